Background: an optimization exercise with open tools, aiming at small area, a short achievable clock period and few clock cycles per item. Do not read the settings as production practice.
Where RTL was checked, it was by simulation tests only, not by an equivalence proof against the original.
Order is by start time. A run may have started before the one above it ended, and the first run may already hold edits.
The series may have gaps, and a smaller design here may also do less where the tests do not look.
Only the layout flow was run in runs 2 to 4, 8, 9, 12, 13, 15 to 28 and 32; the RTL was not checked for function there.
No activity file was given, so power comes from the tool's default toggle rates.

==> flow/design.v <==
`timescale 1ns / 1ps
module tti_cfg #(
	parameter int MAX_BASE = 16
) (
	input  logic                         clk,
	input  logic                         arst_n,
	input  logic                         cfg_valid,
	output logic                         cfg_ready,
	input  logic [1:0]                  cfg_index,
	input  logic [63:0]                 cfg_data,
	output logic [MAX_BASE-1:0][7:0]   alpha,
	output logic [4:0]                  stat_radix,
	output logic                         stat_ok
);
	localparam int CH_W       = 8;
	localparam int BASE_LEN_W = 5;
	localparam int CFG_IDX_W  = 2;
	localparam int CFG_DATA_W = 64;
	localparam int ALPHA_BYTES = CFG_DATA_W / CH_W;
	localparam logic [CFG_IDX_W-1:0] CFG_DIGITS_LOW  = 2'd0;
	localparam logic [CFG_IDX_W-1:0] CFG_DIGITS_HIGH = 2'd1;
	localparam logic [CFG_IDX_W-1:0] CFG_BASE_LENGTH = 2'd2;
	localparam logic [CH_W-1:0] CH_NUL   = 8'h00;
	localparam logic [CH_W-1:0] CH_TAB   = 8'h09;
	localparam logic [CH_W-1:0] CH_CR    = 8'h0D;
	localparam logic [CH_W-1:0] CH_SPACE = 8'h20;
	localparam logic [CH_W-1:0] CH_PLUS  = 8'h2B;
	localparam logic [CH_W-1:0] CH_MINUS = 8'h2D;
	localparam int LOW_N  = (MAX_BASE < ALPHA_BYTES) ? MAX_BASE : ALPHA_BYTES;
	localparam int HIGH_N = MAX_BASE - LOW_N;
	logic [MAX_BASE-1:0][CH_W-1:0] alpha_q;
	logic [BASE_LEN_W-1:0]         radix_q;
	logic                          ok_q;
	logic                          ok_c;
	assign cfg_ready = 1'b1;
	always_ff @(posedge clk or negedge arst_n) begin
		if (!arst_n) begin
			alpha_q <= '0;
			radix_q <= '0;
			ok_q    <= 1'b0;
		end else begin
			ok_q <= ok_c;
			if (cfg_valid) begin
				case (cfg_index)
					CFG_DIGITS_LOW: begin
						for (int k = 0; k < LOW_N; k++)
							alpha_q[k] <= cfg_data[CH_W*k +: CH_W];
					end
					CFG_DIGITS_HIGH: begin
						for (int k = 0; k < HIGH_N; k++)
							alpha_q[LOW_N+k] <= cfg_data[CH_W*k +: CH_W];
					end
					CFG_BASE_LENGTH: begin
						radix_q <= cfg_data[BASE_LEN_W-1:0];
					end
					default: begin
					end
				endcase
			end
		end
	end
	always_comb begin
		ok_c = (radix_q >= BASE_LEN_W'(2)) && (radix_q <= BASE_LEN_W'(MAX_BASE));
		for (int i = 0; i < MAX_BASE; i++) begin
			if (BASE_LEN_W'(i) < radix_q) begin
				if ((alpha_q[i] == CH_NUL) || (((alpha_q[i]) == CH_PLUS) || ((alpha_q[i]) == CH_MINUS)) || ((((alpha_q[i]) >= CH_TAB) && ((alpha_q[i]) <= CH_CR)) || ((alpha_q[i]) == CH_SPACE)))
					ok_c = 1'b0;
				for (int j = i + 1; j < MAX_BASE; j++) begin
					if ((BASE_LEN_W'(j) < radix_q) && (alpha_q[j] == alpha_q[i]))
						ok_c = 1'b0;
				end
			end
		end
	end
	assign alpha      = alpha_q;
	assign stat_radix = radix_q;
	assign stat_ok    = ok_q;
endmodule
`timescale 1ns / 1ps
module tti_parse #(
	parameter int MAX_BASE = 16
) (
	input  logic                          clk,
	input  logic                          arst_n,
	input  logic                          chars_valid,
	output logic                          chars_ready,
	input  logic [7:0]                    chars_ch,
	output logic                          result_valid,
	input  logic                          result_ready,
	output logic signed [31:0]            result_value,
	output logic                          result_base_ok,
	input  logic [MAX_BASE-1:0][7:0]      alpha,
	input  logic [4:0]                    stat_radix,
	input  logic                          stat_ok
);
	localparam int CH_W       = 8;
	localparam int VALUE_W    = 32;
	localparam int BASE_LEN_W = 5;
	localparam logic [CH_W-1:0] CH_NUL   = 8'h00;
	localparam logic [CH_W-1:0] CH_TAB   = 8'h09;
	localparam logic [CH_W-1:0] CH_CR    = 8'h0D;
	localparam logic [CH_W-1:0] CH_SPACE = 8'h20;
	localparam logic [CH_W-1:0] CH_PLUS  = 8'h2B;
	localparam logic [CH_W-1:0] CH_MINUS = 8'h2D;
	localparam int IDX_W = $clog2(MAX_BASE);
	typedef enum logic [1:0] {
		PH_SPACE,
		PH_SIGN,
		PH_DIGITS,
		PH_STOP
	} phase_t;
	logic                      valid_s1;
	logic [CH_W-1:0]           ch_s1;
	phase_t                    phase_q;
	logic                      neg_q;
	logic [VALUE_W-1:0]        acc_q;
	logic                      out_valid_q;
	logic signed [VALUE_W-1:0] out_value_q;
	logic                      out_ok_q;
	logic                      out_free;
	logic                      is_term;
	logic                      s1_fire;
	logic [MAX_BASE-1:0]       match;
	logic                      hit;
	logic [IDX_W-1:0]          idx;
	logic [VALUE_W-1:0]        digit;
	logic [VALUE_W-1:0]        term;
	logic [VALUE_W-1:0]        prod;
	logic [VALUE_W-1:0]        mac;
	assign out_free    = !out_valid_q || result_ready;
	assign is_term     = (ch_s1 == CH_NUL);
	assign s1_fire     = valid_s1 && (!is_term || out_free);
	assign chars_ready = !valid_s1 || s1_fire;
	always_comb begin
		for (int k = 0; k < MAX_BASE; k++)
			match[k] = (BASE_LEN_W'(k) < stat_radix) && (alpha[k] == ch_s1);
	end
	always_comb begin
		idx = '0;
		for (int k = MAX_BASE - 1; k >= 0; k--) begin
			if (match[k])
				idx = IDX_W'(k);
		end
	end
	assign hit   = |match;
	assign digit = VALUE_W'(idx);
	assign term  = neg_q ? (VALUE_W'(0) - digit) : digit;
	assign prod  = acc_q * VALUE_W'(stat_radix);
	assign mac   = prod + term;
	always_ff @(posedge clk or negedge arst_n) begin
		if (!arst_n) begin
			valid_s1    <= 1'b0;
			ch_s1       <= '0;
			phase_q     <= PH_SPACE;
			neg_q       <= 1'b0;
			acc_q       <= '0;
			out_valid_q <= 1'b0;
			out_value_q <= '0;
			out_ok_q    <= 1'b0;
		end else begin
			if (chars_ready) begin
				valid_s1 <= chars_valid;
				ch_s1    <= chars_ch;
			end
			if (result_ready)
				out_valid_q <= 1'b0;
			if (s1_fire) begin
				if (is_term) begin
					out_valid_q <= 1'b1;
					out_value_q <= stat_ok ? $signed(acc_q) : '0;
					out_ok_q    <= stat_ok;
					phase_q     <= PH_SPACE;
					neg_q       <= 1'b0;
					acc_q       <= '0;
				end else if (!((phase_q == PH_SPACE) && ((((ch_s1) >= CH_TAB) && ((ch_s1) <= CH_CR)) || ((ch_s1) == CH_SPACE)))) begin
					if (((phase_q == PH_SPACE) || (phase_q == PH_SIGN)) && (((ch_s1) == CH_PLUS) || ((ch_s1) == CH_MINUS))) begin
						if (ch_s1 == CH_MINUS)
							neg_q <= !neg_q;
						phase_q <= PH_SIGN;
					end else if (phase_q != PH_STOP) begin
						if (hit) begin
							acc_q   <= mac;
							phase_q <= PH_DIGITS;
						end else begin
							phase_q <= PH_STOP;
						end
					end
				end
			end
		end
	end
	assign result_valid   = out_valid_q;
	assign result_value   = out_value_q;
	assign result_base_ok = out_ok_q;
endmodule
`timescale 1ns / 1ps
module text_to_integer_any_base_top (
	input  logic                      clk,
	input  logic                      arst_n,
	input  logic                      chars_valid,
	output logic                      chars_ready,
	input  logic [7:0]                chars_ch,
	output logic                      result_valid,
	input  logic                      result_ready,
	output logic signed [31:0]        result_value,
	output logic                      result_base_ok,
	input  logic                      cfg_valid,
	output logic                      cfg_ready,
	input  logic [1:0]                cfg_index,
	input  logic [63:0]               cfg_data
);
	localparam int CH_W       = 8;
	localparam int BASE_LEN_W = 5;
	localparam int MAX_BASE = 16;
	logic [MAX_BASE-1:0][CH_W-1:0] alpha;
	logic [BASE_LEN_W-1:0]         stat_radix;
	logic                          stat_ok;
	tti_cfg #(
		.MAX_BASE (MAX_BASE)
	) u_cfg (
		.clk       (clk),
		.arst_n    (arst_n),
		.cfg_valid (cfg_valid),
		.cfg_ready (cfg_ready),
		.cfg_index (cfg_index),
		.cfg_data  (cfg_data),
		.alpha     (alpha),
		.stat_radix (stat_radix),
		.stat_ok    (stat_ok)
	);
	tti_parse #(
		.MAX_BASE (MAX_BASE)
	) u_parse (
		.clk            (clk),
		.arst_n         (arst_n),
		.chars_valid    (chars_valid),
		.chars_ready    (chars_ready),
		.chars_ch       (chars_ch),
		.result_valid   (result_valid),
		.result_ready   (result_ready),
		.result_value   (result_value),
		.result_base_ok (result_base_ok),
		.alpha          (alpha),
		.stat_radix     (stat_radix),
		.stat_ok        (stat_ok)
	);
endmodule
==> flow/run.sh <==
#!/bin/bash
# synth_recipe.tcl (not shown) runs the flow's synth.tcl, then flattens the netlist and writes it again
# the make line also repeats each setting of config.mk as NAME=value (left out here)
make -C /OpenROAD-flow-scripts/flow DESIGN_CONFIG=/design/flow/config.mk WORK_HOME=/design/flow/orfs CLKGATE_MAP_FILE= SYNTH_SCRIPT=/design/flow/synth_recipe.tcl finish
==> flow/config.mk <==
export PLATFORM = sky130hd
export DESIGN_NAME = text_to_integer_any_base_top
export DESIGN_NICKNAME = text_to_integer_any_base_top
export VERILOG_FILES = /design/flow/design.v
export SDC_FILE = /design/flow/constraint.sdc
export NUM_CORES = 4
export LEC_CHECK = 0
export CAP_MARGIN = 20
export CORE_MARGIN = 2
export CORE_UTILIZATION = 40
export SLEW_MARGIN = 20
==> flow/constraint.sdc <==
create_clock -name core_clock -period 7.0 [get_ports {clk}]
set_input_delay 1.4000 -clock core_clock [delete_from_list [all_inputs] [get_ports {clk}]]
set_output_delay 1.4000 -clock core_clock [all_outputs]
set_load 0.01 [all_outputs]
==> out/metrics.yaml, run 1 <==
status: "timing/DRC/antenna clean"
wl_um: 112400
worst-endpoint-required_ns: 7.46
netlist_area_um2: 27680
seq_area_frac_synth_pct: 19.16
grt_pass1_vias: 23970
ys_warn_count: 2
synth_area_leaders: "xnor2_1, dfrtp_1, xor2_1"
hold_slack_ns: 0.4728
syn-instance-count: 3158
layout_common_cells: "xnor2_1, xor2_1, nand2_1"
dp_hpwl_um: 74000
layout_commonest_cell: "xnor2_1"
synth_seq_cells: 212
synthFlopType: "dfrtp_1"
rows: 96
ant_nets: 0
antenna_found_initial: 9
worst_slew_pin_slew_ns: 1.098
hold_class: "flip-flop to flip-flop"
root_buffer: "clkbuf_16"
ys_types: 76
initial_core_util_pct: 40.36
maxSlewHeadroom_pct: 24.92
fp.dieW_um: 267.1
top_usage_layer: "met2"
grt.met3_usage_pct: 8.156
final_max_slew_viol_count: 0
grt_max_degree: 112
leakagePower_nw: 11.56
grt_use_met2_pct: 45.35
globalplace.congestion: 0.9913
crit_path_frequent_cell: "fa_1"
fp.dieH_um: 267.1
fin_util_pct: 45.13
drv_cap: 0
max_freq_ghz: 0.1486
synth_area_leader_cell: "xnor2_1"
boundaryPins: 115
p_per_area_nw_per_um2: 252.3
grt_pass1_wl_um: 166600
syn_nets: 3386
drt_pass1_iterations: 5
grt_overflow_total: 0
clk_latency_ns: 0.63
grt_util_all_layers_pct: 31.43
drive_gt1_share_pct: 13.29
crit_path_end_kind: "flip-flop"
cts_tree: "built"
min_period_over_period_pct: 96.12
worstPathArrival_ns: 7.19
min_period_ns: 6.729
critPathMaxFanout: 16
core_region_area_um2: 68590
portBuffers: 113
num_vias: 24657
area_growth_pct: 11.81
cp_slowest_cell: "fa_1"
drtIter0Drc: 3195
netlist.area_leader.share_pct: 22.62
async_reset_ff_share_pct: 100.0
viasPerCell: 6.001
wl_per_cell_um: 27.35
layout.nets: 3383
holdBufCountCts: 0
setup_viol: 0
syn_avg_cell_area_um2: 8.766
max_stage_delay_ns: 0.55
fin_skew_ns: 0.03444
clockBufferDepth: 3
met1_usage_pct: 41.80
clock-sinks: 212
htreeDepth: 1
synth_edf_count: 0
numCtsBuffers: 29
startpoint_type: "flip-flop"
ir_drop_mv: 0.2316
crit_type: "flip-flop to flip-flop"
cts.clk_slew.worst_paths_ns: 0.06
nFillCells: 6688
die-area_um2: 71320
drc: 0
hold_viol: 0
==> sequential cells by signal, indices dropped and copies added, names as in the netlist <==
name and cells:
u_parse.out_ok_q 1, u_cfg.ok_q 1, u_parse.out_valid_q 1, u_parse.ch_s1 8, u_cfg.alpha_q 128, u_parse.out_value_q 32, u_parse.acc_q 32, u_parse.neg_q 1
u_parse.valid_s1 1, u_parse.phase_q 2, u_cfg.radix_q 5
==> layout make-up <==
cell class                 instances  area [um2]  share of cell area, %
antenna                            2       5.005                0.01617
clock buffer                      37       795.8                  2.571
clock inverter                    15       158.9                 0.5134
inverter                         102       382.9                  1.237
multi-input combinational       2503       20440                  66.04
sequential                       212        5311                  17.16
tap                              931        1165                  3.764
timing repair buffer             307        2691                  8.696
==> power breakdown <==
part	switching, mW	internal [mW]
Clock	0.663	0.881
Combinational	2.81	1.82
Sequential	0.265	1.38
==> timing repair <==
item,4_1_cts,5_1_grt
resized for setup,1,24
setup buffers,0,1
endpoints found under the setup margin,1,9
pin swaps,0,7
==> critical path, delay by kind of cell, from the launching register on <==
| kind | cells | cell delay (ns) |
|---|---|---|
| AOI/OAI and AO/OA | 10 | 2.44 |
| adders and majority gates | 5 | 2.01 |
| and+or+nand+nor | 4 | 0.81 |
| buffers and inverters | 4 | 0.54 |
| DFF | 1 | 0.42 |
| xor gates and xnor gates | 2 | 0.34 |
==> routing by layer <==
metal	vias to the layer above	wire (um)
met4	4	8485
met2	1661	45810
met1	12101	44220
met3	393	13840
met5	-	26
li1	10498	-
==> final timing paths <==
path	startpoint	end	slack, ns	cells after the start
setup / recovery	u_parse.ch_s1[7]	u_parse.acc_q[30]	0.27	25
hold / removal	u_parse.out_value_q[6]	u_parse.out_value_q[6]	0.47	2
setup reg to reg	u_parse.ch_s1[7]	u_parse.acc_q[30]	0.27	25
hold reg to reg	u_parse.out_value_q[6]	u_parse.out_value_q[6]	0.47	2
max in group asynchronous	arst_n	u_cfg.radix_q[2]	5.06	2
min in group asynchronous	arst_n	u_cfg.alpha_q[13]	0.79	1
==> Yosys cell counts (all sizes together), types with 2 or more instances <==
cell type  instances
a211o              2
a2111oi            3
o221ai             2
a22o              21
o211ai             5
and4               5
and2              17
o2111ai            3
o41ai              9
nor2              43
or2                4
clkbuf            50
nor3              71
a31oi             41
a311oi             5
mux2             134
o21bai             8
ha                36
a41o               2
xnor2            715
or3                6
nand4            172
a21oi             40
xor2             423
nand3             38
nor3b              2
inv              102
o311ai             3
nor4             142
dfrtp            212
o31ai             11
and3               7
nand3b             3
buf              291
a41oi              2
nand2b            21
o21a               9
a211oi             8
a21o              12
o21ai             74
nor2b             14
nand2            257
fa               113
or4                4
==> metrics by stage <==
stage | TNS (ns) | instance area [um2] | setup WS, ns | total power, mW | instances
floorplan | 0 | 27700 | 0.1087 | 4.799 | 3158
global placement | 0 | 29880 | 0.1470 | 6.019 | 4054
detailed placement | 0 | 29880 | 0.03296 | 6.076 | 4054
CTS | 0 | 30840 | 0.1474 | 7.650 | 4106
global route | -0.01288 | 30950 | -0.01288 | 8.088 | 4109
finish | 0 | 30950 | 0.2714 | 7.809 | 4109
==> cell families (layout without fill, tap and decap cells) <==
| logic type | count (synthesis) | count (layout) | share of synthesized area [%] |
|---|---|---|---|
| fa+ha+maj | 149 | 149 | 9.799 |
| buf+inv | 443 | 461 | 7.426 |
| compound gates | 272 | 272 | 6.875 |
| xor+xnor | 1138 | 1138 | 36.01 |
| simple gates | 809 | 809 | 15.26 |
| other cells | 1 | 3 | 0.01355 |
| flops | 212 | 212 | 19.16 |
| mux | 134 | 134 | 5.451 |
Testbench counts, summed over its fixed seeds: cycles 17,597, chars 17,357.
==> run 2: changes to the inputs <==
==> flow/design.v (replaced) <==
`timescale 1ns / 1ps
module tti_cfg (
	input  logic              clk,
	input  logic              arst_n,
	input  logic              cfg_valid,
	output logic              cfg_ready,
	input  logic [1:0]        cfg_index,
	input  logic [63:0]       cfg_data,
	output logic [15:0][7:0]  alpha,
	output logic [4:0]        radix,
	output logic [1:0]        written,
	output logic              cfg_fire
);
	logic [15:0][7:0] alpha_q;
	assign cfg_ready = 1'b1;
	assign cfg_fire  = cfg_valid;
	always_ff @(posedge clk) begin
		if (cfg_valid && (cfg_index == 2'd0))
			for (int k = 0; k < 8; k++) alpha_q[k] <= cfg_data[8*k +: 8];
		if (cfg_valid && (cfg_index == 2'd1))
			for (int k = 0; k < 8; k++) alpha_q[8+k] <= cfg_data[8*k +: 8];
	end
	always_ff @(posedge clk or negedge arst_n) begin
		if (!arst_n) begin
			radix   <= '0;
			written <= '0;
		end else if (cfg_valid) begin
			if (cfg_index == 2'd0) written[0] <= 1'b1;
			if (cfg_index == 2'd1) written[1] <= 1'b1;
			if (cfg_index == 2'd2) radix <= cfg_data[4:0];
		end
	end
	assign alpha = alpha_q;
endmodule
`timescale 1ns / 1ps
module tti_parse (
	input  logic              clk,
	input  logic              arst_n,
	input  logic              chars_valid,
	output logic              chars_ready,
	input  logic [7:0]        chars_ch,
	output logic              result_valid,
	input  logic              result_ready,
	output logic [31:0]       result_value,
	output logic              result_base_ok,
	input  logic [15:0][7:0]  alpha,
	input  logic [4:0]        radix,
	input  logic [1:0]        written,
	input  logic              cfg_fire
);
	localparam logic [1:0] PH_SPACE = 2'd0;
	localparam logic [1:0] PH_SIGN  = 2'd1;
	localparam logic [1:0] PH_DIGIT = 2'd2;
	localparam logic [1:0] PH_STOP  = 2'd3;
	logic       busy_q;      
	logic [3:0] row_q;       
	logic       bad_q;       
	logic       ok_q;        
	logic       a_v;         
	logic       a_row;       
	logic [3:0] a_idx;
	logic       a_hit, a_nul, a_space, a_sign, a_minus;
	logic [1:0]  ph_q;
	logic        neg_q;
	logic [31:0] acc_q;
	logic        res_q;
	logic        b_fire, a_free, a_load;
	logic [7:0]  x;
	logic [15:0] en, match;
	logic [3:0]  idx;
	logic        radix_ok, last_row, row_bad;
	assign radix_ok = (radix >= 5'd2) && (radix <= 5'd16);
	assign last_row = ({1'b0, row_q} + 5'd1 == radix) || (row_q == 4'd15);
	assign b_fire      = a_v && (!res_q || result_ready);
	assign a_free      = !a_v || b_fire;
	assign chars_ready = a_free && !busy_q;
	assign a_load      = a_free;
	assign x = busy_q ? alpha[row_q] : chars_ch;
	always_comb begin
		for (int k = 0; k < 16; k++) begin
			en[k]    = (5'(k) < radix) && !(busy_q && (row_q == 4'(k)));
			match[k] = en[k] && (alpha[k] == x);
		end
		idx = '0;
		for (int k = 0; k < 16; k++)
			if (match[k]) idx = idx | 4'(k);
	end
	always_ff @(posedge clk) begin
		if (a_load) begin
			a_idx   <= idx;
			a_hit   <= |match;
			a_nul   <= (x == 8'h00);
			a_space <= ((x >= 8'h09) && (x <= 8'h0D)) || (x == 8'h20);
			a_sign  <= (x == 8'h2B) || (x == 8'h2D);
			a_minus <= (x == 8'h2D);
		end
	end
	assign row_bad = a_hit || a_nul || a_space || a_sign;
	always_ff @(posedge clk or negedge arst_n) begin
		if (!arst_n) begin
			busy_q <= 1'b0;
			row_q  <= '0;
			bad_q  <= 1'b0;
			ok_q   <= 1'b0;
			a_v    <= 1'b0;
			a_row  <= 1'b0;
		end else begin
			if (a_load)
				a_v <= chars_valid && !busy_q;
			a_row <= busy_q && !cfg_fire;
			if (cfg_fire) begin
				busy_q <= 1'b1;
				row_q  <= '0;
				bad_q  <= 1'b0;
				ok_q   <= 1'b0;
			end else begin
				if (busy_q) begin
					row_q <= row_q + 4'd1;
					if (last_row)
						busy_q <= 1'b0;
				end
				if (a_row) begin
					bad_q <= bad_q || row_bad;
					if (!busy_q)
						ok_q <= !bad_q && !row_bad && radix_ok && written[0] && ((radix <= 5'd8) || written[1]);
				end
			end
		end
	end
	logic        is_dig, upd;
	logic [4:0]  r_eff;
	logic [3:0]  t_idx;
	logic        t_neg;
	logic [31:0] p0, p1, p2, p3, tx, mac;
	assign is_dig = a_hit && ok_q;
	always_comb begin
		upd   = 1'b0;
		t_idx = '0;
		t_neg = 1'b0;
		if (a_nul) begin
			upd = (ph_q == PH_SPACE) || (ph_q == PH_SIGN);
		end else if ((ph_q == PH_SPACE) && a_space) begin
		end else if (((ph_q == PH_SPACE) || (ph_q == PH_SIGN)) && a_sign) begin
		end else if (ph_q != PH_STOP) begin
			if (is_dig) begin
				upd   = 1'b1;
				t_idx = a_idx;
				t_neg = neg_q;
			end else begin
				upd = (ph_q != PH_DIGIT);
			end
		end
	end
	assign r_eff = (ph_q == PH_DIGIT) ? radix : 5'd0;
	assign p0  = acc_q & {32{r_eff[0]}};
	assign p1  = {acc_q[30:0], 1'b0} & {32{r_eff[1]}};
	assign p2  = {acc_q[29:0], 2'b0} & {32{r_eff[2]}};
	assign p3  = ({acc_q[28:0], 3'b0} & {32{r_eff[3]}}) | ({acc_q[27:0], 4'b0} & {32{r_eff[4]}});
	assign tx  = {{28{t_neg}}, t_idx ^ {4{t_neg}}};
	assign mac = p0 + p1 + p2 + p3 + tx + {31'd0, t_neg};
	always_ff @(posedge clk) begin
		if (b_fire && upd)
			acc_q <= mac;
	end
	always_ff @(posedge clk or negedge arst_n) begin
		if (!arst_n) begin
			ph_q  <= PH_SPACE;
			neg_q <= 1'b0;
			res_q <= 1'b0;
		end else begin
			if (result_ready)
				res_q <= 1'b0;
			if (b_fire) begin
				if (a_nul) begin
					res_q <= 1'b1;
					ph_q  <= PH_SPACE;
					neg_q <= 1'b0;
				end else if ((ph_q == PH_SPACE) && a_space) begin
				end else if (((ph_q == PH_SPACE) || (ph_q == PH_SIGN)) && a_sign) begin
					neg_q <= neg_q ^ a_minus;
					ph_q  <= PH_SIGN;
				end else if (ph_q != PH_STOP) begin
					ph_q <= is_dig ? PH_DIGIT : PH_STOP;
				end
			end
		end
	end
	assign result_valid   = res_q;
	assign result_value   = acc_q;
	assign result_base_ok = ok_q;
endmodule
`timescale 1ns / 1ps
module text_to_integer_any_base_top (
	input  logic                      clk,
	input  logic                      arst_n,
	input  logic                      chars_valid,
	output logic                      chars_ready,
	input  logic [7:0]                chars_ch,
	output logic                      result_valid,
	input  logic                      result_ready,
	output logic signed [31:0]        result_value,
	output logic                      result_base_ok,
	input  logic                      cfg_valid,
	output logic                      cfg_ready,
	input  logic [1:0]                cfg_index,
	input  logic [63:0]               cfg_data
);
	logic [15:0][7:0] alpha;
	logic [4:0]       radix;
	logic [1:0]       written;
	logic             cfg_fire;
	tti_cfg u_cfg (
		.clk       (clk),
		.arst_n    (arst_n),
		.cfg_valid (cfg_valid),
		.cfg_ready (cfg_ready),
		.cfg_index (cfg_index),
		.cfg_data  (cfg_data),
		.alpha     (alpha),
		.radix     (radix),
		.written   (written),
		.cfg_fire  (cfg_fire)
	);
	tti_parse u_parse (
		.clk            (clk),
		.arst_n         (arst_n),
		.chars_valid    (chars_valid),
		.chars_ready    (chars_ready),
		.chars_ch       (chars_ch),
		.result_valid   (result_valid),
		.result_ready   (result_ready),
		.result_value   (result_value),
		.result_base_ok (result_base_ok),
		.alpha          (alpha),
		.radix          (radix),
		.written        (written),
		.cfg_fire       (cfg_fire)
	);
endmodule
==> run 2 against run 1 <==
Still clean. Setup slack gained 0.42 ns. Wire length shrank 63%. Register-to-register slack gained 0.42 ns. Cell area shrank 46%. Worst hold slack lost 0.0055 ns. Critical endpoint is now u_parse.acc_q[30].
==> out/metrics.yaml, run 2 <==
status: "timing/DRC/antenna clean"
critPathMaxFanout: 32
timing.rr.start: "u_parse.ph_q[1]"
drv_cap: 0
ant_nets: 0
largest_reg_flops: 128
grt_pass1_vias: 10844
holdBufCountCts: 0
grt_util_all_layers_pct: 22.27
drtIter0Drc: 825
share_seq_of_total_power_pct: 28.3
reg2regPathDepth: 19
ir_drop_mv: 0.2182
r2r_slack_ns: 0.70
place_ws_ns: 0.7582
syn_nets: 1536
grt_max_degree: 66
intPower_mw: 2.976
dp.cells: 1859
root_buffer: "clkbuf_16"
layout.cells.non_filler: 1891
cp_slowest_cell: "a221oi_1"
layout_common_cells: "edfxtp_1, xnor2_1, clkdlybuf4s50_1"
initial_core_util_pct: 40.38
clk_latency_ns: 0.47
crit_type: "flip-flop to flip-flop"
clock-sinks: 189
drive_gt1_share_pct: 7.309
core_region_area_um2: 36350
leakagePower_nw: 6.503
finalSetupTns_ns: 0
fp.dieW_um: 195.6
clockBufferDepth: 2
syn_avg_cell_area_um2: 10.99
wl_per_cell_um: 22.06
swShare_pct: 43.08
rsz0062_at_grt: "no"
hold_start: "u_cfg.written[0]"
min_period_over_period_pct: 90.06
seq_area_frac_synth_pct: 37.99
post_cts_buffers: 0
ys_warn_count: 2
portBuffers: 113
power_frac_comb_pct: 52.8
fp.dieH_um: 195.6
cts_tree: "built"
wl_um: 41720
max_stage_delay_ns: 0.90
ys_types: 83
drt_pass1_iterations: 5
cts_resized: 0
synth_edf_count: 169
min_period_ns: 6.304
synth_area_leaders: "edfxtp_1, fa_1, xnor2_1"
crit_chain: "nor2b_4 > buf_4 > o21ai_0 > nor2_1 > fa_1 > fa_1 > inv_1 > fa_1 > inv_1 > ha_1 > a211oi_1 > o21bai_1 > a21oi_1 > o21ai_0 > a221oi_1 > o31a_1 > o21ai_0 > o2111a_1 > a211o_1"
rows: 70
hold_class: "flip-flop to flip-flop"
viasPerCell: 5.745
synthFlopType: "edfxtp_1"
worstPathArrival_ns: 6.52
drc: 0
synth_area_leader_cell: "edfxtp_1"
p_per_area_nw_per_um2: 311.5
worst-endpoint-required_ns: 7.22
grt_overflow_total: 0
synth.most_common_cell: "edfxtp_1"
synthTopCellsByCount: "edfxtp_1, xnor2_1, inv_1"
holdPathStages: 1
num_vias: 10863
async_reset_ff_share_pct: 10.58
netlist.area_leader.share_pct: 34.58
max_freq_ghz: 0.1586
synth_seq_cells: 189
die-area_um2: 38240
biggestRegsByFlops: "u_cfg.alpha_q x128, u_parse.acc_q x32, u_cfg.radix x5"
antenna_found_initial: 0
setup_viol: 0
syn-instance-count: 1335
p_clk_share_pct: 18.9
numCtsBuffers: 17
cts.clk_slew.worst_paths_ns: 0.08
final_max_slew_viol_count: 0
htreeDepth: 4
finalPower_mw: 5.228
top_register: "u_cfg.alpha_q"
grt_pass1_wl_um: 64250
area_growth_pct: 14.36
worst_slew_pin_slew_ns: 1.099
boundaryPins: 115
power.switching_mw: 2.252
maxSlewHeadroom_pct: 26.71
hold_path_end: "u_cfg.written[0]"
layout.nets: 1611
hold_viol: 0
startpoint_type: "flip-flop"
layout_commonest_cell: "edfxtp_1"
fin_skew_ns: 0.01507
timing.rr.end: "u_parse.acc_q[30]"
globalplace.congestion: 0.9412
worst_slack_ns: 0.6958
netlist_area_um2: 14680
n_antenna_cell: 0
crit_path_end_kind: "flip-flop"
dp_hpwl_um: 31440
==> run 2: cell families (layout without fill, tap and decap cells) <==
kind of cell,Yosys count,count (layout),synth area share [%]
DFF,189,189,37.99
muxes,52,52,5.703
xor gates and xnor gates,196,196,11.70
and+or+nand+nor,340,340,12.03
adders and majority gates,122,122,14.90
other,1,1,0.02555
buffers and inverters,183,271,5.277
AOI/OAI and AO/OA,252,252,12.38
==> run 2: final cells by class <==
class / instances / area [um2]
clock inverter: 15 / 166.4
clock buffer: 17 / 425.4
inverter: 107 / 401.6
tap: 468 / 585.6
fill: 3360 / 19560
multi-input combinational: 963 / 8359
sequential: 189 / 5578
timing repair buffer: 132 / 1269
==> run 2: worst max-delay path by stage <==
stage | startpoint | endpoint | slack (ns) | cells after the start
detailed placement | u_parse.ph_q[1] | u_parse.acc_q[30] | 0.76 | 19
floorplan | cfg_valid | u_cfg.written[0] | 0.21 | 4
finish | u_parse.ph_q[1] | u_parse.acc_q[30] | 0.70 | 19
CTS | u_cfg.radix[0] | u_parse.acc_q[30] | 0.73 | 16
global route | u_parse.ph_q[1] | u_parse.acc_q[30] | 0.33 | 19
global placement | u_parse.ph_q[1] | u_parse.acc_q[30] | 0.79 | 19
==> run 2: layer usage <==
layer	GRT usage, %	vias to the layer above	routed length (um)
met4	9.358	0	1491
met5	0	-	0
met2	36.40	405	20110
met3	2.729	74	2295
li1	-	4948	-
met1	30.05	5436	17820
==> run 2: critical path: cells and delay by family (launching register included) <==
family	cells	cell delay (ns)
AND/OR/NAND/NOR	2	0.28
AO/OA/AOI/OAI	10	3.15
flip-flops	1	0.44
buffers and inverters	3	0.33
adder cells (fa/ha/maj)	4	1.84
==> run 2: power by group through the flow <==
stage	Clock, mW	Combinational, mW	Sequential (mW)
after global placement	0	2.69	1.50
after detailed placement	0	2.73	1.50
after global routing	1.05	3.05	1.49
after floorplan	0	2.14	1.43
after CTS	1.01	2.75	1.48
final	0.987	2.76	1.48
==> run 2: stage by stage <==
step / instance area (um2) / util (%) / hold WS (ns)
floorplan: 14680 / - / 0.4304
finish: 16780 / 46.18 / 0.4672
CTS: 16790 / 46.19 / 0.4725
detailed placement: 16200 / 44.56 / 0.4518
global placement: 16200 / 44.56 / 0.4481
global route: 16780 / 46.18 / 0.5015
==> run 3: changes to the inputs <==
--- a/flow/config.mk
+++ b/flow/config.mk
@@ -5,7 +5,10 @@
 export SDC_FILE = /design/flow/constraint.sdc
 export NUM_CORES = 4
 export LEC_CHECK = 0
+export ABC_CLOCK_PERIOD_IN_PS = 3000
 export CAP_MARGIN = 20
 export CORE_MARGIN = 2
-export CORE_UTILIZATION = 40
+export CORE_UTILIZATION = 60
+export PLACE_DENSITY = 0.75
+export SETUP_SLACK_MARGIN = 3.5
 export SLEW_MARGIN = 20
==> run 3 against run 2 <==
Still clean. Sequential power about the same. Setup slack better by 1.2 ns. Count of clock-buffer cells in the layout unchanged. Die area shrank 33%. Global-route usage grew 12 points. Cell count is 0.48% lower. Utilization up 32 points. Wire length increased by 7.8%. Critical endpoint unchanged. Largest cell class unchanged. Highest routed layer unchanged.
==> out/metrics.yaml, run 3 <==
max_freq_ghz: 0.1964
ir_drop_mv: 0.1758
syn-instance-count: 1335
p_per_area_nw_per_um2: 334.3
worst-endpoint-required_ns: 7.19
worst_slew_pin_slew_ns: 0.9365
grt.met3_usage_pct: 5.733
synthAdderAreaFrac_pct: 14.90
crit_path_end_kind: "flip-flop"
startpoint_type: "flip-flop"
syn_nets: 1536
wl_per_cell_um: 23.90
min_period_ns: 5.092
synth_compound_area_share_pct: 12.38
critPathMaxFanout: 6
synth_edf_count: 169
drive_gt1_share_pct: 24.45
yosys.area_share.xor_xnor_pct: 11.70
layout_commonest_cell: "edfxtp_1"
ant_nets: 0
top_register: "u_cfg.alpha_q"
clockBufferDepth: 2
grt_util_all_layers_pct: 34.32
num_vias: 12221
globalplace.congestion: 1.034
reg2regPathDepth: 21
synth_comb_area_leader: "adder cells"
holdPathStages: 1
drc: 0
dp_hpwl_um: 28980
fp.dieW_um: 160.4
numCtsBuffers: 17
largest_reg_flops: 128
status: "timing/DRC/antenna clean"
muxShareOfSynthArea_pct: 5.703
finalSetupTns_ns: 0
fp.dieH_um: 160.4
seq_area_frac_synth_pct: 37.99
portBuffers: 113
syn_avg_cell_area_um2: 10.99
fin_skew_ns: 0.01573
synthTopCellsByCount: "edfxtp_1, xnor2_1, inv_1"
clk_latency_ns: 0.44
grt_overflow_total: 0
root_buffer: "clkbuf_16"
ys_warn_count: 2
core_region_area_um2: 24180
ys_types: 83
synth_simple_gate_area_share_pct: 12.03
synth_seq_cells: 189
grt_pass1_wl_um: 67620
netlist.area_leader.share_pct: 34.58
setup_viol: 0
min_period_over_period_pct: 72.74
drt_pass1_iterations: 6
initial_core_util_pct: 60.70
hold_start: "u_cfg.written[0]"
timing.rr.start: "u_parse.ph_q[1]"
leakagePower_nw: 7.361
viasPerCell: 6.494
area_growth_pct: 27.97
rows: 57
synth_area_leader_cell: "edfxtp_1"
cts.clk_slew.worst_paths_ns: 0.08
htreeDepth: 4
grt_use_met2_pct: 59.11
crit_chain: "nor2b_4 > buf_6 > buf_12 > o21ai_4 > nor2_1 > fa_2 > inv_2 > fa_2 > inv_2 > fa_2 > ha_4 > buf_4 > a211oi_2 > o21bai_1 > a21oi_2 > o21ai_4 > a221oi_4 > o31a_1 > o21ai_4 > o2111a_1 > a211o_1"
finalPower_mw: 6.279
biggestRegsByFlops: "u_cfg.alpha_q x128, u_parse.acc_q x32, u_cfg.radix x5"
crit_type: "flip-flop to flip-flop"
cp_slowest_cell: "fa_2"
synth_area_leaders: "edfxtp_1, fa_1, xnor2_1"
met1_usage_pct: 41.53
drv_cap: 0
max_stage_delay_ns: 0.59
clock-sinks: 189
holdBufCountCts: 0
antenna_found_initial: 0
boundaryPins: 115
hold_viol: 0
wl_um: 44970
synth.most_common_cell: "edfxtp_1"
fin_util_pct: 77.68
synthFlopType: "edfxtp_1"
n_antenna_cell: 0
hold_path_end: "u_cfg.written[0]"
die-area_um2: 25730
top_usage_layer: "met2"
grt_max_degree: 66
netlist_area_um2: 14680
cts_tree: "built"
timing.rr.end: "u_parse.acc_q[30]"
hold_class: "flip-flop to flip-flop"
layout_common_cells: "edfxtp_1, xnor2_1, buf_4"
r2r_slack_ns: 1.91
grt_pass1_vias: 12362
maxSlewHeadroom_pct: 37.37
async_reset_ff_share_pct: 10.58
worstPathArrival_ns: 5.28
drtIter0Drc: 1283
rsz0062_at_grt: "yes"
final_max_slew_viol_count: 0
layout.nets: 1746
-- run 3: area by class of cell --
| cell class | instances | area [um2] |
|---|---|---|
| Clock buffer | 17 | 425.4 |
| Clock inverter | 15 | 217.7 |
| Fill cell | 1497 | 5395 |
| Inverter | 107 | 419.2 |
| Multi-Input combinational cell | 969 | 9169 |
| Sequential cell | 189 | 5598 |
| Tap cell | 324 | 405.4 |
| Timing Repair Buffer | 260 | 2542 |
| Timing Repair inverter | 1 | 5.005 |
-- run 3: per-layer routing --
metal  vias to the layer above  wire length [um]
met5                         -                 0
met2                       808             22370
met1                      5993             15920
met4                         0              2727
li1                       5216                 -
met3                       204              3947
-- run 3: kinds of logic after synthesis --
| kind of cell | Yosys count |
|---|---|
| and+or+nand+nor | 340 |
| DFF | 189 |
| buffers and inverters | 183 |
| other | 1 |
| adders and majority gates | 122 |
| xor gates and xnor gates | 196 |
| muxes | 52 |
| AOI/OAI and AO/OA | 252 |
-- run 3: repair_timing --
item                       4_1_cts  5_1_grt
setup buffers                   78       50
hold endpoints to repair         0        0
gates resized for setup        133       82
pin swaps                       49       68
gates cloned                    10        2
setup endpoints to repair       39       32
-- run 3: per-stage QoR --
step	area, um2	instances	setup slack (ns)	hold WS [ns]
CTS	18010	1830	2.001	0.4925
global route	18780	1882	1.760	0.4982
floorplan	15040	1335	2.177	0.4304
global placement	16150	1710	1.465	0.4600
finish	18780	1882	1.908	0.4907
detailed placement	16150	1710	1.275	0.4737
-- run 3: worst max-delay path, delay by kind of cell (launching register included) --
family	cells	cell delay, ns
compound gates	10	2.06
simple gates	2	0.24
fa+ha+maj	4	1.59
flops	1	0.41
buf+inv	5	0.53
-- run 3: where the power goes --
part           total (mW)  internal, mW  switching (mW)
Combinational        3.76          1.74            2.02
Clock                1.04         0.525           0.512
Sequential           1.48          1.37           0.113
-- run 3: worst max path at each step --
stage,start,endpoint,slack [ns],cells past startpoint
6_report,u_parse.ph_q[1],u_parse.acc_q[30],1.91,21
5_1_grt,u_parse.ph_q[1],u_parse.acc_q[30],1.76,21
4_1_cts,u_parse.ph_q[1],u_parse.acc_q[30],2.00,19
3_5_place_dp,u_cfg.radix[1],u_parse.acc_q[31],1.27,18
3_3_place_gp,u_cfg.radix[1],u_parse.acc_q[31],1.46,18
2_1_floorplan,u_cfg.radix[3],u_parse.acc_q[30],2.18,21
==> run 4: changes to the inputs <==
--- a/flow/config.mk
+++ b/flow/config.mk
@@ -8,7 +8,6 @@
 export ABC_CLOCK_PERIOD_IN_PS = 3000
 export CAP_MARGIN = 20
 export CORE_MARGIN = 2
-export CORE_UTILIZATION = 60
-export PLACE_DENSITY = 0.75
+export CORE_UTILIZATION = 40
 export SETUP_SLACK_MARGIN = 3.5
 export SLEW_MARGIN = 20
==> run 4 against run 3 <==
Sequential cell count did not move. Synthesized area did not move. Largest power group unchanged. Cell count grew 9.6%. Total power grew 1.8%. Still clean on timing, DRC and antenna. Utilization down 24 points. Synthesized cell count unchanged. Maximum frequency up 3.4%. Sequential share of layout area is 0.90 points lower. Via count decreased by 2.7%. Largest cell class unchanged. Setup slack gained 0.17 ns. Wire length grew 3.3%.
==> out/metrics.yaml, run 4 <==
core_region_area_um2: 36350
async_reset_ff_share_pct: 10.58
grt_pass1_wl_um: 69670
top_register: "u_cfg.alpha_q"
largest_reg_flops: 128
worstPathArrival_ns: 5.14
leakagePower_nw: 7.554
portBuffers: 113
htreeDepth: 4
root_buffer: "clkbuf_16"
layout_commonest_cell: "edfxtp_1"
grt_pass1_vias: 12118
fp.dieW_um: 195.6
drtIter0Drc: 1276
critPathMaxFanout: 7
clock-sinks: 189
min_period_ns: 4.922
maxSlewHeadroom_pct: 30.15
finalSetupTns_ns: 0
wl_um: 46440
final_max_slew_viol_count: 0
seq_area_frac_synth_pct: 37.99
holdBufCountCts: 0
rows: 70
synth_area_leader_cell: "edfxtp_1"
crit_path_end_kind: "flip-flop"
clk_latency_ns: 0.47
antenna_found_initial: 1
synth_compound_area_share_pct: 12.38
synthTopCellsByCount: "edfxtp_1, xnor2_1, inv_1"
ir_drop_mv: 0.2134
syn_avg_cell_area_um2: 10.99
fp.dieH_um: 195.6
grt_overflow_total: 0
netlist.area_leader.share_pct: 34.58
status: "timing/DRC/antenna clean"
hold_viol: 0
ys_warn_count: 2
wl_per_cell_um: 22.52
p_per_area_nw_per_um2: 329.4
max_freq_ghz: 0.2032
synth_edf_count: 169
die-area_um2: 38240
boundaryPins: 115
synth_seq_cells: 189
setup_viol: 0
drc: 0
globalplace.congestion: 0.9215
final-seq-area_um2: 5608
numCtsBuffers: 17
place_ws_ns: 1.404
ant_nets: 0
yosys.area_share.xor_xnor_pct: 11.70
synth_simple_gate_area_share_pct: 12.03
multi_input_area_um2: 9350
crit_type: "flip-flop to flip-flop"
synthFlopType: "edfxtp_1"
nFillCells: 3073
biggestRegsByFlops: "u_cfg.alpha_q x128, u_parse.acc_q x32, u_cfg.radix x5"
drt_pass1_iterations: 6
worst_slew_pin_slew_ns: 1.045
num_vias: 11888
syn-instance-count: 1335
rsz0062_at_grt: "yes"
drv_cap: 0
ys_types: 83
synth.most_common_cell: "edfxtp_1"
worst-endpoint-required_ns: 7.21
syn_nets: 1536
netlist_area_um2: 14680
hold_class: "flip-flop to flip-flop"
synthAdderAreaFrac_pct: 14.90
synth_area_leaders: "edfxtp_1, fa_1, xnor2_1"
cts_tree: "built"
viasPerCell: 5.765
drive_gt1_share_pct: 27.12
dp_hpwl_um: 31660
cts.clk_slew.worst_paths_ns: 0.07
worst_slack_ns: 2.078
startpoint_type: "flip-flop"
area_growth_pct: 32.19
initial_core_util_pct: 40.38
muxShareOfSynthArea_pct: 5.703
clockBufferDepth: 2
grt_max_degree: 66
fin_skew_ns: 0.01556
layout_common_cells: "edfxtp_1, buf_4, xnor2_1"
min_period_over_period_pct: 70.32
grt_util_all_layers_pct: 24.20
synth_comb_area_leader: "adder cells"
layout.nets: 1781
run 4: per-layer routing:
metal  routed length (um)  share of wire, %  GRT usage (%)  vias to the layer above
li1                     -                 -              -                     5303
met1                18370                40          30.00                     5898
met2                22890                49          41.38                      557
met3                 2864               6.2          3.420                      130
met4                 2319               5.0          12.27                        0
met5                    0                 0              0                        -
run 4: worst max-delay path: stages, from the launching register on:
cell	delay, ns
dfrtp_2	0.47
nor2b_4	0.21
and2_4	0.25
a22o_1	0.18
fa_1	0.45
fa_1	0.53
inv_2	0.05
fa_2	0.55
inv_2	0.05
ha_4	0.22
a211oi_2	0.18
o21bai_1	0.10
a21oi_2	0.24
o21ai_4	0.11
a221oi_4	0.35
o31a_1	0.21
o21ai_2	0.09
o2111a_1	0.24
a211o_1	0.22
run 4: through the flow:
stage          utilization, %  instances  power (mW)  area (um2)  hold WS (ns)
2_1_floorplan               -       1335       3.703       15040        0.4304
3_5_place_dp            44.91       1852       4.288       16320        0.4795
6_report                53.38       2062       6.391       19400        0.5002
3_3_place_gp            44.91       1852       4.247       16320        0.4774
4_1_cts                 50.72       1993       5.944       18430        0.4995
5_1_grt                 53.37       2061       6.773       19400        0.5077
run 4: cell type report:
cell class	count	area share, %
Multi-Input combinational cell	969	48.19
Sequential cell	189	28.90
Timing Repair Buffer	296	14.74
Tap cell	468	3.018
Clock buffer	19	2.231
Inverter	107	2.128
Clock inverter	13	0.7674
Antenna cell	1	0.01290
run 4: cell families after synthesis:
logic type | count (synthesis)
simple gates | 340
compound gates | 252
buf+inv | 183
xor+xnor | 196
other cells | 1
fa+ha+maj | 122
flops | 189
mux | 52
run 4: worst paths after layout:
path / depth (start not counted) / to / start / slack (ns)
max: 18 / u_parse.acc_q[30] / u_parse.ph_q[0] / 2.08
min: 2 / u_parse.bad_q / u_parse.bad_q / 0.50
max reg2reg: 18 / u_parse.acc_q[30] / u_parse.ph_q[0] / 2.08
min reg2reg: 2 / u_parse.bad_q / u_parse.bad_q / 0.50
max in group asynchronous: 1 / u_parse.row_q[0] / arst_n / 5.74
min in group asynchronous: 1 / u_cfg.radix[0] / arst_n / 0.89
run 4: power breakdown:
part	total [mW]	switching [mW]	internal, mW	leakage [nW]
clock network	0.973	0.495	0.479	0.284
registers	1.50	0.125	1.37	1.80
logic	3.92	2.02	1.91	5.47
run 4: repair_timing:
| item | CTS | global route |
|---|---|---|
| setup buffers | 100 | 65 |
| gates cloned | 9 | 2 |
| resized for setup | 162 | 83 |
| endpoints found under the hold margin | 0 | 0 |
| pin swaps | 78 | 69 |
| setup endpoints to repair | 38 | 33 |
==> run 5: changes to the inputs <==
--- a/flow/design.v
+++ b/flow/design.v
@@ -127,66 +127,84 @@
 			end
 		end
 	end
-	logic        is_dig, upd;
-	logic [4:0]  r_eff;
-	logic [3:0]  t_idx;
-	logic        t_neg;
-	logic [31:0] p0, p1, p2, p3, tx, mac;
-	assign is_dig = a_hit && ok_q;
+	logic        in_dig, is_dig, upd, dig_ev, dnz, rep_eff, rep_new;
+	logic [4:0]  r_eff_q;
+	logic        rep_q;
+	logic [3:0]  rm1;
+	logic [4:0]  c_raw, c;
+	logic [31:0] p0, p1, p2, p3, mac;
+	logic [1:0]  ph_n;
+	assign in_dig  = (ph_q == PH_DIGIT);
+	assign is_dig  = a_hit && ok_q;
+	assign dnz     = |a_idx;
+	assign rep_eff = rep_q && in_dig;
+	assign rm1     = radix[3:0] - 4'd1;
 	always_comb begin
-		upd   = 1'b0;
-		t_idx = '0;
-		t_neg = 1'b0;
+		if (rep_eff)
+			c_raw = {1'b0, rm1} + {1'b0, a_idx};
+		else if (neg_q && dnz)
+			c_raw = {1'b0, a_idx} - 5'd1;
+		else
+			c_raw = {1'b0, a_idx};
+	end
+	always_comb begin
+		upd    = 1'b0;
+		dig_ev = 1'b0;
+		ph_n   = ph_q;
 		if (a_nul) begin
-			upd = (ph_q == PH_SPACE) || (ph_q == PH_SIGN);
+			upd  = (ph_q == PH_SPACE) || (ph_q == PH_SIGN);
+			ph_n = PH_SPACE;
 		end else if ((ph_q == PH_SPACE) && a_space) begin
 		end else if (((ph_q == PH_SPACE) || (ph_q == PH_SIGN)) && a_sign) begin
+			ph_n = PH_SIGN;
 		end else if (ph_q != PH_STOP) begin
 			if (is_dig) begin
-				upd   = 1'b1;
-				t_idx = a_idx;
-				t_neg = neg_q;
+				upd    = 1'b1;
+				dig_ev = 1'b1;
+				ph_n   = PH_DIGIT;
 			end else begin
-				upd = (ph_q != PH_DIGIT);
+				upd  = !in_dig;
+				ph_n = PH_STOP;
 			end
 		end
 	end
-	assign r_eff = (ph_q == PH_DIGIT) ? radix : 5'd0;
-	assign p0  = acc_q & {32{r_eff[0]}};
-	assign p1  = {acc_q[30:0], 1'b0} & {32{r_eff[1]}};
-	assign p2  = {acc_q[29:0], 2'b0} & {32{r_eff[2]}};
-	assign p3  = ({acc_q[28:0], 3'b0} & {32{r_eff[3]}}) | ({acc_q[27:0], 4'b0} & {32{r_eff[4]}});
-	assign tx  = {{28{t_neg}}, t_idx ^ {4{t_neg}}};
-	assign mac = p0 + p1 + p2 + p3 + tx + {31'd0, t_neg};
+	assign c       = dig_ev ? c_raw : 5'd0;
+	assign rep_new = dig_ev && (rep_eff || (neg_q && dnz));
+	assign p0  = acc_q & {32{r_eff_q[0]}};
+	assign p1  = {acc_q[30:0], 1'b0} & {32{r_eff_q[1]}};
+	assign p2  = {acc_q[29:0], 2'b0} & {32{r_eff_q[2]}};
+	assign p3  = ({acc_q[28:0], 3'b0} & {32{r_eff_q[3]}}) | ({acc_q[27:0], 4'b0} & {32{r_eff_q[4]}});
+	assign mac = p0 + p1 + p2 + p3 + {27'd0, c};
 	always_ff @(posedge clk) begin
 		if (b_fire && upd)
 			acc_q <= mac;
 	end
 	always_ff @(posedge clk or negedge arst_n) begin
 		if (!arst_n) begin
-			ph_q  <= PH_SPACE;
-			neg_q <= 1'b0;
-			res_q <= 1'b0;
+			ph_q    <= PH_SPACE;
+			neg_q   <= 1'b0;
+			rep_q   <= 1'b0;
+			r_eff_q <= '0;
+			res_q   <= 1'b0;
 		end else begin
 			if (result_ready)
 				res_q <= 1'b0;
 			if (b_fire) begin
+				ph_q    <= ph_n;
+				r_eff_q <= (ph_n == PH_DIGIT) ? radix : 5'd0;
+				if (upd)
+					rep_q <= rep_new;
 				if (a_nul) begin
 					res_q <= 1'b1;
-					ph_q  <= PH_SPACE;
 					neg_q <= 1'b0;
-				end else if ((ph_q == PH_SPACE) && a_space) begin
-				end else if (((ph_q == PH_SPACE) || (ph_q == PH_SIGN)) && a_sign) begin
+				end else if (((ph_q == PH_SPACE) || (ph_q == PH_SIGN)) && a_sign && !((ph_q == PH_SPACE) && a_space)) begin
 					neg_q <= neg_q ^ a_minus;
-					ph_q  <= PH_SIGN;
-				end else if (ph_q != PH_STOP) begin
-					ph_q <= is_dig ? PH_DIGIT : PH_STOP;
 				end
 			end
 		end
 	end
 	assign result_valid   = res_q;
-	assign result_value   = acc_q;
+	assign result_value   = acc_q ^ {32{rep_q}};
 	assign result_base_ok = ok_q;
 endmodule
 `timescale 1ns / 1ps
--- a/flow/config.mk
+++ b/flow/config.mk
@@ -5,9 +5,7 @@
 export SDC_FILE = /design/flow/constraint.sdc
 export NUM_CORES = 4
 export LEC_CHECK = 0
-export ABC_CLOCK_PERIOD_IN_PS = 3000
 export CAP_MARGIN = 20
 export CORE_MARGIN = 2
 export CORE_UTILIZATION = 40
-export SETUP_SLACK_MARGIN = 3.5
 export SLEW_MARGIN = 20
==> run 5 against run 4 <==
Critical endpoint is now u_parse.acc_q[27]. Still clean on timing, DRC and antenna. Setup slack lost 0.99 ns. Largest cell class unchanged. Wire length shrank 8.2%. Sequential cell count grew 6. Count of clock-buffer cells in the layout shrank 2. Cell area shrank 12%.
==> out/metrics.yaml, run 5 <==
biggestRegsByFlops: "u_cfg.alpha_q x128, u_parse.acc_q x32"
finalPower_mw: 3.819
initial_core_util_pct: 40.72
hold_class: "flip-flop to flip-flop"
crit_path_frequent_cell: "fa_1"
grt_util_all_layers_pct: 22.50
synth.most_common_cell: "edfxtp_1"
die-area_um2: 38920
synth_edf_count: 169
viasPerCell: 5.771
netlist.area_leader.share_pct: 33.96
synth_seq_cells: 195
ys_warn_count: 2
syn_nets: 1584
cts.clk_slew.worst_paths_ns: 0.08
n_antenna_cell: 0
async_reset_ff_share_pct: 13.33
area_growth_pct: 14.26
syn-instance-count: 1373
worst-path-buf-inv: 2
grt_use_met2_pct: 38.21
drive_gt1_share_pct: 8.180
top_usage_layer: "met2"
drtIter0Drc: 812
synth_area_leaders: "edfxtp_1, fa_1, xnor2_1"
dp_hpwl_um: 32340
netlist_area_um2: 14940
layout_common_cells: "edfxtp_1, clkdlybuf4s50_1, nand2_1"
ir_drop_mv: 0.2054
min_period_ns: 5.913
worst_slew_pin_slew_ns: 1.160
globalplace.congestion: 1.009
synthFlopType: "edfxtp_1"
met1_usage_pct: 28.58
max_freq_ghz: 0.1691
root_buffer: "clkbuf_16"
status: "timing/DRC/antenna clean"
startpoint_type: "flip-flop"
grt.met3_usage_pct: 2.903
max_stage_delay_ns: 0.62
synthTopCellsByCount: "edfxtp_1, nand2_1, xnor2_1"
critPathMaxFanout: 14
ant_nets: 0
clockBufferDepth: 2
post_cts_buffers: 0
drv_cap: 0
clk_latency_ns: 0.46
worstPathArrival_ns: 6.13
finalSetupTns_ns: 0
wl_per_cell_um: 22.04
p_per_area_nw_per_um2: 223.7
crit_family: "adder cells"
min_period_over_period_pct: 84.47
drt_pass1_iterations: 5
htreeDepth: 4
cp_slowest_cell: "dfrtp_1"
antenna_found_initial: 0
hold_viol: 0
layout.cells.non_filler: 1935
grt_pass1_vias: 11319
layout_commonest_cell: "edfxtp_1"
crit_path_end_kind: "flip-flop"
num_vias: 11166
cts_resized: 0
top_register: "u_cfg.alpha_q"
fin_skew_ns: 0.009714
synth_area_leader_cell: "edfxtp_1"
crit_chain: "inv_1 > ha_1 > fa_1 > a211o_1 > fa_1 > inv_1 > fa_1 > fa_1 > ha_1 > fa_1 > a211oi_1 > o21bai_1 > nor2b_1 > o41a_1 > a41oi_1 > o211ai_1 > a31o_2 > a21oi_1 > xnor2_1"
holdBufCountCts: 0
setup_viol: 0
core_region_area_um2: 36700
numCtsBuffers: 17
wl_um: 42650
grt_pass1_wl_um: 66150
clock-sinks: 195
grt_overflow_total: 0
layout.nets: 1665
rows: 70
leakagePower_nw: 6.860
crit_type: "flip-flop to flip-flop"
seq_area_frac_synth_pct: 38.31
grt_max_degree: 66
cts_tree: "built"
dp.cells: 1903
fp.dieW_um: 197.3
final_max_slew_viol_count: 0
fp.dieH_um: 197.3
maxSlewHeadroom_pct: 22.66
boundaryPins: 115
syn_avg_cell_area_um2: 10.88
drc: 0
ys_types: 90
rsz0062_at_grt: "no"
worst-endpoint-required_ns: 7.21
portBuffers: 113
largest_reg_flops: 128
## run 5: cell types whose count changed after synthesis, sizes merged, moves of 25 or more
cell,before,now
fa,88,63
and2,13,38
ha,34,69
xor2,68,102
nand2,88,114
and3,55,9
## run 5: where the power goes
part / internal [mW] / switching, mW / total (mW)
combinational: 0.548 / 0.825 / 1.37
sequential: 1.33 / 0.109 / 1.44
clock: 0.487 / 0.514 / 1.00
total: 2.37 / 1.45 / 3.82
## run 5: metal layers
| layer | vias to the layer above | routed length, um |
|---|---|---|
| met5 | - | 0 |
| met3 | 80 | 2086 |
| met4 | 0 | 1838 |
| met1 | 5555 | 17680 |
| li1 | 5117 | - |
| met2 | 414 | 21050 |
## run 5: cell families after synthesis
kind of cell,Yosys count,share of synthesized area (%)
buf+inv,159,4.588
fa+ha+maj,132,14.22
xor+xnor,206,12.07
other cells,1,0.02509
flops,195,38.31
simple gates,342,11.64
mux,57,5.995
compound gates,281,13.15
## run 5: final cells by class
| type | instances | area, um2 |
|---|---|---|
| fillers | 3395 | 19620 |
| multi-input cells | 1019 | 8546 |
| flip-flops and latches | 195 | 5729 |
| clock buffers | 17 | 425.4 |
| repair buffers | 133 | 1281 |
| well taps | 468 | 585.6 |
| clock inverters | 15 | 177.7 |
| inverters | 88 | 330.3 |
## run 5: worst paths after layout
path	startpoint	depth (start not counted)	endpoint	slack, ns
min in group asynchronous	arst_n	2	u_parse.a_v	1.33
max in group asynchronous	arst_n	2	u_parse.busy_q	5.37
worst min register to register	u_cfg.written[0]	1	u_cfg.written[0]	0.46
worst max register to register	u_cfg.radix[1]	19	u_parse.acc_q[27]	1.09
worst max-delay path	u_cfg.radix[1]	19	u_parse.acc_q[27]	1.09
worst min-delay path	u_cfg.written[0]	1	u_cfg.written[0]	0.46
## run 5: per-stage QoR
stage,instance area (um2),hold WS (ns),utilization [%],setup WS (ns)
CTS,17080,0.4647,46.53,1.068
floorplan,14950,0.4304,-,1.596
detailed placement,16470,0.4446,44.89,1.095
global route,17080,0.4739,46.53,0.6550
finish,17080,0.4608,46.53,1.087
global placement,16470,0.4645,44.89,1.179
Testbench counts for the RTL of run 5, summed over its fixed seeds: cycles 18,053, chars 17,357.
==> run 6: changes to the inputs <==
--- a/flow/config.mk
+++ b/flow/config.mk
@@ -8,4 +8,5 @@
 export CAP_MARGIN = 20
 export CORE_MARGIN = 2
 export CORE_UTILIZATION = 40
+export SETUP_SLACK_MARGIN = 3.5
 export SLEW_MARGIN = 20
==> run 6 against run 5 <==
Sequential cell count stayed put. Setup slack gained 0.85 ns. Utilization up 3.9 points. Synthesized cell count is the same. Largest power group is now combinational cells. Die area did not move.
==> out/metrics.yaml, run 6 <==
status: "timing/DRC/antenna clean"
critPathMaxFanout: 5
htreeDepth: 4
worst-endpoint-required_ns: 7.21
boundaryPins: 115
biggestRegsByFlops: "u_cfg.alpha_q x128, u_parse.acc_q x32"
syn_avg_cell_area_um2: 10.88
crit_chain: "inv_6 > ha_2 > inv_1 > fa_1 > a211o_1 > fa_2 > inv_2 > fa_2 > fa_2 > ha_4 > fa_2 > a211oi_2 > o21bai_1 > nor2b_4 > o41a_1 > a41oi_2 > o211ai_1 > a31o_2 > a21oi_2 > xnor2_1"
worstPathArrival_ns: 5.27
share_seq_of_total_power_pct: 33.3
final_max_slew_viol_count: 0
portBuffers: 113
fp.dieW_um: 197.3
nFillCells: 3265
cts.clk_slew.worst_paths_ns: 0.08
place_area_um2: 16510
finalSetupTns_ns: 0
die-area_um2: 38920
hold_viol: 0
drive_gt1_share_pct: 19.82
crit_type: "flip-flop to flip-flop"
synth_edf_count: 169
area_growth_pct: 23.77
synth_comb_area_leader: "adder cells"
cp_slowest_cell: "fa_2"
antenna_found_initial: 1
largest_reg_flops: 128
dp_hpwl_um: 33450
drc: 0
fin_skew_ns: 0.009561
clk_latency_ns: 0.46
rows: 70
final-seq-area_um2: 5741
crit_family: "adder cells"
ant_nets: 0
drv_cap: 0
grt_util_all_layers_pct: 24.07
grt_overflow_total: 0
synthFlopType: "edfxtp_1"
yosys.area_share.xor_xnor_pct: 12.07
ys_types: 90
max_freq_ghz: 0.1975
hold_class: "flip-flop to flip-flop"
ys_warn_count: 2
multi_input_area_um2: 9115
startpoint_type: "flip-flop"
crit_path_end_kind: "flip-flop"
power.switching_mw: 1.609
min_period_ns: 5.062
synth_seq_cells: 195
top_register: "u_cfg.alpha_q"
synthAdderAreaFrac_pct: 14.22
grt_pass1_wl_um: 70640
syn-instance-count: 1373
synth_area_leader_cell: "edfxtp_1"
max_stage_delay_ns: 0.45
synthTopCellsByCount: "edfxtp_1, nand2_1, xnor2_1"
syn_nets: 1584
leakagePower_nw: 7.478
netlist.area_leader.share_pct: 33.96
crit_path_frequent_cell: "fa_2"
wl_per_cell_um: 22.94
async_reset_ff_share_pct: 13.33
swShare_pct: 37.43
fin_area_um2: 18500
intPower_mw: 2.690
clock-sinks: 195
viasPerCell: 5.688
globalplace.congestion: 0.9744
fp.dieH_um: 197.3
drtIter0Drc: 987
layout_commonest_cell: "edfxtp_1"
drt_pass1_iterations: 5
initial_core_util_pct: 40.72
worst-path-buf-inv: 3
setup_viol: 0
root_buffer: "clkbuf_16"
grt_pass1_vias: 11675
power_frac_comb_pct: 43.3
synth.most_common_cell: "edfxtp_1"
p_clk_share_pct: 23.4
ir_drop_mv: 0.1836
netlist_area_um2: 14940
layout_common_cells: "edfxtp_1, nand2_1, clkdlybuf4s50_1"
seq_area_frac_synth_pct: 38.31
n_antenna_cell: 0
synth_compound_area_share_pct: 13.15
core_region_area_um2: 36700
wl_um: 46500
numCtsBuffers: 17
rsz0062_at_grt: "yes"
synth_area_leaders: "edfxtp_1, fa_1, xnor2_1"
clockBufferDepth: 2
muxShareOfSynthArea_pct: 5.995
grt_max_degree: 66
synth_simple_gate_area_share_pct: 11.64
num_vias: 11529
worst_slew_pin_slew_ns: 1.006
layout.nets: 1757
cts_tree: "built"
p_per_area_nw_per_um2: 232.4
maxSlewHeadroom_pct: 32.83
min_period_over_period_pct: 72.32
run 6: cell count changes in the layout (fill, tap and decap cells not counted), moves of 5 or more:
| cell | before | now |
|---|---|---|
| clkdlybuf4s50_1 | 113 | 106 |
| xnor2_2 | 0 | 5 |
| o21ai_0 | 46 | 41 |
| nor4_1 | 15 | 7 |
| a21oi_1 | 55 | 44 |
| dfrtp_1 | 23 | 18 |
| xnor2_1 | 104 | 99 |
| buf_12 | 0 | 5 |
| buf_6 | 0 | 14 |
| a21oi_2 | 0 | 10 |
| buf_4 | 20 | 86 |
| inv_1 | 87 | 82 |
run 6: worst paths after layout:
kind / start / end / slack, ns / depth (start not counted)
worst max-delay path: u_cfg.radix[0] / u_parse.acc_q[31] / 1.94 / 20
worst min-delay path: u_cfg.written[0] / u_cfg.written[0] / 0.48 / 1
worst max register to register: u_cfg.radix[0] / u_parse.acc_q[31] / 1.94 / 20
worst min register to register: u_cfg.written[0] / u_cfg.written[0] / 0.48 / 1
max in group asynchronous: arst_n / u_parse.r_eff_q[0] / 5.38 / 2
min in group asynchronous: arst_n / u_parse.row_q[3] / 1.32 / 2
run 6: logic make-up (layout without fill, tap and decap cells):
kind of cell,count (synthesis),count (layout)
other cells,1,1
mux,57,57
fa+ha+maj,132,132
buf+inv,159,343
flops,195,195
compound gates,281,281
simple gates,342,344
xor+xnor,206,206
run 6: repair_timing:
action / CTS / global route
pin swaps: 43 / 38
gates cloned: 2 / 2
hold buffers: 0 / 0
endpoints found under the setup margin: 39 / 33
setup buffers: 47 / 45
gates resized for setup: 87 / 67
run 6: worst register-to-register path: stages, from the launching register on:
cell and delay (ns):
dfrtp_2 0.44, inv_6 0.09, ha_2 0.18, inv_1 0.05, fa_1 0.42, a211o_1 0.29, fa_2 0.34, inv_2 0.07
fa_2 0.21, fa_2 0.45, ha_4 0.19, fa_2 0.40, a211oi_2 0.18, o21bai_1 0.10, nor2b_4 0.14, o41a_1 0.38
a41oi_2 0.25, o211ai_1 0.18, a31o_2 0.26, a21oi_2 0.14, xnor2_1 0.08
run 6: metrics by stage:
stage          instances  total power, mW  hold slack [ns]  util (%)  setup slack [ns]
6_report            2027            4.299           0.4827     50.40             1.938
5_1_grt             2027            4.472           0.4934     50.40             1.701
4_1_cts             1980            4.021           0.4855     48.55             1.880
3_5_place_dp        1899            2.852           0.4590     44.99             1.397
3_3_place_gp        1899            2.848           0.4596     44.99             1.498
2_1_floorplan       1373            2.421           0.4304         -             2.009
run 6: per-layer routing:
layer / GRT usage [%] / wire length, um / share of wire, %
met5: 0 / 0 / 0
met4: 10.83 / 2036 / 4.4
met3: 2.954 / 2131 / 4.6
met2: 39.23 / 22420 / 48
met1: 32.23 / 19920 / 43
run 6: final cells by class:
type,instances,share of cell area [%]
Multi-Input combinational cell,1021,49.28
Sequential cell,195,31.04
Timing Repair Buffer,222,11.42
Tap cell,468,3.166
Clock buffer,18,2.374
Inverter,88,1.833
Clock inverter,14,0.8659
Timing Repair inverter,1,0.02706
run 6: power by group through the flow:
| stage | registers, mW | clock network [mW] | logic, mW |
|---|---|---|---|
| finish | 1.43 | 1.01 | 1.86 |
| global route | 1.44 | 1.07 | 1.96 |
| CTS | 1.42 | 1.03 | 1.57 |
| detailed placement | 1.47 | 0 | 1.39 |
| global placement | 1.46 | 0 | 1.38 |
| floorplan | 1.41 | 0 | 1.02 |
==> run 7: changes to the inputs <==
--- a/flow/design.v
+++ b/flow/design.v
@@ -127,26 +127,14 @@
 			end
 		end
 	end
-	logic        in_dig, is_dig, upd, dig_ev, dnz, rep_eff, rep_new;
+	logic        in_dig, is_dig, upd, dig_ev;
 	logic [4:0]  r_eff_q;
-	logic        rep_q;
-	logic [3:0]  rm1;
-	logic [4:0]  c_raw, c;
-	logic [31:0] p0, p1, p2, p3, mac;
 	logic [1:0]  ph_n;
-	assign in_dig  = (ph_q == PH_DIGIT);
-	assign is_dig  = a_hit && ok_q;
-	assign dnz     = |a_idx;
-	assign rep_eff = rep_q && in_dig;
-	assign rm1     = radix[3:0] - 4'd1;
-	always_comb begin
-		if (rep_eff)
-			c_raw = {1'b0, rm1} + {1'b0, a_idx};
-		else if (neg_q && dnz)
-			c_raw = {1'b0, a_idx} - 5'd1;
-		else
-			c_raw = {1'b0, a_idx};
-	end
+	logic        t_neg;
+	logic [31:0] p0, p1, p2, p3, tx;
+	logic [31:0] s1, k1, s2, k2, s3, k3, mac;
+	assign in_dig = (ph_q == PH_DIGIT);
+	assign is_dig = a_hit && ok_q;
 	always_comb begin
 		upd    = 1'b0;
 		dig_ev = 1'b0;
@@ -168,13 +156,19 @@
 			end
 		end
 	end
-	assign c       = dig_ev ? c_raw : 5'd0;
-	assign rep_new = dig_ev && (rep_eff || (neg_q && dnz));
+	assign t_neg = dig_ev && neg_q;
+	assign tx  = {{28{t_neg}}, (dig_ev ? a_idx : 4'd0) ^ {4{t_neg}}};
 	assign p0  = acc_q & {32{r_eff_q[0]}};
 	assign p1  = {acc_q[30:0], 1'b0} & {32{r_eff_q[1]}};
 	assign p2  = {acc_q[29:0], 2'b0} & {32{r_eff_q[2]}};
 	assign p3  = ({acc_q[28:0], 3'b0} & {32{r_eff_q[3]}}) | ({acc_q[27:0], 4'b0} & {32{r_eff_q[4]}});
-	assign mac = p0 + p1 + p2 + p3 + {27'd0, c};
+	assign s1  = p0 ^ p1 ^ p2;
+	assign k1  = {(p0[30:0] & p1[30:0]) | (p0[30:0] & p2[30:0]) | (p1[30:0] & p2[30:0]), 1'b0};
+	assign s2  = s1 ^ k1 ^ p3;
+	assign k2  = {(s1[30:0] & k1[30:0]) | (s1[30:0] & p3[30:0]) | (k1[30:0] & p3[30:0]), 1'b0};
+	assign s3  = s2 ^ k2 ^ tx;
+	assign k3  = {(s2[30:0] & k2[30:0]) | (s2[30:0] & tx[30:0]) | (k2[30:0] & tx[30:0]), t_neg};
+	assign mac = s3 + k3;
 	always_ff @(posedge clk) begin
 		if (b_fire && upd)
 			acc_q <= mac;
@@ -183,7 +177,6 @@
 		if (!arst_n) begin
 			ph_q    <= PH_SPACE;
 			neg_q   <= 1'b0;
-			rep_q   <= 1'b0;
 			r_eff_q <= '0;
 			res_q   <= 1'b0;
 		end else begin
@@ -192,8 +185,6 @@
 			if (b_fire) begin
 				ph_q    <= ph_n;
 				r_eff_q <= (ph_n == PH_DIGIT) ? radix : 5'd0;
-				if (upd)
-					rep_q <= rep_new;
 				if (a_nul) begin
 					res_q <= 1'b1;
 					neg_q <= 1'b0;
@@ -204,7 +195,7 @@
 		end
 	end
 	assign result_valid   = res_q;
-	assign result_value   = acc_q ^ {32{rep_q}};
+	assign result_value   = acc_q;
 	assign result_base_ok = ok_q;
 endmodule
 `timescale 1ns / 1ps
==> run 7 against run 6 <==
Still clean. Synthesized cell count fell by 10%. Cell count fell by 7.5%. Global-route usage fell by 1.6 points. Synthesized area fell by 6.2%. Total power fell by 8.5%. Via count fell by 9.1%. Die area fell by 6.1%. Critical endpoint is now u_parse.acc_q[29].
==> out/metrics.yaml, run 7 <==
crit_chain: "buf_12 > buf_12 > nand2_1 > fa_1 > fa_1 > inv_1 > fa_1 > ha_4 > a21o_1 > a21o_1 > a21oi_2 > o21bai_1 > a21o_1 > a2111oi_2 > a21boi_2 > a211oi_1 > xor2_1"
startpoint_type: "flip-flop"
hold_path_end: "u_cfg.written[0]"
rsz0062_at_grt: "yes"
area_growth_pct: 26.97
clock-sinks: 194
syn_avg_cell_area_um2: 11.39
worst_slew_pin_slew_ns: 0.9777
seq_area_frac_synth_pct: 40.66
power_frac_comb_pct: 37.7
min_period_over_period_pct: 64.44
cts.clk_slew.worst_paths_ns: 0.09
worstPathArrival_ns: 4.70
synth_edf_count: 169
ir_drop_mv: 0.1643
finalSetupTns_ns: 0
drtIter0Drc: 847
layout_common_cells: "edfxtp_1, nand2_1, clkdlybuf4s50_1"
root_buffer: "clkbuf_16"
nFillCells: 3027
syn_nets: 1436
hold_class: "flip-flop to flip-flop"
holdBufCountCts: 0
wl_um: 40170
fin_skew_ns: 0.02122
ys_types: 79
antenna_found_initial: 0
worst_slack_ns: 2.489
viasPerCell: 5.592
holdPathStages: 1
ant_nets: 0
layout.nets: 1611
maxSlewHeadroom_pct: 34.82
r2r_slack_ns: 2.49
fin_util_pct: 51.53
async_reset_ff_share_pct: 12.89
reg2regPathDepth: 17
syn-instance-count: 1231
crit_path_end_kind: "flip-flop"
max_stage_delay_ns: 0.55
synth_seq_cells: 194
power.switching_mw: 1.418
numCtsBuffers: 17
drive_gt1_share_pct: 21.71
netlist_area_um2: 14020
crit_type: "flip-flop to flip-flop"
status: "timing/DRC/antenna clean"
synth.most_common_cell: "edfxtp_1"
portBuffers: 113
p_clk_share_pct: 26.0
fp.dieW_um: 191.2
hold_viol: 0
intPower_mw: 2.515
drt_pass1_iterations: 5
place_ws_ns: 1.594
num_vias: 10480
swShare_pct: 36.07
drc: 0
cts_tree: "built"
grt_overflow_total: 0
synthFlopType: "edfxtp_1"
htreeDepth: 4
finalPower_mw: 3.933
rows: 68
synthTopCellsByCount: "edfxtp_1, nand2_1, xnor2_1"
worst-endpoint-required_ns: 7.19
top_register: "u_cfg.alpha_q"
max_freq_ghz: 0.2217
dp_hpwl_um: 27730
layout_commonest_cell: "edfxtp_1"
netlist.area_leader.share_pct: 36.20
leakagePower_nw: 6.704
boundaryPins: 115
grt_max_degree: 66
timing.rr.start: "u_parse.r_eff_q[0]"
cp_slowest_cell: "fa_1"
drv_cap: 0
wl_per_cell_um: 21.43
grt_pass1_vias: 10642
share_seq_of_total_power_pct: 36.4
final_max_slew_viol_count: 0
largest_reg_flops: 128
hold_start: "u_cfg.written[0]"
synth_area_leader_cell: "edfxtp_1"
p_per_area_nw_per_um2: 221.0
initial_core_util_pct: 40.58
n_antenna_cell: 0
clockBufferDepth: 2
fp.dieH_um: 191.2
ys_warn_count: 2
timing.rr.end: "u_parse.acc_q[29]"
grt_util_all_layers_pct: 22.42
critPathMaxFanout: 13
die-area_um2: 36560
min_period_ns: 4.511
globalplace.congestion: 0.8889
biggestRegsByFlops: "u_cfg.alpha_q x128, u_parse.acc_q x32"
synth_area_leaders: "edfxtp_1, fa_1, xnor2_1"
core_region_area_um2: 34540
setup_viol: 0
clk_latency_ns: 0.45
grt_pass1_wl_um: 61920
run 7: cell count changes after synthesis, sizes merged, moves of 9 or more:
cell | before | now
xnor2 | 104 | 91
nand2 | 114 | 134
xor2 | 102 | 82
a211oi | 14 | 5
and2 | 38 | 21
fa | 63 | 86
clkbuf | 41 | 28
ha | 69 | 40
o21ai | 52 | 37
run 7: cell type report:
cell class                      count  area, um2  share of cell area (%)
Timing Repair inverter              1      7.507                 0.04218
Clock inverter                     15      178.9                   1.005
Clock buffer                       17      425.4                   2.390
Inverter                           83      324.1                   1.821
Timing Repair Buffer              213       2083                   11.70
Sequential cell                   194       5723                   32.15
Tap cell                          455      569.3                   3.198
Multi-Input combinational cell    896       8488                   47.69
run 7: worst max-delay path by stage:
stage          slack, ns                from  depth (start not counted)           endpoint
2_1_floorplan       2.60     u_parse.ph_q[0]                         17  u_parse.acc_q[30]
3_3_place_gp        1.75  u_parse.r_eff_q[2]                         15  u_parse.acc_q[30]
3_5_place_dp        1.59  u_parse.r_eff_q[2]                         15  u_parse.acc_q[25]
4_1_cts             2.59  u_parse.r_eff_q[1]                         19  u_parse.acc_q[25]
5_1_grt             2.32  u_parse.r_eff_q[0]                         16  u_parse.acc_q[29]
6_report            2.49  u_parse.r_eff_q[0]                         17  u_parse.acc_q[29]
run 7: power by group through the flow:
stage / registers (mW) / logic [mW] / clock network (mW)
6_report: 1.43 / 1.48 / 1.02
5_1_grt: 1.44 / 1.58 / 1.08
4_1_cts: 1.43 / 1.41 / 1.04
3_5_place_dp: 1.46 / 1.20 / 0
3_3_place_gp: 1.46 / 1.20 / 0
2_1_floorplan: 1.39 / 0.937 / 0
run 7: worst max-delay path: cells and delay by family, from the launching register on:
family,cells,cell delay (ns)
DFF,1,0.43
adders and majority gates,4,1.77
AOI/OAI and AO/OA,8,1.48
buffers and inverters,3,0.33
and+or+nand+nor,1,0.08
xor gates and xnor gates,1,0.16
run 7: kinds of logic (layout without fill, tap and decap cells):
group,count (synthesis),after routing,share of synthesized area (%)
AND/OR/NAND/NOR,333,333,11.49
AO/OA/AOI/OAI,208,209,10.14
flip-flops,194,194,40.66
XOR/XNOR,173,173,10.81
buffers and inverters,142,329,4.373
adder cells (fa/ha/maj),126,126,15.85
multiplexers,54,54,6.649
other,1,1,0.02675
run 7: stage by stage:
step / cells / hold slack [ns] / cell area (um2)
6_report: 1874 / 0.4786 / 17800
5_1_grt: 1874 / 0.4806 / 17800
2_1_floorplan: 1231 / 0.4304 / 14180
4_1_cts: 1853 / 0.4727 / 17320
3_3_place_gp: 1756 / 0.4547 / 15670
3_5_place_dp: 1756 / 0.4559 / 15670
run 7: what timing repair did:
| item | 4_1_cts | 5_1_grt |
|---|---|---|
| setup buffers | 62 | 21 |
| endpoints found under the setup margin | 39 | 34 |
| cloned | 3 | 0 |
| resized for setup | 95 | 67 |
| pin swaps | 54 | 54 |
run 7: layer usage:
| layer | vias up | share of wire (%) | wire (um) | GRT usage (%) |
|---|---|---|---|---|
| li1 | 4755 | - | - | - |
| met1 | 5326 | 43 | 17360 | 30.73 |
| met2 | 356 | 49 | 19830 | 37.67 |
| met3 | 43 | 5.6 | 2254 | 3.158 |
| met4 | 0 | 1.8 | 729 | 5.207 |
| met5 | - | 0 | 0 | 0 |
Testbench counts for the RTL of run 7, summed over its fixed seeds: cycles 18,053, chars 17,357.
==> run 8: changes to the inputs <==
--- a/flow/design.v
+++ b/flow/design.v
@@ -130,9 +130,7 @@
 	logic        in_dig, is_dig, upd, dig_ev;
 	logic [4:0]  r_eff_q;
 	logic [1:0]  ph_n;
-	logic        t_neg;
-	logic [31:0] p0, p1, p2, p3, tx;
-	logic [31:0] s1, k1, s2, k2, s3, k3, mac;
+	logic        out_neg;
 	assign in_dig = (ph_q == PH_DIGIT);
 	assign is_dig = a_hit && ok_q;
 	always_comb begin
@@ -156,19 +154,32 @@
 			end
 		end
 	end
-	assign t_neg = dig_ev && neg_q;
-	assign tx  = {{28{t_neg}}, (dig_ev ? a_idx : 4'd0) ^ {4{t_neg}}};
-	assign p0  = acc_q & {32{r_eff_q[0]}};
-	assign p1  = {acc_q[30:0], 1'b0} & {32{r_eff_q[1]}};
-	assign p2  = {acc_q[29:0], 2'b0} & {32{r_eff_q[2]}};
-	assign p3  = ({acc_q[28:0], 3'b0} & {32{r_eff_q[3]}}) | ({acc_q[27:0], 4'b0} & {32{r_eff_q[4]}});
-	assign s1  = p0 ^ p1 ^ p2;
-	assign k1  = {(p0[30:0] & p1[30:0]) | (p0[30:0] & p2[30:0]) | (p1[30:0] & p2[30:0]), 1'b0};
-	assign s2  = s1 ^ k1 ^ p3;
-	assign k2  = {(s1[30:0] & k1[30:0]) | (s1[30:0] & p3[30:0]) | (k1[30:0] & p3[30:0]), 1'b0};
-	assign s3  = s2 ^ k2 ^ tx;
-	assign k3  = {(s2[30:0] & k2[30:0]) | (s2[30:0] & tx[30:0]) | (k2[30:0] & tx[30:0]), t_neg};
-	assign mac = s3 + k3;
+	logic [3:0]  d;
+	logic        big, t8;
+	logic [2:0]  e;
+	logic [5:0]  th;
+	logic        c1a, c1b, c2, c3;
+	logic [31:0] p0, p1, p2, p3;
+	logic [31:0] s1, k1, s2, k2, mac;
+	assign d   = dig_ev ? a_idx : 4'd0;
+	assign big = radix[4];
+	assign t8  = d[3] && !big;
+	assign c3  = d[3] && big;
+	assign c2  = t8 || d[2];
+	assign c1a = t8 || d[1];
+	assign c1b = t8;
+	assign e   = t8 ? d[2:0] : {2'b0, d[0]};
+	always_comb
+		for (int i = 0; i < 6; i++) th[i] = (e > 3'(i));
+	assign p0 = acc_q & {32{r_eff_q[0]}};
+	assign p1 = {acc_q[30:0] & {31{r_eff_q[1]}}, th[0]};
+	assign p2 = {acc_q[29:0] & {30{r_eff_q[2]}}, c1a, th[1]};
+	assign p3 = {(acc_q[28:0] & {29{r_eff_q[3]}}) | ({acc_q[27:0], 1'b0} & {29{r_eff_q[4]}}) | {28'd0, c3}, c2, c1b, th[2]};
+	assign s1 = p0 ^ p1 ^ p2;
+	assign k1 = {(p0[30:0] & p1[30:0]) | (p0[30:0] & p2[30:0]) | (p1[30:0] & p2[30:0]), th[3]};
+	assign s2 = s1 ^ k1 ^ p3;
+	assign k2 = {(s1[30:0] & k1[30:0]) | (s1[30:0] & p3[30:0]) | (k1[30:0] & p3[30:0]), th[4]};
+	assign mac = s2 + k2 + {31'd0, th[5]};
 	always_ff @(posedge clk) begin
 		if (b_fire && upd)
 			acc_q <= mac;
@@ -177,6 +188,7 @@
 		if (!arst_n) begin
 			ph_q    <= PH_SPACE;
 			neg_q   <= 1'b0;
+			out_neg <= 1'b0;
 			r_eff_q <= '0;
 			res_q   <= 1'b0;
 		end else begin
@@ -186,16 +198,22 @@
 				ph_q    <= ph_n;
 				r_eff_q <= (ph_n == PH_DIGIT) ? radix : 5'd0;
 				if (a_nul) begin
-					res_q <= 1'b1;
-					neg_q <= 1'b0;
-				end else if (((ph_q == PH_SPACE) || (ph_q == PH_SIGN)) && a_sign && !((ph_q == PH_SPACE) && a_space)) begin
+					res_q   <= 1'b1;
+					neg_q   <= 1'b0;
+					out_neg <= neg_q;
+				end else if (((ph_q == PH_SPACE) || (ph_q == PH_SIGN)) && a_sign) begin
 					neg_q <= neg_q ^ a_minus;
 				end
 			end
 		end
 	end
+	logic [31:0] low_nz;
+	always_comb begin
+		low_nz[0] = 1'b0;
+		for (int j = 1; j < 32; j++) low_nz[j] = low_nz[j-1] | acc_q[j-1];
+	end
 	assign result_valid   = res_q;
-	assign result_value   = acc_q;
+	assign result_value   = acc_q ^ (low_nz & {32{out_neg}});
 	assign result_base_ok = ok_q;
 endmodule
 `timescale 1ns / 1ps
==> run 8 against run 7 <==
Clock power fell by 4%. Via count rose by 30%. Register-to-register slack got worse by 0.55 ns. Cell area rose by 14%. Setup slack got worse by 1.0 ns. Critical path depth fell by 7. Combinational power rose by 46%.
==> out/metrics.yaml, run 8 <==
netlist_area_um2: 15790
hold_viol: 0
netlist.area_leader.share_pct: 32.15
dp_hpwl_um: 42300
syn_avg_cell_area_um2: 10.39
largest_reg_flops: 128
synth_edf_count: 169
viasPerCell: 6.054
crit_type: "flip-flop to output port"
biggestRegsByFlops: "u_cfg.alpha_q x128, u_parse.acc_q x32"
muxShareOfSynthArea_pct: 5.897
p_per_area_nw_per_um2: 225.6
leakagePower_nw: 7.980
setup_viol: 0
top_register: "u_cfg.alpha_q"
synth_area_leader_cell: "edfxtp_1"
min_period_ns: 5.515
synth_compound_area_share_pct: 15.07
synth_area_leaders: "edfxtp_1, xnor2_1, fa_1"
drive_gt1_share_pct: 26.04
layout_common_cells: "edfxtp_1, xnor2_1, buf_4"
crit_path_end_kind: "output port"
synthTopCellsByCount: "edfxtp_1, xnor2_1, nand2_1"
rows: 72
hold_slack_ns: 0.4672
synth_simple_gate_area_share_pct: 15.26
grt_max_degree: 66
fp.dieH_um: 202.7
root_buffer: "clkbuf_16"
die-area_um2: 41070
layout.nets: 1892
cts.clk_slew.worst_paths_ns: 0.08
wl_per_cell_um: 26.18
n_antenna_cell: 0
worstPathArrival_ns: 4.12
fp.dieW_um: 202.7
seq_area_frac_synth_pct: 36.27
wl_um: 58800
clk_latency_ns: 0.47
place_ws_ns: 1.409
finalSetupTns_ns: 0
yosys.area_share.xor_xnor_pct: 13.15
synth_seq_cells: 195
numCtsBuffers: 17
async_reset_ff_share_pct: 13.33
synthFlopType: "edfxtp_1"
grt_pass1_wl_um: 87590
hold_class: "flip-flop to flip-flop"
final_max_slew_viol_count: 0
max_freq_ghz: 0.1813
boundaryPins: 115
layout_commonest_cell: "edfxtp_1"
ys_types: 87
cts_tree: "built"
fin_skew_ns: 0.01207
worst-endpoint-required_ns: 5.60
drt_pass1_iterations: 6
maxSlewHeadroom_pct: 36.08
area_growth_pct: 28.32
synthAdderAreaFrac_pct: 10.76
status: "timing/DRC/antenna clean"
antenna_found_initial: 1
core_region_area_um2: 38830
synth_comb_area_leader: "simple AND/OR/NAND/NOR gates"
ys_warn_count: 2
ir_drop_mv: 0.1890
initial_core_util_pct: 40.66
clockBufferDepth: 2
portBuffers: 113
globalplace.congestion: 1.026
critPathMaxFanout: 3
synth.most_common_cell: "edfxtp_1"
num_vias: 13598
grt_overflow_total: 0
syn_nets: 1697
syn-instance-count: 1520
worst_slack_ns: 1.485
drv_cap: 0
htreeDepth: 4
rsz0062_at_grt: "yes"
min_period_over_period_pct: 78.79
clock-sinks: 195
ant_nets: 0
grt_pass1_vias: 13494
worst_slew_pin_slew_ns: 0.9589
drc: 0
startpoint_type: "flip-flop"
drtIter0Drc: 1093
grt_util_all_layers_pct: 28.87
-- run 8: changes by cell type in the layout (fill, tap and decap cells not counted), sizes merged, moves of 23 or more --
cell           before  now
a22o                2   36
mux2i              12   42
o21ai              37   60
buf               101  186
and2               21   94
inv                91   46
clkdlybuf4s50     111   74
fa                 86   63
nand2             134  101
xnor2              91  155
-- run 8: final cells by class --
type | count | area, um2
clock buffers | 17 | 425.4
clock inverters | 15 | 161.4
fillers | 3506 | 18570
inverters | 40 | 163.9
multi-input cells | 1186 | 10560
flip-flops and latches | 195 | 5738
well taps | 518 | 648.1
repair buffers | 275 | 2565
-- run 8: cell families after synthesis --
family                     after synthesis
AOI/OAI and AO/OA                      334
DFF                                    195
buffers and inverters                  139
and+or+nand+nor                        447
xor gates and xnor gates               237
muxes                                   69
adders and majority gates               98
other                                    1
-- run 8: power by group --
part / switching [mW] / internal (mW)
Clock: 0.500 / 0.480
Combinational: 1.28 / 0.872
Sequential: 0.0997 / 1.33
-- run 8: critical path: stages (launching register included) --
cell	delay, ns
edfxtp_1	0.40
or4_4	0.55
or4_4	0.54
nand4bb_4	0.24
or3_4	0.37
or4_4	0.43
or3_4	0.34
or3_4	0.35
o21ai_4	0.15
xnor2_2	0.12
buf_2	0.14
-- run 8: metrics by stage --
| step | util, % | total power [mW] | area (um2) | cells |
|---|---|---|---|---|
| floorplan | - | 2.509 | 16060 | 1520 |
| global placement | 45.55 | 3.154 | 17690 | 2087 |
| CTS | 50.20 | 4.426 | 19490 | 2203 |
| finish | 52.17 | 4.570 | 20260 | 2246 |
| global route | 52.17 | 4.716 | 20260 | 2246 |
| detailed placement | 45.62 | 3.150 | 17710 | 2088 |
-- run 8: final timing paths --
check,start,slack [ns],cells after the start,to
max reg2reg,u_parse.a_sign,1.94,22,u_parse.acc_q[30]
min reg2reg,u_cfg.written[0],0.47,1,u_cfg.written[0]
max,u_parse.acc_q[2],1.48,10,result_value[31]
max in group asynchronous,arst_n,5.40,2,u_parse.busy_q
min,u_cfg.written[0],0.47,1,u_cfg.written[0]
min in group asynchronous,arst_n,1.31,2,u_parse.res_q
-- run 8: timing repair --
item	CTS	global route
setup buffers	80	42
resized for setup	241	124
pin swaps	54	72
endpoints found under the setup margin	73	67
hold buffers	0	0
gates cloned	3	1
-- run 8: metal layers --
layer / vias up / share of wire [%] / global-route usage (%)
met5: - / 0 / 0
met4: 0 / 5.5 / 14.86
met3: 172 / 7.0 / 4.687
met2: 642 / 47 / 46.10
met1: 6794 / 41 / 37.98
li1: 5990 / - / -
==> run 9: changes to the inputs <==
--- a/flow/design.v
+++ b/flow/design.v
@@ -127,29 +127,24 @@
 			end
 		end
 	end
-	logic        in_dig, is_dig, upd, dig_ev;
+	logic        in_dig, is_dig, dig_ev, hd_q, out_has, out_neg;
 	logic [4:0]  r_eff_q;
 	logic [1:0]  ph_n;
-	logic        out_neg;
 	assign in_dig = (ph_q == PH_DIGIT);
 	assign is_dig = a_hit && ok_q;
 	always_comb begin
-		upd    = 1'b0;
 		dig_ev = 1'b0;
 		ph_n   = ph_q;
 		if (a_nul) begin
-			upd  = (ph_q == PH_SPACE) || (ph_q == PH_SIGN);
 			ph_n = PH_SPACE;
 		end else if ((ph_q == PH_SPACE) && a_space) begin
 		end else if (((ph_q == PH_SPACE) || (ph_q == PH_SIGN)) && a_sign) begin
 			ph_n = PH_SIGN;
 		end else if (ph_q != PH_STOP) begin
 			if (is_dig) begin
-				upd    = 1'b1;
 				dig_ev = 1'b1;
 				ph_n   = PH_DIGIT;
 			end else begin
-				upd  = !in_dig;
 				ph_n = PH_STOP;
 			end
 		end
@@ -161,7 +156,7 @@
 	logic        c1a, c1b, c2, c3;
 	logic [31:0] p0, p1, p2, p3;
 	logic [31:0] s1, k1, s2, k2, mac;
-	assign d   = dig_ev ? a_idx : 4'd0;
+	assign d   = a_idx;
 	assign big = radix[4];
 	assign t8  = d[3] && !big;
 	assign c3  = d[3] && big;
@@ -181,7 +176,7 @@
 	assign k2 = {(s1[30:0] & k1[30:0]) | (s1[30:0] & p3[30:0]) | (k1[30:0] & p3[30:0]), th[4]};
 	assign mac = s2 + k2 + {31'd0, th[5]};
 	always_ff @(posedge clk) begin
-		if (b_fire && upd)
+		if (b_fire && dig_ev)
 			acc_q <= mac;
 	end
 	always_ff @(posedge clk or negedge arst_n) begin
@@ -189,6 +184,8 @@
 			ph_q    <= PH_SPACE;
 			neg_q   <= 1'b0;
 			out_neg <= 1'b0;
+			out_has <= 1'b0;
+			hd_q    <= 1'b0;
 			r_eff_q <= '0;
 			res_q   <= 1'b0;
 		end else begin
@@ -197,23 +194,29 @@
 			if (b_fire) begin
 				ph_q    <= ph_n;
 				r_eff_q <= (ph_n == PH_DIGIT) ? radix : 5'd0;
+				if (dig_ev)
+					hd_q <= 1'b1;
 				if (a_nul) begin
 					res_q   <= 1'b1;
 					neg_q   <= 1'b0;
+					hd_q    <= 1'b0;
 					out_neg <= neg_q;
+					out_has <= hd_q;
 				end else if (((ph_q == PH_SPACE) || (ph_q == PH_SIGN)) && a_sign) begin
 					neg_q <= neg_q ^ a_minus;
 				end
 			end
 		end
 	end
-	logic [31:0] low_nz;
+	logic [5:0][31:0] nz;
 	always_comb begin
-		low_nz[0] = 1'b0;
-		for (int j = 1; j < 32; j++) low_nz[j] = low_nz[j-1] | acc_q[j-1];
+		nz[0] = {acc_q[30:0], 1'b0};
+		for (int l = 0; l < 5; l++)
+			for (int j = 0; j < 32; j++)
+				nz[l+1][j] = (j >= (1 << l)) ? (nz[l][j] | nz[l][j - (1 << l)]) : nz[l][j];
 	end
 	assign result_valid   = res_q;
-	assign result_value   = acc_q ^ (low_nz & {32{out_neg}});
+	assign result_value   = (acc_q ^ (nz[5] & {32{out_neg}})) & {32{out_has}};
 	assign result_base_ok = ok_q;
 endmodule
 `timescale 1ns / 1ps
==> run 9 against run 8 <==
Sequential power hardly changed. Cell area decreased by 0.96%. Still clean on timing, DRC and antenna. Wire length fell by 13%. Critical path depth is 5 higher. First-iteration DRC count grew 10%. Critical endpoint is now result_value[26]. Largest cell class unchanged. Utilization fell by 0.38 points. Via count decreased by 6.2%.
==> out/metrics.yaml, run 9 <==
status: "timing/DRC/antenna clean"
ys_types: 85
min_period_over_period_pct: 75.95
boundaryPins: 115
crit_path_frequent_cell: "buf_6"
finalSetupTns_ns: 0
cp_slowest_cell: "or4_4"
hold_viol: 0
synth.most_common_cell: "edfxtp_1"
worst_slew_pin_slew_ns: 0.9453
drive_gt1_share_pct: 25.97
startpoint_type: "flip-flop"
netlist_area_um2: 15730
worstPathArrival_ns: 3.92
final-seq-area_um2: 5803
ant_nets: 0
wl_um: 51230
grt_overflow_total: 0
maxSlewHeadroom_pct: 36.98
root_buffer: "clkbuf_16"
area_growth_pct: 27.56
fin_skew_ns: 0.009102
cts_tree: "built"
syn-instance-count: 1455
layout.nets: 1820
async_reset_ff_share_pct: 14.21
fin_util_pct: 51.79
antenna_found_initial: 0
synthTopCellsByCount: "edfxtp_1, xnor2_1, and2_1"
synth_area_leader_cell: "edfxtp_1"
grt_pass1_wl_um: 78330
rsz0062_at_grt: "yes"
layout_commonest_cell: "edfxtp_1"
synth_edf_count: 169
viasPerCell: 5.868
leakagePower_nw: 7.666
netlist.area_leader.share_pct: 32.26
clockBufferDepth: 2
critPathMaxFanout: 3
syn_nets: 1632
syn_avg_cell_area_um2: 10.81
max_freq_ghz: 0.1881
biggestRegsByFlops: "u_cfg.alpha_q x128, u_parse.acc_q x32"
num_vias: 12756
fp.dieH_um: 202.3
ys_warn_count: 2
final_max_slew_viol_count: 0
numCtsBuffers: 17
top_register: "u_cfg.alpha_q"
wl_per_cell_um: 23.56
n_antenna_cell: 0
grt_pass1_vias: 12992
worst-endpoint-required_ns: 5.60
drc: 0
max_stage_delay_ns: 0.60
largest_reg_flops: 128
htreeDepth: 4
ir_drop_mv: 0.1762
hold_class: "flip-flop to flip-flop"
cts.clk_slew.worst_paths_ns: 0.08
crit_path_end_kind: "output port"
clock-sinks: 197
core_region_area_um2: 38740
drv_cap: 0
synth_seq_cells: 197
grt_util_all_layers_pct: 25.09
drt_pass1_iterations: 5
grt_max_degree: 66
synth_area_leaders: "edfxtp_1, xnor2_1, fa_1"
die-area_um2: 40920
layout_common_cells: "edfxtp_1, xnor2_1, and2_1"
crit_chain: "or4_4 > nor4_4 > nor4b_4 > nand4b_1 > or4_4 > buf_6 > buf_6 > buf_6 > buf_6 > buf_6 > buf_6 > o31ai_4 > xnor2_1 > and2_1 > buf_2"
multi_input_area_um2: 10380
hold_slack_ns: 0.4724
min_period_ns: 5.316
rows: 72
initial_core_util_pct: 40.60
fp.dieW_um: 202.3
portBuffers: 113
crit_type: "flip-flop to output port"
seq_area_frac_synth_pct: 36.72
p_per_area_nw_per_um2: 216.8
globalplace.congestion: 0.9665
dp_hpwl_um: 35350
clk_latency_ns: 0.45
drtIter0Drc: 1202
setup_viol: 0
nFillCells: 3417
synthFlopType: "edfxtp_1"
==> run 9: cell count changes after synthesis, moves of 11 or more <==
cell and delta:
nand2_1 -22, a22oi_1 -12, and2_1 +26, buf_2 +11, mux4_2 +18, mux2i_1 -17
==> run 9: critical path, delay by kind of cell, from the launching register on <==
family	cells	cell delay (ns)
and+or+nand+nor	6	1.96
buffers and inverters	7	0.78
DFF	1	0.40
AOI/OAI and AO/OA	1	0.18
xor gates and xnor gates	1	0.14
==> run 9: what timing repair did <==
action	CTS	global route
gates resized for setup	286	84
hold buffers	0	0
setup buffers	122	11
pin swaps	61	43
cloned	3	0
setup endpoints to repair	73	108
==> run 9: path summary, 6_finish.rpt <==
kind                                       start           endpoint  slack, ns  cells past startpoint
worst min-delay path            u_cfg.written[0]   u_cfg.written[0]       0.47                      1
worst max-delay path            u_parse.acc_q[3]   result_value[26]       1.68                     15
worst max register to register  u_parse.a_idx[3]  u_parse.acc_q[30]       2.56                     17
max in group asynchronous                 arst_n   u_parse.row_q[2]       5.36                      2
min in group asynchronous                 arst_n    u_parse.out_has       1.33                      2
worst min register to register  u_cfg.written[0]   u_cfg.written[0]       0.47                      1
==> run 9: final cells by class <==
type                       instances  share of cell area, %
multi-input combinational       1120                  51.72
clock buffer                      24                  2.457
tap                              518                  3.230
timing repair buffer             269                  12.59
clock inverter                     8                 0.3181
sequential                       197                  28.92
inverter                          38                 0.7546
==> run 9: through the flow <==
stage	cells	power [mW]	setup slack, ns	instance area, um2
after floorplan	1455	2.524	2.404	15930
after global placement	2006	2.964	1.562	17370
after detailed placement	2006	2.970	1.546	17370
after CTS	2163	4.262	1.548	19620
after global routing	2174	4.515	1.524	20060
final	2174	4.350	1.684	20060
==> run 9: cell families after synthesis <==
kind of cell / count (synthesis) / synth area share, %
compound gates: 306 / 13.87
xor+xnor: 229 / 12.75
fa+ha+maj: 98 / 10.85
buf+inv: 138 / 3.667
flops: 197 / 36.72
mux: 74 / 7.772
other cells: 1 / 0.02384
simple gates: 412 / 14.35
==> run 9: where the power goes <==
group	internal [mW]	leakage, nW	switching, mW
clock network	0.502	0.278	0.454
logic	0.870	5.42	1.07
registers	1.35	1.97	0.106
total	2.72	7.67	1.63
==> run 9: metal layers <==
layer  global-route usage (%)  share of wire, %  wire length, um  vias to the layer above
met5                        0                 0                0                        -
met4                    12.67               5.1             2611                        0
met3                    3.805               5.9             3012                      160
met2                    42.37                49            25320                      532
met1                    31.31                40            20280                     6373
li1                         -                 -                -                     5691
==> run 10: changes to the inputs <==
==> flow/design.v: back to that of run 7 <==
--- a/flow/config.mk
+++ b/flow/config.mk
@@ -8,5 +8,5 @@
 export CAP_MARGIN = 20
 export CORE_MARGIN = 2
 export CORE_UTILIZATION = 40
-export SETUP_SLACK_MARGIN = 3.5
+export SETUP_SLACK_MARGIN = 5.0
 export SLEW_MARGIN = 20
==> run 10 against run 9 <==
Setup slack better by 0.80 ns. Clock skew rose by 0.0068 ns. Register-to-register slack lost 0.08 ns. Total power up 3.1%. Sequential power decreased by 3%. Clock power up 7%. Worst hold slack better by 0.011 ns. Via count is 9.6% lower. Still clean on timing, DRC and antenna. Critical path depth rose by 2. Largest cell class unchanged. First-iteration DRC count shrank 19%. Critical path type is now flip-flop to flip-flop. Synthesized area decreased by 11%.
==> out/metrics.yaml, run 10 <==
timing.rr.start: "u_parse.r_eff_q[0]"
portBuffers: 113
synth_edf_count: 169
clock-sinks: 194
htreeDepth: 4
netlist_area_um2: 14020
timing.rr.end: "u_parse.acc_q[30]"
worst-path-buf-inv: 3
cp_slowest_cell: "fa_2"
setup_viol: 0
worst-endpoint-required_ns: 7.19
clk_latency_ns: 0.46
initial_core_util_pct: 40.58
syn_avg_cell_area_um2: 11.39
hold_viol: 0
share_seq_of_total_power_pct: 31.5
reg2regPathDepth: 17
antenna_found_initial: 0
finalPower_mw: 4.486
min_period_ns: 4.516
fp.dieW_um: 191.2
swShare_pct: 36.19
boundaryPins: 115
maxSlewHeadroom_pct: 56.25
wl_per_cell_um: 22.54
fin_util_pct: 60.24
power.switching_mw: 1.624
grt_pass1_vias: 11750
drtIter0Drc: 977
startpoint_type: "flip-flop"
cts_tree: "built"
die-area_um2: 36560
crit_family: "adder cells"
place_ws_ns: 1.650
netlist.area_leader.share_pct: 36.20
crit_chain: "buf_6 > nand2_4 > fa_1 > fa_1 > inv_2 > fa_2 > ha_4 > nand3_2 > o211ai_1 > buf_4 > o41ai_4 > o21ai_2 > a41oi_2 > nand2_2 > a21o_1 > a221oi_2 > xnor2_1"
synth_seq_cells: 194
fp.dieH_um: 191.2
drive_gt1_share_pct: 39.07
critPathMaxFanout: 6
grt_pass1_wl_um: 69080
ant_nets: 0
largest_reg_flops: 128
startpoint: "u_parse.r_eff_q[0]"
leakagePower_nw: 8.049
worstPathArrival_ns: 4.71
crit_type: "flip-flop to flip-flop"
synth.most_common_cell: "edfxtp_1"
synth_compound_area_share_pct: 10.14
p_per_area_nw_per_um2: 215.6
ir_drop_mv: 0.1855
cts.clk_slew.worst_paths_ns: 0.08
max_stage_delay_ns: 0.59
async_reset_ff_share_pct: 12.89
drt_pass1_iterations: 9
grt_overflow_total: 0
crit_path_end_kind: "flip-flop"
intPower_mw: 2.862
rsz0062_at_grt: "yes"
path_depth: 17
layout_common_cells: "edfxtp_1, buf_4, buf_6"
clockBufferDepth: 2
area_growth_pct: 48.44
layout_commonest_cell: "edfxtp_1"
layout.nets: 1784
seq_area_frac_synth_pct: 40.66
max_freq_ghz: 0.2215
grt_max_degree: 48
top_register: "u_cfg.alpha_q"
endpoint: "u_parse.acc_q[30]"
worst_slack_ns: 2.484
syn_nets: 1436
fin_skew_ns: 0.01591
muxShareOfSynthArea_pct: 6.649
p_clk_share_pct: 22.7
worst_slew_pin_slew_ns: 0.6563
synth_comb_area_leader: "adder cells"
synthFlopType: "edfxtp_1"
drv_cap: 0
synthTopCellsByCount: "edfxtp_1, nand2_1, xnor2_1"
globalplace.congestion: 0.8957
r2r_slack_ns: 2.48
numCtsBuffers: 17
num_vias: 11531
root_buffer: "clkbuf_16"
synth_simple_gate_area_share_pct: 11.49
synthAdderAreaFrac_pct: 15.85
min_period_over_period_pct: 64.51
finalSetupTns_ns: 0
rows: 68
power_frac_comb_pct: 45.8
syn-instance-count: 1231
synth_area_leaders: "edfxtp_1, fa_1, xnor2_1"
synth_area_leader_cell: "edfxtp_1"
ys_warn_count: 2
yosys.area_share.xor_xnor_pct: 10.81
crit_path_frequent_cell: "fa_1"
status: "timing/DRC/antenna clean"
ys_types: 79
hold_class: "flip-flop to flip-flop"
viasPerCell: 5.633
dp_hpwl_um: 27450
final_max_slew_viol_count: 0
drc: 0
n_antenna_cell: 0
core_region_area_um2: 34540
grt_util_all_layers_pct: 25.15
wl_um: 46130
biggestRegsByFlops: "u_cfg.alpha_q x128, u_parse.acc_q x32"
[run 10: cells by family after synthesis]
kind of cell / after synthesis
adders and majority gates: 126
DFF: 194
muxes: 54
AOI/OAI and AO/OA: 208
and+or+nand+nor: 333
other: 1
buffers and inverters: 142
xor gates and xnor gates: 173
[run 10: worst min path at each step]
stage	end	cells past startpoint	slack [ns]	start
global route	u_cfg.written[0]	1	0.51	u_cfg.written[0]
global placement	u_cfg.written[0]	1	0.45	u_cfg.written[0]
detailed placement	u_cfg.written[0]	1	0.46	u_cfg.written[0]
CTS	u_cfg.written[0]	1	0.48	u_cfg.written[0]
finish	u_cfg.written[0]	1	0.48	u_cfg.written[0]
floorplan	u_cfg.written[0]	1	0.43	u_cfg.written[0]
[run 10: repair_timing]
item	4_1_cts	5_1_grt
gates resized for setup	495	119
endpoints found under the setup margin	269	196
setup buffers	197	44
cloned	16	2
hold buffers	0	0
pin swaps	125	76
[run 10: area by class of cell]
cell class | instances | area, um2
Timing Repair Buffer | 386 | 4230
Timing Repair inverter | 1 | 7.507
Multi-Input combinational cell | 896 | 9361
Clock inverter | 15 | 171.4
Fill cell | 2676 | 13730
Clock buffer | 17 | 425.4
Sequential cell | 194 | 5715
Tap cell | 455 | 569.3
Inverter | 83 | 327.8
[run 10: metal layers]
| layer | GRT usage [%] | part of all wire (%) |
|---|---|---|
| met5 | 0 | 0 |
| met4 | 9.763 | 3.7 |
| met3 | 3.929 | 6.5 |
| met2 | 42.54 | 50 |
| met1 | 32.38 | 40 |
[run 10: worst register-to-register path: cells and delay by family, from the launching register on]
| kind | cells | cell delay [ns] |
|---|---|---|
| adder cells (fa/ha/maj) | 4 | 1.74 |
| buffers and inverters | 3 | 0.40 |
| flip-flops | 1 | 0.57 |
| XOR/XNOR | 1 | 0.10 |
| AND/OR/NAND/NOR | 3 | 0.23 |
| AO/OA/AOI/OAI | 6 | 1.22 |
[run 10: per-stage QoR]
step	area, um2	cells	hold WS (ns)
after floorplan	14400	1231	0.4270
after global placement	15810	1756	0.4539
after detailed placement	15810	1756	0.4593
after CTS	19860	2001	0.4834
after global routing	20810	2047	0.5060
final	20810	2047	0.4836
[run 10: power by group through the flow]
| stage | registers (mW) | logic [mW] | clock network [mW] |
|---|---|---|---|
| final | 1.41 | 2.05 | 1.02 |
| after global routing | 1.42 | 2.15 | 1.07 |
| after CTS | 1.41 | 1.88 | 1.03 |
| after detailed placement | 1.45 | 1.25 | 0 |
| after global placement | 1.44 | 1.25 | 0 |
| after floorplan | 1.39 | 1.01 | 0 |
Testbench counts for the RTL of run 10, summed over its fixed seeds: cycles 18,053, chars 17,357.
==> run 11: changes to the inputs <==
--- a/flow/config.mk
+++ b/flow/config.mk
@@ -8,5 +8,7 @@
 export CAP_MARGIN = 20
 export CORE_MARGIN = 2
 export CORE_UTILIZATION = 40
+export GPL_TIMING_DRIVEN = 1
 export SETUP_SLACK_MARGIN = 5.0
 export SLEW_MARGIN = 20
+export TNS_END_PERCENT = 100
==> run 11 against run 10 <==
Still clean on timing, DRC and antenna. Non-clock buffer count unchanged. Clock power about the same. Die area unchanged. Maximum frequency unchanged. Sequential share of layout area unchanged. Worst hold slack unchanged. Synthesized area unchanged. Critical endpoint unchanged. Largest power group unchanged.
==> out/metrics.yaml, run 11 <==
globalplace.congestion: 0.8957
htreeDepth: 4
core_region_area_um2: 34540
startpoint_type: "flip-flop"
final_max_slew_viol_count: 0
cts.clk_slew.worst_paths_ns: 0.08
drive_gt1_share_pct: 39.07
crit_path_frequent_cell: "fa_1"
dp_hpwl_um: 27450
fin_util_pct: 60.24
syn_nets: 1436
top_register: "u_cfg.alpha_q"
hold_viol: 0
setup_viol: 0
boundaryPins: 115
place_ws_ns: 1.650
ir_drop_mv: 0.1855
clock-sinks: 194
ys_types: 79
maxSlewHeadroom_pct: 56.25
drt_pass1_iterations: 9
viasPerCell: 5.633
ant_nets: 0
cp_slowest_cell: "fa_2"
fp.dieH_um: 191.2
holdBufCountCts: 0
seq_area_frac_synth_pct: 40.66
synthFlopType: "edfxtp_1"
crit_chain: "buf_6 > nand2_4 > fa_1 > fa_1 > inv_2 > fa_2 > ha_4 > nand3_2 > o211ai_1 > buf_4 > o41ai_4 > o21ai_2 > a41oi_2 > nand2_2 > a21o_1 > a221oi_2 > xnor2_1"
nFillCells: 2676
cts_tree: "built"
clk_latency_ns: 0.46
grt_overflow_total: 0
drv_cap: 0
drc: 0
synth.most_common_cell: "edfxtp_1"
area_growth_pct: 48.44
grt_util_all_layers_pct: 25.15
clockBufferDepth: 2
max_stage_delay_ns: 0.59
num_vias: 11531
largest_reg_flops: 128
ys_warn_count: 2
biggestRegsByFlops: "u_cfg.alpha_q x128, u_parse.acc_q x32"
grt_pass1_vias: 11750
async_reset_ff_share_pct: 12.89
grt_max_degree: 48
numCtsBuffers: 17
wl_per_cell_um: 22.54
rsz0062_at_grt: "yes"
finalPower_mw: 4.486
crit_type: "flip-flop to flip-flop"
netlist.area_leader.share_pct: 36.20
fin_skew_ns: 0.01591
synth_area_leader_cell: "edfxtp_1"
rows: 68
status: "timing/DRC/antenna clean"
finalSetupTns_ns: 0
leakagePower_nw: 8.049
crit_family: "adder cells"
layout_common_cells: "edfxtp_1, buf_4, buf_6"
syn_avg_cell_area_um2: 11.39
critPathMaxFanout: 6
layout.cells.non_filler: 2047
worst_slew_pin_slew_ns: 0.6563
root_buffer: "clkbuf_16"
grt_pass1_wl_um: 69080
synth_seq_cells: 194
layout.nets: 1784
crit_path_end_kind: "flip-flop"
n_antenna_cell: 0
worstPathArrival_ns: 4.71
synth_edf_count: 169
antenna_found_initial: 0
synthTopCellsByCount: "edfxtp_1, nand2_1, xnor2_1"
dp.cells: 1756
fp.dieW_um: 191.2
wl_um: 46130
p_per_area_nw_per_um2: 215.6
initial_core_util_pct: 40.58
netlist_area_um2: 14020
worst-path-buf-inv: 3
die-area_um2: 36560
layout_commonest_cell: "edfxtp_1"
hold_class: "flip-flop to flip-flop"
drtIter0Drc: 977
synth_area_leaders: "edfxtp_1, fa_1, xnor2_1"
syn-instance-count: 1231
worst_slack_ns: 2.484
min_period_over_period_pct: 64.51
max_freq_ghz: 0.2215
worst-endpoint-required_ns: 7.19
portBuffers: 113
min_period_ns: 4.516
==> run 11: cell counts in the layout (fill, tap and decap cells not counted) <==
Identical to the previous run, type by type.
==> run 11: worst reg2reg max path, stage by stage, from the launching register on <==
cell and delay, ns:
dfrtp_4 0.57, buf_6 0.17, nand2_4 0.05, fa_1 0.42, fa_1 0.52, inv_2 0.06, fa_2 0.59, ha_4 0.21
nand3_2 0.06, o211ai_1 0.11, buf_4 0.17, o41ai_4 0.28, o21ai_2 0.15, a41oi_2 0.20, nand2_2 0.12, a21o_1 0.20
a221oi_2 0.28, xnor2_1 0.10
==> run 11: path summary, 6_finish.rpt <==
check	start	endpoint	slack, ns	cells after the start
max	u_parse.r_eff_q[0]	u_parse.acc_q[30]	2.48	17
min	u_cfg.written[0]	u_cfg.written[0]	0.48	1
max reg2reg	u_parse.r_eff_q[0]	u_parse.acc_q[30]	2.48	17
min reg2reg	u_cfg.written[0]	u_cfg.written[0]	0.48	1
max in group asynchronous	arst_n	u_parse.row_q[0]	5.40	2
min in group asynchronous	arst_n	u_cfg.radix[4]	1.32	2
==> run 11: what timing repair did <==
item,4_1_cts,5_1_grt
gates resized for setup,495,119
setup buffers,197,44
pin swaps,125,76
gates cloned,16,2
hold endpoints to repair,0,0
setup endpoints to repair,269,196
==> run 11: final cells by class <==
class	instances	area [um2]	share of cell area, %
Clock buffer	17	425.4	2.044
Clock inverter	15	171.4	0.8238
Inverter	83	327.8	1.575
Multi-Input combinational cell	896	9361	44.99
Sequential cell	194	5715	27.47
Tap cell	455	569.3	2.736
Timing Repair Buffer	386	4230	20.33
Timing Repair inverter	1	7.507	0.03608
==> run 11: power breakdown <==
part | leakage [nW] | internal (mW) | switching (mW) | total [mW]
Clock | 0.293 | 0.539 | 0.481 | 1.02
Sequential | 1.92 | 1.33 | 0.0840 | 1.41
Combinational | 5.83 | 0.995 | 1.06 | 2.05
==> run 11: kinds of logic (layout without fill, tap and decap cells) <==
family	Yosys count	in the layout	synth area share (%)
AND/OR/NAND/NOR	333	333	11.49
buffers and inverters	142	502	4.373
AO/OA/AOI/OAI	208	209	10.14
XOR/XNOR	173	173	10.81
other	1	1	0.02675
multiplexers	54	54	6.649
adder cells (fa/ha/maj)	126	126	15.85
flip-flops	194	194	40.66
==> run 11: stage by stage <==
stage	hold slack, ns	instance area [um2]
2_1_floorplan	0.4270	14400
3_3_place_gp	0.4539	15810
3_5_place_dp	0.4593	15810
6_report	0.4836	20810
4_1_cts	0.4834	19860
5_1_grt	0.5060	20810
==> run 11: metal layers <==
layer	part of all wire [%]	GRT usage [%]
met1	40	32.38
met2	50	42.54
met3	6.5	3.929
met4	3.7	9.763
met5	0	0
==> run 12: changes to the inputs <==
--- a/flow/design.v
+++ b/flow/design.v
@@ -62,7 +62,6 @@
 	logic       a_hit, a_nul, a_space, a_sign, a_minus;
 	logic [1:0]  ph_q;
 	logic        neg_q;
-	logic [31:0] acc_q;
 	logic        res_q;
 	logic        b_fire, a_free, a_load;
 	logic [7:0]  x;
@@ -71,7 +70,7 @@
 	logic        radix_ok, last_row, row_bad;
 	assign radix_ok = (radix >= 5'd2) && (radix <= 5'd16);
 	assign last_row = ({1'b0, row_q} + 5'd1 == radix) || (row_q == 4'd15);
-	assign b_fire      = a_v && (!res_q || result_ready);
+	assign b_fire      = a_v && (!a_nul || !res_q || result_ready);
 	assign a_free      = !a_v || b_fire;
 	assign chars_ready = a_free && !busy_q;
 	assign a_load      = a_free;
@@ -127,56 +126,88 @@
 			end
 		end
 	end
-	logic        in_dig, is_dig, upd, dig_ev;
+	logic        in_dig, is_dig, dig_ev, hd_q;
 	logic [4:0]  r_eff_q;
 	logic [1:0]  ph_n;
-	logic        t_neg;
-	logic [31:0] p0, p1, p2, p3, tx;
-	logic [31:0] s1, k1, s2, k2, s3, k3, mac;
 	assign in_dig = (ph_q == PH_DIGIT);
 	assign is_dig = a_hit && ok_q;
 	always_comb begin
-		upd    = 1'b0;
 		dig_ev = 1'b0;
 		ph_n   = ph_q;
 		if (a_nul) begin
-			upd  = (ph_q == PH_SPACE) || (ph_q == PH_SIGN);
 			ph_n = PH_SPACE;
 		end else if ((ph_q == PH_SPACE) && a_space) begin
 		end else if (((ph_q == PH_SPACE) || (ph_q == PH_SIGN)) && a_sign) begin
 			ph_n = PH_SIGN;
 		end else if (ph_q != PH_STOP) begin
 			if (is_dig) begin
-				upd    = 1'b1;
 				dig_ev = 1'b1;
 				ph_n   = PH_DIGIT;
 			end else begin
-				upd  = !in_dig;
 				ph_n = PH_STOP;
 			end
 		end
 	end
-	assign t_neg = dig_ev && neg_q;
-	assign tx  = {{28{t_neg}}, (dig_ev ? a_idx : 4'd0) ^ {4{t_neg}}};
-	assign p0  = acc_q & {32{r_eff_q[0]}};
-	assign p1  = {acc_q[30:0], 1'b0} & {32{r_eff_q[1]}};
-	assign p2  = {acc_q[29:0], 2'b0} & {32{r_eff_q[2]}};
-	assign p3  = ({acc_q[28:0], 3'b0} & {32{r_eff_q[3]}}) | ({acc_q[27:0], 4'b0} & {32{r_eff_q[4]}});
-	assign s1  = p0 ^ p1 ^ p2;
-	assign k1  = {(p0[30:0] & p1[30:0]) | (p0[30:0] & p2[30:0]) | (p1[30:0] & p2[30:0]), 1'b0};
-	assign s2  = s1 ^ k1 ^ p3;
-	assign k2  = {(s1[30:0] & k1[30:0]) | (s1[30:0] & p3[30:0]) | (k1[30:0] & p3[30:0]), 1'b0};
-	assign s3  = s2 ^ k2 ^ tx;
-	assign k3  = {(s2[30:0] & k2[30:0]) | (s2[30:0] & tx[30:0]) | (k2[30:0] & tx[30:0]), t_neg};
-	assign mac = s3 + k3;
-	always_ff @(posedge clk) begin
-		if (b_fire && upd)
-			acc_q <= mac;
+	localparam int BLK = 4;
+	localparam int NB  = 32 / BLK;
+	logic [31:0]   sum_q;
+	logic [NB-1:1] cy_q;
+	logic [31:0]   p0, p1, p2, p3, tx, cr;
+	logic [31:0]   s1a, k1a, s1b, k1b, s2, k2, s3, k3;
+	logic [31:0]   sum_n;
+	logic [NB-1:1] cy_n;
+	logic [31:0]   out_q;
+	logic          out_has;
+	assign p0 = sum_q & {32{r_eff_q[0]}};
+	assign p1 = {sum_q[30:0] & {31{r_eff_q[1]}}, neg_q};
+	assign p2 = {sum_q[29:0], 2'b0} & {32{r_eff_q[2]}};
+	assign p3 = ({sum_q[28:0], 3'b0} & {32{r_eff_q[3]}}) | ({sum_q[27:0], 4'b0} & {32{r_eff_q[4]}});
+	assign tx = {{28{neg_q}}, a_idx ^ {4{neg_q}}};
+	always_comb begin
+		cr = '0;
+		for (int b = 1; b < NB; b++)
+			for (int i = 0; i < 5; i++)
+				if (BLK * b + i < 32)
+					cr[BLK*b+i] = cr[BLK*b+i] | (cy_q[b] & r_eff_q[i]);
+	end
+	assign s1a = p0 ^ p1 ^ p2;
+	assign k1a = {(p0[30:0] & p1[30:0]) | (p0[30:0] & p2[30:0]) | (p1[30:0] & p2[30:0]), 1'b0};
+	assign s1b = p3 ^ cr ^ tx;
+	assign k1b = {(p3[30:0] & cr[30:0]) | (p3[30:0] & tx[30:0]) | (cr[30:0] & tx[30:0]), 1'b0};
+	assign s2  = s1a ^ k1a ^ s1b;
+	assign k2  = {(s1a[30:0] & k1a[30:0]) | (s1a[30:0] & s1b[30:0]) | (k1a[30:0] & s1b[30:0]), 1'b0};
+	assign s3  = s2 ^ k2 ^ k1b;
+	assign k3  = {(s2[30:0] & k2[30:0]) | (s2[30:0] & k1b[30:0]) | (k2[30:0] & k1b[30:0]), 1'b0};
+	always_comb begin
+		logic [BLK:0] t;
+		for (int b = 0; b < NB; b++) begin
+			t = {1'b0, s3[BLK*b +: BLK]} + {1'b0, k3[BLK*b +: BLK]};
+			sum_n[BLK*b +: BLK] = t[BLK-1:0];
+			if (b < NB - 1)
+				cy_n[b+1] = t[BLK];
+		end
+	end
+	always_ff @(posedge clk) begin
+		if (b_fire && dig_ev) begin
+			sum_q <= sum_n;
+			cy_q  <= cy_n;
+		end
+	end
+	logic [31:0] cy_vec;
+	always_comb begin
+		cy_vec = '0;
+		for (int b = 1; b < NB; b++) cy_vec[BLK*b] = cy_q[b];
+	end
+	always_ff @(posedge clk) begin
+		if (b_fire && a_nul)
+			out_q <= sum_q + cy_vec;
 	end
 	always_ff @(posedge clk or negedge arst_n) begin
 		if (!arst_n) begin
 			ph_q    <= PH_SPACE;
 			neg_q   <= 1'b0;
+			hd_q    <= 1'b0;
+			out_has <= 1'b0;
 			r_eff_q <= '0;
 			res_q   <= 1'b0;
 		end else begin
@@ -185,17 +216,21 @@
 			if (b_fire) begin
 				ph_q    <= ph_n;
 				r_eff_q <= (ph_n == PH_DIGIT) ? radix : 5'd0;
+				if (dig_ev)
+					hd_q <= 1'b1;
 				if (a_nul) begin
-					res_q <= 1'b1;
-					neg_q <= 1'b0;
-				end else if (((ph_q == PH_SPACE) || (ph_q == PH_SIGN)) && a_sign && !((ph_q == PH_SPACE) && a_space)) begin
+					res_q   <= 1'b1;
+					neg_q   <= 1'b0;
+					hd_q    <= 1'b0;
+					out_has <= hd_q;
+				end else if (((ph_q == PH_SPACE) || (ph_q == PH_SIGN)) && a_sign) begin
 					neg_q <= neg_q ^ a_minus;
 				end
 			end
 		end
 	end
 	assign result_valid   = res_q;
-	assign result_value   = acc_q;
+	assign result_value   = out_q & {32{out_has}};
 	assign result_base_ok = ok_q;
 endmodule
 `timescale 1ns / 1ps
--- a/flow/config.mk
+++ b/flow/config.mk
@@ -8,7 +8,5 @@
 export CAP_MARGIN = 20
 export CORE_MARGIN = 2
 export CORE_UTILIZATION = 40
-export GPL_TIMING_DRIVEN = 1
-export SETUP_SLACK_MARGIN = 5.0
+export SETUP_SLACK_MARGIN = 3.5
 export SLEW_MARGIN = 20
-export TNS_END_PERCENT = 100
==> run 12 against run 11 <==
Cell area shrank 3.1%. Non-clock buffer count shrank 195. Wire length shrank 5.8%. Utilization shrank 12 points. Count of clock-buffer cells in the layout grew 15. Maximum frequency grew 29%. Worst hold slack lost 0.011 ns. Via count shrank 2.3%. Clock skew is essentially flat. Critical path type unchanged.
==> out/metrics.yaml, run 12 <==
synth_area_leader_cell: "edfxtp_1"
antenna_found_initial: 1
fp.dieH_um: 208.8
n_antenna_cell: 0
grt_pass1_vias: 11824
max_stage_delay_ns: 0.55
drc: 0
holdPathStages: 1
hold_path_end: "u_cfg.written[0]"
seq_area_frac_synth_pct: 41.24
synth_simple_gate_area_share_pct: 10.93
hold_class: "flip-flop to flip-flop"
holdBufCountCts: 0
status: "timing/DRC/antenna clean"
hold_viol: 0
dp.cells: 1990
fin_area_um2: 20170
num_vias: 11263
synth_seq_cells: 235
biggestRegsByFlops: "u_cfg.alpha_q x128, u_parse.out_q x32, u_parse.sum_q x32"
wl_um: 43450
syn_avg_cell_area_um2: 11.97
numCtsBuffers: 28
drv_cap: 0
startpoint_type: "flip-flop"
portBuffers: 113
ir_drop_mv: 0.2183
hold_start: "u_cfg.written[0]"
fp.dieW_um: 208.8
dp_hpwl_um: 30840
viasPerCell: 5.353
root_buffer: "clkbuf_16"
wl_per_cell_um: 20.65
setup_viol: 0
drtIter0Drc: 844
crit_path_end_kind: "flip-flop"
synth_compound_area_share_pct: 7.977
max_freq_ghz: 0.2846
netlist.area_leader.share_pct: 37.22
core_region_area_um2: 41670
async_reset_ff_share_pct: 11.49
die-area_um2: 43610
min_period_over_period_pct: 50.20
yosys.area_share.xor_xnor_pct: 10.74
ys_types: 85
synthFlopType: "edfxtp_1"
clk_latency_ns: 0.58
boundaryPins: 115
drive_gt1_share_pct: 16.74
finalSetupTns_ns: 0
globalplace.congestion: 0.9214
crit_family: "adder cells"
fin_skew_ns: 0.01555
worst_slew_pin_slew_ns: 0.9439
rows: 75
cts.clk_slew.worst_paths_ns: 0.06
crit_chain: "buf_2 > a22oi_2 > fa_1 > fa_1 > inv_1 > fa_2 > ha_4 > fa_2 > a21o_1 > a21o_1"
timing.rr.start: "u_parse.r_eff_q[4]"
syn_nets: 1649
p_per_area_nw_per_um2: 235.8
synth.most_common_cell: "edfxtp_1"
netlist_area_um2: 16780
cp_slowest_cell: "dfrtp_4"
place_area_um2: 18320
leakagePower_nw: 7.366
clock-sinks: 235
synthAdderAreaFrac_pct: 17.94
synth_area_leaders: "edfxtp_1, fa_1, xnor2_1"
clockBufferDepth: 3
synth_comb_area_leader: "adder cells"
layout_common_cells: "edfxtp_1, xnor2_1, nand2_1"
layout.cells.non_filler: 2104
ant_nets: 0
layout.nets: 1791
nFillCells: 3748
worstPathArrival_ns: 3.84
layout_commonest_cell: "edfxtp_1"
rsz0062_at_grt: "yes"
crit_type: "flip-flop to flip-flop"
initial_core_util_pct: 40.28
grt_util_all_layers_pct: 19.94
syn-instance-count: 1402
area_growth_pct: 20.18
synth_edf_count: 208
worst-path-buf-inv: 2
muxShareOfSynthArea_pct: 5.323
reg2regPathDepth: 10
drt_pass1_iterations: 5
min_period_ns: 3.514
grt_pass1_wl_um: 67500
top_register: "u_cfg.alpha_q"
largest_reg_flops: 128
cts_tree: "built"
critPathMaxFanout: 8
grt_overflow_total: 0
r2r_slack_ns: 3.49
grt_max_degree: 66
synthTopCellsByCount: "edfxtp_1, xnor2_1, inv_1, nand2_1, fa_1"
timing.rr.end: "u_parse.cy_q[7]"
final_max_slew_viol_count: 0
worst-endpoint-required_ns: 7.32
maxSlewHeadroom_pct: 37.08
ys_warn_count: 2
htreeDepth: 1
## run 12: changes by cell type in the layout (fill, tap and decap cells not counted), sizes merged, moves of 24 or more
| cell | delta |
|---|---|
| mux2i | +24 |
| edfxtp | +39 |
| fa | +35 |
| inv | +41 |
| clkdlybuf4s50 | +41 |
| xnor2 | +51 |
| and2 | +31 |
| buf | -233 |
## run 12: cell families (layout without fill, tap and decap cells)
group / Yosys count / after routing
buf+inv: 212 / 373
compound gates: 174 / 176
other cells: 1 / 1
mux: 65 / 65
flops: 235 / 235
xor+xnor: 205 / 205
fa+ha+maj: 168 / 168
simple gates: 342 / 342
## run 12: worst max-delay path by stage
stage / startpoint / end / depth (start not counted)
after floorplan: u_parse.neg_q / u_parse.cy_q[4] / 12
after global placement: u_parse.neg_q / u_parse.cy_q[4] / 11
after detailed placement: u_parse.neg_q / u_parse.cy_q[4] / 11
after CTS: u_parse.r_eff_q[4] / u_parse.cy_q[4] / 12
after global routing: u_parse.r_eff_q[4] / u_parse.sum_q[23] / 12
final: u_parse.r_eff_q[4] / u_parse.cy_q[7] / 10
## run 12: per-layer routing
metal,vias to the layer above,GRT usage (%),wire (um)
met5,-,0,10
met4,2,7.438,1551
met3,106,2.870,2600
met1,5618,26.12,17930
met2,419,33.67,21350
li1,5118,-,-
## run 12: area by class of cell
| class | instances | area, um2 | area share [%] |
|---|---|---|---|
| Multi-Input combinational cell | 957 | 9233 | 45.78 |
| Clock buffer | 32 | 715.7 | 3.548 |
| Timing Repair Buffer | 191 | 1938 | 9.609 |
| Inverter | 131 | 495.5 | 2.457 |
| Sequential cell | 235 | 6947 | 34.44 |
| Tap cell | 539 | 674.4 | 3.344 |
| Clock inverter | 19 | 166.4 | 0.8251 |
## run 12: power breakdown
part	switching, mW	internal [mW]
combinational	0.900	0.752
clock	0.604	0.806
sequential	0.0905	1.60
## run 12: timing repair
item | CTS | global route
gates cloned | 3 | 3
setup buffers | 38 | 19
endpoints found under the setup margin | 76 | 26
gates resized for setup | 48 | 32
pin swaps | 12 | 27
## run 12: through the flow
stage	total power, mW	hold slack [ns]	setup WS (ns)	util, %
global placement	3.142	0.4441	2.646	43.97
detailed placement	3.150	0.4597	2.592	43.97
floorplan	2.875	0.4304	3.132	-
finish	4.756	0.4723	3.486	48.41
CTS	4.752	0.4746	3.463	47.46
global route	4.952	0.4915	3.381	48.41
==> run 13: changes to the inputs <==
--- a/flow/design.v
+++ b/flow/design.v
@@ -148,7 +148,7 @@
 			end
 		end
 	end
-	localparam int BLK = 4;
+	localparam int BLK = 8;
 	localparam int NB  = 32 / BLK;
 	logic [31:0]   sum_q;
 	logic [NB-1:1] cy_q;
==> run 13 against run 12 <==
Still clean on timing, DRC and antenna. Synthesized area decreased by 2.4%. Register-to-register slack got worse by 0.37 ns. Sequential share of layout area decreased by 0.82 points. Setup slack got worse by 0.37 ns. First-iteration DRC count decreased by 9.7%.
==> out/metrics.yaml, run 13 <==
seq_area_frac_synth_pct: 41.52
synthTopCellsByCount: "edfxtp_1, nand2_1, inv_1"
crit_path_end_kind: "flip-flop"
fp.dieH_um: 206.4
drt-met1-wl_um: 18050
layout_common_cells: "edfxtp_1, nand2_1, inv_1"
crit_type: "flip-flop to flip-flop"
portBuffers: 113
ys_types: 83
wl_um: 47190
ir_drop_mv: 0.2087
top_register: "u_cfg.alpha_q"
worst-endpoint-required_ns: 7.30
routed.top_layer: "met4"
drv_cap: 0
syn-instance-count: 1427
synth.most_common_cell: "edfxtp_1"
holdBufCountCts: 0
synth_edf_count: 204
wl_per_cell_um: 21.76
drt_pass1_iterations: 5
hold_viol: 0
htreeDepth: 1
place_area_um2: 17980
grt_overflow_total: 0
setup_viol: 0
nFillCells: 3626
core_region_area_um2: 40650
syn_nets: 1667
finalSetupTns_ns: 0
layout.nets: 1853
netlist_area_um2: 16380
worst_slew_pin_slew_ns: 0.9211
place_ws_ns: 2.357
viasPerCell: 5.435
maxSlewHeadroom_pct: 38.60
rsz0062_at_grt: "yes"
startpoint_type: "flip-flop"
synth_area_leader_cell: "edfxtp_1"
leakagePower_nw: 7.647
area_growth_pct: 24.02
grt_util_all_layers_pct: 22.55
ys_warn_count: 2
wl_met3_um: 2401
ant_nets: 0
hold_class: "flip-flop to flip-flop"
worstPathArrival_ns: 4.19
largest_reg_flops: 128
layout_commonest_cell: "edfxtp_1"
fp.dieW_um: 206.4
initial_core_util_pct: 40.30
fin_skew_ns: 0.03550
drtIter0Drc: 762
min_period_over_period_pct: 55.51
rows: 74
synth_seq_cells: 231
status: "timing/DRC/antenna clean"
drive_gt1_share_pct: 19.14
netlist.area_leader.share_pct: 37.39
clock-sinks: 231
max_freq_ghz: 0.2574
cts.clk_slew.worst_paths_ns: 0.06
fin_util_pct: 49.98
numCtsBuffers: 28
cts_tree: "built"
critPathMaxFanout: 7
grt_pass1_wl_um: 72360
dp_hpwl_um: 33260
syn_avg_cell_area_um2: 11.48
grt_max_degree: 66
synthFlopType: "edfxtp_1"
boundaryPins: 115
root_buffer: "clkbuf_16"
fin_area_um2: 20320
clk_latency_ns: 0.60
globalplace.congestion: 0.9707
wl_met2_um: 24490
worst_slack_ns: 3.114
r2r_slack_ns: 3.11
biggestRegsByFlops: "u_cfg.alpha_q x128, u_parse.out_q x32, u_parse.sum_q x32"
synth_area_leaders: "edfxtp_1, fa_1, xnor2_1"
die-area_um2: 42590
antenna_found_initial: 1
drc: 0
final_max_slew_viol_count: 0
async_reset_ff_share_pct: 11.69
min_period_ns: 3.886
clockBufferDepth: 3
p_per_area_nw_per_um2: 238.3
grt_pass1_vias: 12483
num_vias: 11784
==> run 13: changes by cell type in the layout (fill, tap and decap cells not counted), sizes merged, moves of 5 or more <==
cell	before	now
a21o	17	12
a21oi	39	47
a221oi	2	11
a22oi	25	16
buf	76	123
fa	121	105
ha	47	56
inv	129	139
nand2	129	146
nor2	36	43
nor3	7	13
o221ai	2	8
xnor2	142	115
==> run 13: cell families (layout without fill, tap and decap cells) <==
logic type	count (synthesis)	in the layout	share of synthesized area, %
AOI/OAI and AO/OA	210	210	9.593
adders and majority gates	161	161	17.11
other	1	2	0.02289
and+or+nand+nor	365	365	11.28
buffers and inverters	219	427	5.782
xor gates and xnor gates	176	176	9.410
DFF	231	231	41.52
muxes	64	64	5.285
==> run 13: worst paths after layout <==
check                              startpoint                 end  depth (start not counted)
hold reg to reg              u_cfg.written[0]    u_cfg.written[0]                          1
max in group asynchronous              arst_n  u_parse.r_eff_q[1]                          2
min in group asynchronous              arst_n    u_parse.row_q[3]                          2
setup reg to reg           u_parse.r_eff_q[4]   u_parse.sum_q[22]                         15
setup / recovery           u_parse.r_eff_q[4]   u_parse.sum_q[22]                         15
hold / removal               u_cfg.written[0]    u_cfg.written[0]                          1
==> run 13: critical path, cell delays in order, from the launching register on <==
cell	delay (ns)
dfrtp_4	0.56
a22oi_2	0.22
fa_1	0.44
fa_1	0.50
inv_2	0.04
fa_1	0.53
ha_2	0.18
inv_2	0.04
fa_2	0.34
inv_2	0.07
a21oi_2	0.05
o21ai_2	0.18
a21oi_2	0.07
nor2_1	0.16
nor2_1	0.08
xnor2_1	0.15
==> run 13: final cells by class <==
| class | count | area (um2) | share of cell area (%) |
|---|---|---|---|
| repair buffers | 235 | 2276 | 11.20 |
| clock inverters | 13 | 91.34 | 0.4496 |
| diodes | 1 | 2.502 | 0.01232 |
| clock buffers | 39 | 772.0 | 3.800 |
| well taps | 532 | 665.6 | 3.276 |
| flip-flops and latches | 231 | 6830 | 33.62 |
| multi-input cells | 977 | 9145 | 45.01 |
| repair inverters | 1 | 5.005 | 0.02463 |
| inverters | 139 | 529.3 | 2.605 |
==> run 13: metal layers <==
| layer | vias up | GRT usage (%) |
|---|---|---|
| li1 | 5362 | - |
| met1 | 5912 | 26.77 |
| met2 | 390 | 40.76 |
| met3 | 120 | 2.854 |
| met4 | 0 | 9.949 |
| met5 | - | 0 |
==> run 13: report_power, final <==
group / leakage (nW) / switching (mW) / internal [mW]
logic: 4.97 / 0.994 / 0.781
clock network: 0.420 / 0.612 / 0.773
registers: 2.26 / 0.0965 / 1.59
==> run 13: repair_timing <==
action / 4_1_cts / 5_1_grt
gates resized for setup: 85 / 81
pin swaps: 51 / 51
setup buffers: 65 / 35
cloned: 1 / 1
endpoints found under the setup margin: 74 / 36
==> run 13: per-stage QoR <==
step                      hold WS (ns)  cells  power [mW]
after CTS                       0.4776   2131       4.709
after floorplan                 0.4308   1427       2.813
final                           0.4689   2168       4.842
after global placement          0.4504   2013       3.227
after detailed placement        0.4648   2013       3.229
after global routing            0.4952   2167       5.042
==> run 14: changes to the inputs <==
--- a/flow/design.v
+++ b/flow/design.v
@@ -56,42 +56,53 @@
 	logic [3:0] row_q;       
 	logic       bad_q;       
 	logic       ok_q;        
+	logic       c_v;         
+	logic       c_row;       
+	logic       c_last;      
+	logic [3:0] c_s;         
+	logic [7:0] c_ch;
 	logic       a_v;         
 	logic       a_row;       
+	logic       a_last;
 	logic [3:0] a_idx;
 	logic       a_hit, a_nul, a_space, a_sign, a_minus;
 	logic [1:0]  ph_q;
 	logic        neg_q;
 	logic        res_q;
-	logic        b_fire, a_free, a_load;
-	logic [7:0]  x;
+	logic        b_fire, a_free, c_free, c_load;
 	logic [15:0] en, match;
 	logic [3:0]  idx;
 	logic        radix_ok, last_row, row_bad;
 	assign radix_ok = (radix >= 5'd2) && (radix <= 5'd16);
 	assign last_row = ({1'b0, row_q} + 5'd1 == radix) || (row_q == 4'd15);
-	assign b_fire      = a_v && (!a_nul || !res_q || result_ready);
+	assign b_fire      = a_v && !(a_nul && res_q);
 	assign a_free      = !a_v || b_fire;
-	assign chars_ready = a_free && !busy_q;
-	assign a_load      = a_free;
-	assign x = busy_q ? alpha[row_q] : chars_ch;
+	assign c_free      = !c_v || a_free;
+	assign chars_ready = c_free && !busy_q;
+	assign c_load      = c_free || busy_q;
+	always_ff @(posedge clk) begin
+		if (c_load) begin
+			c_ch <= busy_q ? alpha[row_q] : chars_ch;
+			c_s  <= row_q;
+		end
+	end
 	always_comb begin
 		for (int k = 0; k < 16; k++) begin
-			en[k]    = (5'(k) < radix) && !(busy_q && (row_q == 4'(k)));
-			match[k] = en[k] && (alpha[k] == x);
+			en[k]    = c_row ? (4'(k) < c_s) : (5'(k) < radix);
+			match[k] = en[k] && (alpha[k] == c_ch);
 		end
 		idx = '0;
 		for (int k = 0; k < 16; k++)
 			if (match[k]) idx = idx | 4'(k);
 	end
 	always_ff @(posedge clk) begin
-		if (a_load) begin
+		if (a_free) begin
 			a_idx   <= idx;
 			a_hit   <= |match;
-			a_nul   <= (x == 8'h00);
-			a_space <= ((x >= 8'h09) && (x <= 8'h0D)) || (x == 8'h20);
-			a_sign  <= (x == 8'h2B) || (x == 8'h2D);
-			a_minus <= (x == 8'h2D);
+			a_nul   <= (c_ch == 8'h00);
+			a_space <= ((c_ch >= 8'h09) && (c_ch <= 8'h0D)) || (c_ch == 8'h20);
+			a_sign  <= (c_ch == 8'h2B) || (c_ch == 8'h2D);
+			a_minus <= (c_ch == 8'h2D);
 		end
 	end
 	assign row_bad = a_hit || a_nul || a_space || a_sign;
@@ -101,12 +112,21 @@
 			row_q  <= '0;
 			bad_q  <= 1'b0;
 			ok_q   <= 1'b0;
+			c_v    <= 1'b0;
+			c_row  <= 1'b0;
+			c_last <= 1'b0;
 			a_v    <= 1'b0;
 			a_row  <= 1'b0;
+			a_last <= 1'b0;
 		end else begin
-			if (a_load)
-				a_v <= chars_valid && !busy_q;
-			a_row <= busy_q && !cfg_fire;
+			if (c_load)
+				c_v <= chars_valid && !busy_q;
+			if (a_free)
+				a_v <= c_v;
+			c_row  <= busy_q && !cfg_fire;
+			c_last <= last_row;
+			a_row  <= c_row && !cfg_fire;
+			a_last <= c_last;
 			if (cfg_fire) begin
 				busy_q <= 1'b1;
 				row_q  <= '0;
@@ -120,7 +140,7 @@
 				end
 				if (a_row) begin
 					bad_q <= bad_q || row_bad;
-					if (!busy_q)
+					if (a_last)
 						ok_q <= !bad_q && !row_bad && radix_ok && written[0] && ((radix <= 5'd8) || written[1]);
 				end
 			end
@@ -148,7 +168,7 @@
 			end
 		end
 	end
-	localparam int BLK = 8;
+	localparam int BLK = 4;
 	localparam int NB  = 32 / BLK;
 	logic [31:0]   sum_q;
 	logic [NB-1:1] cy_q;
==> run 14 against run 13 <==
First-iteration DRC count fell by 3.1%. Maximum frequency rose by 11%. Critical endpoint is now u_parse.sum_q[13]. Count of clock-buffer cells in the layout rose by 1. Register-to-register slack improved by 0.39 ns. Sequential cell count rose by 20. Largest power group is now sequential cells. Sequential power rose by 23%. Utilization fell by 1.9 points. Synthesized cell count fell by 2.5%. Total power fell by 10%. Highest routed layer unchanged. Cell area fell by 2.9%. Wire length fell by 13%.
==> out/metrics.yaml, run 14 <==
status: "timing/DRC/antenna clean"
max_stage_delay_ns: 0.51
syn_avg_cell_area_um2: 12.03
worstPathArrival_ns: 3.83
nFillCells: 3668
synth_compound_area_share_pct: 6.478
layout_commonest_cell: "edfxtp_1"
startpoint_type: "flip-flop"
hold_viol: 0
min_period_over_period_pct: 49.90
fp.dieW_um: 208.5
crit_path_end_kind: "flip-flop"
synth_area_leader_cell: "edfxtp_1"
top_register: "u_cfg.alpha_q"
fp.dieH_um: 208.5
wl_per_cell_um: 20.02
grt_pass1_vias: 11555
cp_slowest_cell: "fa_1"
clockBufferDepth: 3
setup_viol: 0
maxSlewHeadroom_pct: 26.27
clock-sinks: 251
synth_edf_count: 220
syn-instance-count: 1391
rsz0062_at_grt: "yes"
multi_input_area_um2: 8621
ant_nets: 0
cts_tree: "built"
worst-endpoint-required_ns: 7.33
seq_area_frac_synth_pct: 44.13
p_clk_share_pct: 32.6
synth.most_common_cell: "edfxtp_1"
initial_core_util_pct: 40.78
netlist_area_um2: 16730
layout.nets: 1748
antenna_found_initial: 0
synth_comb_area_leader: "adder cells"
min_period_ns: 3.493
grt_util_all_layers_pct: 19.28
p_per_area_nw_per_um2: 220.1
ys_types: 64
htreeDepth: 1
grt_pass1_wl_um: 65830
wl_um: 41190
max_freq_ghz: 0.2863
place_area_um2: 18290
core_region_area_um2: 41020
globalplace.congestion: 0.9188
boundaryPins: 115
num_vias: 10983
cts.clk_slew.worst_paths_ns: 0.06
async_reset_ff_share_pct: 12.35
drt_pass1_iterations: 5
swShare_pct: 31.01
biggestRegsByFlops: "u_cfg.alpha_q x128, u_parse.out_q x32, u_parse.sum_q x32"
critPathMaxFanout: 16
grt_max_degree: 66
power.switching_mw: 1.347
layout_common_cells: "edfxtp_1, nand2_1, inv_1"
dp_hpwl_um: 29190
netlist.area_leader.share_pct: 39.49
clk_latency_ns: 0.58
hold_class: "flip-flop to flip-flop"
fin_skew_ns: 0.01148
crit_chain: "buf_4 > buf_16 > a22o_1 > fa_1 > inv_1 > fa_1 > inv_1 > fa_1 > ha_4 > inv_2 > fa_2 > inv_1"
crit_type: "flip-flop to flip-flop"
drtIter0Drc: 738
yosys.area_share.xor_xnor_pct: 9.739
synthTopCellsByCount: "edfxtp_1, inv_1, nand2_1"
numCtsBuffers: 29
worst_slew_pin_slew_ns: 1.106
share_seq_of_total_power_pct: 47.6
rows: 74
intPower_mw: 2.995
grt_overflow_total: 0
finalSetupTns_ns: 0
final-seq-area_um2: 7401
drc: 0
leakagePower_nw: 7.252
power_frac_comb_pct: 19.7
die-area_um2: 43470
viasPerCell: 5.339
final_max_slew_viol_count: 0
synth_area_leaders: "edfxtp_1, fa_1, xor2_1"
synth_seq_cells: 251
drive_gt1_share_pct: 12.66
root_buffer: "clkbuf_16"
synth_simple_gate_area_share_pct: 11.06
fin_area_um2: 19730
n_antenna_cell: 0
ys_warn_count: 2
drv_cap: 0
area_growth_pct: 17.93
syn_nets: 1635
ir_drop_mv: 0.2138
muxShareOfSynthArea_pct: 5.191
synthAdderAreaFrac_pct: 17.77
synthFlopType: "edfxtp_1"
largest_reg_flops: 128
portBuffers: 113
[run 14: cell count changes in the layout (fill, tap and decap cells not counted), moves of 16 or more]
cell      previous run  this run
nor2_1              40        24
xor2_1              61       125
a21oi_1             28         7
buf_4               83        45
edfxtp_1           204       220
xnor2_1            108        60
buf_6               27         3
[run 14: worst max-delay path: cells and delay by family, from the launching register on]
kind,cells,cell delay [ns]
DFF,1,0.44
buffers and inverters,6,0.48
AOI/OAI and AO/OA,1,0.22
adders and majority gates,5,2.10
[run 14: per-stage QoR]
step	total power, mW	instances	utilization (%)	hold WS, ns	worst slack, ns
6_report	4.342	2057	48.09	0.3604	3.507
5_1_grt	4.541	2057	48.09	0.3695	3.413
4_1_cts	4.359	2025	47.15	0.3658	3.451
3_5_place_dp	2.928	1959	44.59	0.3525	2.819
3_3_place_gp	2.922	1959	44.59	0.3363	2.847
2_1_floorplan	2.670	1391	-	0.3312	3.204
[run 14: cell families after synthesis]
kind of cell	count (synthesis)
fa+ha+maj	165
other cells	1
compound gates	152
xor+xnor	186
buf+inv	222
mux	56
flops	251
simple gates	358
[run 14: area by class of cell]
type                    count  area share, %
clock buffers              40          3.939
flip-flops and latches    251          37.52
inverters                 136          2.607
clock inverters            12         0.4821
multi-input cells         918          43.70
repair buffers            168          8.379
well taps                 532          3.374
[run 14: final timing paths]
path	slack, ns	cells after the start	end	from
worst min register to register	0.36	0	u_parse.a_last	u_parse.c_last
worst max-delay path	3.51	12	u_parse.sum_q[13]	u_parse.r_eff_q[0]
worst min-delay path	0.36	0	u_parse.a_last	u_parse.c_last
max in group asynchronous	5.57	1	u_parse.neg_q	arst_n
worst max register to register	3.51	12	u_parse.sum_q[13]	u_parse.r_eff_q[0]
min in group asynchronous	0.88	1	u_parse.out_has	arst_n
[run 14: what timing repair did]
| item | in CTS | in global routing |
|---|---|---|
| resized for setup | 20 | 22 |
| setup buffers | 13 | 30 |
| setup endpoints to repair | 67 | 44 |
| hold buffers | 0 | 0 |
| cloned | 1 | 1 |
| pin swaps | 2 | 10 |
[run 14: routing by layer]
layer  GRT usage [%]  vias to the layer above  share of wire (%)
met5               0                        -                  0
met4           4.937                        0                2.5
met3           2.370                       60                4.8
met2           33.01                      320                 50
met1           26.04                     5558                 43
li1                -                     5045                  -
[run 14: power by group through the flow]
| stage | logic (mW) | clock network, mW | registers (mW) |
|---|---|---|---|
| 2_1_floorplan | 0.857 | 0 | 1.81 |
| 6_report | 0.856 | 1.42 | 2.07 |
| 4_1_cts | 0.827 | 1.45 | 2.08 |
| 3_3_place_gp | 0.816 | 0 | 2.11 |
| 3_5_place_dp | 0.819 | 0 | 2.11 |
| 5_1_grt | 0.938 | 1.51 | 2.09 |
Testbench counts for the RTL of run 14, summed over its fixed seeds: cycles 18,101, chars 17,357.
==> run 15: changes to the inputs <==
--- a/flow/design.v
+++ b/flow/design.v
@@ -61,23 +61,27 @@
 	logic       c_last;      
 	logic [3:0] c_s;         
 	logic [7:0] c_ch;
+	logic [1:0] ph_q;
+	logic       neg_q;
+	logic       hd_q;        
 	logic       a_v;         
-	logic       a_row;       
-	logic       a_last;
-	logic [3:0] a_idx;
-	logic       a_hit, a_nul, a_space, a_sign, a_minus;
-	logic [1:0]  ph_q;
-	logic        neg_q;
-	logic        res_q;
-	logic        b_fire, a_free, c_free, c_load;
+	logic       a_term;      
+	logic       a_has;       
+	logic [4:0] a_r;         
+	logic [3:0] a_d;         
+	logic       a_neg;       
+	logic       res_q;
+	logic        b_fire, a_free, c_free, c_load, c_go;
 	logic [15:0] en, match;
 	logic [3:0]  idx;
+	logic        hit, is_nul, is_space, is_sign, is_minus;
 	logic        radix_ok, last_row, row_bad;
 	assign radix_ok = (radix >= 5'd2) && (radix <= 5'd16);
 	assign last_row = ({1'b0, row_q} + 5'd1 == radix) || (row_q == 4'd15);
-	assign b_fire      = a_v && !(a_nul && res_q);
+	assign b_fire      = a_v && !(a_term && res_q);
 	assign a_free      = !a_v || b_fire;
 	assign c_free      = !c_v || a_free;
+	assign c_go        = c_v && a_free;
 	assign chars_ready = c_free && !busy_q;
 	assign c_load      = c_free || busy_q;
 	always_ff @(posedge clk) begin
@@ -95,17 +99,12 @@
 		for (int k = 0; k < 16; k++)
 			if (match[k]) idx = idx | 4'(k);
 	end
-	always_ff @(posedge clk) begin
-		if (a_free) begin
-			a_idx   <= idx;
-			a_hit   <= |match;
-			a_nul   <= (c_ch == 8'h00);
-			a_space <= ((c_ch >= 8'h09) && (c_ch <= 8'h0D)) || (c_ch == 8'h20);
-			a_sign  <= (c_ch == 8'h2B) || (c_ch == 8'h2D);
-			a_minus <= (c_ch == 8'h2D);
-		end
-	end
-	assign row_bad = a_hit || a_nul || a_space || a_sign;
+	assign hit      = |match;
+	assign is_nul   = (c_ch == 8'h00);
+	assign is_space = ((c_ch >= 8'h09) && (c_ch <= 8'h0D)) || (c_ch == 8'h20);
+	assign is_sign  = (c_ch == 8'h2B) || (c_ch == 8'h2D);
+	assign is_minus = (c_ch == 8'h2D);
+	assign row_bad  = hit || is_nul || is_space || is_sign;
 	always_ff @(posedge clk or negedge arst_n) begin
 		if (!arst_n) begin
 			busy_q <= 1'b0;
@@ -115,18 +114,11 @@
 			c_v    <= 1'b0;
 			c_row  <= 1'b0;
 			c_last <= 1'b0;
-			a_v    <= 1'b0;
-			a_row  <= 1'b0;
-			a_last <= 1'b0;
 		end else begin
 			if (c_load)
 				c_v <= chars_valid && !busy_q;
-			if (a_free)
-				a_v <= c_v;
 			c_row  <= busy_q && !cfg_fire;
 			c_last <= last_row;
-			a_row  <= c_row && !cfg_fire;
-			a_last <= c_last;
 			if (cfg_fire) begin
 				busy_q <= 1'b1;
 				row_q  <= '0;
@@ -138,36 +130,65 @@
 					if (last_row)
 						busy_q <= 1'b0;
 				end
-				if (a_row) begin
+				if (c_row) begin
 					bad_q <= bad_q || row_bad;
-					if (a_last)
+					if (c_last)
 						ok_q <= !bad_q && !row_bad && radix_ok && written[0] && ((radix <= 5'd8) || written[1]);
 				end
 			end
 		end
 	end
-	logic        in_dig, is_dig, dig_ev, hd_q;
-	logic [4:0]  r_eff_q;
-	logic [1:0]  ph_n;
-	assign in_dig = (ph_q == PH_DIGIT);
-	assign is_dig = a_hit && ok_q;
+	logic       dig_op;
+	logic [1:0] ph_n;
+	logic       neg_n, hd_n;
 	always_comb begin
-		dig_ev = 1'b0;
+		dig_op = 1'b0;
 		ph_n   = ph_q;
-		if (a_nul) begin
-			ph_n = PH_SPACE;
-		end else if ((ph_q == PH_SPACE) && a_space) begin
-		end else if (((ph_q == PH_SPACE) || (ph_q == PH_SIGN)) && a_sign) begin
-			ph_n = PH_SIGN;
+		neg_n  = neg_q;
+		hd_n   = hd_q;
+		if (is_nul) begin
+			ph_n  = PH_SPACE;
+			neg_n = 1'b0;
+			hd_n  = 1'b0;
+		end else if ((ph_q == PH_SPACE) && is_space) begin
+		end else if (((ph_q == PH_SPACE) || (ph_q == PH_SIGN)) && is_sign) begin
+			ph_n  = PH_SIGN;
+			neg_n = neg_q ^ is_minus;
 		end else if (ph_q != PH_STOP) begin
-			if (is_dig) begin
-				dig_ev = 1'b1;
+			if (hit && ok_q) begin
+				dig_op = 1'b1;
 				ph_n   = PH_DIGIT;
+				hd_n   = 1'b1;
 			end else begin
 				ph_n = PH_STOP;
 			end
 		end
 	end
+	always_ff @(posedge clk or negedge arst_n) begin
+		if (!arst_n) begin
+			ph_q  <= PH_SPACE;
+			neg_q <= 1'b0;
+			hd_q  <= 1'b0;
+			a_v   <= 1'b0;
+		end else begin
+			if (c_go) begin
+				ph_q  <= ph_n;
+				neg_q <= neg_n;
+				hd_q  <= hd_n;
+			end
+			if (a_free)
+				a_v <= c_v;
+		end
+	end
+	always_ff @(posedge clk) begin
+		if (a_free) begin
+			a_term <= is_nul;
+			a_has  <= hd_q;
+			a_r    <= !(c_v && dig_op) ? 5'd1 : ((ph_q == PH_DIGIT) ? radix : 5'd0);
+			a_d    <= (c_v && dig_op) ? idx : 4'd0;
+			a_neg  <= c_v && dig_op && neg_q;
+		end
+	end
 	localparam int BLK = 4;
 	localparam int NB  = 32 / BLK;
 	logic [31:0]   sum_q;
@@ -176,19 +197,19 @@
 	logic [31:0]   s1a, k1a, s1b, k1b, s2, k2, s3, k3;
 	logic [31:0]   sum_n;
 	logic [NB-1:1] cy_n;
+	logic [31:0]   cy_vec;
 	logic [31:0]   out_q;
-	logic          out_has;
-	assign p0 = sum_q & {32{r_eff_q[0]}};
-	assign p1 = {sum_q[30:0] & {31{r_eff_q[1]}}, neg_q};
-	assign p2 = {sum_q[29:0], 2'b0} & {32{r_eff_q[2]}};
-	assign p3 = ({sum_q[28:0], 3'b0} & {32{r_eff_q[3]}}) | ({sum_q[27:0], 4'b0} & {32{r_eff_q[4]}});
-	assign tx = {{28{neg_q}}, a_idx ^ {4{neg_q}}};
+	assign p0 = sum_q & {32{a_r[0]}};
+	assign p1 = {sum_q[30:0] & {31{a_r[1]}}, a_neg};
+	assign p2 = {sum_q[29:0], 2'b0} & {32{a_r[2]}};
+	assign p3 = ({sum_q[28:0], 3'b0} & {32{a_r[3]}}) | ({sum_q[27:0], 4'b0} & {32{a_r[4]}});
+	assign tx = {{28{a_neg}}, a_d ^ {4{a_neg}}};
 	always_comb begin
 		cr = '0;
 		for (int b = 1; b < NB; b++)
 			for (int i = 0; i < 5; i++)
 				if (BLK * b + i < 32)
-					cr[BLK*b+i] = cr[BLK*b+i] | (cy_q[b] & r_eff_q[i]);
+					cr[BLK*b+i] = cr[BLK*b+i] | (cy_q[b] & a_r[i]);
 	end
 	assign s1a = p0 ^ p1 ^ p2;
 	assign k1a = {(p0[30:0] & p1[30:0]) | (p0[30:0] & p2[30:0]) | (p1[30:0] & p2[30:0]), 1'b0};
@@ -208,49 +229,27 @@
 		end
 	end
 	always_ff @(posedge clk) begin
-		if (b_fire && dig_ev) begin
-			sum_q <= sum_n;
-			cy_q  <= cy_n;
-		end
+		sum_q <= sum_n;
+		cy_q  <= cy_n;
 	end
-	logic [31:0] cy_vec;
 	always_comb begin
 		cy_vec = '0;
 		for (int b = 1; b < NB; b++) cy_vec[BLK*b] = cy_q[b];
 	end
 	always_ff @(posedge clk) begin
-		if (b_fire && a_nul)
-			out_q <= sum_q + cy_vec;
+		if (a_v && a_term && !res_q)
+			out_q <= (sum_q + cy_vec) & {32{a_has}};
 	end
 	always_ff @(posedge clk or negedge arst_n) begin
-		if (!arst_n) begin
-			ph_q    <= PH_SPACE;
-			neg_q   <= 1'b0;
-			hd_q    <= 1'b0;
-			out_has <= 1'b0;
-			r_eff_q <= '0;
-			res_q   <= 1'b0;
-		end else begin
-			if (result_ready)
-				res_q <= 1'b0;
-			if (b_fire) begin
-				ph_q    <= ph_n;
-				r_eff_q <= (ph_n == PH_DIGIT) ? radix : 5'd0;
-				if (dig_ev)
-					hd_q <= 1'b1;
-				if (a_nul) begin
-					res_q   <= 1'b1;
-					neg_q   <= 1'b0;
-					hd_q    <= 1'b0;
-					out_has <= hd_q;
-				end else if (((ph_q == PH_SPACE) || (ph_q == PH_SIGN)) && a_sign) begin
-					neg_q <= neg_q ^ a_minus;
-				end
-			end
-		end
+		if (!arst_n)
+			res_q <= 1'b0;
+		else if (a_v && a_term && !res_q)
+			res_q <= 1'b1;
+		else if (result_ready)
+			res_q <= 1'b0;
 	end
 	assign result_valid   = res_q;
-	assign result_value   = out_q & {32{out_has}};
+	assign result_value   = out_q;
 	assign result_base_ok = ok_q;
 endmodule
 `timescale 1ns / 1ps
==> run 15 against run 14 <==
Still clean on timing, DRC and antenna. Die area is 2.5% lower. Worst hold slack gained 0.10 ns. Global-route usage shrank 0.14 points. Critical path type unchanged.
==> out/metrics.yaml, run 15 <==
crit_path_end_kind: "flip-flop"
place_ws_ns: 2.598
area_growth_pct: 17.37
holdBufCountCts: 0
root_buffer: "clkbuf_16"
reg2regPathDepth: 13
status: "timing/DRC/antenna clean"
synth_seq_cells: 246
dp_hpwl_um: 28520
place_area_um2: 17760
async_reset_ff_share_pct: 9.350
holdPathStages: 0
fin_skew_ns: 0.02063
wl_um: 40050
fin_util_pct: 47.80
synthTopCellsByCount: "edfxtp_1, nand2_1, xor2_1"
numCtsBuffers: 27
ant_nets: 0
clockBufferDepth: 3
critPathMaxFanout: 10
synth.most_common_cell: "edfxtp_1"
die-area_um2: 42370
hold_start: "u_parse.hd_q"
drt_pass1_iterations: 7
layout.nets: 1729
worst_slack_ns: 3.586
min_period_over_period_pct: 48.77
fin_area_um2: 19120
rsz0062_at_grt: "yes"
initial_core_util_pct: 40.73
p_per_area_nw_per_um2: 221.4
hold_viol: 0
ir_drop_mv: 0.2331
startpoint_type: "flip-flop"
hold_class: "flip-flop to flip-flop"
layout.cells.non_filler: 2031
grt_max_degree: 66
worstPathArrival_ns: 3.88
netlist.area_leader.share_pct: 33.91
layout_common_cells: "edfxtp_1, nand2_1, xor2_1"
largest_reg_flops: 128
grt_overflow_total: 0
layout_commonest_cell: "edfxtp_1"
syn-instance-count: 1385
core_region_area_um2: 40010
leakagePower_nw: 7.251
viasPerCell: 5.261
portBuffers: 113
final-seq-area_um2: 6883
ys_types: 81
maxSlewHeadroom_pct: 26.39
cts_tree: "built"
wl_per_cell_um: 19.72
grt_pass1_vias: 11162
r2r_slack_ns: 3.59
syn_nets: 1629
clock-sinks: 246
synthFlopType: "edfxtp_1"
hold_slack_ns: 0.4621
grt_pass1_wl_um: 62630
rows: 73
worst_slew_pin_slew_ns: 1.104
synth_area_leaders: "edfxtp_1, fa_1, xor2_1"
ys_warn_count: 2
num_vias: 10686
crit_type: "flip-flop to flip-flop"
drive_gt1_share_pct: 11.95
boundaryPins: 115
top_register: "u_cfg.alpha_q"
finalSetupTns_ns: 0
fp.dieW_um: 205.8
worst-endpoint-required_ns: 7.47
setup_viol: 0
min_period_ns: 3.414
seq_area_frac_synth_pct: 42.23
final_max_slew_viol_count: 0
drv_cap: 0
synth_area_leader_cell: "edfxtp_1"
grt_util_all_layers_pct: 19.14
clk_latency_ns: 0.57
drtIter0Drc: 720
multi_input_area_um2: 8576
htreeDepth: 1
nFillCells: 3639
antenna_found_initial: 0
globalplace.congestion: 0.8944
synth_edf_count: 184
hold_path_end: "u_parse.a_has"
drc: 0
n_antenna_cell: 0
finalPower_mw: 4.234
timing.rr.end: "u_parse.cy_q[6]"
max_freq_ghz: 0.2929
cts.clk_slew.worst_paths_ns: 0.06
biggestRegsByFlops: "u_cfg.alpha_q x128, u_parse.out_q x32, u_parse.sum_q x32"
fp.dieH_um: 205.8
timing.rr.start: "u_parse.a_r[0]"
netlist_area_um2: 16290
dp.cells: 1947
syn_avg_cell_area_um2: 11.76
-- run 15: layout make-up --
| cell class | count | share of cell area [%] |
|---|---|---|
| inverter | 129 | 2.552 |
| multi-input combinational | 923 | 44.84 |
| timing repair buffer | 157 | 8.518 |
| clock inverter | 14 | 0.8636 |
| sequential | 246 | 35.99 |
| timing repair inverter | 1 | 0.03925 |
| tap | 525 | 3.435 |
| clock buffer | 36 | 3.762 |
-- run 15: layer usage --
metal,vias to the layer above,share of wire [%],GRT usage (%)
li1,4969,-,-
met1,5355,42,25.03
met2,304,51,33.43
met3,58,4.7,2.550
met4,0,2.5,5.077
met5,-,0,0
-- run 15: how the worst max path moves through the flow --
stage,start,end,depth (start not counted)
detailed placement,u_parse.a_neg,u_parse.cy_q[6],11
CTS,u_parse.a_r[1],u_parse.cy_q[6],12
global route,u_parse.a_r[0],u_parse.cy_q[6],13
floorplan,u_parse.a_neg,u_parse.cy_q[6],12
global placement,u_parse.a_neg,u_parse.cy_q[6],11
finish,u_parse.a_r[0],u_parse.cy_q[6],13
-- run 15: logic make-up after synthesis --
| kind of cell | count (synthesis) | synth area share, % |
|---|---|---|
| XOR/XNOR | 182 | 9.829 |
| other | 1 | 0.02301 |
| multiplexers | 65 | 5.321 |
| AND/OR/NAND/NOR | 340 | 10.72 |
| adder cells (fa/ha/maj) | 165 | 18.24 |
| AO/OA/AOI/OAI | 170 | 7.594 |
| flip-flops | 246 | 42.23 |
| buffers and inverters | 216 | 6.036 |
-- run 15: worst max-delay path, cell delays in order, from the launching register on --
cell and delay (ns):
edfxtp_1 0.38, buf_4 0.14, buf_12 0.13, nand2_1 0.08, fa_1 0.55, inv_1 0.06
fa_1 0.53, inv_1 0.05, fa_1 0.49, inv_1 0.04, ha_2 0.17, fa_2 0.35
a21o_1 0.16, a21o_1 0.16
-- run 15: timing repair --
item	in CTS	in global routing
endpoints found under the setup margin	35	16
setup buffers	10	18
pin swaps	0	15
cloned	1	3
gates resized for setup	3	27
-- run 15: power by group --
| group | total, mW | switching (mW) | internal, mW |
|---|---|---|---|
| logic | 0.857 | 0.434 | 0.423 |
| clock network | 1.44 | 0.602 | 0.837 |
| registers | 1.94 | 0.275 | 1.66 |
| total | 4.23 | 1.31 | 2.92 |
==> run 16: changes to the inputs <==
--- a/flow/config.mk
+++ b/flow/config.mk
@@ -8,5 +8,5 @@
 export CAP_MARGIN = 20
 export CORE_MARGIN = 2
 export CORE_UTILIZATION = 40
-export SETUP_SLACK_MARGIN = 3.5
+export SETUP_SLACK_MARGIN = 4.0
 export SLEW_MARGIN = 20
==> run 16 against run 15 <==
Setup slack better by 0.0075 ns. Wire length up 7.4%. Maximum frequency up 0.22%. Sequential cell count unchanged. Critical path type unchanged. Utilization rose by 2.4 points. Count of clock-buffer cells in the layout down 3. Total power increased by 1.7%. Global-route usage is 1.3 points higher. Clock skew fell by 0.0072 ns. Clock power about the same. Die area did not move. Still clean. Synthesized cell count did not move. Critical endpoint is now u_parse.cy_q[5].
==> out/metrics.yaml, run 16 <==
drt_pass1_iterations: 5
synth_area_leaders: "edfxtp_1, fa_1, xor2_1"
async_reset_ff_share_pct: 9.350
finalPower_mw: 4.307
wl_um: 43010
maxSlewHeadroom_pct: 32.74
htreeDepth: 1
holdBufCountCts: 0
p_per_area_nw_per_um2: 214.4
synthTopCellsByCount: "edfxtp_1, nand2_1, xor2_1"
power.switching_mw: 1.353
seq_area_frac_synth_pct: 42.23
syn-instance-count: 1385
grt_pass1_vias: 11663
max_freq_ghz: 0.2936
fin_skew_ns: 0.01347
synth_seq_cells: 246
swShare_pct: 31.41
crit_path_frequent_cell: "fa_1"
synth_simple_gate_area_share_pct: 10.72
largest_reg_flops: 128
intPower_mw: 2.955
startpoint_type: "flip-flop"
clk_latency_ns: 0.58
drv_cap: 0
cp_slowest_cell: "fa_1"
ys_types: 81
clockBufferDepth: 3
initial_core_util_pct: 40.73
dp_hpwl_um: 28590
num_vias: 11148
ant_nets: 0
crit_type: "flip-flop to flip-flop"
top_usage_layer: "met2"
synth_edf_count: 184
biggestRegsByFlops: "u_cfg.alpha_q x128, u_parse.out_q x32, u_parse.sum_q x32"
globalplace.congestion: 0.8894
worst-path-buf-inv: 4
worst-endpoint-required_ns: 7.47
ir_drop_mv: 0.2072
top_register: "u_cfg.alpha_q"
ys_warn_count: 2
wl_per_cell_um: 20.76
yosys.area_share.xor_xnor_pct: 9.829
min_period_over_period_pct: 48.66
crit_chain: "buf_6 > buf_4 > buf_16 > a22oi_2 > fa_1 > fa_1 > inv_2 > fa_1 > ha_4 > fa_2 > a21o_1 > a21o_1"
rows: 73
layout.nets: 1770
power_frac_comb_pct: 22.6
synth_area_leader_cell: "edfxtp_1"
p_clk_share_pct: 33.6
grt_overflow_total: 0
crit_family: "adder cells"
die-area_um2: 42370
synthAdderAreaFrac_pct: 18.24
grt.met3_usage_pct: 2.629
boundaryPins: 115
worstPathArrival_ns: 3.87
netlist.area_leader.share_pct: 33.91
syn_nets: 1629
synth_comb_area_leader: "adder cells"
rsz0062_at_grt: "yes"
netlist_area_um2: 16290
drc: 0
layout_commonest_cell: "edfxtp_1"
finalSetupTns_ns: 0
syn_avg_cell_area_um2: 11.76
worst_slew_pin_slew_ns: 1.009
synthFlopType: "edfxtp_1"
numCtsBuffers: 27
synth.most_common_cell: "edfxtp_1"
hold_viol: 0
antenna_found_initial: 0
status: "timing/DRC/antenna clean"
hold_class: "flip-flop to flip-flop"
drtIter0Drc: 801
grt_max_degree: 66
fp.dieW_um: 205.8
cts.clk_slew.worst_paths_ns: 0.07
crit_path_end_kind: "flip-flop"
met1_usage_pct: 25.66
nFillCells: 3513
fp.dieH_um: 205.8
setup_viol: 0
layout_common_cells: "edfxtp_1, xor2_1, nand2_1"
core_region_area_um2: 40010
muxShareOfSynthArea_pct: 5.321
grt_util_all_layers_pct: 20.48
max_stage_delay_ns: 0.46
leakagePower_nw: 7.578
critPathMaxFanout: 18
synth_compound_area_share_pct: 7.594
grt_pass1_wl_um: 66350
n_antenna_cell: 0
min_period_ns: 3.406
area_growth_pct: 23.31
share_seq_of_total_power_pct: 43.8
portBuffers: 113
clock-sinks: 246
root_buffer: "clkbuf_16"
drive_gt1_share_pct: 19.84
cts_tree: "built"
viasPerCell: 5.380
grt_use_met2_pct: 36.32
final_max_slew_viol_count: 0
==> run 16: cell counts after synthesis <==
No cell type changed its count.
==> run 16: timing repair <==
action | in CTS | in global routing
setup buffers | 46 | 18
pin swaps | 90 | 68
gates cloned | 11 | 1
gates resized for setup | 118 | 47
setup endpoints to repair | 139 | 79
==> run 16: worst paths after layout <==
check | from | to | slack [ns] | depth (start not counted)
max reg2reg | u_parse.a_r[3] | u_parse.cy_q[5] | 3.59 | 12
max | u_parse.a_r[3] | u_parse.cy_q[5] | 3.59 | 12
max in group asynchronous | arst_n | u_parse.row_q[0] | 5.53 | 2
min reg2reg | u_parse.hd_q | u_parse.a_has | 0.46 | 0
min in group asynchronous | arst_n | u_cfg.radix[2] | 1.20 | 2
min | u_parse.hd_q | u_parse.a_has | 0.46 | 0
==> run 16: layout make-up <==
type / instances / area [um2] / area share [%]
clock buffer: 33 / 708.2 / 3.525
clock inverter: 17 / 178.9 / 0.8905
inverter: 129 / 488.0 / 2.429
multi-input combinational: 924 / 8947 / 44.53
sequential: 246 / 6889 / 34.29
tap: 525 / 656.9 / 3.269
timing repair buffer: 197 / 2217 / 11.03
timing repair inverter: 1 / 7.507 / 0.03736
==> run 16: logic make-up after synthesis <==
| family | Yosys count |
|---|---|
| simple gates | 340 |
| flops | 246 |
| buf+inv | 216 |
| xor+xnor | 182 |
| compound gates | 170 |
| fa+ha+maj | 165 |
| mux | 65 |
| other cells | 1 |
==> run 16: power groups by stage <==
| stage | sequential, mW | combinational (mW) | clock, mW |
|---|---|---|---|
| floorplan | 1.74 | 0.857 | 0 |
| global placement | 1.99 | 0.795 | 0 |
| detailed placement | 2.00 | 0.796 | 0 |
| CTS | 1.96 | 0.825 | 1.48 |
| global route | 1.90 | 1.04 | 1.54 |
| finish | 1.89 | 0.973 | 1.45 |
==> run 16: through the flow <==
stage | instances | hold slack (ns) | utilization [%] | area [um2] | setup slack (ns)
after detailed placement | 1946 | 0.4444 | 44.42 | 17770 | 2.589
after global routing | 2072 | 0.4709 | 50.23 | 20090 | 3.481
final | 2072 | 0.4596 | 50.23 | 20090 | 3.594
after floorplan | 1385 | 0.4231 | - | 16430 | 3.149
after CTS | 2053 | 0.4579 | 49.30 | 19720 | 3.564
after global placement | 1946 | 0.4414 | 44.42 | 17770 | 2.673
==> run 16: routing by layer <==
metal | vias to the layer above | routed length, um
met5 | - | 0
met4 | 0 | 1523
met3 | 90 | 1957
met2 | 360 | 22210
met1 | 5618 | 17320
li1 | 5080 | -
==> run 17: changes to the inputs <==
--- a/flow/design.v
+++ b/flow/design.v
@@ -59,7 +59,6 @@
 	logic       c_v;         
 	logic       c_row;       
 	logic       c_last;      
-	logic [3:0] c_s;         
 	logic [7:0] c_ch;
 	logic [1:0] ph_q;
 	logic       neg_q;
@@ -87,12 +86,11 @@
 	always_ff @(posedge clk) begin
 		if (c_load) begin
 			c_ch <= busy_q ? alpha[row_q] : chars_ch;
-			c_s  <= row_q;
 		end
 	end
 	always_comb begin
 		for (int k = 0; k < 16; k++) begin
-			en[k]    = c_row ? (4'(k) < c_s) : (5'(k) < radix);
+			en[k]    = c_row ? (4'(k) < row_q - 4'd1) : (5'(k) < radix);
 			match[k] = en[k] && (alpha[k] == c_ch);
 		end
 		idx = '0;
--- a/flow/config.mk
+++ b/flow/config.mk
@@ -8,5 +8,5 @@
 export CAP_MARGIN = 20
 export CORE_MARGIN = 2
 export CORE_UTILIZATION = 40
-export SETUP_SLACK_MARGIN = 4.0
+export SETUP_SLACK_MARGIN = 3.0
 export SLEW_MARGIN = 20
==> run 17 against run 16 <==
Setup slack lost 0.17 ns. Sequential cell count shrank 4. Count of clock-buffer cells in the layout shrank 2. Register-to-register slack lost 0.17 ns. Critical path type unchanged. Cell count shrank 3.0%. Wire length shrank 7.4%. Synthesized cell count shrank 0.36%. Via count shrank 5.5%.
==> out/metrics.yaml, run 17 <==
clock-sinks: 242
biggestRegsByFlops: "u_cfg.alpha_q x128, u_parse.out_q x32, u_parse.sum_q x32"
leakagePower_nw: 7.333
drt-met1-wl_um: 16360
multi_input_area_um2: 8588
wl_met2_um: 20130
n_antenna_cell: 0
synthFlopType: "edfxtp_1"
rows: 73
globalplace.congestion: 0.8990
startpoint_type: "flip-flop"
drv_cap: 0
fin_util_pct: 47.18
finalSetupTns_ns: 0
largest_reg_flops: 128
p_per_area_nw_per_um2: 232.4
grt_overflow_total: 0
fin_skew_ns: 0.03192
hold_class: "flip-flop to flip-flop"
wl_per_cell_um: 19.83
wl_met3_um: 1751
netlist_area_um2: 16270
hold_viol: 0
worst_slew_pin_slew_ns: 1.158
netlist.area_leader.share_pct: 33.22
holdBufCountCts: 0
grt_pass1_wl_um: 63620
area_growth_pct: 15.75
die-area_um2: 42310
grt_util_all_layers_pct: 19.63
min_period_ns: 3.578
setup_viol: 0
htreeDepth: 1
num_vias: 10534
drt_pass1_iterations: 5
place_ws_ns: 2.066
max_freq_ghz: 0.2795
crit_type: "flip-flop to flip-flop"
ys_types: 77
clockBufferDepth: 3
cts.clk_slew.worst_paths_ns: 0.07
root_buffer: "clkbuf_16"
ir_drop_mv: 0.2369
crit_path_end_kind: "flip-flop"
grt_max_degree: 66
wl_um: 39840
viasPerCell: 5.243
core_region_area_um2: 39910
routed.top_layer: "met4"
place_area_um2: 17830
worst_slack_ns: 3.422
worst-endpoint-required_ns: 7.33
fin_area_um2: 18830
final_max_slew_viol_count: 0
rsz0062_at_grt: "no"
portBuffers: 113
synthTopCellsByCount: "edfxtp_1, inv_1, xor2_1"
fp.dieH_um: 205.7
drive_gt1_share_pct: 9.097
boundaryPins: 115
synth_area_leader_cell: "edfxtp_1"
final-seq-area_um2: 6763
syn-instance-count: 1380
drc: 0
syn_nets: 1627
async_reset_ff_share_pct: 9.504
layout.nets: 1709
critPathMaxFanout: 42
initial_core_util_pct: 40.76
seq_area_frac_synth_pct: 41.56
clk_latency_ns: 0.60
synth_edf_count: 180
numCtsBuffers: 28
syn_avg_cell_area_um2: 11.79
layout_common_cells: "edfxtp_1, inv_1, xor2_1"
drtIter0Drc: 645
dp_hpwl_um: 28970
synth_area_leaders: "edfxtp_1, fa_1, xor2_1"
nFillCells: 3565
grt_pass1_vias: 11030
cts_tree: "built"
worstPathArrival_ns: 3.90
layout_commonest_cell: "edfxtp_1"
min_period_over_period_pct: 51.11
antenna_found_initial: 0
synth.most_common_cell: "edfxtp_1"
ys_warn_count: 2
ant_nets: 0
fp.dieW_um: 205.7
synth_seq_cells: 242
maxSlewHeadroom_pct: 22.78
status: "timing/DRC/antenna clean"
top_register: "u_cfg.alpha_q"
hold_slack_ns: 0.4524
## run 17: cell count changes after synthesis, sizes merged, moves of 8 or more
| cell | previous run | this run |
|---|---|---|
| nand2 | 144 | 98 |
| o221ai | 16 | 0 |
| buf | 40 | 30 |
| mux2i | 36 | 3 |
| a22oi | 40 | 23 |
| and2 | 21 | 67 |
| a22o | 2 | 12 |
| mux4 | 16 | 40 |
| inv | 128 | 162 |
| o22ai | 10 | 2 |
## run 17: final timing paths
kind / startpoint / to / slack (ns) / cells past startpoint
worst min-delay path: u_parse.hd_q / u_parse.a_has / 0.45 / 0
worst min register to register: u_parse.hd_q / u_parse.a_has / 0.45 / 0
worst max-delay path: u_parse.row_q[1] / u_parse.a_r[4] / 3.42 / 10
worst max register to register: u_parse.row_q[1] / u_parse.a_r[4] / 3.42 / 10
min in group asynchronous: arst_n / u_parse.a_v / 0.78 / 1
max in group asynchronous: arst_n / u_parse.row_q[0] / 5.83 / 1
## run 17: where the power goes
part	switching [mW]	leakage (nW)	internal, mW
logic	0.497	4.65	0.483
clock network	0.626	0.457	0.868
registers	0.269	2.22	1.63
## run 17: kinds of logic (layout without fill, tap and decap cells)
| group | after synthesis | in the layout | share of synthesized area [%] |
|---|---|---|---|
| simple gates | 344 | 344 | 11.17 |
| flops | 242 | 242 | 41.56 |
| buf+inv | 240 | 344 | 5.806 |
| xor+xnor | 187 | 187 | 10.07 |
| fa+ha+maj | 168 | 168 | 18.50 |
| compound gates | 142 | 142 | 6.260 |
| mux | 56 | 56 | 6.621 |
| other cells | 1 | 1 | 0.02305 |
## run 17: critical path: stages (launching register included)
cell,delay [ns]
dfrtp_1,0.32
buf_4,0.48
inv_1,0.20
ha_1,0.33
xnor2_1,0.53
o32ai_1,0.17
o311ai_0,0.39
o211a_1,0.26
nand4_1,0.17
o21a_4,0.28
and3_1,0.17
## run 17: stage by stage
| stage | std cells | power, mW |
|---|---|---|
| 5_1_grt | 2009 | 4.566 |
| 4_1_cts | 2008 | 4.405 |
| 2_1_floorplan | 1380 | 2.577 |
| 3_3_place_gp | 1951 | 2.884 |
| 3_5_place_dp | 1951 | 2.894 |
| 6_report | 2009 | 4.376 |
## run 17: timing repair
item                                    4_1_cts  5_1_grt
endpoints found under the setup margin       34        4
gates resized for setup                       1        1
setup buffers                                 4        0
gates cloned                                  1        0
## run 17: layout make-up
cell class	instances	area share (%)
clock buffers	31	3.887
clock inverters	21	1.149
inverters	162	3.249
multi-input cells	898	45.60
flip-flops and latches	242	35.91
well taps	525	3.488
repair buffers	129	6.677
repair inverters	1	0.03986
## run 17: routing by layer
layer	vias to the layer above	GRT usage, %
li1	4877	-
met1	5287	25.19
met2	290	33.85
met3	80	2.661
met4	0	7.220
met5	-	0
==> run 18: changes to the inputs <==
--- a/flow/config.mk
+++ b/flow/config.mk
@@ -8,5 +8,5 @@
 export CAP_MARGIN = 20
 export CORE_MARGIN = 2
 export CORE_UTILIZATION = 40
-export SETUP_SLACK_MARGIN = 3.0
+export SETUP_SLACK_MARGIN = 3.3
 export SLEW_MARGIN = 20
==> run 18 against run 17 <==
Still clean. Worst hold slack better by 0.0017 ns. Cell count hardly changed. Clock power is 3% lower. Critical path type unchanged.
==> out/metrics.yaml, run 18 <==
drc: 0
leakagePower_nw: 7.318
grt_overflow_total: 0
drv_cap: 0
portBuffers: 113
setup_viol: 0
hold_class: "flip-flop to flip-flop"
synth_edf_count: 180
syn-instance-count: 1380
syn_nets: 1627
cts.clk_slew.worst_paths_ns: 0.06
root_buffer: "clkbuf_16"
crit_path_end_kind: "flip-flop"
die-area_um2: 42310
viasPerCell: 5.250
rows: 73
wl_um: 40060
fp.dieW_um: 205.7
largest_reg_flops: 128
clk_latency_ns: 0.59
synthTopCellsByCount: "edfxtp_1, inv_1, xor2_1"
worst_slew_pin_slew_ns: 1.125
n_antenna_cell: 0
boundaryPins: 115
dp.cells: 1952
biggestRegsByFlops: "u_cfg.alpha_q x128, u_parse.out_q x32, u_parse.sum_q x32"
seq_area_frac_synth_pct: 41.56
synth.most_common_cell: "edfxtp_1"
crit_type: "flip-flop to flip-flop"
dp_hpwl_um: 29530
core_region_area_um2: 39910
drtIter0Drc: 653
ir_drop_mv: 0.1750
clockBufferDepth: 3
layout.cells.non_filler: 2008
synthFlopType: "edfxtp_1"
syn_avg_cell_area_um2: 11.79
final-seq-area_um2: 6765
grt_pass1_vias: 11149
startpoint_type: "flip-flop"
drive_gt1_share_pct: 11.13
maxSlewHeadroom_pct: 25.01
status: "timing/DRC/antenna clean"
grt_max_degree: 66
drt_pass1_iterations: 6
globalplace.congestion: 0.9014
nFillCells: 3611
synth_seq_cells: 242
antenna_found_initial: 0
finalPower_mw: 4.333
synth_area_leader_cell: "edfxtp_1"
grt_util_all_layers_pct: 19.75
grt_pass1_wl_um: 63840
final_max_slew_viol_count: 0
synth_area_leaders: "edfxtp_1, fa_1, xor2_1"
num_vias: 10542
worst-endpoint-required_ns: 7.32
multi_input_area_um2: 8703
ys_types: 77
max_freq_ghz: 0.2826
async_reset_ff_share_pct: 9.504
wl_per_cell_um: 19.95
clock-sinks: 242
p_per_area_nw_per_um2: 228.7
rsz0062_at_grt: "no"
min_period_ns: 3.538
initial_core_util_pct: 40.76
ant_nets: 0
hold_viol: 0
holdPathStages: 0
cts_tree: "built"
finalSetupTns_ns: 0
netlist_area_um2: 16270
min_period_over_period_pct: 50.54
reg2regPathDepth: 10
numCtsBuffers: 28
critPathMaxFanout: 30
layout.nets: 1708
top_register: "u_cfg.alpha_q"
area_growth_pct: 16.46
netlist.area_leader.share_pct: 33.22
ys_warn_count: 2
htreeDepth: 1
layout_commonest_cell: "edfxtp_1"
layout_common_cells: "edfxtp_1, inv_1, xor2_1"
fin_skew_ns: 0.03564
fp.dieH_um: 205.7
worstPathArrival_ns: 3.85
## run 18: cell count changes in the layout (fill, tap and decap cells not counted), sizes merged
| cell | delta |
|---|---|
| bufinv | -1 |
| clkinvlp | +1 |
| buf | -1 |
## run 18: kinds of logic after synthesis
group           share of synthesized area (%)
compound gates                          6.260
xor+xnor                                10.07
simple gates                            11.17
buf+inv                                 5.806
flops                                   41.56
fa+ha+maj                               18.50
mux                                     6.621
other cells                           0.02305
## run 18: worst paths after layout
kind,end,slack [ns],from
max reg2reg,u_parse.a_r[4],3.46,u_parse.row_q[0]
min,u_parse.a_has,0.45,u_parse.hd_q
max in group asynchronous,u_parse.row_q[0],5.77,arst_n
min reg2reg,u_parse.a_has,0.45,u_parse.hd_q
min in group asynchronous,u_parse.a_v,0.80,arst_n
max,u_parse.a_r[4],3.46,u_parse.row_q[0]
## run 18: metal layers
metal | GRT usage [%] | part of all wire, %
met4 | 7.374 | 4.1
met5 | 0 | 0
met1 | 24.63 | 41
met2 | 34.70 | 51
met3 | 2.835 | 4.2
## run 18: layout make-up
type,instances,area share (%)
tap,525,3.467
clock buffer,31,3.810
inverter,162,3.229
clock inverter,21,1.050
timing repair inverter,1,0.03962
multi-input combinational,898,45.93
timing repair buffer,128,6.768
sequential,242,35.70
## run 18: worst max-delay path, stage by stage (launching register included)
cell	delay [ns]
dfrtp_4	0.62
buf_6	0.37
inv_1	0.14
ha_1	0.32
xnor2_2	0.33
o32ai_1	0.12
o311ai_0	0.46
o211a_1	0.26
nand4_1	0.17
o21a_4	0.28
and3_1	0.17
## run 18: timing repair
item / CTS / global route
gates resized for setup: 3 / 9
cloned: 1 / 0
setup buffers: 1 / 2
hold buffers: 0 / 0
setup endpoints to repair: 40 / 19
## run 18: through the flow
step | hold WS [ns] | cell area, um2 | util [%] | setup WS, ns
2_1_floorplan | 0.4248 | 16400 | - | 3.216
6_report | 0.4541 | 18950 | 47.47 | 3.462
5_1_grt | 0.4795 | 18950 | 47.47 | 3.301
4_1_cts | 0.4582 | 18900 | 47.35 | 3.368
3_3_place_gp | 0.4370 | 17950 | 44.96 | 3.012
3_5_place_dp | 0.4329 | 17950 | 44.96 | 2.931
## run 18: power breakdown
part	switching [mW]	internal (mW)	total [mW]
clock	0.625	0.825	1.45
combinational	0.490	0.481	0.971
sequential	0.279	1.63	1.91
total	1.39	2.94	4.33
==> run 19: changes to the inputs <==
--- a/flow/design.v
+++ b/flow/design.v
@@ -66,9 +66,10 @@
 	logic       a_v;         
 	logic       a_term;      
 	logic       a_has;       
+	logic       a_sgn;       
 	logic [4:0] a_r;         
+	logic [6:0] a_bm;        
 	logic [3:0] a_d;         
-	logic       a_neg;       
 	logic       res_q;
 	logic        b_fire, a_free, c_free, c_load, c_go;
 	logic [15:0] en, match;
@@ -178,52 +179,64 @@
 				a_v <= c_v;
 		end
 	end
+	function automatic logic [6:0] booth(input logic [4:0] r);
+		logic       c0, c1;
+		logic [2:0] r1;
+		c0 = (r[1:0] == 2'd3);
+		r1 = r[4:2] + {2'b0, c0};
+		c1 = (r1[1:0] == 2'd3);
+		booth = {r1[2] | c1,
+		         (r1[1:0] == 2'd1) | c1, (r1[1:0] == 2'd2), c1,
+		         (r[1:0] == 2'd1) | c0, (r[1:0] == 2'd2), c0};
+	endfunction
+	logic [4:0] r_n;
+	assign r_n = !(c_v && dig_op) ? 5'd1 : ((ph_q == PH_DIGIT) ? radix : 5'd0);
 	always_ff @(posedge clk) begin
 		if (a_free) begin
 			a_term <= is_nul;
 			a_has  <= hd_q;
-			a_r    <= !(c_v && dig_op) ? 5'd1 : ((ph_q == PH_DIGIT) ? radix : 5'd0);
+			a_sgn  <= neg_q;
+			a_r    <= r_n;
+			a_bm   <= booth(r_n);
 			a_d    <= (c_v && dig_op) ? idx : 4'd0;
-			a_neg  <= c_v && dig_op && neg_q;
 		end
 	end
-	localparam int BLK = 4;
-	localparam int NB  = 32 / BLK;
+	localparam int NB = 8;
 	logic [31:0]   sum_q;
 	logic [NB-1:1] cy_q;
-	logic [31:0]   p0, p1, p2, p3, tx, cr;
-	logic [31:0]   s1a, k1a, s1b, k1b, s2, k2, s3, k3;
+	logic          q2, one1, two1, neg1, one0, two0, neg0;
+	logic [31:0]   b0, b1, qr, cr, r0, r1, r2, r3;
+	logic [31:0]   s1, k1, s2, k2;
 	logic [31:0]   sum_n;
 	logic [NB-1:1] cy_n;
 	logic [31:0]   cy_vec;
 	logic [31:0]   out_q;
-	assign p0 = sum_q & {32{a_r[0]}};
-	assign p1 = {sum_q[30:0] & {31{a_r[1]}}, a_neg};
-	assign p2 = {sum_q[29:0], 2'b0} & {32{a_r[2]}};
-	assign p3 = ({sum_q[28:0], 3'b0} & {32{a_r[3]}}) | ({sum_q[27:0], 4'b0} & {32{a_r[4]}});
-	assign tx = {{28{a_neg}}, a_d ^ {4{a_neg}}};
+	assign {q2, one1, two1, neg1, one0, two0, neg0} = a_bm;
+	assign b0 = ((sum_q & {32{one0}}) | ({sum_q[30:0], 1'b0} & {32{two0}})) ^ {32{neg0}};
+	assign b1 = {((sum_q[29:0] & {30{one1}}) | ({sum_q[28:0], 1'b0} & {30{two1}})) ^ {30{neg1}}, 2'b0};
+	assign qr = {sum_q[27:0] & {28{q2}}, 4'b0};
 	always_comb begin
 		cr = '0;
 		for (int b = 1; b < NB; b++)
 			for (int i = 0; i < 5; i++)
-				if (BLK * b + i < 32)
-					cr[BLK*b+i] = cr[BLK*b+i] | (cy_q[b] & a_r[i]);
+				if (4 * b + i < 32)
+					cr[4*b+i] = cr[4*b+i] | (cy_q[b] & a_r[i]);
 	end
-	assign s1a = p0 ^ p1 ^ p2;
-	assign k1a = {(p0[30:0] & p1[30:0]) | (p0[30:0] & p2[30:0]) | (p1[30:0] & p2[30:0]), 1'b0};
-	assign s1b = p3 ^ cr ^ tx;
-	assign k1b = {(p3[30:0] & cr[30:0]) | (p3[30:0] & tx[30:0]) | (cr[30:0] & tx[30:0]), 1'b0};
-	assign s2  = s1a ^ k1a ^ s1b;
-	assign k2  = {(s1a[30:0] & k1a[30:0]) | (s1a[30:0] & s1b[30:0]) | (k1a[30:0] & s1b[30:0]), 1'b0};
-	assign s3  = s2 ^ k2 ^ k1b;
-	assign k3  = {(s2[30:0] & k2[30:0]) | (s2[30:0] & k1b[30:0]) | (k2[30:0] & k1b[30:0]), 1'b0};
+	assign r0 = b0;
+	assign r1 = {b1[31:2], a_d[1:0]};
+	assign r2 = {qr[31:4], a_d[3:2], 1'b0, neg0};
+	assign r3 = {cr[31:4], 1'b0, neg1, 2'b0};
+	assign s1 = r0 ^ r1 ^ r2;
+	assign k1 = {(r0[30:0] & r1[30:0]) | (r0[30:0] & r2[30:0]) | (r1[30:0] & r2[30:0]), 1'b0};
+	assign s2 = s1 ^ k1 ^ r3;
+	assign k2 = {(s1[30:0] & k1[30:0]) | (s1[30:0] & r3[30:0]) | (k1[30:0] & r3[30:0]), 1'b0};
 	always_comb begin
-		logic [BLK:0] t;
+		logic [4:0] t;
 		for (int b = 0; b < NB; b++) begin
-			t = {1'b0, s3[BLK*b +: BLK]} + {1'b0, k3[BLK*b +: BLK]};
-			sum_n[BLK*b +: BLK] = t[BLK-1:0];
+			t = {1'b0, s2[4*b +: 4]} + {1'b0, k2[4*b +: 4]};
+			sum_n[4*b +: 4] = t[3:0];
 			if (b < NB - 1)
-				cy_n[b+1] = t[BLK];
+				cy_n[b+1] = t[4];
 		end
 	end
 	always_ff @(posedge clk) begin
@@ -232,11 +245,11 @@
 	end
 	always_comb begin
 		cy_vec = '0;
-		for (int b = 1; b < NB; b++) cy_vec[BLK*b] = cy_q[b];
+		for (int b = 1; b < NB; b++) cy_vec[4*b] = cy_q[b];
 	end
 	always_ff @(posedge clk) begin
 		if (a_v && a_term && !res_q)
-			out_q <= (sum_q + cy_vec) & {32{a_has}};
+			out_q <= ((sum_q ^ {32{a_sgn}}) + (cy_vec ^ {32{a_sgn}}) + {30'd0, a_sgn, 1'b0}) & {32{a_has}};
 	end
 	always_ff @(posedge clk or negedge arst_n) begin
 		if (!arst_n)
--- a/flow/config.mk
+++ b/flow/config.mk
@@ -8,5 +8,5 @@
 export CAP_MARGIN = 20
 export CORE_MARGIN = 2
 export CORE_UTILIZATION = 40
-export SETUP_SLACK_MARGIN = 3.3
+export SETUP_SLACK_MARGIN = 3.5
 export SLEW_MARGIN = 20
==> run 19 against run 18 <==
Worst hold slack better by 0.023 ns. Count of clock-buffer cells in the layout up 5. Synthesized cell count increased by 7.2%. Global-route usage increased by 0.72 points. Register-to-register slack worse by 0.06 ns. Maximum frequency is 1.8% lower. Total power up 10%. Via count up 15%. Cell count increased by 9.3%. Still clean on timing, DRC and antenna. Clock skew rose by 0.0018 ns. Die area grew 4.4%. Sequential share of layout area fell by 2.0 points.
==> out/metrics.yaml, run 19 <==
ir_drop_mv: 0.2090
finalPower_mw: 4.775
largest_reg_flops: 128
drive_gt1_share_pct: 16.97
die-area_um2: 44160
maxSlewHeadroom_pct: 36.85
layout_commonest_cell: "edfxtp_1"
initial_core_util_pct: 40.52
min_period_ns: 3.602
worst_slack_ns: 3.398
n_antenna_cell: 0
numCtsBuffers: 28
leakagePower_nw: 7.829
grt_pass1_wl_um: 69900
nFillCells: 3746
worstPathArrival_ns: 3.92
async_reset_ff_share_pct: 9.237
grt_max_degree: 66
min_period_over_period_pct: 51.45
grt_pass1_vias: 12265
wl_per_cell_um: 20.97
worst-endpoint-required_ns: 7.31
fin_util_pct: 49.40
p_per_area_nw_per_um2: 230.5
clk_latency_ns: 0.60
ys_warn_count: 2
status: "timing/DRC/antenna clean"
layout.cells.non_filler: 2195
cts_tree: "built"
drt_pass1_iterations: 5
cts.clk_slew.worst_paths_ns: 0.07
crit_type: "flip-flop to flip-flop"
finalSetupTns_ns: 0
cp_slowest_cell: "edfxtp_1"
grt_util_all_layers_pct: 20.47
top_register: "u_cfg.alpha_q"
multi_input_area_um2: 9654
critPathMaxFanout: 9
drc: 0
layout.nets: 1872
area_growth_pct: 21.89
core_region_area_um2: 41950
boundaryPins: 115
ys_types: 70
drv_cap: 0
fin_skew_ns: 0.03749
worst_slew_pin_slew_ns: 0.9473
rows: 75
rsz0062_at_grt: "yes"
syn_avg_cell_area_um2: 11.49
antenna_found_initial: 0
synthFlopType: "edfxtp_1"
fp.dieW_um: 210.2
synth_edf_count: 187
dp_hpwl_um: 32450
wl_um: 46020
seq_area_frac_synth_pct: 41.01
synth_area_leaders: "edfxtp_1, xnor2_1, fa_1"
synth.most_common_cell: "edfxtp_1"
htreeDepth: 1
max_stage_delay_ns: 0.53
synth_area_leader_cell: "edfxtp_1"
synth_seq_cells: 249
clockBufferDepth: 3
netlist_area_um2: 17000
crit_chain: "buf_4 > xor2_1 > nor4_1 > o311a_1 > or3_1 > nor3_2 > nand4_2 > nand4_1 > nor3b_2 > ha_2 > ha_4 > and2_4 > nor2b_2 > mux2i_1"
crit_path_end_kind: "flip-flop"
globalplace.congestion: 0.9341
final-seq-area_um2: 6990
synthTopCellsByCount: "edfxtp_1, xnor2_1, inv_1"
portBuffers: 113
setup_viol: 0
layout_common_cells: "edfxtp_1, xnor2_1, inv_1"
hold_viol: 0
clock-sinks: 249
netlist.area_leader.share_pct: 33.03
biggestRegsByFlops: "u_cfg.alpha_q x128, u_parse.out_q x32, u_parse.sum_q x32"
max_freq_ghz: 0.2777
dp.cells: 2065
syn-instance-count: 1479
syn_nets: 1715
hold_class: "flip-flop to flip-flop"
root_buffer: "clkbuf_16"
fp.dieH_um: 210.2
grt_overflow_total: 0
num_vias: 12082
drtIter0Drc: 846
final_max_slew_viol_count: 0
holdBufCountCts: 0
viasPerCell: 5.504
startpoint_type: "flip-flop"
place_ws_ns: 2.550
ant_nets: 0
-- run 19: path summary, 6_finish.rpt --
check,from,to,slack [ns],cells past startpoint
max,u_parse.c_ch[6],u_parse.a_bm[6],3.40,14
min,u_cfg.written[0],u_cfg.written[0],0.48,1
max reg2reg,u_parse.c_ch[6],u_parse.a_bm[6],3.40,14
min reg2reg,u_cfg.written[0],u_cfg.written[0],0.48,1
max in group asynchronous,arst_n,u_parse.row_q[0],5.71,1
min in group asynchronous,arst_n,u_parse.a_v,0.81,1
-- run 19: kinds of logic (layout without fill, tap and decap cells) --
group	Yosys count	count (layout)	share of synthesized area, %
DFF	249	249	41.01
other	1	1	0.02206
AOI/OAI and AO/OA	228	228	9.289
muxes	59	59	6.529
and+or+nand+nor	300	300	9.245
adders and majority gates	157	157	14.43
buffers and inverters	201	378	4.843
xor gates and xnor gates	284	284	14.63
-- run 19: critical path: cells and delay by family (launching register included) --
family / cells / cell delay, ns
muxes: 1 / 0.07
adders and majority gates: 2 / 0.44
AOI/OAI and AO/OA: 1 / 0.24
DFF: 1 / 0.53
buffers and inverters: 1 / 0.26
and+or+nand+nor: 8 / 1.60
xor gates and xnor gates: 1 / 0.18
-- run 19: metal layers --
layer  wire [um]  vias to the layer above  track usage (%)
li1            -                     5557                -
met1       18320                     5988            24.88
met2       23480                      420            36.64
met4        2263                        0            8.780
met5           0                        -                0
met3        1960                      117            2.458
-- run 19: stage by stage --
step	hold slack (ns)	instance area, um2
3_5_place_dp	0.4586	18660
4_1_cts	0.4749	19950
5_1_grt	0.4934	20720
6_report	0.4772	20720
3_3_place_gp	0.4547	18670
2_1_floorplan	0.4253	17240
-- run 19: timing repair --
| action | 4_1_cts | 5_1_grt |
|---|---|---|
| pin swaps | 5 | 41 |
| setup buffers | 26 | 50 |
| setup endpoints to repair | 58 | 37 |
| cloned | 2 | 2 |
| gates resized for setup | 24 | 64 |
-- run 19: final cells by class --
cell class	count	share of cell area, %
multi-input cells	1029	46.59
flip-flops and latches	249	33.74
repair buffers	206	9.771
clock buffers	36	3.780
well taps	539	3.255
inverters	122	2.222
clock inverters	14	0.6401
-- run 19: power by group --
part           internal [mW]  switching (mW)
clock                  0.831           0.637
combinational          0.736           0.781
sequential              1.68           0.111
total                   3.25            1.53
==> run 20: changes to the inputs <==
==> flow/design.v: back to that of run 15 <==
==> flow/flow/run.sh (new file) <==
#!/bin/bash
# Standard layout, with the port buffers made from the smallest buffer.
cp standard.sh standard_sh.log
export BUFFER_PORTS_ARGS="-buffer_cell sky130_fd_sc_hd__buf_1"
bash standard.sh > standard.log 2>&1
==> flow/standard.sh (new file) <==
#!/bin/bash
# synth_recipe.tcl (not shown) runs the flow's synth.tcl, then flattens the netlist and writes it again
# the make line also repeats each setting of config.mk as NAME=value (left out here)
make -C /OpenROAD-flow-scripts/flow DESIGN_CONFIG=/design/flow/config.mk WORK_HOME=/design/flow/orfs CLKGATE_MAP_FILE= SYNTH_SCRIPT=/design/flow/synth_recipe.tcl "${@:-finish}"
removed: flow/run.sh
==> run 20 against run 19 <==
Worst hold slack worse by 0.0088 ns. Sequential cell count decreased by 3. Still clean. Via count down 10%. Synthesized area is 4.1% lower. Cell count is 7.2% lower. Total power is 11% lower. Highest routed layer unchanged. Register-to-register slack improved by 0.12 ns. Synthesized cell count is 6.4% lower. Critical path depth fell by 3. Count of clock-buffer cells in the layout decreased by 5.
==> out/metrics.yaml, run 20 <==
drive_gt1_share_pct: 13.30
seq_area_frac_synth_pct: 42.23
holdBufCountCts: 0
drc: 0
dp.cells: 1947
synth_area_leaders: "edfxtp_1, fa_1, xor2_1"
grt_overflow_total: 0
antenna_found_initial: 0
hold_slack_ns: 0.4684
hold_viol: 0
drtIter0Drc: 631
core_region_area_um2: 40010
clockBufferDepth: 3
synth_area_leader_cell: "edfxtp_1"
fp.dieW_um: 205.8
grt_max_degree: 66
fin_skew_ns: 0.02310
rsz0062_at_grt: "yes"
syn_avg_cell_area_um2: 11.76
netlist.area_leader.share_pct: 33.91
synth.most_common_cell: "edfxtp_1"
async_reset_ff_share_pct: 9.350
drt_pass1_iterations: 5
drv_cap: 0
worst_slack_ns: 3.523
cts.clk_slew.worst_paths_ns: 0.06
area_growth_pct: 14.17
syn_nets: 1629
ir_drop_mv: 0.2724
worst-endpoint-required_ns: 7.47
htreeDepth: 1
leakagePower_nw: 6.990
biggestRegsByFlops: "u_cfg.alpha_q x128, u_parse.out_q x32, u_parse.sum_q x32"
numCtsBuffers: 28
status: "timing/DRC/antenna clean"
wl_um: 40770
globalplace.congestion: 0.8727
die-area_um2: 42370
ys_types: 81
layout.nets: 1733
synth_edf_count: 184
place_ws_ns: 2.562
max_freq_ghz: 0.2876
wl_per_cell_um: 20.03
cts_tree: "built"
rows: 73
maxSlewHeadroom_pct: 23.34
root_buffer: "clkbuf_16"
p_per_area_nw_per_um2: 228.9
setup_viol: 0
viasPerCell: 5.320
initial_core_util_pct: 40.73
synth_seq_cells: 246
synthTopCellsByCount: "edfxtp_1, nand2_1, xor2_1"
ys_warn_count: 2
synthFlopType: "edfxtp_1"
ant_nets: 0
largest_reg_flops: 128
boundaryPins: 115
final_max_slew_viol_count: 0
netlist_area_um2: 16290
critPathMaxFanout: 8
startpoint_type: "flip-flop"
min_period_ns: 3.477
layout.cells.non_filler: 2036
worstPathArrival_ns: 3.95
top_register: "u_cfg.alpha_q"
clock-sinks: 246
n_antenna_cell: 0
clk_latency_ns: 0.59
worst_slew_pin_slew_ns: 1.150
grt_pass1_vias: 10931
hold_class: "flip-flop to flip-flop"
num_vias: 10832
syn-instance-count: 1385
finalSetupTns_ns: 0
layout_commonest_cell: "edfxtp_1"
fp.dieH_um: 205.8
portBuffers: 113
min_period_over_period_pct: 49.67
crit_type: "flip-flop to flip-flop"
dp_hpwl_um: 28300
layout_common_cells: "edfxtp_1, nand2_1, xor2_1"
grt_util_all_layers_pct: 18.86
crit_path_end_kind: "flip-flop"
grt_pass1_wl_um: 61420
## run 20: cell types whose count changed after synthesis, moves of 15 or more
cell	before	now
and2_1	35	20
buf_1	17	2
nand2_1	54	144
mux4_2	40	16
a22oi_1	62	40
xnor2_1	181	43
mux2i_1	4	36
nand4_1	29	13
ha_1	92	44
nor2_1	75	44
fa_1	65	121
xor2_1	103	138
## run 20: what timing repair did
item / 4_1_cts / 5_1_grt
pin swaps: 0 / 26
setup endpoints to repair: 34 / 8
setup buffers: 9 / 19
gates resized for setup: 10 / 39
gates cloned: 1 / 6
## run 20: worst max-delay path, stage by stage (launching register included)
cell and delay, ns:
edfxtp_1 0.49, buf_12 0.20, buf_4 0.14, nand2_1 0.06, fa_1 0.46, fa_1 0.58
inv_1 0.06, fa_1 0.44, ha_2 0.23, fa_2 0.37, a21o_1 0.16, a21o_1 0.14
## run 20: area by class of cell
cell class	count	area [um2]
sequential	246	6884
clock inverter	21	225.2
inverter	129	488.0
multi-input combinational	923	8596
fill	3678	21400
timing repair buffer	160	1025
timing repair inverter	1	7.507
clock buffer	31	721.9
tap	525	656.9
## run 20: metal layers
layer | global-route usage (%) | vias up | part of all wire [%]
met5 | 0 | - | 0
met4 | 5.612 | 0 | 3.0
met3 | 2.629 | 64 | 4.9
met2 | 32.79 | 335 | 50
met1 | 24.46 | 5433 | 42
li1 | - | 5000 | -
## run 20: worst paths after layout
| kind | cells past startpoint | endpoint | slack [ns] | startpoint |
|---|---|---|---|---|
| hold reg to reg | 1 | u_cfg.written[0] | 0.47 | u_cfg.written[0] |
| setup reg to reg | 11 | u_parse.cy_q[5] | 3.52 | u_parse.a_r[1] |
| min in group asynchronous | 2 | u_cfg.radix[2] | 0.81 | arst_n |
| hold / removal | 1 | u_cfg.written[0] | 0.47 | u_cfg.written[0] |
| setup / recovery | 11 | u_parse.cy_q[5] | 3.52 | u_parse.a_r[1] |
| max in group asynchronous | 2 | u_parse.row_q[0] | 5.92 | arst_n |
## run 20: power by group
part	switching (mW)	internal, mW	leakage, nW
combinational	0.438	0.402	4.26
clock	0.627	0.862	0.462
sequential	0.269	1.66	2.27
## run 20: through the flow
| stage | utilization [%] | power [mW] | area [um2] |
|---|---|---|---|
| 5_1_grt | 46.50 | 4.441 | 18600 |
| 2_1_floorplan | - | 2.595 | 16410 |
| 4_1_cts | 45.30 | 4.264 | 18120 |
| 3_3_place_gp | 42.63 | 2.755 | 17050 |
| 6_report | 46.50 | 4.259 | 18600 |
| 3_5_place_dp | 42.63 | 2.758 | 17050 |
## run 20: logic make-up after synthesis
logic type,Yosys count,synth area share (%)
xor gates and xnor gates,182,9.829
and+or+nand+nor,340,10.72
adders and majority gates,165,18.24
DFF,246,42.23
other,1,0.02301
buffers and inverters,216,6.036
muxes,65,5.321
AOI/OAI and AO/OA,170,7.594
==> run 21: changes to the inputs <==
==> flow/run.sh (new file) <==
#!/bin/bash
# synth_recipe.tcl (not shown) runs the flow's synth.tcl, then flattens the netlist and writes it again
# the make line also repeats each setting of config.mk as NAME=value (left out here)
make -C /OpenROAD-flow-scripts/flow DESIGN_CONFIG=/design/flow/config.mk WORK_HOME=/design/flow/orfs CLKGATE_MAP_FILE= SYNTH_SCRIPT=/design/flow/synth_recipe.tcl finish
--- a/flow/config.mk
+++ b/flow/config.mk
@@ -5,6 +5,7 @@
 export SDC_FILE = /design/flow/constraint.sdc
 export NUM_CORES = 4
 export LEC_CHECK = 0
+export ABC_AREA = 1
 export CAP_MARGIN = 20
 export CORE_MARGIN = 2
 export CORE_UTILIZATION = 40
removed: flow/flow/run.sh
removed: flow/standard.sh
==> run 21 against run 20 <==
Maximum frequency is 0.20% higher. Synthesized cell count is 45% higher. Wire length rose by 20%.
==> out/metrics.yaml, run 21 <==
status: "timing/DRC/antenna clean"
fin_area_um2: 20350
clock-sinks: 246
clk_latency_ns: 0.59
hold_class: "flip-flop to flip-flop"
p_per_area_nw_per_um2: 225.9
leakagePower_nw: 8.580
die-area_um2: 44850
drive_gt1_share_pct: 8.396
netlist_area_um2: 17270
async_reset_ff_share_pct: 9.350
critPathMaxFanout: 6
syn-instance-count: 2003
layout_common_cells: "nand2_1, inv_1, edfxtp_1"
netlist.area_leader.share_pct: 31.99
synth_edf_count: 184
timing.rr.end: "u_parse.sum_q[25]"
clockBufferDepth: 3
drt_pass1_iterations: 6
startpoint_type: "flip-flop"
ir_drop_mv: 0.2030
antenna_found_initial: 0
min_period_over_period_pct: 49.57
reg2regPathDepth: 13
layout.nets: 2353
dp.cells: 2633
boundaryPins: 115
area_growth_pct: 17.85
drtIter0Drc: 1034
initial_core_util_pct: 40.27
viasPerCell: 5.088
grt_overflow_total: 0
drv_cap: 0
grt_max_degree: 76
setup_viol: 0
ys_warn_count: 2
numCtsBuffers: 30
worst-endpoint-required_ns: 7.48
n_antenna_cell: 0
ys_types: 48
hold_path_end: "u_parse.a_has"
final-seq-area_um2: 6887
seq_area_frac_synth_pct: 39.85
place_area_um2: 18960
max_freq_ghz: 0.2882
rows: 76
cp_slowest_cell: "fa_1"
dp_hpwl_um: 35770
ant_nets: 0
holdPathStages: 0
max_stage_delay_ns: 0.54
top_register: "u_cfg.alpha_q"
synth.most_common_cell: "nand2_1"
worst-path-buf-inv: 7
wl_per_cell_um: 18.01
grt_pass1_wl_um: 75850
biggestRegsByFlops: "u_cfg.alpha_q x128, u_parse.out_q x32, u_parse.sum_q x32"
worstPathArrival_ns: 3.95
timing.rr.start: "u_parse.a_r[4]"
fin_skew_ns: 0.02453
min_period_ns: 3.470
crit_type: "flip-flop to flip-flop"
wl_um: 48930
htreeDepth: 1
cts_tree: "built"
worst_slew_pin_slew_ns: 1.103
rsz0062_at_grt: "yes"
grt_util_all_layers_pct: 21.96
synth_area_leaders: "edfxtp_1, fa_1, nand2_1"
syn_nets: 2247
multi_input_area_um2: 8904
core_region_area_um2: 42890
layout_commonest_cell: "nand2_1"
drc: 0
finalPower_mw: 4.598
synthFlopType: "edfxtp_1"
synth_seq_cells: 246
portBuffers: 113
globalplace.congestion: 0.9220
hold_start: "u_parse.hd_q"
crit_chain: "buf_6 > clkinvlp_4 > buf_8 > o22ai_1 > inv_1 > fa_1 > fa_1 > inv_1 > fa_1 > ha_2 > inv_2 > fa_2 > inv_1"
final_max_slew_viol_count: 0
r2r_slack_ns: 3.53
synthTopCellsByCount: "nand2_1, inv_1, edfxtp_1"
synth_area_leader_cell: "edfxtp_1"
fp.dieH_um: 211.8
hold_viol: 0
cts.clk_slew.worst_paths_ns: 0.06
syn_avg_cell_area_um2: 8.622
num_vias: 13825
finalSetupTns_ns: 0
crit_path_end_kind: "flip-flop"
fp.dieW_um: 211.8
maxSlewHeadroom_pct: 26.37
crit_family: "adder cells"
root_buffer: "clkbuf_16"
largest_reg_flops: 128
layout.cells.non_filler: 2717
grt_pass1_vias: 13961
nFillCells: 4074
-- run 21: layout make-up --
type,instances,area share [%]
clock inverter,21,1.242
multi-input combinational,1333,43.74
timing repair inverter,3,0.09836
sequential,246,33.84
clock buffer,34,3.762
timing repair buffer,150,7.279
tap,585,3.596
inverter,345,6.442
-- run 21: power by group --
part,internal [mW],switching (mW),total (mW)
Combinational,0.409,0.665,1.07
Sequential,1.68,0.234,1.91
Clock,0.968,0.642,1.61
Total,3.06,1.54,4.60
-- run 21: through the flow --
| step | utilization [%] | setup WS, ns | hold slack (ns) |
|---|---|---|---|
| after floorplan | - | 3.353 | 0.4249 |
| after global placement | 44.21 | 2.879 | 0.4324 |
| after detailed placement | 44.21 | 2.756 | 0.4459 |
| after CTS | 46.87 | 3.485 | 0.4606 |
| after global routing | 47.46 | 3.380 | 0.4692 |
| final | 47.46 | 3.530 | 0.4627 |
-- run 21: repair_timing --
| action | in CTS | in global routing |
|---|---|---|
| gates resized for setup | 11 | 31 |
| setup buffers | 11 | 13 |
| hold buffers | 0 | 0 |
| endpoints found under the hold margin | 0 | 0 |
| pin swaps | 0 | 22 |
| setup endpoints to repair | 35 | 25 |
| gates cloned | 2 | 3 |
-- run 21: per-layer routing --
| layer | track usage [%] | share of wire (%) |
|---|---|---|
| met1 | 27.84 | 41 |
| met2 | 38.68 | 49 |
| met3 | 2.210 | 5.1 |
| met4 | 8.426 | 4.0 |
| met5 | 0 | 0 |
-- run 21: logic make-up (layout without fill, tap and decap cells) --
family	after synthesis	in the layout	share of synthesized area (%)
AOI/OAI and AO/OA	278	278	8.926
xor gates and xnor gates	116	116	5.883
adders and majority gates	165	165	17.21
buffers and inverters	424	553	9.925
DFF	246	246	39.85
other	1	1	0.02171
and+or+nand+nor	773	773	18.18
-- run 21: worst max-delay path by stage --
stage / depth (start not counted) / start / end / slack (ns)
2_1_floorplan: 11 / u_parse.a_neg / u_parse.sum_q[22] / 3.35
3_3_place_gp: 14 / u_parse.a_r[3] / u_parse.sum_q[31] / 2.88
3_5_place_dp: 12 / u_parse.a_r[3] / u_parse.sum_q[22] / 2.76
4_1_cts: 12 / u_parse.a_r[0] / u_parse.sum_q[9] / 3.49
5_1_grt: 16 / u_parse.a_r[4] / u_parse.sum_q[31] / 3.38
6_report: 13 / u_parse.a_r[4] / u_parse.sum_q[25] / 3.53
==> run 22: changes to the inputs <==
--- a/flow/config.mk
+++ b/flow/config.mk
@@ -5,9 +5,8 @@
 export SDC_FILE = /design/flow/constraint.sdc
 export NUM_CORES = 4
 export LEC_CHECK = 0
-export ABC_AREA = 1
 export CAP_MARGIN = 20
 export CORE_MARGIN = 2
-export CORE_UTILIZATION = 40
+export CORE_UTILIZATION = 55
 export SETUP_SLACK_MARGIN = 3.5
 export SLEW_MARGIN = 20
==> run 22 against run 21 <==
Worst hold slack better by 0.0026 ns. Sequential share of layout area is 2.6 points higher. Critical path depth is 3 lower. Utilization is 17 points higher. Die area is 31% lower.
==> out/metrics.yaml, run 22 <==
worst_slew_pin_slew_ns: 1.174
synth_area_leaders: "edfxtp_1, fa_1, xor2_1"
area_growth_pct: 15.85
max_freq_ghz: 0.2919
finalPower_mw: 4.292
muxShareOfSynthArea_pct: 5.321
grt_pass1_wl_um: 60410
timing.rr.start: "u_parse.a_r[3]"
grt_pass1_vias: 11066
grt_overflow_total: 0
ys_warn_count: 2
worst-endpoint-required_ns: 7.45
die-area_um2: 31020
synth_edf_count: 184
viasPerCell: 5.706
ir_drop_mv: 0.2463
synth.most_common_cell: "edfxtp_1"
ant_nets: 0
reg2regPathDepth: 10
leakagePower_nw: 7.190
synthFlopType: "edfxtp_1"
crit_type: "flip-flop to flip-flop"
boundaryPins: 115
p_per_area_nw_per_um2: 227.4
async_reset_ff_share_pct: 9.350
holdBufCountCts: 0
layout.nets: 1717
clk_latency_ns: 0.57
layout_common_cells: "edfxtp_1, nand2_1, xor2_1"
drc: 0
hold_viol: 0
syn_avg_cell_area_um2: 11.76
synth_area_leader_cell: "edfxtp_1"
grt_max_degree: 66
top_register: "u_cfg.alpha_q"
dp_hpwl_um: 27110
min_period_over_period_pct: 48.94
startpoint: "u_parse.a_r[3]"
synth_comb_area_leader: "adder cells"
worstPathArrival_ns: 3.88
cts.clk_slew.worst_paths_ns: 0.06
initial_core_util_pct: 55.42
portBuffers: 113
crit_path_end_kind: "flip-flop"
drive_gt1_share_pct: 11.06
largest_reg_flops: 128
synth_simple_gate_area_share_pct: 10.72
core_region_area_um2: 29400
layout_commonest_cell: "edfxtp_1"
root_buffer: "clkbuf_16"
min_period_ns: 3.426
hold_class: "flip-flop to flip-flop"
setup_viol: 0
synthTopCellsByCount: "edfxtp_1, nand2_1, xor2_1"
finalSetupTns_ns: 0
drt_pass1_iterations: 6
fp.dieW_um: 176.1
synth_compound_area_share_pct: 7.594
wl_per_cell_um: 20.29
syn-instance-count: 1385
startpoint_type: "flip-flop"
netlist_area_um2: 16290
fp.dieH_um: 176.1
synthAdderAreaFrac_pct: 18.24
fin_skew_ns: 0.01999
drtIter0Drc: 757
endpoint: "u_parse.cy_q[5]"
synth_seq_cells: 246
hold_slack_ns: 0.4652
wl_um: 38190
critPathMaxFanout: 20
biggestRegsByFlops: "u_cfg.alpha_q x128, u_parse.out_q x32, u_parse.sum_q x32"
drv_cap: 0
timing.rr.end: "u_parse.cy_q[5]"
rows: 63
netlist.area_leader.share_pct: 33.91
seq_area_frac_synth_pct: 42.23
status: "timing/DRC/antenna clean"
cts_tree: "built"
n_antenna_cell: 0
globalplace.congestion: 0.8713
numCtsBuffers: 28
num_vias: 10738
grt_util_all_layers_pct: 25.04
maxSlewHeadroom_pct: 21.73
final_max_slew_viol_count: 0
antenna_found_initial: 0
yosys.area_share.xor_xnor_pct: 9.829
r2r_slack_ns: 3.57
syn_nets: 1629
htreeDepth: 1
ys_types: 81
clock-sinks: 246
rsz0062_at_grt: "yes"
clockBufferDepth: 3
## run 22: cell types whose count changed in the layout (fill, tap and decap cells not counted), moves of 26 or more
cell and delta:
nand3_1 -35, xor2_1 +114, o22ai_1 -48, mux2i_1 +36, inv_1 -193, a22oi_1 +29, nand2_1 -331, a21oi_1 -40
nor2_1 -132, o21ai_0 -89, nor4_1 +26, xnor2_1 -49
## run 22: cells by family after synthesis
kind of cell	Yosys count
XOR/XNOR	182
AO/OA/AOI/OAI	170
other	1
adder cells (fa/ha/maj)	165
AND/OR/NAND/NOR	340
flip-flops	246
multiplexers	65
buffers and inverters	216
## run 22: power breakdown
part           leakage, nW  internal [mW]  switching, mW  total [mW]
Combinational         4.47          0.405          0.418       0.823
Clock                0.454          0.922          0.591        1.51
Sequential            2.27           1.66          0.293        1.96
Total                 7.19           2.99           1.30        4.29
## run 22: metal layers
metal  vias up  share of wire [%]  global-route usage (%)
li1       4965                  -                       -
met1      5330                 40                   32.23
met2       349                 51                   43.19
met3        94                4.6                   3.187
met4         0                4.3                   10.12
met5         -                  0                       0
## run 22: per-stage QoR
stage / setup WS, ns / instance area (um2) / util [%] / instances
after floorplan: 3.134 / 16410 / - / 1385
after global placement: 2.663 / 17580 / 59.80 / 1811
after detailed placement: 2.551 / 17580 / 59.80 / 1811
after CTS: 3.443 / 18620 / 63.32 / 1871
after global routing: 3.443 / 18880 / 64.20 / 1882
final: 3.574 / 18880 / 64.20 / 1882
## run 22: how the worst min path moves through the flow
stage	startpoint	to	slack (ns)	cells past startpoint
floorplan	u_parse.row_q[2]	u_parse.c_s[2]	0.42	0
global placement	u_parse.hd_q	u_parse.a_has	0.44	0
detailed placement	u_parse.hd_q	u_parse.a_has	0.44	0
CTS	u_parse.hd_q	u_parse.a_has	0.47	0
global route	u_parse.hd_q	u_parse.a_has	0.50	0
finish	u_parse.hd_q	u_parse.a_has	0.47	0
## run 22: area by class of cell
class | count | area, um2
repair buffers | 144 | 1493
multi-input cells | 923 | 8573
flip-flops and latches | 246 | 6883
fillers | 2250 | 10530
clock buffers | 38 | 738.2
clock inverters | 11 | 206.4
repair inverters | 1 | 7.507
inverters | 129 | 488.0
well taps | 390 | 488.0
## run 22: critical path: stages, from the launching register on
cell	delay, ns
edfxtp_1	0.51
buf_12	0.21
a22oi_2	0.19
fa_1	0.46
fa_1	0.53
inv_1	0.06
fa_1	0.46
ha_2	0.22
fa_2	0.37
a21o_1	0.16
a21o_1	0.14
## run 22: timing repair
action | in CTS | in global routing
setup buffers | 10 | 8
gates cloned | 1 | 3
endpoints found under the hold margin | 0 | 0
endpoints found under the setup margin | 34 | 13
pin swaps | 0 | 16
resized for setup | 3 | 35
==> run 23: changes to the inputs <==
--- a/flow/design.v
+++ b/flow/design.v
@@ -59,7 +59,6 @@
 	logic       c_v;         
 	logic       c_row;       
 	logic       c_last;      
-	logic [3:0] c_s;         
 	logic [7:0] c_ch;
 	logic [1:0] ph_q;
 	logic       neg_q;
@@ -87,12 +86,11 @@
 	always_ff @(posedge clk) begin
 		if (c_load) begin
 			c_ch <= busy_q ? alpha[row_q] : chars_ch;
-			c_s  <= row_q;
 		end
 	end
 	always_comb begin
 		for (int k = 0; k < 16; k++) begin
-			en[k]    = c_row ? (4'(k) < c_s) : (5'(k) < radix);
+			en[k]    = c_row ? (4'(k) < row_q - 4'd1) : (5'(k) < radix);
 			match[k] = en[k] && (alpha[k] == c_ch);
 		end
 		idx = '0;
@@ -184,11 +182,13 @@
 		if (a_free) begin
 			a_term <= is_nul;
 			a_has  <= hd_q;
-			a_r    <= !(c_v && dig_op) ? 5'd1 : ((ph_q == PH_DIGIT) ? radix : 5'd0);
-			a_d    <= (c_v && dig_op) ? idx : 4'd0;
-			a_neg  <= c_v && dig_op && neg_q;
 		end
 	end
+	always_ff @(posedge clk) begin
+		a_r   <= !(a_free && c_v && dig_op) ? 5'd1 : ((ph_q == PH_DIGIT) ? radix : 5'd0);
+		a_d   <= (a_free && c_v && dig_op) ? idx : 4'd0;
+		a_neg <= a_free && c_v && dig_op && neg_q;
+	end
 	localparam int BLK = 4;
 	localparam int NB  = 32 / BLK;
 	logic [31:0]   sum_q;
--- a/flow/config.mk
+++ b/flow/config.mk
@@ -7,6 +7,6 @@
 export LEC_CHECK = 0
 export CAP_MARGIN = 20
 export CORE_MARGIN = 2
-export CORE_UTILIZATION = 55
+export CORE_UTILIZATION = 40
 export SETUP_SLACK_MARGIN = 3.5
 export SLEW_MARGIN = 20
==> run 23 against run 22 <==
Via count decreased by 2.0%. Still clean on timing, DRC and antenna. Global-route usage shrank 6.0 points. Synthesized area is 0.94% lower. Highest routed layer unchanged. Sequential power down 7%. Worst hold slack lost 0.013 ns. Sequential share of layout area shrank 1.3 points. Count of clock-buffer cells in the layout down 6. Maximum frequency is 1.6% higher. Die area is 35% higher. Cell area rose by 0.71%.
==> out/metrics.yaml, run 23 <==
status: "timing/DRC/antenna clean"
startpoint_type: "flip-flop"
drive_gt1_share_pct: 11.82
netlist.area_leader.share_pct: 31.63
fp.dieH_um: 204.9
worst-endpoint-required_ns: 5.60
largest_reg_flops: 128
drv_cap: 0
async_reset_ff_share_pct: 9.504
cts.clk_slew.worst_paths_ns: 0.06
finalSetupTns_ns: 0
syn_nets: 1608
synth_area_leaders: "edfxtp_1, fa_1, dfxtp_1"
synth_seq_cells: 242
top_register: "u_cfg.alpha_q"
ys_types: 68
seq_area_frac_synth_pct: 41.27
crit_type: "flip-flop to output port"
grt_util_all_layers_pct: 19.04
dp_hpwl_um: 28100
synth_area_leader_cell: "edfxtp_1"
numCtsBuffers: 28
boundaryPins: 115
crit_path_end_kind: "output port"
clk_latency_ns: 0.58
worst_slew_pin_slew_ns: 1.163
max_freq_ghz: 0.2967
fin_skew_ns: 0.02131
num_vias: 10525
rows: 73
layout_common_cells: "edfxtp_1, inv_1, fa_1"
synth.most_common_cell: "edfxtp_1"
drtIter0Drc: 827
grt_max_degree: 66
r2r_slack_ns: 3.65
die-area_um2: 41980
ant_nets: 0
grt_pass1_wl_um: 61960
leakagePower_nw: 7.481
maxSlewHeadroom_pct: 22.46
htreeDepth: 1
synth_edf_count: 170
min_period_ns: 3.371
viasPerCell: 5.244
drt_pass1_iterations: 5
critPathMaxFanout: 4
hold_class: "flip-flop to flip-flop"
layout.nets: 1706
hold_path_end: "u_parse.a_has"
place_area_um2: 17760
worstPathArrival_ns: 1.97
nFillCells: 3646
rsz0062_at_grt: "yes"
syn_avg_cell_area_um2: 11.86
setup_viol: 0
antenna_found_initial: 1
layout_commonest_cell: "edfxtp_1"
root_buffer: "clkbuf_16"
grt_pass1_vias: 10937
min_period_over_period_pct: 48.15
clockBufferDepth: 3
fp.dieW_um: 204.9
wl_um: 39120
final_max_slew_viol_count: 0
core_region_area_um2: 39820
hold_start: "u_parse.hd_q"
globalplace.congestion: 0.8519
synthFlopType: "edfxtp_1"
ys_warn_count: 2
reg2regPathDepth: 9
fin_area_um2: 19010
holdPathStages: 0
grt_overflow_total: 0
holdBufCountCts: 0
syn-instance-count: 1361
biggestRegsByFlops: "u_cfg.alpha_q x128, u_parse.out_q x32, u_parse.sum_q x32"
fin_util_pct: 47.74
netlist_area_um2: 16140
ir_drop_mv: 0.2267
timing.rr.start: "u_parse.row_q[2]"
hold_viol: 0
synthTopCellsByCount: "edfxtp_1, inv_1, fa_1"
wl_per_cell_um: 19.49
portBuffers: 113
area_growth_pct: 17.77
p_per_area_nw_per_um2: 229.3
clock-sinks: 242
initial_core_util_pct: 40.53
cts_tree: "built"
timing.rr.end: "u_parse.a_r[1]"
drc: 0
==> run 23: changes by cell type in the layout (fill, tap and decap cells not counted), moves of 24 or more <==
cell,before,now
and2_1,20,97
inv_1,124,157
mux2i_1,36,2
mux4_2,16,40
nand2_1,144,82
xnor2_1,43,78
xor2_1,138,110
==> run 23: worst max-delay path by stage <==
stage	start	slack, ns	endpoint
4_1_cts	u_parse.a_r[1]	3.50	u_parse.sum_q[31]
2_1_floorplan	u_parse.a_neg	3.31	u_parse.sum_q[31]
3_3_place_gp	u_parse.a_neg	2.98	u_parse.sum_q[31]
5_1_grt	u_parse.a_r[2]	3.41	u_parse.sum_q[31]
3_5_place_dp	u_parse.a_neg	2.93	u_parse.sum_q[31]
6_report	u_parse.res_q	3.63	chars_ready
==> run 23: report_power, final <==
part	total [mW]	internal, mW	switching, mW
combinational	1.09	0.523	0.565
clock	1.44	0.809	0.633
sequential	1.83	1.62	0.205
==> run 23: metrics by stage <==
step / cells / hold WS [ns] / worst slack [ns] / power [mW]
2_1_floorplan: 1361 / 0.4256 / 3.310 / 2.556
3_3_place_gp: 1934 / 0.4357 / 2.982 / 2.873
3_5_place_dp: 1934 / 0.4392 / 2.928 / 2.880
4_1_cts: 1992 / 0.4570 / 3.504 / 4.340
5_1_grt: 2007 / 0.4777 / 3.406 / 4.551
6_report: 2007 / 0.4524 / 3.629 / 4.359
==> run 23: logic make-up (layout without fill, tap and decap cells) <==
group | after synthesis | in the layout | share of synthesized area (%)
AND/OR/NAND/NOR | 330 | 330 | 11.45
flip-flops | 242 | 242 | 41.27
buffers and inverters | 239 | 359 | 5.837
XOR/XNOR | 188 | 188 | 10.20
adder cells (fa/ha/maj) | 168 | 168 | 18.65
AO/OA/AOI/OAI | 138 | 138 | 5.961
multiplexers | 55 | 55 | 6.612
other | 1 | 2 | 0.02323
==> run 23: cell type report <==
class                   instances  area (um2)  area share, %
multi-input cells             880        8621          45.35
flip-flops and latches        242        6680          35.14
repair buffers                146        1510          7.944
clock buffers                  32       735.7          3.870
well taps                     525       656.9          3.455
inverters                     160       604.3          3.179
clock inverters                20       192.7          1.014
repair inverters                1       7.507        0.03949
diodes                          1       2.502        0.01316
==> run 23: timing repair <==
action,4_1_cts,5_1_grt
setup endpoints to repair,38,23
pin swaps,0,2
resized for setup,9,21
endpoints found under the hold margin,0,0
gates cloned,1,3
setup buffers,5,10
==> run 23: worst max-delay path, stage by stage (launching register included) <==
cell and delay (ns):
dfrtp_1 0.43, and3_1 0.26, a21oi_1 0.16, clkdlybuf4s50_1 0.56
==> run 23: per-layer routing <==
metal	vias up	global-route usage (%)	wire [um]
li1	4821	-	-
met1	5280	26.22	16800
met2	347	31.09	18820
met3	77	2.768	2252
met4	0	6.012	1255
met5	-	0	0
==> run 24: changes to the inputs <==
--- a/flow/config.mk
+++ b/flow/config.mk
@@ -8,5 +8,6 @@
 export CAP_MARGIN = 20
 export CORE_MARGIN = 2
 export CORE_UTILIZATION = 40
+export CTS_BUF_LIST = sky130_fd_sc_hd__clkbuf_4
 export SETUP_SLACK_MARGIN = 3.5
 export SLEW_MARGIN = 20
==> run 24 against run 23 <==
Synthesized area stayed put. Setup slack worse by 0.028 ns. Sequential cell count unchanged. Cell area up 0.43%. Wire length is 2.9% higher. Critical endpoint is now u_parse.cy_q[7]. Worst hold slack improved by 0.00091 ns. Synthesized cell count unchanged. Utilization up 0.20 points. Global-route usage up 0.48 points. Sequential power about the same. Non-clock buffer count is 4 higher. Total power decreased by 2.8%.
==> out/metrics.yaml, run 24 <==
ant_nets: 0
min_period_ns: 3.399
layout_commonest_cell: "edfxtp_1"
synth_area_leaders: "edfxtp_1, fa_1, dfxtp_1"
synth_edf_count: 170
cts_tree: "built"
intPower_mw: 2.849
viasPerCell: 5.196
num_vias: 10828
r2r_slack_ns: 3.60
max_freq_ghz: 0.2942
syn_nets: 1608
rsz0062_at_grt: "yes"
power.switching_mw: 1.390
ir_drop_mv: 0.1388
die-area_um2: 41980
numCtsBuffers: 68
worst_slew_pin_slew_ns: 1.148
wl_um: 40250
finalPower_mw: 4.239
synthFlopType: "edfxtp_1"
layout_common_cells: "edfxtp_1, inv_1, fa_1"
cts.clk_slew.worst_paths_ns: 0.07
synthTopCellsByCount: "edfxtp_1, inv_1, fa_1"
globalplace.congestion: 0.8519
setup_viol: 0
drt_pass1_iterations: 5
timing.rr.start: "u_parse.a_r[0]"
power_frac_comb_pct: 25.5
seq_area_frac_synth_pct: 41.27
synth_seq_cells: 242
netlist_area_um2: 16140
ys_warn_count: 2
ys_types: 68
reg2regPathDepth: 13
drv_cap: 0
worst-endpoint-required_ns: 7.69
hold_class: "flip-flop to flip-flop"
p_clk_share_pct: 31.5
crit_type: "flip-flop to flip-flop"
holdBufCountCts: 0
hold_path_end: "u_parse.a_has"
top_register: "u_cfg.alpha_q"
synth.most_common_cell: "edfxtp_1"
fin_skew_ns: 0.04343
status: "timing/DRC/antenna clean"
final_max_slew_viol_count: 0
netlist.area_leader.share_pct: 31.63
grt_pass1_wl_um: 62800
clock-sinks: 242
syn-instance-count: 1361
wl_per_cell_um: 19.31
async_reset_ff_share_pct: 9.504
share_seq_of_total_power_pct: 43.1
area_growth_pct: 18.28
drive_gt1_share_pct: 15.20
min_period_over_period_pct: 48.55
clk_latency_ns: 0.76
finalSetupTns_ns: 0
synth_area_leader_cell: "edfxtp_1"
root_buffer: "clkbuf_4"
largest_reg_flops: 128
biggestRegsByFlops: "u_cfg.alpha_q x128, u_parse.out_q x32, u_parse.sum_q x32"
hold_viol: 0
syn_avg_cell_area_um2: 11.86
drc: 0
grt_util_all_layers_pct: 19.52
htreeDepth: 3
worstPathArrival_ns: 4.09
holdPathStages: 0
core_region_area_um2: 39820
grt_pass1_vias: 11384
fp.dieW_um: 204.9
timing.rr.end: "u_parse.cy_q[7]"
startpoint_type: "flip-flop"
grt_overflow_total: 0
leakagePower_nw: 7.601
rows: 73
critPathMaxFanout: 10
crit_path_end_kind: "flip-flop"
p_per_area_nw_per_um2: 222.0
grt_max_degree: 66
fp.dieH_um: 204.9
antenna_found_initial: 4
dp_hpwl_um: 28100
initial_core_util_pct: 40.53
layout.nets: 1750
swShare_pct: 32.79
drtIter0Drc: 771
hold_slack_ns: 0.4534
hold_start: "u_parse.hd_q"
maxSlewHeadroom_pct: 23.49
boundaryPins: 115
clockBufferDepth: 3
portBuffers: 113
## run 24: worst max-delay path, cell delays in order (launching register included)
cell and delay, ns:
dfxtp_4 0.38, clkbuf_16 0.18, and2_4 0.14, fa_1 0.54, inv_1 0.06, fa_1 0.54
inv_1 0.06, fa_1 0.55, ha_2 0.19, inv_1 0.06, fa_2 0.37, nor2b_1 0.14
o21ai_1 0.07, nand2b_1 0.06
## run 24: timing repair
| item | in CTS | in global routing |
|---|---|---|
| pin swaps | 0 | 11 |
| setup buffers | 4 | 13 |
| gates cloned | 1 | 5 |
| setup endpoints to repair | 38 | 33 |
| gates resized for setup | 7 | 37 |
## run 24: through the flow
stage	area (um2)	std cells	util [%]	setup slack, ns
floorplan	16240	1361	-	3.310
global placement	17760	1934	44.61	2.982
detailed placement	17760	1934	44.59	2.928
CTS	18700	2059	46.97	3.402
global route	19090	2084	47.94	3.463
finish	19090	2084	47.94	3.601
## run 24: metal layers
layer	GRT usage, %	vias to the layer above	share of wire [%]
met3	4.629	73	6.8
li1	-	4953	-
met1	25.64	5386	42
met4	7.580	0	3.0
met2	31.29	416	48
met5	0	-	0
## run 24: cell families after synthesis
family	share of synthesized area [%]
buffers and inverters	5.837
AOI/OAI and AO/OA	5.961
xor gates and xnor gates	10.20
DFF	41.27
muxes	6.612
and+or+nand+nor	11.45
other	0.02323
adders and majority gates	18.65
## run 24: how the worst max path moves through the flow
stage	start	to	cells past startpoint
after CTS	u_parse.a_r[1]	u_parse.sum_q[31]	13
after global routing	u_parse.row_q[1]	u_parse.a_r[4]	12
after detailed placement	u_parse.a_neg	u_parse.sum_q[31]	12
after global placement	u_parse.a_neg	u_parse.sum_q[31]	12
after floorplan	u_parse.a_neg	u_parse.sum_q[31]	13
final	u_parse.a_r[0]	u_parse.cy_q[7]	13
## run 24: layout make-up
cell class | instances | area [um2]
Clock inverter | 31 | 217.7
Timing Repair Buffer | 150 | 1608
Multi-Input combinational cell | 880 | 8627
Inverter | 160 | 604.3
Tap cell | 525 | 656.9
Clock buffer | 89 | 668.1
Antenna cell | 6 | 15.01
Fill cell | 3670 | 20730
Timing Repair inverter | 1 | 7.507
Sequential cell | 242 | 6688
## run 24: power by group through the flow
| stage | logic, mW | clock network [mW] | registers, mW |
|---|---|---|---|
| 2_1_floorplan | 0.857 | 0 | 1.70 |
| 3_3_place_gp | 1.01 | 0 | 1.87 |
| 3_5_place_dp | 1.01 | 0 | 1.87 |
| 4_1_cts | 1.02 | 1.38 | 1.84 |
| 5_1_grt | 1.17 | 1.47 | 1.84 |
| 6_report | 1.08 | 1.33 | 1.83 |
==> run 25: changes to the inputs <==
--- a/flow/config.mk
+++ b/flow/config.mk
@@ -8,6 +8,6 @@
 export CAP_MARGIN = 20
 export CORE_MARGIN = 2
 export CORE_UTILIZATION = 40
-export CTS_BUF_LIST = sky130_fd_sc_hd__clkbuf_4
+export CTS_BUF_LIST = sky130_fd_sc_hd__clkbuf_8
 export SETUP_SLACK_MARGIN = 3.5
 export SLEW_MARGIN = 20
==> run 25 against run 24 <==
Still clean. Via count shrank 2.0%. Sequential share of layout area up 0.14 points. Register-to-register slack better by 0.06 ns. Worst hold slack better by 0.0021 ns. Non-clock buffer count is 4 lower. Maximum frequency up 1.8%. Synthesized cell count is the same. Total power increased by 1.4%. Utilization is 0.19 points lower. Sequential power about the same. Clock power increased by 5%. Cell area fell by 0.39%. Largest cell class unchanged. Highest routed layer unchanged.
==> out/metrics.yaml, run 25 <==
status: "timing/DRC/antenna clean"
ant_nets: 0
wl_per_cell_um: 19.55
clockBufferDepth: 3
nFillCells: 3642
seq_area_frac_synth_pct: 41.27
wl_um: 39810
fin_util_pct: 47.76
worst_slew_pin_slew_ns: 1.126
area_growth_pct: 17.82
synthTopCellsByCount: "edfxtp_1, inv_1, fa_1"
fin_area_um2: 19020
cts.clk_slew.worst_paths_ns: 0.06
leakagePower_nw: 7.545
max_freq_ghz: 0.2995
worst-endpoint-required_ns: 7.55
initial_core_util_pct: 40.53
drive_gt1_share_pct: 12.65
cts_tree: "built"
grt_overflow_total: 0
cp_slowest_cell: "fa_1"
rsz0062_at_grt: "yes"
root_buffer: "clkbuf_8"
grt_util_all_layers_pct: 19.45
min_period_over_period_pct: 47.71
async_reset_ff_share_pct: 9.504
layout_commonest_cell: "edfxtp_1"
syn_avg_cell_area_um2: 11.86
grt_pass1_wl_um: 62540
grt_pass1_vias: 11131
setup_viol: 0
drt_pass1_iterations: 6
htreeDepth: 2
synth_seq_cells: 242
synthFlopType: "edfxtp_1"
place_area_um2: 17760
ys_warn_count: 2
crit_path_end_kind: "flip-flop"
crit_chain: "clkbuf_16 > nand2_1 > fa_1 > inv_1 > fa_1 > inv_1 > fa_1 > inv_1 > ha_1 > a21o_1 > a21oi_2 > xnor2_1 > xnor2_1"
holdBufCountCts: 0
die-area_um2: 41980
worst_slack_ns: 3.661
fp.dieW_um: 204.9
max_stage_delay_ns: 0.55
drv_cap: 0
hold_viol: 0
min_period_ns: 3.339
syn_nets: 1608
ys_types: 68
biggestRegsByFlops: "u_cfg.alpha_q x128, u_parse.out_q x32, u_parse.sum_q x32"
layout.nets: 1722
synth_edf_count: 170
layout_common_cells: "edfxtp_1, inv_1, fa_1"
synth.most_common_cell: "edfxtp_1"
startpoint_type: "flip-flop"
antenna_found_initial: 1
hold_slack_ns: 0.4555
finalSetupTns_ns: 0
ir_drop_mv: 0.1593
synth_area_leaders: "edfxtp_1, fa_1, dfxtp_1"
boundaryPins: 115
clock-sinks: 242
maxSlewHeadroom_pct: 24.90
dp_hpwl_um: 28100
largest_reg_flops: 128
num_vias: 10615
p_per_area_nw_per_um2: 226.0
globalplace.congestion: 0.8519
grt_max_degree: 66
core_region_area_um2: 39820
netlist.area_leader.share_pct: 31.63
drc: 0
clk_latency_ns: 0.64
place_ws_ns: 2.928
rows: 73
numCtsBuffers: 44
syn-instance-count: 1361
portBuffers: 113
final_max_slew_viol_count: 0
worstPathArrival_ns: 3.89
fin_skew_ns: 0.05273
top_register: "u_cfg.alpha_q"
hold_class: "flip-flop to flip-flop"
synth_area_leader_cell: "edfxtp_1"
drtIter0Drc: 800
fp.dieH_um: 204.9
netlist_area_um2: 16140
viasPerCell: 5.214
crit_type: "flip-flop to flip-flop"
critPathMaxFanout: 19
run 25: cell counts after synthesis:
Identical to the previous run, type by type.
run 25: through the flow:
step / total power [mW] / std cells
detailed placement: 2.880 / 1934
global route: 4.504 / 2036
finish: 4.299 / 2036
CTS: 4.311 / 2021
floorplan: 2.556 / 1361
global placement: 2.873 / 1934
run 25: timing repair:
item,in CTS,in global routing
pin swaps,0,7
setup buffers,5,9
gates cloned,1,4
gates resized for setup,10,28
hold endpoints to repair,0,0
setup endpoints to repair,38,24
run 25: cell families after synthesis:
logic type,synth area share [%]
AOI/OAI and AO/OA,5.961
muxes,6.612
other,0.02323
adders and majority gates,18.65
DFF,41.27
and+or+nand+nor,11.45
xor gates and xnor gates,10.20
buffers and inverters,5.837
run 25: cell type report:
cell class	count	area, um2	share of cell area, %
repair buffers	146	1523	8.007
repair inverters	1	7.507	0.03947
well taps	525	656.9	3.454
clock inverters	35	281.5	1.480
diodes	1	2.502	0.01316
inverters	160	604.3	3.178
flip-flops and latches	242	6689	35.17
multi-input cells	880	8621	45.33
clock buffers	46	633.1	3.329
run 25: layer usage:
layer	wire (um)	GRT usage [%]
met1	17100	26.16
met2	19090	31.14
met3	2317	3.293
met4	1291	8.273
met5	0	0
run 25: where the power goes:
group          switching, mW  total (mW)  internal (mW)  leakage, nW
logic                  0.566        1.08          0.510         4.86
registers              0.201        1.83           1.62         2.18
clock network          0.630        1.40          0.767        0.500
run 25: worst paths after layout:
kind,from,slack [ns],to,cells after the start
max,u_parse.a_r[0],3.66,u_parse.sum_q[31],13
min,u_parse.hd_q,0.46,u_parse.a_has,0
max reg2reg,u_parse.a_r[0],3.66,u_parse.sum_q[31],13
min reg2reg,u_parse.hd_q,0.46,u_parse.a_has,0
max in group asynchronous,arst_n,5.83,u_parse.row_q[0],1
min in group asynchronous,arst_n,0.76,u_parse.res_q,1
run 25: critical path, delay by kind of cell, from the launching register on:
| kind | cells | cell delay, ns |
|---|---|---|
| adders and majority gates | 4 | 1.86 |
| and+or+nand+nor | 1 | 0.09 |
| buffers and inverters | 4 | 0.37 |
| xor gates and xnor gates | 2 | 0.27 |
| AOI/OAI and AO/OA | 2 | 0.29 |
| DFF | 1 | 0.38 |
==> run 26: changes to the inputs <==
--- a/flow/config.mk
+++ b/flow/config.mk
@@ -7,7 +7,7 @@
 export LEC_CHECK = 0
 export CAP_MARGIN = 20
 export CORE_MARGIN = 2
-export CORE_UTILIZATION = 40
+export CORE_UTILIZATION = 70
 export CTS_BUF_LIST = sky130_fd_sc_hd__clkbuf_8
 export SETUP_SLACK_MARGIN = 3.5
 export SLEW_MARGIN = 20
==> run 26 against run 25 <==
Sequential power barely moved. Cell count fell by 13%. Wire length fell by 6.6%. Maximum frequency fell by 1.1%. Total power fell by 3.4%. Synthesized cell count did not move. Sequential share of layout area rose by 1.0 points. Utilization rose by 34 points. Via count rose by 1.5%. Critical endpoint is now chars_ready.
==> out/metrics.yaml, run 26 <==
status: "timing/DRC/antenna clean"
finalSetupTns_ns: 0
num_vias: 10772
wl_um: 37170
biggestRegsByFlops: "u_cfg.alpha_q x128, u_parse.out_q x32, u_parse.sum_q x32"
holdPathStages: 0
synthFlopType: "edfxtp_1"
synthTopCellsByCount: "edfxtp_1, inv_1, fa_1"
p_clk_share_pct: 30.1
antenna_found_initial: 0
ir_drop_mv: 0.2890
leakagePower_nw: 7.438
rows: 55
worst-path-buf-inv: 1
timing.rr.end: "u_parse.sum_q[31]"
rsz0062_at_grt: "yes"
area_growth_pct: 14.15
hold_path_end: "u_parse.a_has"
min_period_over_period_pct: 48.23
share_seq_of_total_power_pct: 44.6
finalPower_mw: 4.153
maxSlewHeadroom_pct: 26.97
netlist.area_leader.share_pct: 31.63
setup_viol: 0
synth_area_leaders: "edfxtp_1, fa_1, dfxtp_1"
dp.cells: 1693
synth_seq_cells: 242
wl_per_cell_um: 20.92
async_reset_ff_share_pct: 9.504
clockBufferDepth: 3
netlist_area_um2: 16140
final_max_slew_viol_count: 0
htreeDepth: 2
fin_util_pct: 81.38
root_buffer: "clkbuf_8"
hold_class: "flip-flop to flip-flop"
worstPathArrival_ns: 1.98
cp_slowest_cell: "clkdlybuf4s50_1"
holdBufCountCts: 0
place_area_um2: 17450
drv_cap: 0
cts.clk_slew.worst_paths_ns: 0.06
syn-instance-count: 1361
n_antenna_cell: 0
core_region_area_um2: 22640
initial_core_util_pct: 71.30
intPower_mw: 2.792
timing.rr.start: "u_parse.a_r[4]"
max_freq_ghz: 0.2962
synth_area_leader_cell: "edfxtp_1"
largest_reg_flops: 128
top_register: "u_cfg.alpha_q"
boundaryPins: 115
drtIter0Drc: 778
clk_latency_ns: 0.57
power.switching_mw: 1.360
fin_skew_ns: 0.02109
worst-endpoint-required_ns: 5.60
syn_nets: 1608
seq_area_frac_synth_pct: 41.27
dp_hpwl_um: 26580
layout_commonest_cell: "inv_1"
swShare_pct: 32.76
viasPerCell: 6.062
cts_tree: "built"
layout_common_cells: "inv_1, edfxtp_1, fa_1"
critPathMaxFanout: 4
grt_overflow_total: 0
nFillCells: 1260
ys_types: 68
synth_edf_count: 170
startpoint_type: "flip-flop"
hold_start: "u_parse.hd_q"
drive_gt1_share_pct: 10.86
max_stage_delay_ns: 0.58
layout.cells.non_filler: 1777
fin_area_um2: 18430
ys_warn_count: 2
r2r_slack_ns: 3.64
fp.dieH_um: 155.9
drt_pass1_iterations: 5
p_per_area_nw_per_um2: 225.4
numCtsBuffers: 40
ant_nets: 0
crit_type: "flip-flop to output port"
grt_pass1_vias: 11254
reg2regPathDepth: 13
portBuffers: 113
crit_chain: "and3_1 > a21oi_1 > clkdlybuf4s50_1"
min_period_ns: 3.376
fp.dieW_um: 155.9
syn_avg_cell_area_um2: 11.86
grt_max_degree: 66
synth.most_common_cell: "edfxtp_1"
grt_pass1_wl_um: 59920
drc: 0
hold_viol: 0
globalplace.congestion: 0.9496
power_frac_comb_pct: 25.2
worst_slew_pin_slew_ns: 1.095
crit_path_end_kind: "output port"
grt_util_all_layers_pct: 32.18
die-area_um2: 24290
clock-sinks: 242
layout.nets: 1707
crit_family: "buffers and inverters"
==> run 26: cell counts after synthesis <==
No cell type changed its count.
==> run 26: final cells by class <==
cell class / count / area, um2 / area share (%)
Clock buffer: 41 / 564.3 / 3.063
Timing Repair inverter: 1 / 7.507 / 0.04074
Tap cell: 285 / 356.6 / 1.935
Inverter: 160 / 604.3 / 3.280
Multi-Input combinational cell: 880 / 8603 / 46.69
Timing Repair Buffer: 135 / 1391 / 7.551
Sequential cell: 242 / 6668 / 36.19
Clock inverter: 33 / 230.2 / 1.249
==> run 26: metrics by stage <==
| step | setup WS, ns | hold WS [ns] |
|---|---|---|
| 6_report | 3.624 | 0.4752 |
| 5_1_grt | 3.457 | 0.4770 |
| 4_1_cts | 3.493 | 0.4758 |
| 3_5_place_dp | 2.943 | 0.4483 |
| 3_3_place_gp | 3.008 | 0.4339 |
| 2_1_floorplan | 3.310 | 0.4256 |
==> run 26: power by group through the flow <==
stage	registers (mW)	logic (mW)	clock network, mW
floorplan	1.70	0.857	0
global placement	1.90	0.949	0
detailed placement	1.90	0.964	0
CTS	1.87	0.976	1.27
global route	1.86	1.12	1.32
finish	1.85	1.05	1.25
==> run 26: per-layer routing <==
metal	share of wire [%]	GRT usage, %	up-vias
li1	-	-	4816
met3	7.8	5.417	126
met2	50	54.17	539
met4	5.0	15.07	0
met1	37	41.28	5291
met5	0	0	-
==> run 26: cell families (layout without fill, tap and decap cells) <==
family | after synthesis | after routing | synth area share (%)
compound gates | 138 | 138 | 5.961
xor+xnor | 188 | 188 | 10.20
fa+ha+maj | 168 | 168 | 18.65
buf+inv | 239 | 370 | 5.837
flops | 242 | 242 | 41.27
mux | 55 | 55 | 6.612
other cells | 1 | 1 | 0.02323
simple gates | 330 | 330 | 11.45
==> run 26: worst max path at each step <==
| stage | endpoint | from | cells after the start |
|---|---|---|---|
| floorplan | u_parse.sum_q[31] | u_parse.a_neg | 13 |
| global placement | u_parse.sum_q[31] | u_parse.a_neg | 12 |
| detailed placement | u_parse.sum_q[31] | u_parse.a_neg | 12 |
| CTS | u_parse.sum_q[31] | u_parse.a_r[0] | 13 |
| global route | u_parse.sum_q[31] | u_parse.a_r[1] | 13 |
| finish | chars_ready | u_parse.res_q | 3 |
==> run 26: what timing repair did <==
action | in CTS | in global routing
gates resized for setup | 3 | 15
setup buffers | 4 | 3
cloned | 1 | 0
endpoints found under the setup margin | 32 | 22
==> run 27: changes to the inputs <==
--- a/flow/config.mk
+++ b/flow/config.mk
@@ -7,7 +7,7 @@
 export LEC_CHECK = 0
 export CAP_MARGIN = 20
 export CORE_MARGIN = 2
-export CORE_UTILIZATION = 70
+export CORE_UTILIZATION = 60
 export CTS_BUF_LIST = sky130_fd_sc_hd__clkbuf_8
 export SETUP_SLACK_MARGIN = 3.5
 export SLEW_MARGIN = 20
==> run 27 against run 26 <==
First-iteration DRC count decreased by 21%. Cell count increased by 3.2%. Synthesized cell count unchanged. Via count decreased by 1.7%. Maximum frequency decreased by 0.23%. Clock skew decreased by 0.0043 ns.
==> out/metrics.yaml, run 27 <==
rsz0062_at_grt: "yes"
maxSlewHeadroom_pct: 23.62
nFillCells: 1957
crit_chain: "buf_12 > and2_1 > fa_1 > inv_1 > fa_1 > inv_1 > fa_1 > ha_1 > inv_1 > fa_2 > nor2b_1 > o21ai_0 > nand2b_1"
ant_nets: 0
layout.nets: 1709
fp.dieW_um: 168.0
synth_simple_gate_area_share_pct: 11.45
met1_usage_pct: 35.37
htreeDepth: 2
clock-sinks: 242
worst_slack_ns: 3.616
layout_commonest_cell: "edfxtp_1"
crit_family: "adder cells"
synth_area_leaders: "edfxtp_1, fa_1, dfxtp_1"
biggestRegsByFlops: "u_cfg.alpha_q x128, u_parse.out_q x32, u_parse.sum_q x32"
synth_seq_cells: 242
clk_latency_ns: 0.55
viasPerCell: 5.773
n_antenna_cell: 0
portBuffers: 113
swShare_pct: 32.08
grt_overflow_total: 0
async_reset_ff_share_pct: 9.504
hold_viol: 0
hold_class: "flip-flop to flip-flop"
top_register: "u_cfg.alpha_q"
rows: 60
drtIter0Drc: 616
die-area_um2: 28230
synth_edf_count: 170
hold_start: "u_parse.hd_q"
max_stage_delay_ns: 0.55
worstPathArrival_ns: 3.87
synth.most_common_cell: "edfxtp_1"
netlist_area_um2: 16140
grt_use_met2_pct: 46.64
synth_comb_area_leader: "adder cells"
worst-endpoint-required_ns: 7.49
synthAdderAreaFrac_pct: 18.65
grt_util_all_layers_pct: 27.17
cp_slowest_cell: "fa_1"
largest_reg_flops: 128
wl_um: 36900
syn_avg_cell_area_um2: 11.86
drive_gt1_share_pct: 10.92
root_buffer: "clkbuf_8"
p_clk_share_pct: 31.4
finalPower_mw: 4.219
leakagePower_nw: 7.428
ys_warn_count: 2
muxShareOfSynthArea_pct: 6.612
cts.clk_slew.worst_paths_ns: 0.06
crit_type: "flip-flop to flip-flop"
min_period_ns: 3.384
layout_common_cells: "edfxtp_1, inv_1, fa_1"
clockBufferDepth: 3
startpoint: "u_parse.a_r[0]"
wl_per_cell_um: 20.12
synth_area_leader_cell: "edfxtp_1"
cts_tree: "built"
worst-path-buf-inv: 4
numCtsBuffers: 42
timing.rr.start: "u_parse.a_r[0]"
drt_pass1_iterations: 5
grt.met3_usage_pct: 3.691
status: "timing/DRC/antenna clean"
place_ws_ns: 2.985
max_freq_ghz: 0.2955
crit_path_end_kind: "flip-flop"
area_growth_pct: 14.80
globalplace.congestion: 0.9209
p_per_area_nw_per_um2: 227.7
final_max_slew_viol_count: 0
ys_types: 68
num_vias: 10587
syn-instance-count: 1361
intPower_mw: 2.865
power_frac_comb_pct: 24.3
initial_core_util_pct: 60.57
drc: 0
setup_viol: 0
synthFlopType: "edfxtp_1"
synthTopCellsByCount: "edfxtp_1, inv_1, fa_1"
fin_util_pct: 69.53
netlist.area_leader.share_pct: 31.63
grt_pass1_vias: 10998
fin_skew_ns: 0.01675
dp_hpwl_um: 26410
boundaryPins: 115
min_period_over_period_pct: 48.34
top_usage_layer: "met2"
startpoint_type: "flip-flop"
grt_pass1_wl_um: 59250
worst_slew_pin_slew_ns: 1.146
core_region_area_um2: 26650
holdBufCountCts: 0
fp.dieH_um: 168.0
finalSetupTns_ns: 0
seq_area_frac_synth_pct: 41.27
syn_nets: 1608
drv_cap: 0
synth_compound_area_share_pct: 5.961
critPathMaxFanout: 39
grt_max_degree: 66
yosys.area_share.xor_xnor_pct: 10.20
share_seq_of_total_power_pct: 44.3
ir_drop_mv: 0.2720
power.switching_mw: 1.354
antenna_found_initial: 0
==> run 27: cells by family after synthesis <==
family,after synthesis
simple gates,330
flops,242
buf+inv,239
xor+xnor,188
fa+ha+maj,168
compound gates,138
mux,55
other cells,1
==> run 27: metrics by stage <==
step           hold slack, ns  std cells  instance area [um2]
3_3_place_gp           0.4355       1746                17500
5_1_grt                0.4659       1834                18530
4_1_cts                0.4567       1827                18420
3_5_place_dp           0.4416       1746                17500
6_report               0.4535       1834                18530
2_1_floorplan          0.4256       1361                16240
==> run 27: final timing paths <==
path / depth (start not counted) / slack [ns] / endpoint
setup / recovery: 13 / 3.62 / u_parse.cy_q[3]
max in group asynchronous: 1 / 5.78 / u_parse.row_q[2]
hold / removal: 0 / 0.45 / u_parse.a_has
hold reg to reg: 0 / 0.45 / u_parse.a_has
min in group asynchronous: 1 / 0.83 / u_parse.res_q
setup reg to reg: 13 / 3.62 / u_parse.cy_q[3]
==> run 27: repair_timing <==
action,CTS,global route
hold endpoints to repair,0,0
resized for setup,4,12
gates cloned,1,0
pin swaps,0,0
setup endpoints to repair,28,26
setup buffers,5,4
==> run 27: routing by layer <==
| layer | wire [um] | part of all wire (%) |
|---|---|---|
| met1 | 14970 | 41 |
| met3 | 1970 | 5.3 |
| met5 | 0 | 0 |
| met2 | 18470 | 50 |
| met4 | 1489 | 4.0 |
==> run 27: worst reg2reg max path: stages (launching register included) <==
cell,delay (ns)
dfxtp_1,0.32
buf_12,0.17
and2_1,0.22
fa_1,0.54
inv_1,0.06
fa_1,0.55
inv_1,0.06
fa_1,0.55
ha_1,0.18
inv_1,0.06
fa_2,0.35
nor2b_1,0.11
o21ai_0,0.08
nand2b_1,0.07
==> run 27: final cells by class <==
cell class / count / area (um2) / share of cell area (%)
Tap cell: 341 / 426.7 / 2.302
Inverter: 160 / 604.3 / 3.261
Timing Repair Buffer: 135 / 1363 / 7.353
Clock buffer: 45 / 619.3 / 3.342
Clock inverter: 30 / 236.5 / 1.276
Sequential cell: 242 / 6674 / 36.02
Timing Repair inverter: 1 / 7.507 / 0.04051
Multi-Input combinational cell: 880 / 8600 / 46.41
==> run 27: power by group through the flow <==
stage | Sequential (mW) | Combinational [mW] | Clock, mW
after floorplan | 1.70 | 0.857 | 0
after global placement | 1.94 | 0.935 | 0
after detailed placement | 1.94 | 0.936 | 0
after CTS | 1.91 | 0.943 | 1.36
after global routing | 1.88 | 1.09 | 1.42
final | 1.87 | 1.02 | 1.33
==> run 28: changes to the inputs <==
--- a/flow/design.v
+++ b/flow/design.v
@@ -59,6 +59,7 @@
 	logic       c_v;         
 	logic       c_row;       
 	logic       c_last;      
+	logic [3:0] c_s;         
 	logic [7:0] c_ch;
 	logic [1:0] ph_q;
 	logic       neg_q;
@@ -86,11 +87,12 @@
 	always_ff @(posedge clk) begin
 		if (c_load) begin
 			c_ch <= busy_q ? alpha[row_q] : chars_ch;
+			c_s  <= row_q;
 		end
 	end
 	always_comb begin
 		for (int k = 0; k < 16; k++) begin
-			en[k]    = c_row ? (4'(k) < row_q - 4'd1) : (5'(k) < radix);
+			en[k]    = c_row ? (4'(k) < c_s) : (5'(k) < radix);
 			match[k] = en[k] && (alpha[k] == c_ch);
 		end
 		idx = '0;
==> run 28 against run 27 <==
Utilization is 0.57 points lower. Critical path depth is 11 lower. Setup slack worse by 0.052 ns. Non-clock buffer count is 2 higher. Synthesized cell count is 0.59% higher. Count of clock-buffer cells in the layout is 1 lower. Wire length is 1.9% higher. Sequential share of layout area is 0.95 points higher. Cell area is 0.82% lower.
==> out/metrics.yaml, run 28 <==
startpoint: "u_parse.busy_q"
max_stage_delay_ns: 0.67
layout_common_cells: "edfxtp_1, nand2_1, xor2_1"
largest_reg_flops: 128
worst_slew_pin_slew_ns: 1.120
n_antenna_cell: 0
synth_area_leaders: "edfxtp_1, fa_1, xor2_1"
cts.clk_slew.worst_paths_ns: 0.06
worst-path-buf-inv: 1
synth_edf_count: 174
layout.nets: 1708
netlist.area_leader.share_pct: 32.38
synth_area_leader_cell: "edfxtp_1"
grt_overflow_total: 0
drive_gt1_share_pct: 11.22
holdBufCountCts: 0
area_growth_pct: 13.89
worstPathArrival_ns: 2.04
ys_types: 74
cp_slowest_cell: "dfrtp_1"
syn_avg_cell_area_um2: 11.79
wl_per_cell_um: 20.55
ir_drop_mv: 0.1960
syn_nets: 1613
num_vias: 10716
die-area_um2: 28220
grt_pass1_wl_um: 59330
setup_viol: 0
synthTopCellsByCount: "edfxtp_1, nand2_1, xor2_1"
wl_um: 37590
boundaryPins: 115
clk_latency_ns: 0.55
portBuffers: 113
clockBufferDepth: 3
crit_type: "flip-flop to output port"
startpoint_type: "flip-flop"
cts_tree: "built"
hold_class: "flip-flop to flip-flop"
fp.dieW_um: 168.0
leakagePower_nw: 7.204
min_period_ns: 3.436
ys_warn_count: 2
drt_pass1_iterations: 5
p_per_area_nw_per_um2: 223.8
status: "timing/DRC/antenna clean"
viasPerCell: 5.859
rsz0062_at_grt: "no"
fp.dieH_um: 168.0
fin_area_um2: 18380
seq_area_frac_synth_pct: 42.03
hold_start: "u_parse.hd_q"
synth.most_common_cell: "edfxtp_1"
clock-sinks: 246
syn-instance-count: 1369
finalSetupTns_ns: 0
grt_util_all_layers_pct: 26.98
htreeDepth: 2
root_buffer: "clkbuf_8"
maxSlewHeadroom_pct: 25.35
drv_cap: 0
numCtsBuffers: 41
crit_path_end_kind: "output port"
grt_max_degree: 66
fin_skew_ns: 0.01341
timing.rr.start: "u_parse.a_neg"
synthFlopType: "edfxtp_1"
drtIter0Drc: 621
top_register: "u_cfg.alpha_q"
globalplace.congestion: 0.8994
final_max_slew_viol_count: 0
critPathMaxFanout: 15
drc: 0
crit_family: "flip-flops"
initial_core_util_pct: 60.55
min_period_over_period_pct: 49.09
hold_viol: 0
biggestRegsByFlops: "u_cfg.alpha_q x128, u_parse.out_q x32, u_parse.sum_q x32"
dp_hpwl_um: 26660
place_area_um2: 17360
worst-endpoint-required_ns: 5.60
antenna_found_initial: 0
layout_commonest_cell: "edfxtp_1"
grt_pass1_vias: 10944
crit_chain: "a21oi_1 > clkdlybuf4s50_1"
nFillCells: 2004
rows: 60
ant_nets: 0
core_region_area_um2: 26650
synth_seq_cells: 246
max_freq_ghz: 0.2910
async_reset_ff_share_pct: 9.350
netlist_area_um2: 16140
[run 28: changes by cell type in the layout (fill, tap and decap cells not counted), sizes merged, moves of 10 or more]
cell    delta
nor3      +10
nand2     +58
nor2      +17
xnor2     -42
nand3     +13
xor2      +35
o221ai    +14
inv       -38
mux4      -24
a22o      -12
a22oi     +17
and2      -81
mux2i     +34
[run 28: final cells by class]
type / instances / area, um2 / area share (%)
timing repair buffer: 137 / 1436 / 7.815
sequential: 246 / 6794 / 36.97
clock buffer: 44 / 605.6 / 3.295
tap: 341 / 426.7 / 2.321
clock inverter: 23 / 172.7 / 0.9395
inverter: 125 / 473.0 / 2.573
multi-input combinational: 912 / 8463 / 46.05
timing repair inverter: 1 / 7.507 / 0.04085
[run 28: stage by stage]
stage	total power [mW]	hold WS (ns)	util (%)	std cells	setup slack (ns)
2_1_floorplan	2.659	0.4248	-	1369	3.282
3_3_place_gp	2.857	0.4366	65.08	1747	2.901
3_5_place_dp	2.878	0.4439	65.14	1748	2.847
4_1_cts	4.131	0.4587	68.26	1820	3.437
5_1_grt	4.277	0.4858	68.96	1829	3.502
6_report	4.113	0.4609	68.96	1829	3.564
[run 28: routing by layer]
layer	share of wire (%)	wire (um)	track usage (%)	vias up
met5	0	0	0	-
met4	2.8	1054	8.696	0
met3	6.6	2485	4.231	66
met2	51	19130	47.27	418
met1	40	14920	34.65	5317
li1	-	-	-	4915
[run 28: path summary, 6_finish.rpt]
kind / to / cells past startpoint / slack (ns)
min in group asynchronous: u_parse.res_q / 1 / 0.84
max reg2reg: u_parse.cy_q[3] / 10 / 3.68
min: u_parse.a_has / 0 / 0.46
max: chars_ready / 2 / 3.56
max in group asynchronous: u_parse.row_q[0] / 1 / 5.77
min reg2reg: u_parse.a_has / 0 / 0.46
[run 28: cells by family after synthesis]
group / Yosys count / share of synthesized area (%)
AO/OA/AOI/OAI: 163 / 7.351
multiplexers: 65 / 5.373
other: 1 / 0.02324
buffers and inverters: 211 / 6.063
adder cells (fa/ha/maj): 165 / 18.42
AND/OR/NAND/NOR: 336 / 10.55
flip-flops: 246 / 42.03
XOR/XNOR: 182 / 10.20
[run 28: worst register-to-register path: stages (launching register included)]
cell and delay, ns:
dfxtp_4 0.44, clkinvlp_4 0.14, buf_4 0.21, fa_1 0.49
fa_1 0.52, inv_1 0.05, fa_1 0.44, ha_2 0.21
fa_2 0.38, a21o_1 0.17, a21o_1 0.16
[run 28: repair_timing]
item,CTS,global route
setup endpoints to repair,29,14
gates cloned,1,3
setup buffers,4,6
endpoints found under the hold margin,0,0
gates resized for setup,2,22
[run 28: power by group]
part	switching, mW	total (mW)	internal, mW
Combinational	0.479	0.922	0.443
Clock	0.561	1.25	0.684
Sequential	0.285	1.95	1.66
Total	1.33	4.11	2.79
==> run 29: changes to the inputs <==
--- a/flow/design.v
+++ b/flow/design.v
@@ -72,6 +72,7 @@
 	logic       a_neg;       
 	logic       res_q;
 	logic        b_fire, a_free, c_free, c_load, c_go;
+	logic        rdy_q;
 	logic [15:0] en, match;
 	logic [3:0]  idx;
 	logic        hit, is_nul, is_space, is_sign, is_minus;
@@ -82,7 +83,7 @@
 	assign a_free      = !a_v || b_fire;
 	assign c_free      = !c_v || a_free;
 	assign c_go        = c_v && a_free;
-	assign chars_ready = c_free && !busy_q;
+	assign chars_ready = rdy_q;
 	assign c_load      = c_free || busy_q;
 	always_ff @(posedge clk) begin
 		if (c_load) begin
@@ -250,6 +251,18 @@
 		else if (result_ready)
 			res_q <= 1'b0;
 	end
+	logic busy_d, c_v_d, a_v_d, a_term_d, res_d;
+	assign busy_d   = cfg_fire || (busy_q && !last_row);
+	assign c_v_d    = c_load ? (chars_valid && !busy_q) : c_v;
+	assign a_v_d    = a_free ? c_v : a_v;
+	assign a_term_d = a_free ? is_nul : a_term;
+	assign res_d    = (a_v && a_term && !res_q) || (res_q && !result_ready);
+	always_ff @(posedge clk or negedge arst_n) begin
+		if (!arst_n)
+			rdy_q <= 1'b1;
+		else
+			rdy_q <= !busy_d && !(c_v_d && a_v_d && a_term_d && res_d);
+	end
 	assign result_valid   = res_q;
 	assign result_value   = out_q;
 	assign result_base_ok = ok_q;
==> run 29 against run 28 <==
Setup slack better by 0.097 ns. Critical path depth up 10. Utilization is 0.20 points lower. Combinational power rose by 2%. Non-clock buffer count down 9. Clock skew increased by 0.0056 ns. Still clean on timing, DRC and antenna. Largest power group unchanged. Cell count is the same. Sequential share of layout area rose by 0.15 points. Highest routed layer unchanged. Critical endpoint is now u_parse.sum_q[31]. Maximum frequency is 2.9% higher. Count of clock-buffer cells in the layout increased by 7.
==> out/metrics.yaml, run 29 <==
startpoint_type: "flip-flop"
dp_hpwl_um: 26050
seq_area_frac_synth_pct: 42.10
netlist.area_leader.share_pct: 32.18
initial_core_util_pct: 60.58
ys_warn_count: 2
drive_gt1_share_pct: 10.75
area_growth_pct: 13.51
leakagePower_nw: 7.225
hold_class: "flip-flop to flip-flop"
globalplace.congestion: 0.9176
fp.dieH_um: 168.0
synth_area_leaders: "edfxtp_1, fa_1, xor2_1"
worst_slack_ns: 3.661
rows: 60
drc: 0
largest_reg_flops: 128
grt_pass1_wl_um: 58170
maxSlewHeadroom_pct: 25.63
cts.clk_slew.worst_paths_ns: 0.06
hold_viol: 0
htreeDepth: 2
hold_slack_ns: 0.4585
root_buffer: "clkbuf_8"
syn_avg_cell_area_um2: 11.81
antenna_found_initial: 0
wl_per_cell_um: 19.77
place_area_um2: 17370
layout_common_cells: "edfxtp_1, nand2_1, inv_1"
fp.dieW_um: 168.0
dp.cells: 1743
crit_path_end_kind: "flip-flop"
clock-sinks: 247
syn-instance-count: 1367
worst_slew_pin_slew_ns: 1.116
synth.most_common_cell: "edfxtp_1"
synth_seq_cells: 247
viasPerCell: 5.811
grt_overflow_total: 0
status: "timing/DRC/antenna clean"
synthFlopType: "edfxtp_1"
layout.cells.non_filler: 1829
rsz0062_at_grt: "no"
layout.nets: 1699
synthTopCellsByCount: "edfxtp_1, nand2_1, xor2_1"
wl_um: 36160
min_period_over_period_pct: 47.69
layout_commonest_cell: "edfxtp_1"
finalSetupTns_ns: 0
synth_area_leader_cell: "edfxtp_1"
ant_nets: 0
drtIter0Drc: 638
setup_viol: 0
numCtsBuffers: 44
fin_area_um2: 18330
biggestRegsByFlops: "u_cfg.alpha_q x128, u_parse.out_q x32, u_parse.sum_q x32"
max_freq_ghz: 0.2995
num_vias: 10629
fin_skew_ns: 0.01906
crit_type: "flip-flop to flip-flop"
ys_types: 74
drv_cap: 0
grt_util_all_layers_pct: 26.54
async_reset_ff_share_pct: 9.717
clk_latency_ns: 0.57
synth_edf_count: 173
place_ws_ns: 2.915
grt_pass1_vias: 10886
drt_pass1_iterations: 7
critPathMaxFanout: 39
worst-endpoint-required_ns: 7.49
n_antenna_cell: 0
holdBufCountCts: 0
cts_tree: "built"
ir_drop_mv: 0.2339
syn_nets: 1611
top_register: "u_cfg.alpha_q"
core_region_area_um2: 26650
clockBufferDepth: 3
final_max_slew_viol_count: 0
grt_max_degree: 66
worstPathArrival_ns: 3.83
netlist_area_um2: 16150
p_per_area_nw_per_um2: 229.8
boundaryPins: 115
min_period_ns: 3.339
portBuffers: 113
die-area_um2: 28240
## run 29: cell types whose count changed after synthesis, moves of 6 or more
cell and delta:
a21oi_1 -13, nand4_1 +6, o21ai_0 +10, nor3_1 -7, xor2_1 -14, and2_1 +25, nor2_1 -25, a21o_1 -6
nand3_1 -8, xnor2_1 +19
## run 29: logic make-up after synthesis
group           Yosys count  share of synthesized area [%]
compound gates          161                          6.990
mux                      64                          5.308
fa+ha+maj               165                          18.41
buf+inv                 208                          5.835
flops                   247                          42.10
simple gates            337                          11.17
xor+xnor                184                          10.16
other cells               1                        0.02323
## run 29: repair_timing
item / CTS / global route
setup buffers: 4 / 0
gates cloned: 1 / 0
setup endpoints to repair: 28 / 14
gates resized for setup: 1 / 8
## run 29: metrics by stage
stage	utilization [%]	total power [mW]
2_1_floorplan	-	2.674
3_3_place_gp	65.16	2.881
3_5_place_dp	65.16	2.891
4_1_cts	68.58	4.224
5_1_grt	68.77	4.397
6_report	68.77	4.211
## run 29: area by class of cell
cell class | count | area [um2]
inverter | 121 | 457.9
timing repair inverter | 1 | 7.507
clock inverter | 28 | 158.9
multi-input combinational | 912 | 8482
tap | 341 | 426.7
fill | 2005 | 8324
sequential | 247 | 6803
clock buffer | 51 | 701.9
timing repair buffer | 128 | 1289
## run 29: critical path: stages (launching register included)
cell and delay [ns]:
dfxtp_1 0.31, buf_8 0.18, and2_1 0.19, fa_1 0.54, inv_1 0.06, fa_1 0.53, inv_1 0.06, fa_1 0.57
ha_1 0.24, a21o_1 0.19, a21oi_2 0.13, xnor2_1 0.14, xnor2_1 0.13
## run 29: worst paths after layout
| path | start | endpoint | slack (ns) | depth (start not counted) |
|---|---|---|---|---|
| worst min-delay path | u_parse.hd_q | u_parse.a_has | 0.46 | 0 |
| worst max-delay path | u_parse.a_r[0] | u_parse.sum_q[31] | 3.66 | 12 |
| worst max register to register | u_parse.a_r[0] | u_parse.sum_q[31] | 3.66 | 12 |
| max in group asynchronous | arst_n | u_parse.row_q[0] | 5.83 | 1 |
| worst min register to register | u_parse.hd_q | u_parse.a_has | 0.46 | 0 |
| min in group asynchronous | arst_n | u_parse.c_v | 0.80 | 1 |
## run 29: per-layer routing
metal / vias to the layer above / track usage, % / share of wire [%]
li1: 4891 / - / -
met2: 412 / 45.78 / 50
met1: 5231 / 34.29 / 40
met5: - / 0 / 0
met4: 0 / 10.81 / 4.1
met3: 95 / 3.385 / 5.5
## run 29: power by group
part           internal (mW)  switching (mW)
registers               1.67           0.283
clock network          0.706           0.613
logic                  0.458           0.483
total                   2.83            1.38
Testbench counts for the RTL of run 29, summed over its fixed seeds: cycles 18,101, chars 17,357.
==> run 30: changes to the inputs <==
==> flow/flow/run.sh (new file) <==
#!/bin/bash
# The standard layout (standard.sh, unchanged synthesis and steps), except
# that the input and output ports are buffered with the smallest buffer.
set -o pipefail
export BUFFER_PORTS_ARGS="-buffer_cell sky130_fd_sc_hd__buf_1"
bash standard.sh > standard.log 2>&1
==> flow/standard.sh (new file) <==
#!/bin/bash
# synth_recipe.tcl (not shown) runs the flow's synth.tcl, then flattens the netlist and writes it again
# the make line also repeats each setting of config.mk as NAME=value (left out here)
make -C /OpenROAD-flow-scripts/flow DESIGN_CONFIG=/design/flow/config.mk WORK_HOME=/design/flow/orfs CLKGATE_MAP_FILE= SYNTH_SCRIPT=/design/flow/synth_recipe.tcl "${@:-finish}"
removed: flow/run.sh
==> run 30 against run 29 <==
Setup slack lost 0.030 ns. Utilization shrank 3.0 points. Maximum frequency shrank 0.88%. Via count shrank 0.93%. First-iteration DRC count shrank 14%. Synthesized cell count is the same. Sequential power is essentially flat. Highest routed layer unchanged. Critical path depth shrank 2.
==> out/metrics.yaml, run 30 <==
core_region_area_um2: 26650
num_vias: 10530
grt_overflow_total: 0
seq_area_frac_synth_pct: 42.10
ir_drop_mv: 0.2700
crit_family: "adder cells"
worst-endpoint-required_ns: 7.42
wl_per_cell_um: 19.89
min_period_ns: 3.368
crit_chain: "buf_8 > nand2_1 > fa_1 > fa_1 > inv_1 > fa_1 > ha_2 > fa_2 > a21o_1 > a21o_1"
finalPower_mw: 4.067
netlist_area_um2: 16150
clk_latency_ns: 0.54
async_reset_ff_share_pct: 9.717
boundaryPins: 115
multi_input_area_um2: 8482
top_register: "u_cfg.alpha_q"
synthTopCellsByCount: "edfxtp_1, nand2_1, xor2_1"
ys_types: 74
synth_area_leaders: "edfxtp_1, fa_1, xor2_1"
yosys.area_share.xor_xnor_pct: 10.16
biggestRegsByFlops: "u_cfg.alpha_q x128, u_parse.out_q x32, u_parse.sum_q x32"
r2r_slack_ns: 3.63
dp_hpwl_um: 25980
maxSlewHeadroom_pct: 24.16
htreeDepth: 2
finalSetupTns_ns: 0
clockBufferDepth: 3
worstPathArrival_ns: 3.79
netlist.area_leader.share_pct: 32.18
final_max_slew_viol_count: 0
synth_seq_cells: 247
layout_common_cells: "edfxtp_1, nand2_1, inv_1"
cp_slowest_cell: "fa_1"
leakagePower_nw: 6.860
largest_reg_flops: 128
cts.clk_slew.worst_paths_ns: 0.06
clock-sinks: 247
nFillCells: 2082
drive_gt1_share_pct: 10.23
startpoint_type: "flip-flop"
routed.top_layer: "met4"
globalplace.congestion: 0.8880
synth_compound_area_share_pct: 6.990
crit_path_frequent_cell: "fa_1"
fin_skew_ns: 0.01308
grt_pass1_vias: 10949
drt-met1-wl_um: 14820
min_period_over_period_pct: 48.12
crit_type: "flip-flop to flip-flop"
max_stage_delay_ns: 0.56
antenna_found_initial: 0
portBuffers: 113
n_antenna_cell: 0
root_buffer: "clkbuf_8"
numCtsBuffers: 42
place_ws_ns: 2.936
area_growth_pct: 8.594
syn_nets: 1611
synth_area_leader_cell: "edfxtp_1"
drv_cap: 0
crit_path_end_kind: "flip-flop"
worst_slew_pin_slew_ns: 1.138
synthAdderAreaFrac_pct: 18.41
holdBufCountCts: 0
wl_um: 36340
grt_max_degree: 66
rows: 60
grt_util_all_layers_pct: 26.81
worst_slack_ns: 3.632
status: "timing/DRC/antenna clean"
rsz0062_at_grt: "yes"
synth_simple_gate_area_share_pct: 11.17
fp.dieH_um: 168.0
wl_met3_um: 1891
initial_core_util_pct: 60.58
synth.most_common_cell: "edfxtp_1"
muxShareOfSynthArea_pct: 5.308
drt_pass1_iterations: 5
wl_met2_um: 18230
final-seq-area_um2: 6804
fp.dieW_um: 168.0
hold_class: "flip-flop to flip-flop"
layout_commonest_cell: "edfxtp_1"
dp.cells: 1743
cts_tree: "built"
layout.nets: 1698
p_per_area_nw_per_um2: 231.9
syn_avg_cell_area_um2: 11.81
synth_edf_count: 173
synth_comb_area_leader: "adder cells"
layout.cells.non_filler: 1827
max_freq_ghz: 0.2969
critPathMaxFanout: 39
setup_viol: 0
grt_pass1_wl_um: 58680
synthFlopType: "edfxtp_1"
viasPerCell: 5.764
hold_viol: 0
ys_warn_count: 2
drtIter0Drc: 548
syn-instance-count: 1367
die-area_um2: 28240
ant_nets: 0
drc: 0
worst-path-buf-inv: 2
[run 30: cell count changes in the layout (fill, tap and decap cells not counted), sizes merged]
cell,before,now
buf,16,129
clkbuf,51,44
clkdlybuf4s50,112,0
clkinv,15,19
[run 30: layer usage]
layer / vias to the layer above / GRT usage (%)
met5: - / 0
met2: 349 / 45.81
met4: 0 / 10.25
met3: 92 / 3.808
li1: 4883 / -
met1: 5206 / 35.04
[run 30: logic make-up after synthesis]
logic type | after synthesis
XOR/XNOR | 184
buffers and inverters | 208
AO/OA/AOI/OAI | 161
multiplexers | 64
other | 1
AND/OR/NAND/NOR | 337
flip-flops | 247
adder cells (fa/ha/maj) | 165
[run 30: layout make-up]
cell class	instances	area share (%)
well taps	341	2.433
inverters	121	2.612
clock inverters	32	0.9063
multi-input cells	912	48.38
repair buffers	129	3.368
repair inverters	1	0.04282
clock buffers	44	3.454
flip-flops and latches	247	38.81
[run 30: path summary, 6_finish.rpt]
path,from,cells past startpoint,end
max,u_parse.a_r[0],10,u_parse.cy_q[5]
max in group asynchronous,arst_n,2,u_parse.rdy_q
max reg2reg,u_parse.a_r[0],10,u_parse.cy_q[5]
min,u_parse.hd_q,0,u_parse.a_has
min reg2reg,u_parse.hd_q,0,u_parse.a_has
min in group asynchronous,arst_n,2,u_cfg.radix[0]
[run 30: stage by stage]
stage / cell area [um2] / utilization [%] / hold slack, ns
floorplan: 16230 / - / 0.4186
global placement: 16660 / 62.51 / 0.4342
detailed placement: 16660 / 62.51 / 0.4328
CTS: 17490 / 65.62 / 0.4464
global route: 17530 / 65.79 / 0.4495
finish: 17530 / 65.79 / 0.4446
[run 30: worst register-to-register path: cells and delay by family (launching register included)]
family / cells / cell delay (ns)
flops: 1 / 0.34
simple gates: 1 / 0.13
fa+ha+maj: 5 / 2.14
compound gates: 2 / 0.32
buf+inv: 2 / 0.32
[run 30: report_power, final]
part           total, mW  internal (mW)  switching (mW)
Sequential          1.95           1.67           0.286
Clock               1.20          0.619           0.581
Combinational      0.912          0.428           0.484
[run 30: what timing repair did]
action,4_1_cts,5_1_grt
setup buffers,5,0
gates cloned,1,0
resized for setup,3,5
setup endpoints to repair,28,9
==> run 31: changes to the inputs <==
--- a/flow/config.mk
+++ b/flow/config.mk
@@ -9,5 +9,5 @@
 export CORE_MARGIN = 2
 export CORE_UTILIZATION = 60
 export CTS_BUF_LIST = sky130_fd_sc_hd__clkbuf_8
-export SETUP_SLACK_MARGIN = 3.5
+export SETUP_SLACK_MARGIN = 4.0
 export SLEW_MARGIN = 20
==> run 31 against run 30 <==
Worst hold slack better by 0.012 ns. Register-to-register slack gained 0.03 ns. Synthesized cell count stayed put. Largest power group unchanged.
==> out/metrics.yaml, run 31 <==
rows: 60
hold_viol: 0
num_vias: 11080
hold_start: "u_parse.hd_q"
drive_gt1_share_pct: 18.47
wl_um: 40050
synth_area_leader_cell: "edfxtp_1"
numCtsBuffers: 43
crit_path_end_kind: "flip-flop"
ys_warn_count: 2
routed.top_layer: "met4"
root_buffer: "clkbuf_8"
p_per_area_nw_per_um2: 231.9
boundaryPins: 115
fp.dieW_um: 168.0
worst_slew_pin_slew_ns: 0.9467
grt_overflow_total: 0
worst-endpoint-required_ns: 7.45
min_period_over_period_pct: 47.68
initial_core_util_pct: 60.58
dp_hpwl_um: 26230
netlist.area_leader.share_pct: 32.18
syn_avg_cell_area_um2: 11.81
hold_path_end: "u_parse.a_has"
wl_met3_um: 2592
setup_viol: 0
maxSlewHeadroom_pct: 36.89
globalplace.congestion: 0.8739
syn_nets: 1611
largest_reg_flops: 128
leakagePower_nw: 7.313
cts_tree: "built"
synth_edf_count: 173
status: "timing/DRC/antenna clean"
clockBufferDepth: 3
syn-instance-count: 1367
ir_drop_mv: 0.2453
r2r_slack_ns: 3.66
netlist_area_um2: 16150
wl_met2_um: 20450
synthTopCellsByCount: "edfxtp_1, nand2_1, xor2_1"
biggestRegsByFlops: "u_cfg.alpha_q x128, u_parse.out_q x32, u_parse.sum_q x32"
ys_types: 74
rsz0062_at_grt: "yes"
holdPathStages: 0
drt-met1-wl_um: 15120
timing.rr.end: "u_parse.cy_q[5]"
ant_nets: 0
drtIter0Drc: 770
drv_cap: 0
async_reset_ff_share_pct: 9.717
drt_pass1_iterations: 5
core_region_area_um2: 26650
layout.cells.non_filler: 1884
critPathMaxFanout: 6
seq_area_frac_synth_pct: 42.10
layout_commonest_cell: "edfxtp_1"
hold_class: "flip-flop to flip-flop"
startpoint_type: "flip-flop"
synth_area_leaders: "edfxtp_1, fa_1, xor2_1"
timing.rr.start: "u_parse.a_r[0]"
grt_util_all_layers_pct: 28.35
min_period_ns: 3.338
fin_skew_ns: 0.04037
area_growth_pct: 15.72
clock-sinks: 247
layout_common_cells: "edfxtp_1, nand2_1, xor2_1"
finalPower_mw: 4.332
max_freq_ghz: 0.2996
clk_latency_ns: 0.59
grt_pass1_vias: 11497
portBuffers: 113
viasPerCell: 5.881
reg2regPathDepth: 10
grt_pass1_wl_um: 61700
fp.dieH_um: 168.0
n_antenna_cell: 0
layout.nets: 1752
synthFlopType: "edfxtp_1"
crit_type: "flip-flop to flip-flop"
htreeDepth: 2
synth_seq_cells: 247
die-area_um2: 28240
grt_max_degree: 66
antenna_found_initial: 0
cts.clk_slew.worst_paths_ns: 0.06
dp.cells: 1745
worstPathArrival_ns: 3.79
drc: 0
top_register: "u_cfg.alpha_q"
wl_per_cell_um: 21.26
synth.most_common_cell: "edfxtp_1"
finalSetupTns_ns: 0
final_max_slew_viol_count: 0
## run 31: how the worst max path moves through the flow
stage,startpoint,endpoint,cells past startpoint
finish,u_parse.a_r[0],u_parse.cy_q[5],10
global route,u_parse.a_r[1],u_parse.cy_q[2],15
CTS,u_parse.a_r[0],u_parse.sum_q[31],12
detailed placement,u_parse.a_neg,u_parse.sum_q[31],11
global placement,u_parse.a_neg,u_parse.sum_q[31],12
floorplan,u_parse.a_neg,u_parse.sum_q[31],13
## run 31: cells by family after synthesis
family	count (synthesis)	share of synthesized area [%]
DFF	247	42.10
other	1	0.02323
xor gates and xnor gates	184	10.16
adders and majority gates	165	18.41
muxes	64	5.308
and+or+nand+nor	337	11.17
AOI/OAI and AO/OA	161	6.990
buffers and inverters	208	5.835
## run 31: cell type report
| class | instances | area (um2) |
|---|---|---|
| clock inverters | 33 | 237.7 |
| well taps | 341 | 426.7 |
| flip-flops and latches | 247 | 6840 |
| fillers | 1936 | 7968 |
| repair buffers | 182 | 1346 |
| inverters | 121 | 457.9 |
| clock buffers | 47 | 646.9 |
| repair inverters | 1 | 7.507 |
| multi-input cells | 912 | 8720 |
## run 31: worst max-delay path, cell delays in order (launching register included)
cell,delay (ns)
dfxtp_4,0.45
clkbuf_16,0.18
nand2_1,0.11
fa_1,0.51
fa_1,0.53
inv_1,0.06
fa_1,0.48
ha_4,0.20
fa_2,0.38
a21o_1,0.18
a21o_1,0.17
## run 31: per-stage QoR
step	utilization, %	instance area (um2)	hold WS (ns)	setup slack, ns
5_1_grt	70.10	18680	0.4748	3.601
6_report	70.10	18680	0.4569	3.662
2_1_floorplan	-	16240	0.4186	3.349
3_5_place_dp	62.62	16690	0.4462	2.920
4_1_cts	68.15	18160	0.4613	3.715
3_3_place_gp	62.62	16690	0.4404	3.008
## run 31: where the power goes
| group | switching [mW] | internal (mW) |
|---|---|---|
| clock | 0.621 | 0.739 |
| sequential | 0.190 | 1.67 |
| combinational | 0.610 | 0.506 |
| total | 1.42 | 2.91 |
## run 31: routing by layer
layer,GRT usage (%),vias up
met1,35.03,5459
met3,4.843,138
met5,0,-
li1,-,5008
met4,11.68,0
met2,49.69,475
## run 31: what timing repair did
action | in CTS | in global routing
setup buffers | 21 | 24
gates resized for setup | 53 | 54
setup endpoints to repair | 94 | 45
hold buffers | 0 | 0
cloned | 9 | 5
pin swaps | 24 | 51
==> run 32: changes to the inputs <==
--- a/flow/design.v
+++ b/flow/design.v
@@ -223,12 +223,20 @@
 	assign s3  = s2 ^ k2 ^ k1b;
 	assign k3  = {(s2[30:0] & k2[30:0]) | (s2[30:0] & k1b[30:0]) | (k2[30:0] & k1b[30:0]), 1'b0};
 	always_comb begin
-		logic [BLK:0] t;
+		logic [3:0] g, p;
+		logic       g_lo, g_hi, p_hi;
 		for (int b = 0; b < NB; b++) begin
-			t = {1'b0, s3[BLK*b +: BLK]} + {1'b0, k3[BLK*b +: BLK]};
-			sum_n[BLK*b +: BLK] = t[BLK-1:0];
+			g    = s3[4*b +: 4] & k3[4*b +: 4];
+			p    = s3[4*b +: 4] ^ k3[4*b +: 4];
+			g_lo = g[1] | (p[1] & g[0]);
+			g_hi = g[3] | (p[3] & g[2]);
+			p_hi = p[3] & p[2];
+			sum_n[4*b]   = p[0];
+			sum_n[4*b+1] = p[1] ^ g[0];
+			sum_n[4*b+2] = p[2] ^ g_lo;
+			sum_n[4*b+3] = p[3] ^ (g[2] | (p[2] & g_lo));
 			if (b < NB - 1)
-				cy_n[b+1] = t[BLK];
+				cy_n[b+1] = g_hi | (p_hi & g_lo);
 		end
 	end
 	always_ff @(posedge clk) begin
--- a/flow/config.mk
+++ b/flow/config.mk
@@ -9,5 +9,5 @@
 export CORE_MARGIN = 2
 export CORE_UTILIZATION = 60
 export CTS_BUF_LIST = sky130_fd_sc_hd__clkbuf_8
-export SETUP_SLACK_MARGIN = 4.0
+export SETUP_SLACK_MARGIN = 3.5
 export SLEW_MARGIN = 20
==> run 32 against run 31 <==
Critical endpoint is now u_parse.sum_q[31]. Cell area down 2.5%. Non-clock buffer count down 15. Critical path depth up 5. Still clean. Critical path type unchanged. Largest cell class unchanged. Combinational power down 19%.
==> out/metrics.yaml, run 32 <==
grt_max_degree: 43
wl_per_cell_um: 21.90
boundaryPins: 115
drv_cap: 0
share_seq_of_total_power_pct: 46.5
maxSlewHeadroom_pct: 25.83
grt_overflow_total: 0
numCtsBuffers: 42
fp.dieH_um: 167.4
core_region_area_um2: 26130
netlist.area_leader.share_pct: 32.41
htreeDepth: 2
p_clk_share_pct: 31.6
worstPathArrival_ns: 4.28
ys_types: 75
synth_area_leaders: "edfxtp_1, fa_1, xor2_1"
drtIter0Drc: 837
netlist_area_um2: 16030
clock-sinks: 247
async_reset_ff_share_pct: 9.717
clockBufferDepth: 3
worst_slack_ns: 3.178
status: "timing/DRC/antenna clean"
antenna_found_initial: 1
synthTopCellsByCount: "edfxtp_1, nand2_1, xor2_1"
ys_warn_count: 2
synth_area_leader_cell: "edfxtp_1"
nFillCells: 1907
fin_skew_ns: 0.01815
syn_avg_cell_area_um2: 12.34
grt_util_all_layers_pct: 29.11
largest_reg_flops: 128
cts.clk_slew.worst_paths_ns: 0.06
synth_seq_cells: 247
wl_um: 39370
ant_nets: 0
p_per_area_nw_per_um2: 227.2
clk_latency_ns: 0.58
setup_viol: 0
intPower_mw: 2.804
worst-endpoint-required_ns: 7.46
drc: 0
grt_pass1_wl_um: 61900
globalplace.congestion: 0.9443
syn-instance-count: 1299
power.switching_mw: 1.335
drt_pass1_iterations: 16
rsz0062_at_grt: "yes"
power_frac_comb_pct: 21.9
dp_hpwl_um: 26460
hold_viol: 0
min_period_ns: 3.822
swShare_pct: 32.26
hold_class: "flip-flop to flip-flop"
critPathMaxFanout: 6
crit_path_end_kind: "flip-flop"
startpoint_type: "flip-flop"
root_buffer: "clkbuf_8"
layout_common_cells: "edfxtp_1, xor2_1, nand2_1"
initial_core_util_pct: 61.33
biggestRegsByFlops: "u_cfg.alpha_q x128, u_parse.out_q x32, u_parse.sum_q x32"
min_period_over_period_pct: 54.60
die-area_um2: 28030
syn_nets: 1542
synth.most_common_cell: "edfxtp_1"
finalSetupTns_ns: 0
finalPower_mw: 4.140
layout.nets: 1671
layout_commonest_cell: "edfxtp_1"
portBuffers: 113
area_growth_pct: 13.70
final_max_slew_viol_count: 0
leakagePower_nw: 6.803
synthFlopType: "edfxtp_1"
num_vias: 10615
worst_slew_pin_slew_ns: 1.112
rows: 59
seq_area_frac_synth_pct: 42.42
crit_type: "flip-flop to flip-flop"
top_register: "u_cfg.alpha_q"
viasPerCell: 5.904
holdBufCountCts: 0
cts_tree: "built"
ir_drop_mv: 0.2278
place_ws_ns: 2.118
drive_gt1_share_pct: 18.40
fp.dieW_um: 167.4
grt_pass1_vias: 11186
max_freq_ghz: 0.2617
synth_edf_count: 173
==> run 32: cell types whose count changed after synthesis, sizes merged, moves of 13 or more <==
| cell | delta |
|---|---|
| mux2i | -31 |
| and2 | -26 |
| nor2 | +26 |
| mux4 | +24 |
| o221ai | -17 |
| xnor2 | -13 |
==> run 32: final timing paths <==
path | startpoint | to | slack, ns | cells past startpoint
hold reg to reg | u_parse.hd_q | u_parse.a_has | 0.45 | 0
max in group asynchronous | arst_n | u_parse.rdy_q | 5.92 | 2
setup / recovery | u_parse.a_r[3] | u_parse.sum_q[31] | 3.18 | 15
setup reg to reg | u_parse.a_r[3] | u_parse.sum_q[31] | 3.18 | 15
hold / removal | u_parse.hd_q | u_parse.a_has | 0.45 | 0
min in group asynchronous | arst_n | u_parse.res_q | 0.79 | 2
==> run 32: critical path, cell delays in order, from the launching register on <==
cell and delay (ns):
dfxtp_2 0.35, buf_12 0.12, a22oi_2 0.08, fa_1 0.51, inv_1 0.06, fa_1 0.54
inv_1 0.05, fa_1 0.47, inv_1 0.05, ha_2 0.17, fa_2 0.34, fa_2 0.36
xor2_2 0.17, xnor2_2 0.15, xnor2_1 0.20, xnor2_1 0.10
==> run 32: cells by family after synthesis <==
family | Yosys count | share of synthesized area, %
AO/OA/AOI/OAI | 122 | 5.605
XOR/XNOR | 177 | 9.673
adder cells (fa/ha/maj) | 164 | 18.80
buffers and inverters | 198 | 5.925
flip-flops | 247 | 42.42
multiplexers | 57 | 7.182
other | 1 | 0.02340
AND/OR/NAND/NOR | 333 | 10.38
==> run 32: power by group through the flow <==
stage / sequential [mW] / combinational, mW / clock, mW
after detailed placement: 1.97 / 0.879 / 0
after global placement: 1.97 / 0.874 / 0
after floorplan: 1.74 / 0.923 / 0
after CTS: 1.94 / 0.883 / 1.34
final: 1.93 / 0.906 / 1.31
after global routing: 1.94 / 0.970 / 1.40
==> run 32: final cells by class <==
class	instances	area [um2]	share of cell area (%)
Multi-Input combinational cell	854	8512	46.71
Timing Repair Buffer	167	1160	6.365
Clock inverter	33	219.0	1.202
Clock buffer	45	619.3	3.399
Sequential cell	247	6840	37.54
Timing Repair inverter	1	7.507	0.04120
Tap cell	335	419.2	2.300
Antenna cell	1	2.502	0.01373
Inverter	115	442.9	2.431
==> run 32: routing by layer <==
metal / up-vias / track usage (%) / routed length (um)
li1: 4761 / - / -
met1: 5290 / 35.63 / 14850
met2: 448 / 50.30 / 19950
met3: 116 / 4.231 / 2352
met4: 0 / 15.69 / 2215
met5: - / 0 / 0
==> run 32: what timing repair did <==
action	in CTS	in global routing
setup buffers	28	2
endpoints found under the setup margin	34	18
gates resized for setup	80	26
gates cloned	9	0
pin swaps	47	16
==> run 32: per-stage QoR <==
stage          hold slack [ns]  instances  area [um2]  utilization [%]
6_report                0.4507       1798       18220            69.73
5_1_grt                 0.4830       1797       18220            69.72
4_1_cts                 0.4556       1794       18090            69.24
3_5_place_dp            0.4331       1679       16560            63.37
3_3_place_gp            0.4327       1679       16560            63.37
2_1_floorplan           0.4186       1299       16150                -
==> run 33: changes to the inputs <==
--- a/flow/design.v
+++ b/flow/design.v
@@ -223,20 +223,12 @@
 	assign s3  = s2 ^ k2 ^ k1b;
 	assign k3  = {(s2[30:0] & k2[30:0]) | (s2[30:0] & k1b[30:0]) | (k2[30:0] & k1b[30:0]), 1'b0};
 	always_comb begin
-		logic [3:0] g, p;
-		logic       g_lo, g_hi, p_hi;
+		logic [BLK:0] t;
 		for (int b = 0; b < NB; b++) begin
-			g    = s3[4*b +: 4] & k3[4*b +: 4];
-			p    = s3[4*b +: 4] ^ k3[4*b +: 4];
-			g_lo = g[1] | (p[1] & g[0]);
-			g_hi = g[3] | (p[3] & g[2]);
-			p_hi = p[3] & p[2];
-			sum_n[4*b]   = p[0];
-			sum_n[4*b+1] = p[1] ^ g[0];
-			sum_n[4*b+2] = p[2] ^ g_lo;
-			sum_n[4*b+3] = p[3] ^ (g[2] | (p[2] & g_lo));
+			t = {1'b0, s3[BLK*b +: BLK]} + {1'b0, k3[BLK*b +: BLK]};
+			sum_n[BLK*b +: BLK] = t[BLK-1:0];
 			if (b < NB - 1)
-				cy_n[b+1] = g_hi | (p_hi & g_lo);
+				cy_n[b+1] = t[BLK];
 		end
 	end
 	always_ff @(posedge clk) begin
==> flow/flow/run.sh (replaced) <==
#!/bin/bash
# The standard layout (standard.sh: unchanged synthesis and steps), with two
# sizing choices: the input and output ports are buffered with the smallest
# buffer, and the full-adder cells of the synthesized netlist are swapped
# for the next drive strength (fa_1 -> fa_2) before floorplanning.
set -euo pipefail
export BUFFER_PORTS_ARGS="-buffer_cell sky130_fd_sc_hd__buf_1"
bash standard.sh synth > standard_synth.log 2>&1
R=orfs/results/sky130hd/text_to_integer_any_base_top/base
cat > upsize_fa.tcl <<EOT
read_db $R/1_synth.odb
set db [ord::get_db]
set block [[\$db getChip] getBlock]
set fa2 [\$db findMaster sky130_fd_sc_hd__fa_2]
set n 0
foreach inst [\$block getInsts] {
  if {[[\$inst getMaster] getName] eq "sky130_fd_sc_hd__fa_1"} {
    \$inst swapMaster \$fa2
    incr n
  }
}
puts "swapped \$n full adders"
write_db $R/1_synth.odb
EOT
openroad -no_init -exit upsize_fa.tcl > upsize_fa.log 2>&1
bash standard.sh > standard.log 2>&1
==> run 33 against run 32 <==
Die area up 2.6%. Still clean. Count of clock-buffer cells in the layout up 3. First-iteration DRC count down 18%. Maximum frequency up 13%. Critical path depth down 5. Largest cell class unchanged. Setup slack better by 0.45 ns. Clock skew up 0.0030 ns. Largest power group unchanged. Cell count up 1.8%. Sequential power about the same. Worst hold slack worse by 0.0079 ns. Register-to-register slack better by 0.45 ns. Critical path type unchanged.
==> out/metrics.yaml, run 33 <==
status: "timing/DRC/antenna clean"
numCtsBuffers: 43
finalSetupTns_ns: 0
num_vias: 10669
timing.rr.end: "u_parse.cy_q[5]"
cp_slowest_cell: "fa_2"
biggestRegsByFlops: "u_cfg.alpha_q x128, u_parse.out_q x32, u_parse.sum_q x32"
worst-endpoint-required_ns: 7.44
top_register: "u_cfg.alpha_q"
clockBufferDepth: 3
die-area_um2: 28750
clk_latency_ns: 0.56
boundaryPins: 115
hold_start: "u_parse.hd_q"
hold_path_end: "u_parse.a_has"
initial_core_util_pct: 61.03
wl_per_cell_um: 19.72
htreeDepth: 2
grt_pass1_wl_um: 58370
netlist_area_um2: 16450
critPathMaxFanout: 39
p_clk_share_pct: 32.7
ys_warn_count: 2
viasPerCell: 5.827
drive_gt1_share_pct: 20.20
fin_skew_ns: 0.02113
holdPathStages: 0
portBuffers: 113
cts_tree: "built"
grt_util_all_layers_pct: 26.29
crit_path_frequent_cell: "fa_2"
area_growth_pct: 10.26
r2r_slack_ns: 3.63
drt_pass1_iterations: 5
hold_viol: 0
layout_commonest_cell: "edfxtp_1"
fp.dieW_um: 169.6
drc: 0
root_buffer: "clkbuf_8"
drtIter0Drc: 686
startpoint_type: "flip-flop"
n_antenna_cell: 0
core_region_area_um2: 26950
grt_pass1_vias: 10905
reg2regPathDepth: 10
cts.clk_slew.worst_paths_ns: 0.07
swShare_pct: 32.12
fin_util_pct: 67.29
max_stage_delay_ns: 0.58
syn_avg_cell_area_um2: 12.03
wl_um: 36110
intPower_mw: 2.874
dp_hpwl_um: 25670
syn-instance-count: 1367
max_freq_ghz: 0.2967
leakagePower_nw: 6.885
grt_overflow_total: 0
ir_drop_mv: 0.2803
antenna_found_initial: 0
min_period_over_period_pct: 48.15
clock-sinks: 247
drv_cap: 0
rsz0062_at_grt: "no"
power_frac_comb_pct: 21.7
grt_max_degree: 66
min_period_ns: 3.371
rows: 60
hold_class: "flip-flop to flip-flop"
layout_common_cells: "edfxtp_1, nand2_1, xor2_1"
share_seq_of_total_power_pct: 45.6
worstPathArrival_ns: 3.81
power.switching_mw: 1.360
crit_path_end_kind: "flip-flop"
timing.rr.start: "u_parse.a_r[0]"
globalplace.congestion: 0.9137
ant_nets: 0
layout.nets: 1699
fp.dieH_um: 169.6
setup_viol: 0
crit_type: "flip-flop to flip-flop"
largest_reg_flops: 128
maxSlewHeadroom_pct: 23.85
worst_slew_pin_slew_ns: 1.142
syn_nets: 1611
crit_chain: "buf_8 > nand2_1 > fa_2 > fa_2 > inv_2 > fa_2 > ha_4 > fa_2 > a21o_1 > a21o_1"
p_per_area_nw_per_um2: 233.5
final_max_slew_viol_count: 0
-- run 33: cell type report --
cell class	count	area (um2)
fillers	2056	8815
flip-flops and latches	247	6800
multi-input cells	912	8935
clock inverters	32	249.0
repair inverters	1	7.507
inverters	121	457.9
clock buffers	48	660.6
repair buffers	129	599.3
well taps	341	426.7
-- run 33: metal layers --
| layer | routed length, um | share of wire, % | vias to the layer above | track usage, % |
|---|---|---|---|---|
| met1 | 14890 | 41 | 5325 | 34.25 |
| met4 | 1234 | 3.4 | 0 | 9.476 |
| li1 | - | - | 4885 | - |
| met2 | 18110 | 50 | 371 | 45.36 |
| met3 | 1876 | 5.2 | 88 | 3.568 |
| met5 | 0 | 0 | - | 0 |
-- run 33: how the worst max path moves through the flow --
stage	startpoint	to	cells past startpoint
2_1_floorplan	u_parse.a_neg	u_parse.sum_q[31]	13
3_3_place_gp	u_parse.a_neg	u_parse.sum_q[31]	12
3_5_place_dp	u_parse.a_neg	u_parse.sum_q[31]	12
4_1_cts	u_parse.a_r[1]	u_parse.cy_q[5]	10
5_1_grt	u_parse.a_r[0]	u_parse.sum_q[31]	13
6_report	u_parse.a_r[0]	u_parse.cy_q[5]	10
-- run 33: worst max-delay path, delay by kind of cell (launching register included) --
family	cells	cell delay [ns]
AND/OR/NAND/NOR	1	0.13
adder cells (fa/ha/maj)	5	2.11
flip-flops	1	0.34
AO/OA/AOI/OAI	2	0.33
buffers and inverters	2	0.31
-- run 33: metrics by stage --
step           setup slack (ns)  std cells  total power [mW]  hold WS, ns  cell area (um2)
2_1_floorplan             3.208       1367             2.674       0.4186            16680
3_3_place_gp              2.853       1745             2.852       0.4389            17130
3_5_place_dp              2.806       1745             2.854       0.4344            17130
4_1_cts                   3.537       1830             4.255       0.4485            18100
5_1_grt                   3.507       1831             4.426       0.4720            18140
6_report                  3.629       1831             4.234       0.4427            18140
-- run 33: what timing repair did --
item                                    in CTS  in global routing
cloned                                       1                  0
resized for setup                            2                  6
setup buffers                                4                  0
hold buffers                                 0                  0
endpoints found under the setup margin      32                  8
-- run 33: power groups by stage --
stage               Clock, mW  Combinational [mW]  Sequential, mW
floorplan                   0               0.929            1.75
detailed placement          0               0.885            1.97
finish                   1.39               0.918            1.93
global placement            0               0.882            1.97
CTS                      1.42               0.893            1.94
global route             1.48               0.999            1.94
Testbench counts for the RTL of run 33, summed over its fixed seeds: cycles 18,101, chars 17,357.

==> re-timing with driven ports <==
In the flow no input, the clock included, has a driving cell. The finished layouts below were timed again as built, in two steps.
Step 1, drivers: a clkbuf_16 drives clk and a buf_2 each remaining input, both assumed.
Step 2 adds t to the input delays and takes it off the output delays; t is the mean of the earliest and latest rising clock arrival at the registers after step 1. Input paths then give back, and output paths get back, about the clock's delay inside the block.
a / b / c = no drivers / after step 1 / after step 2; a / b = the first two.
run	t (ns)	slack for setup (ns)	worst setup path after step 2	worst register clock-pin slew, ns	worst data-port slew with drivers (ns)
run 1	0.667	0.271 / 0.271 / 0.271	register to register	0.07 / 0.07	0.10
run 2	0.514	0.696 / 0.696 / 0.696	register to register	0.08 / 0.08	0.07
run 3	0.485	1.908 / 1.908 / 1.908	register to register	0.09 / 0.09	0.07
run 4	0.512	2.078 / 2.078 / 2.078	register to register	0.08 / 0.08	0.09
run 5	0.508	1.087 / 1.087 / 1.087	register to register	0.08 / 0.08	0.10
run 6	0.508	1.938 / 1.938 / 1.938	register to register	0.08 / 0.08	0.05
run 7	0.490	2.489 / 2.489 / 2.489	register to register	0.09 / 0.09	0.09
run 8	0.521	1.485 / 1.429 / 1.943	register to register	0.08 / 0.08	0.07
run 9	0.494	1.684 / 1.632 / 2.126	register to output	0.08 / 0.08	0.05
run 10	0.500	2.484 / 2.484 / 2.484	register to register	0.08 / 0.08	0.10
run 11	0.500	2.484 / 2.484 / 2.484	register to register	0.08 / 0.08	0.10
run 12	0.629	3.486 / 3.486 / 3.118	input to register	0.07 / 0.07	0.06
run 13	0.635	3.114 / 3.114 / 3.023	input to register	0.07 / 0.07	0.10
run 14	0.632	3.507 / 3.507 / 3.188	input to register	0.06 / 0.06	0.05
run 15	0.613	3.586 / 3.586 / 3.381	input to register	0.06 / 0.06	0.09
run 16	0.623	3.594 / 3.594 / 3.594	register to register	0.07 / 0.07	0.05
run 17	0.635	3.422 / 3.422 / 3.307	input to register	0.07 / 0.07	0.05
run 18	0.627	3.462 / 3.455 / 3.023	input to register	0.06 / 0.06	0.05
run 19	0.633	3.398 / 3.398 / 3.148	input to register	0.07 / 0.07	0.05
run 20	0.631	3.523 / 3.523 / 3.495	input to register	0.06 / 0.06	0.10
run 21	0.631	3.530 / 3.530 / 3.427	input to register	0.06 / 0.06	0.05
run 22	0.613	3.574 / 3.534 / 3.390	input to register	0.06 / 0.06	0.04
run 23	0.623	3.629 / 3.575 / 3.460	input to register	0.07 / 0.07	0.07
run 24	0.798	3.601 / 3.601 / 3.438	input to register	0.07 / 0.07	0.08
run 25	0.657	3.661 / 3.661 / 3.427	input to register	0.07 / 0.07	0.07
run 26	0.605	3.624 / 3.578 / 3.467	input to register	0.07 / 0.07	0.05
run 27	0.592	3.616 / 3.616 / 3.476	input to register	0.07 / 0.07	0.04
run 28	0.589	3.564 / 3.515 / 3.381	input to register	0.06 / 0.06	0.04
run 29	0.611	3.661 / 3.661 / 3.185	input to register	0.07 / 0.07	0.04
run 30	0.579	3.632 / 3.632 / 3.632	register to register	0.07 / 0.07	0.04
run 31	0.615	3.662 / 3.662 / 3.662	register to register	0.07 / 0.07	0.04
run 32	0.619	3.178 / 3.178 / 3.178	register to register	0.07 / 0.07	0.07
run 33	0.596	3.629 / 3.629 / 3.629	register to register	0.07 / 0.07	0.04
After both steps setup and hold are still met in every run listed. The setup slack of run 29, which loses most, moves by 0.000 ns with the drivers and by -0.476 ns with both steps.
